Source: an optimization exercise on an open RTL-to-GDS flow (aim: small area, a short achievable clock period and few clock cycles per item). Production flows keep margins and buffers that such runs may drop. The RTL was checked by simulation tests, not by an equivalence proof against the original design. Order is by start time. A run may have started before the one above it ended, and the first run may already hold edits. The series may have gaps, and a smaller design here may also do less where the tests do not look.

==> flow/design.v <==
package mhbs_pkg;
  localparam int unsigned HASH_W        = 32;
  localparam int unsigned CNT_W         = 5;
  localparam int unsigned IDX_W         = 4;
  localparam int unsigned KLEN_W        = 8;
  localparam int unsigned MAX_KEY_BYTES = 255;
  localparam logic [HASH_W-1:0] MIX_MUL    = 32'h5bd1_e995;
  localparam int unsigned       MIX_SHIFT  = 24;
  localparam int unsigned       FIN_SHIFT1 = 13;
  localparam int unsigned       FIN_SHIFT2 = 15;
  localparam logic [HASH_W-1:0] RESET_SEED    = 32'h1234_abcd;
  localparam logic [CNT_W-1:0]  RESET_SERVERS = 5'd2;
  localparam logic [CNT_W-1:0]  MAX_SERVERS   = 5'd16;
  localparam logic CFG_IDX_SEED    = 1'b0;
  localparam logic CFG_IDX_SERVERS = 1'b1;
  localparam int unsigned MOD_BITS  = 4;
  localparam int unsigned MOD_STEPS = HASH_W / MOD_BITS;
  localparam int unsigned MOD_CNT_W = $clog2(MOD_STEPS);
  typedef enum logic [3:0] {
    ST_IDLE,
    ST_BLK_K1,
    ST_BLK_K2,
    ST_BLK_H,
    ST_TAIL,
    ST_FIN_MUL,
    ST_FIN_XOR,
    ST_MOD,
    ST_OUT
  } state_t;
  function automatic logic [IDX_W-1:0] mod_step(logic [IDX_W-1:0] rem,
                                                 logic bit_in,
                                                 logic [CNT_W-1:0] div);
    logic [CNT_W-1:0] t;
    t = {rem, bit_in};
    if (t >= div) begin
      t = t - div;
    end
    mod_step = t[IDX_W-1:0];
  endfunction
endpackage
module murmur2_hash_bucket_select (
  input  logic        clk,
  input  logic        rst_n,
  input  logic        in_valid,
  output logic        in_stall,
  input  logic [31:0] in_data_word,
  input  logic [2:0]  in_valid_bytes,
  input  logic        in_last_word,
  input  logic [7:0]  in_key_length,
  output logic        out_valid,
  input  logic        out_stall,
  output logic [3:0]  out_bucket,
  output logic [31:0] out_hash_value,
  input  logic        cfg_valid,
  output logic        cfg_ready,
  input  logic        cfg_index,
  input  logic [31:0] cfg_data
);
  mhbs_pkg::state_t state_r, state_nxt;
  logic [mhbs_pkg::HASH_W-1:0]    seed_r;
  logic [mhbs_pkg::CNT_W-1:0]     servers_r;
  logic                 in_key_r, in_key_nxt;
  logic [mhbs_pkg::HASH_W-1:0]    h_r, h_nxt;
  logic [mhbs_pkg::HASH_W-1:0]    k_r, k_nxt;
  logic [1:0]           nb_r, nb_nxt;
  logic                 last_r, last_nxt;
  logic [mhbs_pkg::CNT_W-1:0]     div_r, div_nxt;
  logic [mhbs_pkg::IDX_W-1:0]     rem_r, rem_nxt;
  logic [mhbs_pkg::MOD_CNT_W-1:0] cnt_r, cnt_nxt;
  logic                 out_valid_r, out_valid_nxt;
  logic [mhbs_pkg::IDX_W-1:0]     out_idx_r, out_idx_nxt;
  logic [mhbs_pkg::HASH_W-1:0]    out_hash_r, out_hash_nxt;
  logic              in_acc;
  logic              out_free;
  logic [mhbs_pkg::HASH_W-1:0] mul_a;
  logic [mhbs_pkg::HASH_W-1:0] mul_p;
  logic [mhbs_pkg::HASH_W-1:0] tail_mask;
  logic [mhbs_pkg::KLEN_W-1:0] klen_clamp;
  logic [mhbs_pkg::CNT_W-1:0]  div_eff;
  logic [mhbs_pkg::IDX_W-1:0]  rem_chain;
  assign in_stall  = (state_r != mhbs_pkg::ST_IDLE);
  assign in_acc    = in_valid && !in_stall;
  assign cfg_ready = 1'b1;
  assign out_free  = !out_valid_r || !out_stall;
  assign out_valid      = out_valid_r;
  assign out_bucket     = out_idx_r;
  assign out_hash_value = out_hash_r;
  assign klen_clamp = (32'(in_key_length) > mhbs_pkg::MAX_KEY_BYTES) ?
                      mhbs_pkg::KLEN_W'(mhbs_pkg::MAX_KEY_BYTES) : in_key_length;
  always_comb begin
    if (servers_r == '0) begin
      div_eff = mhbs_pkg::CNT_W'(1);
    end else if (servers_r > mhbs_pkg::MAX_SERVERS) begin
      div_eff = mhbs_pkg::MAX_SERVERS;
    end else begin
      div_eff = servers_r;
    end
  end
  always_comb begin
    unique case (nb_r)
      2'd1:    tail_mask = 32'h0000_00ff;
      2'd2:    tail_mask = 32'h0000_ffff;
      default: tail_mask = 32'h00ff_ffff;
    endcase
  end
  always_comb begin
    unique case (state_r)
      mhbs_pkg::ST_BLK_K1:  mul_a = k_r;
      mhbs_pkg::ST_BLK_K2:  mul_a = k_r ^ (k_r >> mhbs_pkg::MIX_SHIFT);
      mhbs_pkg::ST_BLK_H:   mul_a = h_r;
      mhbs_pkg::ST_TAIL:    mul_a = h_r ^ (k_r & tail_mask);
      mhbs_pkg::ST_FIN_MUL: mul_a = h_r ^ (h_r >> mhbs_pkg::FIN_SHIFT1);
      default:    mul_a = h_r;
    endcase
  end
  assign mul_p = mul_a * mhbs_pkg::MIX_MUL;
  always_comb begin
    rem_chain = rem_r;
    for (int i = 0; i < mhbs_pkg::MOD_BITS; i++) begin
      rem_chain = mhbs_pkg::mod_step(rem_chain, k_r[mhbs_pkg::HASH_W-1-i], div_r);
    end
  end
  always_comb begin
    state_nxt     = state_r;
    in_key_nxt    = in_key_r;
    h_nxt         = h_r;
    k_nxt         = k_r;
    nb_nxt        = nb_r;
    last_nxt      = last_r;
    div_nxt       = div_r;
    rem_nxt       = rem_r;
    cnt_nxt       = cnt_r;
    out_valid_nxt = out_valid_r && out_stall;
    out_idx_nxt   = out_idx_r;
    out_hash_nxt  = out_hash_r;
    unique case (state_r)
      mhbs_pkg::ST_IDLE: begin
        if (in_acc) begin
          k_nxt      = in_data_word;
          nb_nxt     = in_valid_bytes[1:0];
          last_nxt   = in_last_word;
          in_key_nxt = !in_last_word;
          if (!in_key_r) begin
            h_nxt = seed_r ^ mhbs_pkg::HASH_W'(klen_clamp);
          end
          priority if (in_valid_bytes >= 3'd4) begin
            state_nxt = mhbs_pkg::ST_BLK_K1;
          end else if (in_valid_bytes != 3'd0) begin
            state_nxt = mhbs_pkg::ST_TAIL;
          end else if (in_last_word) begin
            state_nxt = mhbs_pkg::ST_FIN_MUL;
          end else begin
            state_nxt = mhbs_pkg::ST_IDLE;
          end
        end
      end
      mhbs_pkg::ST_BLK_K1: begin
        k_nxt     = mul_p;
        state_nxt = mhbs_pkg::ST_BLK_K2;
      end
      mhbs_pkg::ST_BLK_K2: begin
        k_nxt     = mul_p;
        state_nxt = mhbs_pkg::ST_BLK_H;
      end
      mhbs_pkg::ST_BLK_H: begin
        h_nxt     = mul_p ^ k_r;
        state_nxt = last_r ? mhbs_pkg::ST_FIN_MUL : mhbs_pkg::ST_IDLE;
      end
      mhbs_pkg::ST_TAIL: begin
        h_nxt     = mul_p;
        state_nxt = last_r ? mhbs_pkg::ST_FIN_MUL : mhbs_pkg::ST_IDLE;
      end
      mhbs_pkg::ST_FIN_MUL: begin
        h_nxt     = mul_p;
        state_nxt = mhbs_pkg::ST_FIN_XOR;
      end
      mhbs_pkg::ST_FIN_XOR: begin
        h_nxt     = h_r ^ (h_r >> mhbs_pkg::FIN_SHIFT2);
        k_nxt     = h_r ^ (h_r >> mhbs_pkg::FIN_SHIFT2);
        div_nxt   = div_eff;
        rem_nxt   = '0;
        cnt_nxt   = '0;
        state_nxt = mhbs_pkg::ST_MOD;
      end
      mhbs_pkg::ST_MOD: begin
        rem_nxt = rem_chain;
        k_nxt   = k_r << mhbs_pkg::MOD_BITS;
        cnt_nxt = cnt_r + 1'b1;
        if (cnt_r == mhbs_pkg::MOD_CNT_W'(mhbs_pkg::MOD_STEPS - 1)) begin
          state_nxt = mhbs_pkg::ST_OUT;
        end
      end
      mhbs_pkg::ST_OUT: begin
        if (out_free) begin
          out_valid_nxt = 1'b1;
          out_idx_nxt   = rem_r;
          out_hash_nxt  = h_r;
          state_nxt     = mhbs_pkg::ST_IDLE;
        end
      end
      default: state_nxt = mhbs_pkg::ST_IDLE;
    endcase
  end
  always_ff @(posedge clk) begin
    if (!rst_n) begin
      state_r     <= mhbs_pkg::ST_IDLE;
      in_key_r    <= 1'b0;
      out_valid_r <= 1'b0;
      seed_r      <= mhbs_pkg::RESET_SEED;
      servers_r   <= mhbs_pkg::RESET_SERVERS;
    end else begin
      state_r     <= state_nxt;
      in_key_r    <= in_key_nxt;
      out_valid_r <= out_valid_nxt;
      if (cfg_valid && cfg_ready) begin
        unique case (cfg_index)
          mhbs_pkg::CFG_IDX_SEED:    seed_r    <= cfg_data;
          mhbs_pkg::CFG_IDX_SERVERS: servers_r <= cfg_data[mhbs_pkg::CNT_W-1:0];
          default:         seed_r    <= seed_r;
        endcase
      end
    end
  end
  always_ff @(posedge clk) begin
    h_r        <= h_nxt;
    k_r        <= k_nxt;
    nb_r       <= nb_nxt;
    last_r     <= last_nxt;
    div_r      <= div_nxt;
    rem_r      <= rem_nxt;
    cnt_r      <= cnt_nxt;
    out_idx_r  <= out_idx_nxt;
    out_hash_r <= out_hash_nxt;
  end
endmodule
==> flow/run.sh <==
#!/bin/bash
# synth_recipe.tcl (not shown) runs the flow's synth.tcl, then flattens the netlist and writes it again
# the make line also repeats each setting of config.mk as NAME=value (left out here)
make -C /OpenROAD-flow-scripts/flow DESIGN_CONFIG=/design/flow/config.mk WORK_HOME=/design/flow/orfs CLKGATE_MAP_FILE= SYNTH_SCRIPT=/design/flow/synth_recipe.tcl finish
==> flow/config.mk <==
export PLATFORM = sky130hd
export DESIGN_NAME = murmur2_hash_bucket_select
export DESIGN_NICKNAME = murmur2_hash_bucket_select
export VERILOG_FILES = /design/flow/design.v
export SDC_FILE = /design/flow/constraint.sdc
export NUM_CORES = 4
export LEC_CHECK = 0
export CAP_MARGIN = 20
export CORE_MARGIN = 2
export CORE_UTILIZATION = 40
export SLEW_MARGIN = 20
==> flow/constraint.sdc <==
create_clock -name core_clock -period 9.0 [get_ports {clk}]
set_input_delay 1.8000 -clock core_clock [delete_from_list [all_inputs] [get_ports {clk}]]
set_output_delay 1.8000 -clock core_clock [all_outputs]
set_load 0.01 [all_outputs]
==> impl_results.md, run 1 <==
* Clock root cell: clkbuf_16
* RSZ-0062 raised after global routing: false
* Most common cell on crit path: fa_1
* Fin Setup TNS at 0 ns
* Max incr delay on CP at 0.59 ns
* Global Route met3 Usage at 3.763%
* Final Hold Viols at 0
* Met2 usage at about two fifths
* Wire per inst at around 22 um
* Status: timing/DRC/antenna clean
* CP Capture Type: flip-flop
* Die Wd at between 200 and 250 um
* Placer Congestion at ~0.94
* Initial DRC count at roughly 1.2k
* Worst slew pin tran at 1.160 ns
* Ys flop type: edfxtp_1
* Dominant cells by area after synthesis: fa_1 (20%), edfxtp_1 (19%), ha_1 (17%), inv_1 (7.8%), dfxtp_1 (4.8%)
* WP buf/inv at 6
* HPWL Detailed at about 46,000 um
* Maximum fanout along the worst path at 17
* Clock Skew at between 0.02 and 0.03 ns
* Row cnt at 77
* Hold WC Path Type: flip-flop to flip-flop
* Commonest cells after routing, fill and taps aside: inv_1 (373), ha_1 (241), fa_1 (183)
* Number of nets with antenna violations after routing at 0
* Area grow syn2layout at 15.98%
* Max_cap viols at 0
* TritonCTS clock tree: done
* Clock-pin slew on the worst setup and hold paths at 0.07 ns
* Clock buffers created by TritonCTS at 17
* CTS sink cnt at 158
* Synth cell types at between 60 and 70
* Overall die height at roughly 220 um
* Post-route minimum period at about 8.6 ns
* Final period util at a little over nine tenths
* Starting Density at ~40%
* Total of warnings raised by yosys at 1
* Layout Nets at about 2.5k
* # setup viols final at 0
* Most common cell after layout, fill and taps aside: inv_1
* CP Class: flip-flop to flip-flop
* Initial antenna violation count at 0
* DRC Markers at 0
* Post-Syn Area at between 0.015 and 0.02 mm^2
* Gr busiest metal: met2
* Mean Syn Cell Area at between 9 and 10 um^2
* Clock latency (worst-skew pair) at 0.45 ns
* Yosys top cell area share at approximately a fifth
* WP data arrival at roughly 8.8 ns
* Aggregate global routing overflow at 0
* Drt first pass iters at 7
* Worst slack, placed at roughly 0.095 ns
* Crit path max-delay family: adder cells
* Cell taking the most area after synthesis: fa_1
* Synth Register Bits at about 160
* Maximum root-to-sink buffer count at 2
* DR vias at approximately 14k
* Total wire length at ~57,000 um
* Syn Inst Count at ~1.9k
* Post-synth EDFFs at 115
* Pin count of the biggest net entering global routing at 44
* Proportion of layout cells with a drive suffix above 1 at around 6.9%
* Core area at around 0.044 mm^2
* Post-synthesis sequential area ratio at 24.06%
* Async SR Flop Fraction at 0%
* First-pass GRT wire length at 88,330 um
* Final core utilization at between 40% and 50%
* # IOs at between 100 and 150
* I/O Buffers at around 120
* Slew headroom at a little under a quarter
* Die area at about 0.047 mm^2
* Number of global-route vias before repair at 14.68k
* Vias per cell at around 5.5
* Required @ worst endpoint at approximately 9.2 ns
* CTS H-tree lvls at 4
* Post-route setup slack at 0.3531 ns
* Slowest CP cell: fa_1
* GRT met1 Usage at 34.95%
* Overall global routing resource usage at around a quarter
* Fmax at 115.6 MHz
* Fin. max-slew vios at 0
* N_diodes at 0
* Setup crit start kind: flip-flop
==> kinds of logic (layout without fill, tap and decap cells) <==
family / count (synthesis) / count (layout) / share of synthesized area (%)
muxes: 12 / 12 / 0.7397
xor gates and xnor gates: 124 / 124 / 6.218
other: 1 / 1 / 0.02092
DFF: 158 / 158 / 24.06
buffers and inverters: 448 / 596 / 9.505
and+or+nand+nor: 350 / 350 / 8.814
adders and majority gates: 424 / 424 / 37.25
AOI/OAI and AO/OA: 351 / 351 / 13.39
==> through the flow <==
stage	instance area, um^2	std cells	hold slack [ns]
after CTS	20740	2607	0.4707
after global placement	20160	2575	0.4586
after floorplan	17930	1868	0.4244
after global routing	20790	2608	0.4958
final	20790	2608	0.4673
after detailed placement	20170	2575	0.4607
==> worst reg2reg max path: cells and delay by family, from the launching register on <==
family | cells | cell delay [ns]
adders and majority gates | 9 | 4.05
and+or+nand+nor | 2 | 0.30
buffers and inverters | 6 | 0.75
xor gates and xnor gates | 2 | 0.49
DFF | 1 | 0.46
AOI/OAI and AO/OA | 10 | 2.34
==> final cells by class <==
| type | count | area [um^2] |
|---|---|---|
| clock buffers | 17 | 425.4 |
| inverters | 373 | 1400 |
| multi-input cells | 1262 | 12010 |
| fillers | 4190 | 23430 |
| well taps | 592 | 740.7 |
| clock inverters | 15 | 151.4 |
| flip-flops and latches | 158 | 4315 |
| repair buffers | 191 | 1757 |
==> sequential cells by signal (all words and copies together) (netlist names) <==
signal,cells
h_r,32
k_r,32
out_hash_r,32
seed_r,32
div_r,5
servers_r,5
out_idx_r,4
rem_r,4
state_r,4
cnt_r,3
nb_r,2
in_key_r,1
last_r,1
out_valid_r,1
==> path summary, 6_finish.rpt <==
| kind | start | cells after the start | slack [ns] | endpoint |
|---|---|---|---|---|
| max | state_r[2] | 29 | 0.35 | h_r[31] |
| min | seed_r[26] | 2 | 0.47 | seed_r[26] |
| max reg2reg | state_r[2] | 29 | 0.35 | h_r[31] |
| min reg2reg | seed_r[26] | 2 | 0.47 | seed_r[26] |
==> synth_stat cells (all sizes together), types with 18 or more instances <==
| cell | number |
|---|---|
| a21boi | 25 |
| a21o | 24 |
| a21oi | 64 |
| a22oi | 21 |
| clkbuf | 61 |
| dfxtp | 43 |
| edfxtp | 115 |
| fa | 183 |
| ha | 241 |
| inv | 373 |
| nand2 | 165 |
| nand3 | 46 |
| nor2 | 68 |
| nor2b | 18 |
| o21ai | 85 |
| o221ai | 24 |
| xnor2 | 68 |
| xor2 | 54 |
==> layer usage <==
metal | vias to the layer above | wire length (um) | part of all wire [%]
met2 | 548 | 26030 | 46
met1 | 7063 | 25090 | 44
met3 | 90 | 3931 | 6.9
met5 | - | 0 | 0
met4 | 0 | 1848 | 3.2
li1 | 6514 | - | -
==> timing repair <==
item	CTS	global route
hold buffers	0	0
endpoints found under the setup margin	0	9
resized for setup	0	10
setup buffers	0	1
hold endpoints to repair	0	0
Testbench counts, summed over its fixed seeds: cycles 107,092, keys 3,000.
Power of run 1 is left out: the tool's default activity adds up to more than one toggle a clock period on the data nets, which glitch-free logic cannot reach.
==> inputs of run 2 (changes only) <==
==> flow/design.v (replaced) <==
package mhbs_pkg;
  localparam logic [31:0] MIX_MUL       = 32'h5bd1_e995;
  localparam logic [31:0] RESET_SEED    = 32'h1234_abcd;
  localparam logic [3:0]  RESET_SM1     = 4'd1;
  localparam logic [447:0] NIB_WT_T = 448'h0000000111111128428423193193444444435194356666666714714700000002142142444444411111110000000111111100000000000000;
  function automatic logic [27:0] nib_wt(logic [3:0] d);
    nib_wt = '0;
    for (int i = 0; i < 16; i++) begin
      if (d == 4'(i)) nib_wt = nib_wt | NIB_WT_T[28*i +: 28];
    end
  endfunction
  localparam logic [639:0] BIT_WT_T = 640'h00000084212184218421842842842159bc63842184848484216379a584212684268421842157842100000004211421421421242424242121342134210000000021212121212100000000010000000000;
  function automatic logic [39:0] bit_wt(logic [3:0] d);
    bit_wt = '0;
    for (int i = 0; i < 16; i++) begin
      if (d == 4'(i)) bit_wt = bit_wt | BIT_WT_T[40*i +: 40];
    end
  endfunction
endpackage
module murmur2_hash_bucket_select (
  input  logic        clk,
  input  logic        rst_n,
  input  logic        in_valid,
  output logic        in_stall,
  input  logic [31:0] in_data_word,
  input  logic [2:0]  in_valid_bytes,
  input  logic        in_last_word,
  input  logic [7:0]  in_key_length,
  output logic        out_valid,
  input  logic        out_stall,
  output logic [3:0]  out_bucket,
  output logic [31:0] out_hash_value,
  input  logic        cfg_valid,
  output logic        cfg_ready,
  input  logic        cfg_index,
  input  logic [31:0] cfg_data
);
  logic [31:0] seed_r;
  logic [3:0]  sm1_r;        
  logic        adv;
  logic        in_acc;
  logic        in_key_r;     
  logic        seen_r;       
  logic [7:0]  klen_r;       
  logic        v0, blk0, tl0, last0, init0, zk0;
  logic [31:0] w0;
  logic [7:0]  len0;
  logic        v1, blk1, tl1, last1, init1, zk1;
  logic [31:0] k1_r;
  logic [7:0]  len1;
  logic        v2, blk2, tl2, last2, init2, zk2;
  logic [31:0] k2_r;
  logic [7:0]  len2;
  logic [31:0] h_r;
  logic        fv, fzk;
  logic [7:0]  flen;
  logic        gv;
  logic [31:0] g_r;
  logic        mv;
  logic [31:0] o_r;
  logic [9:0]  p1_r;
  logic [4:0]  sp_r;
  logic        out_valid_r;
  logic [31:0] out_hash_r;
  assign adv       = !(out_valid_r && out_stall);
  assign in_stall  = !adv;
  assign in_acc    = in_valid && adv;
  assign cfg_ready = 1'b1;
  assign out_valid      = out_valid_r;
  assign out_hash_value = out_hash_r;
  logic        i_first, i_ne, i_seen, i_blk;
  logic [7:0]  i_len;
  logic [31:0] i_w;
  always_comb begin
    i_first = !in_key_r;
    i_len   = i_first ? in_key_length : klen_r;
    i_ne    = (in_valid_bytes != 3'd0);
    i_blk   = in_valid_bytes[2];
    i_seen  = !i_first && seen_r;
    i_w[7:0]   = in_data_word[7:0];
    i_w[15:8]  = in_data_word[15:8]  & {8{i_blk | in_valid_bytes[1]}};
    i_w[23:16] = in_data_word[23:16] & {8{i_blk | (in_valid_bytes[1:0] == 2'd3)}};
    i_w[31:24] = in_data_word[31:24] & {8{i_blk}};
  end
  always_ff @(posedge clk) begin
    if (!rst_n) begin
      in_key_r <= 1'b0;
      seen_r   <= 1'b0;
      v0       <= 1'b0;
    end else if (adv) begin
      v0 <= in_valid;
      if (in_valid) begin
        in_key_r <= !in_last_word;
        seen_r   <= (i_seen || i_ne) && !in_last_word;
      end
    end
  end
  always_ff @(posedge clk) begin
    if (adv) begin
      if (in_valid && i_first) klen_r <= in_key_length;
      w0    <= i_w;
      blk0  <= i_blk;
      tl0   <= i_ne && !i_blk;
      last0 <= in_last_word;
      init0 <= i_ne && !i_seen;
      zk0   <= !i_ne && in_last_word && !i_seen;
      len0  <= i_len;
    end
  end
  logic [31:0] k1_m, k1_x, k2_m;
  assign k1_x = {k1_r[31:8], k1_r[7:0] ^ k1_r[31:24]};
  mhbs_mulm u_mul_k1 (.x(w0),   .y(k1_m));
  mhbs_mulm u_mul_k2 (.x(k1_x), .y(k2_m));
  always_ff @(posedge clk) begin
    if (!rst_n) begin
      v1 <= 1'b0;
      v2 <= 1'b0;
    end else if (adv) begin
      v1 <= v0;
      v2 <= v1;
    end
  end
  always_ff @(posedge clk) begin
    if (adv) begin
      k1_r  <= blk0 ? k1_m : w0;
      blk1  <= blk0;
      tl1   <= tl0;
      last1 <= last0;
      init1 <= init0;
      zk1   <= zk0;
      len1  <= len0;
      k2_r  <= blk1 ? k2_m : k1_r;
      blk2  <= blk1;
      tl2   <= tl1;
      last2 <= last1;
      init2 <= init1;
      zk2   <= zk1;
      len2  <= len1;
    end
  end
  logic [31:0] sl2, h_in, h_a, h_p, h_n;
  assign sl2  = seed_r ^ {24'b0, len2};
  assign h_in = init2 ? sl2 : h_r;
  assign h_a  = h_in ^ (k2_r & {32{tl2}});
  mhbs_mulm u_mul_h (.x(h_a), .y(h_p));
  assign h_n  = h_p ^ (k2_r & {32{blk2}});
  always_ff @(posedge clk) begin
    if (adv && v2 && (blk2 || tl2)) h_r <= h_n;
  end
  always_ff @(posedge clk) begin
    if (!rst_n) begin
      fv <= 1'b0;
    end else if (adv) begin
      fv <= v2 && last2;
    end
  end
  always_ff @(posedge clk) begin
    if (adv) begin
      fzk  <= zk2;
      flen <= len2;
    end
  end
  logic [31:0] f_h, f_x, f_g;
  assign f_h = fzk ? (seed_r ^ {24'b0, flen}) : h_r;
  assign f_x = f_h ^ (f_h >> 13);
  mhbs_mulm u_mul_f (.x(f_x), .y(f_g));
  always_ff @(posedge clk) begin
    if (!rst_n) begin
      gv          <= 1'b0;
      mv          <= 1'b0;
      out_valid_r <= 1'b0;
    end else if (adv) begin
      gv          <= fv;
      mv          <= gv;
      out_valid_r <= mv;
    end
  end
  logic [31:0] m_o;
  logic [27:0] nib_w;
  logic [39:0] bit_w;
  logic [9:0]  p1;
  logic [5:0]  p2;
  logic [4:0]  p3;
  logic [3:0]  p4;
  logic [4:0]  p4d;
  assign m_o   = g_r ^ (g_r >> 15);
  assign nib_w = mhbs_pkg::nib_wt(sm1_r);
  assign bit_w = mhbs_pkg::bit_wt(sm1_r);
  mhbs_modp1 u_p1 (.x(m_o),  .c(nib_w),        .s(p1));
  mhbs_ws10  u_p2 (.v(p1_r), .w(bit_w),        .s(p2));
  mhbs_ws6   u_p3 (.v(p2),   .w(bit_w[23:0]),  .s(p3));
  mhbs_ws5   u_p4 (.v(sp_r), .w(bit_w[19:0]),  .s(p4));
  assign p4d        = {1'b0, p4} - {1'b0, sm1_r} - 5'd1;
  assign out_bucket = p4d[4] ? p4 : p4d[3:0];
  always_ff @(posedge clk) begin
    if (adv) begin
      g_r        <= f_g;
      o_r        <= m_o;
      p1_r       <= p1;
      out_hash_r <= o_r;
      sp_r       <= p3;
    end
  end
  always_ff @(posedge clk) begin
    if (!rst_n) begin
      seed_r <= mhbs_pkg::RESET_SEED;
      sm1_r  <= mhbs_pkg::RESET_SM1;
    end else if (cfg_valid) begin
      if (cfg_index) begin
        if (cfg_data[4:0] == 5'd0)     sm1_r <= 4'd0;
        else if (cfg_data[4] && cfg_data[3:0] != 4'd0) sm1_r <= 4'd15;
        else                           sm1_r <= 4'(cfg_data[4:0] - 5'd1);
      end else begin
        seed_r <= cfg_data;
      end
    end
  end
endmodule
module mhbs_mulm (
  input  logic [31:0] x,
  output logic [31:0] y
);
  logic t1;
  logic t10;
  logic t100;
  logic t101;
  logic t102;
  logic t103;
  logic t104;
  logic t105;
  logic t106;
  logic t107;
  logic t108;
  logic t109;
  logic t11;
  logic t110;
  logic t111;
  logic t112;
  logic t113;
  logic t114;
  logic t115;
  logic t116;
  logic t117;
  logic t118;
  logic t119;
  logic t12;
  logic t120;
  logic t121;
  logic t122;
  logic t123;
  logic t124;
  logic t125;
  logic t126;
  logic t127;
  logic t128;
  logic t129;
  logic t13;
  logic t130;
  logic t131;
  logic t132;
  logic t133;
  logic t134;
  logic t135;
  logic t136;
  logic t137;
  logic t138;
  logic t139;
  logic t14;
  logic t140;
  logic t141;
  logic t142;
  logic t143;
  logic t144;
  logic t145;
  logic t146;
  logic t147;
  logic t148;
  logic t149;
  logic t15;
  logic t150;
  logic t151;
  logic t152;
  logic t153;
  logic t154;
  logic t155;
  logic t156;
  logic t157;
  logic t158;
  logic t159;
  logic t16;
  logic t160;
  logic t161;
  logic t162;
  logic t163;
  logic t164;
  logic t165;
  logic t166;
  logic t167;
  logic t168;
  logic t169;
  logic t17;
  logic t170;
  logic t171;
  logic t172;
  logic t173;
  logic t174;
  logic t175;
  logic t176;
  logic t177;
  logic t178;
  logic t179;
  logic t18;
  logic t180;
  logic t181;
  logic t182;
  logic t183;
  logic t184;
  logic t185;
  logic t186;
  logic t187;
  logic t188;
  logic t189;
  logic t19;
  logic t190;
  logic t191;
  logic t192;
  logic t193;
  logic t194;
  logic t195;
  logic t196;
  logic t197;
  logic t198;
  logic t199;
  logic t2;
  logic t20;
  logic t200;
  logic t201;
  logic t202;
  logic t203;
  logic t204;
  logic t205;
  logic t206;
  logic t207;
  logic t208;
  logic t209;
  logic t21;
  logic t210;
  logic t211;
  logic t212;
  logic t213;
  logic t214;
  logic t215;
  logic t216;
  logic t217;
  logic t218;
  logic t219;
  logic t22;
  logic t220;
  logic t221;
  logic t222;
  logic t223;
  logic t224;
  logic t225;
  logic t226;
  logic t227;
  logic t228;
  logic t229;
  logic t23;
  logic t230;
  logic t231;
  logic t232;
  logic t233;
  logic t234;
  logic t235;
  logic t236;
  logic t237;
  logic t238;
  logic t239;
  logic t24;
  logic t240;
  logic t241;
  logic t242;
  logic t243;
  logic t244;
  logic t245;
  logic t246;
  logic t247;
  logic t248;
  logic t249;
  logic t25;
  logic t250;
  logic t251;
  logic t252;
  logic t253;
  logic t254;
  logic t255;
  logic t256;
  logic t257;
  logic t258;
  logic t259;
  logic t26;
  logic t260;
  logic t261;
  logic t262;
  logic t263;
  logic t264;
  logic t265;
  logic t266;
  logic t267;
  logic t268;
  logic t269;
  logic t27;
  logic t270;
  logic t271;
  logic t272;
  logic t273;
  logic t274;
  logic t275;
  logic t276;
  logic t277;
  logic t278;
  logic t279;
  logic t28;
  logic t280;
  logic t281;
  logic t282;
  logic t283;
  logic t284;
  logic t285;
  logic t286;
  logic t287;
  logic t288;
  logic t289;
  logic t29;
  logic t290;
  logic t291;
  logic t292;
  logic t293;
  logic t294;
  logic t295;
  logic t296;
  logic t297;
  logic t298;
  logic t299;
  logic t3;
  logic t30;
  logic t300;
  logic t301;
  logic t302;
  logic t303;
  logic t304;
  logic t305;
  logic t306;
  logic t307;
  logic t308;
  logic t309;
  logic t31;
  logic t310;
  logic t311;
  logic t312;
  logic t313;
  logic t314;
  logic t315;
  logic t32;
  logic t33;
  logic t34;
  logic t35;
  logic t36;
  logic t37;
  logic t38;
  logic t39;
  logic t4;
  logic t40;
  logic t41;
  logic t42;
  logic t43;
  logic t44;
  logic t45;
  logic t46;
  logic t47;
  logic t48;
  logic t49;
  logic t5;
  logic t50;
  logic t51;
  logic t52;
  logic t53;
  logic t54;
  logic t55;
  logic t56;
  logic t57;
  logic t58;
  logic t59;
  logic t6;
  logic t60;
  logic t61;
  logic t62;
  logic t63;
  logic t64;
  logic t65;
  logic t66;
  logic t67;
  logic t68;
  logic t69;
  logic t7;
  logic t70;
  logic t71;
  logic t72;
  logic t73;
  logic t74;
  logic t75;
  logic t76;
  logic t77;
  logic t78;
  logic t79;
  logic t8;
  logic t80;
  logic t81;
  logic t82;
  logic t83;
  logic t84;
  logic t85;
  logic t86;
  logic t87;
  logic t88;
  logic t89;
  logic t9;
  logic t90;
  logic t91;
  logic t92;
  logic t93;
  logic t94;
  logic t95;
  logic t96;
  logic t97;
  logic t98;
  logic t99;
  always_comb begin
    t1 = x[4] ^ x[2] ^ x[0];
    t2 = (x[4] & x[2]) | (x[4] & x[0]) | (x[2] & x[0]);
    t3 = x[5] ^ x[3] ^ x[1];
    t4 = (x[5] & x[3]) | (x[5] & x[1]) | (x[3] & x[1]);
    t5 = x[6] ^ x[4] ^ x[2];
    t6 = (x[6] & x[4]) | (x[6] & x[2]) | (x[4] & x[2]);
    t7 = x[7] ^ x[5] ^ x[3];
    t8 = (x[7] & x[5]) | (x[7] & x[3]) | (x[5] & x[3]);
    t9 = x[8] ^ x[6] ^ x[4];
    t10 = (x[8] & x[6]) | (x[8] & x[4]) | (x[6] & x[4]);
    t11 = x[9] ^ x[7] ^ x[5];
    t12 = (x[9] & x[7]) | (x[9] & x[5]) | (x[7] & x[5]);
    t13 = x[10] ^ x[8] ^ x[6];
    t14 = (x[10] & x[8]) | (x[10] & x[6]) | (x[8] & x[6]);
    t15 = x[11] ^ x[9] ^ x[7];
    t16 = (x[11] & x[9]) | (x[11] & x[7]) | (x[9] & x[7]);
    t17 = ~x[4] ^ x[2] ^ x[0];
    t18 = (~x[4] & x[2]) | (~x[4] & x[0]) | (x[2] & x[0]);
    t19 = x[12] ^ x[10] ^ x[8];
    t20 = (x[12] & x[10]) | (x[12] & x[8]) | (x[10] & x[8]);
    t21 = ~x[5] ^ x[3] ^ x[1];
    t22 = (~x[5] & x[3]) | (~x[5] & x[1]) | (x[3] & x[1]);
    t23 = x[13] ^ x[11] ^ x[9];
    t24 = (x[13] & x[11]) | (x[13] & x[9]) | (x[11] & x[9]);
    t25 = ~x[6] ^ x[4] ^ x[2];
    t26 = (~x[6] & x[4]) | (~x[6] & x[2]) | (x[4] & x[2]);
    t27 = x[14] ^ x[12] ^ x[10];
    t28 = (x[14] & x[12]) | (x[14] & x[10]) | (x[12] & x[10]);
    t29 = ~x[7] ^ x[5] ^ x[3];
    t30 = (~x[7] & x[5]) | (~x[7] & x[3]) | (x[5] & x[3]);
    t31 = x[15] ^ x[13] ^ x[11];
    t32 = (x[15] & x[13]) | (x[15] & x[11]) | (x[13] & x[11]);
    t33 = ~x[8] ^ x[6] ^ x[4];
    t34 = (~x[8] & x[6]) | (~x[8] & x[4]) | (x[6] & x[4]);
    t35 = x[16] ^ x[14] ^ x[12];
    t36 = (x[16] & x[14]) | (x[16] & x[12]) | (x[14] & x[12]);
    t37 = ~x[9] ^ x[7] ^ x[5];
    t38 = (~x[9] & x[7]) | (~x[9] & x[5]) | (x[7] & x[5]);
    t39 = x[17] ^ x[15] ^ x[13];
    t40 = (x[17] & x[15]) | (x[17] & x[13]) | (x[15] & x[13]);
    t41 = ~x[10] ^ x[8] ^ x[6];
    t42 = (~x[10] & x[8]) | (~x[10] & x[6]) | (x[8] & x[6]);
    t43 = x[18] ^ x[16] ^ x[14];
    t44 = (x[18] & x[16]) | (x[18] & x[14]) | (x[16] & x[14]);
    t45 = ~x[11] ^ x[9] ^ x[7];
    t46 = (~x[11] & x[9]) | (~x[11] & x[7]) | (x[9] & x[7]);
    t47 = x[19] ^ x[17] ^ x[15];
    t48 = (x[19] & x[17]) | (x[19] & x[15]) | (x[17] & x[15]);
    t49 = ~x[12] ^ x[10] ^ x[8];
    t50 = (~x[12] & x[10]) | (~x[12] & x[8]) | (x[10] & x[8]);
    t51 = x[20] ^ x[18] ^ x[16];
    t52 = (x[20] & x[18]) | (x[20] & x[16]) | (x[18] & x[16]);
    t53 = ~x[13] ^ x[11] ^ x[9];
    t54 = (~x[13] & x[11]) | (~x[13] & x[9]) | (x[11] & x[9]);
    t55 = ~x[7] ^ x[3] ^ x[0];
    t56 = (~x[7] & x[3]) | (~x[7] & x[0]) | (x[3] & x[0]);
    t57 = x[21] ^ x[19] ^ x[17];
    t58 = (x[21] & x[19]) | (x[21] & x[17]) | (x[19] & x[17]);
    t59 = ~x[14] ^ x[12] ^ x[10];
    t60 = (~x[14] & x[12]) | (~x[14] & x[10]) | (x[12] & x[10]);
    t61 = ~x[8] ^ x[4] ^ x[1];
    t62 = (~x[8] & x[4]) | (~x[8] & x[1]) | (x[4] & x[1]);
    t63 = x[22] ^ x[20] ^ x[18];
    t64 = (x[22] & x[20]) | (x[22] & x[18]) | (x[20] & x[18]);
    t65 = ~x[15] ^ x[13] ^ x[11];
    t66 = (~x[15] & x[13]) | (~x[15] & x[11]) | (x[13] & x[11]);
    t67 = ~x[9] ^ x[5] ^ x[2];
    t68 = (~x[9] & x[5]) | (~x[9] & x[2]) | (x[5] & x[2]);
    t69 = x[23] ^ x[21] ^ x[19];
    t70 = (x[23] & x[21]) | (x[23] & x[19]) | (x[21] & x[19]);
    t71 = ~x[16] ^ x[14] ^ x[12];
    t72 = (~x[16] & x[14]) | (~x[16] & x[12]) | (x[14] & x[12]);
    t73 = ~x[10] ^ x[6] ^ x[3];
    t74 = (~x[10] & x[6]) | (~x[10] & x[3]) | (x[6] & x[3]);
    t75 = x[24] ^ x[22] ^ x[20];
    t76 = (x[24] & x[22]) | (x[24] & x[20]) | (x[22] & x[20]);
    t77 = ~x[17] ^ x[15] ^ x[13];
    t78 = (~x[17] & x[15]) | (~x[17] & x[13]) | (x[15] & x[13]);
    t79 = ~x[11] ^ x[7] ^ x[4];
    t80 = (~x[11] & x[7]) | (~x[11] & x[4]) | (x[7] & x[4]);
    t81 = x[25] ^ x[23] ^ x[21];
    t82 = (x[25] & x[23]) | (x[25] & x[21]) | (x[23] & x[21]);
    t83 = ~x[18] ^ x[16] ^ x[14];
    t84 = (~x[18] & x[16]) | (~x[18] & x[14]) | (x[16] & x[14]);
    t85 = ~x[12] ^ x[8] ^ x[5];
    t86 = (~x[12] & x[8]) | (~x[12] & x[5]) | (x[8] & x[5]);
    t87 = x[26] ^ x[24] ^ x[22];
    t88 = (x[26] & x[24]) | (x[26] & x[22]) | (x[24] & x[22]);
    t89 = ~x[19] ^ x[17] ^ x[15];
    t90 = (~x[19] & x[17]) | (~x[19] & x[15]) | (x[17] & x[15]);
    t91 = ~x[13] ^ x[9] ^ x[6];
    t92 = (~x[13] & x[9]) | (~x[13] & x[6]) | (x[9] & x[6]);
    t93 = ~x[4] ^ ~x[0] ^ 1'b1;
    t94 = (~x[4] & ~x[0]) | (~x[4] & 1'b1) | (~x[0] & 1'b1);
    t95 = x[27] ^ x[25] ^ x[23];
    t96 = (x[27] & x[25]) | (x[27] & x[23]) | (x[25] & x[23]);
    t97 = ~x[20] ^ x[18] ^ x[16];
    t98 = (~x[20] & x[18]) | (~x[20] & x[16]) | (x[18] & x[16]);
    t99 = ~x[14] ^ x[10] ^ x[7];
    t100 = (~x[14] & x[10]) | (~x[14] & x[7]) | (x[10] & x[7]);
    t101 = x[28] ^ x[26] ^ x[24];
    t102 = (x[28] & x[26]) | (x[28] & x[24]) | (x[26] & x[24]);
    t103 = ~x[21] ^ x[19] ^ x[17];
    t104 = (~x[21] & x[19]) | (~x[21] & x[17]) | (x[19] & x[17]);
    t105 = ~x[15] ^ x[11] ^ x[8];
    t106 = (~x[15] & x[11]) | (~x[15] & x[8]) | (x[11] & x[8]);
    t107 = x[29] ^ x[27] ^ x[25];
    t108 = (x[29] & x[27]) | (x[29] & x[25]) | (x[27] & x[25]);
    t109 = ~x[22] ^ x[20] ^ x[18];
    t110 = (~x[22] & x[20]) | (~x[22] & x[18]) | (x[20] & x[18]);
    t111 = ~x[16] ^ x[12] ^ x[9];
    t112 = (~x[16] & x[12]) | (~x[16] & x[9]) | (x[12] & x[9]);
    t113 = ~x[7] ^ ~x[3] ^ ~x[0];
    t114 = (~x[7] & ~x[3]) | (~x[7] & ~x[0]) | (~x[3] & ~x[0]);
    t115 = x[30] ^ x[28] ^ x[26];
    t116 = (x[30] & x[28]) | (x[30] & x[26]) | (x[28] & x[26]);
    t117 = ~x[23] ^ x[21] ^ x[19];
    t118 = (~x[23] & x[21]) | (~x[23] & x[19]) | (x[21] & x[19]);
    t119 = ~x[17] ^ x[13] ^ x[10];
    t120 = (~x[17] & x[13]) | (~x[17] & x[10]) | (x[13] & x[10]);
    t121 = ~x[8] ^ ~x[4] ^ ~x[1];
    t122 = (~x[8] & ~x[4]) | (~x[8] & ~x[1]) | (~x[4] & ~x[1]);
    t123 = x[31] ^ x[29] ^ x[27];
    t124 = ~x[24] ^ x[22] ^ x[20];
    t125 = ~x[18] ^ x[14] ^ x[11];
    t126 = ~x[9] ^ ~x[5] ^ ~x[2];
    t127 = t6 ^ t7 ^ ~x[0];
    t128 = (t6 & t7) | (t6 & ~x[0]) | (t7 & ~x[0]);
    t129 = t8 ^ t9 ^ ~x[1];
    t130 = (t8 & t9) | (t8 & ~x[1]) | (t9 & ~x[1]);
    t131 = t10 ^ t11 ^ ~x[2];
    t132 = (t10 & t11) | (t10 & ~x[2]) | (t11 & ~x[2]);
    t133 = t12 ^ t13 ^ ~x[3];
    t134 = (t12 & t13) | (t12 & ~x[3]) | (t13 & ~x[3]);
    t135 = t14 ^ t15 ^ t17;
    t136 = (t14 & t15) | (t14 & t17) | (t15 & t17);
    t137 = t16 ^ t18 ^ t19;
    t138 = (t16 & t18) | (t16 & t19) | (t18 & t19);
    t139 = t20 ^ t22 ^ t23;
    t140 = (t20 & t22) | (t20 & t23) | (t22 & t23);
    t141 = t25 ^ ~x[0] ^ 1'b1;
    t142 = (t25 & ~x[0]) | (t25 & 1'b1) | (~x[0] & 1'b1);
    t143 = t24 ^ t26 ^ t27;
    t144 = (t24 & t26) | (t24 & t27) | (t26 & t27);
    t145 = t28 ^ t30 ^ t31;
    t146 = (t28 & t30) | (t28 & t31) | (t30 & t31);
    t147 = t32 ^ t34 ^ t35;
    t148 = (t32 & t34) | (t32 & t35) | (t34 & t35);
    t149 = t36 ^ t38 ^ t39;
    t150 = (t36 & t38) | (t36 & t39) | (t38 & t39);
    t151 = t41 ^ ~x[4] ^ x[0];
    t152 = (t41 & ~x[4]) | (t41 & x[0]) | (~x[4] & x[0]);
    t153 = t40 ^ t42 ^ t43;
    t154 = (t40 & t42) | (t40 & t43) | (t42 & t43);
    t155 = t45 ^ ~x[5] ^ x[1];
    t156 = (t45 & ~x[5]) | (t45 & x[1]) | (~x[5] & x[1]);
    t157 = t44 ^ t46 ^ t47;
    t158 = (t44 & t46) | (t44 & t47) | (t46 & t47);
    t159 = t49 ^ ~x[6] ^ x[2];
    t160 = (t49 & ~x[6]) | (t49 & x[2]) | (~x[6] & x[2]);
    t161 = t48 ^ t50 ^ t51;
    t162 = (t48 & t50) | (t48 & t51) | (t50 & t51);
    t163 = t52 ^ t54 ^ t56;
    t164 = (t52 & t54) | (t52 & t56) | (t54 & t56);
    t165 = t57 ^ t59 ^ t61;
    t166 = (t57 & t59) | (t57 & t61) | (t59 & t61);
    t167 = t58 ^ t60 ^ t62;
    t168 = (t58 & t60) | (t58 & t62) | (t60 & t62);
    t169 = t63 ^ t65 ^ t67;
    t170 = (t63 & t65) | (t63 & t67) | (t65 & t67);
    t171 = t64 ^ t66 ^ t68;
    t172 = (t64 & t66) | (t64 & t68) | (t66 & t68);
    t173 = t69 ^ t71 ^ t73;
    t174 = (t69 & t71) | (t69 & t73) | (t71 & t73);
    t175 = t70 ^ t72 ^ t74;
    t176 = (t70 & t72) | (t70 & t74) | (t72 & t74);
    t177 = t75 ^ t77 ^ t79;
    t178 = (t75 & t77) | (t75 & t79) | (t77 & t79);
    t179 = t76 ^ t78 ^ t80;
    t180 = (t76 & t78) | (t76 & t80) | (t78 & t80);
    t181 = t81 ^ t83 ^ t85;
    t182 = (t81 & t83) | (t81 & t85) | (t83 & t85);
    t183 = t82 ^ t84 ^ t86;
    t184 = (t82 & t84) | (t82 & t86) | (t84 & t86);
    t185 = t87 ^ t89 ^ t91;
    t186 = (t87 & t89) | (t87 & t91) | (t89 & t91);
    t187 = t88 ^ t90 ^ t92;
    t188 = (t88 & t90) | (t88 & t92) | (t90 & t92);
    t189 = t94 ^ t95 ^ t97;
    t190 = (t94 & t95) | (t94 & t97) | (t95 & t97);
    t191 = t99 ^ ~x[5] ^ ~x[1];
    t192 = (t99 & ~x[5]) | (t99 & ~x[1]) | (~x[5] & ~x[1]);
    t193 = t96 ^ t98 ^ t100;
    t194 = (t96 & t98) | (t96 & t100) | (t98 & t100);
    t195 = t101 ^ t103 ^ t105;
    t196 = (t101 & t103) | (t101 & t105) | (t103 & t105);
    t197 = t102 ^ t104 ^ t106;
    t198 = (t102 & t104) | (t102 & t106) | (t104 & t106);
    t199 = t107 ^ t109 ^ t111;
    t200 = (t107 & t109) | (t107 & t111) | (t109 & t111);
    t201 = t108 ^ t110 ^ t112;
    t202 = (t108 & t110) | (t108 & t112) | (t110 & t112);
    t203 = t114 ^ t115 ^ t117;
    t204 = (t114 & t115) | (t114 & t117) | (t115 & t117);
    t205 = t116 ^ t118 ^ t120;
    t206 = t122 ^ t123 ^ t124;
    t207 = t125 ^ t126 ^ x[0];
    t208 = t130 ^ t131 ^ x[0];
    t209 = (t130 & t131) | (t130 & x[0]) | (t131 & x[0]);
    t210 = t132 ^ t133 ^ x[1];
    t211 = (t132 & t133) | (t132 & x[1]) | (t133 & x[1]);
    t212 = t136 ^ t137 ^ t21;
    t213 = (t136 & t137) | (t136 & t21) | (t137 & t21);
    t214 = t138 ^ t139 ^ t141;
    t215 = (t138 & t139) | (t138 & t141) | (t139 & t141);
    t216 = t140 ^ t142 ^ t143;
    t217 = (t140 & t142) | (t140 & t143) | (t142 & t143);
    t218 = t144 ^ t145 ^ t33;
    t219 = (t144 & t145) | (t144 & t33) | (t145 & t33);
    t220 = t146 ^ t147 ^ t37;
    t221 = (t146 & t147) | (t146 & t37) | (t147 & t37);
    t222 = t148 ^ t149 ^ t151;
    t223 = (t148 & t149) | (t148 & t151) | (t149 & t151);
    t224 = t150 ^ t152 ^ t153;
    t225 = (t150 & t152) | (t150 & t153) | (t152 & t153);
    t226 = t154 ^ t156 ^ t157;
    t227 = (t154 & t156) | (t154 & t157) | (t156 & t157);
    t228 = t158 ^ t160 ^ t161;
    t229 = (t158 & t160) | (t158 & t161) | (t160 & t161);
    t230 = t162 ^ t163 ^ t165;
    t231 = (t162 & t163) | (t162 & t165) | (t163 & t165);
    t232 = t164 ^ t166 ^ t167;
    t233 = (t164 & t166) | (t164 & t167) | (t166 & t167);
    t234 = t169 ^ ~x[0] ^ 1'b1;
    t235 = (t169 & ~x[0]) | (t169 & 1'b1) | (~x[0] & 1'b1);
    t236 = t168 ^ t170 ^ t171;
    t237 = (t168 & t170) | (t168 & t171) | (t170 & t171);
    t238 = t172 ^ t174 ^ t175;
    t239 = (t172 & t174) | (t172 & t175) | (t174 & t175);
    t240 = t176 ^ t178 ^ t179;
    t241 = (t176 & t178) | (t176 & t179) | (t178 & t179);
    t242 = t180 ^ t182 ^ t183;
    t243 = (t180 & t182) | (t180 & t183) | (t182 & t183);
    t244 = t184 ^ t186 ^ t187;
    t245 = (t184 & t186) | (t184 & t187) | (t186 & t187);
    t246 = t188 ^ t190 ^ t192;
    t247 = (t188 & t190) | (t188 & t192) | (t190 & t192);
    t248 = t193 ^ t195 ^ ~x[6];
    t249 = (t193 & t195) | (t193 & ~x[6]) | (t195 & ~x[6]);
    t250 = t194 ^ t196 ^ t197;
    t251 = (t194 & t196) | (t194 & t197) | (t196 & t197);
    t252 = t199 ^ t113 ^ 1'b1;
    t253 = (t199 & t113) | (t199 & 1'b1) | (t113 & 1'b1);
    t254 = t198 ^ t200 ^ t201;
    t255 = (t198 & t200) | (t198 & t201) | (t200 & t201);
    t256 = t203 ^ t119 ^ t121;
    t257 = (t203 & t119) | (t203 & t121) | (t119 & t121);
    t258 = t202 ^ t204 ^ t205;
    t259 = t211 ^ t134 ^ t135;
    t260 = (t211 & t134) | (t211 & t135) | (t134 & t135);
    t261 = t215 ^ t216 ^ t29;
    t262 = (t215 & t216) | (t215 & t29) | (t216 & t29);
    t263 = t217 ^ t218 ^ ~x[2];
    t264 = (t217 & t218) | (t217 & ~x[2]) | (t218 & ~x[2]);
    t265 = t219 ^ t220 ^ ~x[3];
    t266 = (t219 & t220) | (t219 & ~x[3]) | (t220 & ~x[3]);
    t267 = t223 ^ t224 ^ t155;
    t268 = (t223 & t224) | (t223 & t155) | (t224 & t155);
    t269 = t225 ^ t226 ^ t159;
    t270 = (t225 & t226) | (t225 & t159) | (t226 & t159);
    t271 = t227 ^ t228 ^ t53;
    t272 = (t227 & t228) | (t227 & t53) | (t228 & t53);
    t273 = t231 ^ t232 ^ t234;
    t274 = (t231 & t232) | (t231 & t234) | (t232 & t234);
    t275 = t233 ^ t235 ^ t236;
    t276 = (t233 & t235) | (t233 & t236) | (t235 & t236);
    t277 = t237 ^ t238 ^ t177;
    t278 = (t237 & t238) | (t237 & t177) | (t238 & t177);
    t279 = t239 ^ t240 ^ t181;
    t280 = (t239 & t240) | (t239 & t181) | (t240 & t181);
    t281 = t241 ^ t242 ^ t185;
    t282 = (t241 & t242) | (t241 & t185) | (t242 & t185);
    t283 = t243 ^ t244 ^ t189;
    t284 = (t243 & t244) | (t243 & t189) | (t244 & t189);
    t285 = t245 ^ t246 ^ t248;
    t286 = (t245 & t246) | (t245 & t248) | (t246 & t248);
    t287 = t247 ^ t249 ^ t250;
    t288 = (t247 & t249) | (t247 & t250) | (t249 & t250);
    t289 = t251 ^ t253 ^ t254;
    t290 = (t251 & t253) | (t251 & t254) | (t253 & t254);
    t291 = t255 ^ t257 ^ t258;
    t292 = t266 ^ t221 ^ t222;
    t293 = (t266 & t221) | (t266 & t222) | (t221 & t222);
    t294 = t270 ^ t271 ^ t55;
    t295 = (t270 & t271) | (t270 & t55) | (t271 & t55);
    t296 = t272 ^ t229 ^ t230;
    t297 = (t272 & t229) | (t272 & t230) | (t229 & t230);
    t298 = t274 ^ t275 ^ t173;
    t299 = (t274 & t275) | (t274 & t173) | (t275 & t173);
    t300 = t276 ^ t277 ^ ~x[2];
    t301 = (t276 & t277) | (t276 & ~x[2]) | (t277 & ~x[2]);
    t302 = t278 ^ t279 ^ ~x[3];
    t303 = (t278 & t279) | (t278 & ~x[3]) | (t279 & ~x[3]);
    t304 = t280 ^ t281 ^ t93;
    t305 = (t280 & t281) | (t280 & t93) | (t281 & t93);
    t306 = t282 ^ t283 ^ t191;
    t307 = (t282 & t283) | (t282 & t191) | (t283 & t191);
    t308 = t284 ^ t285 ^ ~x[2];
    t309 = (t284 & t285) | (t284 & ~x[2]) | (t285 & ~x[2]);
    t310 = t286 ^ t287 ^ t252;
    t311 = (t286 & t287) | (t286 & t252) | (t287 & t252);
    t312 = t288 ^ t289 ^ t256;
    t313 = (t288 & t289) | (t288 & t256) | (t289 & t256);
    t314 = t290 ^ t291 ^ t206;
    t315 = t313 ^ t314 ^ t207;
    y = {t315,t311,t309,t307,t305,t303,t301,t299,t298,t297,t295,t294,t268,t293,t292,t264,t262,t261,t213,t260,t259,t209,t208,t128,t127,t4,t2,t1,x[3],x[2],x[1],x[0]} + {1'b0,t312,t310,t308,t306,t304,t302,t300,~x[1],t273,t296,1'b0,t269,t267,1'b0,t265,t263,~x[1],t214,t212,1'b0,t210,1'b0,t129,1'b1,t5,t3,1'b0,x[1],x[0],1'b0,1'b0};
  end
endmodule
module mhbs_modp1 (
  input  logic [31:0] x,
  input  logic [27:0] c,
  output logic [9:0] s
);
  logic u1;
  logic u10;
  logic u100;
  logic u101;
  logic u102;
  logic u103;
  logic u104;
  logic u105;
  logic u106;
  logic u107;
  logic u108;
  logic u109;
  logic u11;
  logic u110;
  logic u111;
  logic u112;
  logic u113;
  logic u114;
  logic u115;
  logic u116;
  logic u117;
  logic u118;
  logic u119;
  logic u12;
  logic u120;
  logic u121;
  logic u122;
  logic u123;
  logic u124;
  logic u125;
  logic u126;
  logic u127;
  logic u128;
  logic u129;
  logic u13;
  logic u130;
  logic u131;
  logic u132;
  logic u133;
  logic u134;
  logic u135;
  logic u136;
  logic u137;
  logic u138;
  logic u139;
  logic u14;
  logic u140;
  logic u141;
  logic u142;
  logic u143;
  logic u144;
  logic u145;
  logic u146;
  logic u147;
  logic u148;
  logic u149;
  logic u15;
  logic u150;
  logic u151;
  logic u152;
  logic u153;
  logic u154;
  logic u155;
  logic u156;
  logic u157;
  logic u158;
  logic u159;
  logic u16;
  logic u160;
  logic u161;
  logic u162;
  logic u163;
  logic u164;
  logic u165;
  logic u166;
  logic u167;
  logic u168;
  logic u169;
  logic u17;
  logic u170;
  logic u171;
  logic u172;
  logic u173;
  logic u174;
  logic u175;
  logic u176;
  logic u177;
  logic u178;
  logic u179;
  logic u18;
  logic u180;
  logic u181;
  logic u182;
  logic u183;
  logic u184;
  logic u185;
  logic u186;
  logic u187;
  logic u188;
  logic u189;
  logic u19;
  logic u190;
  logic u191;
  logic u192;
  logic u193;
  logic u194;
  logic u195;
  logic u196;
  logic u197;
  logic u198;
  logic u199;
  logic u2;
  logic u20;
  logic u200;
  logic u201;
  logic u202;
  logic u203;
  logic u204;
  logic u205;
  logic u206;
  logic u207;
  logic u208;
  logic u209;
  logic u21;
  logic u210;
  logic u211;
  logic u212;
  logic u213;
  logic u214;
  logic u215;
  logic u216;
  logic u217;
  logic u218;
  logic u22;
  logic u23;
  logic u24;
  logic u25;
  logic u26;
  logic u27;
  logic u28;
  logic u29;
  logic u3;
  logic u30;
  logic u31;
  logic u32;
  logic u33;
  logic u34;
  logic u35;
  logic u36;
  logic u37;
  logic u38;
  logic u39;
  logic u4;
  logic u40;
  logic u41;
  logic u42;
  logic u43;
  logic u44;
  logic u45;
  logic u46;
  logic u47;
  logic u48;
  logic u49;
  logic u5;
  logic u50;
  logic u51;
  logic u52;
  logic u53;
  logic u54;
  logic u55;
  logic u56;
  logic u57;
  logic u58;
  logic u59;
  logic u6;
  logic u60;
  logic u61;
  logic u62;
  logic u63;
  logic u64;
  logic u65;
  logic u66;
  logic u67;
  logic u68;
  logic u69;
  logic u7;
  logic u70;
  logic u71;
  logic u72;
  logic u73;
  logic u74;
  logic u75;
  logic u76;
  logic u77;
  logic u78;
  logic u79;
  logic u8;
  logic u80;
  logic u81;
  logic u82;
  logic u83;
  logic u84;
  logic u85;
  logic u86;
  logic u87;
  logic u88;
  logic u89;
  logic u9;
  logic u90;
  logic u91;
  logic u92;
  logic u93;
  logic u94;
  logic u95;
  logic u96;
  logic u97;
  logic u98;
  logic u99;
  always_comb begin
    u1 = (x[31] & c[24]) ^ (x[30] & c[25]);
    u2 = (x[31] & c[24]) & (x[30] & c[25]);
    u3 = (x[30] & c[24]) ^ (x[29] & c[25]) ^ (x[28] & c[26]);
    u4 = ((x[30] & c[24]) & (x[29] & c[25])) | ((x[30] & c[24]) & (x[28] & c[26])) | ((x[29] & c[25]) & (x[28] & c[26]));
    u5 = (x[26] & c[20]) ^ (x[25] & c[21]);
    u6 = (x[26] & c[20]) & (x[25] & c[21]);
    u7 = (x[29] & c[26]) ^ (x[28] & c[27]) ^ (x[27] & c[20]);
    u8 = ((x[29] & c[26]) & (x[28] & c[27])) | ((x[29] & c[26]) & (x[27] & c[20])) | ((x[28] & c[27]) & (x[27] & c[20]));
    u9 = (x[26] & c[21]) ^ (x[25] & c[22]) ^ (x[24] & c[23]);
    u10 = ((x[26] & c[21]) & (x[25] & c[22])) | ((x[26] & c[21]) & (x[24] & c[23])) | ((x[25] & c[22]) & (x[24] & c[23]));
    u11 = (x[23] & c[16]) ^ (x[22] & c[17]) ^ (x[21] & c[18]);
    u12 = ((x[23] & c[16]) & (x[22] & c[17])) | ((x[23] & c[16]) & (x[21] & c[18])) | ((x[22] & c[17]) & (x[21] & c[18]));
    u13 = (x[20] & c[19]) ^ (x[19] & c[12]) ^ (x[18] & c[13]);
    u14 = ((x[20] & c[19]) & (x[19] & c[12])) | ((x[20] & c[19]) & (x[18] & c[13])) | ((x[19] & c[12]) & (x[18] & c[13]));
    u15 = (x[17] & c[14]) ^ (x[16] & c[15]) ^ (x[15] & c[8]);
    u16 = ((x[17] & c[14]) & (x[16] & c[15])) | ((x[17] & c[14]) & (x[15] & c[8])) | ((x[16] & c[15]) & (x[15] & c[8]));
    u17 = (x[14] & c[9]) ^ (x[13] & c[10]);
    u18 = (x[14] & c[9]) & (x[13] & c[10]);
    u19 = (x[31] & c[25]) ^ (x[30] & c[26]) ^ (x[29] & c[27]);
    u20 = ((x[31] & c[25]) & (x[30] & c[26])) | ((x[31] & c[25]) & (x[29] & c[27])) | ((x[30] & c[26]) & (x[29] & c[27]));
    u21 = (x[27] & c[21]) ^ (x[26] & c[22]) ^ (x[25] & c[23]);
    u22 = ((x[27] & c[21]) & (x[26] & c[22])) | ((x[27] & c[21]) & (x[25] & c[23])) | ((x[26] & c[22]) & (x[25] & c[23]));
    u23 = (x[23] & c[17]) ^ (x[22] & c[18]) ^ (x[21] & c[19]);
    u24 = ((x[23] & c[17]) & (x[22] & c[18])) | ((x[23] & c[17]) & (x[21] & c[19])) | ((x[22] & c[18]) & (x[21] & c[19]));
    u25 = (x[19] & c[13]) ^ (x[18] & c[14]) ^ (x[17] & c[15]);
    u26 = ((x[19] & c[13]) & (x[18] & c[14])) | ((x[19] & c[13]) & (x[17] & c[15])) | ((x[18] & c[14]) & (x[17] & c[15]));
    u27 = (x[15] & c[9]) ^ (x[14] & c[10]);
    u28 = (x[15] & c[9]) & (x[14] & c[10]);
    u29 = (x[29] & c[24]) ^ (x[28] & c[25]) ^ (x[25] & c[20]);
    u30 = ((x[29] & c[24]) & (x[28] & c[25])) | ((x[29] & c[24]) & (x[25] & c[20])) | ((x[28] & c[25]) & (x[25] & c[20]));
    u31 = (x[24] & c[22]) ^ (x[22] & c[16]) ^ (x[21] & c[17]);
    u32 = ((x[24] & c[22]) & (x[22] & c[16])) | ((x[24] & c[22]) & (x[21] & c[17])) | ((x[22] & c[16]) & (x[21] & c[17]));
    u33 = (x[20] & c[18]) ^ (x[18] & c[12]) ^ (x[17] & c[13]);
    u34 = ((x[20] & c[18]) & (x[18] & c[12])) | ((x[20] & c[18]) & (x[17] & c[13])) | ((x[18] & c[12]) & (x[17] & c[13]));
    u35 = (x[16] & c[14]) ^ (x[14] & c[8]) ^ (x[13] & c[9]);
    u36 = ((x[16] & c[14]) & (x[14] & c[8])) | ((x[16] & c[14]) & (x[13] & c[9])) | ((x[14] & c[8]) & (x[13] & c[9]));
    u37 = (x[12] & c[10]) ^ (x[10] & c[4]);
    u38 = (x[12] & c[10]) & (x[10] & c[4]);
    u39 = (x[12] & c[11]) ^ (x[11] & c[4]) ^ (x[10] & c[5]);
    u40 = ((x[12] & c[11]) & (x[11] & c[4])) | ((x[12] & c[11]) & (x[10] & c[5])) | ((x[11] & c[4]) & (x[10] & c[5]));
    u41 = (x[9] & c[6]) ^ (x[8] & c[7]) ^ (x[7] & c[0]);
    u42 = ((x[9] & c[6]) & (x[8] & c[7])) | ((x[9] & c[6]) & (x[7] & c[0])) | ((x[8] & c[7]) & (x[7] & c[0]));
    u43 = (x[6] & c[1]) ^ (x[5] & c[2]) ^ (x[4] & c[3]);
    u44 = ((x[6] & c[1]) & (x[5] & c[2])) | ((x[6] & c[1]) & (x[4] & c[3])) | ((x[5] & c[2]) & (x[4] & c[3]));
    u45 = x[3] ^ u1 ^ u17;
    u46 = (x[3] & u1) | (x[3] & u17) | (u1 & u17);
    u47 = u15 ^ u13 ^ u11;
    u48 = (u15 & u13) | (u15 & u11) | (u13 & u11);
    u49 = (x[13] & c[11]) ^ (x[11] & c[5]) ^ (x[10] & c[6]);
    u50 = ((x[13] & c[11]) & (x[11] & c[5])) | ((x[13] & c[11]) & (x[10] & c[6])) | ((x[11] & c[5]) & (x[10] & c[6]));
    u51 = (x[9] & c[7]) ^ (x[7] & c[1]) ^ (x[6] & c[2]);
    u52 = ((x[9] & c[7]) & (x[7] & c[1])) | ((x[9] & c[7]) & (x[6] & c[2])) | ((x[7] & c[1]) & (x[6] & c[2]));
    u53 = (x[5] & c[3]) ^ u2 ^ u27;
    u54 = ((x[5] & c[3]) & u2) | ((x[5] & c[3]) & u27) | (u2 & u27);
    u55 = u25 ^ u23 ^ u21;
    u56 = (u25 & u23) | (u25 & u21) | (u23 & u21);
    u57 = u19 ^ u18 ^ u16;
    u58 = (u19 & u18) | (u19 & u16) | (u18 & u16);
    u59 = u14 ^ u12;
    u60 = u14 & u12;
    u61 = (x[31] & c[26]) ^ (x[30] & c[27]) ^ (x[27] & c[22]);
    u62 = ((x[31] & c[26]) & (x[30] & c[27])) | ((x[31] & c[26]) & (x[27] & c[22])) | ((x[30] & c[27]) & (x[27] & c[22]));
    u63 = (x[26] & c[23]) ^ (x[23] & c[18]) ^ (x[22] & c[19]);
    u64 = ((x[26] & c[23]) & (x[23] & c[18])) | ((x[26] & c[23]) & (x[22] & c[19])) | ((x[23] & c[18]) & (x[22] & c[19]));
    u65 = (x[19] & c[14]) ^ (x[18] & c[15]) ^ (x[15] & c[10]);
    u66 = ((x[19] & c[14]) & (x[18] & c[15])) | ((x[19] & c[14]) & (x[15] & c[10])) | ((x[18] & c[15]) & (x[15] & c[10]));
    u67 = (x[14] & c[11]) ^ (x[11] & c[6]) ^ (x[10] & c[7]);
    u68 = ((x[14] & c[11]) & (x[11] & c[6])) | ((x[14] & c[11]) & (x[10] & c[7])) | ((x[11] & c[6]) & (x[10] & c[7]));
    u69 = (x[7] & c[2]) ^ (x[6] & c[3]) ^ u28;
    u70 = ((x[7] & c[2]) & (x[6] & c[3])) | ((x[7] & c[2]) & u28) | ((x[6] & c[3]) & u28);
    u71 = u26 ^ u24 ^ u22;
    u72 = (u26 & u24) | (u26 & u22) | (u24 & u22);
    u73 = (x[24] & c[21]) ^ (x[21] & c[16]) ^ (x[20] & c[17]);
    u74 = ((x[24] & c[21]) & (x[21] & c[16])) | ((x[24] & c[21]) & (x[20] & c[17])) | ((x[21] & c[16]) & (x[20] & c[17]));
    u75 = (x[17] & c[12]) ^ (x[16] & c[13]) ^ (x[13] & c[8]);
    u76 = ((x[17] & c[12]) & (x[16] & c[13])) | ((x[17] & c[12]) & (x[13] & c[8])) | ((x[16] & c[13]) & (x[13] & c[8]));
    u77 = (x[9] & c[5]) ^ (x[8] & c[6]) ^ (x[6] & c[0]);
    u78 = ((x[9] & c[5]) & (x[8] & c[6])) | ((x[9] & c[5]) & (x[6] & c[0])) | ((x[8] & c[6]) & (x[6] & c[0]));
    u79 = (x[5] & c[1]) ^ (x[4] & c[2]) ^ x[2];
    u80 = ((x[5] & c[1]) & (x[4] & c[2])) | ((x[5] & c[1]) & x[2]) | ((x[4] & c[2]) & x[2]);
    u81 = u5 ^ u3 ^ u37;
    u82 = (u5 & u3) | (u5 & u37) | (u3 & u37);
    u83 = u9 ^ u7 ^ u6;
    u84 = (u9 & u7) | (u9 & u6) | (u7 & u6);
    u85 = u4 ^ u47 ^ u45;
    u86 = (u4 & u47) | (u4 & u45) | (u47 & u45);
    u87 = u43 ^ u41 ^ u39;
    u88 = (u43 & u41) | (u43 & u39) | (u41 & u39);
    u89 = u38 ^ u36;
    u90 = u38 & u36;
    u91 = u10 ^ u8 ^ u59;
    u92 = (u10 & u8) | (u10 & u59) | (u8 & u59);
    u93 = u57 ^ u55 ^ u53;
    u94 = (u57 & u55) | (u57 & u53) | (u55 & u53);
    u95 = u51 ^ u49 ^ u48;
    u96 = (u51 & u49) | (u51 & u48) | (u49 & u48);
    u97 = u46 ^ u44 ^ u42;
    u98 = (u46 & u44) | (u46 & u42) | (u44 & u42);
    u99 = u20 ^ u71 ^ u69;
    u100 = (u20 & u71) | (u20 & u69) | (u71 & u69);
    u101 = u67 ^ u65 ^ u63;
    u102 = (u67 & u65) | (u67 & u63) | (u65 & u63);
    u103 = u61 ^ u60 ^ u58;
    u104 = (u61 & u60) | (u61 & u58) | (u60 & u58);
    u105 = u56 ^ u54 ^ u52;
    u106 = (u56 & u54) | (u56 & u52) | (u54 & u52);
    u107 = (x[31] & c[27]) ^ (x[27] & c[23]) ^ (x[23] & c[19]);
    u108 = ((x[31] & c[27]) & (x[27] & c[23])) | ((x[31] & c[27]) & (x[23] & c[19])) | ((x[27] & c[23]) & (x[23] & c[19]));
    u109 = (x[19] & c[15]) ^ (x[15] & c[11]) ^ (x[11] & c[7]);
    u110 = ((x[19] & c[15]) & (x[15] & c[11])) | ((x[19] & c[15]) & (x[11] & c[7])) | ((x[15] & c[11]) & (x[11] & c[7]));
    u111 = (x[7] & c[3]) ^ u72 ^ u70;
    u112 = ((x[7] & c[3]) & u72) | ((x[7] & c[3]) & u70) | (u72 & u70);
    u113 = u68 ^ u66 ^ u64;
    u114 = (u68 & u66) | (u68 & u64) | (u66 & u64);
    u115 = (x[28] & c[24]) ^ (x[24] & c[20]) ^ (x[20] & c[16]);
    u116 = ((x[28] & c[24]) & (x[24] & c[20])) | ((x[28] & c[24]) & (x[20] & c[16])) | ((x[24] & c[20]) & (x[20] & c[16]));
    u117 = (x[12] & c[9]) ^ (x[9] & c[4]) ^ (x[8] & c[5]);
    u118 = ((x[12] & c[9]) & (x[9] & c[4])) | ((x[12] & c[9]) & (x[8] & c[5])) | ((x[9] & c[4]) & (x[8] & c[5]));
    u119 = (x[5] & c[0]) ^ (x[4] & c[1]) ^ x[1];
    u120 = ((x[5] & c[0]) & (x[4] & c[1])) | ((x[5] & c[0]) & x[1]) | ((x[4] & c[1]) & x[1]);
    u121 = u35 ^ u33 ^ u31;
    u122 = (u35 & u33) | (u35 & u31) | (u33 & u31);
    u123 = u30 ^ u81 ^ u79;
    u124 = (u30 & u81) | (u30 & u79) | (u81 & u79);
    u125 = u77 ^ u76;
    u126 = u77 & u76;
    u127 = u34 ^ u32 ^ u89;
    u128 = (u34 & u32) | (u34 & u89) | (u32 & u89);
    u129 = u87 ^ u85 ^ u83;
    u130 = (u87 & u85) | (u87 & u83) | (u85 & u83);
    u131 = u82 ^ u80 ^ u78;
    u132 = (u82 & u80) | (u82 & u78) | (u80 & u78);
    u133 = u40 ^ u97 ^ u95;
    u134 = (u40 & u97) | (u40 & u95) | (u97 & u95);
    u135 = u93 ^ u91 ^ u90;
    u136 = (u93 & u91) | (u93 & u90) | (u91 & u90);
    u137 = u88 ^ u86 ^ u84;
    u138 = (u88 & u86) | (u88 & u84) | (u86 & u84);
    u139 = u50 ^ u105 ^ u103;
    u140 = (u50 & u105) | (u50 & u103) | (u105 & u103);
    u141 = u101 ^ u99 ^ u98;
    u142 = (u101 & u99) | (u101 & u98) | (u99 & u98);
    u143 = u96 ^ u94 ^ u92;
    u144 = (u96 & u94) | (u96 & u92) | (u94 & u92);
    u145 = u62 ^ u113 ^ u111;
    u146 = (u62 & u113) | (u62 & u111) | (u113 & u111);
    u147 = u109 ^ u107 ^ u106;
    u148 = (u109 & u107) | (u109 & u106) | (u107 & u106);
    u149 = u104 ^ u102 ^ u100;
    u150 = (u104 & u102) | (u104 & u100) | (u102 & u100);
    u151 = u114 ^ u112;
    u152 = u114 & u112;
    u153 = (x[16] & c[12]) ^ (x[12] & c[8]) ^ (x[8] & c[4]);
    u154 = ((x[16] & c[12]) & (x[12] & c[8])) | ((x[16] & c[12]) & (x[8] & c[4])) | ((x[12] & c[8]) & (x[8] & c[4]));
    u155 = u29 ^ u75 ^ u73;
    u156 = (u29 & u75) | (u29 & u73) | (u75 & u73);
    u157 = u119 ^ u117;
    u158 = u119 & u117;
    u159 = u74 ^ u125 ^ u123;
    u160 = (u74 & u125) | (u74 & u123) | (u125 & u123);
    u161 = u121 ^ u120 ^ u118;
    u162 = (u121 & u120) | (u121 & u118) | (u120 & u118);
    u163 = u131 ^ u129 ^ u127;
    u164 = (u131 & u129) | (u131 & u127) | (u129 & u127);
    u165 = u126 ^ u124 ^ u122;
    u166 = (u126 & u124) | (u126 & u122) | (u124 & u122);
    u167 = u137 ^ u135 ^ u133;
    u168 = (u137 & u135) | (u137 & u133) | (u135 & u133);
    u169 = u132 ^ u130 ^ u128;
    u170 = (u132 & u130) | (u132 & u128) | (u130 & u128);
    u171 = u143 ^ u141 ^ u139;
    u172 = (u143 & u141) | (u143 & u139) | (u141 & u139);
    u173 = u138 ^ u136 ^ u134;
    u174 = (u138 & u136) | (u138 & u134) | (u136 & u134);
    u175 = u149 ^ u147 ^ u145;
    u176 = (u149 & u147) | (u149 & u145) | (u147 & u145);
    u177 = u144 ^ u142 ^ u140;
    u178 = (u144 & u142) | (u144 & u140) | (u142 & u140);
    u179 = u110 ^ u108 ^ u151;
    u180 = (u110 & u108) | (u110 & u151) | (u108 & u151);
    u181 = u150 ^ u148 ^ u146;
    u182 = (u150 & u148) | (u150 & u146) | (u148 & u146);
    u183 = (x[4] & c[0]) ^ x[0];
    u184 = (x[4] & c[0]) & x[0];
    u185 = u116 ^ u157 ^ u155;
    u186 = (u116 & u157) | (u116 & u155) | (u157 & u155);
    u187 = u161 ^ u159 ^ u158;
    u188 = (u161 & u159) | (u161 & u158) | (u159 & u158);
    u189 = u165 ^ u163 ^ u162;
    u190 = (u165 & u163) | (u165 & u162) | (u163 & u162);
    u191 = u169 ^ u167 ^ u166;
    u192 = (u169 & u167) | (u169 & u166) | (u167 & u166);
    u193 = u173 ^ u171 ^ u170;
    u194 = (u173 & u171) | (u173 & u170) | (u171 & u170);
    u195 = u177 ^ u175 ^ u174;
    u196 = (u177 & u175) | (u177 & u174) | (u175 & u174);
    u197 = u181 ^ u179 ^ u178;
    u198 = (u181 & u179) | (u181 & u178) | (u179 & u178);
    u199 = u152 ^ u182;
    u200 = u152 & u182;
    u201 = u115 ^ u153;
    u202 = u115 & u153;
    u203 = u154 ^ u185 ^ u184;
    u204 = (u154 & u185) | (u154 & u184) | (u185 & u184);
    u205 = u156 ^ u187 ^ u186;
    u206 = (u156 & u187) | (u156 & u186) | (u187 & u186);
    u207 = u160 ^ u189 ^ u188;
    u208 = (u160 & u189) | (u160 & u188) | (u189 & u188);
    u209 = u164 ^ u191 ^ u190;
    u210 = (u164 & u191) | (u164 & u190) | (u191 & u190);
    u211 = u168 ^ u193 ^ u192;
    u212 = (u168 & u193) | (u168 & u192) | (u193 & u192);
    u213 = u172 ^ u195 ^ u194;
    u214 = (u172 & u195) | (u172 & u194) | (u195 & u194);
    u215 = u176 ^ u197 ^ u196;
    u216 = (u176 & u197) | (u176 & u196) | (u197 & u196);
    u217 = u180 ^ u199 ^ u198;
    u218 = (u180 & u199) | (u180 & u198) | (u199 & u198);
    s = {u218,u216,u214,u212,u210,u208,u206,u204,u202,u201} + {u200,u217,u215,u213,u211,u209,u207,u205,u203,u183};
  end
endmodule
module mhbs_ws10 (
  input  logic [9:0] v,
  input  logic [39:0] w,
  output logic [5:0] s
);
  logic u1;
  logic u10;
  logic u11;
  logic u12;
  logic u13;
  logic u14;
  logic u15;
  logic u16;
  logic u17;
  logic u18;
  logic u19;
  logic u2;
  logic u20;
  logic u21;
  logic u22;
  logic u23;
  logic u24;
  logic u25;
  logic u26;
  logic u27;
  logic u28;
  logic u29;
  logic u3;
  logic u30;
  logic u31;
  logic u32;
  logic u33;
  logic u34;
  logic u35;
  logic u36;
  logic u37;
  logic u38;
  logic u39;
  logic u4;
  logic u40;
  logic u41;
  logic u42;
  logic u43;
  logic u44;
  logic u45;
  logic u46;
  logic u47;
  logic u48;
  logic u49;
  logic u5;
  logic u50;
  logic u51;
  logic u52;
  logic u53;
  logic u54;
  logic u55;
  logic u56;
  logic u57;
  logic u58;
  logic u59;
  logic u6;
  logic u60;
  logic u61;
  logic u62;
  logic u63;
  logic u64;
  logic u65;
  logic u66;
  logic u67;
  logic u7;
  logic u8;
  logic u9;
  always_comb begin
    u1 = (v[9] & w[36]) ^ (v[8] & w[32]);
    u2 = (v[9] & w[36]) & (v[8] & w[32]);
    u3 = (v[9] & w[37]) ^ (v[8] & w[33]) ^ (v[7] & w[29]);
    u4 = ((v[9] & w[37]) & (v[8] & w[33])) | ((v[9] & w[37]) & (v[7] & w[29])) | ((v[8] & w[33]) & (v[7] & w[29]));
    u5 = (v[9] & w[38]) ^ (v[8] & w[34]) ^ (v[7] & w[30]);
    u6 = ((v[9] & w[38]) & (v[8] & w[34])) | ((v[9] & w[38]) & (v[7] & w[30])) | ((v[8] & w[34]) & (v[7] & w[30]));
    u7 = (v[9] & w[39]) ^ (v[8] & w[35]) ^ (v[7] & w[31]);
    u8 = ((v[9] & w[39]) & (v[8] & w[35])) | ((v[9] & w[39]) & (v[7] & w[31])) | ((v[8] & w[35]) & (v[7] & w[31]));
    u9 = (v[7] & w[28]) ^ (v[6] & w[24]) ^ (v[5] & w[20]);
    u10 = ((v[7] & w[28]) & (v[6] & w[24])) | ((v[7] & w[28]) & (v[5] & w[20])) | ((v[6] & w[24]) & (v[5] & w[20]));
    u11 = (v[4] & w[16]) ^ (v[3] & w[12]);
    u12 = (v[4] & w[16]) & (v[3] & w[12]);
    u13 = (v[6] & w[25]) ^ (v[5] & w[21]) ^ (v[4] & w[17]);
    u14 = ((v[6] & w[25]) & (v[5] & w[21])) | ((v[6] & w[25]) & (v[4] & w[17])) | ((v[5] & w[21]) & (v[4] & w[17]));
    u15 = (v[3] & w[13]) ^ (v[2] & w[9]) ^ (v[1] & w[5]);
    u16 = ((v[3] & w[13]) & (v[2] & w[9])) | ((v[3] & w[13]) & (v[1] & w[5])) | ((v[2] & w[9]) & (v[1] & w[5]));
    u17 = (v[0] & w[1]) ^ u3;
    u18 = (v[0] & w[1]) & u3;
    u19 = (v[6] & w[26]) ^ (v[5] & w[22]) ^ (v[4] & w[18]);
    u20 = ((v[6] & w[26]) & (v[5] & w[22])) | ((v[6] & w[26]) & (v[4] & w[18])) | ((v[5] & w[22]) & (v[4] & w[18]));
    u21 = (v[3] & w[14]) ^ (v[2] & w[10]) ^ (v[1] & w[6]);
    u22 = ((v[3] & w[14]) & (v[2] & w[10])) | ((v[3] & w[14]) & (v[1] & w[6])) | ((v[2] & w[10]) & (v[1] & w[6]));
    u23 = (v[0] & w[2]) ^ u5 ^ u4;
    u24 = ((v[0] & w[2]) & u5) | ((v[0] & w[2]) & u4) | (u5 & u4);
    u25 = (v[6] & w[27]) ^ (v[5] & w[23]) ^ (v[4] & w[19]);
    u26 = ((v[6] & w[27]) & (v[5] & w[23])) | ((v[6] & w[27]) & (v[4] & w[19])) | ((v[5] & w[23]) & (v[4] & w[19]));
    u27 = (v[3] & w[15]) ^ (v[2] & w[11]) ^ (v[1] & w[7]);
    u28 = ((v[3] & w[15]) & (v[2] & w[11])) | ((v[3] & w[15]) & (v[1] & w[7])) | ((v[2] & w[11]) & (v[1] & w[7]));
    u29 = (v[0] & w[3]) ^ u7 ^ u6;
    u30 = ((v[0] & w[3]) & u7) | ((v[0] & w[3]) & u6) | (u7 & u6);
    u31 = (v[2] & w[8]) ^ (v[1] & w[4]) ^ (v[0] & w[0]);
    u32 = ((v[2] & w[8]) & (v[1] & w[4])) | ((v[2] & w[8]) & (v[0] & w[0])) | ((v[1] & w[4]) & (v[0] & w[0]));
    u33 = u2 ^ u17 ^ u15;
    u34 = (u2 & u17) | (u2 & u15) | (u17 & u15);
    u35 = u13 ^ u12;
    u36 = u13 & u12;
    u37 = u23 ^ u21 ^ u19;
    u38 = (u23 & u21) | (u23 & u19) | (u21 & u19);
    u39 = u18 ^ u16 ^ u14;
    u40 = (u18 & u16) | (u18 & u14) | (u16 & u14);
    u41 = u29 ^ u27 ^ u25;
    u42 = (u29 & u27) | (u29 & u25) | (u27 & u25);
    u43 = u24 ^ u22 ^ u20;
    u44 = (u24 & u22) | (u24 & u20) | (u22 & u20);
    u45 = u8 ^ u30 ^ u28;
    u46 = (u8 & u30) | (u8 & u28) | (u30 & u28);
    u47 = u1 ^ u11;
    u48 = u1 & u11;
    u49 = u10 ^ u35 ^ u33;
    u50 = (u10 & u35) | (u10 & u33) | (u35 & u33);
    u51 = u39 ^ u37 ^ u36;
    u52 = (u39 & u37) | (u39 & u36) | (u37 & u36);
    u53 = u43 ^ u41 ^ u40;
    u54 = (u43 & u41) | (u43 & u40) | (u41 & u40);
    u55 = u26 ^ u45 ^ u44;
    u56 = (u26 & u45) | (u26 & u44) | (u45 & u44);
    u57 = u9 ^ u31;
    u58 = u9 & u31;
    u59 = u32 ^ u49 ^ u48;
    u60 = (u32 & u49) | (u32 & u48) | (u49 & u48);
    u61 = u34 ^ u51 ^ u50;
    u62 = (u34 & u51) | (u34 & u50) | (u51 & u50);
    u63 = u38 ^ u53 ^ u52;
    u64 = (u38 & u53) | (u38 & u52) | (u53 & u52);
    u65 = u42 ^ u55 ^ u54;
    u66 = (u42 & u55) | (u42 & u54) | (u55 & u54);
    u67 = u46 ^ u56;
    s = {u66,u64,u62,u60,u58,u57} + {u67,u65,u63,u61,u59,u47};
  end
endmodule
module mhbs_ws6 (
  input  logic [5:0] v,
  input  logic [23:0] w,
  output logic [4:0] s
);
  logic u1;
  logic u10;
  logic u11;
  logic u12;
  logic u13;
  logic u14;
  logic u15;
  logic u16;
  logic u17;
  logic u18;
  logic u19;
  logic u2;
  logic u20;
  logic u21;
  logic u22;
  logic u23;
  logic u24;
  logic u25;
  logic u26;
  logic u27;
  logic u28;
  logic u29;
  logic u3;
  logic u30;
  logic u31;
  logic u4;
  logic u5;
  logic u6;
  logic u7;
  logic u8;
  logic u9;
  always_comb begin
    u1 = (v[5] & w[20]) ^ (v[4] & w[16]) ^ (v[3] & w[12]);
    u2 = ((v[5] & w[20]) & (v[4] & w[16])) | ((v[5] & w[20]) & (v[3] & w[12])) | ((v[4] & w[16]) & (v[3] & w[12]));
    u3 = (v[5] & w[21]) ^ (v[4] & w[17]) ^ (v[3] & w[13]);
    u4 = ((v[5] & w[21]) & (v[4] & w[17])) | ((v[5] & w[21]) & (v[3] & w[13])) | ((v[4] & w[17]) & (v[3] & w[13]));
    u5 = (v[2] & w[9]) ^ (v[1] & w[5]);
    u6 = (v[2] & w[9]) & (v[1] & w[5]);
    u7 = (v[5] & w[22]) ^ (v[4] & w[18]) ^ (v[3] & w[14]);
    u8 = ((v[5] & w[22]) & (v[4] & w[18])) | ((v[5] & w[22]) & (v[3] & w[14])) | ((v[4] & w[18]) & (v[3] & w[14]));
    u9 = (v[2] & w[10]) ^ (v[1] & w[6]) ^ (v[0] & w[2]);
    u10 = ((v[2] & w[10]) & (v[1] & w[6])) | ((v[2] & w[10]) & (v[0] & w[2])) | ((v[1] & w[6]) & (v[0] & w[2]));
    u11 = (v[5] & w[23]) ^ (v[4] & w[19]) ^ (v[3] & w[15]);
    u12 = ((v[5] & w[23]) & (v[4] & w[19])) | ((v[5] & w[23]) & (v[3] & w[15])) | ((v[4] & w[19]) & (v[3] & w[15]));
    u13 = (v[2] & w[11]) ^ (v[1] & w[7]) ^ (v[0] & w[3]);
    u14 = ((v[2] & w[11]) & (v[1] & w[7])) | ((v[2] & w[11]) & (v[0] & w[3])) | ((v[1] & w[7]) & (v[0] & w[3]));
    u15 = (v[2] & w[8]) ^ (v[1] & w[4]);
    u16 = (v[2] & w[8]) & (v[1] & w[4]);
    u17 = (v[0] & w[1]) ^ u5 ^ u3;
    u18 = ((v[0] & w[1]) & u5) | ((v[0] & w[1]) & u3) | (u5 & u3);
    u19 = u9 ^ u7 ^ u6;
    u20 = (u9 & u7) | (u9 & u6) | (u7 & u6);
    u21 = u13 ^ u11 ^ u10;
    u22 = (u13 & u11) | (u13 & u10) | (u11 & u10);
    u23 = (v[0] & w[0]) ^ u1;
    u24 = (v[0] & w[0]) & u1;
    u25 = u2 ^ u17 ^ u16;
    u26 = (u2 & u17) | (u2 & u16) | (u17 & u16);
    u27 = u4 ^ u19 ^ u18;
    u28 = (u4 & u19) | (u4 & u18) | (u19 & u18);
    u29 = u8 ^ u21 ^ u20;
    u30 = (u8 & u21) | (u8 & u20) | (u21 & u20);
    u31 = u14 ^ u12 ^ u22;
    s = {u30,u28,u26,u24,u23} + {u31,u29,u27,u25,u15};
  end
endmodule
module mhbs_ws5 (
  input  logic [4:0] v,
  input  logic [19:0] w,
  output logic [3:0] s
);
  logic u1;
  logic u10;
  logic u11;
  logic u12;
  logic u13;
  logic u14;
  logic u15;
  logic u16;
  logic u17;
  logic u18;
  logic u19;
  logic u2;
  logic u20;
  logic u21;
  logic u3;
  logic u4;
  logic u5;
  logic u6;
  logic u7;
  logic u8;
  logic u9;
  always_comb begin
    u1 = (v[4] & w[16]) ^ (v[3] & w[12]);
    u2 = (v[4] & w[16]) & (v[3] & w[12]);
    u3 = (v[4] & w[17]) ^ (v[3] & w[13]) ^ (v[2] & w[9]);
    u4 = ((v[4] & w[17]) & (v[3] & w[13])) | ((v[4] & w[17]) & (v[2] & w[9])) | ((v[3] & w[13]) & (v[2] & w[9]));
    u5 = (v[4] & w[18]) ^ (v[3] & w[14]) ^ (v[2] & w[10]);
    u6 = ((v[4] & w[18]) & (v[3] & w[14])) | ((v[4] & w[18]) & (v[2] & w[10])) | ((v[3] & w[14]) & (v[2] & w[10]));
    u7 = (v[4] & w[19]) ^ (v[3] & w[15]) ^ (v[2] & w[11]);
    u8 = (v[2] & w[8]) ^ (v[1] & w[4]);
    u9 = (v[2] & w[8]) & (v[1] & w[4]);
    u10 = (v[1] & w[5]) ^ (v[0] & w[1]) ^ u3;
    u11 = ((v[1] & w[5]) & (v[0] & w[1])) | ((v[1] & w[5]) & u3) | ((v[0] & w[1]) & u3);
    u12 = (v[1] & w[6]) ^ (v[0] & w[2]) ^ u5;
    u13 = ((v[1] & w[6]) & (v[0] & w[2])) | ((v[1] & w[6]) & u5) | ((v[0] & w[2]) & u5);
    u14 = (v[1] & w[7]) ^ (v[0] & w[3]) ^ u7;
    u15 = (v[0] & w[0]) ^ u1;
    u16 = (v[0] & w[0]) & u1;
    u17 = u2 ^ u10 ^ u9;
    u18 = (u2 & u10) | (u2 & u9) | (u10 & u9);
    u19 = u4 ^ u12 ^ u11;
    u20 = (u4 & u12) | (u4 & u11) | (u12 & u11);
    u21 = u6 ^ u14 ^ u13;
    s = {u20,u18,u16,u15} + {u21,u19,u17,u8};
  end
endmodule
==> run 2 against run 1 <==
  * Largest cell class unchanged
  * Critical path depth decreased by 1
  * Cell area increased by 100%
  * Global-route usage decreased by 3.7 points
  * Cell count increased by 88%
==> impl_results.md, run 2 <==
* Status: timing/DRC/antenna clean
* Die Wd at between 300 and 400 um
* Overall die height at 313.3 um
* Placer Congestion at 0.9421
* Aggregate global routing overflow at 0
* Vias per cell at between 4 and 5
* Hold WC Path Type: flip-flop to flip-flop
* Clock-pin slew on the worst setup and hold paths at 0.06 ns
* Required @ worst endpoint at 9.30 ns
* Syn Inst Count at 3,462
* Commonest cells after routing, fill and taps aside: inv_1 (756), fa_1 (710), edfxtp_1 (295)
* Area share of and/or/nand/nor cells after synthesis at under 10%
* First-pass GRT wire length at 157,300 um
* Die area at approximately 0.098 mm^2
* Total of warnings raised by yosys at 6
* Initial DRC count at 1,939
* Setup crit start kind: flip-flop
* DRC Markers at 0
* Fin. max-slew vios at 0
* Setup Buffers After CTS at 0
* Total wire length at between 100,000 and 150,000 um
* RSZ-0062 raised after global routing: false
* DR vias at between 20k and 25k
* Cell taking the most area after synthesis: fa_1
* Most common cell in the netlist: inv_1
* Layout Nets at around 4.6k
* Core area at 0.09487 mm^2
* TritonCTS clock tree: done
* Clock buffers created by TritonCTS at 38
* HPWL Detailed at around 85,000 um
* CTS sink cnt at between 300 and 400
* Largest family of logic cells by synthesized area: adder cells
* Ys flop type: edfxtp_1
* Post-route minimum period at a little under 8 ns
* Fin area at 0.04248 mm^2
* Initial antenna violation count at 3
* Maximum root-to-sink buffer count at 3
* N_diodes at 0
* Cts hold-fix bufs at 0
* Adder-cell share of the synthesized area at 43.25%
* Async SR Flop Fraction at 0%
* Final period util at between 80% and 90%
* Max incr delay on CP at 0.75 ns
* Slowest CP cell: dfxtp_1
* Fmax at roughly 130 MHz
* I/O Buffers at roughly 120
* Post-synth top cells: inv_1 (756), fa_1 (710), edfxtp_1 (295)
* Compound-Gate Fraction of Synth Area at between 5 and 6%
* Wire per inst at 20.64 um
* Most common cell on crit path: fa_1
* Worst slew pin tran at ~1.0 ns
* Number of nets with antenna violations after routing at 0
* Mux contribution to synthesized area at under 10%
* Number of global-route vias before repair at ~26k
* Drt first pass iters at 7
* # setup viols final at 0
* Clock latency (worst-skew pair) at 0.57 ns
* Final Hold Viols at 0
* Row cnt at 113
* Dominant cells by area after synthesis: fa_1 (37%), edfxtp_1 (23%), inv_1 (7.4%), ha_1 (6.1%), xnor2_1 (4.7%)
* Starting Density at between 40% and 50%
* Most common cell after layout, fill and taps aside: inv_1
* Mean Syn Cell Area at 11.05 um^2
* Clock Skew at just under 0.02 ns
* Fin Setup TNS at 0 ns
* CTS H-tree lvls at 2
* Proportion of layout cells with a drive suffix above 1 at 4.226%
* CP Class: flip-flop to flip-flop
* Post-synthesis sequential area ratio at between 20% and 30%
* Maximum fanout along the worst path at 20
* Max_cap viols at 0
* Xor/xnor share of the synthesized area at under 10%
* CP Capture Type: flip-flop
* Cell area after placement at 0.04121 mm^2
* Area grow syn2layout at 11.02%
* Post-synth EDFFs at about 300
* WP data arrival at 8.21 ns
* Synth cell types at a little over 70
* Clock root cell: clkbuf_16
* # resized after CTS at 0
* Yosys top cell area share at 37.14%
* Overall global routing resource usage at between 20% and 30%
* Synth Register Bits at 340
* Pin count of the biggest net entering global routing at 80
* Post-Syn Area at between 0.03 and 0.04 mm^2
* Slew headroom at a little under a third
* # IOs at 121
## run 2: changes by cell type in the layout (fill, tap and decap cells not counted), moves of 71 or more
| cell | before | now |
|---|---|---|
| xnor2_1 | 68 | 207 |
| inv_1 | 373 | 756 |
| edfxtp_1 | 115 | 295 |
| xor2_1 | 54 | 125 |
| fa_1 | 183 | 710 |
| a21oi_1 | 62 | 133 |
| nand2_1 | 165 | 282 |
## run 2: critical path: cells and delay by family (launching register included)
kind	cells	cell delay, ns
AOI/OAI and AO/OA	8	1.24
xor gates and xnor gates	2	0.30
adders and majority gates	10	4.06
buffers and inverters	6	0.66
DFF	1	0.75
and+or+nand+nor	2	0.66
## run 2: per-layer routing
metal | vias to the layer above | global-route usage [%] | share of wire (%) | routed length (um)
met3 | 146 | 5.073 | 8.1 | 8254
met2 | 864 | 33.98 | 46 | 46510
met4 | 0 | 5.470 | 2.7 | 2756
li1 | 11050 | - | - | -
met1 | 12230 | 29.24 | 43 | 43810
met5 | - | 0 | 0 | 0
## run 2: per-stage QoR
stage / util (%) / hold WS (ns) / cells / setup slack [ns]
after detailed placement: 43.44 / 0.4045 / 4839 / 1.162
final: 44.78 / 0.4132 / 4909 / 1.091
after global routing: 44.78 / 0.4207 / 4909 / 0.6169
after floorplan: - / 0.4003 / 3462 / 0.6716
after CTS: 44.76 / 0.4180 / 4908 / 1.135
after global placement: 43.44 / 0.4007 / 4839 / 1.319
## run 2: path summary, 6_finish.rpt
| check | cells past startpoint | slack, ns | to | from |
|---|---|---|---|---|
| max | 28 | 1.09 | sp_r[4] | sm1_r[0] |
| min | 0 | 0.41 | out_hash_r[26] | o_r[26] |
| max reg2reg | 28 | 1.09 | sp_r[4] | sm1_r[0] |
| min reg2reg | 0 | 0.41 | out_hash_r[26] | o_r[26] |
## run 2: final cells by class
type                       count  area, um^2
clock inverter                25       209.0
timing repair buffer         170        1577
multi-input combinational   2302       25440
inverter                     763        2864
sequential                   340        9759
tap                         1265        1583
fill                        8876       52390
clock buffer                  44        1047
## run 2: kinds of logic after synthesis
| group | after synthesis |
|---|---|
| other cells | 1 |
| compound gates | 358 |
| fa+ha+maj | 897 |
| xor+xnor | 332 |
| flops | 340 |
| buf+inv | 820 |
| simple gates | 634 |
| mux | 80 |
Testbench counts for the RTL of run 2, summed over its fixed seeds: cycles 19,770, keys 3,000.
Power of run 2 is left out for the same reason.
==> inputs of run 3 (changes only) <==
--- a/flow/config.mk
+++ b/flow/config.mk
@@ -10,2 +10,3 @@
 export CORE_UTILIZATION = 40
+export SETUP_SLACK_MARGIN = 2
 export SLEW_MARGIN = 20
==> run 3 against run 2 <==
  * Synthesized cell count did not move
  * Worst hold slack better by 0.0045 ns
  * Still clean
  * Cell area up 1.6%
  * Clock skew grew 0.029 ns
  * Clock-buffer cell count grew 3
  * Highest routed layer unchanged
  * Sequential share of layout area fell by 0.34 points
  * Non-clock buffer count is 42 higher
  * Critical path type unchanged
==> impl_results.md, run 3 <==
* Status: timing/DRC/antenna clean
* Fillcell total at about 9k
* Starting Density at about two fifths
* Async SR Flop Fraction at 0%
* Clock root cell: clkbuf_16
* Met2 usage at 34.06%
* # IOs at 121
* Post-synth top cells: inv_1 (756), fa_1 (710), edfxtp_1 (295)
* GRT met1 Usage at between 20% and 30%
* Xor/xnor share of the synthesized area at about 7.6%
* Yosys top cell area share at about 37%
* Synth Register Bits at 340
* Required @ worst endpoint at 9.31 ns
* Total wire length at about 100,000 um
* Fin Setup TNS at 0 ns
* Ys flop type: edfxtp_1
* Drt first pass iters at 6
* Placer Congestion at between 0.9 and 1
* Adder-cell share of the synthesized area at roughly 43%
* Mux contribution to synthesized area at under 10%
* Cells on worst reg2reg path at 28
* Clock Skew at approximately 0.048 ns
* First-pass GRT wire length at ~160,000 um
* Crit path max-delay family: adder cells
* Most common cell in the netlist: inv_1
* Proportion of layout cells with a drive suffix above 1 at around 6.2%
* WP buf/inv at 7
* Mean Syn Cell Area at about 11 um^2
* RSZ-0062 raised after global routing: true
* # setup viols final at 0
* Number of global-route vias before repair at between 20k and 30k
* I/O Buffers at approximately 120
* DRC Markers at 0
* Clock buffers created by TritonCTS at 38
* TritonCTS clock tree: done
* Fmax at 146.7 MHz
* Pin count of the biggest net entering global routing at 79
* Area grow syn2layout at 12.82%
* Max incr delay on CP at ~0.56 ns
* Number of nets with antenna violations after routing at 0
* Worst slew pin tran at approximately 1.0 ns
* Initial antenna violation count at 0
* Core area at ~0.095 mm^2
* Slew headroom at between 30% and 40%
* Vias per cell at around 5.0
* Syn Inst Count at approximately 3.5k
* Most common cell after layout, fill and taps aside: inv_1
* Cell taking the most area after synthesis: fa_1
* Die Wd at approximately 310 um
* Final Hold Viols at 0
* Post-synth EDFFs at between 200 and 300
* Post-synthesis sequential area ratio at ~26%
* CTS sink cnt at between 300 and 400
* CP Class: flip-flop to flip-flop
* Synth cell types at 71
* Post-route minimum period at around 7 ns
* Post-Syn Area at 0.03827 mm^2
* Final period util at between 70% and 80%
* Die area at approximately 0.1 mm^2
* Hold path depth at 0
* CP Capture Type: flip-flop
* Aggregate global routing overflow at 0
* DR vias at about 25k
* Total of warnings raised by yosys at 6
* HPWL Detailed at 85,070 um
* Largest family of logic cells by synthesized area: adder cells
* N_diodes at 0
* Dominant cells by area after synthesis: fa_1 (37%), edfxtp_1 (23%), inv_1 (7.4%), ha_1 (6.1%), xnor2_1 (4.7%)
* Area share of and/or/nand/nor cells after synthesis at under 10%
* Fin. max-slew vios at 0
* Hold WC Path Type: flip-flop to flip-flop
* Commonest cells after routing, fill and taps aside: inv_1 (755), fa_1 (710), edfxtp_1 (295)
* Maximum root-to-sink buffer count at 3
* Max_cap viols at 0
* Global Route met3 Usage at between 4 and 5%
* Row cnt at 113
* Clock latency (worst-skew pair) at ~0.6 ns
* Compound-Gate Fraction of Synth Area at 5.797%
* Maximum fanout along the worst path at 5
* Clock-pin slew on the worst setup and hold paths at about 0.06 ns
* Initial DRC count at between 1.5k and 2k
* Overall global routing resource usage at a little over a fifth
* CTS H-tree lvls at 2
* Overall die height at 313.3 um
* Gr busiest metal: met2
* Layout Nets at 4,635
* Slowest CP cell: fa_1
* Setup crit start kind: flip-flop
* Wire per inst at about 21 um
* WP depth at 28
* WP data arrival at between 7 and 8 ns
==> run 3: changes by cell type in the layout (fill, tap and decap cells not counted), sizes merged <==
cell,change
buf,+41
clkinv,-2
inv,-4
clkbuf,+4
bufinv,+2
==> run 3: routing by layer <==
layer	share of wire [%]	wire [um]	vias to the layer above
met3	7.7	7832	143
met4	2.7	2731	0
met5	0	0	-
li1	-	-	11120
met2	46	47260	868
met1	43	44490	12480
==> run 3: path summary, 6_finish.rpt <==
| kind | start | endpoint | slack, ns |
|---|---|---|---|
| min reg2reg | o_r[0] | out_hash_r[0] | 0.42 |
| min | o_r[0] | out_hash_r[0] | 0.42 |
| max | sm1_r[2] | sp_r[4] | 2.18 |
| max reg2reg | sm1_r[2] | sp_r[4] | 2.18 |
==> run 3: cells by family (layout without fill, tap and decap cells) <==
family | Yosys count | after routing
fa+ha+maj | 897 | 897
compound gates | 358 | 358
simple gates | 634 | 634
flops | 340 | 340
mux | 80 | 80
xor+xnor | 332 | 332
other cells | 1 | 1
buf+inv | 820 | 1043
==> run 3: cell type report <==
cell class	instances	area (um^2)	share of cell area [%]
timing repair buffer	212	1973	4.570
multi-input combinational	2302	25650	59.41
inverter	763	2873	6.654
tap	1265	1583	3.666
clock inverter	21	254.0	0.5883
clock buffer	47	1069	2.475
sequential	340	9772	22.63
==> run 3: metrics by stage <==
step	cell area [um^2]	std cells	util (%)	worst slack, ns	hold slack [ns]
2_1_floorplan	38280	3462	-	2.051	0.4003
3_3_place_gp	41260	4845	43.50	1.266	0.4012
3_5_place_dp	41260	4845	43.50	1.043	0.4045
4_1_cts	42780	4925	45.09	1.946	0.4184
5_1_grt	43170	4950	45.51	1.801	0.4228
6_report	43170	4950	45.51	2.181	0.4178
==> run 3: worst reg2reg max path: cells and delay by family, from the launching register on <==
| family | cells | cell delay [ns] |
|---|---|---|
| AOI/OAI and AO/OA | 5 | 0.72 |
| adders and majority gates | 10 | 4.17 |
| xor gates and xnor gates | 2 | 0.32 |
| and+or+nand+nor | 3 | 0.41 |
| buffers and inverters | 7 | 0.44 |
| DFF | 1 | 0.36 |
| muxes | 1 | 0.15 |
==> run 3: timing repair <==
item / 4_1_cts / 5_1_grt
resized for setup: 24 / 29
pin swaps: 3 / 6
setup endpoints to repair: 23 / 15
hold buffers: 0 / 0
setup buffers: 12 / 25
gates cloned: 0 / 0
Power of run 3 is left out for the same reason.
==> inputs of run 4 (changes only) <==
==> flow/design.v (replaced) <==
package mhbs_pkg;
  localparam logic [31:0] MIX_MUL       = 32'h5bd1_e995;
  localparam logic [31:0] RESET_SEED    = 32'h1234_abcd;
  localparam logic [3:0]  RESET_SM1     = 4'd1;
  localparam logic [447:0] NIB_WT_T = 448'h0000000111111128428423193193444444435194356666666714714700000002142142444444411111110000000111111100000000000000;
  function automatic logic [27:0] nib_wt(logic [3:0] d);
    nib_wt = '0;
    for (int i = 0; i < 16; i++) begin
      if (d == 4'(i)) nib_wt = nib_wt | NIB_WT_T[28*i +: 28];
    end
  endfunction
  localparam logic [639:0] BIT_WT_T = 640'h00000084212184218421842842842159bc63842184848484216379a584212684268421842157842100000004211421421421242424242121342134210000000021212121212100000000010000000000;
  function automatic logic [39:0] bit_wt(logic [3:0] d);
    bit_wt = '0;
    for (int i = 0; i < 16; i++) begin
      if (d == 4'(i)) bit_wt = bit_wt | BIT_WT_T[40*i +: 40];
    end
  endfunction
endpackage
module murmur2_hash_bucket_select (
  input  logic        clk,
  input  logic        rst_n,
  input  logic        in_valid,
  output logic        in_stall,
  input  logic [31:0] in_data_word,
  input  logic [2:0]  in_valid_bytes,
  input  logic        in_last_word,
  input  logic [7:0]  in_key_length,
  output logic        out_valid,
  input  logic        out_stall,
  output logic [3:0]  out_bucket,
  output logic [31:0] out_hash_value,
  input  logic        cfg_valid,
  output logic        cfg_ready,
  input  logic        cfg_index,
  input  logic [31:0] cfg_data
);
  logic [31:0] seed_r;
  logic [3:0]  sm1_r;        
  logic        adv;
  logic        in_acc;
  logic        in_key_r;     
  logic        seen_r;       
  logic [7:0]  klen_r;       
  logic        v0, blk0, tl0, last0, init0, zk0;
  logic [31:0] w0;
  logic [7:0]  len0;
  logic        v1, blk1, tl1, last1, init1, zk1;
  logic [31:0] k1_r;
  logic [7:0]  len1;
  logic        v2, blk2, tl2, last2, init2, zk2;
  logic [31:0] k2_r;
  logic [7:0]  len2;
  logic [31:0] h_r;
  logic        fv, fzk;
  logic [7:0]  flen;
  logic        gv;
  logic [31:0] g_r;
  logic        mv;
  logic [31:0] o_r;
  logic [9:0]  p1_r;
  logic [4:0]  sp_r;
  logic        out_valid_r;
  logic [31:0] out_hash_r;
  assign adv       = !(out_valid_r && out_stall);
  assign in_stall  = !adv;
  assign in_acc    = in_valid && adv;
  assign cfg_ready = 1'b1;
  assign out_valid      = out_valid_r;
  assign out_hash_value = out_hash_r;
  logic        i_first, i_ne, i_seen, i_blk;
  logic [7:0]  i_len;
  logic [31:0] i_w;
  always_comb begin
    i_first = !in_key_r;
    i_len   = i_first ? in_key_length : klen_r;
    i_ne    = (in_valid_bytes != 3'd0);
    i_blk   = in_valid_bytes[2];
    i_seen  = !i_first && seen_r;
    i_w[7:0]   = in_data_word[7:0];
    i_w[15:8]  = in_data_word[15:8]  & {8{i_blk | in_valid_bytes[1]}};
    i_w[23:16] = in_data_word[23:16] & {8{i_blk | (in_valid_bytes[1:0] == 2'd3)}};
    i_w[31:24] = in_data_word[31:24] & {8{i_blk}};
  end
  always_ff @(posedge clk) begin
    if (!rst_n) begin
      in_key_r <= 1'b0;
      seen_r   <= 1'b0;
      v0       <= 1'b0;
    end else if (adv) begin
      v0 <= in_valid;
      if (in_valid) begin
        in_key_r <= !in_last_word;
        seen_r   <= (i_seen || i_ne) && !in_last_word;
      end
    end
  end
  always_ff @(posedge clk) begin
    if (adv) begin
      if (in_valid && i_first) klen_r <= in_key_length;
      w0    <= i_w;
      blk0  <= i_blk;
      tl0   <= i_ne && !i_blk;
      last0 <= in_last_word;
      init0 <= i_ne && !i_seen;
      zk0   <= !i_ne && in_last_word && !i_seen;
      len0  <= i_len;
    end
  end
  logic [31:0] k1_m, k1_x, k2_m;
  assign k1_x = {k1_r[31:8], k1_r[7:0] ^ k1_r[31:24]};
  mhbs_mulm u_mul_k1 (.x(w0),   .y(k1_m));
  mhbs_mulm u_mul_k2 (.x(k1_x), .y(k2_m));
  always_ff @(posedge clk) begin
    if (!rst_n) begin
      v1 <= 1'b0;
      v2 <= 1'b0;
    end else if (adv) begin
      v1 <= v0;
      v2 <= v1;
    end
  end
  always_ff @(posedge clk) begin
    if (adv) begin
      k1_r  <= blk0 ? k1_m : w0;
      blk1  <= blk0;
      tl1   <= tl0;
      last1 <= last0;
      init1 <= init0;
      zk1   <= zk0;
      len1  <= len0;
      k2_r  <= blk1 ? k2_m : k1_r;
      blk2  <= blk1;
      tl2   <= tl1;
      last2 <= last1;
      init2 <= init1;
      zk2   <= zk1;
      len2  <= len1;
    end
  end
  logic [31:0] sl2, h_in, h_a, h_p, h_n;
  assign sl2  = seed_r ^ {24'b0, len2};
  assign h_in = init2 ? sl2 : h_r;
  assign h_a  = h_in ^ (k2_r & {32{tl2}});
  mhbs_mulm u_mul_h (.x(h_a), .y(h_p));
  assign h_n  = h_p ^ (k2_r & {32{blk2}});
  always_ff @(posedge clk) begin
    if (adv && v2 && (blk2 || tl2)) h_r <= h_n;
  end
  always_ff @(posedge clk) begin
    if (!rst_n) begin
      fv <= 1'b0;
    end else if (adv) begin
      fv <= v2 && last2;
    end
  end
  always_ff @(posedge clk) begin
    if (adv) begin
      fzk  <= zk2;
      flen <= len2;
    end
  end
  logic [31:0] f_h, f_x, f_g;
  assign f_h = fzk ? (seed_r ^ {24'b0, flen}) : h_r;
  assign f_x = f_h ^ (f_h >> 13);
  mhbs_mulm u_mul_f (.x(f_x), .y(f_g));
  always_ff @(posedge clk) begin
    if (!rst_n) begin
      gv          <= 1'b0;
      mv          <= 1'b0;
      out_valid_r <= 1'b0;
    end else if (adv) begin
      gv          <= fv;
      mv          <= gv;
      out_valid_r <= mv;
    end
  end
  logic [31:0] m_o;
  logic [27:0] nib_w;
  logic [39:0] bit_w;
  logic [9:0]  p1;
  logic [5:0]  p2;
  logic [4:0]  p3;
  logic [3:0]  p4;
  logic [4:0]  p4d;
  assign m_o   = g_r ^ (g_r >> 15);
  assign nib_w = mhbs_pkg::nib_wt(sm1_r);
  assign bit_w = mhbs_pkg::bit_wt(sm1_r);
  mhbs_modp1 u_p1 (.x(m_o),  .c(nib_w),        .s(p1));
  mhbs_ws10  u_p2 (.v(p1_r), .w(bit_w),        .s(p2));
  mhbs_ws6   u_p3 (.v(p2),   .w(bit_w[23:0]),  .s(p3));
  mhbs_ws5   u_p4 (.v(sp_r), .w(bit_w[19:0]),  .s(p4));
  assign p4d        = {1'b0, p4} - {1'b0, sm1_r} - 5'd1;
  assign out_bucket = p4d[4] ? p4 : p4d[3:0];
  always_ff @(posedge clk) begin
    if (adv) begin
      g_r        <= f_g;
      o_r        <= m_o;
      p1_r       <= p1;
      out_hash_r <= o_r;
      sp_r       <= p3;
    end
  end
  always_ff @(posedge clk) begin
    if (!rst_n) begin
      seed_r <= mhbs_pkg::RESET_SEED;
      sm1_r  <= mhbs_pkg::RESET_SM1;
    end else if (cfg_valid) begin
      if (cfg_index) begin
        if (cfg_data[4:0] == 5'd0)     sm1_r <= 4'd0;
        else if (cfg_data[4] && cfg_data[3:0] != 4'd0) sm1_r <= 4'd15;
        else                           sm1_r <= 4'(cfg_data[4:0] - 5'd1);
      end else begin
        seed_r <= cfg_data;
      end
    end
  end
endmodule
module mhbs_fa (
  input  logic a,
  input  logic b,
  input  logic c,
  output logic s,
  output logic co
);
  assign s  = a ^ b ^ c;
  assign co = (a & b) | (a & c) | (b & c);
endmodule
module mhbs_mulm (
  input  logic [31:0] x,
  output logic [31:0] y
);
  logic t1;
  logic t2;
  logic t3;
  logic t4;
  logic t5;
  logic t6;
  logic t7;
  logic t8;
  logic t9;
  logic t10;
  logic t11;
  logic t12;
  logic t13;
  logic t14;
  logic t15;
  logic t16;
  logic t17;
  logic t18;
  logic t19;
  logic t20;
  logic t21;
  logic t22;
  logic t23;
  logic t24;
  logic t25;
  logic t26;
  logic t27;
  logic t28;
  logic t29;
  logic t30;
  logic t31;
  logic t32;
  logic t33;
  logic t34;
  logic t35;
  logic t36;
  logic t37;
  logic t38;
  logic t39;
  logic t40;
  logic t41;
  logic t42;
  logic t43;
  logic t44;
  logic t45;
  logic t46;
  logic t47;
  logic t48;
  logic t49;
  logic t50;
  logic t51;
  logic t52;
  logic t53;
  logic t54;
  logic t55;
  logic t56;
  logic t57;
  logic t58;
  logic t59;
  logic t60;
  logic t61;
  logic t62;
  logic t63;
  logic t64;
  logic t65;
  logic t66;
  logic t67;
  logic t68;
  logic t69;
  logic t70;
  logic t71;
  logic t72;
  logic t73;
  logic t74;
  logic t75;
  logic t76;
  logic t77;
  logic t78;
  logic t79;
  logic t80;
  logic t81;
  logic t82;
  logic t83;
  logic t84;
  logic t85;
  logic t86;
  logic t87;
  logic t88;
  logic t89;
  logic t90;
  logic t91;
  logic t92;
  logic t93;
  logic t94;
  logic t95;
  logic t96;
  logic t97;
  logic t98;
  logic t99;
  logic t100;
  logic t101;
  logic t102;
  logic t103;
  logic t104;
  logic t105;
  logic t106;
  logic t107;
  logic t108;
  logic t109;
  logic t110;
  logic t111;
  logic t112;
  logic t113;
  logic t114;
  logic t115;
  logic t116;
  logic t117;
  logic t118;
  logic t119;
  logic t120;
  logic t121;
  logic t122;
  logic t123;
  logic t124;
  logic t125;
  logic t126;
  logic t127;
  logic t128;
  logic t129;
  logic t130;
  logic t131;
  logic t132;
  logic t133;
  logic t134;
  logic t135;
  logic t136;
  logic t137;
  logic t138;
  logic t139;
  logic t140;
  logic t141;
  logic t142;
  logic t143;
  logic t144;
  logic t145;
  logic t146;
  logic t147;
  logic t148;
  logic t149;
  logic t150;
  logic t151;
  logic t152;
  logic t153;
  logic t154;
  logic t155;
  logic t156;
  logic t157;
  logic t158;
  logic t159;
  logic t160;
  logic t161;
  logic t162;
  logic t163;
  logic t164;
  logic t165;
  logic t166;
  logic t167;
  logic t168;
  logic t169;
  logic t170;
  logic t171;
  logic t172;
  logic t173;
  logic t174;
  logic t175;
  logic t176;
  logic t177;
  logic t178;
  logic t179;
  logic t180;
  logic t181;
  logic t182;
  logic t183;
  logic t184;
  logic t185;
  logic t186;
  logic t187;
  logic t188;
  logic t189;
  logic t190;
  logic t191;
  logic t192;
  logic t193;
  logic t194;
  logic t195;
  logic t196;
  logic t197;
  logic t198;
  logic t199;
  logic t200;
  logic t201;
  logic t202;
  logic t203;
  logic t204;
  logic t205;
  logic t206;
  logic t207;
  logic t208;
  logic t209;
  logic t210;
  logic t211;
  logic t212;
  logic t213;
  logic t214;
  logic t215;
  logic t216;
  logic t217;
  logic t218;
  logic t219;
  logic t220;
  logic t221;
  logic t222;
  logic t223;
  logic t224;
  logic t225;
  logic t226;
  logic t227;
  logic t228;
  logic t229;
  logic t230;
  logic t231;
  logic t232;
  logic t233;
  logic t234;
  logic t235;
  logic t236;
  logic t237;
  logic t238;
  logic t239;
  logic t240;
  logic t241;
  logic t242;
  logic t243;
  logic t244;
  logic t245;
  logic t246;
  logic t247;
  logic t248;
  logic t249;
  logic t250;
  logic t251;
  logic t252;
  logic t253;
  logic t254;
  logic t255;
  logic t256;
  logic t257;
  logic t258;
  logic t259;
  logic t260;
  logic t261;
  logic t262;
  logic t263;
  logic t264;
  logic t265;
  logic t266;
  logic t267;
  logic t268;
  logic t269;
  logic t270;
  logic t271;
  logic t272;
  logic t273;
  logic t274;
  logic t275;
  logic t276;
  logic t277;
  logic t278;
  logic t279;
  logic t280;
  logic t281;
  logic t282;
  logic t283;
  logic t284;
  logic t285;
  logic t286;
  logic t287;
  logic t288;
  logic t289;
  logic t290;
  logic t291;
  logic t292;
  logic t293;
  logic t294;
  logic t295;
  logic t296;
  logic t297;
  logic t298;
  logic t299;
  logic t300;
  logic t301;
  logic t302;
  logic t303;
  logic t304;
  logic t305;
  logic t306;
  logic t307;
  logic t308;
  logic t309;
  logic t310;
  logic t311;
  logic t312;
  logic t313;
  logic t314;
  logic t315;
  mhbs_fa u_fa1 (.a(x[4]), .b(x[2]), .c(x[0]), .s(t1), .co(t2));
  mhbs_fa u_fa2 (.a(x[5]), .b(x[3]), .c(x[1]), .s(t3), .co(t4));
  mhbs_fa u_fa3 (.a(x[6]), .b(x[4]), .c(x[2]), .s(t5), .co(t6));
  mhbs_fa u_fa4 (.a(x[7]), .b(x[5]), .c(x[3]), .s(t7), .co(t8));
  mhbs_fa u_fa5 (.a(x[8]), .b(x[6]), .c(x[4]), .s(t9), .co(t10));
  mhbs_fa u_fa6 (.a(x[9]), .b(x[7]), .c(x[5]), .s(t11), .co(t12));
  mhbs_fa u_fa7 (.a(x[10]), .b(x[8]), .c(x[6]), .s(t13), .co(t14));
  mhbs_fa u_fa8 (.a(x[11]), .b(x[9]), .c(x[7]), .s(t15), .co(t16));
  mhbs_fa u_fa9 (.a(x[2]), .b(x[0]), .c(~x[4]), .s(t17), .co(t18));
  mhbs_fa u_fa10 (.a(x[12]), .b(x[10]), .c(x[8]), .s(t19), .co(t20));
  mhbs_fa u_fa11 (.a(x[3]), .b(x[1]), .c(~x[5]), .s(t21), .co(t22));
  mhbs_fa u_fa12 (.a(x[13]), .b(x[11]), .c(x[9]), .s(t23), .co(t24));
  mhbs_fa u_fa13 (.a(x[14]), .b(x[12]), .c(x[10]), .s(t27), .co(t28));
  mhbs_fa u_fa14 (.a(x[5]), .b(x[3]), .c(~x[7]), .s(t29), .co(t30));
  mhbs_fa u_fa15 (.a(x[15]), .b(x[13]), .c(x[11]), .s(t31), .co(t32));
  mhbs_fa u_fa16 (.a(x[6]), .b(x[4]), .c(~x[8]), .s(t33), .co(t34));
  mhbs_fa u_fa17 (.a(x[16]), .b(x[14]), .c(x[12]), .s(t35), .co(t36));
  mhbs_fa u_fa18 (.a(x[7]), .b(x[5]), .c(~x[9]), .s(t37), .co(t38));
  mhbs_fa u_fa19 (.a(x[17]), .b(x[15]), .c(x[13]), .s(t39), .co(t40));
  mhbs_fa u_fa20 (.a(x[8]), .b(x[6]), .c(x[0]), .s(t41), .co(t42));
  mhbs_fa u_fa21 (.a(x[18]), .b(x[16]), .c(x[14]), .s(t43), .co(t44));
  mhbs_fa u_fa22 (.a(x[9]), .b(x[7]), .c(x[1]), .s(t45), .co(t46));
  mhbs_fa u_fa23 (.a(x[19]), .b(x[17]), .c(x[15]), .s(t47), .co(t48));
  mhbs_fa u_fa24 (.a(x[10]), .b(x[8]), .c(x[2]), .s(t49), .co(t50));
  mhbs_fa u_fa25 (.a(x[20]), .b(x[18]), .c(x[16]), .s(t51), .co(t52));
  mhbs_fa u_fa26 (.a(x[11]), .b(x[9]), .c(x[3]), .s(t53), .co(t54));
  mhbs_fa u_fa27 (.a(~x[0]), .b(x[13]), .c(x[7]), .s(t55), .co(t56));
  mhbs_fa u_fa28 (.a(x[21]), .b(x[19]), .c(x[17]), .s(t57), .co(t58));
  mhbs_fa u_fa29 (.a(x[12]), .b(x[10]), .c(x[4]), .s(t59), .co(t60));
  mhbs_fa u_fa30 (.a(~x[1]), .b(x[14]), .c(x[8]), .s(t61), .co(t62));
  mhbs_fa u_fa31 (.a(x[22]), .b(x[20]), .c(x[18]), .s(t63), .co(t64));
  mhbs_fa u_fa32 (.a(x[13]), .b(x[11]), .c(x[5]), .s(t65), .co(t66));
  mhbs_fa u_fa33 (.a(x[23]), .b(x[21]), .c(x[19]), .s(t69), .co(t70));
  mhbs_fa u_fa34 (.a(x[14]), .b(x[12]), .c(x[6]), .s(t71), .co(t72));
  mhbs_fa u_fa35 (.a(~x[3]), .b(x[16]), .c(x[10]), .s(t73), .co(t74));
  mhbs_fa u_fa36 (.a(x[24]), .b(x[22]), .c(x[20]), .s(t75), .co(t76));
  mhbs_fa u_fa37 (.a(x[15]), .b(x[13]), .c(x[7]), .s(t77), .co(t78));
  mhbs_fa u_fa38 (.a(~x[4]), .b(x[17]), .c(x[11]), .s(t79), .co(t80));
  mhbs_fa u_fa39 (.a(x[25]), .b(x[23]), .c(x[21]), .s(t81), .co(t82));
  mhbs_fa u_fa40 (.a(x[16]), .b(x[14]), .c(x[8]), .s(t83), .co(t84));
  mhbs_fa u_fa41 (.a(~x[5]), .b(x[18]), .c(x[12]), .s(t85), .co(t86));
  mhbs_fa u_fa42 (.a(x[26]), .b(x[24]), .c(x[22]), .s(t87), .co(t88));
  mhbs_fa u_fa43 (.a(x[17]), .b(x[15]), .c(x[9]), .s(t89), .co(t90));
  mhbs_fa u_fa44 (.a(x[13]), .b(x[4]), .c(x[0]), .s(t93), .co(t94));
  mhbs_fa u_fa45 (.a(x[27]), .b(x[25]), .c(x[23]), .s(t95), .co(t96));
  mhbs_fa u_fa46 (.a(x[18]), .b(x[16]), .c(x[10]), .s(t97), .co(t98));
  mhbs_fa u_fa47 (.a(~x[7]), .b(x[20]), .c(x[14]), .s(t99), .co(t100));
  mhbs_fa u_fa48 (.a(x[28]), .b(x[26]), .c(x[24]), .s(t101), .co(t102));
  mhbs_fa u_fa49 (.a(x[19]), .b(x[17]), .c(x[11]), .s(t103), .co(t104));
  mhbs_fa u_fa50 (.a(~x[8]), .b(x[21]), .c(x[15]), .s(t105), .co(t106));
  mhbs_fa u_fa51 (.a(x[29]), .b(x[27]), .c(x[25]), .s(t107), .co(t108));
  mhbs_fa u_fa52 (.a(x[20]), .b(x[18]), .c(x[12]), .s(t109), .co(t110));
  mhbs_fa u_fa53 (.a(x[16]), .b(x[7]), .c(x[3]), .s(t113), .co(t114));
  mhbs_fa u_fa54 (.a(x[30]), .b(x[28]), .c(x[26]), .s(t115), .co(t116));
  mhbs_fa u_fa55 (.a(x[21]), .b(x[19]), .c(x[13]), .s(t117), .co(t118));
  mhbs_fa u_fa56 (.a(~x[10]), .b(x[23]), .c(x[17]), .s(t119), .co(t120));
  mhbs_fa u_fa57 (.a(x[8]), .b(x[4]), .c(x[1]), .s(t121), .co(t122));
  mhbs_fa u_fa58 (.a(t8), .b(t9), .c(~x[1]), .s(t129), .co(t130));
  mhbs_fa u_fa59 (.a(t10), .b(t11), .c(x[0]), .s(t131), .co(t132));
  mhbs_fa u_fa60 (.a(t12), .b(t13), .c(x[1]), .s(t133), .co(t134));
  mhbs_fa u_fa61 (.a(t14), .b(t15), .c(t17), .s(t135), .co(t136));
  mhbs_fa u_fa62 (.a(t16), .b(t18), .c(t19), .s(t137), .co(t138));
  mhbs_fa u_fa63 (.a(t20), .b(t22), .c(t23), .s(t139), .co(t140));
  mhbs_fa u_fa64 (.a(~t25), .b(x[6]), .c(x[0]), .s(t141), .co(t142));
  mhbs_fa u_fa65 (.a(t24), .b(t26), .c(t27), .s(t143), .co(t144));
  mhbs_fa u_fa66 (.a(t28), .b(t30), .c(t31), .s(t145), .co(t146));
  mhbs_fa u_fa67 (.a(t32), .b(t34), .c(t35), .s(t147), .co(t148));
  mhbs_fa u_fa68 (.a(t36), .b(t38), .c(t39), .s(t149), .co(t150));
  mhbs_fa u_fa69 (.a(~t41), .b(x[10]), .c(x[4]), .s(t151), .co(t152));
  mhbs_fa u_fa70 (.a(t40), .b(t42), .c(t43), .s(t153), .co(t154));
  mhbs_fa u_fa71 (.a(~t45), .b(x[11]), .c(x[5]), .s(t155), .co(t156));
  mhbs_fa u_fa72 (.a(t44), .b(t46), .c(t47), .s(t157), .co(t158));
  mhbs_fa u_fa73 (.a(~t49), .b(x[12]), .c(x[6]), .s(t159), .co(t160));
  mhbs_fa u_fa74 (.a(t48), .b(t50), .c(t51), .s(t161), .co(t162));
  mhbs_fa u_fa75 (.a(t52), .b(t54), .c(t57), .s(t163), .co(t164));
  mhbs_fa u_fa76 (.a(~t59), .b(t56), .c(t61), .s(t165), .co(t166));
  mhbs_fa u_fa77 (.a(t58), .b(t60), .c(t63), .s(t167), .co(t168));
  mhbs_fa u_fa78 (.a(t65), .b(t67), .c(~t62), .s(t169), .co(t170));
  mhbs_fa u_fa79 (.a(t64), .b(t66), .c(t68), .s(t171), .co(t172));
  mhbs_fa u_fa80 (.a(t69), .b(t71), .c(~t73), .s(t173), .co(t174));
  mhbs_fa u_fa81 (.a(t70), .b(t72), .c(t75), .s(t175), .co(t176));
  mhbs_fa u_fa82 (.a(~t77), .b(t74), .c(t79), .s(t177), .co(t178));
  mhbs_fa u_fa83 (.a(t76), .b(t78), .c(t81), .s(t179), .co(t180));
  mhbs_fa u_fa84 (.a(~t83), .b(t80), .c(t85), .s(t181), .co(t182));
  mhbs_fa u_fa85 (.a(t82), .b(t84), .c(t87), .s(t183), .co(t184));
  mhbs_fa u_fa86 (.a(t89), .b(t91), .c(~t86), .s(t185), .co(t186));
  mhbs_fa u_fa87 (.a(t88), .b(t90), .c(t92), .s(t187), .co(t188));
  mhbs_fa u_fa88 (.a(t95), .b(t97), .c(~t94), .s(t189), .co(t190));
  mhbs_fa u_fa89 (.a(t99), .b(x[5]), .c(x[1]), .s(t191), .co(t192));
  mhbs_fa u_fa90 (.a(t96), .b(t98), .c(t101), .s(t193), .co(t194));
  mhbs_fa u_fa91 (.a(~t103), .b(t100), .c(t105), .s(t195), .co(t196));
  mhbs_fa u_fa92 (.a(t102), .b(t104), .c(t107), .s(t197), .co(t198));
  mhbs_fa u_fa93 (.a(t109), .b(t111), .c(~t106), .s(t199), .co(t200));
  mhbs_fa u_fa94 (.a(t108), .b(t110), .c(t112), .s(t201), .co(t202));
  mhbs_fa u_fa95 (.a(t115), .b(t117), .c(~t114), .s(t203), .co(t204));
  mhbs_fa u_fa96 (.a(t130), .b(t131), .c(~x[2]), .s(t208), .co(t209));
  mhbs_fa u_fa97 (.a(t132), .b(t133), .c(~x[3]), .s(t210), .co(t211));
  mhbs_fa u_fa98 (.a(t136), .b(t137), .c(t21), .s(t212), .co(t213));
  mhbs_fa u_fa99 (.a(t138), .b(t139), .c(~t141), .s(t214), .co(t215));
  mhbs_fa u_fa100 (.a(t140), .b(t143), .c(t29), .s(t216), .co(t217));
  mhbs_fa u_fa101 (.a(t144), .b(t145), .c(t33), .s(t218), .co(t219));
  mhbs_fa u_fa102 (.a(t146), .b(t147), .c(t37), .s(t220), .co(t221));
  mhbs_fa u_fa103 (.a(t148), .b(t149), .c(~t151), .s(t222), .co(t223));
  mhbs_fa u_fa104 (.a(t150), .b(t153), .c(~t152), .s(t224), .co(t225));
  mhbs_fa u_fa105 (.a(t154), .b(t157), .c(~t156), .s(t226), .co(t227));
  mhbs_fa u_fa106 (.a(t158), .b(t161), .c(t53), .s(t228), .co(t229));
  mhbs_fa u_fa107 (.a(t162), .b(t163), .c(~t165), .s(t230), .co(t231));
  mhbs_fa u_fa108 (.a(t164), .b(t167), .c(t169), .s(t232), .co(t233));
  mhbs_fa u_fa109 (.a(t166), .b(x[9]), .c(x[0]), .s(t234), .co(t235));
  mhbs_fa u_fa110 (.a(t168), .b(t170), .c(t171), .s(t236), .co(t237));
  mhbs_fa u_fa111 (.a(t172), .b(t174), .c(t175), .s(t238), .co(t239));
  mhbs_fa u_fa112 (.a(t176), .b(t179), .c(~t178), .s(t240), .co(t241));
  mhbs_fa u_fa113 (.a(t180), .b(t183), .c(t185), .s(t242), .co(t243));
  mhbs_fa u_fa114 (.a(t184), .b(t186), .c(t187), .s(t244), .co(t245));
  mhbs_fa u_fa115 (.a(t188), .b(t190), .c(t193), .s(t246), .co(t247));
  mhbs_fa u_fa116 (.a(t192), .b(t195), .c(x[6]), .s(t248), .co(t249));
  mhbs_fa u_fa117 (.a(t194), .b(t197), .c(t199), .s(t250), .co(t251));
  mhbs_fa u_fa118 (.a(t196), .b(t113), .c(x[0]), .s(t252), .co(t253));
  mhbs_fa u_fa119 (.a(t198), .b(t200), .c(t201), .s(t254), .co(t255));
  mhbs_fa u_fa120 (.a(~t203), .b(t119), .c(t121), .s(t256), .co(t257));
  mhbs_fa u_fa121 (.a(t211), .b(t134), .c(t135), .s(t259), .co(t260));
  mhbs_fa u_fa122 (.a(t215), .b(t216), .c(~t142), .s(t261), .co(t262));
  mhbs_fa u_fa123 (.a(t217), .b(t218), .c(~x[2]), .s(t263), .co(t264));
  mhbs_fa u_fa124 (.a(t219), .b(t220), .c(~x[3]), .s(t265), .co(t266));
  mhbs_fa u_fa125 (.a(t223), .b(t224), .c(~t155), .s(t267), .co(t268));
  mhbs_fa u_fa126 (.a(t225), .b(t226), .c(~t159), .s(t269), .co(t270));
  mhbs_fa u_fa127 (.a(t227), .b(t228), .c(~t160), .s(t271), .co(t272));
  mhbs_fa u_fa128 (.a(t231), .b(t232), .c(~t234), .s(t273), .co(t274));
  mhbs_fa u_fa129 (.a(t233), .b(t236), .c(t173), .s(t275), .co(t276));
  mhbs_fa u_fa130 (.a(t237), .b(t238), .c(~t177), .s(t277), .co(t278));
  mhbs_fa u_fa131 (.a(t239), .b(t240), .c(~t181), .s(t279), .co(t280));
  mhbs_fa u_fa132 (.a(t241), .b(t242), .c(~t182), .s(t281), .co(t282));
  mhbs_fa u_fa133 (.a(t243), .b(t244), .c(t189), .s(t283), .co(t284));
  mhbs_fa u_fa134 (.a(t245), .b(t246), .c(~t248), .s(t285), .co(t286));
  mhbs_fa u_fa135 (.a(t247), .b(t250), .c(~t249), .s(t287), .co(t288));
  mhbs_fa u_fa136 (.a(t251), .b(t254), .c(~t253), .s(t289), .co(t290));
  mhbs_fa u_fa137 (.a(t266), .b(t221), .c(t222), .s(t292), .co(t293));
  mhbs_fa u_fa138 (.a(t270), .b(t271), .c(~t55), .s(t294), .co(t295));
  mhbs_fa u_fa139 (.a(t272), .b(t229), .c(t230), .s(t296), .co(t297));
  mhbs_fa u_fa140 (.a(t274), .b(t275), .c(~t235), .s(t298), .co(t299));
  mhbs_fa u_fa141 (.a(t276), .b(t277), .c(~x[2]), .s(t300), .co(t301));
  mhbs_fa u_fa142 (.a(t278), .b(t279), .c(~x[3]), .s(t302), .co(t303));
  mhbs_fa u_fa143 (.a(t280), .b(t281), .c(~t93), .s(t304), .co(t305));
  mhbs_fa u_fa144 (.a(t282), .b(t283), .c(~t191), .s(t306), .co(t307));
  mhbs_fa u_fa145 (.a(t284), .b(t285), .c(~x[2]), .s(t308), .co(t309));
  mhbs_fa u_fa146 (.a(t286), .b(t287), .c(~t252), .s(t310), .co(t311));
  mhbs_fa u_fa147 (.a(t288), .b(t289), .c(~t256), .s(t312), .co(t313));
  always_comb begin
    t25 = ~(x[4] ^ x[2]);
    t26 = x[4] | x[2];
    t67 = ~(x[2] ^ ~x[15]);
    t68 = x[2] | ~x[15];
    t91 = ~(x[6] ^ ~x[19]);
    t92 = x[6] | ~x[19];
    t111 = ~(x[9] ^ ~x[22]);
    t112 = x[9] | ~x[22];
    t123 = x[31] ^ x[29] ^ x[27];
    t124 = x[22] ^ x[20] ^ x[14];
    t125 = x[11] ^ x[0] ^ ~x[24];
    t126 = x[18] ^ x[9] ^ x[5];
    t127 = ~(t6 ^ t7);
    t128 = t6 | t7;
    t205 = t116 ^ t118 ^ t123;
    t206 = t124 ^ t125 ^ ~t120;
    t207 = t122 ^ t126 ^ x[2];
    t258 = t202 ^ t204 ^ t205;
    t291 = t255 ^ t258 ^ t206;
    t314 = t290 ^ t291 ^ ~t257;
    t315 = t313 ^ t314 ^ ~t207;
    y = {t315,t311,t309,t307,t305,t303,t301,t299,t298,t297,t295,t294,t268,t293,t292,t264,t262,t261,t213,t260,t259,t209,t208,t128,t127,t4,t2,t1,x[3],x[2],x[1],x[0]} + {1'b0,t312,t310,t308,t306,t304,t302,t300,~x[1],t273,t296,1'b0,t269,t267,1'b0,t265,t263,~x[1],t214,t212,1'b0,t210,1'b0,t129,~x[0],t5,t3,1'b0,x[1],x[0],1'b0,1'b0};
  end
endmodule
module mhbs_modp1 (
  input  logic [31:0] x,
  input  logic [27:0] c,
  output logic [9:0] s
);
  logic u1;
  logic u2;
  logic u3;
  logic u4;
  logic u5;
  logic u6;
  logic u7;
  logic u8;
  logic u9;
  logic u10;
  logic u11;
  logic u12;
  logic u13;
  logic u14;
  logic u15;
  logic u16;
  logic u17;
  logic u18;
  logic u19;
  logic u20;
  logic u21;
  logic u22;
  logic u23;
  logic u24;
  logic u25;
  logic u26;
  logic u27;
  logic u28;
  logic u29;
  logic u30;
  logic u31;
  logic u32;
  logic u33;
  logic u34;
  logic u35;
  logic u36;
  logic u37;
  logic u38;
  logic u39;
  logic u40;
  logic u41;
  logic u42;
  logic u43;
  logic u44;
  logic u45;
  logic u46;
  logic u47;
  logic u48;
  logic u49;
  logic u50;
  logic u51;
  logic u52;
  logic u53;
  logic u54;
  logic u55;
  logic u56;
  logic u57;
  logic u58;
  logic u59;
  logic u60;
  logic u61;
  logic u62;
  logic u63;
  logic u64;
  logic u65;
  logic u66;
  logic u67;
  logic u68;
  logic u69;
  logic u70;
  logic u71;
  logic u72;
  logic u73;
  logic u74;
  logic u75;
  logic u76;
  logic u77;
  logic u78;
  logic u79;
  logic u80;
  logic u81;
  logic u82;
  logic u83;
  logic u84;
  logic u85;
  logic u86;
  logic u87;
  logic u88;
  logic u89;
  logic u90;
  logic u91;
  logic u92;
  logic u93;
  logic u94;
  logic u95;
  logic u96;
  logic u97;
  logic u98;
  logic u99;
  logic u100;
  logic u101;
  logic u102;
  logic u103;
  logic u104;
  logic u105;
  logic u106;
  logic u107;
  logic u108;
  logic u109;
  logic u110;
  logic u111;
  logic u112;
  logic u113;
  logic u114;
  logic u115;
  logic u116;
  logic u117;
  logic u118;
  logic u119;
  logic u120;
  logic u121;
  logic u122;
  logic u123;
  logic u124;
  logic u125;
  logic u126;
  logic u127;
  logic u128;
  logic u129;
  logic u130;
  logic u131;
  logic u132;
  logic u133;
  logic u134;
  logic u135;
  logic u136;
  logic u137;
  logic u138;
  logic u139;
  logic u140;
  logic u141;
  logic u142;
  logic u143;
  logic u144;
  logic u145;
  logic u146;
  logic u147;
  logic u148;
  logic u149;
  logic u150;
  logic u151;
  logic u152;
  logic u153;
  logic u154;
  logic u155;
  logic u156;
  logic u157;
  logic u158;
  logic u159;
  logic u160;
  logic u161;
  logic u162;
  logic u163;
  logic u164;
  logic u165;
  logic u166;
  logic u167;
  logic u168;
  logic u169;
  logic u170;
  logic u171;
  logic u172;
  logic u173;
  logic u174;
  logic u175;
  logic u176;
  logic u177;
  logic u178;
  logic u179;
  logic u180;
  logic u181;
  logic u182;
  logic u183;
  logic u184;
  logic u185;
  logic u186;
  logic u187;
  logic u188;
  logic u189;
  logic u190;
  logic u191;
  logic u192;
  logic u193;
  logic u194;
  logic u195;
  logic u196;
  logic u197;
  logic u198;
  logic u199;
  logic u200;
  logic u201;
  logic u202;
  logic u203;
  logic u204;
  logic u205;
  logic u206;
  logic u207;
  logic u208;
  logic u209;
  logic u210;
  logic u211;
  logic u212;
  logic u213;
  logic u214;
  logic u215;
  logic u216;
  logic u217;
  logic u218;
  mhbs_fa u_fa1 (.a((x[30] & c[24])), .b((x[29] & c[25])), .c((x[28] & c[26])), .s(u3), .co(u4));
  mhbs_fa u_fa2 (.a((x[29] & c[26])), .b((x[28] & c[27])), .c((x[27] & c[20])), .s(u7), .co(u8));
  mhbs_fa u_fa3 (.a((x[26] & c[21])), .b((x[25] & c[22])), .c((x[24] & c[23])), .s(u9), .co(u10));
  mhbs_fa u_fa4 (.a((x[23] & c[16])), .b((x[22] & c[17])), .c((x[21] & c[18])), .s(u11), .co(u12));
  mhbs_fa u_fa5 (.a((x[20] & c[19])), .b((x[19] & c[12])), .c((x[18] & c[13])), .s(u13), .co(u14));
  mhbs_fa u_fa6 (.a((x[17] & c[14])), .b((x[16] & c[15])), .c((x[15] & c[8])), .s(u15), .co(u16));
  mhbs_fa u_fa7 (.a((x[31] & c[25])), .b((x[30] & c[26])), .c((x[29] & c[27])), .s(u19), .co(u20));
  mhbs_fa u_fa8 (.a((x[27] & c[21])), .b((x[26] & c[22])), .c((x[25] & c[23])), .s(u21), .co(u22));
  mhbs_fa u_fa9 (.a((x[23] & c[17])), .b((x[22] & c[18])), .c((x[21] & c[19])), .s(u23), .co(u24));
  mhbs_fa u_fa10 (.a((x[19] & c[13])), .b((x[18] & c[14])), .c((x[17] & c[15])), .s(u25), .co(u26));
  mhbs_fa u_fa11 (.a((x[29] & c[24])), .b((x[28] & c[25])), .c((x[25] & c[20])), .s(u29), .co(u30));
  mhbs_fa u_fa12 (.a((x[24] & c[22])), .b((x[22] & c[16])), .c((x[21] & c[17])), .s(u31), .co(u32));
  mhbs_fa u_fa13 (.a((x[20] & c[18])), .b((x[18] & c[12])), .c((x[17] & c[13])), .s(u33), .co(u34));
  mhbs_fa u_fa14 (.a((x[16] & c[14])), .b((x[14] & c[8])), .c((x[13] & c[9])), .s(u35), .co(u36));
  mhbs_fa u_fa15 (.a((x[12] & c[11])), .b((x[11] & c[4])), .c((x[10] & c[5])), .s(u39), .co(u40));
  mhbs_fa u_fa16 (.a((x[9] & c[6])), .b((x[8] & c[7])), .c((x[7] & c[0])), .s(u41), .co(u42));
  mhbs_fa u_fa17 (.a((x[6] & c[1])), .b((x[5] & c[2])), .c((x[4] & c[3])), .s(u43), .co(u44));
  mhbs_fa u_fa18 (.a(x[3]), .b(u1), .c(u17), .s(u45), .co(u46));
  mhbs_fa u_fa19 (.a(u15), .b(u13), .c(u11), .s(u47), .co(u48));
  mhbs_fa u_fa20 (.a((x[13] & c[11])), .b((x[11] & c[5])), .c((x[10] & c[6])), .s(u49), .co(u50));
  mhbs_fa u_fa21 (.a((x[9] & c[7])), .b((x[7] & c[1])), .c((x[6] & c[2])), .s(u51), .co(u52));
  mhbs_fa u_fa22 (.a((x[5] & c[3])), .b(u2), .c(u27), .s(u53), .co(u54));
  mhbs_fa u_fa23 (.a(u25), .b(u23), .c(u21), .s(u55), .co(u56));
  mhbs_fa u_fa24 (.a(u19), .b(u18), .c(u16), .s(u57), .co(u58));
  mhbs_fa u_fa25 (.a((x[31] & c[26])), .b((x[30] & c[27])), .c((x[27] & c[22])), .s(u61), .co(u62));
  mhbs_fa u_fa26 (.a((x[26] & c[23])), .b((x[23] & c[18])), .c((x[22] & c[19])), .s(u63), .co(u64));
  mhbs_fa u_fa27 (.a((x[19] & c[14])), .b((x[18] & c[15])), .c((x[15] & c[10])), .s(u65), .co(u66));
  mhbs_fa u_fa28 (.a((x[14] & c[11])), .b((x[11] & c[6])), .c((x[10] & c[7])), .s(u67), .co(u68));
  mhbs_fa u_fa29 (.a((x[7] & c[2])), .b((x[6] & c[3])), .c(u28), .s(u69), .co(u70));
  mhbs_fa u_fa30 (.a(u26), .b(u24), .c(u22), .s(u71), .co(u72));
  mhbs_fa u_fa31 (.a((x[24] & c[21])), .b((x[21] & c[16])), .c((x[20] & c[17])), .s(u73), .co(u74));
  mhbs_fa u_fa32 (.a((x[17] & c[12])), .b((x[16] & c[13])), .c((x[13] & c[8])), .s(u75), .co(u76));
  mhbs_fa u_fa33 (.a((x[9] & c[5])), .b((x[8] & c[6])), .c((x[6] & c[0])), .s(u77), .co(u78));
  mhbs_fa u_fa34 (.a((x[5] & c[1])), .b((x[4] & c[2])), .c(x[2]), .s(u79), .co(u80));
  mhbs_fa u_fa35 (.a(u5), .b(u3), .c(u37), .s(u81), .co(u82));
  mhbs_fa u_fa36 (.a(u9), .b(u7), .c(u6), .s(u83), .co(u84));
  mhbs_fa u_fa37 (.a(u4), .b(u47), .c(u45), .s(u85), .co(u86));
  mhbs_fa u_fa38 (.a(u43), .b(u41), .c(u39), .s(u87), .co(u88));
  mhbs_fa u_fa39 (.a(u10), .b(u8), .c(u59), .s(u91), .co(u92));
  mhbs_fa u_fa40 (.a(u57), .b(u55), .c(u53), .s(u93), .co(u94));
  mhbs_fa u_fa41 (.a(u51), .b(u49), .c(u48), .s(u95), .co(u96));
  mhbs_fa u_fa42 (.a(u46), .b(u44), .c(u42), .s(u97), .co(u98));
  mhbs_fa u_fa43 (.a(u20), .b(u71), .c(u69), .s(u99), .co(u100));
  mhbs_fa u_fa44 (.a(u67), .b(u65), .c(u63), .s(u101), .co(u102));
  mhbs_fa u_fa45 (.a(u61), .b(u60), .c(u58), .s(u103), .co(u104));
  mhbs_fa u_fa46 (.a(u56), .b(u54), .c(u52), .s(u105), .co(u106));
  mhbs_fa u_fa47 (.a((x[31] & c[27])), .b((x[27] & c[23])), .c((x[23] & c[19])), .s(u107), .co(u108));
  mhbs_fa u_fa48 (.a((x[19] & c[15])), .b((x[15] & c[11])), .c((x[11] & c[7])), .s(u109), .co(u110));
  mhbs_fa u_fa49 (.a((x[7] & c[3])), .b(u72), .c(u70), .s(u111), .co(u112));
  mhbs_fa u_fa50 (.a(u68), .b(u66), .c(u64), .s(u113), .co(u114));
  mhbs_fa u_fa51 (.a((x[28] & c[24])), .b((x[24] & c[20])), .c((x[20] & c[16])), .s(u115), .co(u116));
  mhbs_fa u_fa52 (.a((x[12] & c[9])), .b((x[9] & c[4])), .c((x[8] & c[5])), .s(u117), .co(u118));
  mhbs_fa u_fa53 (.a((x[5] & c[0])), .b((x[4] & c[1])), .c(x[1]), .s(u119), .co(u120));
  mhbs_fa u_fa54 (.a(u35), .b(u33), .c(u31), .s(u121), .co(u122));
  mhbs_fa u_fa55 (.a(u30), .b(u81), .c(u79), .s(u123), .co(u124));
  mhbs_fa u_fa56 (.a(u34), .b(u32), .c(u89), .s(u127), .co(u128));
  mhbs_fa u_fa57 (.a(u87), .b(u85), .c(u83), .s(u129), .co(u130));
  mhbs_fa u_fa58 (.a(u82), .b(u80), .c(u78), .s(u131), .co(u132));
  mhbs_fa u_fa59 (.a(u40), .b(u97), .c(u95), .s(u133), .co(u134));
  mhbs_fa u_fa60 (.a(u93), .b(u91), .c(u90), .s(u135), .co(u136));
  mhbs_fa u_fa61 (.a(u88), .b(u86), .c(u84), .s(u137), .co(u138));
  mhbs_fa u_fa62 (.a(u50), .b(u105), .c(u103), .s(u139), .co(u140));
  mhbs_fa u_fa63 (.a(u101), .b(u99), .c(u98), .s(u141), .co(u142));
  mhbs_fa u_fa64 (.a(u96), .b(u94), .c(u92), .s(u143), .co(u144));
  mhbs_fa u_fa65 (.a(u62), .b(u113), .c(u111), .s(u145), .co(u146));
  mhbs_fa u_fa66 (.a(u109), .b(u107), .c(u106), .s(u147), .co(u148));
  mhbs_fa u_fa67 (.a(u104), .b(u102), .c(u100), .s(u149), .co(u150));
  mhbs_fa u_fa68 (.a((x[16] & c[12])), .b((x[12] & c[8])), .c((x[8] & c[4])), .s(u153), .co(u154));
  mhbs_fa u_fa69 (.a(u29), .b(u75), .c(u73), .s(u155), .co(u156));
  mhbs_fa u_fa70 (.a(u74), .b(u125), .c(u123), .s(u159), .co(u160));
  mhbs_fa u_fa71 (.a(u121), .b(u120), .c(u118), .s(u161), .co(u162));
  mhbs_fa u_fa72 (.a(u131), .b(u129), .c(u127), .s(u163), .co(u164));
  mhbs_fa u_fa73 (.a(u126), .b(u124), .c(u122), .s(u165), .co(u166));
  mhbs_fa u_fa74 (.a(u137), .b(u135), .c(u133), .s(u167), .co(u168));
  mhbs_fa u_fa75 (.a(u132), .b(u130), .c(u128), .s(u169), .co(u170));
  mhbs_fa u_fa76 (.a(u143), .b(u141), .c(u139), .s(u171), .co(u172));
  mhbs_fa u_fa77 (.a(u138), .b(u136), .c(u134), .s(u173), .co(u174));
  mhbs_fa u_fa78 (.a(u149), .b(u147), .c(u145), .s(u175), .co(u176));
  mhbs_fa u_fa79 (.a(u144), .b(u142), .c(u140), .s(u177), .co(u178));
  mhbs_fa u_fa80 (.a(u110), .b(u108), .c(u151), .s(u179), .co(u180));
  mhbs_fa u_fa81 (.a(u150), .b(u148), .c(u146), .s(u181), .co(u182));
  mhbs_fa u_fa82 (.a(u116), .b(u157), .c(u155), .s(u185), .co(u186));
  mhbs_fa u_fa83 (.a(u161), .b(u159), .c(u158), .s(u187), .co(u188));
  mhbs_fa u_fa84 (.a(u165), .b(u163), .c(u162), .s(u189), .co(u190));
  mhbs_fa u_fa85 (.a(u169), .b(u167), .c(u166), .s(u191), .co(u192));
  mhbs_fa u_fa86 (.a(u173), .b(u171), .c(u170), .s(u193), .co(u194));
  mhbs_fa u_fa87 (.a(u177), .b(u175), .c(u174), .s(u195), .co(u196));
  mhbs_fa u_fa88 (.a(u181), .b(u179), .c(u178), .s(u197), .co(u198));
  mhbs_fa u_fa89 (.a(u154), .b(u185), .c(u184), .s(u203), .co(u204));
  mhbs_fa u_fa90 (.a(u156), .b(u187), .c(u186), .s(u205), .co(u206));
  mhbs_fa u_fa91 (.a(u160), .b(u189), .c(u188), .s(u207), .co(u208));
  mhbs_fa u_fa92 (.a(u164), .b(u191), .c(u190), .s(u209), .co(u210));
  mhbs_fa u_fa93 (.a(u168), .b(u193), .c(u192), .s(u211), .co(u212));
  mhbs_fa u_fa94 (.a(u172), .b(u195), .c(u194), .s(u213), .co(u214));
  mhbs_fa u_fa95 (.a(u176), .b(u197), .c(u196), .s(u215), .co(u216));
  mhbs_fa u_fa96 (.a(u180), .b(u199), .c(u198), .s(u217), .co(u218));
  always_comb begin
    u1 = (x[31] & c[24]) ^ (x[30] & c[25]);
    u2 = (x[31] & c[24]) & (x[30] & c[25]);
    u5 = (x[26] & c[20]) ^ (x[25] & c[21]);
    u6 = (x[26] & c[20]) & (x[25] & c[21]);
    u17 = (x[14] & c[9]) ^ (x[13] & c[10]);
    u18 = (x[14] & c[9]) & (x[13] & c[10]);
    u27 = (x[15] & c[9]) ^ (x[14] & c[10]);
    u28 = (x[15] & c[9]) & (x[14] & c[10]);
    u37 = (x[12] & c[10]) ^ (x[10] & c[4]);
    u38 = (x[12] & c[10]) & (x[10] & c[4]);
    u59 = u14 ^ u12;
    u60 = u14 & u12;
    u89 = u38 ^ u36;
    u90 = u38 & u36;
    u125 = u77 ^ u76;
    u126 = u77 & u76;
    u151 = u114 ^ u112;
    u152 = u114 & u112;
    u157 = u119 ^ u117;
    u158 = u119 & u117;
    u183 = (x[4] & c[0]) ^ x[0];
    u184 = (x[4] & c[0]) & x[0];
    u199 = u152 ^ u182;
    u200 = u152 & u182;
    u201 = u115 ^ u153;
    u202 = u115 & u153;
    s = {u218,u216,u214,u212,u210,u208,u206,u204,u202,u201} + {u200,u217,u215,u213,u211,u209,u207,u205,u203,u183};
  end
endmodule
module mhbs_ws10 (
  input  logic [9:0] v,
  input  logic [39:0] w,
  output logic [5:0] s
);
  logic u1;
  logic u2;
  logic u3;
  logic u4;
  logic u5;
  logic u6;
  logic u7;
  logic u8;
  logic u9;
  logic u10;
  logic u11;
  logic u12;
  logic u13;
  logic u14;
  logic u15;
  logic u16;
  logic u17;
  logic u18;
  logic u19;
  logic u20;
  logic u21;
  logic u22;
  logic u23;
  logic u24;
  logic u25;
  logic u26;
  logic u27;
  logic u28;
  logic u29;
  logic u30;
  logic u31;
  logic u32;
  logic u33;
  logic u34;
  logic u35;
  logic u36;
  logic u37;
  logic u38;
  logic u39;
  logic u40;
  logic u41;
  logic u42;
  logic u43;
  logic u44;
  logic u45;
  logic u46;
  logic u47;
  logic u48;
  logic u49;
  logic u50;
  logic u51;
  logic u52;
  logic u53;
  logic u54;
  logic u55;
  logic u56;
  logic u57;
  logic u58;
  logic u59;
  logic u60;
  logic u61;
  logic u62;
  logic u63;
  logic u64;
  logic u65;
  logic u66;
  logic u67;
  mhbs_fa u_fa1 (.a((v[9] & w[37])), .b((v[8] & w[33])), .c((v[7] & w[29])), .s(u3), .co(u4));
  mhbs_fa u_fa2 (.a((v[9] & w[38])), .b((v[8] & w[34])), .c((v[7] & w[30])), .s(u5), .co(u6));
  mhbs_fa u_fa3 (.a((v[9] & w[39])), .b((v[8] & w[35])), .c((v[7] & w[31])), .s(u7), .co(u8));
  mhbs_fa u_fa4 (.a((v[7] & w[28])), .b((v[6] & w[24])), .c((v[5] & w[20])), .s(u9), .co(u10));
  mhbs_fa u_fa5 (.a((v[6] & w[25])), .b((v[5] & w[21])), .c((v[4] & w[17])), .s(u13), .co(u14));
  mhbs_fa u_fa6 (.a((v[3] & w[13])), .b((v[2] & w[9])), .c((v[1] & w[5])), .s(u15), .co(u16));
  mhbs_fa u_fa7 (.a((v[6] & w[26])), .b((v[5] & w[22])), .c((v[4] & w[18])), .s(u19), .co(u20));
  mhbs_fa u_fa8 (.a((v[3] & w[14])), .b((v[2] & w[10])), .c((v[1] & w[6])), .s(u21), .co(u22));
  mhbs_fa u_fa9 (.a((v[0] & w[2])), .b(u5), .c(u4), .s(u23), .co(u24));
  mhbs_fa u_fa10 (.a((v[6] & w[27])), .b((v[5] & w[23])), .c((v[4] & w[19])), .s(u25), .co(u26));
  mhbs_fa u_fa11 (.a((v[3] & w[15])), .b((v[2] & w[11])), .c((v[1] & w[7])), .s(u27), .co(u28));
  mhbs_fa u_fa12 (.a((v[0] & w[3])), .b(u7), .c(u6), .s(u29), .co(u30));
  mhbs_fa u_fa13 (.a((v[2] & w[8])), .b((v[1] & w[4])), .c((v[0] & w[0])), .s(u31), .co(u32));
  mhbs_fa u_fa14 (.a(u2), .b(u17), .c(u15), .s(u33), .co(u34));
  mhbs_fa u_fa15 (.a(u23), .b(u21), .c(u19), .s(u37), .co(u38));
  mhbs_fa u_fa16 (.a(u18), .b(u16), .c(u14), .s(u39), .co(u40));
  mhbs_fa u_fa17 (.a(u29), .b(u27), .c(u25), .s(u41), .co(u42));
  mhbs_fa u_fa18 (.a(u24), .b(u22), .c(u20), .s(u43), .co(u44));
  mhbs_fa u_fa19 (.a(u8), .b(u30), .c(u28), .s(u45), .co(u46));
  mhbs_fa u_fa20 (.a(u10), .b(u35), .c(u33), .s(u49), .co(u50));
  mhbs_fa u_fa21 (.a(u39), .b(u37), .c(u36), .s(u51), .co(u52));
  mhbs_fa u_fa22 (.a(u43), .b(u41), .c(u40), .s(u53), .co(u54));
  mhbs_fa u_fa23 (.a(u26), .b(u45), .c(u44), .s(u55), .co(u56));
  mhbs_fa u_fa24 (.a(u32), .b(u49), .c(u48), .s(u59), .co(u60));
  mhbs_fa u_fa25 (.a(u34), .b(u51), .c(u50), .s(u61), .co(u62));
  mhbs_fa u_fa26 (.a(u38), .b(u53), .c(u52), .s(u63), .co(u64));
  mhbs_fa u_fa27 (.a(u42), .b(u55), .c(u54), .s(u65), .co(u66));
  always_comb begin
    u1 = (v[9] & w[36]) ^ (v[8] & w[32]);
    u2 = (v[9] & w[36]) & (v[8] & w[32]);
    u11 = (v[4] & w[16]) ^ (v[3] & w[12]);
    u12 = (v[4] & w[16]) & (v[3] & w[12]);
    u17 = (v[0] & w[1]) ^ u3;
    u18 = (v[0] & w[1]) & u3;
    u35 = u13 ^ u12;
    u36 = u13 & u12;
    u47 = u1 ^ u11;
    u48 = u1 & u11;
    u57 = u9 ^ u31;
    u58 = u9 & u31;
    u67 = u46 ^ u56;
    s = {u66,u64,u62,u60,u58,u57} + {u67,u65,u63,u61,u59,u47};
  end
endmodule
module mhbs_ws6 (
  input  logic [5:0] v,
  input  logic [23:0] w,
  output logic [4:0] s
);
  logic u1;
  logic u2;
  logic u3;
  logic u4;
  logic u5;
  logic u6;
  logic u7;
  logic u8;
  logic u9;
  logic u10;
  logic u11;
  logic u12;
  logic u13;
  logic u14;
  logic u15;
  logic u16;
  logic u17;
  logic u18;
  logic u19;
  logic u20;
  logic u21;
  logic u22;
  logic u23;
  logic u24;
  logic u25;
  logic u26;
  logic u27;
  logic u28;
  logic u29;
  logic u30;
  logic u31;
  mhbs_fa u_fa1 (.a((v[5] & w[20])), .b((v[4] & w[16])), .c((v[3] & w[12])), .s(u1), .co(u2));
  mhbs_fa u_fa2 (.a((v[5] & w[21])), .b((v[4] & w[17])), .c((v[3] & w[13])), .s(u3), .co(u4));
  mhbs_fa u_fa3 (.a((v[5] & w[22])), .b((v[4] & w[18])), .c((v[3] & w[14])), .s(u7), .co(u8));
  mhbs_fa u_fa4 (.a((v[2] & w[10])), .b((v[1] & w[6])), .c((v[0] & w[2])), .s(u9), .co(u10));
  mhbs_fa u_fa5 (.a((v[5] & w[23])), .b((v[4] & w[19])), .c((v[3] & w[15])), .s(u11), .co(u12));
  mhbs_fa u_fa6 (.a((v[2] & w[11])), .b((v[1] & w[7])), .c((v[0] & w[3])), .s(u13), .co(u14));
  mhbs_fa u_fa7 (.a((v[0] & w[1])), .b(u5), .c(u3), .s(u17), .co(u18));
  mhbs_fa u_fa8 (.a(u9), .b(u7), .c(u6), .s(u19), .co(u20));
  mhbs_fa u_fa9 (.a(u13), .b(u11), .c(u10), .s(u21), .co(u22));
  mhbs_fa u_fa10 (.a(u2), .b(u17), .c(u16), .s(u25), .co(u26));
  mhbs_fa u_fa11 (.a(u4), .b(u19), .c(u18), .s(u27), .co(u28));
  mhbs_fa u_fa12 (.a(u8), .b(u21), .c(u20), .s(u29), .co(u30));
  always_comb begin
    u5 = (v[2] & w[9]) ^ (v[1] & w[5]);
    u6 = (v[2] & w[9]) & (v[1] & w[5]);
    u15 = (v[2] & w[8]) ^ (v[1] & w[4]);
    u16 = (v[2] & w[8]) & (v[1] & w[4]);
    u23 = (v[0] & w[0]) ^ u1;
    u24 = (v[0] & w[0]) & u1;
    u31 = u14 ^ u12 ^ u22;
    s = {u30,u28,u26,u24,u23} + {u31,u29,u27,u25,u15};
  end
endmodule
module mhbs_ws5 (
  input  logic [4:0] v,
  input  logic [19:0] w,
  output logic [3:0] s
);
  logic u1;
  logic u2;
  logic u3;
  logic u4;
  logic u5;
  logic u6;
  logic u7;
  logic u8;
  logic u9;
  logic u10;
  logic u11;
  logic u12;
  logic u13;
  logic u14;
  logic u15;
  logic u16;
  logic u17;
  logic u18;
  logic u19;
  logic u20;
  logic u21;
  mhbs_fa u_fa1 (.a((v[4] & w[17])), .b((v[3] & w[13])), .c((v[2] & w[9])), .s(u3), .co(u4));
  mhbs_fa u_fa2 (.a((v[4] & w[18])), .b((v[3] & w[14])), .c((v[2] & w[10])), .s(u5), .co(u6));
  mhbs_fa u_fa3 (.a((v[1] & w[5])), .b((v[0] & w[1])), .c(u3), .s(u10), .co(u11));
  mhbs_fa u_fa4 (.a((v[1] & w[6])), .b((v[0] & w[2])), .c(u5), .s(u12), .co(u13));
  mhbs_fa u_fa5 (.a(u2), .b(u10), .c(u9), .s(u17), .co(u18));
  mhbs_fa u_fa6 (.a(u4), .b(u12), .c(u11), .s(u19), .co(u20));
  always_comb begin
    u1 = (v[4] & w[16]) ^ (v[3] & w[12]);
    u2 = (v[4] & w[16]) & (v[3] & w[12]);
    u7 = (v[4] & w[19]) ^ (v[3] & w[15]) ^ (v[2] & w[11]);
    u8 = (v[2] & w[8]) ^ (v[1] & w[4]);
    u9 = (v[2] & w[8]) & (v[1] & w[4]);
    u14 = (v[1] & w[7]) ^ (v[0] & w[3]) ^ u7;
    u15 = (v[0] & w[0]) ^ u1;
    u16 = (v[0] & w[0]) & u1;
    u21 = u6 ^ u14 ^ u13;
    s = {u20,u18,u16,u15} + {u21,u19,u17,u8};
  end
endmodule
--- a/flow/config.mk
+++ b/flow/config.mk
@@ -10,3 +10,5 @@
 export CORE_UTILIZATION = 40
-export SETUP_SLACK_MARGIN = 2
+export SETUP_SLACK_MARGIN = 3
 export SLEW_MARGIN = 20
+export SYNTH_HIERARCHICAL = 1
+export SYNTH_MINIMUM_KEEP_SIZE = 0
==> run 4 against run 3 <==
  * Maximum frequency decreased by 2.6%
  * Highest routed layer is now met5
  * First-iteration DRC count decreased by 6.7%
  * Area after synthesis increased by 0.29%
  * Critical endpoint is now out_bucket[0]
  * Register-to-register slack got worse by 0.16 ns
==> impl_results.md, run 4 <==
* Final Hold Viols at 0
* CP Capture Type: output pin
* Clock-pin slew on the worst setup and hold paths at 0.06 ns
* Layout Nets at between 4k and 5k
* I/O Buffers at between 100 and 150
* DRC Markers at 0
* RSZ-0062 raised after global routing: true
* # IOs at 121
* Final core utilization at 47.76%
* Hold WC Path Type: flip-flop to flip-flop
* Async SR Flop Fraction at 0%
* CTS sink cnt at 340
* HPWL Detailed at around 81,000 um
* Area grow syn2layout at 18.24%
* Global Route met3 Usage at roughly 3%
* Commonest cells after routing, fill and taps aside: fa_1 (724), edfxtp_1 (295), inv_1 (267)
* Cts hold-fix bufs at 0
* CTS H-tree lvls at 2
* Yosys top cell area share at between 30% and 40%
* Overall global routing resource usage at between 20% and 30%
* Fmax at between 100 and 150 MHz
* Cell taking the most area after synthesis: fa_1
* # setup viols final at 0
* TritonCTS clock tree: done
* WP data arrival at roughly 5.2 ns
* Number of global-route vias before repair at between 20k and 30k
* Proportion of layout cells with a drive suffix above 1 at between 10% and 20%
* Placer Congestion at about 0.91
* Synth Register Bits at 340
* Clock latency (worst-skew pair) at 0.59 ns
* Status: timing/DRC/antenna clean
* Post-route minimum period at around 7.0 ns
* Hold WS at between 0.4 and 0.5 ns
* Initial antenna violation count at 1
* Most common cell on crit path: fa_1
* Final period util at 77.82%
* Crit path max-delay family: adder cells
* Gr busiest metal: met2
* Max incr delay on CP at between 0.5 and 0.6 ns
* Post-Syn Area at between 0.03 and 0.04 mm^2
* Synth cell types at ~70
* Die area at around 0.098 mm^2
* Slew headroom at between 30 and 40%
* Worst slack, placed at approximately 1.2 ns
* Row cnt at 113
* CP Class: flip-flop to output pin
* Worst slew pin tran at 0.9857 ns
* Ys flop type: edfxtp_1
* Wire per inst at 21.89 um
* Most common cell in the netlist: fa_1
* Required @ worst endpoint at 7.20 ns
* WP buf/inv at 4
* DR vias at 24.81k
* Post-synth EDFFs at a little under 300
* Fin. max-slew vios at 0
* First-pass GRT wire length at 161,300 um
* Maximum root-to-sink buffer count at 3
* Syn Inst Count at 3,106
* Clock Skew at between 0.04 and 0.05 ns
* Most common cell after layout, fill and taps aside: fa_1
* Cell breakdown of the critical path: buf_8 -> clkinvlp_4 -> nand2_2 -> o21ai_1 -> buf_4 -> and2_4 -> fa_1 -> fa_1 -> fa_1 -> ha_1 -> a21o_1 -> a21oi_2 -> xnor3_1 -> xnor2_2 -> ha_4 -> a21oi_4 -> and2_4 -> mux2_2 -> buf_2
* Fin Setup TNS at 0 ns
* Overall die height at about 310 um
* Total of warnings raised by yosys at 12
* Post-synthesis sequential area ratio at about a quarter
* Maximum fanout along the worst path at 5
* Starting Density at between 40% and 50%
* Post-route setup slack at 1.996 ns
* Mean Syn Cell Area at around 12 um^2
* Slowest CP cell: fa_1
* Clock buffers created by TritonCTS at 40
* Setup crit start kind: flip-flop
* GRT met1 Usage at a little under a third
* Dominant cells by area after synthesis: fa_1 (38%), edfxtp_1 (23%), ha_1 (5.4%), xnor2_1 (5.4%), and2_1 (3.3%)
* Met2 usage at 36.42%
* Aggregate global routing overflow at 0
* Post-synth top cells: fa_1 (738), edfxtp_1 (295), inv_1 (274)
* Vias per cell at 5.185
* Die Wd at ~310 um
* Pin count of the biggest net entering global routing at 74
* Clock root cell: clkbuf_16
* Max_cap viols at 0
* Total wire length at around 100,000 um
* Drt first pass iters at 5
* Core area at 0.09501 mm^2
* Number of nets with antenna violations after routing at 0
* Initial DRC count at around 1.8k
[run 4: cell types whose count changed after synthesis, moves of 30 or more]
cell,change
inv_1,-482
and2_1,+142
nand2_1,-73
mux2_2,+64
o21ai_1,-53
nor2_1,-41
o21ai_0,+35
buf_2,+31
xnor2_1,+30
[run 4: per-layer routing]
metal	routed length (um)	vias to the layer above
met5	11	-
met3	5981	145
met1	45140	12850
li1	-	11070
met4	2477	2
met2	51140	748
[run 4: logic make-up (layout without fill, tap and decap cells)]
kind of cell,after synthesis,in the layout,synth area share (%)
buffers and inverters,350,725,3.697
and+or+nand+nor,647,647,8.780
xor gates and xnor gates,353,353,8.092
DFF,340,340,25.43
adders and majority gates,905,905,43.94
AOI/OAI and AO/OA,386,386,6.546
other,2,41,0.01957
muxes,123,123,3.495
[run 4: per-module statistics from Yosys (local to each module, per instance)]
module                      cells  cell area, um^2
mhbs_ws5                       37            307.8
mhbs_fa                         1            20.02
mhbs_ws10                      66            520.5
mhbs_ws6                       42            335.3
mhbs_mulm                     261             1770
murmur2_hash_bucket_select   1012            14290
mhbs_modp1                    176             1249
[run 4: cell type report]
| class | instances | area, um^2 |
|---|---|---|
| inverters | 277 | 1071 |
| repair buffers | 374 | 3343 |
| well taps | 1265 | 1583 |
| flip-flops and latches | 340 | 9772 |
| diodes | 1 | 2.502 |
| fillers | 8655 | 49630 |
| clock buffers | 51 | 1146 |
| multi-input cells | 2454 | 28260 |
| clock inverters | 23 | 200.2 |
[run 4: what timing repair did]
action / 4_1_cts / 5_1_grt
setup buffers: 77 / 107
cloned: 1 / 0
endpoints found under the setup margin: 49 / 40
endpoints found under the hold margin: 0 / 0
gates resized for setup: 118 / 96
pin swaps: 32 / 46
[run 4: final timing paths]
kind	slack [ns]	depth (start not counted)	end	start
worst max-delay path	2.00	19	out_bucket[0]	sm1_r[3]
worst min-delay path	0.42	0	out_hash_r[21]	o_r[21]
worst max register to register	2.02	23	sp_r[4]	sm1_r[0]
worst min register to register	0.42	0	out_hash_r[21]	o_r[21]
[run 4: metrics by stage]
| step | std cells | area [um^2] |
|---|---|---|
| floorplan | 3144 | 38750 |
| global placement | 4525 | 41640 |
| detailed placement | 4525 | 41640 |
| CTS | 4677 | 44080 |
| global route | 4784 | 45380 |
| finish | 4785 | 45380 |
Testbench counts for the RTL of run 4, summed over its fixed seeds: cycles 19,770, keys 3,000.
Power of run 4 is left out for the same reason.
==> inputs of run 5 (changes only) <==
--- a/flow/config.mk
+++ b/flow/config.mk
@@ -10,3 +10,3 @@
 export CORE_UTILIZATION = 40
-export SETUP_SLACK_MARGIN = 3
+export SETUP_SLACK_MARGIN = 4
 export SLEW_MARGIN = 20
==> run 5 against run 4 <==
  * Critical path depth up 3
  * Sequential share of layout area down 2.2 points
  * Maximum frequency up 0.74%
  * Non-clock buffer count up 249
  * Critical path type is now flip-flop to flip-flop
==> impl_results.md, run 5 <==
* Status: timing/DRC/antenna clean
* R2r setup slk at just over 2 ns
* Layout Nets at 4,724
* Most common cell in the netlist: fa_1
* # setup viols final at 0
* Fmax at roughly 140 MHz
* Total wire length at approximately 110,000 um
* First-pass GRT wire length at 172,600 um
* Final Hold Viols at 0
* Commonest cells after routing, fill and taps aside: fa_1 (599), buf_4 (397), edfxtp_1 (295)
* CP Capture Type: flip-flop
* Fin Setup TNS at 0 ns
* Synth Register Bits at between 300 and 400
* Max_cap viols at 0
* Synth cell types at 71
* Cell area after placement at roughly 0.043 mm^2
* Yosys top cell area share at between 30% and 40%
* R2r startpoint: sm1_r[0]
* Post-synth EDFFs at 295
* Required @ worst endpoint at about 9.3 ns
* Initial antenna violation count at 0
* Most common cell after layout, fill and taps aside: fa_1
* Syn Inst Count at 3,106
* Pin count of the biggest net entering global routing at 74
* Most common cell on crit path: fa_1
* Overall global routing resource usage at about a quarter
* Proportion of layout cells with a drive suffix above 1 at about a third
* DRC Markers at 0
* Dominant cells by area after synthesis: fa_1 (38%), edfxtp_1 (23%), ha_1 (5.4%), xnor2_1 (5.4%), and2_1 (3.3%)
* I/O Buffers at 119
* Final period util at 77.25%
* Vias per cell at between 5 and 6
* Maximum fanout along the worst path at 7
* Slowest CP cell: fa_1
* Final core utilization at between 50% and 60%
* Setup crit start kind: flip-flop
* Worst R2R End: sp_r[4]
* Hold WC Path Type: flip-flop to flip-flop
* Max incr delay on CP at ~0.57 ns
* Met2 usage at between 30% and 40%
* Hold wc startpoint: o_r[23]
* GRT met1 Usage at 32.24%
* DR vias at 26.35k
* Cells on worst reg2reg path at 22
* Starting Density at roughly two fifths
* Wire per inst at 22.80 um
* Post-synthesis sequential area ratio at roughly a quarter
* Hold path depth at 0
* WP data arrival at between 7 and 8 ns
* Clock root cell: clkbuf_16
* Aggregate global routing overflow at 0
* Placer Congestion at about 0.89
* Row cnt at between 100 and 150
* Clock latency (worst-skew pair) at 0.58 ns
* Die area at roughly 0.098 mm^2
* Clock Skew at ~0.039 ns
* Fin area at approximately 0.051 mm^2
* Core area at 0.09501 mm^2
* # IOs at between 100 and 150
* Ys flop type: edfxtp_1
* CTS sink cnt at 340
* Cell taking the most area after synthesis: fa_1
* Clock buffers created by TritonCTS at 39
* Fin cells at 5,034
* Number of global-route vias before repair at between 20k and 30k
* CTS H-tree lvls at 2
* TritonCTS clock tree: done
* Initial DRC count at around 2.1k
* WHS Endpoint: out_hash_r[23]
* Post-route minimum period at approximately 7.0 ns
* HPWL Detailed at just over 80,000 um
* Number of nets with antenna violations after routing at 0
* Area grow syn2layout at 32.02%
* Maximum root-to-sink buffer count at 3
* Die Wd at ~310 um
* Overall die height at between 300 and 400 um
* Fin. max-slew vios at 0
* Global Route met3 Usage at slightly above 3%
* Worst slew pin tran at around 0.95 ns
* Cell breakdown of the critical path: buf_4 -> nand2b_4 -> o21ai_1 -> a22o_2 -> and2_1 -> fa_1 -> fa_2 -> fa_1 -> fa_1 -> fa_1 -> ha_4 -> a21o_1 -> a21oi_2 -> xnor2_2 -> and2_4 -> fa_1 -> fa_1 -> fa_1 -> fa_2 -> a21o_1 -> a21oi_2 -> xnor2_1
* Slew headroom at between 30% and 40%
* RSZ-0062 raised after global routing: true
* Drt first pass iters at 7
* Gr busiest metal: met2
* Post-Syn Area at about 0.038 mm^2
* CP Class: flip-flop to flip-flop
* Clock-pin slew on the worst setup and hold paths at approximately 0.07 ns
* Mean Syn Cell Area at about 12 um^2
* Post-synth top cells: fa_1 (738), edfxtp_1 (295), inv_1 (274)
* Total of warnings raised by yosys at 12
* Cts hold-fix bufs at 0
* Async SR Flop Fraction at 0%
* Post-placement cell count at approximately 4.5k
run 5: cell counts after synthesis:
No cell type changed its count.
run 5: through the flow:
| stage | hold slack, ns | worst slack, ns |
|---|---|---|
| after global routing | 0.4242 | 1.818 |
| final | 0.4151 | 2.048 |
| after global placement | 0.4012 | 1.377 |
| after detailed placement | 0.4045 | 1.326 |
| after floorplan | 0.4003 | 2.345 |
| after CTS | 0.4163 | 1.980 |
run 5: final cells by class:
class / count / area [um^2]
diodes: 2 / 5.005
clock buffers: 47 / 1090
clock inverters: 24 / 207.7
fillers: 7970 / 44350
inverters: 277 / 1100
multi-input cells: 2456 / 31160
flip-flops and latches: 340 / 9772
well taps: 1265 / 1583
repair buffers: 623 / 5749
run 5: worst max-delay path by stage:
stage               cells past startpoint     start       endpoint
global route                           23  sm1_r[1]        sp_r[4]
floorplan                              22  sm1_r[0]        sp_r[4]
finish                                 22  sm1_r[0]        sp_r[4]
CTS                                    17  sm1_r[0]  out_bucket[2]
global placement                       17  sm1_r[2]  out_bucket[1]
detailed placement                     17  sm1_r[2]  out_bucket[2]
run 5: Yosys stat by module (local to each module, per instance), excerpt:
module | copies in the design | cells inside | flip-flops and latches | cell area (um^2)
mhbs_fa | 729 | 1 | 0 | 20.02
mhbs_modp1 | 1 | 176 | 0 | 1249
mhbs_ws10 | 1 | 66 | 0 | 520.5
mhbs_ws5 | 1 | 37 | 0 | 307.8
mhbs_ws6 | 1 | 42 | 0 | 335.3
murmur2_hash_bucket_select | 1 | 1012 | 340 | 14290
run 5: worst max-delay path, delay by kind of cell, from the launching register on:
kind	cells	cell delay [ns]
flip-flops	1	0.36
AND/OR/NAND/NOR	3	0.42
adder cells (fa/ha/maj)	10	4.60
buffers and inverters	1	0.14
XOR/XNOR	2	0.19
AO/OA/AOI/OAI	6	0.98
run 5: cells by family after synthesis:
| family | count (synthesis) | synth area share [%] |
|---|---|---|
| AO/OA/AOI/OAI | 386 | 6.546 |
| XOR/XNOR | 353 | 8.092 |
| adder cells (fa/ha/maj) | 905 | 43.94 |
| buffers and inverters | 350 | 3.697 |
| flip-flops | 340 | 25.43 |
| multiplexers | 123 | 3.495 |
| other | 2 | 0.01957 |
| AND/OR/NAND/NOR | 647 | 8.780 |
run 5: repair_timing:
item | in CTS | in global routing
setup buffers | 344 | 125
cloned | 6 | 0
resized for setup | 375 | 218
setup endpoints to repair | 90 | 71
pin swaps | 217 | 223
endpoints found under the hold margin | 0 | 0
run 5: metal layers:
layer	wire, um	up-vias
li1	-	11550
met1	48480	13700
met2	55830	909
met3	6850	194
met4	3635	0
met5	0	-
Power of run 5 is left out for the same reason.
==> inputs of run 6 (changes only) <==
--- a/flow/design.v
+++ b/flow/design.v
@@ -4,15 +4,79 @@
   localparam logic [3:0]  RESET_SM1     = 4'd1;
-  localparam logic [447:0] NIB_WT_T = 448'h0000000111111128428423193193444444435194356666666714714700000002142142444444411111110000000111111100000000000000;
-  function automatic logic [27:0] nib_wt(logic [3:0] d);
-    nib_wt = '0;
+  localparam int unsigned WT_NV = 55;
+  localparam logic [879:0] WT_T = 880'h0000025800000043088cb222222610a2296a10a112cde672d8c98cb8485125c444448c6f6acb6a328749a1169799999b42115f2f8a38a700000058000000284511b42842889091457111112109a22ec8888890000001800000042448a72222224000000200000000000000000000;
+  function automatic logic [54:0] wt_var(logic [3:0] d);
+    wt_var = '0;
     for (int i = 0; i < 16; i++) begin
-      if (d == 4'(i)) nib_wt = nib_wt | NIB_WT_T[28*i +: 28];
+      if (d == 4'(i)) wt_var = wt_var | WT_T[55*i +: 55];
     end
   endfunction
-  localparam logic [639:0] BIT_WT_T = 640'h00000084212184218421842842842159bc63842184848484216379a584212684268421842157842100000004211421421421242424242121342134210000000021212121212100000000010000000000;
-  function automatic logic [39:0] bit_wt(logic [3:0] d);
-    bit_wt = '0;
-    for (int i = 0; i < 16; i++) begin
-      if (d == 4'(i)) bit_wt = bit_wt | BIT_WT_T[40*i +: 40];
-    end
+  function automatic logic [67:0] wt_all(logic [54:0] v);
+    wt_all[0] = v[0];
+    wt_all[1] = v[1];
+    wt_all[2] = v[2];
+    wt_all[3] = 1'b0;
+    wt_all[4] = v[3];
+    wt_all[5] = v[4];
+    wt_all[6] = v[5];
+    wt_all[7] = v[6];
+    wt_all[8] = v[7];
+    wt_all[9] = v[8];
+    wt_all[10] = v[9];
+    wt_all[11] = v[10];
+    wt_all[12] = v[11];
+    wt_all[13] = v[12];
+    wt_all[14] = v[13];
+    wt_all[15] = v[14];
+    wt_all[16] = v[15];
+    wt_all[17] = v[16];
+    wt_all[18] = v[17];
+    wt_all[19] = v[18];
+    wt_all[20] = v[19];
+    wt_all[21] = v[20];
+    wt_all[22] = v[21];
+    wt_all[23] = v[22];
+    wt_all[24] = v[23];
+    wt_all[25] = v[24];
+    wt_all[26] = v[25];
+    wt_all[27] = 1'b0;
+    wt_all[28] = v[26];
+    wt_all[29] = 1'b0;
+    wt_all[30] = 1'b0;
+    wt_all[31] = 1'b0;
+    wt_all[32] = 1'b0;
+    wt_all[33] = v[27];
+    wt_all[34] = 1'b0;
+    wt_all[35] = 1'b0;
+    wt_all[36] = v[28];
+    wt_all[37] = 1'b0;
+    wt_all[38] = v[29];
+    wt_all[39] = 1'b0;
+    wt_all[40] = v[30];
+    wt_all[41] = v[31];
+    wt_all[42] = 1'b0;
+    wt_all[43] = v[32];
+    wt_all[44] = v[33];
+    wt_all[45] = v[34];
+    wt_all[46] = v[35];
+    wt_all[47] = 1'b0;
+    wt_all[48] = v[36];
+    wt_all[49] = v[37];
+    wt_all[50] = v[38];
+    wt_all[51] = v[39];
+    wt_all[52] = v[40];
+    wt_all[53] = 1'b0;
+    wt_all[54] = v[41];
+    wt_all[55] = v[42];
+    wt_all[56] = v[43];
+    wt_all[57] = v[44];
+    wt_all[58] = v[45];
+    wt_all[59] = v[46];
+    wt_all[60] = v[47];
+    wt_all[61] = v[48];
+    wt_all[62] = v[49];
+    wt_all[63] = v[50];
+    wt_all[64] = v[51];
+    wt_all[65] = v[52];
+    wt_all[66] = v[53];
+    wt_all[67] = v[54];
   endfunction
@@ -39,2 +103,3 @@
   logic [3:0]  sm1_r;        
+  logic [mhbs_pkg::WT_NV-1:0] wv_r;   
   logic        adv;
@@ -186,4 +251,3 @@
   assign m_o   = g_r ^ (g_r >> 15);
-  assign nib_w = mhbs_pkg::nib_wt(sm1_r);
-  assign bit_w = mhbs_pkg::bit_wt(sm1_r);
+  assign {bit_w, nib_w} = mhbs_pkg::wt_all(wv_r);
   mhbs_modp1 u_p1 (.x(m_o),  .c(nib_w),        .s(p1));
@@ -203,2 +267,8 @@
   end
+  logic [3:0] cfg_sm1;
+  always_comb begin
+    if (cfg_data[4:0] == 5'd0)                        cfg_sm1 = 4'd0;
+    else if (cfg_data[4] && cfg_data[3:0] != 4'd0)    cfg_sm1 = 4'd15;
+    else                                              cfg_sm1 = 4'(cfg_data[4:0] - 5'd1);
+  end
   always_ff @(posedge clk) begin
@@ -207,7 +277,7 @@
       sm1_r  <= mhbs_pkg::RESET_SM1;
+      wv_r   <= mhbs_pkg::wt_var(mhbs_pkg::RESET_SM1);
     end else if (cfg_valid) begin
       if (cfg_index) begin
-        if (cfg_data[4:0] == 5'd0)     sm1_r <= 4'd0;
-        else if (cfg_data[4] && cfg_data[3:0] != 4'd0) sm1_r <= 4'd15;
-        else                           sm1_r <= 4'(cfg_data[4:0] - 5'd1);
+        sm1_r <= cfg_sm1;
+        wv_r  <= mhbs_pkg::wt_var(cfg_sm1);
       end else begin
--- a/flow/config.mk
+++ b/flow/config.mk
@@ -10,3 +10,3 @@
 export CORE_UTILIZATION = 40
-export SETUP_SLACK_MARGIN = 4
+export SETUP_SLACK_MARGIN = 3
 export SLEW_MARGIN = 20
==> run 6 against run 5 <==
  * Clock-buffer cell count rose by 2
  * Utilization fell by 5.4 points
  * Routed wire length fell by 3.0%
  * Setup slack improved by 0.40 ns
  * Critical endpoint unchanged
==> impl_results.md, run 6 <==
* Fin area at around 0.048 mm^2
* Status: timing/DRC/antenna clean
* Core area at 0.1000 mm^2
* Starting Density at 40.33%
* DR vias at around 26k
* HPWL Detailed at approximately 85,000 um
* Cell taking the most area after synthesis: fa_1
* R2r startpoint: p1_r[7]
* Die Wd at about 320 um
* Initial antenna violation count at 0
* Layout Nets at around 4.7k
* Worst R2R End: sp_r[4]
* Setup crit end: sp_r[4]
* Clock latency (worst-skew pair) at about 0.61 ns
* Largest register FFs at 36
* Clock Skew at between 0.04 and 0.05 ns
* DRC Markers at 0
* Aggregate global routing overflow at 0
* Wire per inst at 22.24 um
* Max incr delay on CP at 0.55 ns
* Most common cell on crit path: fa_1
* Fin Setup TNS at 0 ns
* Clock root cell: clkbuf_16
* Total of warnings raised by yosys at 12
* Maximum fanout along the worst path at 4
* Required @ worst endpoint at 9.32 ns
* Vias per cell at roughly 5.3
* Worst slew pin tran at 1.103 ns
* Post-route minimum period at about 6.5 ns
* Slowest CP cell: fa_2
* # setup viols final at 0
* CP Capture Type: flip-flop
* Syn Inst Count at 3,299
* Mean Syn Cell Area at between 10 and 15 um^2
* Hold WC Path Type: flip-flop to flip-flop
* Setup crit start kind: flip-flop
* Post-synth EDFFs at between 200 and 300
* Fillcell total at a little under 9k
* Synth cell types at 86
* Max_cap viols at 0
* Maximum root-to-sink buffer count at 3
* Overall global routing resource usage at roughly 22%
* CTS H-tree lvls at 2
* Row cnt at roughly 120
* Post-synth top cells: fa_1 (738), edfxtp_1 (295), inv_1 (282)
* CP startpoint: p1_r[7]
* Clock buffers created by TritonCTS at around 40
* Area grow syn2layout at 18.90%
* Ys flop type: edfxtp_1
* Commonest cells after routing, fill and taps aside: fa_1 (718), edfxtp_1 (295), inv_1 (275)
* First-pass GRT wire length at between 150,000 and 200,000 um
* Clock-pin slew on the worst setup and hold paths at ~0.070 ns
* R2r setup slk at 2.45 ns
* CP Class: flip-flop to flip-flop
* WP data arrival at approximately 6.9 ns
* Synth Register Bits at 376
* # IOs at 121
* Final period util at slightly above 70%
* Total wire length at ~110,000 um
* Fin. max-slew vios at 0
* Pin count of the biggest net entering global routing at 80
* Cell area after placement at between 0.04 and 0.05 mm^2
* Slew headroom at 26.45%
* Die area at ~0.10 mm^2
* RSZ-0062 raised after global routing: true
* Initial DRC count at ~2.1k
* Post-Syn Area at between 0.04 and 0.05 mm^2
* I/O Buffers at approximately 120
* Top reg by flops: wv_r
* Overall die height at between 300 and 400 um
* Most common cell after layout, fill and taps aside: fa_1
* Yosys top cell area share at 36.64%
* Most common cell in the netlist: fa_1
* Number of global-route vias before repair at 27.83k
* Dominant cells by area after synthesis: fa_1 (37%), edfxtp_1 (22%), ha_1 (5.2%), xnor2_1 (5.0%), dfxtp_1 (4.0%)
* Placer Congestion at 0.9274
* Async SR Flop Fraction at 0%
* Fmax at 152.7 MHz
* Proportion of layout cells with a drive suffix above 1 at a little under a fifth
* Post-synthesis sequential area ratio at about 26%
* TritonCTS clock tree: done
* Drt first pass iters at 8
* Cell breakdown of the critical path: and2_4 -> fa_1 -> fa_2 -> fa_1 -> fa_1 -> fa_1 -> ha_4 -> o21ai_2 -> o21bai_1 -> a21oi_2 -> xnor2_2 -> and2_4 -> fa_1 -> fa_1 -> fa_1 -> fa_2 -> a21o_1 -> a21oi_2 -> xnor2_1
* Cells on worst reg2reg path at 19
* Final Hold Viols at 0
* Number of nets with antenna violations after routing at 0
* CTS sink cnt at roughly 380
## run 6: cell types whose count changed in the layout (fill, tap and decap cells not counted), sizes merged, moves of 13 or more
cell and delta:
nor3 +19, a21oi -13, or3 +25, buf -254, a21o -25, nor2 +31
dfxtp +36, o21a +15, a21boi +23, o21ai +18
## run 6: modules after synthesis, one instance, submodules excluded
module,flip-flops and latches,area [um^2],cells,copies in the design
murmur2_hash_bucket_select,376,15640,1157,1
mhbs_mulm,0,1921,273,4
mhbs_modp1,0,1249,176,1
mhbs_ws10,0,520.5,66,1
mhbs_ws6,0,335.3,42,1
mhbs_ws5,0,307.8,37,1
mhbs_fa,0,20.02,1,729
## run 6: repair_timing
action | CTS | global route
pin swaps | 48 | 53
cloned | 2 | 4
endpoints found under the setup margin | 45 | 32
hold buffers | 0 | 0
setup buffers | 78 | 126
gates resized for setup | 140 | 97
## run 6: how the worst min path moves through the flow
| stage | from | endpoint | slack (ns) | cells past startpoint |
|---|---|---|---|---|
| floorplan | zk2 | fzk | 0.40 | 0 |
| detailed placement | len0[4] | len1[4] | 0.40 | 0 |
| global placement | o_r[27] | out_hash_r[27] | 0.40 | 0 |
| CTS | len1[6] | len2[6] | 0.38 | 0 |
| finish | len1[6] | len2[6] | 0.38 | 0 |
| global route | len1[6] | len2[6] | 0.39 | 0 |
## run 6: through the flow
step | cells | hold WS, ns | setup WS (ns) | utilization [%]
floorplan | 3337 | 0.4003 | 2.792 | -
global placement | 4718 | 0.4019 | 2.025 | 43.53
detailed placement | 4718 | 0.4045 | 1.914 | 43.53
CTS | 4873 | 0.3827 | 2.426 | 46.37
global route | 5003 | 0.3872 | 2.283 | 47.94
finish | 5005 | 0.3843 | 2.453 | 47.95
## run 6: cell families after synthesis
kind of cell / Yosys count / synth area share [%]
simple gates: 768 / 10.05
flops: 376 / 25.99
xor+xnor: 345 / 7.527
mux: 126 / 3.397
fa+ha+maj: 905 / 41.82
other cells: 2 / 0.01862
compound gates: 416 / 7.552
buf+inv: 361 / 3.649
## run 6: area by class of cell
class | instances | area [um^2] | share of cell area [%]
clock buffer | 49 | 1139 | 2.375
antenna | 2 | 5.005 | 0.01044
multi-input combinational | 2601 | 29920 | 62.40
clock inverter | 26 | 324.1 | 0.6759
sequential | 376 | 10490 | 21.89
tap | 1298 | 1624 | 3.387
inverter | 283 | 1085 | 2.263
timing repair buffer | 370 | 3358 | 7.004
## run 6: routing by layer
| metal | vias up | wire length [um] | GRT usage [%] |
|---|---|---|---|
| met4 | 0 | 3335 | 6.739 |
| met1 | 13710 | 47480 | 29.82 |
| met5 | - | 0 | 0 |
| li1 | 11700 | - | - |
| met2 | 810 | 54180 | 35.62 |
| met3 | 153 | 6317 | 2.886 |
## run 6: critical path, delay by kind of cell, from the launching register on
family | cells | cell delay [ns]
flops | 1 | 0.43
fa+ha+maj | 10 | 4.57
xor+xnor | 2 | 0.24
compound gates | 5 | 0.67
simple gates | 2 | 0.35
Testbench counts for the RTL of run 6, summed over its fixed seeds: cycles 19,770, keys 3,000.
Power of run 6 is left out for the same reason.
==> inputs of run 7 (changes only) <==
--- a/flow/design.v
+++ b/flow/design.v
@@ -3,80 +3,16 @@
   localparam logic [31:0] RESET_SEED    = 32'h1234_abcd;
-  localparam logic [3:0]  RESET_SM1     = 4'd1;
-  localparam int unsigned WT_NV = 55;
-  localparam logic [879:0] WT_T = 880'h0000025800000043088cb222222610a2296a10a112cde672d8c98cb8485125c444448c6f6acb6a328749a1169799999b42115f2f8a38a700000058000000284511b42842889091457111112109a22ec8888890000001800000042448a72222224000000200000000000000000000;
-  function automatic logic [54:0] wt_var(logic [3:0] d);
-    wt_var = '0;
+  localparam logic [15:0] RESET_SSEL    = 16'h0002;
+  localparam logic [447:0] NIB_WT_T = 448'h0000000111111128428423193193444444435194356666666714714700000002142142444444411111110000000111111100000000000000;
+  function automatic logic [27:0] nib_wt(logic [15:0] sel);
+    nib_wt = '0;
     for (int i = 0; i < 16; i++) begin
-      if (d == 4'(i)) wt_var = wt_var | WT_T[55*i +: 55];
+      nib_wt = nib_wt | ({28{sel[i]}} & NIB_WT_T[28*i +: 28]);
     end
   endfunction
-  function automatic logic [67:0] wt_all(logic [54:0] v);
-    wt_all[0] = v[0];
-    wt_all[1] = v[1];
-    wt_all[2] = v[2];
-    wt_all[3] = 1'b0;
-    wt_all[4] = v[3];
-    wt_all[5] = v[4];
-    wt_all[6] = v[5];
-    wt_all[7] = v[6];
-    wt_all[8] = v[7];
-    wt_all[9] = v[8];
-    wt_all[10] = v[9];
-    wt_all[11] = v[10];
-    wt_all[12] = v[11];
-    wt_all[13] = v[12];
-    wt_all[14] = v[13];
-    wt_all[15] = v[14];
-    wt_all[16] = v[15];
-    wt_all[17] = v[16];
-    wt_all[18] = v[17];
-    wt_all[19] = v[18];
-    wt_all[20] = v[19];
-    wt_all[21] = v[20];
-    wt_all[22] = v[21];
-    wt_all[23] = v[22];
-    wt_all[24] = v[23];
-    wt_all[25] = v[24];
-    wt_all[26] = v[25];
-    wt_all[27] = 1'b0;
-    wt_all[28] = v[26];
-    wt_all[29] = 1'b0;
-    wt_all[30] = 1'b0;
-    wt_all[31] = 1'b0;
-    wt_all[32] = 1'b0;
-    wt_all[33] = v[27];
-    wt_all[34] = 1'b0;
-    wt_all[35] = 1'b0;
-    wt_all[36] = v[28];
-    wt_all[37] = 1'b0;
-    wt_all[38] = v[29];
-    wt_all[39] = 1'b0;
-    wt_all[40] = v[30];
-    wt_all[41] = v[31];
-    wt_all[42] = 1'b0;
-    wt_all[43] = v[32];
-    wt_all[44] = v[33];
-    wt_all[45] = v[34];
-    wt_all[46] = v[35];
-    wt_all[47] = 1'b0;
-    wt_all[48] = v[36];
-    wt_all[49] = v[37];
-    wt_all[50] = v[38];
-    wt_all[51] = v[39];
-    wt_all[52] = v[40];
-    wt_all[53] = 1'b0;
-    wt_all[54] = v[41];
-    wt_all[55] = v[42];
-    wt_all[56] = v[43];
-    wt_all[57] = v[44];
-    wt_all[58] = v[45];
-    wt_all[59] = v[46];
-    wt_all[60] = v[47];
-    wt_all[61] = v[48];
-    wt_all[62] = v[49];
-    wt_all[63] = v[50];
-    wt_all[64] = v[51];
-    wt_all[65] = v[52];
-    wt_all[66] = v[53];
-    wt_all[67] = v[54];
+  localparam logic [639:0] BIT_WT_T = 640'h00000084212184218421842842842159bc63842184848484216379a584212684268421842157842100000004211421421421242424242121342134210000000021212121212100000000010000000000;
+  function automatic logic [39:0] bit_wt(logic [15:0] sel);
+    bit_wt = '0;
+    for (int i = 0; i < 16; i++) begin
+      bit_wt = bit_wt | ({40{sel[i]}} & BIT_WT_T[40*i +: 40]);
+    end
   endfunction
@@ -102,4 +38,4 @@
   logic [31:0] seed_r;
-  logic [3:0]  sm1_r;        
-  logic [mhbs_pkg::WT_NV-1:0] wv_r;   
+  logic [15:0] ssel_r;       
+  logic [3:0]  sm1;          
   logic        adv;
@@ -251,3 +187,4 @@
   assign m_o   = g_r ^ (g_r >> 15);
-  assign {bit_w, nib_w} = mhbs_pkg::wt_all(wv_r);
+  assign nib_w = mhbs_pkg::nib_wt(ssel_r);
+  assign bit_w = mhbs_pkg::bit_wt(ssel_r);
   mhbs_modp1 u_p1 (.x(m_o),  .c(nib_w),        .s(p1));
@@ -256,3 +193,7 @@
   mhbs_ws5   u_p4 (.v(sp_r), .w(bit_w[19:0]),  .s(p4));
-  assign p4d        = {1'b0, p4} - {1'b0, sm1_r} - 5'd1;
+  always_comb begin
+    sm1 = '0;
+    for (int i = 0; i < 16; i++) sm1 = sm1 | ({4{ssel_r[i]}} & 4'(i));
+  end
+  assign p4d        = {1'b0, p4} - {1'b0, sm1} - 5'd1;
   assign out_bucket = p4d[4] ? p4 : p4d[3:0];
@@ -276,11 +217,6 @@
       seed_r <= mhbs_pkg::RESET_SEED;
-      sm1_r  <= mhbs_pkg::RESET_SM1;
-      wv_r   <= mhbs_pkg::wt_var(mhbs_pkg::RESET_SM1);
+      ssel_r <= mhbs_pkg::RESET_SSEL;
     end else if (cfg_valid) begin
-      if (cfg_index) begin
-        sm1_r <= cfg_sm1;
-        wv_r  <= mhbs_pkg::wt_var(cfg_sm1);
-      end else begin
-        seed_r <= cfg_data;
-      end
+      if (cfg_index) ssel_r <= 16'b1 << cfg_sm1;
+      else           seed_r <= cfg_data;
     end
==> run 7 against run 6 <==
  * Still clean on timing, DRC and antenna
  * Utilization decreased by 0.46 points
  * Register-to-register slack lost 0.64 ns
  * Sequential share of layout area is essentially flat
  * Global-route usage is 0.22 points higher
  * Area after synthesis down 3.9%
  * Worst hold slack improved by 0.020 ns
  * Routed wire length fell by 4.0%
  * Flip-flop and latch count fell by 25
  * First-iteration DRC count down 8.1%
  * Setup slack got worse by 0.68 ns
  * Critical path type is now flip-flop to output pin
  * Largest cell class unchanged
==> impl_results.md, run 7 <==
* Number of nets with antenna violations after routing at 0
* Placer Congestion at 0.9220
* I/O Buffers at approximately 120
* CP Class: flip-flop to output pin
* Commonest cells after routing, fill and taps aside: fa_1 (716), edfxtp_1 (295), inv_1 (278)
* Post-synthesis sequential area ratio at approximately 26%
* Fillcell total at approximately 8.7k
* # setup viols final at 0
* WP data arrival at 5.42 ns
* Post-route minimum period at 7.224 ns
* Die Wd at about 320 um
* Worst slew pin tran at 1.003 ns
* Clock root cell: clkbuf_16
* Proportion of layout cells with a drive suffix above 1 at between 15 and 20%
* Drt first pass iters at 5
* # IOs at 121
* Initial DRC count at 1,939
* Setup crit start kind: flip-flop
* Wire per inst at 22.21 um
* Hold path depth at 0
* Overall global routing resource usage at approximately 22%
* Maximum fanout along the worst path at 4
* Aggregate global routing overflow at 0
* First-pass GRT wire length at around 160,000 um
* Die area at slightly below 0.1 mm^2
* R2r startpoint: ssel_r[4]
* CP Capture Type: output pin
* Overall die height at between 300 and 400 um
* Starting Density at about 40%
* Hold wc startpoint: len0[2]
* Mean Syn Cell Area at roughly 12 um^2
* Metal-1 WL at about 46,000 um
* WL met2 at just over 50,000 um
* Final Hold Viols at 0
* Maximum root-to-sink buffer count at 3
* Most common cell in the netlist: fa_1
* Core area at 0.09642 mm^2
* Hold WS at 0.4040 ns
* CP startpoint: ssel_r[8]
* HPWL Detailed at 83,020 um
* Vias per cell at a little over 5
* WHS Endpoint: len1[2]
* Max_cap viols at 0
* Clock buffers created by TritonCTS at 41
* Clock Skew at around 0.034 ns
* Dominant cells by area after synthesis: fa_1 (38%), edfxtp_1 (23%), ha_1 (5.4%), xnor2_1 (5.4%), and2_1 (3.2%)
* Fmax at approximately 140 MHz
* Met3 routed wirelength at 6103 um
* Status: timing/DRC/antenna clean
* DR vias at between 20k and 25k
* Clock latency (worst-skew pair) at between 0.5 and 0.6 ns
* Pin count of the biggest net entering global routing at just over 70
* Uppermost layer routed: met5
* Fin. max-slew vios at 0
* R2r setup slk at ~1.8 ns
* Hold WC Path Type: flip-flop to flip-flop
* DRC Markers at 0
* Syn Inst Count at between 3k and 4k
* Async SR Flop Fraction at 0%
* Yosys top cell area share at between 30% and 40%
* Initial antenna violation count at 2
* Multi-input logic area at roughly 0.028 mm^2
* Synth cell types at 73
* CTS H-tree lvls at 2
* Final period util at between 80% and 90%
* Synth Register Bits at 351
* Post-Syn Area at ~0.039 mm^2
* RSZ-0062 raised after global routing: true
* Cell taking the most area after synthesis: fa_1
* Post-synth EDFFs at ~300
* Total wire length at 106,900 um
* Most common cell after layout, fill and taps aside: fa_1
* CTS sink cnt at between 300 and 400
* Layout Nets at between 4k and 5k
* Cts hold-fix bufs at 0
* Fin Setup TNS at 0 ns
* Register area at approximately 0.010 mm^2
* Slew headroom at between 30% and 40%
* Area grow syn2layout at 18.11%
* Cells on worst reg2reg path at 22
* Worst R2R End: sp_r[3]
* Total of warnings raised by yosys at 12
* TritonCTS clock tree: done
* Number of global-route vias before repair at 26.55k
* Row cnt at around 110
* Ys flop type: edfxtp_1
* Clock-pin slew on the worst setup and hold paths at roughly 0.070 ns
* Post-synth top cells: fa_1 (738), edfxtp_1 (295), inv_1 (286)
* Required @ worst endpoint at between 7 and 8 ns
-- run 7: cell count changes in the layout (fill, tap and decap cells not counted), sizes merged, moves of 9 or more --
cell	before	now
dfxtp	81	56
a211o	9	0
a21o	22	40
nor3	36	14
or2	4	21
a21oi	136	119
o21ai	79	34
o22ai	11	0
or3	26	12
nor2	103	66
-- run 7: per-stage QoR --
stage          setup slack [ns]  utilization [%]  instances  cell area, um^2
3_5_place_dp              1.592            43.54       4546            41990
5_1_grt                   1.576            47.48       4810            45780
4_1_cts                   1.658            45.66       4660            44030
2_1_floorplan             2.118                -       3158            39070
3_3_place_gp              1.647            43.54       4546            41990
6_report                  1.776            47.48       4811            45780
-- run 7: repair_timing --
item | 4_1_cts | 5_1_grt
gates cloned | 0 | 2
endpoints found under the setup margin | 53 | 43
resized for setup | 101 | 118
pin swaps | 39 | 66
setup buffers | 38 | 148
endpoints found under the hold margin | 0 | 0
-- run 7: worst max-delay path by stage --
| stage | endpoint | depth (start not counted) |
|---|---|---|
| detailed placement | sp_r[4] | 21 |
| global route | out_bucket[0] | 18 |
| floorplan | sp_r[4] | 20 |
| global placement | sp_r[4] | 20 |
| finish | out_bucket[0] | 18 |
| CTS | out_bucket[0] | 18 |
-- run 7: modules after synthesis, one instance, submodules excluded --
module / flops+latches / times used / cells inside / area (um^2)
mhbs_ws5: 0 / 1 / 37 / 307.8
mhbs_ws10: 0 / 1 / 66 / 520.5
mhbs_mulm: 0 / 4 / 262 / 1782
mhbs_ws6: 0 / 1 / 42 / 335.3
murmur2_hash_bucket_select: 351 / 1 / 1022 / 14630
mhbs_fa: 0 / 729 / 1 / 20.02
mhbs_modp1: 0 / 1 / 176 / 1249
-- run 7: metal layers --
metal | vias up | GRT usage (%)
li1 | 11090 | -
met1 | 12890 | 30.17
met2 | 805 | 36.58
met3 | 159 | 2.901
met4 | 2 | 5.515
met5 | - | 0
-- run 7: layout make-up --
cell class / instances / share of cell area (%)
multi-input combinational: 2453 / 62.04
tap: 1276 / 3.487
timing repair buffer: 367 / 7.269
clock inverter: 25 / 0.4455
antenna: 1 / 0.005466
sequential: 351 / 21.86
clock buffer: 51 / 2.484
inverter: 287 / 2.410
-- run 7: cell families after synthesis --
group           count (synthesis)  share of synthesized area [%]
compound gates                351                          6.352
xor+xnor                      351                          7.966
fa+ha+maj                     905                          43.51
buf+inv                       354                          3.689
flops                         351                          25.75
mux                           125                          3.525
other cells                     2                        0.01937
simple gates                  681                          9.196
-- run 7: critical path, cell delays in order, from the launching register on --
cell and delay [ns]:
dfxtp_4 0.34, or2_4 0.24, or3_4 0.37, or2_4 0.25, and2_4 0.16, fa_1 0.53
fa_1 0.43, fa_1 0.47, ha_1 0.28, a21o_1 0.17, a21oi_2 0.12, xnor3_1 0.26
xnor2_2 0.15, ha_1 0.31, o21ai_1 0.09, nand2b_1 0.12, buf_4 0.16, mux2_4 0.28
buf_2 0.14
Testbench counts for the RTL of run 7, summed over its fixed seeds: cycles 19,770, keys 3,000.
Power of run 7 is left out for the same reason.
==> inputs of run 8 (changes only) <==
--- a/flow/design.v
+++ b/flow/design.v
@@ -3,16 +3,80 @@
   localparam logic [31:0] RESET_SEED    = 32'h1234_abcd;
-  localparam logic [15:0] RESET_SSEL    = 16'h0002;
-  localparam logic [447:0] NIB_WT_T = 448'h0000000111111128428423193193444444435194356666666714714700000002142142444444411111110000000111111100000000000000;
-  function automatic logic [27:0] nib_wt(logic [15:0] sel);
-    nib_wt = '0;
+  localparam logic [3:0]  RESET_SM1     = 4'd1;
+  localparam int unsigned WT_NV = 55;
+  localparam logic [879:0] WT_T = 880'h0000025800000043088cb222222610a2296a10a112cde672d8c98cb8485125c444448c6f6acb6a328749a1169799999b42115f2f8a38a700000058000000284511b42842889091457111112109a22ec8888890000001800000042448a72222224000000200000000000000000000;
+  function automatic logic [54:0] wt_var(logic [3:0] d);
+    wt_var = '0;
     for (int i = 0; i < 16; i++) begin
-      nib_wt = nib_wt | ({28{sel[i]}} & NIB_WT_T[28*i +: 28]);
+      if (d == 4'(i)) wt_var = wt_var | WT_T[55*i +: 55];
     end
   endfunction
-  localparam logic [639:0] BIT_WT_T = 640'h00000084212184218421842842842159bc63842184848484216379a584212684268421842157842100000004211421421421242424242121342134210000000021212121212100000000010000000000;
-  function automatic logic [39:0] bit_wt(logic [15:0] sel);
-    bit_wt = '0;
-    for (int i = 0; i < 16; i++) begin
-      bit_wt = bit_wt | ({40{sel[i]}} & BIT_WT_T[40*i +: 40]);
-    end
+  function automatic logic [67:0] wt_all(logic [54:0] v);
+    wt_all[0] = v[0];
+    wt_all[1] = v[1];
+    wt_all[2] = v[2];
+    wt_all[3] = 1'b0;
+    wt_all[4] = v[3];
+    wt_all[5] = v[4];
+    wt_all[6] = v[5];
+    wt_all[7] = v[6];
+    wt_all[8] = v[7];
+    wt_all[9] = v[8];
+    wt_all[10] = v[9];
+    wt_all[11] = v[10];
+    wt_all[12] = v[11];
+    wt_all[13] = v[12];
+    wt_all[14] = v[13];
+    wt_all[15] = v[14];
+    wt_all[16] = v[15];
+    wt_all[17] = v[16];
+    wt_all[18] = v[17];
+    wt_all[19] = v[18];
+    wt_all[20] = v[19];
+    wt_all[21] = v[20];
+    wt_all[22] = v[21];
+    wt_all[23] = v[22];
+    wt_all[24] = v[23];
+    wt_all[25] = v[24];
+    wt_all[26] = v[25];
+    wt_all[27] = 1'b0;
+    wt_all[28] = v[26];
+    wt_all[29] = 1'b0;
+    wt_all[30] = 1'b0;
+    wt_all[31] = 1'b0;
+    wt_all[32] = 1'b0;
+    wt_all[33] = v[27];
+    wt_all[34] = 1'b0;
+    wt_all[35] = 1'b0;
+    wt_all[36] = v[28];
+    wt_all[37] = 1'b0;
+    wt_all[38] = v[29];
+    wt_all[39] = 1'b0;
+    wt_all[40] = v[30];
+    wt_all[41] = v[31];
+    wt_all[42] = 1'b0;
+    wt_all[43] = v[32];
+    wt_all[44] = v[33];
+    wt_all[45] = v[34];
+    wt_all[46] = v[35];
+    wt_all[47] = 1'b0;
+    wt_all[48] = v[36];
+    wt_all[49] = v[37];
+    wt_all[50] = v[38];
+    wt_all[51] = v[39];
+    wt_all[52] = v[40];
+    wt_all[53] = 1'b0;
+    wt_all[54] = v[41];
+    wt_all[55] = v[42];
+    wt_all[56] = v[43];
+    wt_all[57] = v[44];
+    wt_all[58] = v[45];
+    wt_all[59] = v[46];
+    wt_all[60] = v[47];
+    wt_all[61] = v[48];
+    wt_all[62] = v[49];
+    wt_all[63] = v[50];
+    wt_all[64] = v[51];
+    wt_all[65] = v[52];
+    wt_all[66] = v[53];
+    wt_all[67] = v[54];
   endfunction
@@ -38,4 +102,4 @@
   logic [31:0] seed_r;
-  logic [15:0] ssel_r;       
-  logic [3:0]  sm1;          
+  logic [3:0]  sm1_r;        
+  logic [mhbs_pkg::WT_NV-1:0] wv_r;   
   logic        adv;
@@ -62,3 +126,6 @@
   logic [9:0]  p1_r;
-  logic [4:0]  sp_r;
+  logic        xv;
+  logic [31:0] x_r;
+  logic [5:0]  p2_r;
+  logic [3:0]  p4_r;
   logic        out_valid_r;
@@ -171,2 +238,3 @@
       mv          <= 1'b0;
+      xv          <= 1'b0;
       out_valid_r <= 1'b0;
@@ -175,3 +243,4 @@
       mv          <= gv;
-      out_valid_r <= mv;
+      xv          <= mv;
+      out_valid_r <= xv;
     end
@@ -187,14 +256,9 @@
   assign m_o   = g_r ^ (g_r >> 15);
-  assign nib_w = mhbs_pkg::nib_wt(ssel_r);
-  assign bit_w = mhbs_pkg::bit_wt(ssel_r);
+  assign {bit_w, nib_w} = mhbs_pkg::wt_all(wv_r);
   mhbs_modp1 u_p1 (.x(m_o),  .c(nib_w),        .s(p1));
   mhbs_ws10  u_p2 (.v(p1_r), .w(bit_w),        .s(p2));
-  mhbs_ws6   u_p3 (.v(p2),   .w(bit_w[23:0]),  .s(p3));
-  mhbs_ws5   u_p4 (.v(sp_r), .w(bit_w[19:0]),  .s(p4));
-  always_comb begin
-    sm1 = '0;
-    for (int i = 0; i < 16; i++) sm1 = sm1 | ({4{ssel_r[i]}} & 4'(i));
-  end
-  assign p4d        = {1'b0, p4} - {1'b0, sm1} - 5'd1;
-  assign out_bucket = p4d[4] ? p4 : p4d[3:0];
+  mhbs_ws6   u_p3 (.v(p2_r), .w(bit_w[23:0]),  .s(p3));
+  mhbs_ws5   u_p4 (.v(p3),   .w(bit_w[19:0]),  .s(p4));
+  assign p4d        = {1'b0, p4_r} - {1'b0, sm1_r} - 5'd1;
+  assign out_bucket = p4d[4] ? p4_r : p4d[3:0];
   always_ff @(posedge clk) begin
@@ -204,4 +268,6 @@
       p1_r       <= p1;
-      out_hash_r <= o_r;
-      sp_r       <= p3;
+      x_r        <= o_r;
+      p2_r       <= p2;
+      out_hash_r <= x_r;
+      p4_r       <= p4;
     end
@@ -217,6 +283,11 @@
       seed_r <= mhbs_pkg::RESET_SEED;
-      ssel_r <= mhbs_pkg::RESET_SSEL;
+      sm1_r  <= mhbs_pkg::RESET_SM1;
+      wv_r   <= mhbs_pkg::wt_var(mhbs_pkg::RESET_SM1);
     end else if (cfg_valid) begin
-      if (cfg_index) ssel_r <= 16'b1 << cfg_sm1;
-      else           seed_r <= cfg_data;
+      if (cfg_index) begin
+        sm1_r <= cfg_sm1;
+        wv_r  <= mhbs_pkg::wt_var(cfg_sm1);
+      end else begin
+        seed_r <= cfg_data;
+      end
     end
==> run 8 against run 7 <==
  * Still clean
  * Utilization shrank 0.36 points
  * Synthesized cell count grew 6.9%
  * Non-clock buffer count shrank 46
==> impl_results.md, run 8 <==
* Status: timing/DRC/antenna clean
* Final Hold Viols at 0
* Number of nets with antenna violations after routing at 0
* Fillcell total at about 9.3k
* Dominant cells by area after synthesis: fa_1 (36%), edfxtp_1 (24%), ha_1 (5.0%), xnor2_1 (4.8%), dfxtp_1 (4.0%)
* Hold WC Path Type: flip-flop to flip-flop
* Pin count of the biggest net entering global routing at 99
* CP Capture Type: flip-flop
* GRT met1 Usage at 29.37%
* Post-synthesis sequential area ratio at between 20% and 30%
* Most common cell in the netlist: fa_1
* Number of global-route vias before repair at about 28k
* Clock Skew at 0.03438 ns
* Overall die height at around 330 um
* Post-synth top cells: fa_1 (738), edfxtp_1 (332), inv_1 (281)
* Maximum fanout along the worst path at 8
* DR vias at 26.47k
* Fin. max-slew vios at 0
* Most common cell on crit path: fa_1
* Ys flop type: edfxtp_1
* Setup crit start kind: flip-flop
* Fmax at 168.8 MHz
* Largest register FFs at 36
* CP Class: flip-flop to flip-flop
* Clock root cell: clkbuf_16
* Register area at 0.01161 mm^2
* Proportion of layout cells with a drive suffix above 1 at 15.06%
* Cell breakdown of the critical path: xor2_1 -> nor2_1 -> a21oi_4 -> clkinvlp_4 -> fa_1 -> inv_1 -> fa_1 -> fa_1 -> fa_1 -> fa_1 -> ha_1 -> or3_1 -> a221oi_2 -> nor2_1 -> o31ai_4 -> o22ai_1 -> o21bai_1
* CTS sink cnt at 414
* Wire per inst at about 22 um
* # IOs at approximately 120
* Most common cell after layout, fill and taps aside: fa_1
* Post-Syn Area at just over 0.04 mm^2
* Post-route minimum period at just under 6 ns
* I/O Buffers at ~120
* Worst slew pin tran at ~1.0 ns
* Required @ worst endpoint at about 9.4 ns
* HPWL Detailed at slightly below 90,000 um
* Clock latency (worst-skew pair) at about 0.63 ns
* Starting Density at between 40% and 50%
* DRC Markers at 0
* Multi-input logic area at between 0.02 and 0.03 mm^2
* WP buf/inv at 2
* CTS H-tree lvls at 2
* Max_cap viols at 0
* Final period util at about 66%
* Top reg by flops: wv_r
* Core area at roughly 0.10 mm^2
* Initial antenna violation count at 2
* # setup viols final at 0
* Max incr delay on CP at about 0.58 ns
* First-pass GRT wire length at around 170,000 um
* Commonest cells after routing, fill and taps aside: fa_1 (730), edfxtp_1 (332), inv_1 (273)
* Yosys top cell area share at between 30% and 40%
* Initial DRC count at around 2k
* Crit path max-delay family: adder cells
* Total of warnings raised by yosys at 12
* Row cnt at between 100 and 150
* R2r setup slk at between 3 and 4 ns
* Syn Inst Count at approximately 3.3k
* Mean Syn Cell Area at about 12 um^2
* Aggregate global routing overflow at 0
* Clock-pin slew on the worst setup and hold paths at 0.06 ns
* Die area at 0.1061 mm^2
* Cell taking the most area after synthesis: fa_1
* Cts hold-fix bufs at 0
* Slew headroom at between 30 and 40%
* Async SR Flop Fraction at 0%
* Die Wd at 325.7 um
* Drt first pass iters at 7
* Area grow syn2layout at 16.34%
* Vias per cell at 5.216
* Synth Register Bits at 414
* Post-synth EDFFs at 332
* Met2 usage at between 30% and 40%
* Maximum root-to-sink buffer count at 3
* RSZ-0062 raised after global routing: true
* Global Route met3 Usage at 3.550%
* TritonCTS clock tree: done
* Slowest CP cell: fa_1
* Overall global routing resource usage at a little over a fifth
* Total wire length at ~110,000 um
* WP data arrival at between 6 and 7 ns
* Layout Nets at roughly 4.7k
* Placer Congestion at 0.8844
* Fin Setup TNS at 0 ns
* Clock buffers created by TritonCTS at 47
* Synth cell types at 83
* Gr busiest metal: met2
run 8: changes by cell type after synthesis, sizes merged, moves of 19 or more:
cell | previous run | this run
a21boi | 27 | 8
a21oi | 119 | 162
dfxtp | 56 | 82
edfxtp | 295 | 332
nor2 | 66 | 95
o21ai | 34 | 85
run 8: area by class of cell:
class | instances | area share (%)
multi-input combinational | 2599 | 60.69
sequential | 414 | 24.12
timing repair buffer | 321 | 6.000
tap | 1368 | 3.555
clock buffer | 59 | 2.643
inverter | 283 | 2.245
clock inverter | 29 | 0.7406
antenna | 1 | 0.005197
run 8: layer usage:
| metal | vias to the layer above | wire length [um] | share of wire (%) |
|---|---|---|---|
| met5 | - | 13 | 0.012 |
| met4 | 2 | 3151 | 2.8 |
| met3 | 163 | 6645 | 5.9 |
| met2 | 816 | 53790 | 48 |
| met1 | 13700 | 48990 | 44 |
| li1 | 11780 | - | - |
run 8: worst paths after layout:
path,start,endpoint,cells past startpoint
setup / recovery,h_r[16],g_r[30],17
hold / removal,o_r[22],x_r[22],0
hold reg to reg,o_r[22],x_r[22],0
setup reg to reg,h_r[16],g_r[30],17
run 8: kinds of logic after synthesis:
family	after synthesis	share of synthesized area (%)
flip-flops	414	28.06
adder cells (fa/ha/maj)	905	40.75
XOR/XNOR	344	7.313
AND/OR/NAND/NOR	756	9.641
buffers and inverters	359	3.555
AO/OA/AOI/OAI	428	7.356
multiplexers	126	3.311
other	2	0.01815
run 8: worst register-to-register path: cells and delay by family (launching register included):
family	cells	cell delay [ns]
compound gates	5	1.28
simple gates	3	0.61
buf+inv	2	0.33
xor+xnor	1	0.25
fa+ha+maj	6	2.74
flops	1	0.48
run 8: timing repair:
action	CTS	global route
setup endpoints to repair	30	28
setup buffers	21	116
pin swaps	8	40
resized for setup	38	94
gates cloned	0	6
run 8: through the flow:
stage / setup WS [ns] / instances / utilization [%] / hold slack [ns] / instance area [um^2]
finish: 3.076 / 5074 / 47.12 / 0.4125 / 48150
global route: 2.899 / 5073 / 47.12 / 0.4204 / 48150
CTS: 2.894 / 4951 / 45.74 / 0.4180 / 46730
detailed placement: 2.086 / 4842 / 43.71 / 0.4045 / 44660
global placement: 2.150 / 4842 / 43.70 / 0.4006 / 44650
floorplan: 3.004 / 3372 / - / 0.4003 / 41700
run 8: per-module statistics from Yosys, one instance, submodules excluded:
module | area, um^2 | flip-flops and latches | copies in the design
mhbs_mulm | 1921 | 0 | 4
murmur2_hash_bucket_select | 16700 | 414 | 1
mhbs_modp1 | 1249 | 0 | 1
mhbs_ws5 | 307.8 | 0 | 1
mhbs_fa | 20.02 | 0 | 729
mhbs_ws10 | 520.5 | 0 | 1
mhbs_ws6 | 335.3 | 0 | 1
Testbench counts for the RTL of run 8, summed over its fixed seeds: cycles 19,780, keys 3,000.
Power of run 8 is left out for the same reason.
==> inputs of run 9 (changes only) <==
--- a/flow/config.mk
+++ b/flow/config.mk
@@ -9,3 +9,3 @@
 export CORE_MARGIN = 2
-export CORE_UTILIZATION = 40
+export CORE_UTILIZATION = 60
 export SETUP_SLACK_MARGIN = 3
==> run 9 against run 8 <==
  * Area after synthesis unchanged
  * Utilization increased by 22 points
  * First-iteration DRC count increased by 20%
  * Cell count decreased by 10%
  * Routed wire length increased by 0.18%
  * Register-to-register slack improved by 0.04 ns
  * Setup slack improved by 0.040 ns
  * Sequential share of layout area increased by 0.49 points
  * Flip-flop and latch count unchanged
  * Synthesized cell count unchanged
==> impl_results.md, run 9 <==
* Status: timing/DRC/antenna clean
* Maximum fanout along the worst path at 4
* Area grow syn2layout at 14.00%
* Vias per cell at approximately 5.9
* # setup viols final at 0
* Initial antenna violation count at 0
* Most common cell after layout, fill and taps aside: fa_1
* Total wire length at around 110,000 um
* Overall global routing resource usage at between 30% and 40%
* Starting Density at 60.45%
* Yosys top cell area share at 35.70%
* Commonest cells after routing, fill and taps aside: fa_1 (735), edfxtp_1 (332), inv_1 (276)
* Post-synth EDFFs at approximately 330
* Area share of and/or/nand/nor cells after synthesis at 9.641%
* Number of global-route vias before repair at 28.78k
* Row cnt at between 90 and 100
* Proportion of layout cells with a drive suffix above 1 at between 10 and 15%
* Total of warnings raised by yosys at 12
* HPWL Detailed at between 80,000 and 90,000 um
* Required @ worst endpoint at slightly above 9 ns
* Drt first pass iters at 7
* Mux contribution to synthesized area at 3.311%
* Fmax at between 150 and 200 MHz
* Number of nets with antenna violations after routing at 0
* Cell taking the most area after synthesis: fa_1
* Synth Register Bits at between 400 and 500
* Clock latency (worst-skew pair) at a little over 0.6 ns
* Syn Inst Count at 3,334
* Wire per inst at approximately 25 um
* DRC Markers at 0
* I/O Buffers at approximately 120
* Final Hold Viols at 0
* Die Wd at around 270 um
* Initial DRC count at between 2k and 2.5k
* Ys flop type: edfxtp_1
* Post-Syn Area at about 0.041 mm^2
* Cells on worst reg2reg path at 17
* Die area at just over 0.07 mm^2
* Slew headroom at 39.91%
* Most common cell in the netlist: fa_1
* CTS sink cnt at between 400 and 500
* Worst slew pin tran at 0.8992 ns
* Dominant cells by area after synthesis: fa_1 (36%), edfxtp_1 (24%), ha_1 (5.0%), xnor2_1 (4.8%), dfxtp_1 (4.0%)
* Clock Skew at roughly 0.036 ns
* TritonCTS clock tree: done
* Xor/xnor share of the synthesized area at around 7.3%
* RSZ-0062 raised after global routing: true
* Pin count of the biggest net entering global routing at about 150
* Core area at between 0.06 and 0.07 mm^2
* Fillcell total at about 5k
* CTS H-tree lvls at 2
* Max_cap viols at 0
* CP Capture Type: flip-flop
* Fin Setup TNS at 0 ns
* Final period util at roughly 65%
* Async SR Flop Fraction at 0%
* CP Class: flip-flop to flip-flop
* Largest family of logic cells by synthesized area: adder cells
* Post-synth top cells: fa_1 (738), edfxtp_1 (332), inv_1 (281)
* Overall die height at roughly 270 um
* Post-route minimum period at between 5 and 6 ns
* Hold WC Path Type: flip-flop to flip-flop
* Aggregate global routing overflow at 0
* Setup crit start kind: flip-flop
* Mean Syn Cell Area at about 12 um^2
* Placer Congestion at around 0.94
* First-pass GRT wire length at 171,000 um
* DR vias at approximately 27k
* Fin. max-slew vios at 0
* WP data arrival at 6.22 ns
* Post-synthesis sequential area ratio at 28.06%
* Multi-input logic area at approximately 0.03 mm^2
* Clock buffers created by TritonCTS at between 40 and 50
* Clock root cell: clkbuf_16
* Compound-Gate Fraction of Synth Area at 7.356%
* Clock-pin slew on the worst setup and hold paths at 0.07 ns
* Cts hold-fix bufs at 0
* Top reg by flops: wv_r
* Adder-cell share of the synthesized area at between 40% and 50%
* Layout Nets at 4,623
* Hold path depth at 0
* Maximum root-to-sink buffer count at 3
* Hold wc startpoint: len0[1]
* Largest register FFs at 36
* Synth cell types at between 80 and 90
* N_diodes at 0
* Register area at 0.01161 mm^2
* # IOs at around 120
* R2r startpoint: p2_r[3]
* CP startpoint: p2_r[3]
run 9: timing repair:
action                     in CTS  in global routing
setup endpoints to repair      33                 26
setup buffers                  31                 87
gates cloned                    0                  2
pin swaps                      16                 21
resized for setup              40                 64
run 9: worst paths after layout:
check             to  slack (ns)
max reg2reg  p4_r[3]        3.12
min          len1[1]        0.41
max          p4_r[3]        3.12
min reg2reg  len1[1]        0.41
run 9: per-stage QoR:
stage / hold WS (ns) / setup WS, ns / util, % / cell area (um^2) / instances
floorplan: 0.4003 / 3.004 / - / 41700 / 3372
CTS: 0.3930 / 2.950 / 67.41 / 46150 / 4469
global placement: 0.4004 / 2.215 / 64.24 / 43980 / 4348
detailed placement: 0.4045 / 2.178 / 64.25 / 43990 / 4348
global route: 0.4026 / 2.932 / 68.91 / 47180 / 4558
finish: 0.4085 / 3.116 / 68.91 / 47180 / 4558
run 9: per-layer routing:
metal  vias to the layer above  global-route usage, %  routed length [um]
li1                      11710                      -                   -
met1                     13990                  41.79               44270
met2                      1051                  55.72               56840
met3                       277                  4.742                6992
met4                         0                  12.39                4681
met5                         -                      0                   0
run 9: kinds of logic after synthesis:
| group | Yosys count |
|---|---|
| adders and majority gates | 905 |
| and+or+nand+nor | 756 |
| AOI/OAI and AO/OA | 428 |
| DFF | 414 |
| buffers and inverters | 359 |
| xor gates and xnor gates | 344 |
| muxes | 126 |
| other | 2 |
run 9: cell type report:
type / count / area share [%]
multi-input cells: 2599 / 61.81
flip-flops and latches: 414 / 24.61
repair buffers: 290 / 5.490
clock buffers: 60 / 2.819
well taps: 882 / 2.339
inverters: 283 / 2.291
clock inverters: 30 / 0.6418
run 9: per-module statistics from Yosys (local to each module, per instance):
| module | area (um^2) | times used | cells inside |
|---|---|---|---|
| mhbs_fa | 20.02 | 729 | 1 |
| mhbs_modp1 | 1249 | 1 | 176 |
| mhbs_mulm | 1921 | 4 | 273 |
| mhbs_ws10 | 520.5 | 1 | 66 |
| mhbs_ws5 | 307.8 | 1 | 37 |
| mhbs_ws6 | 335.3 | 1 | 42 |
| murmur2_hash_bucket_select | 16700 | 1 | 1192 |
run 9: worst max-delay path, cell delays in order (launching register included):
cell      delay [ns]
edfxtp_1        0.42
and2_1          0.18
fa_1            0.47
fa_1            0.53
fa_2            0.47
fa_2            0.40
a21o_1          0.20
a21oi_2         0.15
xnor2_1         0.10
and2_4          0.15
fa_1            0.57
fa_1            0.45
fa_1            0.48
ha_1            0.29
a21o_1          0.17
a21oi_2         0.16
xnor3_1         0.28
xnor2_2         0.16
Power of run 9 is left out for the same reason.
==> inputs of run 10 (changes only) <==
--- a/flow/config.mk
+++ b/flow/config.mk
@@ -10,3 +10,3 @@
 export CORE_UTILIZATION = 60
-export SETUP_SLACK_MARGIN = 3
+export SETUP_SLACK_MARGIN = 3.5
 export SLEW_MARGIN = 20
==> run 10 against run 9 <==
  * Still clean
  * Synthesized cell count did not move
  * Maximum frequency increased by 2.7%
  * Sequential share of layout area fell by 1.7 points
  * Clock skew down 0.0043 ns
  * Die area unchanged
  * Area after synthesis unchanged
  * Largest cell class unchanged
==> impl_results.md, run 10 <==
* RSZ-0062 raised after global routing: true
* I/O Buffers at about 120
* Synth Register Bits at between 400 and 500
* Maximum root-to-sink buffer count at 3
* Overall global routing resource usage at 34.86%
* Required @ worst endpoint at approximately 9.3 ns
* CTS H-tree lvls at 2
* Total wire length at about 120,000 um
* Yosys top cell area share at between 30% and 40%
* Wire per inst at ~26 um
* Ys flop type: edfxtp_1
* Async SR Flop Fraction at 0%
* Clock latency (worst-skew pair) at a little over 0.6 ns
* Clock-pin slew on the worst setup and hold paths at approximately 0.06 ns
* Hold WC Path Type: flip-flop to flip-flop
* Status: timing/DRC/antenna clean
* Post-synth top cells: fa_1 (738), edfxtp_1 (332), inv_1 (281)
* Slew headroom at roughly a third
* DR vias at about 28k
* Die Wd at 266.6 um
* Maximum fanout along the worst path at 4
* Number of nets with antenna violations after routing at 0
* Most common cell after layout, fill and taps aside: fa_1
* Fin. max-slew vios at 0
* Synth cell types at a little over 80
* Mean Syn Cell Area at 12.41 um^2
* Starting Density at 60.45%
* Layout Nets at 4,840
* Final period util at 63.65%
* TritonCTS clock tree: done
* Setup crit start kind: flip-flop
* Commonest cells after routing, fill and taps aside: fa_1 (660), edfxtp_1 (332), buf_4 (327)
* Max_cap viols at 0
* Top reg by flops: wv_r
* Clock Skew at between 0.03 and 0.04 ns
* DRC Markers at 0
* Placer Congestion at between 0.9 and 1
* Fin Setup TNS at 0 ns
* Total of warnings raised by yosys at 12
* HPWL Detailed at 89,110 um
* Core area at slightly below 0.07 mm^2
* Most common cell in the netlist: fa_1
* Final Hold Viols at 0
* Initial DRC count at around 2.3k
* Clock buffers created by TritonCTS at 46
* Worst slew pin tran at 1.020 ns
* # IOs at 121
* Syn Inst Count at around 3.3k
* Number of global-route vias before repair at 30.57k
* Pin count of the biggest net entering global routing at between 100 and 150
* Post-route minimum period at 5.729 ns
* Proportion of layout cells with a drive suffix above 1 at between 20% and 30%
* Post-synth EDFFs at 332
* CP Capture Type: flip-flop
* CP Class: flip-flop to flip-flop
* Dominant cells by area after synthesis: fa_1 (36%), edfxtp_1 (24%), ha_1 (5.0%), xnor2_1 (4.8%), dfxtp_1 (4.0%)
* Die area at roughly 0.07 mm^2
* First-pass GRT wire length at 183,100 um
* Post-placement cell count at roughly 4.3k
* CTS sink cnt at 414
* Post-synthesis sequential area ratio at 28.06%
* Vias per cell at 5.947
* WP data arrival at 6.07 ns
* # setup viols final at 0
* Cell taking the most area after synthesis: fa_1
* Post-Syn Area at between 0.04 and 0.05 mm^2
* Row cnt at between 90 and 100
* Area grow syn2layout at 22.78%
* Initial antenna violation count at 1
* Aggregate global routing overflow at 0
* Clock root cell: clkbuf_16
* Fin cells at between 4k and 5k
* Largest register FFs at 36
* Drt first pass iters at 5
* N_diodes at 0
* Fmax at 174.6 MHz
* Overall die height at 266.6 um
[run 10: timing repair]
action	CTS	global route
pin swaps	176	157
cloned	4	0
hold buffers	0	0
gates resized for setup	208	135
setup buffers	246	118
setup endpoints to repair	67	44
[run 10: metrics by stage]
step           worst slack, ns  utilization (%)  hold WS (ns)  cell area, um^2
4_1_cts                  3.148            72.03        0.4188            49320
3_3_place_gp             2.024            65.23        0.4003            44660
2_1_floorplan            3.474                -        0.4003            42660
3_5_place_dp             1.990            65.24        0.4045            44670
6_report                 3.271            74.22        0.4155            50810
5_1_grt                  3.090            74.22        0.4206            50810
[run 10: cell families after synthesis]
family / count (synthesis) / share of synthesized area [%]
other: 2 / 0.01815
AO/OA/AOI/OAI: 428 / 7.356
flip-flops: 414 / 28.06
adder cells (fa/ha/maj): 905 / 40.75
buffers and inverters: 359 / 3.555
multiplexers: 126 / 3.311
AND/OR/NAND/NOR: 756 / 9.641
XOR/XNOR: 344 / 7.313
[run 10: layout make-up]
type	instances	area (um^2)
inverters	283	1095
clock inverters	31	365.4
clock buffers	55	1206
well taps	882	1104
repair buffers	507	4624
flip-flops and latches	414	11620
multi-input cells	2601	30800
fillers	4503	17650
[run 10: per-layer routing]
| layer | routed length [um] | part of all wire [%] | vias to the layer above | global-route usage, % |
|---|---|---|---|---|
| met5 | 0 | 0 | - | 0 |
| met3 | 7279 | 6.0 | 405 | 4.881 |
| li1 | - | - | 12140 | - |
| met4 | 7599 | 6.2 | 0 | 18.07 |
| met1 | 46070 | 38 | 14560 | 43.99 |
| met2 | 60830 | 50 | 1288 | 59.04 |
[run 10: final timing paths]
check             cells past startpoint       endpoint     from  slack [ns]
setup / recovery                     17        p4_r[3]  p2_r[5]        3.27
hold / removal                        0  out_hash_r[8]   x_r[8]        0.42
setup reg to reg                     17        p4_r[3]  p2_r[5]        3.27
hold reg to reg                       0  out_hash_r[8]   x_r[8]        0.42
[run 10: Yosys stat by module, one instance, submodules excluded]
| module | cells | cell area (um^2) | flops+latches | times used |
|---|---|---|---|---|
| mhbs_ws10 | 66 | 520.5 | 0 | 1 |
| mhbs_ws5 | 37 | 307.8 | 0 | 1 |
| murmur2_hash_bucket_select | 1192 | 16700 | 414 | 1 |
| mhbs_mulm | 273 | 1921 | 0 | 4 |
| mhbs_modp1 | 176 | 1249 | 0 | 1 |
| mhbs_ws6 | 42 | 335.3 | 0 | 1 |
| mhbs_fa | 1 | 20.02 | 0 | 729 |
[run 10: worst max-delay path: stages (launching register included)]
cell and delay [ns]:
edfxtp_1 0.41, and2_4 0.17, fa_1 0.57, fa_1 0.43
fa_1 0.50, fa_2 0.36, a21o_1 0.17, a21oi_2 0.17
xnor2_2 0.14, and2_4 0.17, fa_1 0.45, fa_1 0.54
fa_1 0.45, ha_1 0.29, a21o_1 0.17, a21oi_2 0.12
xnor3_1 0.23, xnor2_1 0.14
Power of run 10 is left out for the same reason.
==> inputs of run 11 (changes only) <==
--- a/flow/config.mk
+++ b/flow/config.mk
@@ -10,3 +10,3 @@
 export CORE_UTILIZATION = 60
-export SETUP_SLACK_MARGIN = 3.5
+export SETUP_SLACK_MARGIN = 2.5
 export SLEW_MARGIN = 20
==> run 11 against run 10 <==
  * Routed wire length down 9.5%
  * Maximum frequency decreased by 8.2%
  * Via count decreased by 6.9%
  * Cell area is 10% lower
  * Global-route usage shrank 2.7 points
  * Synthesized cell count did not move
  * Highest routed layer unchanged
==> impl_results.md, run 11 <==
* Status: timing/DRC/antenna clean
* Area grow syn2layout at 10.15%
* Initial DRC count at between 2k and 2.5k
* Proportion of layout cells with a drive suffix above 1 at a little under a tenth
* Die area at between 0.07 and 0.08 mm^2
* Wire per inst at approximately 25 um
* Total wire length at 110,200 um
* I/O Buffers at 119
* Post-placement cell count at 4,362
* Starting Density at about three fifths
* Post-route minimum period at 6.244 ns
* Number of nets with antenna violations after routing at 0
* Yosys top cell area share at between 30% and 40%
* Async SR Flop Fraction at 0%
* R2r setup slk at approximately 2.8 ns
* Hold wc startpoint: init1
* DRC Markers at 0
* Maximum root-to-sink buffer count at 3
* Synth Register Bits at 414
* RSZ-0062 raised after global routing: true
* Xor/xnor share of the synthesized area at about 7.3%
* # setup viols final at 0
* TritonCTS clock tree: done
* Largest register FFs at 36
* Total of warnings raised by yosys at 12
* Post-Syn Area at 0.04138 mm^2
* Layout Nets at between 4k and 5k
* Largest family of logic cells by synthesized area: adder cells
* First-pass GRT wire length at between 150,000 and 200,000 um
* Final Hold Viols at 0
* Final period util at 69.37%
* Clock Skew at around 0.034 ns
* Synth cell types at between 80 and 90
* Cell area after placement at 0.04394 mm^2
* Worst R2R End: g_r[30]
* Most common cell after layout, fill and taps aside: fa_1
* Vias per cell at between 5 and 6
* Clock latency (worst-skew pair) at around 0.6 ns
* HPWL Detailed at approximately 90,000 um
* Fin Setup TNS at 0 ns
* Top reg by flops: wv_r
* R2r startpoint: fzk
* Setup crit start kind: flip-flop
* Hold WC Path Type: flip-flop to flip-flop
* Aggregate global routing overflow at 0
* Fin cells at about 4.5k
* DR vias at around 26k
* Maximum fanout along the worst path at 31
* Setup crit end: g_r[30]
* Overall global routing resource usage at 32.20%
* WP data arrival at roughly 6.6 ns
* Cts hold-fix bufs at 0
* Placer Congestion at 0.9549
* Pin count of the biggest net entering global routing at 160
* CTS H-tree lvls at 2
* Syn Inst Count at between 3k and 4k
* Final core utilization at 66.58%
* Fmax at 160.2 MHz
* CP Capture Type: flip-flop
* Compound-Gate Fraction of Synth Area at approximately 7.4%
* Drt first pass iters at 7
* Ys flop type: edfxtp_1
* Row cnt at 96
* CP startpoint: fzk
* Fin. max-slew vios at 0
* Fin area at between 0.04 and 0.05 mm^2
* N_diodes at 0
* Post-synth top cells: fa_1 (738), edfxtp_1 (332), inv_1 (281)
* Initial antenna violation count at 0
* Clock buffers created by TritonCTS at between 40 and 50
* Adder-cell share of the synthesized area at 40.75%
* Dominant cells by area after synthesis: fa_1 (36%), edfxtp_1 (24%), ha_1 (5.0%), xnor2_1 (4.8%), dfxtp_1 (4.0%)
* Most common cell in the netlist: fa_1
* Post-synthesis sequential area ratio at around 28%
* CP Class: flip-flop to flip-flop
* Required @ worst endpoint at between 9 and 10 ns
* Clock root cell: clkbuf_16
* Worst slew pin tran at around 0.96 ns
* CTS sink cnt at around 410
* Number of global-route vias before repair at 28.51k
* Core area at roughly 0.068 mm^2
* Cells on worst reg2reg path at 17
* Overall die height at ~270 um
* Cell taking the most area after synthesis: fa_1
* Mean Syn Cell Area at approximately 12 um^2
* # IOs at 121
* Area share of and/or/nand/nor cells after synthesis at about a tenth
* Max_cap viols at 0
* Die Wd at about 270 um
* Clock-pin slew on the worst setup and hold paths at approximately 0.070 ns
* Slew headroom at around 36%
* Post-synth EDFFs at roughly 330
* Commonest cells after routing, fill and taps aside: fa_1 (738), edfxtp_1 (332), inv_1 (281)
* Mux contribution to synthesized area at roughly 3.3%
* Fillcell total at 5,138
## run 11: cell count changes in the layout (fill, tap and decap cells not counted), moves of 24 or more
cell	change
fa_1	+78
a21oi_1	+26
xor2_1	+36
buf_6	-28
buf_4	-263
fa_2	-78
buf_12	-24
xnor2_1	+26
ha_1	+34
ha_4	-26
## run 11: per-module statistics from Yosys, one instance, submodules excluded
module / area, um^2 / cells / times used
mhbs_fa: 20.02 / 1 / 729
mhbs_ws10: 520.5 / 66 / 1
mhbs_mulm: 1921 / 273 / 4
mhbs_ws5: 307.8 / 37 / 1
murmur2_hash_bucket_select: 16700 / 1192 / 1
mhbs_modp1: 1249 / 176 / 1
mhbs_ws6: 335.3 / 42 / 1
## run 11: cells by family after synthesis
family          Yosys count
compound gates          428
other cells               2
mux                     126
xor+xnor                344
flops                   414
simple gates            756
buf+inv                 359
fa+ha+maj               905
## run 11: per-layer routing
metal | global-route usage (%) | routed length (um) | vias to the layer above
li1 | - | - | 11520
met1 | 42.27 | 43250 | 13650
met2 | 55.57 | 55610 | 1036
met3 | 4.659 | 7374 | 238
met4 | 10.22 | 3942 | 0
met5 | 0 | 0 | -
## run 11: final cells by class
cell class	count	area, um^2	area share [%]
clock buffer	51	1212	2.660
clock inverter	37	362.8	0.7960
inverter	283	1062	2.330
multi-input combinational	2599	28510	62.55
sequential	414	11610	25.47
tap	882	1104	2.421
timing repair buffer	186	1718	3.769
## run 11: worst min-delay path by stage
stage,to,cells after the start
2_1_floorplan,fzk,0
3_3_place_gp,x_r[21],0
3_5_place_dp,len1[2],0
4_1_cts,init2,0
5_1_grt,init2,0
6_report,init2,0
## run 11: worst max-delay path: stages (launching register included)
cell and delay (ns):
edfxtp_1 0.52, buf_6 0.34, mux2_2 0.52, xor2_1 0.22, buf_4 0.22, fa_1 0.45, fa_1 0.53, fa_1 0.45
fa_1 0.46, fa_1 0.49, ha_1 0.34, and2_1 0.25, and4_4 0.23, a221oi_2 0.23, nor2_1 0.10, o31ai_2 0.33
o22ai_1 0.15, o21bai_1 0.17
## run 11: repair_timing
action,in CTS,in global routing
gates resized for setup,2,11
setup buffers,1,1
pin swaps,0,1
setup endpoints to repair,1,8
## run 11: stage by stage
| stage | hold slack, ns | setup WS, ns |
|---|---|---|
| 2_1_floorplan | 0.4003 | 2.690 |
| 5_1_grt | 0.4189 | 2.467 |
| 4_1_cts | 0.4141 | 2.504 |
| 6_report | 0.4051 | 2.756 |
| 3_5_place_dp | 0.4045 | 2.400 |
| 3_3_place_gp | 0.4012 | 2.447 |
Power of run 11 is left out for the same reason.
==> inputs of run 12 (changes only) <==
--- a/flow/config.mk
+++ b/flow/config.mk
@@ -7,7 +7,8 @@
 export LEC_CHECK = 0
-export CAP_MARGIN = 20
+export CAP_MARGIN = 10
 export CORE_MARGIN = 2
-export CORE_UTILIZATION = 60
-export SETUP_SLACK_MARGIN = 2.5
-export SLEW_MARGIN = 20
+export CORE_UTILIZATION = 70
+export PLACE_DENSITY = 0.75
+export SETUP_SLACK_MARGIN = 3
+export SLEW_MARGIN = 10
 export SYNTH_HIERARCHICAL = 1
==> run 12 against run 11 <==
  * Still clean on timing, DRC and antenna
  * Utilization is 15 points higher
  * Synthesized cell count is the same
  * Worst hold slack worse by 0.013 ns
==> impl_results.md, run 12 <==
* Proportion of layout cells with a drive suffix above 1 at between 15 and 20%
* CTS sink cnt at ~410
* Core area at a little under 0.06 mm^2
* Clock buffers created by TritonCTS at between 40 and 50
* Fin. max-slew vios at 0
* Syn Inst Count at between 3k and 4k
* Post-synthesis sequential area ratio at between 20% and 30%
* Setup crit start kind: flip-flop
* Initial antenna violation count at 3
* HPWL Detailed at between 80,000 and 90,000 um
* Row cnt at 89
* Maximum fanout along the worst path at 6
* Dominant cells by area after synthesis: fa_1 (36%), edfxtp_1 (24%), ha_1 (5.0%), xnor2_1 (4.8%), dfxtp_1 (4.0%)
* Clock Skew at about 0.036 ns
* TritonCTS clock tree: done
* Die Wd at 247.2 um
* Overall global routing resource usage at 38.62%
* Maximum root-to-sink buffer count at 3
* Clock root cell: clkbuf_16
* Initial DRC count at 2,802
* Die area at approximately 0.061 mm^2
* Status: timing/DRC/antenna clean
* Async SR Flop Fraction at 0%
* Max_cap viols at 0
* CP Class: flip-flop to flip-flop
* Synth Register Bits at about 410
* Layout Nets at between 4k and 5k
* # setup viols final at 0
* Most common cell after layout, fill and taps aside: fa_1
* Number of nets with antenna violations after routing at 0
* Post-route minimum period at 5.987 ns
* First-pass GRT wire length at between 150,000 and 200,000 um
* Post-synth top cells: fa_1 (738), edfxtp_1 (332), inv_1 (281)
* Fmax at 167.0 MHz
* Drt first pass iters at 8
* DR vias at ~29k
* Number of global-route vias before repair at slightly above 30k
* Overall die height at roughly 250 um
* Yosys top cell area share at about 36%
* Largest register FFs at 36
* Final Hold Viols at 0
* Commonest cells after routing, fill and taps aside: fa_1 (729), edfxtp_1 (332), inv_1 (278)
* CP Capture Type: flip-flop
* Hold WC Path Type: flip-flop to flip-flop
* Cell taking the most area after synthesis: fa_1
* RSZ-0062 raised after global routing: true
* Worst slew pin tran at 1.121 ns
* Aggregate global routing overflow at 0
* DRC Markers at 0
* Top reg by flops: wv_r
* Cts hold-fix bufs at 0
* Slew headroom at roughly 25%
* Most common cell in the netlist: fa_1
* Mean Syn Cell Area at 12.41 um^2
* Final core utilization at 81.57%
* # IOs at about 120
* Area grow syn2layout at 15.67%
* Final period util at 66.53%
* Post-synth EDFFs at about 330
* I/O Buffers at approximately 120
* Ys flop type: edfxtp_1
* WP data arrival at ~6.3 ns
* R2r setup slk at approximately 3 ns
* Fin Setup TNS at 0 ns
* Total wire length at 120,700 um
* Clock latency (worst-skew pair) at around 0.59 ns
* Post-Syn Area at about 0.041 mm^2
* Total of warnings raised by yosys at 12
* Pin count of the biggest net entering global routing at 94
* Vias per cell at roughly 6.4
* CTS H-tree lvls at 2
* Required @ worst endpoint at between 9 and 10 ns
* Wire per inst at approximately 27 um
* Clock-pin slew on the worst setup and hold paths at roughly 0.070 ns
* Starting Density at ~70%
* Synth cell types at 83
* Placer Congestion at 0.9841
==> run 12: cell families after synthesis <==
kind of cell               Yosys count  share of synthesized area, %
adders and majority gates          905                         40.75
and+or+nand+nor                    756                         9.641
AOI/OAI and AO/OA                  428                         7.356
DFF                                414                         28.06
buffers and inverters              359                         3.555
xor gates and xnor gates           344                         7.313
muxes                              126                         3.311
other                                2                       0.01815
==> run 12: final cells by class <==
| cell class | instances | area, um^2 |
|---|---|---|
| multi-input cells | 2599 | 29260 |
| well taps | 773 | 967.2 |
| inverters | 283 | 1074 |
| fillers | 3138 | 10810 |
| flip-flops and latches | 414 | 11610 |
| clock inverters | 32 | 329.1 |
| diodes | 1 | 2.502 |
| clock buffers | 50 | 1187 |
| repair buffers | 389 | 3438 |
==> run 12: worst paths after layout <==
kind,from,end,cells after the start
min reg2reg,init1,init2,0
max reg2reg,g_r[29],p1_r[8],14
min,init1,init2,0
max,g_r[29],p1_r[8],14
==> run 12: per-module statistics from Yosys (local to each module, per instance) <==
module / flip-flops and latches / cells / times used / area, um^2
mhbs_mulm: 0 / 273 / 4 / 1921
mhbs_ws5: 0 / 37 / 1 / 307.8
mhbs_ws6: 0 / 42 / 1 / 335.3
mhbs_modp1: 0 / 176 / 1 / 1249
mhbs_ws10: 0 / 66 / 1 / 520.5
murmur2_hash_bucket_select: 414 / 1192 / 1 / 16700
mhbs_fa: 0 / 1 / 729 / 20.02
==> run 12: timing repair <==
item | 4_1_cts | 5_1_grt
setup buffers | 54 | 166
hold endpoints to repair | 0 | 0
resized for setup | 65 | 79
cloned | 0 | 2
endpoints found under the setup margin | 37 | 25
pin swaps | 21 | 43
==> run 12: stage by stage <==
stage	hold slack (ns)	instances	area, um^2	setup WS [ns]
2_1_floorplan	0.4003	3372	41700	3.004
3_3_place_gp	0.4008	4236	43810	1.960
3_5_place_dp	0.4045	4236	43810	1.928
4_1_cts	0.3850	4372	46190	2.966
5_1_grt	0.4135	4540	47870	2.876
6_report	0.3920	4541	47870	3.013
==> run 12: layer usage <==
metal / track usage, % / share of wire, % / wire length, um / up-vias
li1: - / - / - / 11900
met1: 47.67 / 35 / 42440 / 14760
met2: 65.40 / 50 / 60250 / 1862
met3: 6.479 / 8.3 / 10020 / 523
met4: 20.85 / 6.6 / 7933 / 6
met5: 0.2451 / 0.033 / 40 / -
==> run 12: critical path, stage by stage (launching register included) <==
cell and delay (ns):
edfxtp_1 0.60, xor2_4 0.36, and2_1 0.24, ha_1 0.27, fa_1 0.52, fa_1 0.47
fa_1 0.47, fa_1 0.50, fa_1 0.58, fa_1 0.45, ha_1 0.38, a21o_1 0.23
a21o_1 0.21, a221oi_2 0.32, xnor2_1 0.12
Power of run 12 is left out for the same reason.
==> inputs of run 13 (changes only) <==
--- a/flow/design.v
+++ b/flow/design.v
@@ -4,79 +4,58 @@
   localparam logic [3:0]  RESET_SM1     = 4'd1;
-  localparam int unsigned WT_NV = 55;
-  localparam logic [879:0] WT_T = 880'h0000025800000043088cb222222610a2296a10a112cde672d8c98cb8485125c444448c6f6acb6a328749a1169799999b42115f2f8a38a700000058000000284511b42842889091457111112109a22ec8888890000001800000042448a72222224000000200000000000000000000;
-  function automatic logic [54:0] wt_var(logic [3:0] d);
-    wt_var = '0;
-    for (int i = 0; i < 16; i++) begin
-      if (d == 4'(i)) wt_var = wt_var | WT_T[55*i +: 55];
-    end
+  function automatic logic [1:0] mod3_15(logic [3:0] x);
+    case (x)
+      4'd0: mod3_15 = 2'd0;
+      4'd1: mod3_15 = 2'd1;
+      4'd2: mod3_15 = 2'd2;
+      4'd3: mod3_15 = 2'd0;
+      4'd4: mod3_15 = 2'd1;
+      4'd5: mod3_15 = 2'd2;
+      4'd6: mod3_15 = 2'd0;
+      4'd7: mod3_15 = 2'd1;
+      4'd8: mod3_15 = 2'd2;
+      4'd9: mod3_15 = 2'd0;
+      4'd10: mod3_15 = 2'd1;
+      4'd11: mod3_15 = 2'd2;
+      4'd12: mod3_15 = 2'd0;
+      4'd13: mod3_15 = 2'd1;
+      4'd14: mod3_15 = 2'd2;
+      default: mod3_15 = 2'd0;
+    endcase
+  endfunction
+  function automatic logic [2:0] mod5_15(logic [3:0] x);
+    case (x)
+      4'd0: mod5_15 = 3'd0;
+      4'd1: mod5_15 = 3'd1;
+      4'd2: mod5_15 = 3'd2;
+      4'd3: mod5_15 = 3'd3;
+      4'd4: mod5_15 = 3'd4;
+      4'd5: mod5_15 = 3'd0;
+      4'd6: mod5_15 = 3'd1;
+      4'd7: mod5_15 = 3'd2;
+      4'd8: mod5_15 = 3'd3;
+      4'd9: mod5_15 = 3'd4;
+      4'd10: mod5_15 = 3'd0;
+      4'd11: mod5_15 = 3'd1;
+      4'd12: mod5_15 = 3'd2;
+      4'd13: mod5_15 = 3'd3;
+      4'd14: mod5_15 = 3'd4;
+      default: mod5_15 = 3'd0;
+    endcase
   endfunction
-  function automatic logic [67:0] wt_all(logic [54:0] v);
-    wt_all[0] = v[0];
-    wt_all[1] = v[1];
-    wt_all[2] = v[2];
-    wt_all[3] = 1'b0;
-    wt_all[4] = v[3];
-    wt_all[5] = v[4];
-    wt_all[6] = v[5];
-    wt_all[7] = v[6];
-    wt_all[8] = v[7];
-    wt_all[9] = v[8];
-    wt_all[10] = v[9];
-    wt_all[11] = v[10];
-    wt_all[12] = v[11];
-    wt_all[13] = v[12];
-    wt_all[14] = v[13];
-    wt_all[15] = v[14];
-    wt_all[16] = v[15];
-    wt_all[17] = v[16];
-    wt_all[18] = v[17];
-    wt_all[19] = v[18];
-    wt_all[20] = v[19];
-    wt_all[21] = v[20];
-    wt_all[22] = v[21];
-    wt_all[23] = v[22];
-    wt_all[24] = v[23];
-    wt_all[25] = v[24];
-    wt_all[26] = v[25];
-    wt_all[27] = 1'b0;
-    wt_all[28] = v[26];
-    wt_all[29] = 1'b0;
-    wt_all[30] = 1'b0;
-    wt_all[31] = 1'b0;
-    wt_all[32] = 1'b0;
-    wt_all[33] = v[27];
-    wt_all[34] = 1'b0;
-    wt_all[35] = 1'b0;
-    wt_all[36] = v[28];
-    wt_all[37] = 1'b0;
-    wt_all[38] = v[29];
-    wt_all[39] = 1'b0;
-    wt_all[40] = v[30];
-    wt_all[41] = v[31];
-    wt_all[42] = 1'b0;
-    wt_all[43] = v[32];
-    wt_all[44] = v[33];
-    wt_all[45] = v[34];
-    wt_all[46] = v[35];
-    wt_all[47] = 1'b0;
-    wt_all[48] = v[36];
-    wt_all[49] = v[37];
-    wt_all[50] = v[38];
-    wt_all[51] = v[39];
-    wt_all[52] = v[40];
-    wt_all[53] = 1'b0;
-    wt_all[54] = v[41];
-    wt_all[55] = v[42];
-    wt_all[56] = v[43];
-    wt_all[57] = v[44];
-    wt_all[58] = v[45];
-    wt_all[59] = v[46];
-    wt_all[60] = v[47];
-    wt_all[61] = v[48];
-    wt_all[62] = v[49];
-    wt_all[63] = v[50];
-    wt_all[64] = v[51];
-    wt_all[65] = v[52];
-    wt_all[66] = v[53];
-    wt_all[67] = v[54];
+  function automatic logic [3:0] crt12(logic [3:0] x);
+    case (x)
+      4'd0: crt12 = 4'd0;
+      4'd1: crt12 = 4'd4;
+      4'd2: crt12 = 4'd8;
+      4'd4: crt12 = 4'd9;
+      4'd5: crt12 = 4'd1;
+      4'd6: crt12 = 4'd5;
+      4'd8: crt12 = 4'd6;
+      4'd9: crt12 = 4'd10;
+      4'd10: crt12 = 4'd2;
+      4'd12: crt12 = 4'd3;
+      4'd13: crt12 = 4'd7;
+      4'd14: crt12 = 4'd11;
+      default: crt12 = 4'd0;
+    endcase
   endfunction
@@ -103,3 +82,2 @@
   logic [3:0]  sm1_r;        
-  logic [mhbs_pkg::WT_NV-1:0] wv_r;   
   logic        adv;
@@ -125,9 +103,9 @@
   logic [31:0] o_r;
-  logic [9:0]  p1_r;
-  logic        xv;
-  logic [31:0] x_r;
-  logic [5:0]  p2_r;
-  logic [3:0]  p4_r;
+  logic [5:0]  n15_r;
+  logic [7:0]  u63_r;
+  logic [7:0]  d13_r;
+  logic [6:0]  d11_r;
   logic        out_valid_r;
   logic [31:0] out_hash_r;
+  logic [3:0]  out_bucket_r;
   assign adv       = !(out_valid_r && out_stall);
@@ -137,2 +115,3 @@
   assign out_valid      = out_valid_r;
+  assign out_bucket     = out_bucket_r;
   assign out_hash_value = out_hash_r;
@@ -238,3 +217,2 @@
       mv          <= 1'b0;
-      xv          <= 1'b0;
       out_valid_r <= 1'b0;
@@ -243,4 +221,3 @@
       mv          <= gv;
-      xv          <= mv;
-      out_valid_r <= xv;
+      out_valid_r <= mv;
     end
@@ -248,26 +225,79 @@
   logic [31:0] m_o;
-  logic [27:0] nib_w;
-  logic [39:0] bit_w;
-  logic [9:0]  p1;
-  logic [5:0]  p2;
-  logic [4:0]  p3;
-  logic [3:0]  p4;
-  logic [4:0]  p4d;
-  assign m_o   = g_r ^ (g_r >> 15);
-  assign {bit_w, nib_w} = mhbs_pkg::wt_all(wv_r);
-  mhbs_modp1 u_p1 (.x(m_o),  .c(nib_w),        .s(p1));
-  mhbs_ws10  u_p2 (.v(p1_r), .w(bit_w),        .s(p2));
-  mhbs_ws6   u_p3 (.v(p2_r), .w(bit_w[23:0]),  .s(p3));
-  mhbs_ws5   u_p4 (.v(p3),   .w(bit_w[19:0]),  .s(p4));
-  assign p4d        = {1'b0, p4_r} - {1'b0, sm1_r} - 5'd1;
-  assign out_bucket = p4d[4] ? p4_r : p4d[3:0];
+  logic [13:0] s14;
+  logic [11:0] s12;
+  assign m_o = g_r ^ (g_r >> 15);
+  mhbs_s14 u_s14 (.x(m_o), .s(s14));    
+  mhbs_s12 u_s12 (.x(m_o), .s(s12));    
+  logic [5:0] n15;    
+  logic [7:0] u63;    
+  logic [7:0] d13;    
+  logic [6:0] d11;    
+  mhbs_n15 u_n15 (.x(s14), .s(n15));   
+  mhbs_u63 u_u63 (.x(s14), .s(u63));   
+  mhbs_d13 u_d13 (.x(s14), .s(d13));   
+  mhbs_d11 u_d11 (.x(s12), .s(d11));   
+  logic [4:0] m15;
+  logic [3:0] r15;
+  logic [6:0] v63;
+  logic [5:0] r63;
+  logic [1:0] r3;
+  logic [2:0] r5, r7;
+  logic [3:0] r9, r11, r13;
+  logic [3:0] x7;
+  logic [4:0] x9;
+  logic [5:0] x11, x13;
+  logic [3:0] lo;
+  logic [2:0] c6;
+  logic [3:0] c10, c12, c14;
+  logic [3:0] bkt;
+  always_comb begin
+    lo  = o_r[3:0];
+    m15 = 5'(n15_r[3:0]) + 5'(n15_r[5:4]);
+    r15 = (m15 >= 5'd15) ? 4'(m15 - 5'd15) : m15[3:0];
+    v63 = 7'(u63_r[5:0]) + 7'(u63_r[7:6]);
+    r63 = (v63 >= 7'd63) ? 6'(v63 - 7'd63) : v63[5:0];
+    r3  = mhbs_pkg::mod3_15(r15);
+    r5  = mhbs_pkg::mod5_15(r15);
+    x7  = 4'(r63[2:0]) + 4'(r63[5:3]);
+    r7  = (x7 >= 4'd14) ? 3'(x7 - 4'd14) : (x7 >= 4'd7) ? 3'(x7 - 4'd7) : x7[2:0];
+    x9  = 5'(r63[2:0]) + 5'(3'd7 - r63[5:3]) + 5'd2;
+    r9  = (x9 >= 5'd9) ? 4'(x9 - 5'd9) : x9[3:0];
+    x13 = 6'(d13_r[3:0]) + 6'(d13_r[7:4]) + {1'b0, d13_r[7:4], 1'b0};
+    r13 = (x13 >= 6'd26) ? 4'(x13 - 6'd26) : (x13 >= 6'd13) ? 4'(x13 - 6'd13) : x13[3:0];
+    x11 = 6'(d11_r[3:0]) + 6'(d11_r[6:4]) + {1'b0, d11_r[6:4], 2'b0};
+    r11 = (x11 >= 6'd33) ? 4'(x11 - 6'd33) : (x11 >= 6'd22) ? 4'(x11 - 6'd22) :
+          (x11 >= 6'd11) ? 4'(x11 - 6'd11) : x11[3:0];
+    c6  = (r3[0] == lo[0]) ? 3'(r3) : 3'(r3) + 3'd3;
+    c10 = (r5[0] == lo[0]) ? 4'(r5) : 4'(r5) + 4'd5;
+    c14 = (r7[0] == lo[0]) ? 4'(r7) : 4'(r7) + 4'd7;
+    c12 = mhbs_pkg::crt12({lo[1:0], r3});
+    case (sm1_r)
+      4'd0:    bkt = 4'd0;
+      4'd1:    bkt = {3'd0, lo[0]};
+      4'd2:    bkt = {2'd0, r3};
+      4'd3:    bkt = {2'd0, lo[1:0]};
+      4'd4:    bkt = {1'd0, r5};
+      4'd5:    bkt = {1'd0, c6};
+      4'd6:    bkt = {1'd0, r7};
+      4'd7:    bkt = {1'd0, lo[2:0]};
+      4'd8:    bkt = r9;
+      4'd9:    bkt = c10;
+      4'd10:   bkt = r11;
+      4'd11:   bkt = c12;
+      4'd12:   bkt = r13;
+      4'd13:   bkt = c14;
+      4'd14:   bkt = r15;
+      default: bkt = lo;
+    endcase
+  end
   always_ff @(posedge clk) begin
     if (adv) begin
-      g_r        <= f_g;
-      o_r        <= m_o;
-      p1_r       <= p1;
-      x_r        <= o_r;
-      p2_r       <= p2;
-      out_hash_r <= x_r;
-      p4_r       <= p4;
+      g_r          <= f_g;
+      o_r          <= m_o;
+      n15_r        <= n15;
+      u63_r        <= u63;
+      d13_r        <= d13;
+      d11_r        <= d11;
+      out_hash_r   <= o_r;
+      out_bucket_r <= bkt;
     end
@@ -284,10 +314,5 @@
       sm1_r  <= mhbs_pkg::RESET_SM1;
-      wv_r   <= mhbs_pkg::wt_var(mhbs_pkg::RESET_SM1);
     end else if (cfg_valid) begin
-      if (cfg_index) begin
-        sm1_r <= cfg_sm1;
-        wv_r  <= mhbs_pkg::wt_var(cfg_sm1);
-      end else begin
-        seed_r <= cfg_data;
-      end
+      if (cfg_index) sm1_r  <= cfg_sm1;
+      else           seed_r <= cfg_data;
     end
@@ -796,6 +821,5 @@
 endmodule
-module mhbs_modp1 (
+module mhbs_s14 (
   input  logic [31:0] x,
-  input  logic [27:0] c,
-  output logic [9:0] s
+  output logic [13:0] s
 );
@@ -825,326 +849,26 @@
   logic u24;
-  logic u25;
-  logic u26;
-  logic u27;
-  logic u28;
-  logic u29;
-  logic u30;
-  logic u31;
-  logic u32;
-  logic u33;
-  logic u34;
-  logic u35;
-  logic u36;
-  logic u37;
-  logic u38;
-  logic u39;
-  logic u40;
-  logic u41;
-  logic u42;
-  logic u43;
-  logic u44;
-  logic u45;
-  logic u46;
-  logic u47;
-  logic u48;
-  logic u49;
-  logic u50;
-  logic u51;
-  logic u52;
-  logic u53;
-  logic u54;
-  logic u55;
-  logic u56;
-  logic u57;
-  logic u58;
-  logic u59;
-  logic u60;
-  logic u61;
-  logic u62;
-  logic u63;
-  logic u64;
-  logic u65;
-  logic u66;
-  logic u67;
-  logic u68;
-  logic u69;
-  logic u70;
-  logic u71;
-  logic u72;
-  logic u73;
-  logic u74;
-  logic u75;
-  logic u76;
-  logic u77;
-  logic u78;
-  logic u79;
-  logic u80;
-  logic u81;
-  logic u82;
-  logic u83;
-  logic u84;
-  logic u85;
-  logic u86;
-  logic u87;
-  logic u88;
-  logic u89;
-  logic u90;
-  logic u91;
-  logic u92;
-  logic u93;
-  logic u94;
-  logic u95;
-  logic u96;
-  logic u97;
-  logic u98;
-  logic u99;
-  logic u100;
-  logic u101;
-  logic u102;
-  logic u103;
-  logic u104;
-  logic u105;
-  logic u106;
-  logic u107;
-  logic u108;
-  logic u109;
-  logic u110;
-  logic u111;
-  logic u112;
-  logic u113;
-  logic u114;
-  logic u115;
-  logic u116;
-  logic u117;
-  logic u118;
-  logic u119;
-  logic u120;
-  logic u121;
-  logic u122;
-  logic u123;
-  logic u124;
-  logic u125;
-  logic u126;
-  logic u127;
-  logic u128;
-  logic u129;
-  logic u130;
-  logic u131;
-  logic u132;
-  logic u133;
-  logic u134;
-  logic u135;
-  logic u136;
-  logic u137;
-  logic u138;
-  logic u139;
-  logic u140;
-  logic u141;
-  logic u142;
-  logic u143;
-  logic u144;
-  logic u145;
-  logic u146;
-  logic u147;
-  logic u148;
-  logic u149;
-  logic u150;
-  logic u151;
-  logic u152;
-  logic u153;
-  logic u154;
-  logic u155;
-  logic u156;
-  logic u157;
-  logic u158;
-  logic u159;
-  logic u160;
-  logic u161;
-  logic u162;
-  logic u163;
-  logic u164;
-  logic u165;
-  logic u166;
-  logic u167;
-  logic u168;
-  logic u169;
-  logic u170;
-  logic u171;
-  logic u172;
-  logic u173;
-  logic u174;
-  logic u175;
-  logic u176;
-  logic u177;
-  logic u178;
-  logic u179;
-  logic u180;
-  logic u181;
-  logic u182;
-  logic u183;
-  logic u184;
-  logic u185;
-  logic u186;
-  logic u187;
-  logic u188;
-  logic u189;
-  logic u190;
-  logic u191;
-  logic u192;
-  logic u193;
-  logic u194;
-  logic u195;
-  logic u196;
-  logic u197;
-  logic u198;
-  logic u199;
-  logic u200;
-  logic u201;
-  logic u202;
-  logic u203;
-  logic u204;
-  logic u205;
-  logic u206;
-  logic u207;
-  logic u208;
-  logic u209;
-  logic u210;
-  logic u211;
-  logic u212;
-  logic u213;
-  logic u214;
-  logic u215;
-  logic u216;
-  logic u217;
-  logic u218;
-  mhbs_fa u_fa1 (.a((x[30] & c[24])), .b((x[29] & c[25])), .c((x[28] & c[26])), .s(u3), .co(u4));
-  mhbs_fa u_fa2 (.a((x[29] & c[26])), .b((x[28] & c[27])), .c((x[27] & c[20])), .s(u7), .co(u8));
-  mhbs_fa u_fa3 (.a((x[26] & c[21])), .b((x[25] & c[22])), .c((x[24] & c[23])), .s(u9), .co(u10));
-  mhbs_fa u_fa4 (.a((x[23] & c[16])), .b((x[22] & c[17])), .c((x[21] & c[18])), .s(u11), .co(u12));
-  mhbs_fa u_fa5 (.a((x[20] & c[19])), .b((x[19] & c[12])), .c((x[18] & c[13])), .s(u13), .co(u14));
-  mhbs_fa u_fa6 (.a((x[17] & c[14])), .b((x[16] & c[15])), .c((x[15] & c[8])), .s(u15), .co(u16));
-  mhbs_fa u_fa7 (.a((x[31] & c[25])), .b((x[30] & c[26])), .c((x[29] & c[27])), .s(u19), .co(u20));
-  mhbs_fa u_fa8 (.a((x[27] & c[21])), .b((x[26] & c[22])), .c((x[25] & c[23])), .s(u21), .co(u22));
-  mhbs_fa u_fa9 (.a((x[23] & c[17])), .b((x[22] & c[18])), .c((x[21] & c[19])), .s(u23), .co(u24));
-  mhbs_fa u_fa10 (.a((x[19] & c[13])), .b((x[18] & c[14])), .c((x[17] & c[15])), .s(u25), .co(u26));
-  mhbs_fa u_fa11 (.a((x[29] & c[24])), .b((x[28] & c[25])), .c((x[25] & c[20])), .s(u29), .co(u30));
-  mhbs_fa u_fa12 (.a((x[24] & c[22])), .b((x[22] & c[16])), .c((x[21] & c[17])), .s(u31), .co(u32));
-  mhbs_fa u_fa13 (.a((x[20] & c[18])), .b((x[18] & c[12])), .c((x[17] & c[13])), .s(u33), .co(u34));
-  mhbs_fa u_fa14 (.a((x[16] & c[14])), .b((x[14] & c[8])), .c((x[13] & c[9])), .s(u35), .co(u36));
-  mhbs_fa u_fa15 (.a((x[12] & c[11])), .b((x[11] & c[4])), .c((x[10] & c[5])), .s(u39), .co(u40));
-  mhbs_fa u_fa16 (.a((x[9] & c[6])), .b((x[8] & c[7])), .c((x[7] & c[0])), .s(u41), .co(u42));
-  mhbs_fa u_fa17 (.a((x[6] & c[1])), .b((x[5] & c[2])), .c((x[4] & c[3])), .s(u43), .co(u44));
-  mhbs_fa u_fa18 (.a(x[3]), .b(u1), .c(u17), .s(u45), .co(u46));
-  mhbs_fa u_fa19 (.a(u15), .b(u13), .c(u11), .s(u47), .co(u48));
-  mhbs_fa u_fa20 (.a((x[13] & c[11])), .b((x[11] & c[5])), .c((x[10] & c[6])), .s(u49), .co(u50));
-  mhbs_fa u_fa21 (.a((x[9] & c[7])), .b((x[7] & c[1])), .c((x[6] & c[2])), .s(u51), .co(u52));
-  mhbs_fa u_fa22 (.a((x[5] & c[3])), .b(u2), .c(u27), .s(u53), .co(u54));
-  mhbs_fa u_fa23 (.a(u25), .b(u23), .c(u21), .s(u55), .co(u56));
-  mhbs_fa u_fa24 (.a(u19), .b(u18), .c(u16), .s(u57), .co(u58));
-  mhbs_fa u_fa25 (.a((x[31] & c[26])), .b((x[30] & c[27])), .c((x[27] & c[22])), .s(u61), .co(u62));
-  mhbs_fa u_fa26 (.a((x[26] & c[23])), .b((x[23] & c[18])), .c((x[22] & c[19])), .s(u63), .co(u64));
-  mhbs_fa u_fa27 (.a((x[19] & c[14])), .b((x[18] & c[15])), .c((x[15] & c[10])), .s(u65), .co(u66));
-  mhbs_fa u_fa28 (.a((x[14] & c[11])), .b((x[11] & c[6])), .c((x[10] & c[7])), .s(u67), .co(u68));
-  mhbs_fa u_fa29 (.a((x[7] & c[2])), .b((x[6] & c[3])), .c(u28), .s(u69), .co(u70));
-  mhbs_fa u_fa30 (.a(u26), .b(u24), .c(u22), .s(u71), .co(u72));
-  mhbs_fa u_fa31 (.a((x[24] & c[21])), .b((x[21] & c[16])), .c((x[20] & c[17])), .s(u73), .co(u74));
-  mhbs_fa u_fa32 (.a((x[17] & c[12])), .b((x[16] & c[13])), .c((x[13] & c[8])), .s(u75), .co(u76));
-  mhbs_fa u_fa33 (.a((x[9] & c[5])), .b((x[8] & c[6])), .c((x[6] & c[0])), .s(u77), .co(u78));
-  mhbs_fa u_fa34 (.a((x[5] & c[1])), .b((x[4] & c[2])), .c(x[2]), .s(u79), .co(u80));
-  mhbs_fa u_fa35 (.a(u5), .b(u3), .c(u37), .s(u81), .co(u82));
-  mhbs_fa u_fa36 (.a(u9), .b(u7), .c(u6), .s(u83), .co(u84));
-  mhbs_fa u_fa37 (.a(u4), .b(u47), .c(u45), .s(u85), .co(u86));
-  mhbs_fa u_fa38 (.a(u43), .b(u41), .c(u39), .s(u87), .co(u88));
-  mhbs_fa u_fa39 (.a(u10), .b(u8), .c(u59), .s(u91), .co(u92));
-  mhbs_fa u_fa40 (.a(u57), .b(u55), .c(u53), .s(u93), .co(u94));
-  mhbs_fa u_fa41 (.a(u51), .b(u49), .c(u48), .s(u95), .co(u96));
-  mhbs_fa u_fa42 (.a(u46), .b(u44), .c(u42), .s(u97), .co(u98));
-  mhbs_fa u_fa43 (.a(u20), .b(u71), .c(u69), .s(u99), .co(u100));
-  mhbs_fa u_fa44 (.a(u67), .b(u65), .c(u63), .s(u101), .co(u102));
-  mhbs_fa u_fa45 (.a(u61), .b(u60), .c(u58), .s(u103), .co(u104));
-  mhbs_fa u_fa46 (.a(u56), .b(u54), .c(u52), .s(u105), .co(u106));
-  mhbs_fa u_fa47 (.a((x[31] & c[27])), .b((x[27] & c[23])), .c((x[23] & c[19])), .s(u107), .co(u108));
-  mhbs_fa u_fa48 (.a((x[19] & c[15])), .b((x[15] & c[11])), .c((x[11] & c[7])), .s(u109), .co(u110));
-  mhbs_fa u_fa49 (.a((x[7] & c[3])), .b(u72), .c(u70), .s(u111), .co(u112));
-  mhbs_fa u_fa50 (.a(u68), .b(u66), .c(u64), .s(u113), .co(u114));
-  mhbs_fa u_fa51 (.a((x[28] & c[24])), .b((x[24] & c[20])), .c((x[20] & c[16])), .s(u115), .co(u116));
-  mhbs_fa u_fa52 (.a((x[12] & c[9])), .b((x[9] & c[4])), .c((x[8] & c[5])), .s(u117), .co(u118));
-  mhbs_fa u_fa53 (.a((x[5] & c[0])), .b((x[4] & c[1])), .c(x[1]), .s(u119), .co(u120));
-  mhbs_fa u_fa54 (.a(u35), .b(u33), .c(u31), .s(u121), .co(u122));
-  mhbs_fa u_fa55 (.a(u30), .b(u81), .c(u79), .s(u123), .co(u124));
-  mhbs_fa u_fa56 (.a(u34), .b(u32), .c(u89), .s(u127), .co(u128));
-  mhbs_fa u_fa57 (.a(u87), .b(u85), .c(u83), .s(u129), .co(u130));
-  mhbs_fa u_fa58 (.a(u82), .b(u80), .c(u78), .s(u131), .co(u132));
-  mhbs_fa u_fa59 (.a(u40), .b(u97), .c(u95), .s(u133), .co(u134));
-  mhbs_fa u_fa60 (.a(u93), .b(u91), .c(u90), .s(u135), .co(u136));
-  mhbs_fa u_fa61 (.a(u88), .b(u86), .c(u84), .s(u137), .co(u138));
-  mhbs_fa u_fa62 (.a(u50), .b(u105), .c(u103), .s(u139), .co(u140));
-  mhbs_fa u_fa63 (.a(u101), .b(u99), .c(u98), .s(u141), .co(u142));
-  mhbs_fa u_fa64 (.a(u96), .b(u94), .c(u92), .s(u143), .co(u144));
-  mhbs_fa u_fa65 (.a(u62), .b(u113), .c(u111), .s(u145), .co(u146));
-  mhbs_fa u_fa66 (.a(u109), .b(u107), .c(u106), .s(u147), .co(u148));
-  mhbs_fa u_fa67 (.a(u104), .b(u102), .c(u100), .s(u149), .co(u150));
-  mhbs_fa u_fa68 (.a((x[16] & c[12])), .b((x[12] & c[8])), .c((x[8] & c[4])), .s(u153), .co(u154));
-  mhbs_fa u_fa69 (.a(u29), .b(u75), .c(u73), .s(u155), .co(u156));
-  mhbs_fa u_fa70 (.a(u74), .b(u125), .c(u123), .s(u159), .co(u160));
-  mhbs_fa u_fa71 (.a(u121), .b(u120), .c(u118), .s(u161), .co(u162));
-  mhbs_fa u_fa72 (.a(u131), .b(u129), .c(u127), .s(u163), .co(u164));
-  mhbs_fa u_fa73 (.a(u126), .b(u124), .c(u122), .s(u165), .co(u166));
-  mhbs_fa u_fa74 (.a(u137), .b(u135), .c(u133), .s(u167), .co(u168));
-  mhbs_fa u_fa75 (.a(u132), .b(u130), .c(u128), .s(u169), .co(u170));
-  mhbs_fa u_fa76 (.a(u143), .b(u141), .c(u139), .s(u171), .co(u172));
-  mhbs_fa u_fa77 (.a(u138), .b(u136), .c(u134), .s(u173), .co(u174));
-  mhbs_fa u_fa78 (.a(u149), .b(u147), .c(u145), .s(u175), .co(u176));
-  mhbs_fa u_fa79 (.a(u144), .b(u142), .c(u140), .s(u177), .co(u178));
-  mhbs_fa u_fa80 (.a(u110), .b(u108), .c(u151), .s(u179), .co(u180));
-  mhbs_fa u_fa81 (.a(u150), .b(u148), .c(u146), .s(u181), .co(u182));
-  mhbs_fa u_fa82 (.a(u116), .b(u157), .c(u155), .s(u185), .co(u186));
-  mhbs_fa u_fa83 (.a(u161), .b(u159), .c(u158), .s(u187), .co(u188));
-  mhbs_fa u_fa84 (.a(u165), .b(u163), .c(u162), .s(u189), .co(u190));
-  mhbs_fa u_fa85 (.a(u169), .b(u167), .c(u166), .s(u191), .co(u192));
-  mhbs_fa u_fa86 (.a(u173), .b(u171), .c(u170), .s(u193), .co(u194));
-  mhbs_fa u_fa87 (.a(u177), .b(u175), .c(u174), .s(u195), .co(u196));
-  mhbs_fa u_fa88 (.a(u181), .b(u179), .c(u178), .s(u197), .co(u198));
-  mhbs_fa u_fa89 (.a(u154), .b(u185), .c(u184), .s(u203), .co(u204));
-  mhbs_fa u_fa90 (.a(u156), .b(u187), .c(u186), .s(u205), .co(u206));
-  mhbs_fa u_fa91 (.a(u160), .b(u189), .c(u188), .s(u207), .co(u208));
-  mhbs_fa u_fa92 (.a(u164), .b(u191), .c(u190), .s(u209), .co(u210));
-  mhbs_fa u_fa93 (.a(u168), .b(u193), .c(u192), .s(u211), .co(u212));
-  mhbs_fa u_fa94 (.a(u172), .b(u195), .c(u194), .s(u213), .co(u214));
-  mhbs_fa u_fa95 (.a(u176), .b(u197), .c(u196), .s(u215), .co(u216));
-  mhbs_fa u_fa96 (.a(u180), .b(u199), .c(u198), .s(u217), .co(u218));
+  mhbs_fa u_fa1 (.a(x[25]), .b(x[13]), .c(x[1]), .s(u3), .co(u4));
+  mhbs_fa u_fa2 (.a(x[26]), .b(x[14]), .c(x[2]), .s(u5), .co(u6));
+  mhbs_fa u_fa3 (.a(x[27]), .b(x[15]), .c(x[3]), .s(u7), .co(u8));
+  mhbs_fa u_fa4 (.a(x[28]), .b(x[16]), .c(x[4]), .s(u9), .co(u10));
+  mhbs_fa u_fa5 (.a(x[29]), .b(x[17]), .c(x[5]), .s(u11), .co(u12));
+  mhbs_fa u_fa6 (.a(x[30]), .b(x[18]), .c(x[6]), .s(u13), .co(u14));
+  mhbs_fa u_fa7 (.a(x[31]), .b(x[19]), .c(x[7]), .s(u15), .co(u16));
   always_comb begin
-    u1 = (x[31] & c[24]) ^ (x[30] & c[25]);
-    u2 = (x[31] & c[24]) & (x[30] & c[25]);
-    u5 = (x[26] & c[20]) ^ (x[25] & c[21]);
-    u6 = (x[26] & c[20]) & (x[25] & c[21]);
-    u17 = (x[14] & c[9]) ^ (x[13] & c[10]);
-    u18 = (x[14] & c[9]) & (x[13] & c[10]);
-    u27 = (x[15] & c[9]) ^ (x[14] & c[10]);
-    u28 = (x[15] & c[9]) & (x[14] & c[10]);
-    u37 = (x[12] & c[10]) ^ (x[10] & c[4]);
-    u38 = (x[12] & c[10]) & (x[10] & c[4]);
-    u59 = u14 ^ u12;
-    u60 = u14 & u12;
-    u89 = u38 ^ u36;
-    u90 = u38 & u36;
-    u125 = u77 ^ u76;
-    u126 = u77 & u76;
-    u151 = u114 ^ u112;
-    u152 = u114 & u112;
-    u157 = u119 ^ u117;
-    u158 = u119 & u117;
-    u183 = (x[4] & c[0]) ^ x[0];
-    u184 = (x[4] & c[0]) & x[0];
-    u199 = u152 ^ u182;
-    u200 = u152 & u182;
-    u201 = u115 ^ u153;
-    u202 = u115 & u153;
-    s = {u218,u216,u214,u212,u210,u208,u206,u204,u202,u201} + {u200,u217,u215,u213,u211,u209,u207,u205,u203,u183};
+    u1 = x[24] ^ x[12];
+    u2 = x[24] & x[12];
+    u17 = x[20] ^ x[8];
+    u18 = x[20] & x[8];
+    u19 = x[21] ^ x[9];
+    u20 = x[21] & x[9];
+    u21 = x[22] ^ x[10];
+    u22 = x[22] & x[10];
+    u23 = x[23] ^ x[11];
+    u24 = x[23] & x[11];
+    s = {1'b0,u24,u22,u20,u18,u16,u14,u12,u10,u8,u6,u4,u2,u1} + {1'b0,1'b0,u23,u21,u19,u17,u15,u13,u11,u9,u7,u5,u3,x[0]};
   end
 endmodule
-module mhbs_ws10 (
-  input  logic [9:0] v,
-  input  logic [39:0] w,
-  output logic [5:0] s
+module mhbs_s12 (
+  input  logic [31:0] x,
+  output logic [11:0] s
 );
@@ -1190,77 +914,39 @@
   logic u40;
-  logic u41;
-  logic u42;
-  logic u43;
-  logic u44;
-  logic u45;
-  logic u46;
-  logic u47;
-  logic u48;
-  logic u49;
-  logic u50;
-  logic u51;
-  logic u52;
-  logic u53;
-  logic u54;
-  logic u55;
-  logic u56;
-  logic u57;
-  logic u58;
-  logic u59;
-  logic u60;
-  logic u61;
-  logic u62;
-  logic u63;
-  logic u64;
-  logic u65;
-  logic u66;
-  logic u67;
-  mhbs_fa u_fa1 (.a((v[9] & w[37])), .b((v[8] & w[33])), .c((v[7] & w[29])), .s(u3), .co(u4));
-  mhbs_fa u_fa2 (.a((v[9] & w[38])), .b((v[8] & w[34])), .c((v[7] & w[30])), .s(u5), .co(u6));
-  mhbs_fa u_fa3 (.a((v[9] & w[39])), .b((v[8] & w[35])), .c((v[7] & w[31])), .s(u7), .co(u8));
-  mhbs_fa u_fa4 (.a((v[7] & w[28])), .b((v[6] & w[24])), .c((v[5] & w[20])), .s(u9), .co(u10));
-  mhbs_fa u_fa5 (.a((v[6] & w[25])), .b((v[5] & w[21])), .c((v[4] & w[17])), .s(u13), .co(u14));
-  mhbs_fa u_fa6 (.a((v[3] & w[13])), .b((v[2] & w[9])), .c((v[1] & w[5])), .s(u15), .co(u16));
-  mhbs_fa u_fa7 (.a((v[6] & w[26])), .b((v[5] & w[22])), .c((v[4] & w[18])), .s(u19), .co(u20));
-  mhbs_fa u_fa8 (.a((v[3] & w[14])), .b((v[2] & w[10])), .c((v[1] & w[6])), .s(u21), .co(u22));
-  mhbs_fa u_fa9 (.a((v[0] & w[2])), .b(u5), .c(u4), .s(u23), .co(u24));
-  mhbs_fa u_fa10 (.a((v[6] & w[27])), .b((v[5] & w[23])), .c((v[4] & w[19])), .s(u25), .co(u26));
-  mhbs_fa u_fa11 (.a((v[3] & w[15])), .b((v[2] & w[11])), .c((v[1] & w[7])), .s(u27), .co(u28));
-  mhbs_fa u_fa12 (.a((v[0] & w[3])), .b(u7), .c(u6), .s(u29), .co(u30));
-  mhbs_fa u_fa13 (.a((v[2] & w[8])), .b((v[1] & w[4])), .c((v[0] & w[0])), .s(u31), .co(u32));
-  mhbs_fa u_fa14 (.a(u2), .b(u17), .c(u15), .s(u33), .co(u34));
-  mhbs_fa u_fa15 (.a(u23), .b(u21), .c(u19), .s(u37), .co(u38));
-  mhbs_fa u_fa16 (.a(u18), .b(u16), .c(u14), .s(u39), .co(u40));
-  mhbs_fa u_fa17 (.a(u29), .b(u27), .c(u25), .s(u41), .co(u42));
-  mhbs_fa u_fa18 (.a(u24), .b(u22), .c(u20), .s(u43), .co(u44));
-  mhbs_fa u_fa19 (.a(u8), .b(u30), .c(u28), .s(u45), .co(u46));
-  mhbs_fa u_fa20 (.a(u10), .b(u35), .c(u33), .s(u49), .co(u50));
-  mhbs_fa u_fa21 (.a(u39), .b(u37), .c(u36), .s(u51), .co(u52));
-  mhbs_fa u_fa22 (.a(u43), .b(u41), .c(u40), .s(u53), .co(u54));
-  mhbs_fa u_fa23 (.a(u26), .b(u45), .c(u44), .s(u55), .co(u56));
-  mhbs_fa u_fa24 (.a(u32), .b(u49), .c(u48), .s(u59), .co(u60));
-  mhbs_fa u_fa25 (.a(u34), .b(u51), .c(u50), .s(u61), .co(u62));
-  mhbs_fa u_fa26 (.a(u38), .b(u53), .c(u52), .s(u63), .co(u64));
-  mhbs_fa u_fa27 (.a(u42), .b(u55), .c(u54), .s(u65), .co(u66));
+  mhbs_fa u_fa1 (.a(x[31]), .b(x[21]), .c(x[11]), .s(u3), .co(u4));
+  mhbs_fa u_fa2 (.a(x[1]), .b(u3), .c(u2), .s(u23), .co(u24));
+  mhbs_fa u_fa3 (.a(x[2]), .b(u5), .c(u4), .s(u25), .co(u26));
+  mhbs_fa u_fa4 (.a(x[3]), .b(u7), .c(u6), .s(u27), .co(u28));
+  mhbs_fa u_fa5 (.a(x[4]), .b(u9), .c(u8), .s(u29), .co(u30));
+  mhbs_fa u_fa6 (.a(x[5]), .b(u11), .c(u10), .s(u31), .co(u32));
+  mhbs_fa u_fa7 (.a(x[6]), .b(u13), .c(u12), .s(u33), .co(u34));
+  mhbs_fa u_fa8 (.a(x[7]), .b(u15), .c(u14), .s(u35), .co(u36));
+  mhbs_fa u_fa9 (.a(x[8]), .b(u17), .c(u16), .s(u37), .co(u38));
+  mhbs_fa u_fa10 (.a(x[9]), .b(u19), .c(u18), .s(u39), .co(u40));
   always_comb begin
-    u1 = (v[9] & w[36]) ^ (v[8] & w[32]);
-    u2 = (v[9] & w[36]) & (v[8] & w[32]);
-    u11 = (v[4] & w[16]) ^ (v[3] & w[12]);
-    u12 = (v[4] & w[16]) & (v[3] & w[12]);
-    u17 = (v[0] & w[1]) ^ u3;
-    u18 = (v[0] & w[1]) & u3;
-    u35 = u13 ^ u12;
-    u36 = u13 & u12;
-    u47 = u1 ^ u11;
-    u48 = u1 & u11;
-    u57 = u9 ^ u31;
-    u58 = u9 & u31;
-    u67 = u46 ^ u56;
-    s = {u66,u64,u62,u60,u58,u57} + {u67,u65,u63,u61,u59,u47};
+    u1 = x[30] ^ x[20];
+    u2 = x[30] & x[20];
+    u5 = x[22] ^ x[12];
+    u6 = x[22] & x[12];
+    u7 = x[23] ^ x[13];
+    u8 = x[23] & x[13];
+    u9 = x[24] ^ x[14];
+    u10 = x[24] & x[14];
+    u11 = x[25] ^ x[15];
+    u12 = x[25] & x[15];
+    u13 = x[26] ^ x[16];
+    u14 = x[26] & x[16];
+    u15 = x[27] ^ x[17];
+    u16 = x[27] & x[17];
+    u17 = x[28] ^ x[18];
+    u18 = x[28] & x[18];
+    u19 = x[29] ^ x[19];
+    u20 = x[29] & x[19];
+    u21 = x[10] ^ x[0];
+    u22 = x[10] & x[0];
+    s = {1'b0,u40,u38,u36,u34,u32,u30,u28,u26,u24,u22,u21} + {1'b0,u20,u39,u37,u35,u33,u31,u29,u27,u25,u23,u1};
   end
 endmodule
-module mhbs_ws6 (
-  input  logic [5:0] v,
-  input  logic [23:0] w,
-  output logic [4:0] s
+module mhbs_n15 (
+  input  logic [13:0] x,
+  output logic [5:0] s
 );
@@ -1282,44 +968,52 @@
   logic u16;
-  logic u17;
-  logic u18;
-  logic u19;
-  logic u20;
-  logic u21;
-  logic u22;
-  logic u23;
-  logic u24;
-  logic u25;
-  logic u26;
-  logic u27;
-  logic u28;
-  logic u29;
-  logic u30;
-  logic u31;
-  mhbs_fa u_fa1 (.a((v[5] & w[20])), .b((v[4] & w[16])), .c((v[3] & w[12])), .s(u1), .co(u2));
-  mhbs_fa u_fa2 (.a((v[5] & w[21])), .b((v[4] & w[17])), .c((v[3] & w[13])), .s(u3), .co(u4));
-  mhbs_fa u_fa3 (.a((v[5] & w[22])), .b((v[4] & w[18])), .c((v[3] & w[14])), .s(u7), .co(u8));
-  mhbs_fa u_fa4 (.a((v[2] & w[10])), .b((v[1] & w[6])), .c((v[0] & w[2])), .s(u9), .co(u10));
-  mhbs_fa u_fa5 (.a((v[5] & w[23])), .b((v[4] & w[19])), .c((v[3] & w[15])), .s(u11), .co(u12));
-  mhbs_fa u_fa6 (.a((v[2] & w[11])), .b((v[1] & w[7])), .c((v[0] & w[3])), .s(u13), .co(u14));
-  mhbs_fa u_fa7 (.a((v[0] & w[1])), .b(u5), .c(u3), .s(u17), .co(u18));
-  mhbs_fa u_fa8 (.a(u9), .b(u7), .c(u6), .s(u19), .co(u20));
-  mhbs_fa u_fa9 (.a(u13), .b(u11), .c(u10), .s(u21), .co(u22));
-  mhbs_fa u_fa10 (.a(u2), .b(u17), .c(u16), .s(u25), .co(u26));
-  mhbs_fa u_fa11 (.a(u4), .b(u19), .c(u18), .s(u27), .co(u28));
-  mhbs_fa u_fa12 (.a(u8), .b(u21), .c(u20), .s(u29), .co(u30));
+  mhbs_fa u_fa1 (.a(x[13]), .b(x[9]), .c(x[5]), .s(u3), .co(u4));
+  mhbs_fa u_fa2 (.a(x[1]), .b(u3), .c(u2), .s(u11), .co(u12));
+  mhbs_fa u_fa3 (.a(x[2]), .b(u5), .c(u4), .s(u13), .co(u14));
+  mhbs_fa u_fa4 (.a(x[3]), .b(u7), .c(u6), .s(u15), .co(u16));
   always_comb begin
-    u5 = (v[2] & w[9]) ^ (v[1] & w[5]);
-    u6 = (v[2] & w[9]) & (v[1] & w[5]);
-    u15 = (v[2] & w[8]) ^ (v[1] & w[4]);
-    u16 = (v[2] & w[8]) & (v[1] & w[4]);
-    u23 = (v[0] & w[0]) ^ u1;
-    u24 = (v[0] & w[0]) & u1;
-    u31 = u14 ^ u12 ^ u22;
-    s = {u30,u28,u26,u24,u23} + {u31,u29,u27,u25,u15};
+    u1 = x[12] ^ x[8];
+    u2 = x[12] & x[8];
+    u5 = x[10] ^ x[6];
+    u6 = x[10] & x[6];
+    u7 = x[11] ^ x[7];
+    u8 = x[11] & x[7];
+    u9 = x[4] ^ x[0];
+    u10 = x[4] & x[0];
+    s = {1'b0,u16,u14,u12,u10,u9} + {1'b0,u8,u15,u13,u11,u1};
   end
 endmodule
-module mhbs_ws5 (
-  input  logic [4:0] v,
-  input  logic [19:0] w,
-  output logic [3:0] s
+module mhbs_u63 (
+  input  logic [13:0] x,
+  output logic [7:0] s
+);
+  logic u1;
+  logic u2;
+  logic u3;
+  logic u4;
+  logic u5;
+  logic u6;
+  logic u7;
+  logic u8;
+  logic u9;
+  logic u10;
+  logic u11;
+  logic u12;
+  mhbs_fa u_fa1 (.a(x[13]), .b(x[7]), .c(x[1]), .s(u3), .co(u4));
+  always_comb begin
+    u1 = x[12] ^ x[6];
+    u2 = x[12] & x[6];
+    u5 = x[8] ^ x[2];
+    u6 = x[8] & x[2];
+    u7 = x[9] ^ x[3];
+    u8 = x[9] & x[3];
+    u9 = x[10] ^ x[4];
+    u10 = x[10] & x[4];
+    u11 = x[11] ^ x[5];
+    u12 = x[11] & x[5];
+    s = {1'b0,u12,u10,u8,u6,u4,u2,u1} + {1'b0,1'b0,u11,u9,u7,u5,u3,x[0]};
+  end
+endmodule
+module mhbs_d13 (
+  input  logic [13:0] x,
+  output logic [7:0] s
 );
@@ -1339,26 +1033,46 @@
   logic u14;
-  logic u15;
-  logic u16;
-  logic u17;
-  logic u18;
-  logic u19;
-  logic u20;
-  logic u21;
-  mhbs_fa u_fa1 (.a((v[4] & w[17])), .b((v[3] & w[13])), .c((v[2] & w[9])), .s(u3), .co(u4));
-  mhbs_fa u_fa2 (.a((v[4] & w[18])), .b((v[3] & w[14])), .c((v[2] & w[10])), .s(u5), .co(u6));
-  mhbs_fa u_fa3 (.a((v[1] & w[5])), .b((v[0] & w[1])), .c(u3), .s(u10), .co(u11));
-  mhbs_fa u_fa4 (.a((v[1] & w[6])), .b((v[0] & w[2])), .c(u5), .s(u12), .co(u13));
-  mhbs_fa u_fa5 (.a(u2), .b(u10), .c(u9), .s(u17), .co(u18));
-  mhbs_fa u_fa6 (.a(u4), .b(u12), .c(u11), .s(u19), .co(u20));
+  mhbs_fa u_fa1 (.a(~x[7]), .b(x[1]), .c(u1), .s(u5), .co(u6));
+  mhbs_fa u_fa2 (.a(~x[8]), .b(x[2]), .c(u2), .s(u7), .co(u8));
+  always_comb begin
+    u1 = ~x[13];
+    u2 = x[13];
+    u3 = x[12] ^ ~x[6];
+    u4 = x[12] & ~x[6];
+    u9 = ~x[9] ^ x[3];
+    u10 = ~x[9] & x[3];
+    u11 = ~x[10] ^ x[4];
+    u12 = ~x[10] & x[4];
+    u13 = ~x[11] ^ x[5];
+    u14 = ~x[11] & x[5];
+    s = {1'b0,u14,u12,u10,u8,u6,u4,u3} + {1'b0,1'b0,u13,u11,u9,u7,u5,x[0]};
+  end
+endmodule
+module mhbs_d11 (
+  input  logic [11:0] x,
+  output logic [6:0] s
+);
+  logic u1;
+  logic u2;
+  logic u3;
+  logic u4;
+  logic u5;
+  logic u6;
+  logic u7;
+  logic u8;
+  logic u9;
+  logic u10;
+  logic u11;
+  logic u12;
+  mhbs_fa u_fa1 (.a(~x[6]), .b(x[1]), .c(u1), .s(u5), .co(u6));
+  mhbs_fa u_fa2 (.a(~x[7]), .b(x[2]), .c(u2), .s(u7), .co(u8));
   always_comb begin
-    u1 = (v[4] & w[16]) ^ (v[3] & w[12]);
-    u2 = (v[4] & w[16]) & (v[3] & w[12]);
-    u7 = (v[4] & w[19]) ^ (v[3] & w[15]) ^ (v[2] & w[11]);
-    u8 = (v[2] & w[8]) ^ (v[1] & w[4]);
-    u9 = (v[2] & w[8]) & (v[1] & w[4]);
-    u14 = (v[1] & w[7]) ^ (v[0] & w[3]) ^ u7;
-    u15 = (v[0] & w[0]) ^ u1;
-    u16 = (v[0] & w[0]) & u1;
-    u21 = u6 ^ u14 ^ u13;
-    s = {u20,u18,u16,u15} + {u21,u19,u17,u8};
+    u1 = ~x[11];
+    u2 = x[11];
+    u3 = x[10] ^ ~x[5];
+    u4 = x[10] & ~x[5];
+    u9 = ~x[8] ^ x[3];
+    u10 = ~x[8] & x[3];
+    u11 = ~x[9] ^ x[4];
+    u12 = ~x[9] & x[4];
+    s = {1'b0,u12,u10,u8,u6,u4,u3} + {1'b0,1'b0,u11,u9,u7,u5,x[0]};
   end
--- a/flow/config.mk
+++ b/flow/config.mk
@@ -7,8 +7,7 @@
 export LEC_CHECK = 0
-export CAP_MARGIN = 10
+export CAP_MARGIN = 20
 export CORE_MARGIN = 2
-export CORE_UTILIZATION = 70
-export PLACE_DENSITY = 0.75
+export CORE_UTILIZATION = 60
 export SETUP_SLACK_MARGIN = 3
-export SLEW_MARGIN = 10
+export SLEW_MARGIN = 20
 export SYNTH_HIERARCHICAL = 1
==> run 13 against run 12 <==
  * Register-to-register slack gained 0.09 ns
  * First-iteration DRC count shrank 25%
  * Cell area shrank 6.1%
  * Maximum frequency grew 1.6%
  * Non-clock buffer count shrank 91
  * Global-route usage shrank 6.4 points
  * Critical path depth grew 1
  * Utilization shrank 12 points
  * Synthesized cell count shrank 0.27%
  * Area after synthesis shrank 5.3%
  * Clock-buffer cell count grew 2
  * Setup slack gained 0.092 ns
  * Largest cell class unchanged
==> impl_results.md, run 13 <==
* Most common cell on crit path: fa_1
* Post-synth EDFFs at around 310
* Initial antenna violation count at 1
* Clock root cell: clkbuf_16
* First-pass GRT wire length at between 150,000 and 200,000 um
* Multi-input logic area at 0.02818 mm^2
* Row cnt at 93
* Post-synth top cells: fa_1 (634), inv_1 (336), edfxtp_1 (313)
* I/O Buffers at 119
* Cts hold-fix bufs at 0
* WP buf/inv at 2
* Most common cell after layout, fill and taps aside: fa_1
* Dominant cells by area after synthesis: fa_1 (32%), edfxtp_1 (24%), ha_1 (7.9%), xnor2_1 (5.6%), inv_1 (3.2%)
* Overall global routing resource usage at approximately 32%
* Post-route minimum period at between 5 and 6 ns
* RSZ-0062 raised after global routing: true
* Synth cell types at 102
* CP Class: flip-flop to flip-flop
* Yosys top cell area share at 32.40%
* Status: timing/DRC/antenna clean
* DRC Markers at 0
* Core area at roughly 0.064 mm^2
* HPWL Detailed at just over 80,000 um
* Clock-pin slew on the worst setup and hold paths at 0.07 ns
* Cells on worst reg2reg path at 15
* Clock buffers created by TritonCTS at 44
* CTS H-tree lvls at 2
* Area grow syn2layout at 14.77%
* Syn Inst Count at around 3.3k
* Number of global-route vias before repair at roughly 28k
* Final Hold Viols at 0
* Maximum root-to-sink buffer count at 3
* Starting Density at between 60 and 70%
* Cell taking the most area after synthesis: fa_1
* Aggregate global routing overflow at 0
* Worst slew pin tran at 1.046 ns
* CTS sink cnt at 358
* Drt first pass iters at 5
* Most common cell in the netlist: fa_1
* Fillcell total at about 4.7k
* Final period util at approximately 66%
* Initial DRC count at between 2k and 2.5k
* Max incr delay on CP at between 0.5 and 0.6 ns
* # IOs at 121
* Setup crit start kind: flip-flop
* WP depth at 15
* WHS Endpoint: out_hash_r[25]
* Wire per inst at roughly 24 um
* Cell breakdown of the critical path: buf_4 -> buf_4 -> mux2i_1 -> xor2_2 -> fa_1 -> fa_1 -> fa_1 -> fa_1 -> fa_1 -> ha_1 -> or3_2 -> nor3_2 -> o21ai_0 -> xnor2_1 -> xnor2_1
* Number of nets with antenna violations after routing at 0
* Commonest cells after routing, fill and taps aside: fa_1 (627), inv_1 (329), edfxtp_1 (313)
* Total of warnings raised by yosys at 14
* Layout Nets at ~4.6k
* WP data arrival at roughly 6.2 ns
* Async SR Flop Fraction at 0%
* Total wire length at 105,800 um
* Ys flop type: edfxtp_1
* Maximum fanout along the worst path at 11
* Slowest CP cell: fa_1
* Max_cap viols at 0
* Register area at a little over 0.01 mm^2
* Hold WC Path Type: flip-flop to flip-flop
* Worst R2R End: h_r[31]
* Placer Congestion at 0.9614
* Required @ worst endpoint at ~9.3 ns
* Overall die height at 259.5 um
* Proportion of layout cells with a drive suffix above 1 at between 10% and 20%
* R2r startpoint: init2
* Die area at roughly 0.067 mm^2
* Clock latency (worst-skew pair) at approximately 0.60 ns
* Vias per cell at 5.976
* Hold wc startpoint: o_r[25]
* Post-Syn Area at 0.03918 mm^2
* Hold path depth at 0
* Fmax at 169.6 MHz
* Clock Skew at 0.03634 ns
* # setup viols final at 0
* Post-synthesis sequential area ratio at a little over a quarter
* Synth Register Bits at approximately 360
* Crit path max-delay family: adder cells
* Mean Syn Cell Area at about 12 um^2
* DR vias at 26.86k
* Pin count of the biggest net entering global routing at a little under 90
* Die Wd at roughly 260 um
* TritonCTS clock tree: done
* Slew headroom at 30.25%
* R2r setup slk at 3.10 ns
* CP Capture Type: flip-flop
* Fin Setup TNS at 0 ns
* Fin. max-slew vios at 0
==> run 13: modules after synthesis, one instance, submodules excluded <==
module	copies in the design	area, um^2
mhbs_d13	1	356.6
murmur2_hash_bucket_select	1	17390
mhbs_d11	1	285.3
mhbs_n15	1	209.0
mhbs_fa	614	20.02
mhbs_s14	1	645.6
mhbs_u63	1	332.8
mhbs_s12	1	626.9
mhbs_mulm	4	1760
==> run 13: layout make-up <==
type | instances | area share (%)
sequential | 358 | 22.91
inverter | 338 | 2.872
clock inverter | 29 | 0.5621
tap | 855 | 2.379
timing repair buffer | 298 | 5.911
multi-input combinational | 2561 | 62.68
clock buffer | 52 | 2.669
antenna | 3 | 0.01670
==> run 13: worst max path at each step <==
stage	to	slack, ns	from
6_report	h_r[31]	3.10	init2
5_1_grt	h_r[31]	2.90	init2
4_1_cts	g_r[27]	3.01	fzk
3_5_place_dp	h_r[31]	1.96	init2
3_3_place_gp	h_r[31]	2.09	init2
2_1_floorplan	h_r[27]	3.03	init2
==> run 13: through the flow <==
stage          hold slack, ns  setup WS, ns  std cells  util, %  cell area, um^2
2_1_floorplan          0.4003         3.027       3325        -            39380
3_3_place_gp           0.4015         2.089       4275    64.66            41680
3_5_place_dp           0.4052         1.960       4275    64.66            41680
4_1_cts                0.4159         3.008       4387    67.81            43710
5_1_grt                0.4168         2.895       4491    69.74            44960
6_report               0.4124         3.104       4494    69.75            44960
==> run 13: layer usage <==
| metal | vias to the layer above | wire [um] | global-route usage, % | part of all wire, % |
|---|---|---|---|---|
| li1 | 11850 | - | - | - |
| met3 | 205 | 6841 | 5.399 | 6.5 |
| met4 | 0 | 4292 | 11.97 | 4.1 |
| met5 | - | 0 | 0 | 0 |
| met2 | 972 | 52800 | 53.93 | 50 |
| met1 | 13830 | 41840 | 42.62 | 40 |
==> run 13: cells by family (layout without fill, tap and decap cells) <==
kind of cell	Yosys count	in the layout	share of synthesized area, %
AND/OR/NAND/NOR	681	681	8.403
multiplexers	135	135	3.730
flip-flops	358	358	26.29
AO/OA/AOI/OAI	487	487	8.840
adder cells (fa/ha/maj)	884	884	40.37
buffers and inverters	406	717	4.018
XOR/XNOR	373	373	8.339
other	1	4	0.009572
==> run 13: what timing repair did <==
action                                  4_1_cts  5_1_grt
resized for setup                            39       86
endpoints found under the setup margin       40       28
pin swaps                                    13       17
setup buffers                                31      104
Testbench counts for the RTL of run 13, summed over its fixed seeds: cycles 19,770, keys 3,000.
Power of run 13 is left out for the same reason.
==> inputs of run 14 (changes only) <==
--- a/flow/config.mk
+++ b/flow/config.mk
@@ -10,3 +10,3 @@
 export CORE_UTILIZATION = 60
-export SETUP_SLACK_MARGIN = 3
+export SETUP_SLACK_MARGIN = 2.75
 export SLEW_MARGIN = 20
==> run 14 against run 13 <==
  * Global-route usage down 0.62 points
  * Area after synthesis unchanged
  * Synthesized cell count unchanged
  * Register-to-register slack worse by 0.18 ns
  * Non-clock buffer count down 35
  * First-iteration DRC count down 6.2%
  * Clock skew down 0.015 ns
==> impl_results.md, run 14 <==
* Status: timing/DRC/antenna clean
* Synth cell types at approximately 100
* Die Wd at roughly 260 um
* Slew headroom at a little under a third
* Cell taking the most area after synthesis: fa_1
* Total wire length at ~100,000 um
* Maximum fanout along the worst path at 12
* Synth Register Bits at about 360
* Post-synth top cells: fa_1 (634), inv_1 (336), edfxtp_1 (313)
* CP startpoint: init2
* Fin. max-slew vios at 0
* Slowest CP cell: xor2_1
* Post-synth EDFFs at ~310
* Overall die height at about 260 um
* Dominant cells by area after synthesis: fa_1 (32%), edfxtp_1 (24%), ha_1 (7.9%), xnor2_1 (5.6%), inv_1 (3.2%)
* Total of warnings raised by yosys at 14
* Required @ worst endpoint at between 9 and 10 ns
* First-pass GRT wire length at 160,200 um
* Area grow syn2layout at 12.66%
* Setup crit end: h_r[31]
* Drt first pass iters at 6
* Max incr delay on CP at about 0.64 ns
* Initial antenna violation count at 3
* Clock Skew at about 0.021 ns
* TritonCTS clock tree: done
* Number of global-route vias before repair at around 28k
* Overall global routing resource usage at a little under a third
* DR vias at between 20k and 30k
* Post-Syn Area at 0.03918 mm^2
* Clock root cell: clkbuf_16
* WP data arrival at 6.41 ns
* Yosys top cell area share at 32.40%
* # IOs at 121
* Fmax at 164.6 MHz
* Syn Inst Count at approximately 3.3k
* Clock buffers created by TritonCTS at 44
* R2r setup slk at between 2 and 3 ns
* Async SR Flop Fraction at 0%
* Clock-pin slew on the worst setup and hold paths at around 0.060 ns
* Layout Nets at approximately 4.5k
* Die area at a little under 0.07 mm^2
* R2r startpoint: init2
* CTS sink cnt at 358
* Max_cap viols at 0
* Worst slew pin tran at between 1 and 1.5 ns
* Hold path depth at 0
* Setup crit start kind: flip-flop
* Number of nets with antenna violations after routing at 0
* Aggregate global routing overflow at 0
* CP Capture Type: flip-flop
* Clock latency (worst-skew pair) at 0.59 ns
* Fillcell total at between 4k and 5k
* HPWL Detailed at between 80,000 and 90,000 um
* Final Hold Viols at 0
* Final period util at about two thirds
* DRC Markers at 0
* Most common cell on crit path: fa_1
* Mean Syn Cell Area at around 12 um^2
* Worst R2R End: h_r[31]
* Commonest cells after routing, fill and taps aside: fa_1 (632), inv_1 (333), edfxtp_1 (313)
* Maximum root-to-sink buffer count at 3
* CTS H-tree lvls at 2
* Most common cell after layout, fill and taps aside: fa_1
* CP Class: flip-flop to flip-flop
* I/O Buffers at around 120
* Post-route minimum period at a little over 6 ns
* Post-synthesis sequential area ratio at between 20% and 30%
* RSZ-0062 raised after global routing: false
* Pin count of the biggest net entering global routing at between 90 and 100
* Hold WC Path Type: flip-flop to flip-flop
* Starting Density at 60.77%
* Cells on worst reg2reg path at 14
* Cts hold-fix bufs at 0
* Fin Setup TNS at 0 ns
* # setup viols final at 0
* Initial DRC count at about 2.0k
* Row cnt at between 90 and 100
* Most common cell in the netlist: fa_1
* Core area at 0.06446 mm^2
* Cell breakdown of the critical path: buf_4 -> mux2i_1 -> xor2_1 -> fa_1 -> fa_1 -> fa_1 -> fa_1 -> fa_1 -> ha_1 -> or3_2 -> nor3_1 -> o21ai_0 -> xnor2_1 -> xnor2_1
* Hold wc startpoint: len1[6]
* Proportion of layout cells with a drive suffix above 1 at a little under an eighth
* Placer Congestion at between 0.9 and 1
* Wire per inst at ~23 um
* Ys flop type: edfxtp_1
* Vias per cell at between 5 and 6
## run 14: cell types whose count changed in the layout (fill, tap and decap cells not counted), moves of 6 or more
cell and change:
buf_4 -21, buf_6 -11, mux2i_1 +9, xor2_1 +9, a21oi_1 +8, a21oi_2 -7, ha_1 +7, mux2i_4 -7
clkinv_2 +6, xnor2_1 +6, xor2_2 -6
## run 14: Yosys stat by module, one instance, submodules excluded
module,flops+latches,times used
mhbs_d11,0,1
mhbs_d13,0,1
mhbs_fa,0,614
mhbs_mulm,0,4
mhbs_n15,0,1
mhbs_s12,0,1
mhbs_s14,0,1
mhbs_u63,0,1
murmur2_hash_bucket_select,358,1
## run 14: per-layer routing
layer	GRT usage (%)	part of all wire, %
met5	0	0.017
met4	10.82	3.6
met3	4.853	6.8
met2	53.68	50
met1	41.77	40
## run 14: worst max-delay path, delay by kind of cell (launching register included)
family | cells | cell delay (ns)
multiplexers | 1 | 0.49
XOR/XNOR | 3 | 0.95
buffers and inverters | 1 | 0.27
AO/OA/AOI/OAI | 1 | 0.15
AND/OR/NAND/NOR | 2 | 0.73
adder cells (fa/ha/maj) | 6 | 2.78
flip-flops | 1 | 0.46
## run 14: through the flow
step / setup WS, ns / std cells / util [%] / cell area [um^2] / hold slack (ns)
2_1_floorplan: 2.753 / 3325 / - / 39280 / 0.4003
3_3_place_gp: 1.893 / 4277 / 64.52 / 41590 / 0.4040
3_5_place_dp: 1.804 / 4277 / 64.54 / 41600 / 0.4045
4_1_cts: 2.707 / 4370 / 67.14 / 43280 / 0.4010
5_1_grt: 2.704 / 4455 / 68.46 / 44130 / 0.4164
6_report: 2.925 / 4457 / 68.47 / 44140 / 0.4121
## run 14: cells by family (layout without fill, tap and decap cells)
kind of cell,Yosys count,after routing,synth area share [%]
fa+ha+maj,884,884,40.37
simple gates,681,681,8.403
compound gates,487,487,8.840
buf+inv,406,681,4.018
xor+xnor,373,373,8.339
flops,358,358,26.29
mux,135,135,3.730
other cells,1,3,0.009572
## run 14: cell type report
cell class | count | area [um^2] | share of cell area [%]
Clock inverter | 30 | 291.5 | 0.6605
Inverter | 338 | 1280 | 2.900
Sequential cell | 358 | 10300 | 23.34
Timing Repair Buffer | 263 | 2316 | 5.247
Multi-Input combinational cell | 2561 | 27750 | 62.87
Antenna cell | 2 | 5.005 | 0.01134
Clock buffer | 50 | 1124 | 2.546
Tap cell | 855 | 1070 | 2.424
## run 14: repair_timing
action | in CTS | in global routing
resized for setup | 18 | 30
pin swaps | 3 | 10
setup buffers | 13 | 85
setup endpoints to repair | 30 | 21
## run 14: worst min-delay path by stage
stage                                end
after floorplan                      fzk
after global placement    out_hash_r[29]
after detailed placement  out_hash_r[13]
after CTS                        len2[6]
after global routing                 zk1
final                            len2[6]
Power of run 14 is left out for the same reason.
==> inputs of run 15 (changes only) <==
--- a/flow/design.v
+++ b/flow/design.v
@@ -85,16 +85,13 @@
   logic        in_key_r;     
-  logic        seen_r;       
-  logic [7:0]  klen_r;       
-  logic        v0, blk0, tl0, last0, init0, zk0;
+  logic        v0, blk0, tl0, last0, first0;
   logic [31:0] w0;
   logic [7:0]  len0;
-  logic        v1, blk1, tl1, last1, init1, zk1;
+  logic        v1, blk1, tl1, last1, first1;
   logic [31:0] k1_r;
   logic [7:0]  len1;
-  logic        v2, blk2, tl2, last2, init2, zk2;
+  logic        v2, blk2, tl2, last2;
   logic [31:0] k2_r;
-  logic [7:0]  len2;
   logic [31:0] h_r;
-  logic        fv, fzk;
-  logic [7:0]  flen;
+  logic        fv;
+  logic [31:0] hf_r;
   logic        gv;
@@ -117,11 +114,7 @@
   assign out_hash_value = out_hash_r;
-  logic        i_first, i_ne, i_seen, i_blk;
-  logic [7:0]  i_len;
+  logic        i_ne, i_blk;
   logic [31:0] i_w;
   always_comb begin
-    i_first = !in_key_r;
-    i_len   = i_first ? in_key_length : klen_r;
     i_ne    = (in_valid_bytes != 3'd0);
     i_blk   = in_valid_bytes[2];
-    i_seen  = !i_first && seen_r;
     i_w[7:0]   = in_data_word[7:0];
@@ -134,3 +127,2 @@
       in_key_r <= 1'b0;
-      seen_r   <= 1'b0;
       v0       <= 1'b0;
@@ -138,6 +130,3 @@
       v0 <= in_valid;
-      if (in_valid) begin
-        in_key_r <= !in_last_word;
-        seen_r   <= (i_seen || i_ne) && !in_last_word;
-      end
+      if (in_valid) in_key_r <= !in_last_word;
     end
@@ -146,10 +135,8 @@
     if (adv) begin
-      if (in_valid && i_first) klen_r <= in_key_length;
-      w0    <= i_w;
-      blk0  <= i_blk;
-      tl0   <= i_ne && !i_blk;
-      last0 <= in_last_word;
-      init0 <= i_ne && !i_seen;
-      zk0   <= !i_ne && in_last_word && !i_seen;
-      len0  <= i_len;
+      w0     <= i_w;
+      blk0   <= i_blk;
+      tl0    <= i_ne && !i_blk;
+      last0  <= in_last_word;
+      first0 <= !in_key_r;
+      len0   <= in_key_length;
     end
@@ -174,6 +161,5 @@
       tl1   <= tl0;
-      last1 <= last0;
-      init1 <= init0;
-      zk1   <= zk0;
-      len1  <= len0;
+      last1  <= last0;
+      first1 <= first0;
+      len1   <= len0;
       k2_r  <= blk1 ? k2_m : k1_r;
@@ -182,11 +168,9 @@
       last2 <= last1;
-      init2 <= init1;
-      zk2   <= zk1;
-      len2  <= len1;
     end
   end
-  logic [31:0] sl2, h_in, h_a, h_p, h_n;
-  assign sl2  = seed_r ^ {24'b0, len2};
-  assign h_in = init2 ? sl2 : h_r;
-  assign h_a  = h_in ^ (k2_r & {32{tl2}});
+  logic [31:0] h_a, h_p, h_n;
+  logic        prep, ne2;
+  assign prep = v1 && first1;
+  assign ne2  = blk2 || tl2;
+  assign h_a  = h_r ^ (k2_r & {32{tl2}});
   mhbs_mulm u_mul_h (.x(h_a), .y(h_p));
@@ -194,3 +178,7 @@
   always_ff @(posedge clk) begin
-    if (adv && v2 && (blk2 || tl2)) h_r <= h_n;
+    if (adv) begin
+      if (prep)           h_r <= seed_r ^ {24'b0, len1};
+      else if (v2 && ne2) h_r <= h_n;
+      if (v2 && last2)    hf_r <= ne2 ? h_n : h_r;
+    end
   end
@@ -203,11 +191,4 @@
   end
-  always_ff @(posedge clk) begin
-    if (adv) begin
-      fzk  <= zk2;
-      flen <= len2;
-    end
-  end
-  logic [31:0] f_h, f_x, f_g;
-  assign f_h = fzk ? (seed_r ^ {24'b0, flen}) : h_r;
-  assign f_x = f_h ^ (f_h >> 13);
+  logic [31:0] f_x, f_g;
+  assign f_x = hf_r ^ (hf_r >> 13);
   mhbs_mulm u_mul_f (.x(f_x), .y(f_g));
--- a/flow/config.mk
+++ b/flow/config.mk
@@ -10,3 +10,3 @@
 export CORE_UTILIZATION = 60
-export SETUP_SLACK_MARGIN = 2.75
+export SETUP_SLACK_MARGIN = 3
 export SLEW_MARGIN = 20
==> run 15 against run 14 <==
  * Clock skew up 0.011 ns
  * Critical path depth increased by 6
  * Area after synthesis up 0.86%
  * Clock-buffer cell count up 2
  * Critical path type unchanged
  * Critical endpoint is now h_r[30]
  * Cell area is 2.1% higher
  * Synthesized cell count increased by 1.9%
  * Via count is 1.4% higher
  * Still clean on timing, DRC and antenna
==> impl_results.md, run 15 <==
* Status: timing/DRC/antenna clean
* CTS H-tree lvls at 2
* R2r startpoint: tl2
* Slowest CP cell: fa_1
* Synth cell types at between 90 and 100
* Post-synthesis sequential area ratio at between 20% and 30%
* Synth Register Bits at 360
* Clock latency (worst-skew pair) at 0.61 ns
* Layout Nets at 4,587
* Max_cap viols at 0
* DRC Markers at 0
* Pin count of the biggest net entering global routing at approximately 100
* Worst slack, placed at roughly 2.1 ns
* Total of warnings raised by yosys at 14
* Total wire length at between 100,000 and 150,000 um
* Hold WC Path Type: flip-flop to flip-flop
* Number of nets with antenna violations after routing at 0
* Final period util at about two thirds
* Post-synth top cells: fa_1 (634), inv_1 (327), edfxtp_1 (316)
* Max incr delay on CP at around 0.53 ns
* Area grow syn2layout at 14.05%
* Die area at 0.06793 mm^2
* CP startpoint: tl2
* Overall die height at 260.6 um
* Worst slew pin tran at roughly 1 ns
* Starting Density at about 60%
* Maximum root-to-sink buffer count at 3
* Cell taking the most area after synthesis: fa_1
* Number of global-route vias before repair at 28.78k
* Hold WS at about 0.42 ns
* Drt first pass iters at 5
* First-pass GRT wire length at between 150,000 and 200,000 um
* Fin. max-slew vios at 0
* Yosys top cell area share at between 30% and 40%
* Placer Congestion at roughly 0.92
* TritonCTS clock tree: done
* CP Class: flip-flop to flip-flop
* RSZ-0062 raised after global routing: true
* Fin Setup TNS at 0 ns
* Clock-pin slew on the worst setup and hold paths at 0.06 ns
* R2r setup slk at 3.13 ns
* Core area at about 0.066 mm^2
* Ys flop type: edfxtp_1
* Row cnt at between 90 and 100
* Fmax at between 150 and 200 MHz
* Clock Skew at around 0.033 ns
* Slew headroom at a little over a third
* Dominant cells by area after synthesis: fa_1 (32%), edfxtp_1 (24%), ha_1 (7.9%), xnor2_1 (5.7%), inv_1 (3.1%)
* Syn Inst Count at around 3.4k
* I/O Buffers at 119
* Most common cell in the netlist: fa_1
* Mean Syn Cell Area at 11.67 um^2
* Setup crit start kind: flip-flop
* Most common cell on crit path: fa_1
* Commonest cells after routing, fill and taps aside: fa_1 (628), inv_1 (320), edfxtp_1 (316)
* Required @ worst endpoint at between 9 and 10 ns
* Fillcell total at 4,802
* DR vias at roughly 27k
* Overall global routing resource usage at around a third
* Post-route minimum period at a little under 6 ns
* CP Capture Type: flip-flop
* WP data arrival at ~6 ns
* Post-synth EDFFs at 316
* Clock root cell: clkbuf_16
* Initial antenna violation count at 2
* Vias per cell at between 5 and 6
* Async SR Flop Fraction at 0%
* Initial DRC count at 2,113
* Maximum fanout along the worst path at 16
* Post-Syn Area at slightly below 0.04 mm^2
* Proportion of layout cells with a drive suffix above 1 at between 10% and 20%
* Die Wd at about 260 um
* Most common cell after layout, fill and taps aside: fa_1
* WP buf/inv at 3
* Hold wc startpoint: first0
* Final Hold Viols at 0
* Clock buffers created by TritonCTS at 44
* # IOs at between 100 and 150
* Wire per inst at around 23 um
* # setup viols final at 0
* Post-route setup slack at around 3.1 ns
* HPWL Detailed at between 80,000 and 90,000 um
* CTS sink cnt at 360
* Aggregate global routing overflow at 0
* N_diodes at 0
* Cell breakdown of the critical path: buf_4 -> buf_16 -> nand2_2 -> xnor2_4 -> buf_4 -> fa_1 -> fa_1 -> fa_1 -> fa_2 -> fa_1 -> ha_4 -> and3_1 -> nand4_1 -> o21ba_1 -> and4b_2 -> o21ai_1 -> a21oi_1 -> xnor2_2 -> xor2_1 -> a21oi_1
* Crit path max-delay family: adder cells
## run 15: kinds of logic (layout without fill, tap and decap cells)
family	count (synthesis)	in the layout	synth area share, %
AND/OR/NAND/NOR	662	663	8.334
buffers and inverters	410	681	4.040
XOR/XNOR	395	395	8.755
adder cells (fa/ha/maj)	882	882	39.97
flip-flops	360	360	26.24
AO/OA/AOI/OAI	591	591	10.25
multiplexers	86	86	2.397
other	1	1	0.009490
## run 15: what timing repair did
item                       CTS  global route
hold buffers                 0             0
setup endpoints to repair   36            38
gates resized for setup     38            50
setup buffers               26            84
pin swaps                   15            21
cloned                       3             1
## run 15: final cells by class
cell class | count | area [um^2] | share of cell area [%]
inverters | 328 | 1250 | 2.774
well taps | 864 | 1081 | 2.399
repair buffers | 271 | 2484 | 5.511
multi-input cells | 2618 | 28340 | 62.88
clock inverters | 30 | 400.4 | 0.8885
flip-flops and latches | 360 | 10370 | 23.01
clock buffers | 52 | 1141 | 2.532
## run 15: modules after synthesis, one instance, submodules excluded
module | cell area (um^2) | copies in the design | flops+latches | cells inside
mhbs_fa | 20.02 | 614 | 0 | 1
mhbs_u63 | 332.8 | 1 | 0 | 41
murmur2_hash_bucket_select | 17620 | 1 | 360 | 1437
mhbs_mulm | 1787 | 4 | 0 | 258
mhbs_d11 | 285.3 | 1 | 0 | 36
mhbs_s12 | 626.9 | 1 | 0 | 77
mhbs_n15 | 209.0 | 1 | 0 | 21
mhbs_d13 | 356.6 | 1 | 0 | 47
mhbs_s14 | 645.6 | 1 | 0 | 82
## run 15: path summary, 6_finish.rpt
path | endpoint | cells after the start
worst max register to register | h_r[30] | 20
worst max-delay path | h_r[30] | 20
worst min-delay path | first1 | 0
worst min register to register | first1 | 0
## run 15: stage by stage
stage               instance area (um^2)  utilization (%)  std cells
global route                       45060            68.79       4523
detailed placement                 42010            64.12       4327
finish                             45060            68.79       4523
global placement                   42010            64.12       4327
CTS                                44120            67.35       4438
floorplan                          39800                -       3387
## run 15: routing by layer
metal,vias up,GRT usage [%],routed length (um)
li1,12030,-,-
met1,13800,43.30,43610
met2,974,52.02,50390
met3,207,5.672,6886
met4,2,10.49,3550
met5,-,0,13
## run 15: worst reg2reg max path, delay by kind of cell (launching register included)
family                     cells  cell delay (ns)
xor gates and xnor gates       3             0.63
and+or+nand+nor                4             0.67
adders and majority gates      6             2.69
AOI/OAI and AO/OA              4             0.65
DFF                            1             0.41
buffers and inverters          3             0.57
Testbench counts for the RTL of run 15, summed over its fixed seeds: cycles 19,770, keys 3,000.
Power of run 15 is left out for the same reason.
==> inputs of run 16 (changes only) <==
--- a/flow/config.mk
+++ b/flow/config.mk
@@ -10,3 +10,3 @@
 export CORE_UTILIZATION = 60
-export SETUP_SLACK_MARGIN = 3
+export SETUP_SLACK_MARGIN = 3.25
 export SLEW_MARGIN = 20
==> run 16 against run 15 <==
  * Critical path depth is the same
  * Worst hold slack gained 0.0045 ns
  * Clock-buffer cell count is the same
  * Sequential share of layout area shrank 0.69 points
  * Die area is the same
  * Non-clock buffer count grew 93
  * Register-to-register slack gained 0.02 ns
  * Via count grew 2.0%
  * Cell count grew 2.0%
  * Setup slack gained 0.022 ns
  * Routed wire length grew 4.4%
  * Critical endpoint is now hf_r[28]
  * Largest cell class unchanged
==> impl_results.md, run 16 <==
* Slew headroom at between 30% and 40%
* Setup crit start kind: flip-flop
* Wire per inst at about 24 um
* Total wire length at between 100,000 and 150,000 um
* Pin count of the biggest net entering global routing at slightly below 100
* Post-synth top cells: fa_1 (634), inv_1 (327), edfxtp_1 (316)
* Final period util at 65.01%
* # setup viols final at 0
* Slowest CP cell: fa_1
* Fin Setup TNS at 0 ns
* First-pass GRT wire length at approximately 170,000 um
* Post-Syn Area at about 0.04 mm^2
* Fmax at approximately 170 MHz
* Max incr delay on CP at approximately 0.53 ns
* Commonest cells after routing, fill and taps aside: fa_1 (595), edfxtp_1 (316), inv_1 (310)
* WP data arrival at 6.12 ns
* CTS sink cnt at 360
* CP Capture Type: flip-flop
* Initial DRC count at between 2k and 2.5k
* Max_cap viols at 0
* Vias per cell at approximately 6
* Area grow syn2layout at 17.56%
* CTS H-tree lvls at 2
* Syn Inst Count at roughly 3.4k
* Clock root cell: clkbuf_16
* # IOs at 121
* CP Class: flip-flop to flip-flop
* DRC Markers at 0
* Synth Register Bits at 360
* Number of nets with antenna violations after routing at 0
* Fin area at between 0.04 and 0.05 mm^2
* Cts hold-fix bufs at 0
* Register area at around 0.010 mm^2
* Drt first pass iters at 5
* Total of warnings raised by yosys at 14
* Final Hold Viols at 0
* Initial antenna violation count at 1
* Post-synth EDFFs at roughly 320
* Aggregate global routing overflow at 0
* Hold WC Path Type: flip-flop to flip-flop
* Clock buffers created by TritonCTS at between 40 and 50
* Multi-input logic area at ~0.029 mm^2
* Worst slew pin tran at 1.028 ns
* Maximum fanout along the worst path at 7
* Async SR Flop Fraction at 0%
* Core area at roughly 0.066 mm^2
* Post-synthesis sequential area ratio at 26.24%
* Required @ worst endpoint at 9.27 ns
* Most common cell in the netlist: fa_1
* Most common cell on crit path: fa_1
* Maximum root-to-sink buffer count at 3
* Die Wd at roughly 260 um
* Fillcell total at approximately 4.6k
* Cell breakdown of the critical path: buf_8 -> buf_12 -> nand2_2 -> xnor2_4 -> buf_4 -> fa_1 -> fa_1 -> fa_1 -> fa_2 -> fa_2 -> ha_4 -> and4_4 -> nand4_1 -> o21ba_1 -> and4b_2 -> o21bai_1 -> a21oi_2 -> xnor2_2 -> xnor2_1 -> a21oi_1
* Proportion of layout cells with a drive suffix above 1 at between 15 and 20%
* Post-route minimum period at around 6 ns
* Fin. max-slew vios at 0
* Clock latency (worst-skew pair) at 0.61 ns
* Overall die height at roughly 260 um
* DR vias at 27.55k
* Hold WS at 0.4200 ns
* TritonCTS clock tree: done
* Layout Nets at around 4.7k
* N_diodes at 0
* HPWL Detailed at between 80,000 and 90,000 um
* Status: timing/DRC/antenna clean
* Crit path max-delay family: adder cells
* Number of global-route vias before repair at 28.89k
* Overall global routing resource usage at 32.83%
* Most common cell after layout, fill and taps aside: fa_1
* Yosys top cell area share at roughly 32%
* Clock Skew at 0.03867 ns
* I/O Buffers at 119
* Dominant cells by area after synthesis: fa_1 (32%), edfxtp_1 (24%), ha_1 (7.9%), xnor2_1 (5.7%), inv_1 (3.1%)
* Placer Congestion at between 0.9 and 1
* Synth cell types at 93
* Die area at between 0.06 and 0.07 mm^2
* Row cnt at 94
* Starting Density at 60.32%
* Mean Syn Cell Area at about 12 um^2
* Ys flop type: edfxtp_1
* WP buf/inv at 3
* RSZ-0062 raised after global routing: true
* Cell area after placement at between 0.04 and 0.05 mm^2
* Cell taking the most area after synthesis: fa_1
* Clock-pin slew on the worst setup and hold paths at 0.06 ns
## run 16: cell types whose count changed in the layout (fill, tap and decap cells not counted), moves of 8 or more
cell	change
buf_4	+54
fa_1	-33
fa_2	+33
buf_6	+24
nand2_1	-16
inv_1	-10
ha_1	-9
buf_12	+8
clkinv_2	+8
inv_2	+8
## run 16: timing repair
action,CTS,global route
gates cloned,5,1
setup buffers,87,112
endpoints found under the setup margin,43,61
pin swaps,50,91
gates resized for setup,97,134
## run 16: area by class of cell
type	count	area share (%)
well taps	864	2.327
multi-input cells	2617	62.05
flip-flops and latches	360	22.32
clock buffers	52	2.502
inverters	328	2.712
clock inverters	28	0.6545
repair buffers	364	7.426
## run 16: cell families after synthesis
| group | synth area share, % |
|---|---|
| mux | 2.397 |
| flops | 26.24 |
| simple gates | 8.334 |
| buf+inv | 4.040 |
| xor+xnor | 8.755 |
| fa+ha+maj | 39.97 |
| compound gates | 10.25 |
| other cells | 0.009490 |
## run 16: per-layer routing
metal	track usage, %	vias to the layer above	share of wire [%]	wire length [um]
met4	10.83	2	3.7	4014
met3	5.963	253	7.0	7644
met5	0	-	0.012	13
met1	44.72	14040	41	44800
li1	-	12210	-	-
met2	53.68	1050	48	52540
## run 16: worst reg2reg max path, stage by stage, from the launching register on
cell and delay, ns:
edfxtp_1 0.41, buf_8 0.19, buf_12 0.20, nand2_2 0.15
xnor2_4 0.24, buf_4 0.15, fa_1 0.42, fa_1 0.51
fa_1 0.53, fa_2 0.37, fa_2 0.37, ha_4 0.32
and4_4 0.24, nand4_1 0.08, o21ba_1 0.22, and4b_2 0.28
o21bai_1 0.18, a21oi_2 0.10, xnor2_2 0.30, xnor2_1 0.18
a21oi_1 0.12
## run 16: through the flow
stage / instances / worst slack, ns / util, %
final: 4613 / 3.149 / 70.91
after CTS: 4500 / 3.225 / 68.62
after detailed placement: 4328 / 2.520 / 64.38
after floorplan: 3387 / 3.251 / -
after global routing: 4613 / 2.990 / 70.91
after global placement: 4328 / 2.632 / 64.38
## run 16: worst paths after layout
check / from / endpoint / slack (ns) / cells past startpoint
min reg2reg: o_r[15] / out_hash_r[15] / 0.42 / 0
min: o_r[15] / out_hash_r[15] / 0.42 / 0
max: tl2 / hf_r[28] / 3.15 / 20
max reg2reg: tl2 / hf_r[28] / 3.15 / 20
## run 16: per-module statistics from Yosys (local to each module, per instance), a selection
module	times used	area [um^2]	cells
mhbs_d13	1	356.6	47
mhbs_fa	614	20.02	1
mhbs_s12	1	626.9	77
mhbs_s14	1	645.6	82
mhbs_n15	1	209.0	21
mhbs_d11	1	285.3	36
murmur2_hash_bucket_select	1	17620	1437
mhbs_u63	1	332.8	41
Power of run 16 is left out for the same reason.
==> inputs of run 17 (changes only) <==
--- a/flow/design.v
+++ b/flow/design.v
@@ -92,3 +92,4 @@
   logic        v2, blk2, tl2, last2;
-  logic [31:0] k2_r;
+  logic [31:0] km2_r;        
+  logic [31:0] tm2_r;        
   logic [31:0] h_r;
@@ -164,3 +165,4 @@
       len1   <= len0;
-      k2_r  <= blk1 ? k2_m : k1_r;
+      km2_r <= blk1 ? k2_m : 32'd0;
+      tm2_r <= tl1  ? k1_r : 32'd0;
       blk2  <= blk1;
@@ -174,5 +176,5 @@
   assign ne2  = blk2 || tl2;
-  assign h_a  = h_r ^ (k2_r & {32{tl2}});
+  assign h_a  = h_r ^ tm2_r;
   mhbs_mulm u_mul_h (.x(h_a), .y(h_p));
-  assign h_n  = h_p ^ (k2_r & {32{blk2}});
+  assign h_n  = h_p ^ km2_r;
   always_ff @(posedge clk) begin
--- a/flow/config.mk
+++ b/flow/config.mk
@@ -10,3 +10,3 @@
 export CORE_UTILIZATION = 60
-export SETUP_SLACK_MARGIN = 3.25
+export SETUP_SLACK_MARGIN = 3
 export SLEW_MARGIN = 20
==> run 17 against run 16 <==
  * Via count decreased by 4.5%
  * Critical path depth decreased by 5
  * Largest cell class unchanged
  * Highest routed layer unchanged
  * Still clean on timing, DRC and antenna
  * Register-to-register slack improved by 0.06 ns
==> impl_results.md, run 17 <==
* # IOs at 121
* Mean Syn Cell Area at between 10 and 15 um^2
* # setup viols final at 0
* Layout Nets at 4,457
* Synth Register Bits at between 300 and 400
* Die area at ~0.068 mm^2
* Total of warnings raised by yosys at 14
* Required @ worst endpoint at about 9.4 ns
* Mux contribution to synthesized area at around 1.5%
* Maximum root-to-sink buffer count at 3
* Area share of and/or/nand/nor cells after synthesis at 8.556%
* Fin Setup TNS at 0 ns
* Number of nets with antenna violations after routing at 0
* Cell taking the most area after synthesis: fa_1
* Hold WC Path Type: flip-flop to flip-flop
* Status: timing/DRC/antenna clean
* Placer Congestion at about 0.97
* Drt first pass iters at 5
* I/O Buffers at approximately 120
* Cts hold-fix bufs at 0
* Initial DRC count at about 2.1k
* Commonest cells after routing, fill and taps aside: fa_1 (634), edfxtp_1 (348), inv_1 (330)
* Post-synthesis sequential area ratio at 28.56%
* Overall global routing resource usage at 31.10%
* Fin. max-slew vios at 0
* Clock latency (worst-skew pair) at approximately 0.62 ns
* First-pass GRT wire length at around 160,000 um
* TritonCTS clock tree: done
* Dominant cells by area after synthesis: fa_1 (32%), edfxtp_1 (26%), ha_1 (7.8%), xnor2_1 (4.9%), xor2_1 (3.2%)
* Pin count of the biggest net entering global routing at ~80
* Synth cell types at 96
* Clock buffers created by TritonCTS at 47
* Yosys top cell area share at 31.99%
* Post-Syn Area at roughly 0.040 mm^2
* Overall die height at around 260 um
* Setup crit start kind: flip-flop
* Adder-cell share of the synthesized area at roughly 40%
* Async SR Flop Fraction at 0%
* Die Wd at about 260 um
* Compound-Gate Fraction of Synth Area at approximately 9.6%
* Initial antenna violation count at 2
* Wire per inst at 23.22 um
* Proportion of layout cells with a drive suffix above 1 at about 7.5%
* Worst slew pin tran at 1.048 ns
* Row cnt at 94
* Post-synth EDFFs at ~350
* Final core utilization at between 60 and 70%
* Clock root cell: clkbuf_16
* Largest family of logic cells by synthesized area: adder cells
* Maximum fanout along the worst path at 12
* HPWL Detailed at roughly 81,000 um
* Clock Skew at ~0.048 ns
* Area grow syn2layout at 10.82%
* RSZ-0062 raised after global routing: false
* CP Capture Type: flip-flop
* Aggregate global routing overflow at 0
* Number of global-route vias before repair at 28.22k
* Most common cell in the netlist: fa_1
* Vias per cell at ~6.0
* Ys flop type: edfxtp_1
* Final Hold Viols at 0
* CTS H-tree lvls at 2
* Total wire length at between 100,000 and 150,000 um
* Final period util at between 60 and 70%
* Slew headroom at between 30 and 40%
* CP Class: flip-flop to flip-flop
* Core area at between 0.06 and 0.07 mm^2
* Syn Inst Count at around 3.3k
* Post-route minimum period at roughly 5.8 ns
* Xor/xnor share of the synthesized area at roughly 8.0%
* Post-synth top cells: fa_1 (634), edfxtp_1 (348), inv_1 (332)
* Fmax at roughly 170 MHz
* Clock-pin slew on the worst setup and hold paths at ~0.06 ns
* Most common cell after layout, fill and taps aside: fa_1
* Starting Density at between 60% and 70%
* WP data arrival at 6.14 ns
* Max_cap viols at 0
* CTS sink cnt at 392
* N_diodes at 0
* DRC Markers at 0
* DR vias at 26.30k
[run 17: changes by cell type after synthesis, moves of 32 or more]
cell,previous run,this run
nand2_1,254,199
and2_1,24,85
edfxtp_1,316,348
xnor2_1,255,220
nor2b_1,73,35
a211oi_1,49,17
[run 17: final timing paths]
path                                      end  slack (ns)  depth (start not counted)    from
worst max-delay path                 k1_r[31]        3.21                         15   w0[0]
worst min-delay path            out_hash_r[9]        0.42                          0  o_r[9]
worst max register to register       k1_r[31]        3.21                         15   w0[0]
worst min register to register  out_hash_r[9]        0.42                          0  o_r[9]
[run 17: repair_timing]
action / CTS / global route
pin swaps: 0 / 3
setup buffers: 0 / 17
resized for setup: 5 / 14
setup endpoints to repair: 14 / 31
[run 17: Yosys stat by module, one instance, submodules excluded]
module                      area [um^2]  times used  cells inside
mhbs_fa                           20.02         614             1
murmur2_hash_bucket_select        17780           1          1373
mhbs_n15                          209.0           1            21
mhbs_mulm                          1787           4           258
mhbs_s12                          626.9           1            77
mhbs_s14                          645.6           1            82
mhbs_d11                          285.3           1            36
mhbs_d13                          356.6           1            47
mhbs_u63                          332.8           1            41
[run 17: layout make-up]
cell class              instances  area (um^2)
clock buffers                  55         1247
well taps                     864         1081
clock inverters                32        347.8
multi-input cells            2527        26960
repair buffers                191         1735
fillers                      4938        21660
inverters                     334         1261
flip-flops and latches        392        11330
[run 17: stage by stage]
| stage | std cells | area, um^2 | hold WS, ns | setup slack, ns |
|---|---|---|---|---|
| final | 4395 | 43970 | 0.4170 | 3.213 |
| after global routing | 4395 | 43970 | 0.4234 | 3.000 |
| after CTS | 4378 | 43730 | 0.4178 | 3.007 |
| after detailed placement | 4291 | 42090 | 0.4045 | 2.659 |
| after global placement | 4291 | 42090 | 0.4028 | 2.766 |
| after floorplan | 3323 | 39690 | 0.4003 | 3.260 |
[run 17: layer usage]
metal	share of wire (%)	vias up	GRT usage, %	wire length [um]
li1	-	11630	-	-
met1	40	13520	40.95	41140
met2	49	951	52.18	50130
met3	7.1	196	6.262	7287
met4	3.4	2	9.975	3499
met5	0.013	-	0	13
[run 17: cells by family after synthesis]
kind of cell	count (synthesis)
AOI/OAI and AO/OA	559
xor gates and xnor gates	364
adders and majority gates	882
buffers and inverters	404
DFF	392
muxes	53
other	1
and+or+nand+nor	668
[run 17: critical path, cell delays in order (launching register included)]
cell	delay, ns
edfxtp_1	0.88
inv_1	0.43
fa_1	0.54
fa_1	0.44
fa_1	0.55
inv_1	0.05
fa_1	0.40
fa_1	0.44
ha_1	0.40
and3_1	0.24
and4_1	0.26
nand2_1	0.08
o221ai_2	0.25
o221ai_2	0.16
xnor2_1	0.13
mux2_2	0.26
Testbench counts for the RTL of run 17, summed over its fixed seeds: cycles 19,770, keys 3,000.
Power of run 17 is left out for the same reason.
==> inputs of run 18 (changes only) <==
--- a/flow/config.mk
+++ b/flow/config.mk
@@ -10,3 +10,3 @@
 export CORE_UTILIZATION = 60
-export SETUP_SLACK_MARGIN = 3
+export SETUP_SLACK_MARGIN = 3.4
 export SLEW_MARGIN = 20
==> run 18 against run 17 <==
  * Utilization up 2.6 points
  * Register-to-register slack gained 0.21 ns
  * Maximum frequency is 3.8% higher
  * Worst hold slack improved by 0.00050 ns
  * Setup slack improved by 0.21 ns
  * Critical path depth fell by 2
  * Cell count grew 3.6%
  * Global-route usage grew 0.45 points
  * Non-clock buffer count grew 164
  * Largest cell class unchanged
==> impl_results.md, run 18 <==
* RSZ-0062 raised after global routing: true
* Required @ worst endpoint at between 9 and 10 ns
* DRC Markers at 0
* Aggregate global routing overflow at 0
* # IOs at between 100 and 150
* Final Hold Viols at 0
* Final period util at about three fifths
* Vias per cell at roughly 6
* Post-synthesis sequential area ratio at 28.56%
* CP Capture Type: flip-flop
* WP buf/inv at 0
* CTS sink cnt at 392
* Most common cell after layout, fill and taps aside: fa_1
* Cts hold-fix bufs at 0
* Status: timing/DRC/antenna clean
* Commonest cells after routing, fill and taps aside: fa_1 (618), edfxtp_1 (348), inv_1 (321)
* Dominant cells by area after synthesis: fa_1 (32%), edfxtp_1 (26%), ha_1 (7.8%), xnor2_1 (4.9%), xor2_1 (3.2%)
* Setup crit start kind: flip-flop
* Clock latency (worst-skew pair) at approximately 0.60 ns
* CP startpoint: k1_r[16]
* Post-Syn Area at roughly 0.04 mm^2
* Fmax at between 150 and 200 MHz
* Crit path max-delay family: adder cells
* Post-synth top cells: fa_1 (634), edfxtp_1 (348), inv_1 (332)
* Wire per inst at around 23 um
* Fin. max-slew vios at 0
* Maximum fanout along the worst path at 8
* Placer Congestion at between 0.9 and 1
* Die Wd at between 200 and 300 um
* Synth cell types at 96
* Hold wc startpoint: o_r[20]
* Number of global-route vias before repair at 28.34k
* Area grow syn2layout at 15.16%
* # setup viols final at 0
* Max_cap viols at 0
* Most common cell in the netlist: fa_1
* Initial DRC count at around 2.4k
* TritonCTS clock tree: done
* R2r startpoint: k1_r[16]
* Fin Setup TNS at 0 ns
* Slowest CP cell: edfxtp_1
* I/O Buffers at about 120
* Synth Register Bits at between 300 and 400
* Most common cell on crit path: fa_1
* Post-route minimum period at ~5.6 ns
* CTS H-tree lvls at 2
* Starting Density at between 60% and 70%
* Core area at 0.06563 mm^2
* DR vias at 27.02k
* WP data arrival at between 6 and 7 ns
* Hold WC Path Type: flip-flop to flip-flop
* Yosys top cell area share at 31.99%
* Slew headroom at just over 40%
* Cell breakdown of the critical path: fa_1 -> fa_1 -> fa_1 -> fa_1 -> fa_1 -> ha_1 -> and3_1 -> o21a_1 -> o31ai_1 -> o21bai_1 -> nor3_1 -> a211oi_1 -> and2_1
* Row cnt at 94
* Initial antenna violation count at 0
* WL met2 at 51,650 um
* Drt first pass iters at 6
* Proportion of layout cells with a drive suffix above 1 at between 10% and 20%
* Uppermost layer routed: met4
* Clock root cell: clkbuf_16
* Pin count of the biggest net entering global routing at about 70
* Worst slew pin tran at slightly below 0.9 ns
* WP depth at 13
* Die area at between 0.06 and 0.07 mm^2
* Clock Skew at 0.02340 ns
* Overall global routing resource usage at between 30% and 40%
* Mean Syn Cell Area at about 12 um^2
* Clock buffers created by TritonCTS at 44
* Total of warnings raised by yosys at 14
* Met3 routed wirelength at slightly above 7000 um
* Cells on worst reg2reg path at 13
* Overall die height at between 200 and 300 um
* Number of nets with antenna violations after routing at 0
* HPWL Detailed at ~82,000 um
* Clock-pin slew on the worst setup and hold paths at around 0.060 ns
* Cell taking the most area after synthesis: fa_1
* Max incr delay on CP at just over 0.8 ns
* CP Class: flip-flop to flip-flop
* Metal-1 WL at between 40,000 and 50,000 um
* Post-synth EDFFs at 348
* Layout Nets at 4,619
* First-pass GRT wire length at roughly 160,000 um
* Total wire length at around 110,000 um
* Maximum root-to-sink buffer count at 3
* Hold path depth at 0
* Syn Inst Count at about 3.3k
* Async SR Flop Fraction at 0%
* N_diodes at 0
* Ys flop type: edfxtp_1
## run 18: cell counts after synthesis
Identical to the previous run, type by type.
## run 18: kinds of logic after synthesis
group	Yosys count	share of synthesized area (%)
AOI/OAI and AO/OA	559	9.628
xor gates and xnor gates	364	8.035
adders and majority gates	882	39.81
buffers and inverters	404	3.951
DFF	392	28.56
muxes	53	1.451
other	1	0.009452
and+or+nand+nor	668	8.556
## run 18: path summary, 6_finish.rpt
kind / end / slack [ns]
worst max-delay path: km2_r[25] / 3.43
worst min-delay path: out_hash_r[20] / 0.42
worst min register to register: out_hash_r[20] / 0.42
worst max register to register: km2_r[25] / 3.43
## run 18: modules after synthesis (local to each module, per instance)
| module | copies in the design | cells | flip-flops and latches |
|---|---|---|---|
| murmur2_hash_bucket_select | 1 | 1373 | 392 |
| mhbs_fa | 614 | 1 | 0 |
| mhbs_d11 | 1 | 36 | 0 |
| mhbs_d13 | 1 | 47 | 0 |
| mhbs_s12 | 1 | 77 | 0 |
| mhbs_u63 | 1 | 41 | 0 |
| mhbs_s14 | 1 | 82 | 0 |
| mhbs_n15 | 1 | 21 | 0 |
| mhbs_mulm | 4 | 258 | 0 |
## run 18: through the flow
step	std cells	hold slack [ns]	area, um^2	util, %	setup slack (ns)
after CTS	4396	0.4185	44030	67.09	3.388
after global routing	4554	0.4222	45690	69.62	3.276
after detailed placement	4290	0.4045	42100	64.15	2.954
after global placement	4290	0.4033	42090	64.14	3.051
after floorplan	3323	0.4003	39720	-	3.405
final	4554	0.4175	45690	69.62	3.427
## run 18: area by class of cell
class / instances / area (um^2)
clock buffers: 58 / 1224
clock inverters: 23 / 316.6
fillers: 4730 / 19940
inverters: 334 / 1292
multi-input cells: 2528 / 27340
flip-flops and latches: 392 / 11330
well taps: 864 / 1081
repair buffers: 355 / 3108
## run 18: repair_timing
action | CTS | global route
setup buffers | 24 | 157
gates resized for setup | 34 | 85
pin swaps | 4 | 29
cloned | 1 | 0
setup endpoints to repair | 33 | 48
## run 18: routing by layer
layer | vias to the layer above | global-route usage, %
li1 | 11940 | -
met5 | - | 0
met1 | 13870 | 41.83
met2 | 997 | 52.62
met3 | 217 | 5.798
met4 | 0 | 10.98
Power of run 18 is left out for the same reason.
==> inputs of run 19 (changes only) <==
--- a/flow/design.v
+++ b/flow/design.v
@@ -93,3 +93,3 @@
   logic [31:0] km2_r;        
-  logic [31:0] tm2_r;        
+  logic [23:0] tm2_r;        
   logic [31:0] h_r;
@@ -166,3 +166,3 @@
       km2_r <= blk1 ? k2_m : 32'd0;
-      tm2_r <= tl1  ? k1_r : 32'd0;
+      tm2_r <= tl1  ? k1_r[23:0] : 24'd0;
       blk2  <= blk1;
@@ -176,3 +176,3 @@
   assign ne2  = blk2 || tl2;
-  assign h_a  = h_r ^ tm2_r;
+  assign h_a  = h_r ^ {8'd0, tm2_r};
   mhbs_mulm u_mul_h (.x(h_a), .y(h_p));
--- a/flow/config.mk
+++ b/flow/config.mk
@@ -10,3 +10,4 @@
 export CORE_UTILIZATION = 60
-export SETUP_SLACK_MARGIN = 3.4
+export PLACE_DENSITY = 0.6
+export SETUP_SLACK_MARGIN = 3.1
 export SLEW_MARGIN = 20
==> run 19 against run 18 <==
  * Clock skew grew 0.0029 ns
  * Flip-flop and latch count fell by 8
  * Utilization is 2.5 points lower
  * Via count fell by 2.9%
  * Register-to-register slack got worse by 0.13 ns
  * Routed wire length fell by 3.1%
  * Setup slack got worse by 0.13 ns
  * Cell area decreased by 3.8%
  * Worst hold slack improved by 0.0027 ns
==> impl_results.md, run 19 <==
* Most common cell in the netlist: fa_1
* Initial DRC count at roughly 2.3k
* CTS sink cnt at roughly 380
* Mean Syn Cell Area at about 12 um^2
* Hold WC Path Type: flip-flop to flip-flop
* Commonest cells after routing, fill and taps aside: fa_1 (633), edfxtp_1 (340), inv_1 (322)
* Final period util at between 60% and 70%
* Aggregate global routing overflow at 0
* Async SR Flop Fraction at 0%
* Wire per inst at 23.13 um
* Clock-pin slew on the worst setup and hold paths at ~0.060 ns
* Overall global routing resource usage at around 31%
* Post-route minimum period at 5.700 ns
* Yosys top cell area share at roughly 32%
* Setup crit start kind: flip-flop
* Post-route setup slack at 3.300 ns
* R2r startpoint: u63_r[6]
* Fmax at 175.4 MHz
* Cell breakdown of the critical path: ha_1 -> fa_1 -> ha_1 -> o21ai_0 -> o21ai_0 -> a21oi_1 -> nor2_1 -> mux2_2 -> ha_1 -> nand2_1 -> fa_1 -> nand2_1 -> o31a_1 -> nor2_1 -> mux2i_1 -> o21ai_1 -> or4_1 -> nor4b_2 -> a31oi_1
* Number of global-route vias before repair at ~28k
* Max incr delay on CP at roughly 0.57 ns
* # setup viols final at 0
* Crit path max-delay family: adder cells
* CP Class: flip-flop to flip-flop
* Hold wc startpoint: last0
* CP Capture Type: flip-flop
* HPWL Detailed at 80,770 um
* RSZ-0062 raised after global routing: true
* Synth cell types at ~100
* Slowest CP cell: or4_1
* WHS Endpoint: last1
* Cell taking the most area after synthesis: fa_1
* Maximum root-to-sink buffer count at 3
* Post-synth EDFFs at 340
* Clock buffers created by TritonCTS at 45
* Fin area at 0.04397 mm^2
* Row cnt at 94
* CP startpoint: u63_r[6]
* Status: timing/DRC/antenna clean
* Multi-input logic area at between 0.02 and 0.03 mm^2
* WP data arrival at just over 6 ns
* Fin. max-slew vios at 0
* Core area at between 0.06 and 0.07 mm^2
* Die area at between 0.06 and 0.07 mm^2
* Layout Nets at 4,485
* Slew headroom at roughly a third
* Clock latency (worst-skew pair) at ~0.61 ns
* Clock Skew at between 0.02 and 0.03 ns
* # IOs at around 120
* Dominant cells by area after synthesis: fa_1 (32%), edfxtp_1 (26%), ha_1 (7.9%), xnor2_1 (4.9%), inv_1 (3.1%)
* Post-synthesis sequential area ratio at 28.07%
* Worst slew pin tran at ~1 ns
* Worst R2R End: out_bucket_r[1]
* Hold path depth at 0
* Syn Inst Count at around 3.3k
* WP buf/inv at 0
* Cells on worst reg2reg path at 19
* Register area at between 0.01 and 0.015 mm^2
* Die Wd at 260.6 um
* Max_cap viols at 0
* Post-Syn Area at between 0.03 and 0.04 mm^2
* Post-synth top cells: fa_1 (634), edfxtp_1 (340), inv_1 (323)
* Total of warnings raised by yosys at 14
* Total wire length at a little over 100,000 um
* Fillcell total at about 4.9k
* Ys flop type: edfxtp_1
* CTS H-tree lvls at 2
* Maximum fanout along the worst path at 5
* N_diodes at 0
* Synth Register Bits at 384
* Initial antenna violation count at 2
* R2r setup slk at between 3 and 4 ns
* TritonCTS clock tree: done
* Number of nets with antenna violations after routing at 0
* Placer Congestion at between 0.9 and 1
* Post-placement cell count at roughly 4.3k
* Cell area after placement at around 0.042 mm^2
* Proportion of layout cells with a drive suffix above 1 at under 10%
* Pin count of the biggest net entering global routing at 87
* Final Hold Viols at 0
* Required @ worst endpoint at around 9.3 ns
* Starting Density at between 60% and 70%
* Cts hold-fix bufs at 0
* DR vias at about 26k
* DRC Markers at 0
* Clock root cell: clkbuf_16
* Most common cell after layout, fill and taps aside: fa_1
* Fin Setup TNS at 0 ns
* Drt first pass iters at 5
* I/O Buffers at 119
* Vias per cell at between 5 and 6
* Area grow syn2layout at 11.30%
* Overall die height at between 200 and 300 um
* Fin cells at around 4.4k
* Worst slack, placed at around 2.8 ns
* Most common cell on crit path: ha_1
* First-pass GRT wire length at around 160,000 um
[run 19: changes by cell type in the layout (fill, tap and decap cells not counted), sizes merged, moves of 6 or more]
| cell | delta |
|---|---|
| buf | -124 |
| nand2 | -12 |
| clkinvlp | -8 |
| edfxtp | -8 |
| xor2 | -12 |
| nand3 | +8 |
| a21oi | +6 |
[run 19: worst max-delay path by stage]
stage	to	slack [ns]	cells after the start
floorplan	h_r[0]	3.30	3
global placement	km2_r[31]	2.91	16
detailed placement	km2_r[31]	2.82	16
CTS	h_r[30]	3.12	16
global route	out_bucket_r[1]	3.02	19
finish	out_bucket_r[1]	3.30	19
[run 19: repair_timing]
action	in CTS	in global routing
endpoints found under the setup margin	18	44
pin swaps	0	4
resized for setup	2	25
setup buffers	0	60
[run 19: cell type report]
type                            count  area share [%]
Clock buffer                       58           2.834
Clock inverter                     26          0.4695
Inverter                          325           2.791
Multi-Input combinational cell   2535           61.58
Sequential cell                   384           25.22
Tap cell                          864           2.458
Timing Repair Buffer              230           4.647
[run 19: metal layers]
metal	global-route usage [%]	wire (um)	vias up
met5	0	32	-
met4	12.60	4089	4
met3	7.993	8156	215
met2	49.99	49100	970
met1	40.55	40890	13370
li1	-	-	11690
[run 19: worst register-to-register path, delay by kind of cell, from the launching register on]
family                   cells  cell delay, ns
adder cells (fa/ha/maj)      5            1.94
AND/OR/NAND/NOR              6            1.45
AO/OA/AOI/OAI                6            0.90
multiplexers                 2            0.71
flip-flops                   1            0.43
[run 19: modules after synthesis, one instance, submodules excluded]
| module | cell area [um^2] | cells inside | times used | flops+latches |
|---|---|---|---|---|
| mhbs_fa | 20.02 | 1 | 614 | 0 |
| mhbs_d13 | 356.6 | 47 | 1 | 0 |
| mhbs_u63 | 332.8 | 41 | 1 | 0 |
| mhbs_s12 | 626.9 | 77 | 1 | 0 |
| mhbs_s14 | 645.6 | 82 | 1 | 0 |
| mhbs_d11 | 285.3 | 36 | 1 | 0 |
| murmur2_hash_bucket_select | 17610 | 1365 | 1 | 384 |
| mhbs_n15 | 209.0 | 21 | 1 | 0 |
| mhbs_mulm | 1787 | 258 | 4 | 0 |
[run 19: cells by family (layout without fill, tap and decap cells)]
family	Yosys count	count (layout)	share of synthesized area [%]
adder cells (fa/ha/maj)	883	883	40.00
AND/OR/NAND/NOR	672	672	8.728
AO/OA/AOI/OAI	568	568	9.846
buffers and inverters	396	639	3.914
flip-flops	384	384	28.07
XOR/XNOR	355	355	7.889
multiplexers	56	56	1.539
other	1	1	0.009491
[run 19: stage by stage]
step | hold slack, ns | utilization (%)
finish | 0.4201 | 67.12
global route | 0.4249 | 67.12
CTS | 0.4211 | 66.18
detailed placement | 0.4045 | 63.93
global placement | 0.4009 | 63.93
floorplan | 0.4003 | -
Testbench counts for the RTL of run 19, summed over its fixed seeds: cycles 19,770, keys 3,000.
Power of run 19 is left out for the same reason.
==> inputs of run 20 (changes only) <==
--- a/flow/config.mk
+++ b/flow/config.mk
@@ -9,4 +9,4 @@
 export CORE_MARGIN = 2
-export CORE_UTILIZATION = 60
-export PLACE_DENSITY = 0.6
+export CORE_UTILIZATION = 70
+export PLACE_DENSITY = 0.72
 export SETUP_SLACK_MARGIN = 3.1
==> run 20 against run 19 <==
  * Still clean on timing, DRC and antenna
  * Via count rose by 3.3%
  * Clock-buffer cell count rose by 1
  * Non-clock buffer count down 29
  * Clock skew up 0.019 ns
  * Largest cell class unchanged
  * Highest routed layer is now met4
==> impl_results.md, run 20 <==
* Post-synthesis sequential area ratio at between 20% and 30%
* Proportion of layout cells with a drive suffix above 1 at 8.524%
* Starting Density at ~70%
* Syn Inst Count at about 3.3k
* I/O Buffers at roughly 120
* Clock buffers created by TritonCTS at 45
* DR vias at around 27k
* Yosys top cell area share at between 30 and 40%
* Compound-Gate Fraction of Synth Area at roughly 9.8%
* Post-synth top cells: fa_1 (634), edfxtp_1 (340), inv_1 (323)
* Die area at 0.05836 mm^2
* Core area at between 0.05 and 0.06 mm^2
* Slowest CP cell: fa_2
* Clock-pin slew on the worst setup and hold paths at about 0.060 ns
* # setup viols final at 0
* Cell taking the most area after synthesis: fa_1
* CTS H-tree lvls at 2
* Final period util at 63.97%
* Row cnt at between 80 and 90
* Hold WC Path Type: flip-flop to flip-flop
* Drt first pass iters at 5
* Worst slack, placed at between 2 and 3 ns
* Vias per cell at around 6.3
* Final Hold Viols at 0
* Post-synth EDFFs at 340
* CP Capture Type: flip-flop
* DRC Markers at 0
* Mean Syn Cell Area at around 12 um^2
* Setup crit start kind: flip-flop
* TritonCTS clock tree: done
* Xor/xnor share of the synthesized area at under 10%
* Maximum fanout along the worst path at 13
* Maximum root-to-sink buffer count at 3
* Fin Setup TNS at 0 ns
* Synth Register Bits at 384
* Worst slew pin tran at around 1.0 ns
* Clock root cell: clkbuf_16
* Number of nets with antenna violations after routing at 0
* Initial DRC count at between 2k and 2.5k
* Post-route minimum period at between 5 and 6 ns
* Initial antenna violation count at 1
* Required @ worst endpoint at about 9.3 ns
* Placer Congestion at between 0.9 and 1
* HPWL Detailed at 79,250 um
* Area share of and/or/nand/nor cells after synthesis at under 10%
* Mux contribution to synthesized area at 1.539%
* Ys flop type: edfxtp_1
* Post-Syn Area at between 0.03 and 0.04 mm^2
* Total of warnings raised by yosys at 14
* Max_cap viols at 0
* Max incr delay on CP at ~0.54 ns
* RSZ-0062 raised after global routing: true
* Clock Skew at between 0.04 and 0.05 ns
* Most common cell in the netlist: fa_1
* # IOs at around 120
* Pin count of the biggest net entering global routing at between 70 and 80
* N_diodes at 0
* Layout Nets at between 4k and 5k
* Fmax at around 170 MHz
* Area grow syn2layout at 10.96%
* Fin. max-slew vios at 0
* Largest family of logic cells by synthesized area: adder cells
* Wire per inst at between 20 and 25 um
* Die Wd at 241.6 um
* First-pass GRT wire length at roughly 160,000 um
* CTS sink cnt at between 300 and 400
* CP Class: flip-flop to flip-flop
* Number of global-route vias before repair at 28.92k
* Async SR Flop Fraction at 0%
* Dominant cells by area after synthesis: fa_1 (32%), edfxtp_1 (26%), ha_1 (7.9%), xnor2_1 (4.9%), inv_1 (3.1%)
* Post-route setup slack at approximately 3.2 ns
* Total wire length at 102,700 um
* Clock latency (worst-skew pair) at ~0.61 ns
* Overall global routing resource usage at 36.05%
* Slew headroom at about 33%
* WP data arrival at a little over 6 ns
* Status: timing/DRC/antenna clean
* Aggregate global routing overflow at 0
* Cell breakdown of the critical path: ha_1 -> fa_1 -> ha_1 -> o21ai_0 -> o21ai_0 -> a21oi_1 -> nor2_2 -> and3_1 -> nor2_1 -> ha_2 -> fa_2 -> ha_2 -> a221oi_4 -> nor3b_1 -> a211o_1 -> a211o_1 -> or4_1 -> nor4b_2 -> a31oi_1
* Adder-cell share of the synthesized area at about two fifths
* Synth cell types at between 100 and 150
* Most common cell after layout, fill and taps aside: fa_1
* Commonest cells after routing, fill and taps aside: fa_1 (633), edfxtp_1 (340), inv_1 (321)
* Overall die height at roughly 240 um
## run 20: changes by cell type in the layout (fill, tap and decap cells not counted), moves of 4 or more
cell and delta:
clkinvlp_4 +4, bufinv_16 +5, buf_4 -28, clkinv_2 -5
## run 20: kinds of logic (layout without fill, tap and decap cells)
group                      count (synthesis)  count (layout)
AOI/OAI and AO/OA                        568             568
xor gates and xnor gates                 355             355
adders and majority gates                883             883
buffers and inverters                    396             610
DFF                                      384             384
muxes                                     56              56
other                                      1               1
and+or+nand+nor                          672             674
## run 20: timing repair
item,CTS,global route
pin swaps,1,6
gates resized for setup,5,26
cloned,1,1
setup buffers,0,33
endpoints found under the setup margin,15,32
hold buffers,0,0
## run 20: through the flow
step / cells / hold WS, ns / area, um^2 / utilization [%]
2_1_floorplan: 3315 / 0.4003 / 39530 / -
3_3_place_gp: 4168 / 0.4007 / 41740 / 74.46
3_5_place_dp: 4168 / 0.4045 / 41740 / 74.46
4_1_cts: 4253 / 0.4203 / 43430 / 77.47
5_1_grt: 4287 / 0.4265 / 43840 / 78.20
6_report: 4287 / 0.4190 / 43840 / 78.20
## run 20: critical path: cells and delay by family, from the launching register on
family / cells / cell delay (ns)
adder cells (fa/ha/maj): 6 / 2.07
AO/OA/AOI/OAI: 7 / 1.72
flip-flops: 1 / 0.38
AND/OR/NAND/NOR: 6 / 1.31
## run 20: cell type report
class,count,area [um^2]
Multi-Input combinational cell,2537,27130
Clock inverter,25,330.3
Fill cell,3412,12220
Tap cell,756,945.9
Clock buffer,59,1303
Sequential cell,384,11090
Timing Repair Buffer,201,1818
Inverter,325,1227
## run 20: worst paths after layout
path         startpoint              end  slack [ns]  cells after the start
max reg2reg    u63_r[0]  out_bucket_r[1]        3.24                     19
min             o_r[21]   out_hash_r[21]        0.42                      0
min reg2reg     o_r[21]   out_hash_r[21]        0.42                      0
max            u63_r[0]  out_bucket_r[1]        3.24                     19
## run 20: routing by layer
metal | track usage [%] | routed length, um | vias to the layer above
met3 | 8.824 | 10000 | 293
li1 | - | - | 11650
met4 | 14.78 | 4232 | 0
met5 | 0 | 0 | -
met1 | 47.56 | 38970 | 13740
met2 | 57.91 | 49480 | 1442
## run 20: per-module statistics from Yosys, one instance, submodules excluded, a selection
| module | cells inside | copies in the design | flip-flops and latches |
|---|---|---|---|
| murmur2_hash_bucket_select | 1365 | 1 | 384 |
| mhbs_mulm | 258 | 4 | 0 |
| mhbs_s14 | 82 | 1 | 0 |
| mhbs_s12 | 77 | 1 | 0 |
| mhbs_d13 | 47 | 1 | 0 |
| mhbs_u63 | 41 | 1 | 0 |
Power of run 20 is left out for the same reason.
==> inputs of run 21 (changes only) <==
--- a/flow/design.v
+++ b/flow/design.v
@@ -159,3 +159,3 @@
     if (adv) begin
-      k1_r  <= blk0 ? k1_m : w0;
+      k1_r  <= {k1_m[31:24], blk0 ? k1_m[23:0] : w0[23:0]};
       blk1  <= blk0;
@@ -165,3 +165,3 @@
       len1   <= len0;
-      km2_r <= blk1 ? k2_m : 32'd0;
+      km2_r <= k2_m;
       tm2_r <= tl1  ? k1_r[23:0] : 24'd0;
@@ -178,3 +178,3 @@
   mhbs_mulm u_mul_h (.x(h_a), .y(h_p));
-  assign h_n  = h_p ^ km2_r;
+  assign h_n  = h_p ^ (km2_r & {32{blk2}});
   always_ff @(posedge clk) begin
--- a/flow/config.mk
+++ b/flow/config.mk
@@ -9,4 +9,4 @@
 export CORE_MARGIN = 2
-export CORE_UTILIZATION = 70
-export PLACE_DENSITY = 0.72
+export CORE_UTILIZATION = 60
+export PLACE_DENSITY = 0.6
 export SETUP_SLACK_MARGIN = 3.1
==> run 21 against run 20 <==
  * Die area grew 17%
  * Setup slack gained 0.056 ns
  * Cell count grew 3.6%
  * Non-clock buffer count grew 4
  * Clock skew shrank 0.018 ns
  * Flip-flop and latch count is the same
  * Register-to-register slack gained 0.06 ns
  * Clock-buffer cell count shrank 9
  * Cell area grew 0.71%
  * Critical endpoint is now h_r[28]
==> impl_results.md, run 21 <==
* Status: timing/DRC/antenna clean
* Clock buffers created by TritonCTS at 43
* Clock-pin slew on the worst setup and hold paths at 0.06 ns
* Hold path depth at 0
* Commonest cells after routing, fill and taps aside: fa_1 (634), edfxtp_1 (340), inv_1 (324)
* First-pass GRT wire length at between 150,000 and 200,000 um
* Max incr delay on CP at 0.58 ns
* RSZ-0062 raised after global routing: false
* Placer Congestion at roughly 0.95
* CTS H-tree lvls at 2
* Area grow syn2layout at 10.74%
* WP buf/inv at 2
* Fin Setup TNS at 0 ns
* Row cnt at 94
* I/O Buffers at around 120
* Aggregate global routing overflow at 0
* DR vias at between 20k and 30k
* Most common cell on crit path: fa_1
* Adder-cell share of the synthesized area at 39.61%
* Final period util at between 60% and 70%
* Core area at around 0.066 mm^2
* Post-route minimum period at about 5.7 ns
* Maximum root-to-sink buffer count at 3
* WP data arrival at ~6.0 ns
* Fin cells at 4,440
* Mux contribution to synthesized area at between 1 and 1.5%
* Slew headroom at about a quarter
* Cts hold-fix bufs at 0
* Proportion of layout cells with a drive suffix above 1 at 7.839%
* Number of global-route vias before repair at ~28k
* Xor/xnor share of the synthesized area at roughly 8.4%
* Die Wd at roughly 260 um
* # setup viols final at 0
* Vias per cell at roughly 6
* Clock root cell: clkbuf_16
* # IOs at roughly 120
* Die area at ~0.069 mm^2
* Initial antenna violation count at 2
* R2r setup slk at about 3.3 ns
* Post-synth top cells: fa_1 (634), edfxtp_1 (340), inv_1 (328)
* Pin count of the biggest net entering global routing at between 150 and 200
* Slowest CP cell: fa_1
* Layout Nets at approximately 4.5k
* Area share of and/or/nand/nor cells after synthesis at between 8 and 9%
* Cell breakdown of the critical path: xor2_1 -> buf_6 -> inv_1 -> fa_1 -> fa_1 -> fa_1 -> fa_1 -> fa_1 -> ha_1 -> and4_4 -> nand4_1 -> o21ba_1 -> and4b_1 -> o21bai_1 -> a21oi_1 -> xnor2_2 -> xor2_1 -> a21oi_1
* Post-synthesis sequential area ratio at between 20 and 30%
* Worst slew pin tran at roughly 1.1 ns
* CP Class: flip-flop to flip-flop
* Number of nets with antenna violations after routing at 0
* Total of warnings raised by yosys at 14
* Overall die height at 261.8 um
* Overall global routing resource usage at a little under a third
* Largest family of logic cells by synthesized area: adder cells
* HPWL Detailed at just over 80,000 um
* Fin. max-slew vios at 0
* Dominant cells by area after synthesis: fa_1 (32%), edfxtp_1 (26%), ha_1 (7.8%), xnor2_1 (4.8%), xor2_1 (3.7%)
* Clock Skew at ~0.028 ns
* Most common cell after layout, fill and taps aside: fa_1
* Setup crit start kind: flip-flop
* Post-placement cell count at around 4.3k
* Post-synth EDFFs at 340
* Synth cell types at 99
* Async SR Flop Fraction at 0%
* Drt first pass iters at 7
* Yosys top cell area share at between 30% and 40%
* Required @ worst endpoint at 9.30 ns
* Ys flop type: edfxtp_1
* TritonCTS clock tree: done
* Hold WC Path Type: flip-flop to flip-flop
* Total wire length at 101,500 um
* Synth Register Bits at roughly 380
* Compound-Gate Fraction of Synth Area at a little over a tenth
* CTS sink cnt at around 380
* Starting Density at about three fifths
* Maximum fanout along the worst path at 9
* DRC Markers at 0
* Post-Syn Area at ~0.04 mm^2
* WP depth at 18
* Crit path max-delay family: adder cells
* Wire per inst at between 20 and 25 um
* Initial DRC count at 2,247
* Max_cap viols at 0
* Cells on worst reg2reg path at 18
* Most common cell in the netlist: fa_1
* Mean Syn Cell Area at about 12 um^2
* Clock latency (worst-skew pair) at 0.60 ns
* CP Capture Type: flip-flop
* Syn Inst Count at ~3.4k
* Cell taking the most area after synthesis: fa_1
* Final Hold Viols at 0
* Fmax at 175.4 MHz
## run 21: changes by cell type in the layout (fill, tap and decap cells not counted), moves of 9 or more
cell and delta:
xor2_1 +38, a211oi_1 +34, nand2_1 +32, nor2_1 -28, nor2b_1 +40, and2_1 -35, xnor2_1 -9
## run 21: kinds of logic after synthesis
logic type                 count (synthesis)
buffers and inverters                    403
other                                      1
xor gates and xnor gates                 384
AOI/OAI and AO/OA                        604
DFF                                      384
adders and majority gates                882
muxes                                     44
and+or+nand+nor                          661
## run 21: worst paths after layout
| check | from | to |
|---|---|---|
| setup / recovery | h_r[8] | h_r[28] |
| hold / removal | o_r[24] | out_hash_r[24] |
| setup reg to reg | h_r[8] | h_r[28] |
| hold reg to reg | o_r[24] | out_hash_r[24] |
## run 21: repair_timing
item | in CTS | in global routing
pin swaps | 0 | 1
setup buffers | 0 | 35
gates cloned | 0 | 1
setup endpoints to repair | 19 | 24
gates resized for setup | 6 | 32
## run 21: per-module statistics from Yosys (local to each module, per instance)
module	times used	flip-flops and latches	cells inside
mhbs_fa	614	0	1
mhbs_d11	1	0	36
mhbs_u63	1	0	41
mhbs_n15	1	0	21
murmur2_hash_bucket_select	1	384	1413
mhbs_s14	1	0	82
mhbs_d13	1	0	47
mhbs_s12	1	0	77
mhbs_mulm	4	0	258
## run 21: layout make-up
type / count / area (um^2)
flip-flops and latches: 384 / 11090
fillers: 4838 / 21590
inverters: 330 / 1254
well taps: 864 / 1081
clock inverters: 26 / 275.3
repair buffers: 205 / 1888
diodes: 4 / 10.01
clock buffers: 50 / 1122
multi-input cells: 2577 / 27430
## run 21: stage by stage
step | hold WS, ns | util [%] | area [um^2] | setup slack, ns
3_5_place_dp | 0.4045 | 64.24 | 42230 | 2.751
3_3_place_gp | 0.4024 | 64.22 | 42220 | 2.944
2_1_floorplan | 0.4003 | - | 39890 | 3.240
4_1_cts | 0.4182 | 66.44 | 43680 | 3.133
5_1_grt | 0.4250 | 67.14 | 44140 | 3.066
6_report | 0.4185 | 67.16 | 44150 | 3.299
## run 21: metal layers
| layer | share of wire (%) | wire length [um] | GRT usage (%) |
|---|---|---|---|
| met2 | 48 | 48720 | 50.00 |
| met4 | 3.6 | 3700 | 10.67 |
| met1 | 41 | 41880 | 40.24 |
| met5 | 0.096 | 97 | 0.8333 |
| met3 | 7.0 | 7117 | 6.954 |
Testbench counts for the RTL of run 21, summed over its fixed seeds: cycles 19,770, keys 3,000.
Power of run 21 is left out for the same reason.
==> inputs of run 22 (changes only) <==
--- a/flow/design.v
+++ b/flow/design.v
@@ -159,3 +159,3 @@
     if (adv) begin
-      k1_r  <= {k1_m[31:24], blk0 ? k1_m[23:0] : w0[23:0]};
+      k1_r  <= blk0 ? k1_m : w0;
       blk1  <= blk0;
@@ -165,3 +165,3 @@
       len1   <= len0;
-      km2_r <= k2_m;
+      km2_r <= blk1 ? k2_m : 32'd0;
       tm2_r <= tl1  ? k1_r[23:0] : 24'd0;
@@ -178,3 +178,3 @@
   mhbs_mulm u_mul_h (.x(h_a), .y(h_p));
-  assign h_n  = h_p ^ (km2_r & {32{blk2}});
+  assign h_n  = h_p ^ km2_r;
   always_ff @(posedge clk) begin
--- a/flow/config.mk
+++ b/flow/config.mk
@@ -11,3 +11,3 @@
 export PLACE_DENSITY = 0.6
-export SETUP_SLACK_MARGIN = 3.1
+export SETUP_SLACK_MARGIN = 3.2
 export SLEW_MARGIN = 20
==> run 22 against run 21 <==
  * Clock skew decreased by 0.00071 ns
  * Setup slack better by 0.091 ns
  * Via count down 0.65%
  * Global-route usage up 0.64 points
  * Die area shrank 0.90%
  * Flip-flop and latch count unchanged
  * Cell area about the same
  * Critical endpoint is now in_stall
  * Still clean on timing, DRC and antenna
  * Critical path depth is 14 lower
  * Area after synthesis down 0.91%
==> impl_results.md, run 22 <==
* Status: timing/DRC/antenna clean
* N_diodes at 0
* RSZ-0062 raised after global routing: false
* Proportion of layout cells with a drive suffix above 1 at approximately 9.7%
* Cell taking the most area after synthesis: fa_1
* Vias per cell at roughly 5.9
* Clock root cell: clkbuf_16
* WP buf/inv at 3
* Layout Nets at between 4k and 5k
* Most common cell in the netlist: fa_1
* Setup crit start kind: input port
* R2r startpoint: u63_r[6]
* Die Wd at roughly 260 um
* Fin Setup TNS at 0 ns
* Hold wc startpoint: o_r[11]
* Required @ worst endpoint at between 7 and 8 ns
* Synth Register Bits at approximately 380
* R2r setup slk at between 3 and 4 ns
* Async SR Flop Fraction at 0%
* Crit path max-delay family: buffers and inverters
* # IOs at roughly 120
* Core area at 0.06551 mm^2
* Cell breakdown of the critical path: clkdlybuf4s50_1 -> nand2_8 -> clkinvlp_4 -> clkdlybuf4s50_1
* Clock-pin slew on the worst setup and hold paths at around 0.06 ns
* Post-synth top cells: fa_1 (634), edfxtp_1 (340), inv_1 (323)
* CP Capture Type: output pin
* Hold path depth at 0
* I/O Buffers at roughly 120
* Post-Syn Area at a little under 0.04 mm^2
* Ys flop type: edfxtp_1
* Worst R2R End: out_bucket_r[1]
* Drt first pass iters at 6
* Row cnt at 94
* CTS sink cnt at 384
* Placer Congestion at 0.9192
* Number of nets with antenna violations after routing at 0
* Final period util at between 60% and 70%
* Maximum root-to-sink buffer count at 3
* Cells on worst reg2reg path at 19
* Clock buffers created by TritonCTS at 45
* Initial antenna violation count at 2
* Worst slew pin tran at about 1.0 ns
* Cts hold-fix bufs at 0
* DR vias at 26.38k
* Fmax at roughly 180 MHz
* Yosys top cell area share at between 30% and 40%
* Dominant cells by area after synthesis: fa_1 (32%), edfxtp_1 (26%), ha_1 (7.9%), xnor2_1 (4.9%), inv_1 (3.1%)
* First-pass GRT wire length at 159,200 um
* Post-route minimum period at around 5.6 ns
* CTS H-tree lvls at 2
* Syn Inst Count at about 3.3k
* Pin count of the biggest net entering global routing at 87
* Clock Skew at ~0.027 ns
* Max incr delay on CP at ~0.58 ns
* Overall global routing resource usage at around 31%
* Synth cell types at 102
* # setup viols final at 0
* Post-synth EDFFs at between 300 and 400
* Commonest cells after routing, fill and taps aside: fa_1 (632), edfxtp_1 (340), inv_1 (319)
* Hold WS at 0.4198 ns
* Total of warnings raised by yosys at 14
* CP Class: input port to output pin
* TritonCTS clock tree: done
* Fin. max-slew vios at 0
* Max_cap viols at 0
* Final Hold Viols at 0
* WP data arrival at 3.81 ns
* Area grow syn2layout at 11.83%
* Aggregate global routing overflow at 0
* Most common cell after layout, fill and taps aside: fa_1
* Most common cell on crit path: clkdlybuf4s50_1
* Slowest CP cell: clkdlybuf4s50_1
* Slew headroom at around 33%
* Initial DRC count at 2,170
* Clock latency (worst-skew pair) at 0.61 ns
* Overall die height at ~260 um
* Wire per inst at 23.14 um
* DRC Markers at 0
* WHS Endpoint: out_hash_r[11]
* Mean Syn Cell Area at roughly 12 um^2
* HPWL Detailed at between 80,000 and 90,000 um
* Total wire length at about 100,000 um
* Starting Density at between 60% and 70%
* Die area at ~0.068 mm^2
* Maximum fanout along the worst path at 86
* Hold WC Path Type: flip-flop to flip-flop
* Post-synthesis sequential area ratio at 28.07%
* Number of global-route vias before repair at between 20k and 30k
run 22: cell types whose count changed after synthesis, moves of 6 or more:
cell	change
mux2_2	+8
nand2_1	-32
xor2_1	-35
and2_1	+35
nand3_1	+6
nor2_1	+29
a211oi_1	-35
nor2b_1	-40
nor3_1	+8
run 22: kinds of logic after synthesis:
logic type,count (synthesis),synth area share (%)
other,1,0.009491
and+or+nand+nor,672,8.728
adders and majority gates,883,40.00
muxes,56,1.539
DFF,384,28.07
xor gates and xnor gates,355,7.889
AOI/OAI and AO/OA,568,9.846
buffers and inverters,396,3.914
run 22: layer usage:
metal | GRT usage, % | up-vias | wire length (um)
met5 | 0 | - | 32
met4 | 12.62 | 4 | 4279
met3 | 8.246 | 234 | 8489
met2 | 50.13 | 1035 | 48870
met1 | 40.47 | 13370 | 41050
li1 | - | 11730 | -
run 22: metrics by stage:
| stage | area (um^2) | utilization (%) | setup slack, ns | std cells |
|---|---|---|---|---|
| 3_3_place_gp | 41880 | 63.93 | 2.914 | 4278 |
| 2_1_floorplan | 39530 | - | 3.303 | 3315 |
| 3_5_place_dp | 41880 | 63.93 | 2.818 | 4278 |
| 6_report | 44180 | 67.44 | 3.390 | 4439 |
| 5_1_grt | 44180 | 67.44 | 3.206 | 4439 |
| 4_1_cts | 43460 | 66.35 | 3.206 | 4367 |
run 22: worst reg2reg max path, stage by stage, from the launching register on:
cell and delay, ns:
edfxtp_1 0.43, ha_1 0.24, fa_1 0.55, ha_1 0.21, o21ai_1 0.10, o21ai_0 0.21, a21oi_1 0.10, nor2_2 0.17
mux2_2 0.40, ha_1 0.39, nand2_1 0.09, fa_1 0.55, nand2_1 0.09, o31a_1 0.27, nor2_1 0.24, mux2i_1 0.28
o21ai_1 0.12, or4_1 0.57, nor4b_2 0.23, a31oi_1 0.10
run 22: timing repair:
item | CTS | global route
setup buffers | 5 | 72
pin swaps | 1 | 6
setup endpoints to repair | 29 | 44
cloned | 0 | 0
gates resized for setup | 14 | 31
run 22: area by class of cell:
type | count | area (um^2)
Clock buffer | 58 | 1246
Clock inverter | 26 | 206.4
Fill cell | 4825 | 21330
Inverter | 325 | 1239
Multi-Input combinational cell | 2535 | 27150
Sequential cell | 384 | 11090
Tap cell | 864 | 1081
Timing Repair Buffer | 247 | 2170
run 22: worst max path at each step:
stage	end	start	slack, ns	cells past startpoint
after CTS	h_r[29]	h_r[22]	3.21	15
final	in_stall	out_stall	3.39	4
after global routing	in_stall	out_stall	3.21	4
after floorplan	h_r[0]	out_stall	3.30	3
after global placement	km2_r[31]	k1_r[27]	2.91	16
after detailed placement	km2_r[31]	k1_r[27]	2.82	16
run 22: Yosys stat by module (local to each module, per instance):
| module | copies in the design | cell area [um^2] | flops+latches | cells inside |
|---|---|---|---|---|
| mhbs_s14 | 1 | 645.6 | 0 | 82 |
| mhbs_s12 | 1 | 626.9 | 0 | 77 |
| mhbs_d13 | 1 | 356.6 | 0 | 47 |
| mhbs_n15 | 1 | 209.0 | 0 | 21 |
| mhbs_fa | 614 | 20.02 | 0 | 1 |
| mhbs_u63 | 1 | 332.8 | 0 | 41 |
| mhbs_mulm | 4 | 1787 | 0 | 258 |
| mhbs_d11 | 1 | 285.3 | 0 | 36 |
| murmur2_hash_bucket_select | 1 | 17610 | 384 | 1365 |
Testbench counts for the RTL of run 22, summed over its fixed seeds: cycles 19,770, keys 3,000.
Power of run 22 is left out for the same reason.
==> inputs of run 23 (changes only) <==
--- a/flow/config.mk
+++ b/flow/config.mk
@@ -10,4 +10,5 @@
 export CORE_UTILIZATION = 60
+export CTS_BUF_LIST = sky130_fd_sc_hd__clkbuf_4 sky130_fd_sc_hd__clkbuf_8
 export PLACE_DENSITY = 0.6
-export SETUP_SLACK_MARGIN = 3.2
+export SETUP_SLACK_MARGIN = 3.1
 export SLEW_MARGIN = 20
==> run 23 against run 22 <==
  * Still clean
  * First-iteration DRC count decreased by 7.6%
  * Global-route usage about the same
  * Via count is essentially flat
  * Flip-flop and latch count unchanged
  * Clock skew rose by 0.024 ns
  * Critical path depth unchanged
  * Worst hold slack worse by 0.037 ns
  * Critical path type unchanged
  * Highest routed layer unchanged
==> impl_results.md, run 23 <==
* Status: timing/DRC/antenna clean
* Number of global-route vias before repair at 28.12k
* Final Hold Viols at 0
* Post-route setup slack at 3.267 ns
* Syn Inst Count at roughly 3.3k
* Hold WS at approximately 0.38 ns
* Cell taking the most area after synthesis: fa_1
* Final period util at about 64%
* Placer Congestion at 0.9192
* Layout Nets at about 4.5k
* Pin count of the biggest net entering global routing at 87
* Clock root cell: clkbuf_8
* Initial DRC count at 2,005
* CP Class: input port to output pin
* Synth Register Bits at roughly 380
* Slew headroom at 32.68%
* Die area at 0.06792 mm^2
* Dominant cells by area after synthesis: fa_1 (32%), edfxtp_1 (26%), ha_1 (7.9%), xnor2_1 (4.9%), inv_1 (3.1%)
* Die Wd at around 260 um
* WP data arrival at between 3 and 4 ns
* Number of nets with antenna violations after routing at 0
* Cts hold-fix bufs at 0
* Initial antenna violation count at 3
* Most common cell in the netlist: fa_1
* Post-synthesis sequential area ratio at about 28%
* TritonCTS clock tree: done
* Post-synth top cells: fa_1 (634), edfxtp_1 (340), inv_1 (323)
* Maximum root-to-sink buffer count at 3
* CTS sink cnt at roughly 380
* Fmax at approximately 170 MHz
* RSZ-0062 raised after global routing: true
* DR vias at ~26k
* HPWL Detailed at between 80,000 and 90,000 um
* First-pass GRT wire length at about 160,000 um
* # IOs at between 100 and 150
* Starting Density at 60.31%
* Setup crit start kind: input port
* Core area at between 0.06 and 0.07 mm^2
* Wire per inst at approximately 23 um
* Total wire length at 102,500 um
* Synth cell types at 102
* Proportion of layout cells with a drive suffix above 1 at 9.983%
* I/O Buffers at around 120
* Worst slew pin tran at between 1 and 1.5 ns
* Vias per cell at 5.896
* Overall die height at between 200 and 300 um
* Total of warnings raised by yosys at 14
* Clock Skew at a little over 0.05 ns
* Most common cell after layout, fill and taps aside: fa_1
* CP Capture Type: output pin
* Post-route minimum period at about 5.7 ns
* CTS H-tree lvls at 3
* Required @ worst endpoint at 7.20 ns
* Ys flop type: edfxtp_1
* Clock buffers created by TritonCTS at around 70
* Fin. max-slew vios at 0
* Area grow syn2layout at 11.39%
* Maximum fanout along the worst path at 86
* Clock latency (worst-skew pair) at approximately 0.70 ns
* Max_cap viols at 0
* # setup viols final at 0
* Hold WC Path Type: flip-flop to flip-flop
* Commonest cells after routing, fill and taps aside: fa_1 (633), edfxtp_1 (340), inv_1 (322)
* DRC Markers at 0
* Fillcell total at ~4.9k
* Async SR Flop Fraction at 0%
* Row cnt at 94
* Aggregate global routing overflow at 0
* Mean Syn Cell Area at roughly 12 um^2
* Post-synth EDFFs at 340
* Clock-pin slew on the worst setup and hold paths at 0.06 ns
* Post-Syn Area at between 0.03 and 0.04 mm^2
* Fin Setup TNS at 0 ns
* Yosys top cell area share at 32.12%
* Worst slack, placed at ~2.8 ns
* Overall global routing resource usage at between 30% and 40%
* Drt first pass iters at 5
[run 23: cell types whose count changed in the layout (fill, tap and decap cells not counted), sizes merged]
cell / before / now
diode: 0 / 1
clkinvlp: 7 / 4
buf: 129 / 115
clkbuf: 58 / 93
bufinv: 0 / 3
inv: 327 / 328
clkinv: 17 / 26
[run 23: per-module statistics from Yosys, one instance, submodules excluded, excerpt]
module     flops+latches  area [um^2]  times used
mhbs_s12               0        626.9           1
mhbs_mulm              0         1787           4
mhbs_u63               0        332.8           1
mhbs_d13               0        356.6           1
mhbs_n15               0        209.0           1
mhbs_fa                0        20.02         614
mhbs_d11               0        285.3           1
[run 23: what timing repair did]
item | CTS | global route
setup buffers | 0 | 63
setup endpoints to repair | 17 | 43
resized for setup | 2 | 25
pin swaps | 0 | 3
[run 23: worst max-delay path, cell delays in order]
cell and delay (ns):
clkdlybuf4s50_1 0.49, nand2_8 0.47, clkinv_1 0.54, clkdlybuf4s50_1 0.62
[run 23: routing by layer]
| layer | share of wire [%] | global-route usage, % | up-vias |
|---|---|---|---|
| met4 | 3.7 | 12.97 | 4 |
| met1 | 40 | 40.34 | 13360 |
| met3 | 8.0 | 8.275 | 210 |
| met5 | 0.031 | 0 | - |
| met2 | 48 | 50.18 | 1014 |
| li1 | - | - | 11770 |
[run 23: worst paths after layout]
path	start	end	slack (ns)	cells past startpoint
worst max-delay path	out_stall	in_stall	3.27	4
worst min-delay path	o_r[4]	out_hash_r[4]	0.38	0
worst max register to register	h_r[2]	h_r[25]	3.32	19
worst min register to register	o_r[4]	out_hash_r[4]	0.38	0
[run 23: metrics by stage]
step | area, um^2 | util, % | cells
final | 44010 | 67.18 | 4471
after global routing | 44010 | 67.18 | 4471
after CTS | 43380 | 66.22 | 4407
after detailed placement | 41880 | 63.93 | 4278
after global placement | 41880 | 63.93 | 4278
after floorplan | 39530 | - | 3315
[run 23: cell type report]
cell class	instances	area (um^2)	share of cell area (%)
Antenna cell	1	2.502	0.005686
Inverter	325	1224	2.780
Timing Repair Buffer	233	2057	4.674
Sequential cell	384	11090	25.20
Multi-Input combinational cell	2535	27080	61.52
Tap cell	864	1081	2.456
Clock buffer	93	1186	2.695
Clock inverter	36	292.8	0.6652
[run 23: cell families after synthesis]
logic type	after synthesis	synth area share, %
xor gates and xnor gates	355	7.889
AOI/OAI and AO/OA	568	9.846
DFF	384	28.07
adders and majority gates	883	40.00
muxes	56	1.539
and+or+nand+nor	672	8.728
other	1	0.009491
buffers and inverters	396	3.914
Power of run 23 is left out for the same reason.
==> inputs of run 24 (changes only) <==
--- a/flow/config.mk
+++ b/flow/config.mk
@@ -10,5 +10,4 @@
 export CORE_UTILIZATION = 60
-export CTS_BUF_LIST = sky130_fd_sc_hd__clkbuf_4 sky130_fd_sc_hd__clkbuf_8
 export PLACE_DENSITY = 0.6
-export SETUP_SLACK_MARGIN = 3.1
+export SETUP_SLACK_MARGIN = 3.35
 export SLEW_MARGIN = 20
==> run 24 against run 23 <==
  * First-iteration DRC count up 7.3%
  * Cell count is 0.96% higher
  * Worst hold slack improved by 0.014 ns
  * Setup slack better by 0.20 ns
  * Via count increased by 1.5%
  * Routed wire length is 1.8% higher
  * Sequential share of layout area decreased by 0.69 points
  * Critical path depth rose by 13
  * Clock skew down 0.023 ns
  * Critical path type is now flip-flop to flip-flop
  * Highest routed layer unchanged
==> impl_results.md, run 24 <==
* Dominant cells by area after synthesis: fa_1 (32%), edfxtp_1 (26%), ha_1 (7.9%), xnor2_1 (4.9%), inv_1 (3.1%)
* DR vias at ~27k
* # IOs at approximately 120
* Yosys top cell area share at about a third
* Die area at about 0.068 mm^2
* Vias per cell at 5.928
* Layout Nets at approximately 4.6k
* Final Hold Viols at 0
* WP data arrival at roughly 5.9 ns
* Total of warnings raised by yosys at 14
* Drt first pass iters at 6
* Number of nets with antenna violations after routing at 0
* RSZ-0062 raised after global routing: true
* Area grow syn2layout at 14.55%
* Initial antenna violation count at 2
* Row cnt at 94
* Total wire length at around 100,000 um
* Placer Congestion at 0.9347
* Fin. max-slew vios at 0
* Worst slew pin tran at approximately 0.97 ns
* Fmax at between 150 and 200 MHz
* Starting Density at 60.31%
* Largest family of logic cells by synthesized area: adder cells
* Clock Skew at around 0.027 ns
* TritonCTS clock tree: done
* Commonest cells after routing, fill and taps aside: fa_1 (623), edfxtp_1 (340), inv_1 (316)
* Hold WC Path Type: flip-flop to flip-flop
* Adder-cell share of the synthesized area at around 40%
* Mean Syn Cell Area at around 12 um^2
* Wire per inst at about 23 um
* Overall die height at about 260 um
* CTS H-tree lvls at 2
* Area share of and/or/nand/nor cells after synthesis at around 8.7%
* Status: timing/DRC/antenna clean
* Multi-input logic area at around 0.027 mm^2
* Core area at 0.06551 mm^2
* Slew headroom at 35.65%
* Async SR Flop Fraction at 0%
* Maximum fanout along the worst path at 9
* Post-synthesis sequential area ratio at 28.07%
* Clock-pin slew on the worst setup and hold paths at 0.07 ns
* Maximum root-to-sink buffer count at 3
* Overall global routing resource usage at between 30% and 40%
* Synth Register Bits at 384
* # setup viols final at 0
* Syn Inst Count at ~3.3k
* Most common cell after layout, fill and taps aside: fa_1
* Synth cell types at about 100
* Initial DRC count at 2,152
* DRC Markers at 0
* Post-synth EDFFs at 340
* Mux contribution to synthesized area at 1.539%
* Die Wd at about 260 um
* CP Capture Type: flip-flop
* Setup crit start kind: flip-flop
* Post-synth top cells: fa_1 (634), edfxtp_1 (340), inv_1 (323)
* Clock root cell: clkbuf_16
* CTS sink cnt at approximately 380
* Aggregate global routing overflow at 0
* Post-Syn Area at 0.03951 mm^2
* Clock latency (worst-skew pair) at about 0.60 ns
* Xor/xnor share of the synthesized area at under 10%
* Ys flop type: edfxtp_1
* Final period util at around three fifths
* Proportion of layout cells with a drive suffix above 1 at 12.50%
* I/O Buffers at 119
* Register area at roughly 0.011 mm^2
* Cell area after placement at between 0.04 and 0.05 mm^2
* Required @ worst endpoint at between 9 and 10 ns
* Fin area at 0.04526 mm^2
* Max_cap viols at 0
* Cell taking the most area after synthesis: fa_1
* Pin count of the biggest net entering global routing at 87
* HPWL Detailed at around 80,000 um
* First-pass GRT wire length at 160,700 um
* Most common cell in the netlist: fa_1
* Compound-Gate Fraction of Synth Area at roughly a tenth
* Fin Setup TNS at 0 ns
* Post-route minimum period at 5.529 ns
* Clock buffers created by TritonCTS at 44
* Number of global-route vias before repair at roughly 28k
* Fillcell total at 4,758
* CP Class: flip-flop to flip-flop
[run 24: cell counts after synthesis]
Identical to the previous run, type by type.
[run 24: repair_timing]
action / CTS / global route
gates resized for setup: 34 / 65
setup buffers: 17 / 135
endpoints found under the setup margin: 36 / 48
hold buffers: 0 / 0
gates cloned: 0 / 1
hold endpoints to repair: 0 / 0
pin swaps: 3 / 30
[run 24: final cells by class]
cell class,count,share of cell area [%]
antenna,2,0.01106
inverter,325,2.756
clock inverter,31,0.9925
clock buffer,50,2.483
sequential,384,24.51
tap,864,2.389
timing repair buffer,322,6.350
multi-input combinational,2536,60.51
[run 24: logic make-up (layout without fill, tap and decap cells)]
| group | Yosys count | count (layout) |
|---|---|---|
| buffers and inverters | 396 | 728 |
| xor gates and xnor gates | 355 | 355 |
| muxes | 56 | 56 |
| DFF | 384 | 384 |
| adders and majority gates | 883 | 883 |
| AOI/OAI and AO/OA | 568 | 568 |
| other | 1 | 3 |
| and+or+nand+nor | 672 | 673 |
[run 24: critical path: stages (launching register included)]
cell and delay (ns):
edfxtp_1 0.48, xor2_1 0.24, buf_4 0.27, inv_1 0.18, fa_1 0.56, fa_1 0.37, inv_1 0.07, fa_1 0.43
fa_1 0.55, fa_1 0.43, ha_1 0.41, and3_1 0.26, and4_1 0.27, nand2_1 0.08, o221ai_2 0.23, o221ai_2 0.14
xnor2_1 0.13, and2_1 0.17
[run 24: final timing paths]
path | start | to | slack (ns) | depth (start not counted)
max | k1_r[28] | km2_r[31] | 3.47 | 17
min | len0[0] | len1[0] | 0.40 | 0
max reg2reg | k1_r[28] | km2_r[31] | 3.47 | 17
min reg2reg | len0[0] | len1[0] | 0.40 | 0
[run 24: stage by stage]
| step | instances | util (%) | setup WS, ns | hold WS, ns |
|---|---|---|---|---|
| floorplan | 3315 | - | 3.376 | 0.4003 |
| global placement | 4277 | 63.94 | 2.905 | 0.4009 |
| detailed placement | 4278 | 63.98 | 2.746 | 0.4045 |
| CTS | 4376 | 66.88 | 3.262 | 0.3966 |
| global route | 4512 | 69.08 | 3.239 | 0.4099 |
| finish | 4514 | 69.09 | 3.471 | 0.3962 |
[run 24: layer usage]
metal / track usage [%] / share of wire [%]
met1: 42.45 / 41
met2: 51.97 / 49
met3: 5.963 / 6.9
met4: 9.063 / 3.0
met5: 0 / 0.012
[run 24: per-module statistics from Yosys (local to each module, per instance)]
module                      times used  cells
murmur2_hash_bucket_select           1   1365
mhbs_n15                             1     21
mhbs_d13                             1     47
mhbs_mulm                            4    258
mhbs_s14                             1     82
mhbs_s12                             1     77
mhbs_fa                            614      1
mhbs_u63                             1     41
mhbs_d11                             1     36
Power of run 24 is left out for the same reason.

## re-timing with driven ports
The results above use ideal ports. As a check the final layouts listed here were re-extracted and re-timed, cells and wires unchanged.
Step 1, drivers: a clkbuf_16 drives clk and a buf_2 each remaining input, both assumed.
Step 2 adds t to the input delays and takes it off the output delays; t is the mean of the earliest and latest rising clock arrival at the registers after step 1. Input paths then give back, and output paths get back, about the clock's delay inside the block.
Three values: ideal, step 1, step 2; two values: the first two.
run | t, ns | setup WS [ns] | latest minus earliest clock arrival (ns) | worst slew at a driven data input, ns | cell pins on the clock port's net
run 1 | 0.485 | 0.353 / 0.353 / 0.353 | 0.027 / 0.027 | 0.07 | 1
run 2 | 0.628 | 1.091 / 1.091 / 1.091 | 0.025 / 0.026 | 0.07 | 1
run 3 | 0.637 | 2.181 / 2.181 / 2.181 | 0.051 / 0.051 | 0.08 | 1
run 4 | 0.629 | 1.996 / 1.934 / 2.018 | 0.044 / 0.043 | 0.10 | 1
run 5 | 0.623 | 2.048 / 1.985 / 2.048 | 0.039 / 0.039 | 0.09 | 1
run 6 | 0.653 | 2.453 / 2.453 / 2.453 | 0.048 / 0.048 | 0.10 | 1
run 7 | 0.634 | 1.776 / 1.716 / 1.806 | 0.034 / 0.034 | 0.11 | 1
run 8 | 0.677 | 3.076 / 3.076 / 3.076 | 0.035 / 0.035 | 0.10 | 1
run 9 | 0.664 | 3.116 / 3.116 / 3.116 | 0.037 / 0.036 | 0.08 | 1
run 10 | 0.663 | 3.271 / 3.271 / 3.271 | 0.036 / 0.036 | 0.06 | 1
run 11 | 0.652 | 2.756 / 2.756 / 2.756 | 0.035 / 0.034 | 0.09 | 1
run 12 | 0.645 | 3.013 / 3.013 / 3.013 | 0.045 / 0.045 | 0.10 | 1
run 13 | 0.645 | 3.104 / 3.104 / 3.104 | 0.039 / 0.039 | 0.10 | 1
run 14 | 0.647 | 2.925 / 2.925 / 2.925 | 0.022 / 0.022 | 0.10 | 1
run 15 | 0.657 | 3.128 / 3.128 / 3.128 | 0.034 / 0.034 | 0.08 | 1
run 16 | 0.655 | 3.149 / 3.149 / 3.149 | 0.043 / 0.043 | 0.09 | 1
run 17 | 0.663 | 3.213 / 3.207 / 3.207 | 0.049 / 0.049 | 0.12 | 1
run 18 | 0.659 | 3.427 / 3.427 / 3.427 | 0.028 / 0.028 | 0.05 | 1
run 19 | 0.661 | 3.300 / 3.300 / 3.300 | 0.033 / 0.033 | 0.12 | 1
run 20 | 0.650 | 3.243 / 3.243 / 3.243 | 0.046 / 0.046 | 0.06 | 1
run 21 | 0.653 | 3.299 / 3.299 / 3.299 | 0.029 / 0.029 | 0.12 | 1
run 22 | 0.661 | 3.390 / 3.365 / 3.365 | 0.032 / 0.032 | 0.12 | 1
run 23 | 0.736 | 3.267 / 3.242 / 3.242 | 0.057 / 0.057 | 0.12 | 1
run 24 | 0.655 | 3.471 / 3.471 / 3.471 | 0.030 / 0.030 | 0.13 | 1
After both steps setup and hold are still met in every run listed.
